This design comes from an exercise in tuning for small area on the open sky130 flow, not from production work.
Function was checked by simulation only, so behaviour that the tests miss may differ from the original.
The runs stand in the order in which they began. Some may have run side by side, so a run need not build on the results above it, and the first need not be the original design.
Not every run is shown, and edits may drop behaviour that the tests do not exercise.

**flow/config.mk**
```make
export PLATFORM = sky130hd
export DESIGN_NAME = autocorrelation_top
export DESIGN_NICKNAME = autocorrelation_top
export VERILOG_FILES = /design/flow/design.v
export SDC_FILE = /design/flow/constraint.sdc
export NUM_CORES = 4
export LEC_CHECK = 0
export CAP_MARGIN = 20
export CORE_MARGIN = 2
export CORE_UTILIZATION = 40
export SLEW_MARGIN = 20
```
**flow/constraint.sdc**
```tcl
create_clock -name core_clock -period 7.5 [get_ports {iClock}]
set_input_delay 1.5000 -clock core_clock [delete_from_list [all_inputs] [get_ports {iClock}]]
set_output_delay 1.5000 -clock core_clock [all_outputs]
set_load 0.01 [all_outputs]
```
**flow/design.v**
```verilog
package acf_pkg;
    typedef logic signed [16-1:0] sample_t;
    typedef logic signed [43-1:0]    acf_sum_t;
    typedef struct packed {
        logic        sign;
        logic [7:0]  exponent;
        logic [22:0] fraction;
    } fp32_t;
    typedef struct packed {
        acf_sum_t [4:0] sums;
    } acf_block_t;
    typedef struct packed {
        logic [4-1:0] lag;
        acf_sum_t                  raw_sum;
        fp32_t                     norm;
    } acf_coef_t;
    typedef enum logic [2:0] {
        NORM_IDLE,
        NORM_CONV_DEN,
        NORM_CONV_NUM,
        NORM_DIVIDE,
        NORM_EMIT
    } norm_state_e;
endpackage
module acf_accumulator (
    input  logic               iClock,
    input  logic               rst_n,
    input  logic               sample_valid,
    input  acf_pkg::sample_t   sample,
    output logic               snap,
    output logic [36:0]        sum0,
    output logic [36:0]        sum1,
    output logic [36:0]        sum2,
    output logic [36:0]        sum3,
    output logic [36:0]        sum4
);
    logic [5:0]         count;
    logic               hnew;
    logic               hlast;
    logic               aclr;
    logic signed [15:0] x0, x1, x2, x3, x4;
    logic signed [15:0] xg;
    logic signed [36:0] acc0, acc1, acc2, acc3, acc4;
    logic signed [36:0] base0, base1, base2, base3, base4;
    always_ff @(posedge iClock or negedge rst_n) begin
        if (!rst_n) begin
            count <= '0;
            hnew  <= 1'b0;
            hlast <= 1'b0;
            aclr  <= 1'b1;
        end else begin
            hnew  <= sample_valid;
            hlast <= sample_valid && (count == 6'd63);
            if (sample_valid) begin
                count <= count + 1'b1;
            end
            if (hnew) begin
                aclr <= hlast;
            end
        end
    end
    always_ff @(posedge iClock) begin
        if (sample_valid) begin
            x0 <= sample;
            x1 <= (count == 6'd0) ? '0 : x0;
            x2 <= (count == 6'd0) ? '0 : x1;
            x3 <= (count == 6'd0) ? '0 : x2;
            x4 <= (count == 6'd0) ? '0 : x3;
        end
    end
    assign xg    = hnew ? x0 : '0;
    assign base0 = aclr ? '0 : acc0;
    assign base1 = aclr ? '0 : acc1;
    assign base2 = aclr ? '0 : acc2;
    assign base3 = aclr ? '0 : acc3;
    assign base4 = aclr ? '0 : acc4;
    assign sum0  = base0 + xg * x0;
    assign sum1  = base1 + xg * x1;
    assign sum2  = base2 + xg * x2;
    assign sum3  = base3 + xg * x3;
    assign sum4  = base4 + xg * x4;
    assign snap  = hnew && hlast;
    always_ff @(posedge iClock) begin
        acc0 <= sum0;
        acc1 <= sum1;
        acc2 <= sum2;
        acc3 <= sum3;
        acc4 <= sum4;
    end
endmodule
module acf_normalizer (
    input  logic               iClock,
    input  logic               rst_n,
    input  logic               snap,
    input  logic [36:0]        sum0,
    input  logic [36:0]        sum1,
    input  logic [36:0]        sum2,
    input  logic [36:0]        sum3,
    input  logic [36:0]        sum4,
    output logic               coef_valid,
    output acf_pkg::acf_coef_t coef,
    output logic               block_done,
    output logic               overrun
);
    logic [36:0] h0, h1, h2, h3, h4;
    logic        busy;
    logic        ld;
    logic        em;
    logic [2:0]  lag;
    logic [5:0]  cnt;
    logic [6:0]  ptr;
    logic [5:0]  p0;
    logic        z0;
    logic [23:0] sb;
    logic [23:0] rem;
    logic [24:0] q;
    logic [36:0] cur;
    logic        neg;
    logic [36:0] mag;
    logic [5:0]  lod;
    logic        zero;
    logic        bit_in;
    logic [24:0] rem2;
    logic [25:0] diff;
    logic        ge;
    logic [7:0]  expo;
    always_comb begin
        case (lag)
            3'd0:    cur = h0;
            3'd1:    cur = h1;
            3'd2:    cur = h2;
            3'd3:    cur = h3;
            default: cur = h4;
        endcase
    end
    assign neg  = (lag != 3'd0) && cur[36];
    assign mag  = neg ? -cur : cur;
    assign zero = (cur == '0);
    always_comb begin
        lod = '0;
        for (int i = 0; i < 37; i++) begin
            if (mag[i]) begin
                lod = 6'(i);
            end
        end
    end
    assign bit_in = (cnt < 6'd24) && !ptr[6] && mag[ptr[5:0]];
    assign rem2   = {rem, bit_in};
    assign diff   = {1'b0, rem2} - {2'b00, sb};
    assign ge     = !diff[25];
    always_ff @(posedge iClock or negedge rst_n) begin
        if (!rst_n) begin
            busy       <= 1'b0;
            ld         <= 1'b0;
            em         <= 1'b0;
            lag        <= '0;
            coef_valid <= 1'b0;
            block_done <= 1'b0;
            overrun    <= 1'b0;
        end else begin
            coef_valid <= 1'b0;
            block_done <= 1'b0;
            overrun    <= snap && busy;
            if (!busy) begin
                if (snap) begin
                    busy       <= 1'b1;
                    lag        <= '0;
                    ld         <= 1'b1;
                    coef_valid <= 1'b1;
                end
            end else if (ld) begin
                ld <= 1'b0;
            end else if (em) begin
                em <= 1'b0;
                if (lag == 3'd4) begin
                    busy <= 1'b0;
                end else begin
                    lag <= lag + 1'b1;
                    ld  <= 1'b1;
                end
            end else if (lag == 3'd0) begin
                if (cnt == 6'd23) begin
                    lag <= 3'd1;
                    ld  <= 1'b1;
                end
            end else if (cnt == 6'd47) begin
                em         <= 1'b1;
                coef_valid <= 1'b1;
                block_done <= (lag == 3'd4);
            end
        end
    end
    always_ff @(posedge iClock) begin
        if (!busy && snap) begin
            h0 <= sum0;
            h1 <= sum1;
            h2 <= sum2;
            h3 <= sum3;
            h4 <= sum4;
        end
        if (ld) begin
            ptr <= {1'b0, lod};
            cnt <= '0;
            rem <= '0;
            if (lag == 3'd0) begin
                p0 <= lod;
                z0 <= zero;
            end
        end else begin
            ptr <= ptr - 1'b1;
            cnt <= cnt + 1'b1;
            if (lag == 3'd0) begin
                sb <= {sb[22:0], bit_in};
            end else begin
                rem <= ge ? diff[23:0] : rem2[23:0];
                q   <= {q[23:0], ge};
            end
        end
    end
    assign expo = 8'd126 + {2'b00, lod} - {2'b00, p0} + {7'd0, q[24]};
    always_comb begin
        coef.lag     = {1'b0, lag};
        coef.raw_sum = {{6{neg}}, cur};
        if (lag == 3'd0) begin
            coef.norm = zero ? 32'd0 : 32'h3F80_0000;
        end else if (zero || z0) begin
            coef.norm = '0;
        end else begin
            coef.norm = {neg, expo, q[24] ? q[23:1] : q[22:0]};
        end
    end
endmodule
module autocorrelation_top (
    input  logic               iClock,
    input  logic               rst_n,
    input  logic               sample_valid,
    input  acf_pkg::sample_t   sample,
    output logic               coef_valid,
    output acf_pkg::acf_coef_t coef,
    output logic               block_done,
    output logic               overrun
);
    logic        snap;
    logic        busy;
    logic [36:0] sum0, sum1, sum2, sum3, sum4;
    acf_accumulator acc0 (
        .iClock       (iClock),
        .rst_n        (rst_n),
        .sample_valid (sample_valid),
        .sample       (sample),
        .snap         (snap),
        .sum0         (sum0),
        .sum1         (sum1),
        .sum2         (sum2),
        .sum3         (sum3),
        .sum4         (sum4)
    );
    acf_normalizer norm0 (
        .iClock     (iClock),
        .rst_n      (rst_n),
        .snap       (snap),
        .sum0       (sum0),
        .sum1       (sum1),
        .sum2       (sum2),
        .sum3       (sum3),
        .sum4       (sum4),
        .coef_valid (coef_valid),
        .coef       (coef),
        .block_done (block_done),
        .overrun    (overrun)
    );
endmodule
```
**flow/run.sh**
```bash
#!/bin/bash
# synth_recipe.tcl (not shown) runs the flow's synth.tcl, then flattens the netlist and writes it again
# the make line also repeats each setting of config.mk as NAME=value (left out here)
make -C /OpenROAD-flow-scripts/flow DESIGN_CONFIG=/design/flow/config.mk WORK_HOME=/design/flow/orfs CLKGATE_MAP_FILE= SYNTH_SCRIPT=/design/flow/synth_recipe.tcl finish
```
==> results_dict.tcl, run 1 <==
set metrics [dict create \
    status "finished with violations" \
    violatedChecks "setup timing" \
    synth_ff_type "edfxtp_1" \
    cp_max_fo 5 \
    clk_latency_ns 0.76 \
    setup_slack_ns -1.30 \
    ff2ff_path_depth 33 \
    fp.dieH_um 448 \
    cts-hold-fix-buffers 0 \
    final_area_um2 103000 \
    fillers 17500 \
    cp_data_arrival_time_ns 9.23 \
    wl_met3_mm 21.1 \
    grt_max_degree 146 \
    r2r-start "acc0.hnew" \
    die_width_um 448 \
    cp.depth 33 \
    clkTransAtPathRegs_ns 0.07 \
    drt_iter0_drc 4643 \
    yosys-top-cells-area "fa_1, edfxtp_1, ha_1, inv_1, dfxtp_1" \
    syn_area_per_cell_um2 9.45 \
    grt_pass1_wl_mm 396 \
    grt_usage_pct 25.8 \
    yosysTopAreaCell "fa_1" \
    synth_top_area_share_pct 33.4 \
    slew_violations 0 \
    wl_met2_mm 118 \
    areaGrowthSynthToFinish_pct 30.5 \
    num_vias 64700 \
    cap_violations 0 \
    drt-total-wl_mm 259 \
    cts_max_path_buffers 3 \
    hold_depth 0 \
    fin_nets 11800 \
    cts_tree "done" \
    crit_type "reg -> reg" \
    die_area_um2 201000 \
    antenna_left 0 \
    clock_skew_ns 0.110 \
    fmaxAchievable_mhz 114 \
    num_rows 163 \
    cp_top_family "adder cells" \
    layout_commonest_cell "inv_1" \
    hpwl_mm 206 \
    drtPass1Iterations 6 \
    synth_cell_types 98 \
    layout_common_cells "inv_1, buf_4, fa_1" \
    drt-met1-wl_mm 109 \
    ys_warn_count 2 \
    placed_cell_area_um2 93800 \
    top_layer "met5" \
    overflow 0 \
    cts_buffers 74 \
    antenna_found_initial 8 \
    synth_edf_count 321 \
    seq_area_frac_synth_pct 18.4 \
    fp.coreArea_um2 197000 \
    max_stage_delay_ns 0.56 \
    syn_area_um2 78900 \
    gp_congestion 0.953 \
    io_pins 101 \
    reg2reg_slack_ns -1.30 \
    crit_required_ns 7.93 \
    wl_per_cell_um 20.7 \
    r2r-end "norm0.h0[36]" \
    tns_ns -122.21 \
    fin_crit_ns 8.80 \
    finalCritPeriodShare_pct 117 \
    cp-start-kind "flop" \
    initial_core_util_pct 40.1 \
    hold_end "norm0.sb[14]" \
    relSlewSlack_pct 34.9 \
    hold_viol_final 0 \
    hold_path.startpoint "norm0.sb[13]" \
    cts_root_buffer "clkbuf_16" \
    cp-end-kind "flop" \
    port_buffers 99 \
    multi_input_area_um2 61400 \
    cp_common_cell "fa_1" \
    drive_gt1_share_pct 25.7 \
    ys_async_sr_fraction_pct 3.21 \
    clkSinkCount 561 \
    drc_errors 0 \
    hp-class "reg -> reg" \
    worstMarginPinSlew_ns 0.976 \
    synth_seq_cells 561 \
    netlist_instances 8347 \
    setup_viol 184 \
    ff_latch_area_um2 14500 \
    htreeDepth 3 \
    path_buf_inv 9 \
    slowest_stage "fa_1" \
    routed_via_density 5.18 \
    grt_pass1_vias 67700 \
    rsz0062_at_grt "true" \
]
## metal layers
metal  global-route usage (%)  vias up
met5                        0        -
met4                     9.88        4
met3                     5.08      491
met2                     41.1     2212
met1                     34.8    32600
li1                         -    29500
## worst max path at each step
| stage | start | endpoint | slack, ns |
|---|---|---|---|
| finish | acc0.hnew | norm0.h0[36] | -1.30 |
| global route | acc0.hnew | norm0.h0[36] | -1.53 |
| CTS | acc0.hnew | norm0.h0[36] | -1.21 |
| detailed placement | acc0.hnew | norm0.h0[36] | -1.84 |
| global placement | acc0.hnew | norm0.h0[36] | -1.88 |
| floorplan | acc0.hnew | norm0.h0[36] | -0.59 |
## sequential cells by signal, indices dropped and copies added, names as in the netlist, 7 cells and up
register and flops:
acc0.acc0 37, acc0.acc1 37, acc0.acc2 37, acc0.acc3 37, acc0.acc4 37, norm0.h0 37
norm0.h1 37, norm0.h2 37, norm0.h3 37, norm0.h4 37, norm0.q 25, norm0.rem 24
norm0.sb 24, acc0.x0 16, acc0.x1 16, acc0.x2 16, acc0.x3 16, acc0.x4 16
norm0.ptr 7
## cells in the mapped netlist, drive strengths merged (17+ instances only)
library cell,count
o21a,65
dfxtp,222
a22oi,71
nand3,68
clkbuf,308
o211ai,18
a211oi,51
fa,1317
nand2b,60
buf,74
xnor2,309
edfxtp,321
o31ai,17
mux2i,30
nand2,962
a21oi,282
nor2b,315
and3,464
inv,1571
a21o,79
nor3,85
a31oi,82
o21ai,186
xor2,107
o21bai,35
or3,32
nor2,294
ha,636
or2,17
and2,32
dfrtp,17
## through the flow
stage,std cells,hold slack [ns],setup WS [ns],util (%)
global placement,12200,0.429,-1.88,47.7
CTS,12400,0.411,-1.21,51.4
detailed placement,12200,0.434,-1.84,47.7
global route,12500,0.429,-1.53,52.4
finish,12500,0.411,-1.30,52.4
floorplan,8347,0.418,-0.586,-
## timing repair
action                     4_1_cts  5_1_grt
resized for setup              760      265
setup endpoints to repair      236      241
setup buffers                  151       80
hold endpoints to repair         0        0
cloned                           7        2
pin swaps                      344      200
## layout make-up
type,count,share of cell area (%)
multi-input cells,5832,59.6
repair buffers,1752,14.8
flip-flops and latches,561,14.1
inverters,1572,5.77
well taps,2640,3.21
clock buffers,82,1.84
clock inverters,56,0.648
diodes,3,0.00729
## logic make-up (layout without fill, tap and decap cells)
| group | Yosys count | after routing | share of synthesized area (%) |
|---|---|---|---|
| compound gates | 1028 | 1028 | 8.53 |
| xor+xnor | 416 | 416 | 4.62 |
| fa+ha+maj | 1953 | 1953 | 43.5 |
| buf+inv | 1954 | 3462 | 9.44 |
| flops | 561 | 561 | 18.4 |
| mux | 39 | 39 | 0.552 |
| other cells | 1 | 4 | 0.00475 |
| simple gates | 2395 | 2395 | 14.9 |
Power of run 1 is not shown: default switching activity piles up to over one toggle a cycle in this logic, so the estimate is an artifact.
==> run 2: changes to the inputs <==
==> flow/design.v (replaced) <==
package acf_pkg;
    typedef logic signed [16-1:0] sample_t;
    typedef logic signed [43-1:0]    acf_sum_t;
    typedef struct packed {
        logic        sign;
        logic [7:0]  exponent;
        logic [22:0] fraction;
    } fp32_t;
    typedef struct packed {
        acf_sum_t [4:0] sums;
    } acf_block_t;
    typedef struct packed {
        logic [4-1:0] lag;
        acf_sum_t                  raw_sum;
        fp32_t                     norm;
    } acf_coef_t;
    typedef enum logic [2:0] {
        NORM_IDLE,
        NORM_CONV_DEN,
        NORM_CONV_NUM,
        NORM_DIVIDE,
        NORM_EMIT
    } norm_state_e;
endpackage
module acf_tree_sq (
    input  logic [15:0] x,
    input  logic [36:0] accn,
    output logic [36:0] accn_next
);
    logic w1;
    logic w2;
    logic w4;
    logic w5;
    logic w7;
    logic w8;
    logic w10;
    logic w11;
    logic w13;
    logic w14;
    logic w16;
    logic w17;
    logic w19;
    logic w20;
    logic w22;
    logic w23;
    logic w25;
    logic w26;
    logic w28;
    logic w29;
    logic w31;
    logic w32;
    logic w34;
    logic w35;
    logic w37;
    logic w38;
    logic w40;
    logic w41;
    logic w43;
    logic w44;
    logic w46;
    logic w47;
    logic w49;
    logic w50;
    logic w52;
    logic w53;
    logic w55;
    logic w56;
    logic w58;
    logic w59;
    logic w61;
    logic w62;
    logic w64;
    logic w65;
    logic w67;
    logic w68;
    logic w70;
    logic w71;
    logic w73;
    logic w74;
    logic w76;
    logic w77;
    logic w79;
    logic w80;
    logic w82;
    logic w83;
    logic w85;
    logic w86;
    logic w88;
    logic w89;
    logic w91;
    logic w92;
    logic w94;
    logic w95;
    logic w97;
    logic w98;
    logic w100;
    logic w101;
    logic w103;
    logic w104;
    logic w106;
    logic w107;
    logic w109;
    logic w110;
    logic w112;
    logic w113;
    logic w115;
    logic w116;
    logic w118;
    logic w119;
    logic w121;
    logic w122;
    logic w124;
    logic w125;
    logic w127;
    logic w128;
    logic w130;
    logic w131;
    logic w133;
    logic w134;
    logic w136;
    logic w137;
    logic w139;
    logic w140;
    logic w142;
    logic w143;
    logic w145;
    logic w146;
    logic w148;
    logic w149;
    logic w151;
    logic w152;
    logic w154;
    logic w155;
    logic w157;
    logic w158;
    logic w160;
    logic w161;
    logic w163;
    logic w164;
    logic w166;
    logic w167;
    logic w169;
    logic w170;
    logic w172;
    logic w173;
    logic w175;
    logic w176;
    logic w178;
    logic w179;
    logic w181;
    logic w182;
    logic w184;
    logic w185;
    logic w187;
    logic w188;
    logic w190;
    logic w191;
    logic w193;
    logic w194;
    logic w196;
    logic w197;
    logic w199;
    logic w200;
    logic w202;
    logic w203;
    logic w205;
    logic w206;
    logic w208;
    logic w209;
    logic w211;
    logic w212;
    logic w214;
    logic w215;
    logic w217;
    logic w218;
    logic w220;
    logic w221;
    logic w223;
    logic w224;
    logic w226;
    logic w227;
    logic w229;
    logic w230;
    logic w232;
    logic w233;
    logic w235;
    logic w236;
    logic w238;
    logic w239;
    logic w241;
    logic w242;
    logic w244;
    logic w245;
    logic w247;
    logic w248;
    logic w250;
    logic w251;
    logic w253;
    logic w254;
    logic w256;
    logic w257;
    logic w259;
    logic w260;
    logic w262;
    logic w263;
    logic w265;
    logic w266;
    logic w268;
    logic w269;
    logic w271;
    logic w272;
    logic w274;
    logic w275;
    logic w277;
    logic w278;
    logic w280;
    logic w281;
    logic w283;
    logic w284;
    logic w286;
    logic w287;
    logic w289;
    logic w290;
    logic w292;
    logic w293;
    logic w295;
    logic w296;
    logic w298;
    logic w299;
    logic w301;
    logic w302;
    logic w304;
    logic w305;
    logic w307;
    logic w308;
    logic w310;
    logic w311;
    logic w313;
    logic w314;
    logic w316;
    logic w317;
    logic w319;
    logic w320;
    logic w322;
    logic w323;
    logic w325;
    logic w326;
    logic w328;
    logic w329;
    logic w331;
    logic w332;
    logic w334;
    logic w335;
    logic w337;
    logic w338;
    logic w340;
    logic w341;
    logic w343;
    logic w344;
    logic w346;
    logic w347;
    logic w349;
    logic w350;
    logic w352;
    logic w353;
    logic w355;
    logic w356;
    logic w358;
    logic w359;
    logic w361;
    logic w362;
    logic w363;
    logic w364;
    logic w365;
    logic w366;
    logic [36:0] r0, r1;
    acf_ha u3 (.a(accn[16]), .b((x[0] & x[15])), .s(w1), .co(w2));
    acf_hac u6 (.a(accn[10]), .b(~(x[0] & x[9])), .s(w4), .co(w5));
    acf_hac u9 (.a(accn[11]), .b(~(x[0] & x[10])), .s(w7), .co(w8));
    acf_fa u12 (.a(accn[12]), .b(~(x[0] & x[11])), .c(~(x[1] & x[10])), .s(w10), .co(w11));
    acf_hac u15 (.a(~(x[2] & x[9])), .b(~(x[3] & x[8])), .s(w13), .co(w14));
    acf_fa u18 (.a(accn[13]), .b(~(x[0] & x[12])), .c(~(x[1] & x[11])), .s(w16), .co(w17));
    acf_hac u21 (.a(~(x[2] & x[10])), .b(~(x[3] & x[9])), .s(w19), .co(w20));
    acf_fa u24 (.a(accn[14]), .b(~(x[0] & x[13])), .c(~(x[1] & x[12])), .s(w22), .co(w23));
    acf_fa u27 (.a(~(x[2] & x[11])), .b(~(x[3] & x[10])), .c(~(x[4] & x[9])), .s(w25), .co(w26));
    acf_hac u30 (.a(~(x[5] & x[8])), .b(~(x[6] & x[7])), .s(w28), .co(w29));
    acf_fa u33 (.a(accn[15]), .b(~(x[0] & x[14])), .c(~(x[1] & x[13])), .s(w31), .co(w32));
    acf_fa u36 (.a(~(x[2] & x[12])), .b(~(x[3] & x[11])), .c(~(x[4] & x[10])), .s(w34), .co(w35));
    acf_hac u39 (.a(~(x[5] & x[9])), .b(~(x[6] & x[8])), .s(w37), .co(w38));
    acf_fa u42 (.a(~(x[1] & x[14])), .b(~(x[2] & x[13])), .c(~(x[3] & x[12])), .s(w40), .co(w41));
    acf_fa u45 (.a(~(x[4] & x[11])), .b(~(x[5] & x[10])), .c(~(x[6] & x[9])), .s(w43), .co(w44));
    acf_fa u48 (.a(~(x[7] & x[8])), .b(~x[8]), .c(w1), .s(w46), .co(w47));
    acf_fa u51 (.a(accn[17]), .b((x[1] & x[15])), .c(~(x[2] & x[14])), .s(w49), .co(w50));
    acf_fa u54 (.a(~(x[3] & x[13])), .b(~(x[4] & x[12])), .c(~(x[5] & x[11])), .s(w52), .co(w53));
    acf_fa u57 (.a(~(x[6] & x[10])), .b(~(x[7] & x[9])), .c(w2), .s(w55), .co(w56));
    acf_fa u60 (.a(accn[18]), .b((x[2] & x[15])), .c(~(x[3] & x[14])), .s(w58), .co(w59));
    acf_fa u63 (.a(~(x[4] & x[13])), .b(~(x[5] & x[12])), .c(~(x[6] & x[11])), .s(w61), .co(w62));
    acf_fa u66 (.a(~(x[7] & x[10])), .b(~(x[8] & x[9])), .c(~x[9]), .s(w64), .co(w65));
    acf_fa u69 (.a(accn[19]), .b((x[3] & x[15])), .c(~(x[4] & x[14])), .s(w67), .co(w68));
    acf_fa u72 (.a(~(x[5] & x[13])), .b(~(x[6] & x[12])), .c(~(x[7] & x[11])), .s(w70), .co(w71));
    acf_fa u75 (.a(accn[20]), .b((x[4] & x[15])), .c(~(x[5] & x[14])), .s(w73), .co(w74));
    acf_fa u78 (.a(~(x[6] & x[13])), .b(~(x[7] & x[12])), .c(~(x[8] & x[11])), .s(w76), .co(w77));
    acf_fa u81 (.a(accn[21]), .b((x[5] & x[15])), .c(~(x[6] & x[14])), .s(w79), .co(w80));
    acf_fa u84 (.a(accn[22]), .b((x[6] & x[15])), .c(~(x[7] & x[14])), .s(w82), .co(w83));
    acf_hac u87 (.a(accn[6]), .b(~(x[0] & x[5])), .s(w85), .co(w86));
    acf_hac u90 (.a(accn[7]), .b(~(x[0] & x[6])), .s(w88), .co(w89));
    acf_fa u93 (.a(accn[8]), .b(~(x[0] & x[7])), .c(~(x[1] & x[6])), .s(w91), .co(w92));
    acf_hac u96 (.a(~(x[2] & x[5])), .b(~(x[3] & x[4])), .s(w94), .co(w95));
    acf_fa u99 (.a(accn[9]), .b(~(x[0] & x[8])), .c(~(x[1] & x[7])), .s(w97), .co(w98));
    acf_hac u102 (.a(~(x[2] & x[6])), .b(~(x[3] & x[5])), .s(w100), .co(w101));
    acf_fa u105 (.a(~(x[1] & x[8])), .b(~(x[2] & x[7])), .c(~(x[3] & x[6])), .s(w103), .co(w104));
    acf_fa u108 (.a(~(x[4] & x[5])), .b(~x[5]), .c(w4), .s(w106), .co(w107));
    acf_fa u111 (.a(~(x[1] & x[9])), .b(~(x[2] & x[8])), .c(~(x[3] & x[7])), .s(w109), .co(w110));
    acf_fa u114 (.a(~(x[4] & x[6])), .b(w5), .c(w7), .s(w112), .co(w113));
    acf_fa u117 (.a(~(x[4] & x[7])), .b(~(x[5] & x[6])), .c(~x[6]), .s(w115), .co(w116));
    acf_fa u120 (.a(w8), .b(w10), .c(w13), .s(w118), .co(w119));
    acf_fa u123 (.a(~(x[4] & x[8])), .b(~(x[5] & x[7])), .c(w11), .s(w121), .co(w122));
    acf_fa u126 (.a(w14), .b(w16), .c(w19), .s(w124), .co(w125));
    acf_fa u129 (.a(~x[7]), .b(w17), .c(w20), .s(w127), .co(w128));
    acf_fa u132 (.a(w22), .b(w25), .c(w28), .s(w130), .co(w131));
    acf_fa u135 (.a(w23), .b(w26), .c(w29), .s(w133), .co(w134));
    acf_fa u138 (.a(w31), .b(w34), .c(w37), .s(w136), .co(w137));
    acf_fa u141 (.a(w32), .b(w35), .c(w38), .s(w139), .co(w140));
    acf_fa u144 (.a(w40), .b(w43), .c(w46), .s(w142), .co(w143));
    acf_fa u147 (.a(w41), .b(w44), .c(w47), .s(w145), .co(w146));
    acf_fa u150 (.a(w49), .b(w52), .c(w55), .s(w148), .co(w149));
    acf_fa u153 (.a(w50), .b(w53), .c(w56), .s(w151), .co(w152));
    acf_fa u156 (.a(w58), .b(w61), .c(w64), .s(w154), .co(w155));
    acf_fa u159 (.a(~(x[8] & x[10])), .b(w59), .c(w62), .s(w157), .co(w158));
    acf_fa u162 (.a(w65), .b(w67), .c(w70), .s(w160), .co(w161));
    acf_fa u165 (.a(~(x[9] & x[10])), .b(~x[10]), .c(w68), .s(w163), .co(w164));
    acf_fa u168 (.a(w71), .b(w73), .c(w76), .s(w166), .co(w167));
    acf_fa u171 (.a(~(x[7] & x[13])), .b(~(x[8] & x[12])), .c(~(x[9] & x[11])), .s(w169), .co(w170));
    acf_fa u174 (.a(w74), .b(w77), .c(w79), .s(w172), .co(w173));
    acf_fa u177 (.a(~(x[8] & x[13])), .b(~(x[9] & x[12])), .c(~(x[10] & x[11])), .s(w175), .co(w176));
    acf_fa u180 (.a(~x[11]), .b(w80), .c(w82), .s(w178), .co(w179));
    acf_fa u183 (.a(accn[23]), .b((x[7] & x[15])), .c(~(x[8] & x[14])), .s(w181), .co(w182));
    acf_fa u186 (.a(~(x[9] & x[13])), .b(~(x[10] & x[12])), .c(w83), .s(w184), .co(w185));
    acf_fa u189 (.a(accn[24]), .b((x[8] & x[15])), .c(~(x[9] & x[14])), .s(w187), .co(w188));
    acf_fa u192 (.a(~(x[10] & x[13])), .b(~(x[11] & x[12])), .c(~x[12]), .s(w190), .co(w191));
    acf_fa u195 (.a(accn[25]), .b((x[9] & x[15])), .c(~(x[10] & x[14])), .s(w193), .co(w194));
    acf_fa u198 (.a(accn[26]), .b((x[10] & x[15])), .c(~(x[11] & x[14])), .s(w196), .co(w197));
    acf_hac u201 (.a(accn[4]), .b(~(x[0] & x[3])), .s(w199), .co(w200));
    acf_hac u204 (.a(accn[5]), .b(~(x[0] & x[4])), .s(w202), .co(w203));
    acf_fa u207 (.a(~(x[1] & x[4])), .b(~(x[2] & x[3])), .c(~x[3]), .s(w205), .co(w206));
    acf_fa u210 (.a(~(x[1] & x[5])), .b(~(x[2] & x[4])), .c(w86), .s(w208), .co(w209));
    acf_fa u213 (.a(~x[4]), .b(w89), .c(w91), .s(w211), .co(w212));
    acf_fa u216 (.a(w92), .b(w95), .c(w97), .s(w214), .co(w215));
    acf_fa u219 (.a(w98), .b(w101), .c(w103), .s(w217), .co(w218));
    acf_fa u222 (.a(w104), .b(w107), .c(w109), .s(w220), .co(w221));
    acf_fa u225 (.a(w110), .b(w113), .c(w115), .s(w223), .co(w224));
    acf_fa u228 (.a(w116), .b(w119), .c(w121), .s(w226), .co(w227));
    acf_fa u231 (.a(w122), .b(w125), .c(w127), .s(w229), .co(w230));
    acf_fa u234 (.a(w128), .b(w131), .c(w133), .s(w232), .co(w233));
    acf_fa u237 (.a(w134), .b(w137), .c(w139), .s(w235), .co(w236));
    acf_fa u240 (.a(w140), .b(w143), .c(w145), .s(w238), .co(w239));
    acf_fa u243 (.a(w146), .b(w149), .c(w151), .s(w241), .co(w242));
    acf_fa u246 (.a(w152), .b(w155), .c(w157), .s(w244), .co(w245));
    acf_fa u249 (.a(w158), .b(w161), .c(w163), .s(w247), .co(w248));
    acf_fa u252 (.a(w164), .b(w167), .c(w169), .s(w250), .co(w251));
    acf_fa u255 (.a(w170), .b(w173), .c(w175), .s(w253), .co(w254));
    acf_fa u258 (.a(w176), .b(w179), .c(w181), .s(w256), .co(w257));
    acf_fa u261 (.a(w182), .b(w185), .c(w187), .s(w259), .co(w260));
    acf_fa u264 (.a(~(x[11] & x[13])), .b(w188), .c(w191), .s(w262), .co(w263));
    acf_fa u267 (.a(~(x[12] & x[13])), .b(~x[13]), .c(w194), .s(w265), .co(w266));
    acf_fa u270 (.a(accn[27]), .b((x[11] & x[15])), .c(~(x[12] & x[14])), .s(w268), .co(w269));
    acf_fa u273 (.a(accn[28]), .b((x[12] & x[15])), .c(~(x[13] & x[14])), .s(w271), .co(w272));
    acf_hac u276 (.a(accn[2]), .b(~(x[0] & x[1])), .s(w274), .co(w275));
    acf_hac u279 (.a(accn[3]), .b(~(x[0] & x[2])), .s(w277), .co(w278));
    acf_fa u282 (.a(~(x[1] & x[2])), .b(~x[2]), .c(w199), .s(w280), .co(w281));
    acf_fa u285 (.a(~(x[1] & x[3])), .b(w200), .c(w202), .s(w283), .co(w284));
    acf_fa u288 (.a(w85), .b(w203), .c(w205), .s(w286), .co(w287));
    acf_fa u291 (.a(w88), .b(w206), .c(w208), .s(w289), .co(w290));
    acf_fa u294 (.a(w94), .b(w209), .c(w211), .s(w292), .co(w293));
    acf_fa u297 (.a(w100), .b(w212), .c(w214), .s(w295), .co(w296));
    acf_fa u300 (.a(w106), .b(w215), .c(w217), .s(w298), .co(w299));
    acf_fa u303 (.a(w112), .b(w218), .c(w220), .s(w301), .co(w302));
    acf_fa u306 (.a(w118), .b(w221), .c(w223), .s(w304), .co(w305));
    acf_fa u309 (.a(w124), .b(w224), .c(w226), .s(w307), .co(w308));
    acf_fa u312 (.a(w130), .b(w227), .c(w229), .s(w310), .co(w311));
    acf_fa u315 (.a(w136), .b(w230), .c(w232), .s(w313), .co(w314));
    acf_fa u318 (.a(w142), .b(w233), .c(w235), .s(w316), .co(w317));
    acf_fa u321 (.a(w148), .b(w236), .c(w238), .s(w319), .co(w320));
    acf_fa u324 (.a(w154), .b(w239), .c(w241), .s(w322), .co(w323));
    acf_fa u327 (.a(w160), .b(w242), .c(w244), .s(w325), .co(w326));
    acf_fa u330 (.a(w166), .b(w245), .c(w247), .s(w328), .co(w329));
    acf_fa u333 (.a(w172), .b(w248), .c(w250), .s(w331), .co(w332));
    acf_fa u336 (.a(w178), .b(w251), .c(w253), .s(w334), .co(w335));
    acf_fa u339 (.a(w184), .b(w254), .c(w256), .s(w337), .co(w338));
    acf_fa u342 (.a(w190), .b(w257), .c(w259), .s(w340), .co(w341));
    acf_fa u345 (.a(w193), .b(w260), .c(w262), .s(w343), .co(w344));
    acf_fa u348 (.a(w196), .b(w263), .c(w265), .s(w346), .co(w347));
    acf_fa u351 (.a(w197), .b(w266), .c(w268), .s(w349), .co(w350));
    acf_fa u354 (.a(~x[14]), .b(w269), .c(w271), .s(w352), .co(w353));
    acf_fa u357 (.a(accn[29]), .b((x[13] & x[15])), .c(w272), .s(w355), .co(w356));
    acf_fa u360 (.a(accn[30]), .b((x[14] & x[15])), .c(~x[15]), .s(w358), .co(w359));
    assign w361 = ~accn[31];
    assign w362 = ~accn[32];
    assign w363 = ~accn[33];
    assign w364 = ~accn[34];
    assign w365 = ~accn[35];
    assign w366 = ~accn[36];
    assign r0 = {accn[35], accn[34], accn[33], accn[32], accn[31], w359, w356, w353, w350, w347, w344, w341, w338, w335, w332, w329, w326, w323, w320, w317, w314, w311, w308, w305, w302, w299, w296, w293, w290, w287, w284, w281, w278, w275, ~x[1], accn[1], accn[0]};
    assign r1 = {w366, w365, w364, w363, w362, w361, w358, w355, w352, w349, w346, w343, w340, w337, w334, w331, w328, w325, w322, w319, w316, w313, w310, w307, w304, w301, w298, w295, w292, w289, w286, w283, w280, w277, w274, 1'b1, ~x[0]};
    assign accn_next = r0 + r1 + 1'b1;
endmodule
module acf_tree_mul (
    input  logic [15:0] x,
    input  logic [15:0] h,
    input  logic [36:0] accn,
    output logic [36:0] accn_next
);
    logic w1;
    logic w2;
    logic w4;
    logic w5;
    logic w7;
    logic w8;
    logic w10;
    logic w11;
    logic w13;
    logic w14;
    logic w16;
    logic w17;
    logic w19;
    logic w20;
    logic w22;
    logic w23;
    logic w25;
    logic w26;
    logic w28;
    logic w29;
    logic w31;
    logic w32;
    logic w34;
    logic w35;
    logic w37;
    logic w38;
    logic w40;
    logic w41;
    logic w43;
    logic w44;
    logic w46;
    logic w47;
    logic w49;
    logic w50;
    logic w52;
    logic w53;
    logic w55;
    logic w56;
    logic w58;
    logic w59;
    logic w61;
    logic w62;
    logic w64;
    logic w65;
    logic w67;
    logic w68;
    logic w70;
    logic w71;
    logic w73;
    logic w74;
    logic w76;
    logic w77;
    logic w79;
    logic w80;
    logic w82;
    logic w83;
    logic w85;
    logic w86;
    logic w88;
    logic w89;
    logic w91;
    logic w92;
    logic w94;
    logic w95;
    logic w97;
    logic w98;
    logic w100;
    logic w101;
    logic w103;
    logic w104;
    logic w106;
    logic w107;
    logic w109;
    logic w110;
    logic w112;
    logic w113;
    logic w115;
    logic w116;
    logic w118;
    logic w119;
    logic w121;
    logic w122;
    logic w124;
    logic w125;
    logic w127;
    logic w128;
    logic w130;
    logic w131;
    logic w133;
    logic w134;
    logic w136;
    logic w137;
    logic w139;
    logic w140;
    logic w142;
    logic w143;
    logic w145;
    logic w146;
    logic w148;
    logic w149;
    logic w151;
    logic w152;
    logic w154;
    logic w155;
    logic w157;
    logic w158;
    logic w160;
    logic w161;
    logic w163;
    logic w164;
    logic w166;
    logic w167;
    logic w169;
    logic w170;
    logic w172;
    logic w173;
    logic w175;
    logic w176;
    logic w178;
    logic w179;
    logic w181;
    logic w182;
    logic w184;
    logic w185;
    logic w187;
    logic w188;
    logic w190;
    logic w191;
    logic w193;
    logic w194;
    logic w196;
    logic w197;
    logic w199;
    logic w200;
    logic w202;
    logic w203;
    logic w205;
    logic w206;
    logic w208;
    logic w209;
    logic w211;
    logic w212;
    logic w214;
    logic w215;
    logic w217;
    logic w218;
    logic w220;
    logic w221;
    logic w223;
    logic w224;
    logic w226;
    logic w227;
    logic w229;
    logic w230;
    logic w232;
    logic w233;
    logic w235;
    logic w236;
    logic w238;
    logic w239;
    logic w241;
    logic w242;
    logic w244;
    logic w245;
    logic w247;
    logic w248;
    logic w250;
    logic w251;
    logic w253;
    logic w254;
    logic w256;
    logic w257;
    logic w259;
    logic w260;
    logic w262;
    logic w263;
    logic w265;
    logic w266;
    logic w268;
    logic w269;
    logic w271;
    logic w272;
    logic w274;
    logic w275;
    logic w277;
    logic w278;
    logic w280;
    logic w281;
    logic w283;
    logic w284;
    logic w286;
    logic w287;
    logic w289;
    logic w290;
    logic w292;
    logic w293;
    logic w295;
    logic w296;
    logic w298;
    logic w299;
    logic w301;
    logic w302;
    logic w304;
    logic w305;
    logic w307;
    logic w308;
    logic w310;
    logic w311;
    logic w313;
    logic w314;
    logic w316;
    logic w317;
    logic w319;
    logic w320;
    logic w322;
    logic w323;
    logic w325;
    logic w326;
    logic w328;
    logic w329;
    logic w331;
    logic w332;
    logic w334;
    logic w335;
    logic w337;
    logic w338;
    logic w340;
    logic w341;
    logic w343;
    logic w344;
    logic w346;
    logic w347;
    logic w349;
    logic w350;
    logic w352;
    logic w353;
    logic w355;
    logic w356;
    logic w358;
    logic w359;
    logic w361;
    logic w362;
    logic w364;
    logic w365;
    logic w367;
    logic w368;
    logic w370;
    logic w371;
    logic w373;
    logic w374;
    logic w376;
    logic w377;
    logic w379;
    logic w380;
    logic w382;
    logic w383;
    logic w385;
    logic w386;
    logic w388;
    logic w389;
    logic w391;
    logic w392;
    logic w394;
    logic w395;
    logic w397;
    logic w398;
    logic w400;
    logic w401;
    logic w403;
    logic w404;
    logic w406;
    logic w407;
    logic w409;
    logic w410;
    logic w412;
    logic w413;
    logic w415;
    logic w416;
    logic w418;
    logic w419;
    logic w421;
    logic w422;
    logic w424;
    logic w425;
    logic w427;
    logic w428;
    logic w430;
    logic w431;
    logic w433;
    logic w434;
    logic w436;
    logic w437;
    logic w439;
    logic w440;
    logic w442;
    logic w443;
    logic w445;
    logic w446;
    logic w448;
    logic w449;
    logic w451;
    logic w452;
    logic w454;
    logic w455;
    logic w457;
    logic w458;
    logic w460;
    logic w461;
    logic w463;
    logic w464;
    logic w466;
    logic w467;
    logic w469;
    logic w470;
    logic w472;
    logic w473;
    logic w475;
    logic w476;
    logic w478;
    logic w479;
    logic w481;
    logic w482;
    logic w484;
    logic w485;
    logic w487;
    logic w488;
    logic w490;
    logic w491;
    logic w493;
    logic w494;
    logic w496;
    logic w497;
    logic w499;
    logic w500;
    logic w502;
    logic w503;
    logic w505;
    logic w506;
    logic w508;
    logic w509;
    logic w511;
    logic w512;
    logic w514;
    logic w515;
    logic w517;
    logic w518;
    logic w520;
    logic w521;
    logic w523;
    logic w524;
    logic w526;
    logic w527;
    logic w529;
    logic w530;
    logic w532;
    logic w533;
    logic w535;
    logic w536;
    logic w538;
    logic w539;
    logic w541;
    logic w542;
    logic w544;
    logic w545;
    logic w547;
    logic w548;
    logic w550;
    logic w551;
    logic w553;
    logic w554;
    logic w556;
    logic w557;
    logic w559;
    logic w560;
    logic w562;
    logic w563;
    logic w565;
    logic w566;
    logic w568;
    logic w569;
    logic w571;
    logic w572;
    logic w574;
    logic w575;
    logic w577;
    logic w578;
    logic w580;
    logic w581;
    logic w583;
    logic w584;
    logic w586;
    logic w587;
    logic w589;
    logic w590;
    logic w592;
    logic w593;
    logic w595;
    logic w596;
    logic w598;
    logic w599;
    logic w601;
    logic w602;
    logic w604;
    logic w605;
    logic w607;
    logic w608;
    logic w610;
    logic w611;
    logic w613;
    logic w614;
    logic w616;
    logic w617;
    logic w619;
    logic w620;
    logic w622;
    logic w623;
    logic w625;
    logic w626;
    logic w628;
    logic w629;
    logic w631;
    logic w632;
    logic w634;
    logic w635;
    logic w637;
    logic w638;
    logic w640;
    logic w641;
    logic w643;
    logic w644;
    logic w646;
    logic w647;
    logic w649;
    logic w650;
    logic w652;
    logic w653;
    logic w655;
    logic w656;
    logic w658;
    logic w659;
    logic w661;
    logic w662;
    logic w664;
    logic w665;
    logic w667;
    logic w668;
    logic w670;
    logic w671;
    logic w673;
    logic w674;
    logic w676;
    logic w677;
    logic w679;
    logic w680;
    logic w682;
    logic w683;
    logic w685;
    logic w686;
    logic w688;
    logic w689;
    logic w691;
    logic w692;
    logic w694;
    logic w695;
    logic w697;
    logic w698;
    logic w700;
    logic w701;
    logic w703;
    logic w704;
    logic w706;
    logic w707;
    logic w709;
    logic w710;
    logic w712;
    logic w713;
    logic w715;
    logic w716;
    logic w718;
    logic w719;
    logic w721;
    logic w722;
    logic w723;
    logic w724;
    logic w725;
    logic w726;
    logic [36:0] r0, r1;
    acf_hac u3 (.a(accn[12]), .b(~(x[0] & h[12])), .s(w1), .co(w2));
    acf_fa u6 (.a(accn[13]), .b(~(x[0] & h[13])), .c(~(x[1] & h[12])), .s(w4), .co(w5));
    acf_hac u9 (.a(~(x[2] & h[11])), .b(~(x[3] & h[10])), .s(w7), .co(w8));
    acf_fa u12 (.a(accn[14]), .b(~(x[0] & h[14])), .c(~(x[1] & h[13])), .s(w10), .co(w11));
    acf_fa u15 (.a(~(x[2] & h[12])), .b(~(x[3] & h[11])), .c(~(x[4] & h[10])), .s(w13), .co(w14));
    acf_hac u18 (.a(~(x[5] & h[9])), .b(~(x[6] & h[8])), .s(w16), .co(w17));
    acf_fa u21 (.a(accn[15]), .b((x[0] & h[15])), .c(~(x[1] & h[14])), .s(w19), .co(w20));
    acf_fa u24 (.a(~(x[2] & h[13])), .b(~(x[3] & h[12])), .c(~(x[4] & h[11])), .s(w22), .co(w23));
    acf_fa u27 (.a(~(x[5] & h[10])), .b(~(x[6] & h[9])), .c(~(x[7] & h[8])), .s(w25), .co(w26));
    acf_hac u30 (.a(~(x[8] & h[7])), .b(~(x[9] & h[6])), .s(w28), .co(w29));
    acf_ha u33 (.a(accn[16]), .b((x[1] & h[15])), .s(w31), .co(w32));
    acf_fa u36 (.a(~(x[2] & h[14])), .b(~(x[3] & h[13])), .c(~(x[4] & h[12])), .s(w34), .co(w35));
    acf_fa u39 (.a(~(x[5] & h[11])), .b(~(x[6] & h[10])), .c(~(x[7] & h[9])), .s(w37), .co(w38));
    acf_fa u42 (.a(~(x[8] & h[8])), .b(~(x[9] & h[7])), .c(~(x[10] & h[6])), .s(w40), .co(w41));
    acf_fa u45 (.a(accn[17]), .b((x[2] & h[15])), .c(~(x[3] & h[14])), .s(w43), .co(w44));
    acf_fa u48 (.a(~(x[4] & h[13])), .b(~(x[5] & h[12])), .c(~(x[6] & h[11])), .s(w46), .co(w47));
    acf_fa u51 (.a(~(x[7] & h[10])), .b(~(x[8] & h[9])), .c(~(x[9] & h[8])), .s(w49), .co(w50));
    acf_fa u54 (.a(accn[18]), .b((x[3] & h[15])), .c(~(x[4] & h[14])), .s(w52), .co(w53));
    acf_fa u57 (.a(~(x[5] & h[13])), .b(~(x[6] & h[12])), .c(~(x[7] & h[11])), .s(w55), .co(w56));
    acf_fa u60 (.a(accn[19]), .b((x[4] & h[15])), .c(~(x[5] & h[14])), .s(w58), .co(w59));
    acf_hac u63 (.a(accn[8]), .b(~(x[0] & h[8])), .s(w61), .co(w62));
    acf_fa u66 (.a(accn[9]), .b(~(x[0] & h[9])), .c(~(x[1] & h[8])), .s(w64), .co(w65));
    acf_hac u69 (.a(~(x[2] & h[7])), .b(~(x[3] & h[6])), .s(w67), .co(w68));
    acf_fa u72 (.a(accn[10]), .b(~(x[0] & h[10])), .c(~(x[1] & h[9])), .s(w70), .co(w71));
    acf_fa u75 (.a(~(x[2] & h[8])), .b(~(x[3] & h[7])), .c(~(x[4] & h[6])), .s(w73), .co(w74));
    acf_hac u78 (.a(~(x[5] & h[5])), .b(~(x[6] & h[4])), .s(w76), .co(w77));
    acf_fa u81 (.a(accn[11]), .b(~(x[0] & h[11])), .c(~(x[1] & h[10])), .s(w79), .co(w80));
    acf_fa u84 (.a(~(x[2] & h[9])), .b(~(x[3] & h[8])), .c(~(x[4] & h[7])), .s(w82), .co(w83));
    acf_fa u87 (.a(~(x[5] & h[6])), .b(~(x[6] & h[5])), .c(~(x[7] & h[4])), .s(w85), .co(w86));
    acf_hac u90 (.a(~(x[8] & h[3])), .b(~(x[9] & h[2])), .s(w88), .co(w89));
    acf_fa u93 (.a(~(x[1] & h[11])), .b(~(x[2] & h[10])), .c(~(x[3] & h[9])), .s(w91), .co(w92));
    acf_fa u96 (.a(~(x[4] & h[8])), .b(~(x[5] & h[7])), .c(~(x[6] & h[6])), .s(w94), .co(w95));
    acf_fa u99 (.a(~(x[7] & h[5])), .b(~(x[8] & h[4])), .c(~(x[9] & h[3])), .s(w97), .co(w98));
    acf_fa u102 (.a(~(x[10] & h[2])), .b(~(x[11] & h[1])), .c(~(x[12] & h[0])), .s(w100), .co(w101));
    acf_fa u105 (.a(~(x[4] & h[9])), .b(~(x[5] & h[8])), .c(~(x[6] & h[7])), .s(w103), .co(w104));
    acf_fa u108 (.a(~(x[7] & h[6])), .b(~(x[8] & h[5])), .c(~(x[9] & h[4])), .s(w106), .co(w107));
    acf_fa u111 (.a(~(x[10] & h[3])), .b(~(x[11] & h[2])), .c(~(x[12] & h[1])), .s(w109), .co(w110));
    acf_fa u114 (.a(~(x[13] & h[0])), .b(w2), .c(w4), .s(w112), .co(w113));
    acf_fa u117 (.a(~(x[7] & h[7])), .b(~(x[8] & h[6])), .c(~(x[9] & h[5])), .s(w115), .co(w116));
    acf_fa u120 (.a(~(x[10] & h[4])), .b(~(x[11] & h[3])), .c(~(x[12] & h[2])), .s(w118), .co(w119));
    acf_fa u123 (.a(~(x[13] & h[1])), .b(~(x[14] & h[0])), .c(w5), .s(w121), .co(w122));
    acf_fa u126 (.a(w8), .b(w10), .c(w13), .s(w124), .co(w125));
    acf_fa u129 (.a(~(x[10] & h[5])), .b(~(x[11] & h[4])), .c(~(x[12] & h[3])), .s(w127), .co(w128));
    acf_fa u132 (.a(~(x[13] & h[2])), .b(~(x[14] & h[1])), .c((x[15] & h[0])), .s(w130), .co(w131));
    acf_fa u135 (.a(w11), .b(w14), .c(w17), .s(w133), .co(w134));
    acf_fa u138 (.a(w19), .b(w22), .c(w25), .s(w136), .co(w137));
    acf_fa u141 (.a(~(x[11] & h[5])), .b(~(x[12] & h[4])), .c(~(x[13] & h[3])), .s(w139), .co(w140));
    acf_fa u144 (.a(~(x[14] & h[2])), .b((x[15] & h[1])), .c(w20), .s(w142), .co(w143));
    acf_fa u147 (.a(w23), .b(w26), .c(w29), .s(w145), .co(w146));
    acf_fa u150 (.a(w31), .b(w34), .c(w37), .s(w148), .co(w149));
    acf_fa u153 (.a(~(x[10] & h[7])), .b(~(x[11] & h[6])), .c(~(x[12] & h[5])), .s(w151), .co(w152));
    acf_fa u156 (.a(~(x[13] & h[4])), .b(~(x[14] & h[3])), .c((x[15] & h[2])), .s(w154), .co(w155));
    acf_fa u159 (.a(w32), .b(w35), .c(w38), .s(w157), .co(w158));
    acf_fa u162 (.a(w41), .b(w43), .c(w46), .s(w160), .co(w161));
    acf_fa u165 (.a(~(x[8] & h[10])), .b(~(x[9] & h[9])), .c(~(x[10] & h[8])), .s(w163), .co(w164));
    acf_fa u168 (.a(~(x[11] & h[7])), .b(~(x[12] & h[6])), .c(~(x[13] & h[5])), .s(w166), .co(w167));
    acf_fa u171 (.a(~(x[14] & h[4])), .b((x[15] & h[3])), .c(w44), .s(w169), .co(w170));
    acf_fa u174 (.a(w47), .b(w50), .c(w52), .s(w172), .co(w173));
    acf_fa u177 (.a(~(x[6] & h[13])), .b(~(x[7] & h[12])), .c(~(x[8] & h[11])), .s(w175), .co(w176));
    acf_fa u180 (.a(~(x[9] & h[10])), .b(~(x[10] & h[9])), .c(~(x[11] & h[8])), .s(w178), .co(w179));
    acf_fa u183 (.a(~(x[12] & h[7])), .b(~(x[13] & h[6])), .c(~(x[14] & h[5])), .s(w181), .co(w182));
    acf_fa u186 (.a((x[15] & h[4])), .b(w53), .c(w56), .s(w184), .co(w185));
    acf_fa u189 (.a(accn[20]), .b((x[5] & h[15])), .c(~(x[6] & h[14])), .s(w187), .co(w188));
    acf_fa u192 (.a(~(x[7] & h[13])), .b(~(x[8] & h[12])), .c(~(x[9] & h[11])), .s(w190), .co(w191));
    acf_fa u195 (.a(~(x[10] & h[10])), .b(~(x[11] & h[9])), .c(~(x[12] & h[8])), .s(w193), .co(w194));
    acf_fa u198 (.a(~(x[13] & h[7])), .b(~(x[14] & h[6])), .c((x[15] & h[5])), .s(w196), .co(w197));
    acf_fa u201 (.a(accn[21]), .b((x[6] & h[15])), .c(~(x[7] & h[14])), .s(w199), .co(w200));
    acf_fa u204 (.a(~(x[8] & h[13])), .b(~(x[9] & h[12])), .c(~(x[10] & h[11])), .s(w202), .co(w203));
    acf_fa u207 (.a(~(x[11] & h[10])), .b(~(x[12] & h[9])), .c(~(x[13] & h[8])), .s(w205), .co(w206));
    acf_fa u210 (.a(accn[22]), .b((x[7] & h[15])), .c(~(x[8] & h[14])), .s(w208), .co(w209));
    acf_fa u213 (.a(~(x[9] & h[13])), .b(~(x[10] & h[12])), .c(~(x[11] & h[11])), .s(w211), .co(w212));
    acf_fa u216 (.a(accn[23]), .b((x[8] & h[15])), .c(~(x[9] & h[14])), .s(w214), .co(w215));
    acf_hac u219 (.a(accn[5]), .b(~(x[0] & h[5])), .s(w217), .co(w218));
    acf_fa u222 (.a(accn[6]), .b(~(x[0] & h[6])), .c(~(x[1] & h[5])), .s(w220), .co(w221));
    acf_hac u225 (.a(~(x[2] & h[4])), .b(~(x[3] & h[3])), .s(w223), .co(w224));
    acf_fa u228 (.a(accn[7]), .b(~(x[0] & h[7])), .c(~(x[1] & h[6])), .s(w226), .co(w227));
    acf_fa u231 (.a(~(x[2] & h[5])), .b(~(x[3] & h[4])), .c(~(x[4] & h[3])), .s(w229), .co(w230));
    acf_hac u234 (.a(~(x[5] & h[2])), .b(~(x[6] & h[1])), .s(w232), .co(w233));
    acf_fa u237 (.a(~(x[1] & h[7])), .b(~(x[2] & h[6])), .c(~(x[3] & h[5])), .s(w235), .co(w236));
    acf_fa u240 (.a(~(x[4] & h[4])), .b(~(x[5] & h[3])), .c(~(x[6] & h[2])), .s(w238), .co(w239));
    acf_fa u243 (.a(~(x[7] & h[1])), .b(~(x[8] & h[0])), .c(w61), .s(w241), .co(w242));
    acf_fa u246 (.a(~(x[4] & h[5])), .b(~(x[5] & h[4])), .c(~(x[6] & h[3])), .s(w244), .co(w245));
    acf_fa u249 (.a(~(x[7] & h[2])), .b(~(x[8] & h[1])), .c(~(x[9] & h[0])), .s(w247), .co(w248));
    acf_fa u252 (.a(w62), .b(w64), .c(w67), .s(w250), .co(w251));
    acf_fa u255 (.a(~(x[7] & h[3])), .b(~(x[8] & h[2])), .c(~(x[9] & h[1])), .s(w253), .co(w254));
    acf_fa u258 (.a(~(x[10] & h[0])), .b(w65), .c(w68), .s(w256), .co(w257));
    acf_fa u261 (.a(w70), .b(w73), .c(w76), .s(w259), .co(w260));
    acf_fa u264 (.a(~(x[10] & h[1])), .b(~(x[11] & h[0])), .c(w71), .s(w262), .co(w263));
    acf_fa u267 (.a(w74), .b(w77), .c(w79), .s(w265), .co(w266));
    acf_fa u270 (.a(w82), .b(w85), .c(w88), .s(w268), .co(w269));
    acf_fa u273 (.a(w1), .b(w80), .c(w83), .s(w271), .co(w272));
    acf_fa u276 (.a(w86), .b(w89), .c(w91), .s(w274), .co(w275));
    acf_fa u279 (.a(w94), .b(w97), .c(w100), .s(w277), .co(w278));
    acf_fa u282 (.a(w7), .b(w92), .c(w95), .s(w280), .co(w281));
    acf_fa u285 (.a(w98), .b(w101), .c(w103), .s(w283), .co(w284));
    acf_fa u288 (.a(w106), .b(w109), .c(w112), .s(w286), .co(w287));
    acf_fa u291 (.a(w16), .b(w104), .c(w107), .s(w289), .co(w290));
    acf_fa u294 (.a(w110), .b(w113), .c(w115), .s(w292), .co(w293));
    acf_fa u297 (.a(w118), .b(w121), .c(w124), .s(w295), .co(w296));
    acf_fa u300 (.a(w28), .b(w116), .c(w119), .s(w298), .co(w299));
    acf_fa u303 (.a(w122), .b(w125), .c(w127), .s(w301), .co(w302));
    acf_fa u306 (.a(w130), .b(w133), .c(w136), .s(w304), .co(w305));
    acf_fa u309 (.a(w40), .b(w128), .c(w131), .s(w307), .co(w308));
    acf_fa u312 (.a(w134), .b(w137), .c(w139), .s(w310), .co(w311));
    acf_fa u315 (.a(w142), .b(w145), .c(w148), .s(w313), .co(w314));
    acf_fa u318 (.a(w49), .b(w140), .c(w143), .s(w316), .co(w317));
    acf_fa u321 (.a(w146), .b(w149), .c(w151), .s(w319), .co(w320));
    acf_fa u324 (.a(w154), .b(w157), .c(w160), .s(w322), .co(w323));
    acf_fa u327 (.a(w55), .b(w152), .c(w155), .s(w325), .co(w326));
    acf_fa u330 (.a(w158), .b(w161), .c(w163), .s(w328), .co(w329));
    acf_fa u333 (.a(w166), .b(w169), .c(w172), .s(w331), .co(w332));
    acf_fa u336 (.a(w58), .b(w164), .c(w167), .s(w334), .co(w335));
    acf_fa u339 (.a(w170), .b(w173), .c(w175), .s(w337), .co(w338));
    acf_fa u342 (.a(w178), .b(w181), .c(w184), .s(w340), .co(w341));
    acf_fa u345 (.a(w59), .b(w176), .c(w179), .s(w343), .co(w344));
    acf_fa u348 (.a(w182), .b(w185), .c(w187), .s(w346), .co(w347));
    acf_fa u351 (.a(w190), .b(w193), .c(w196), .s(w349), .co(w350));
    acf_fa u354 (.a(~(x[14] & h[7])), .b((x[15] & h[6])), .c(w188), .s(w352), .co(w353));
    acf_fa u357 (.a(w191), .b(w194), .c(w197), .s(w355), .co(w356));
    acf_fa u360 (.a(w199), .b(w202), .c(w205), .s(w358), .co(w359));
    acf_fa u363 (.a(~(x[12] & h[10])), .b(~(x[13] & h[9])), .c(~(x[14] & h[8])), .s(w361), .co(w362));
    acf_fa u366 (.a((x[15] & h[7])), .b(w200), .c(w203), .s(w364), .co(w365));
    acf_fa u369 (.a(w206), .b(w208), .c(w211), .s(w367), .co(w368));
    acf_fa u372 (.a(~(x[10] & h[13])), .b(~(x[11] & h[12])), .c(~(x[12] & h[11])), .s(w370), .co(w371));
    acf_fa u375 (.a(~(x[13] & h[10])), .b(~(x[14] & h[9])), .c((x[15] & h[8])), .s(w373), .co(w374));
    acf_fa u378 (.a(w209), .b(w212), .c(w214), .s(w376), .co(w377));
    acf_fa u381 (.a(accn[24]), .b((x[9] & h[15])), .c(~(x[10] & h[14])), .s(w379), .co(w380));
    acf_fa u384 (.a(~(x[11] & h[13])), .b(~(x[12] & h[12])), .c(~(x[13] & h[11])), .s(w382), .co(w383));
    acf_fa u387 (.a(~(x[14] & h[10])), .b((x[15] & h[9])), .c(w215), .s(w385), .co(w386));
    acf_fa u390 (.a(accn[25]), .b((x[10] & h[15])), .c(~(x[11] & h[14])), .s(w388), .co(w389));
    acf_fa u393 (.a(~(x[12] & h[13])), .b(~(x[13] & h[12])), .c(~(x[14] & h[11])), .s(w391), .co(w392));
    acf_fa u396 (.a(accn[26]), .b((x[11] & h[15])), .c(~(x[12] & h[14])), .s(w394), .co(w395));
    acf_hac u399 (.a(accn[3]), .b(~(x[0] & h[3])), .s(w397), .co(w398));
    acf_fa u402 (.a(accn[4]), .b(~(x[0] & h[4])), .c(~(x[1] & h[3])), .s(w400), .co(w401));
    acf_hac u405 (.a(~(x[2] & h[2])), .b(~(x[3] & h[1])), .s(w403), .co(w404));
    acf_fa u408 (.a(~(x[1] & h[4])), .b(~(x[2] & h[3])), .c(~(x[3] & h[2])), .s(w406), .co(w407));
    acf_fa u411 (.a(~(x[4] & h[1])), .b(~(x[5] & h[0])), .c(w217), .s(w409), .co(w410));
    acf_fa u414 (.a(~(x[4] & h[2])), .b(~(x[5] & h[1])), .c(~(x[6] & h[0])), .s(w412), .co(w413));
    acf_fa u417 (.a(w218), .b(w220), .c(w223), .s(w415), .co(w416));
    acf_fa u420 (.a(~(x[7] & h[0])), .b(w221), .c(w224), .s(w418), .co(w419));
    acf_fa u423 (.a(w226), .b(w229), .c(w232), .s(w421), .co(w422));
    acf_fa u426 (.a(w227), .b(w230), .c(w233), .s(w424), .co(w425));
    acf_fa u429 (.a(w235), .b(w238), .c(w241), .s(w427), .co(w428));
    acf_fa u432 (.a(w236), .b(w239), .c(w242), .s(w430), .co(w431));
    acf_fa u435 (.a(w244), .b(w247), .c(w250), .s(w433), .co(w434));
    acf_fa u438 (.a(w245), .b(w248), .c(w251), .s(w436), .co(w437));
    acf_fa u441 (.a(w253), .b(w256), .c(w259), .s(w439), .co(w440));
    acf_fa u444 (.a(w254), .b(w257), .c(w260), .s(w442), .co(w443));
    acf_fa u447 (.a(w262), .b(w265), .c(w268), .s(w445), .co(w446));
    acf_fa u450 (.a(w263), .b(w266), .c(w269), .s(w448), .co(w449));
    acf_fa u453 (.a(w271), .b(w274), .c(w277), .s(w451), .co(w452));
    acf_fa u456 (.a(w272), .b(w275), .c(w278), .s(w454), .co(w455));
    acf_fa u459 (.a(w280), .b(w283), .c(w286), .s(w457), .co(w458));
    acf_fa u462 (.a(w281), .b(w284), .c(w287), .s(w460), .co(w461));
    acf_fa u465 (.a(w289), .b(w292), .c(w295), .s(w463), .co(w464));
    acf_fa u468 (.a(w290), .b(w293), .c(w296), .s(w466), .co(w467));
    acf_fa u471 (.a(w298), .b(w301), .c(w304), .s(w469), .co(w470));
    acf_fa u474 (.a(w299), .b(w302), .c(w305), .s(w472), .co(w473));
    acf_fa u477 (.a(w307), .b(w310), .c(w313), .s(w475), .co(w476));
    acf_fa u480 (.a(w308), .b(w311), .c(w314), .s(w478), .co(w479));
    acf_fa u483 (.a(w316), .b(w319), .c(w322), .s(w481), .co(w482));
    acf_fa u486 (.a(w317), .b(w320), .c(w323), .s(w484), .co(w485));
    acf_fa u489 (.a(w325), .b(w328), .c(w331), .s(w487), .co(w488));
    acf_fa u492 (.a(w326), .b(w329), .c(w332), .s(w490), .co(w491));
    acf_fa u495 (.a(w334), .b(w337), .c(w340), .s(w493), .co(w494));
    acf_fa u498 (.a(w335), .b(w338), .c(w341), .s(w496), .co(w497));
    acf_fa u501 (.a(w343), .b(w346), .c(w349), .s(w499), .co(w500));
    acf_fa u504 (.a(w344), .b(w347), .c(w350), .s(w502), .co(w503));
    acf_fa u507 (.a(w352), .b(w355), .c(w358), .s(w505), .co(w506));
    acf_fa u510 (.a(w353), .b(w356), .c(w359), .s(w508), .co(w509));
    acf_fa u513 (.a(w361), .b(w364), .c(w367), .s(w511), .co(w512));
    acf_fa u516 (.a(w362), .b(w365), .c(w368), .s(w514), .co(w515));
    acf_fa u519 (.a(w370), .b(w373), .c(w376), .s(w517), .co(w518));
    acf_fa u522 (.a(w371), .b(w374), .c(w377), .s(w520), .co(w521));
    acf_fa u525 (.a(w379), .b(w382), .c(w385), .s(w523), .co(w524));
    acf_fa u528 (.a((x[15] & h[10])), .b(w380), .c(w383), .s(w526), .co(w527));
    acf_fa u531 (.a(w386), .b(w388), .c(w391), .s(w529), .co(w530));
    acf_fa u534 (.a(~(x[13] & h[13])), .b(~(x[14] & h[12])), .c((x[15] & h[11])), .s(w532), .co(w533));
    acf_fa u537 (.a(w389), .b(w392), .c(w394), .s(w535), .co(w536));
    acf_fa u540 (.a(accn[27]), .b((x[12] & h[15])), .c(~(x[13] & h[14])), .s(w538), .co(w539));
    acf_fa u543 (.a(~(x[14] & h[13])), .b((x[15] & h[12])), .c(w395), .s(w541), .co(w542));
    acf_fa u546 (.a(accn[28]), .b((x[13] & h[15])), .c(~(x[14] & h[14])), .s(w544), .co(w545));
    acf_hac u549 (.a(accn[2]), .b(~(x[0] & h[2])), .s(w547), .co(w548));
    acf_fa u552 (.a(~(x[1] & h[2])), .b(~(x[2] & h[1])), .c(~(x[3] & h[0])), .s(w550), .co(w551));
    acf_fa u555 (.a(~(x[4] & h[0])), .b(w398), .c(w400), .s(w553), .co(w554));
    acf_fa u558 (.a(w401), .b(w404), .c(w406), .s(w556), .co(w557));
    acf_fa u561 (.a(w407), .b(w410), .c(w412), .s(w559), .co(w560));
    acf_fa u564 (.a(w413), .b(w416), .c(w418), .s(w562), .co(w563));
    acf_fa u567 (.a(w419), .b(w422), .c(w424), .s(w565), .co(w566));
    acf_fa u570 (.a(w425), .b(w428), .c(w430), .s(w568), .co(w569));
    acf_fa u573 (.a(w431), .b(w434), .c(w436), .s(w571), .co(w572));
    acf_fa u576 (.a(w437), .b(w440), .c(w442), .s(w574), .co(w575));
    acf_fa u579 (.a(w443), .b(w446), .c(w448), .s(w577), .co(w578));
    acf_fa u582 (.a(w449), .b(w452), .c(w454), .s(w580), .co(w581));
    acf_fa u585 (.a(w455), .b(w458), .c(w460), .s(w583), .co(w584));
    acf_fa u588 (.a(w461), .b(w464), .c(w466), .s(w586), .co(w587));
    acf_fa u591 (.a(w467), .b(w470), .c(w472), .s(w589), .co(w590));
    acf_fa u594 (.a(w473), .b(w476), .c(w478), .s(w592), .co(w593));
    acf_fa u597 (.a(w479), .b(w482), .c(w484), .s(w595), .co(w596));
    acf_fa u600 (.a(w485), .b(w488), .c(w490), .s(w598), .co(w599));
    acf_fa u603 (.a(w491), .b(w494), .c(w496), .s(w601), .co(w602));
    acf_fa u606 (.a(w497), .b(w500), .c(w502), .s(w604), .co(w605));
    acf_fa u609 (.a(w503), .b(w506), .c(w508), .s(w607), .co(w608));
    acf_fa u612 (.a(w509), .b(w512), .c(w514), .s(w610), .co(w611));
    acf_fa u615 (.a(w515), .b(w518), .c(w520), .s(w613), .co(w614));
    acf_fa u618 (.a(w521), .b(w524), .c(w526), .s(w616), .co(w617));
    acf_fa u621 (.a(w527), .b(w530), .c(w532), .s(w619), .co(w620));
    acf_fa u624 (.a(w533), .b(w536), .c(w538), .s(w622), .co(w623));
    acf_fa u627 (.a((x[15] & h[13])), .b(w539), .c(w542), .s(w625), .co(w626));
    acf_fa u630 (.a(accn[29]), .b((x[14] & h[15])), .c((x[15] & h[14])), .s(w628), .co(w629));
    acf_hac u633 (.a(accn[1]), .b(~(x[0] & h[1])), .s(w631), .co(w632));
    acf_fa u636 (.a(~(x[1] & h[1])), .b(~(x[2] & h[0])), .c(w547), .s(w634), .co(w635));
    acf_fa u639 (.a(w397), .b(w548), .c(w550), .s(w637), .co(w638));
    acf_fa u642 (.a(w403), .b(w551), .c(w553), .s(w640), .co(w641));
    acf_fa u645 (.a(w409), .b(w554), .c(w556), .s(w643), .co(w644));
    acf_fa u648 (.a(w415), .b(w557), .c(w559), .s(w646), .co(w647));
    acf_fa u651 (.a(w421), .b(w560), .c(w562), .s(w649), .co(w650));
    acf_fa u654 (.a(w427), .b(w563), .c(w565), .s(w652), .co(w653));
    acf_fa u657 (.a(w433), .b(w566), .c(w568), .s(w655), .co(w656));
    acf_fa u660 (.a(w439), .b(w569), .c(w571), .s(w658), .co(w659));
    acf_fa u663 (.a(w445), .b(w572), .c(w574), .s(w661), .co(w662));
    acf_fa u666 (.a(w451), .b(w575), .c(w577), .s(w664), .co(w665));
    acf_fa u669 (.a(w457), .b(w578), .c(w580), .s(w667), .co(w668));
    acf_fa u672 (.a(w463), .b(w581), .c(w583), .s(w670), .co(w671));
    acf_fa u675 (.a(w469), .b(w584), .c(w586), .s(w673), .co(w674));
    acf_fa u678 (.a(w475), .b(w587), .c(w589), .s(w676), .co(w677));
    acf_fa u681 (.a(w481), .b(w590), .c(w592), .s(w679), .co(w680));
    acf_fa u684 (.a(w487), .b(w593), .c(w595), .s(w682), .co(w683));
    acf_fa u687 (.a(w493), .b(w596), .c(w598), .s(w685), .co(w686));
    acf_fa u690 (.a(w499), .b(w599), .c(w601), .s(w688), .co(w689));
    acf_fa u693 (.a(w505), .b(w602), .c(w604), .s(w691), .co(w692));
    acf_fa u696 (.a(w511), .b(w605), .c(w607), .s(w694), .co(w695));
    acf_fa u699 (.a(w517), .b(w608), .c(w610), .s(w697), .co(w698));
    acf_fa u702 (.a(w523), .b(w611), .c(w613), .s(w700), .co(w701));
    acf_fa u705 (.a(w529), .b(w614), .c(w616), .s(w703), .co(w704));
    acf_fa u708 (.a(w535), .b(w617), .c(w619), .s(w706), .co(w707));
    acf_fa u711 (.a(w541), .b(w620), .c(w622), .s(w709), .co(w710));
    acf_fa u714 (.a(w544), .b(w623), .c(w625), .s(w712), .co(w713));
    acf_fa u717 (.a(w545), .b(w626), .c(w628), .s(w715), .co(w716));
    acf_fa u720 (.a(accn[30]), .b(~(x[15] & h[15])), .c(w629), .s(w718), .co(w719));
    assign w721 = ~accn[31];
    assign w722 = ~accn[32];
    assign w723 = ~accn[33];
    assign w724 = ~accn[34];
    assign w725 = ~accn[35];
    assign w726 = ~accn[36];
    assign r0 = {accn[35], accn[34], accn[33], accn[32], accn[31], w719, w716, w713, w710, w707, w704, w701, w698, w695, w692, w689, w686, w683, w680, w677, w674, w671, w668, w665, w662, w659, w656, w653, w650, w647, w644, w641, w638, w635, w632, ~(x[1] & h[0]), accn[0]};
    assign r1 = {w726, w725, w724, w723, w722, w721, w718, w715, w712, w709, w706, w703, w700, w697, w694, w691, w688, w685, w682, w679, w676, w673, w670, w667, w664, w661, w658, w655, w652, w649, w646, w643, w640, w637, w634, w631, ~(x[0] & h[0])};
    assign accn_next = r0 + r1 + 1'b1;
endmodule
module acf_fa (
    input  logic a,
    input  logic b,
    input  logic c,
    output logic s,
    output logic co
);
    assign s  = a ^ b ^ c;
    assign co = (a & b) | (a & c) | (b & c);
endmodule
module acf_ha (
    input  logic a,
    input  logic b,
    output logic s,
    output logic co
);
    assign s  = a ^ b;
    assign co = a & b;
endmodule
module acf_hac (
    input  logic a,
    input  logic b,
    output logic s,
    output logic co
);
    assign s  = ~(a ^ b);
    assign co = a | b;
endmodule
module autocorrelation_top (
    input  logic               iClock,
    input  logic               rst_n,
    input  logic               sample_valid,
    input  acf_pkg::sample_t   sample,
    output logic               coef_valid,
    output acf_pkg::acf_coef_t coef,
    output logic               block_done,
    output logic               overrun
);
    logic [5:0]  count;
    logic        hnew;
    logic        hlast;
    logic        aclr;
    logic [15:0] x0, x1, x2, x3, x4;
    logic [15:0] xg;
    logic [36:0] accn0, accn1, accn2, accn3, accn4;
    logic [36:0] basen0, basen1, basen2, basen3, basen4;
    logic [36:0] nxtn0, nxtn1, nxtn2, nxtn3, nxtn4;
    logic        snap;
    always_ff @(posedge iClock or negedge rst_n) begin
        if (!rst_n) begin
            count <= '0;
            hnew  <= 1'b0;
            hlast <= 1'b0;
            aclr  <= 1'b1;
        end else begin
            hnew  <= sample_valid;
            hlast <= sample_valid && (count == 6'd63);
            if (sample_valid) begin
                count <= count + 1'b1;
            end
            if (hnew) begin
                aclr <= hlast;
            end
        end
    end
    always_ff @(posedge iClock) begin
        if (sample_valid) begin
            x0 <= sample;
            x1 <= (count == 6'd0) ? '0 : x0;
            x2 <= (count == 6'd0) ? '0 : x1;
            x3 <= (count == 6'd0) ? '0 : x2;
            x4 <= (count == 6'd0) ? '0 : x3;
        end
    end
    assign xg     = hnew ? x0 : '0;
    assign basen0 = accn0 | {37{aclr}};
    assign basen1 = accn1 | {37{aclr}};
    assign basen2 = accn2 | {37{aclr}};
    assign basen3 = accn3 | {37{aclr}};
    assign basen4 = accn4 | {37{aclr}};
    assign snap   = hnew && hlast;
    acf_tree_sq  t0 (.x(xg),          .accn(basen0), .accn_next(nxtn0));
    acf_tree_mul t1 (.x(xg), .h(x1), .accn(basen1), .accn_next(nxtn1));
    acf_tree_mul t2 (.x(xg), .h(x2), .accn(basen2), .accn_next(nxtn2));
    acf_tree_mul t3 (.x(xg), .h(x3), .accn(basen3), .accn_next(nxtn3));
    acf_tree_mul t4 (.x(xg), .h(x4), .accn(basen4), .accn_next(nxtn4));
    always_ff @(posedge iClock) begin
        accn0 <= nxtn0;
        accn1 <= nxtn1;
        accn2 <= nxtn2;
        accn3 <= nxtn3;
        accn4 <= nxtn4;
    end
    logic [36:0] hn0, hn1, hn2, hn3, hn4;
    logic        busy;
    logic        ld;
    logic        em;
    logic [2:0]  lag;
    logic [5:0]  cnt;
    logic [6:0]  ptr;
    logic [5:0]  p0;
    logic        z0;
    logic [23:0] sb;
    logic [23:0] rem;
    logic [24:0] q;
    logic [36:0] cur;
    logic        neg;
    logic [36:0] mag;
    logic [5:0]  lod;
    logic        zero;
    logic        bit_in;
    logic [24:0] rem2;
    logic [25:0] diff;
    logic        ge;
    logic [7:0]  expo;
    always_comb begin
        case (lag)
            3'd0:    cur = ~hn0;
            3'd1:    cur = ~hn1;
            3'd2:    cur = ~hn2;
            3'd3:    cur = ~hn3;
            default: cur = ~hn4;
        endcase
    end
    assign neg  = (lag != 3'd0) && cur[36];
    assign mag  = neg ? -cur : cur;
    assign zero = (cur == '0);
    always_comb begin
        lod = '0;
        for (int i = 0; i < 37; i++) begin
            if (mag[i]) begin
                lod = 6'(i);
            end
        end
    end
    assign bit_in = (cnt < 6'd24) && !ptr[6] && mag[ptr[5:0]];
    assign rem2   = {rem, bit_in};
    assign diff   = {1'b0, rem2} - {2'b00, sb};
    assign ge     = !diff[25];
    always_ff @(posedge iClock or negedge rst_n) begin
        if (!rst_n) begin
            busy       <= 1'b0;
            ld         <= 1'b0;
            em         <= 1'b0;
            lag        <= '0;
            coef_valid <= 1'b0;
            block_done <= 1'b0;
            overrun    <= 1'b0;
        end else begin
            coef_valid <= 1'b0;
            block_done <= 1'b0;
            overrun    <= snap && busy;
            if (!busy) begin
                if (snap) begin
                    busy       <= 1'b1;
                    lag        <= '0;
                    ld         <= 1'b1;
                    coef_valid <= 1'b1;
                end
            end else if (ld) begin
                ld <= 1'b0;
            end else if (em) begin
                em <= 1'b0;
                if (lag == 3'd4) begin
                    busy <= 1'b0;
                end else begin
                    lag <= lag + 1'b1;
                    ld  <= 1'b1;
                end
            end else if (lag == 3'd0) begin
                if (cnt == 6'd23) begin
                    lag <= 3'd1;
                    ld  <= 1'b1;
                end
            end else if (cnt == 6'd47) begin
                em         <= 1'b1;
                coef_valid <= 1'b1;
                block_done <= (lag == 3'd4);
            end
        end
    end
    always_ff @(posedge iClock) begin
        if (!busy && snap) begin
            hn0 <= nxtn0;
            hn1 <= nxtn1;
            hn2 <= nxtn2;
            hn3 <= nxtn3;
            hn4 <= nxtn4;
        end
        if (ld) begin
            ptr <= {1'b0, lod};
            cnt <= '0;
            rem <= '0;
            if (lag == 3'd0) begin
                p0 <= lod;
                z0 <= zero;
            end
        end else begin
            ptr <= ptr - 1'b1;
            cnt <= cnt + 1'b1;
            if (lag == 3'd0) begin
                sb <= {sb[22:0], bit_in};
            end else begin
                rem <= ge ? diff[23:0] : rem2[23:0];
                q   <= {q[23:0], ge};
            end
        end
    end
    assign expo = 8'd126 + {2'b00, lod} - {2'b00, p0} + {7'd0, q[24]};
    always_comb begin
        coef.lag     = {1'b0, lag};
        coef.raw_sum = {{6{neg}}, cur};
        if (lag == 3'd0) begin
            coef.norm = zero ? 32'd0 : 32'h3F80_0000;
        end else if (zero || z0) begin
            coef.norm = '0;
        end else begin
            coef.norm = {neg, expo, q[24] ? q[23:1] : q[22:0]};
        end
    end
endmodule
--- a/flow/config.mk
+++ b/flow/config.mk
@@ -10,2 +10,4 @@
 export CORE_UTILIZATION = 40
 export SLEW_MARGIN = 20
+export SYNTH_HIERARCHICAL = 1
+export SYNTH_MINIMUM_KEEP_SIZE = 0
==> run 2 against run 1 <==
Effect of this change: the layout still fails its checks (setup timing); register-to-register slack improved by 1.7 ns; critical path depth decreased by 4; utilization fell by 6.6 points; via count decreased by 29%; clock-buffer cell count up 5; synthesized cell count decreased by 28%; design area is 33% lower; fmax is 11% higher; hold slack better by 0.040 ns.
==> results_dict.tcl, run 2 <==
set metrics [dict create \
    reg2reg_slack_ns 0.38 \
    drt-total-wl_mm 193 \
    finalCritPeriodShare_pct 106 \
    synth_most_common_cell "nand2_1" \
    ff_latch_area_um2 14500 \
    num_rows 143 \
    crit_start "lag[1]" \
    netlist_instances 6051 \
    clock_skew_ns 0.0396 \
    io_pins 101 \
    initial_core_util_pct 40.2 \
    synth_seq_cells 561 \
    grt_pass1_wl_mm 298 \
    worstMarginPinSlew_ns 1.10 \
    drc_errors 0 \
    hold_ws_ns 0.450 \
    ys_async_sr_fraction_pct 3.21 \
    syn_area_um2 61000 \
    num_vias 46300 \
    cp-end-kind "output port" \
    cts_buffers 71 \
    dp_cells 8242 \
    clkSinkCount 561 \
    r2r-end "hn2[29]" \
    yosysTopAreaCell "fa_1" \
    final_util_pct 45.8 \
    synth_top_area_share_pct 33.0 \
    slew_violations 0 \
    wl_per_cell_um 22.9 \
    r2r-start "hnew" \
    gp_congestion 0.936 \
    grt_usage_pct 24.9 \
    synth_cell_types 114 \
    fp.coreArea_um2 152000 \
    drive_gt1_share_pct 14.0 \
    hold_depth 0 \
    ys_warn_count 7 \
    seq_area_frac_synth_pct 23.8 \
    synthTopCellsByCount "nand2_1, fa_1, inv_1" \
    drtPass1Iterations 8 \
    cts_root_buffer "clkbuf_16" \
    clkTransAtPathRegs_ns 0.06 \
    ff2ff_path_depth 16 \
    setup_slack_ns -0.442 \
    fp.dieH_um 395 \
    clk_latency_ns 0.67 \
    cts-hold-fix-buffers 0 \
    slowest_stage "or4_4" \
    crit_type "reg -> out" \
    synth_edf_count 321 \
    hold_viol_final 0 \
    antenna_found_initial 13 \
    hold_end "sb[15]" \
    cap_violations 0 \
    grt_pass1_vias 48600 \
    multi_input_area_um2 43900 \
    violatedChecks "setup timing" \
    crit_required_ns 6.00 \
    status "finished with violations" \
    cp-start-kind "flop" \
    max_stage_delay_ns 0.53 \
    rsz0062_at_grt "true" \
    grt_max_degree 168 \
    fin_crit_ns 7.94 \
    hpwl_mm 149 \
    synth_ff_type "edfxtp_1" \
    antenna_left 0 \
    dp_worst_setup_slack_ns -0.458 \
    hp-class "reg -> reg" \
    fin_cells 8405 \
    cp_max_fo 8 \
    cts_tree "done" \
    port_buffers 99 \
    htreeDepth 3 \
    fmaxAchievable_mhz 126 \
    cp_data_arrival_time_ns 6.44 \
    syn_area_per_cell_um2 10.1 \
    die_width_um 395 \
    fillers 14400 \
    drt_iter0_drc 3754 \
    yosys-top-cells-area "fa_1, edfxtp_1, dfxtp_1, nand2_1, ha_1" \
    fin_nets 7647 \
    cts_max_path_buffers 3 \
    routed_via_density 5.50 \
    relSlewSlack_pct 26.8 \
    setup_viol 5 \
    overflow 0 \
    layout_commonest_cell "nand2_1" \
    hold_path.startpoint "sb[14]" \
    areaGrowthSynthToFinish_pct 13.8 \
    layout_common_cells "nand2_1, fa_1, inv_1" \
    die_area_um2 156000 \
]
[run 2: cell count changes after synthesis, sizes merged, moves of 69 or more]
cell	change
inv	-1076
and3	-438
ha	-331
fa	-310
nor2b	-219
nand2	+216
or2	+181
xnor2	-144
and2	+124
clkbuf	-69
[run 2: metal layers]
| metal | up-vias | wire (µm) | share of wire, % | track usage (%) |
|---|---|---|---|---|
| met1 | 23700 | 82700 | 43 | 34.3 |
| met5 | - | 69 | 0.036 | 0 |
| met3 | 333 | 16300 | 8.5 | 5.80 |
| met4 | 10 | 6340 | 3.3 | 7.40 |
| met2 | 1817 | 87400 | 45 | 39.1 |
| li1 | 20400 | - | - | - |
[run 2: area by class of cell]
class,instances,area share (%)
inverter,498,2.70
clock inverter,44,0.766
timing repair buffer,477,5.90
multi-input combinational,4707,63.3
sequential,561,20.9
tap,2030,3.66
clock buffer,87,2.75
antenna,1,0.00360
[run 2: repair_timing]
item / 4_1_cts / 5_1_grt
endpoints found under the setup margin: 8 / 10
gates resized for setup: 93 / 30
hold endpoints to repair: 0 / 0
cloned: 1 / 1
pin swaps: 47 / 14
setup buffers: 26 / 4
[run 2: worst max-delay path by stage]
stage,end,slack [ns]
2_1_floorplan,coef[29],0.02
3_3_place_gp,coef[29],-0.51
3_5_place_dp,coef[29],-0.46
4_1_cts,coef[29],-0.45
5_1_grt,coef[29],-0.69
6_report,coef[29],-0.44
[run 2: logic make-up (layout without fill, tap and decap cells)]
family	Yosys count	count (layout)	share of synthesized area [%]
AOI/OAI and AO/OA	926	926	11.0
xor gates and xnor gates	239	239	3.43
adders and majority gates	1312	1312	39.3
buffers and inverters	784	1106	5.03
DFF	561	561	23.8
muxes	37	37	0.613
other	1	2	0.00615
and+or+nand+nor	2191	2192	16.8
[run 2: metrics by stage]
step	cell area, µm²	TNS [ns]
final	69400	-1.59
after detailed placement	66300	-1.28
after floorplan	61000	0
after global placement	66300	-1.23
after CTS	69200	-1.40
after global routing	69400	-3.18
[run 2: Yosys stat by module (local to each module, per instance)]
| module | flops+latches | copies in the design | cells |
|---|---|---|---|
| acf_fa | 0 | 1001 | 1 |
| acf_tree_sq | 0 | 1 | 449 |
| acf_ha | 0 | 5 | 1 |
| acf_hac | 0 | 74 | 5 |
| autocorrelation_top | 561 | 1 | 1998 |
| acf_tree_mul | 0 | 4 | 557 |
[run 2: critical path: cells and delay by family, from the launching register on]
kind | cells | cell delay (ns)
fa+ha+maj | 4 | 1.02
flops | 1 | 0.47
simple gates | 6 | 1.55
compound gates | 10 | 1.55
xor+xnor | 2 | 0.23
buf+inv | 7 | 0.93
Power of run 2 is left out for the same reason.
==> run 3: changes to the inputs <==
--- a/flow/design.v
+++ b/flow/design.v
@@ -403,5 +403,202 @@
     assign r0 = {accn[35], accn[34], accn[33], accn[32], accn[31], w359, w356, w353, w350, w347, w344, w341, w338, w335, w332, w329, w326, w323, w320, w317, w314, w311, w308, w305, w302, w299, w296, w293, w290, w287, w284, w281, w278, w275, ~x[1], accn[1], accn[0]};
     assign r1 = {w366, w365, w364, w363, w362, w361, w358, w355, w352, w349, w346, w343, w340, w337, w334, w331, w328, w325, w322, w319, w316, w313, w310, w307, w304, w301, w298, w295, w292, w289, w286, w283, w280, w277, w274, 1'b1, ~x[0]};
-    assign accn_next = r0 + r1 + 1'b1;
+    logic [7:0] sr;
+    logic [36:0] g, p, c;
+    assign g = r0 & r1;
+    assign p = r0 ^ r1;
+    logic [36:0] G0, P0;
+    assign G0 = {g[36:1], g[0] | p[0]};
+    assign P0 = p;
+    acf_hac f0 (.a(r0[0]), .b(r1[0]), .s(sr[0]), .co(c[0]));
+    acf_fa f1 (.a(r0[1]), .b(r1[1]), .c(c[0]), .s(sr[1]), .co(c[1]));
+    acf_fa f2 (.a(r0[2]), .b(r1[2]), .c(c[1]), .s(sr[2]), .co(c[2]));
+    acf_fa f3 (.a(r0[3]), .b(r1[3]), .c(c[2]), .s(sr[3]), .co(c[3]));
+    acf_fa f4 (.a(r0[4]), .b(r1[4]), .c(c[3]), .s(sr[4]), .co(c[4]));
+    acf_fa f5 (.a(r0[5]), .b(r1[5]), .c(c[4]), .s(sr[5]), .co(c[5]));
+    acf_fa f6 (.a(r0[6]), .b(r1[6]), .c(c[5]), .s(sr[6]), .co(c[6]));
+    acf_fa f7 (.a(r0[7]), .b(r1[7]), .c(c[6]), .s(sr[7]), .co(c[7]));
+    logic Gh1_8, Ph1_8;
+    assign Gh1_8 = G0[8] | (P0[8] & c[7]);
+    assign Ph1_8 = P0[8] & 1'b0;
+    logic Gh1_10, Ph1_10;
+    assign Gh1_10 = G0[10] | (P0[10] & G0[9]);
+    assign Ph1_10 = P0[10] & P0[9];
+    logic Gh1_12, Ph1_12;
+    assign Gh1_12 = G0[12] | (P0[12] & G0[11]);
+    assign Ph1_12 = P0[12] & P0[11];
+    logic Gh1_14, Ph1_14;
+    assign Gh1_14 = G0[14] | (P0[14] & G0[13]);
+    assign Ph1_14 = P0[14] & P0[13];
+    logic Gh1_16, Ph1_16;
+    assign Gh1_16 = G0[16] | (P0[16] & G0[15]);
+    assign Ph1_16 = P0[16] & P0[15];
+    logic Gh1_18, Ph1_18;
+    assign Gh1_18 = G0[18] | (P0[18] & G0[17]);
+    assign Ph1_18 = P0[18] & P0[17];
+    logic Gh1_20, Ph1_20;
+    assign Gh1_20 = G0[20] | (P0[20] & G0[19]);
+    assign Ph1_20 = P0[20] & P0[19];
+    logic Gh1_22, Ph1_22;
+    assign Gh1_22 = G0[22] | (P0[22] & G0[21]);
+    assign Ph1_22 = P0[22] & P0[21];
+    logic Gh1_24, Ph1_24;
+    assign Gh1_24 = G0[24] | (P0[24] & G0[23]);
+    assign Ph1_24 = P0[24] & P0[23];
+    logic Gh1_26, Ph1_26;
+    assign Gh1_26 = G0[26] | (P0[26] & G0[25]);
+    assign Ph1_26 = P0[26] & P0[25];
+    logic Gh1_28, Ph1_28;
+    assign Gh1_28 = G0[28] | (P0[28] & G0[27]);
+    assign Ph1_28 = P0[28] & P0[27];
+    logic Gh1_30, Ph1_30;
+    assign Gh1_30 = G0[30] | (P0[30] & G0[29]);
+    assign Ph1_30 = P0[30] & P0[29];
+    logic Gh1_32, Ph1_32;
+    assign Gh1_32 = G0[32] | (P0[32] & G0[31]);
+    assign Ph1_32 = P0[32] & P0[31];
+    logic Gh1_34, Ph1_34;
+    assign Gh1_34 = G0[34] | (P0[34] & G0[33]);
+    assign Ph1_34 = P0[34] & P0[33];
+    logic Gh1_36, Ph1_36;
+    assign Gh1_36 = G0[36] | (P0[36] & G0[35]);
+    assign Ph1_36 = P0[36] & P0[35];
+    logic Gh2_10, Ph2_10;
+    assign Gh2_10 = Gh1_10 | (Ph1_10 & Gh1_8);
+    assign Ph2_10 = Ph1_10 & Ph1_8;
+    logic Gh2_14, Ph2_14;
+    assign Gh2_14 = Gh1_14 | (Ph1_14 & Gh1_12);
+    assign Ph2_14 = Ph1_14 & Ph1_12;
+    logic Gh2_18, Ph2_18;
+    assign Gh2_18 = Gh1_18 | (Ph1_18 & Gh1_16);
+    assign Ph2_18 = Ph1_18 & Ph1_16;
+    logic Gh2_22, Ph2_22;
+    assign Gh2_22 = Gh1_22 | (Ph1_22 & Gh1_20);
+    assign Ph2_22 = Ph1_22 & Ph1_20;
+    logic Gh2_26, Ph2_26;
+    assign Gh2_26 = Gh1_26 | (Ph1_26 & Gh1_24);
+    assign Ph2_26 = Ph1_26 & Ph1_24;
+    logic Gh2_30, Ph2_30;
+    assign Gh2_30 = Gh1_30 | (Ph1_30 & Gh1_28);
+    assign Ph2_30 = Ph1_30 & Ph1_28;
+    logic Gh2_34, Ph2_34;
+    assign Gh2_34 = Gh1_34 | (Ph1_34 & Gh1_32);
+    assign Ph2_34 = Ph1_34 & Ph1_32;
+    logic Gh3_14, Ph3_14;
+    assign Gh3_14 = Gh2_14 | (Ph2_14 & Gh2_10);
+    assign Ph3_14 = Ph2_14 & Ph2_10;
+    logic Gh3_22, Ph3_22;
+    assign Gh3_22 = Gh2_22 | (Ph2_22 & Gh2_18);
+    assign Ph3_22 = Ph2_22 & Ph2_18;
+    logic Gh3_30, Ph3_30;
+    assign Gh3_30 = Gh2_30 | (Ph2_30 & Gh2_26);
+    assign Ph3_30 = Ph2_30 & Ph2_26;
+    logic Gh4_22, Ph4_22;
+    assign Gh4_22 = Gh3_22 | (Ph3_22 & Gh3_14);
+    assign Ph4_22 = Ph3_22 & Ph3_14;
+    logic Gh7_30, Ph7_30;
+    assign Gh7_30 = Gh3_30 | (Ph3_30 & Gh4_22);
+    assign Ph7_30 = Ph3_30 & Ph4_22;
+    logic Gh8_18, Ph8_18;
+    assign Gh8_18 = Gh2_18 | (Ph2_18 & Gh3_14);
+    assign Ph8_18 = Ph2_18 & Ph3_14;
+    logic Gh8_26, Ph8_26;
+    assign Gh8_26 = Gh2_26 | (Ph2_26 & Gh4_22);
+    assign Ph8_26 = Ph2_26 & Ph4_22;
+    logic Gh8_34, Ph8_34;
+    assign Gh8_34 = Gh2_34 | (Ph2_34 & Gh7_30);
+    assign Ph8_34 = Ph2_34 & Ph7_30;
+    logic Gh9_12, Ph9_12;
+    assign Gh9_12 = Gh1_12 | (Ph1_12 & Gh2_10);
+    assign Ph9_12 = Ph1_12 & Ph2_10;
+    logic Gh9_16, Ph9_16;
+    assign Gh9_16 = Gh1_16 | (Ph1_16 & Gh3_14);
+    assign Ph9_16 = Ph1_16 & Ph3_14;
+    logic Gh9_20, Ph9_20;
+    assign Gh9_20 = Gh1_20 | (Ph1_20 & Gh8_18);
+    assign Ph9_20 = Ph1_20 & Ph8_18;
+    logic Gh9_24, Ph9_24;
+    assign Gh9_24 = Gh1_24 | (Ph1_24 & Gh4_22);
+    assign Ph9_24 = Ph1_24 & Ph4_22;
+    logic Gh9_28, Ph9_28;
+    assign Gh9_28 = Gh1_28 | (Ph1_28 & Gh8_26);
+    assign Ph9_28 = Ph1_28 & Ph8_26;
+    logic Gh9_32, Ph9_32;
+    assign Gh9_32 = Gh1_32 | (Ph1_32 & Gh7_30);
+    assign Ph9_32 = Ph1_32 & Ph7_30;
+    logic Gh9_36, Ph9_36;
+    assign Gh9_36 = Gh1_36 | (Ph1_36 & Gh8_34);
+    assign Ph9_36 = Ph1_36 & Ph8_34;
+    logic Gh10_9, Ph10_9;
+    assign Gh10_9 = G0[9] | (P0[9] & Gh1_8);
+    assign Ph10_9 = P0[9] & Ph1_8;
+    logic Gh10_11, Ph10_11;
+    assign Gh10_11 = G0[11] | (P0[11] & Gh2_10);
+    assign Ph10_11 = P0[11] & Ph2_10;
+    logic Gh10_13, Ph10_13;
+    assign Gh10_13 = G0[13] | (P0[13] & Gh9_12);
+    assign Ph10_13 = P0[13] & Ph9_12;
+    logic Gh10_15, Ph10_15;
+    assign Gh10_15 = G0[15] | (P0[15] & Gh3_14);
+    assign Ph10_15 = P0[15] & Ph3_14;
+    logic Gh10_17, Ph10_17;
+    assign Gh10_17 = G0[17] | (P0[17] & Gh9_16);
+    assign Ph10_17 = P0[17] & Ph9_16;
+    logic Gh10_19, Ph10_19;
+    assign Gh10_19 = G0[19] | (P0[19] & Gh8_18);
+    assign Ph10_19 = P0[19] & Ph8_18;
+    logic Gh10_21, Ph10_21;
+    assign Gh10_21 = G0[21] | (P0[21] & Gh9_20);
+    assign Ph10_21 = P0[21] & Ph9_20;
+    logic Gh10_23, Ph10_23;
+    assign Gh10_23 = G0[23] | (P0[23] & Gh4_22);
+    assign Ph10_23 = P0[23] & Ph4_22;
+    logic Gh10_25, Ph10_25;
+    assign Gh10_25 = G0[25] | (P0[25] & Gh9_24);
+    assign Ph10_25 = P0[25] & Ph9_24;
+    logic Gh10_27, Ph10_27;
+    assign Gh10_27 = G0[27] | (P0[27] & Gh8_26);
+    assign Ph10_27 = P0[27] & Ph8_26;
+    logic Gh10_29, Ph10_29;
+    assign Gh10_29 = G0[29] | (P0[29] & Gh9_28);
+    assign Ph10_29 = P0[29] & Ph9_28;
+    logic Gh10_31, Ph10_31;
+    assign Gh10_31 = G0[31] | (P0[31] & Gh7_30);
+    assign Ph10_31 = P0[31] & Ph7_30;
+    logic Gh10_33, Ph10_33;
+    assign Gh10_33 = G0[33] | (P0[33] & Gh9_32);
+    assign Ph10_33 = P0[33] & Ph9_32;
+    logic Gh10_35, Ph10_35;
+    assign Gh10_35 = G0[35] | (P0[35] & Gh8_34);
+    assign Ph10_35 = P0[35] & Ph8_34;
+    assign c[8] = Gh1_8;
+    assign c[9] = Gh10_9;
+    assign c[10] = Gh2_10;
+    assign c[11] = Gh10_11;
+    assign c[12] = Gh9_12;
+    assign c[13] = Gh10_13;
+    assign c[14] = Gh3_14;
+    assign c[15] = Gh10_15;
+    assign c[16] = Gh9_16;
+    assign c[17] = Gh10_17;
+    assign c[18] = Gh8_18;
+    assign c[19] = Gh10_19;
+    assign c[20] = Gh9_20;
+    assign c[21] = Gh10_21;
+    assign c[22] = Gh4_22;
+    assign c[23] = Gh10_23;
+    assign c[24] = Gh9_24;
+    assign c[25] = Gh10_25;
+    assign c[26] = Gh8_26;
+    assign c[27] = Gh10_27;
+    assign c[28] = Gh9_28;
+    assign c[29] = Gh10_29;
+    assign c[30] = Gh7_30;
+    assign c[31] = Gh10_31;
+    assign c[32] = Gh9_32;
+    assign c[33] = Gh10_33;
+    assign c[34] = Gh8_34;
+    assign c[35] = Gh10_35;
+    assign c[36] = Gh9_36;
+    assign accn_next = {p[36:8] ^ c[35:7], sr};
 endmodule
 module acf_tree_mul (
@@ -1146,5 +1343,202 @@
     assign r0 = {accn[35], accn[34], accn[33], accn[32], accn[31], w719, w716, w713, w710, w707, w704, w701, w698, w695, w692, w689, w686, w683, w680, w677, w674, w671, w668, w665, w662, w659, w656, w653, w650, w647, w644, w641, w638, w635, w632, ~(x[1] & h[0]), accn[0]};
     assign r1 = {w726, w725, w724, w723, w722, w721, w718, w715, w712, w709, w706, w703, w700, w697, w694, w691, w688, w685, w682, w679, w676, w673, w670, w667, w664, w661, w658, w655, w652, w649, w646, w643, w640, w637, w634, w631, ~(x[0] & h[0])};
-    assign accn_next = r0 + r1 + 1'b1;
+    logic [7:0] sr;
+    logic [36:0] g, p, c;
+    assign g = r0 & r1;
+    assign p = r0 ^ r1;
+    logic [36:0] G0, P0;
+    assign G0 = {g[36:1], g[0] | p[0]};
+    assign P0 = p;
+    acf_hac f0 (.a(r0[0]), .b(r1[0]), .s(sr[0]), .co(c[0]));
+    acf_fa f1 (.a(r0[1]), .b(r1[1]), .c(c[0]), .s(sr[1]), .co(c[1]));
+    acf_fa f2 (.a(r0[2]), .b(r1[2]), .c(c[1]), .s(sr[2]), .co(c[2]));
+    acf_fa f3 (.a(r0[3]), .b(r1[3]), .c(c[2]), .s(sr[3]), .co(c[3]));
+    acf_fa f4 (.a(r0[4]), .b(r1[4]), .c(c[3]), .s(sr[4]), .co(c[4]));
+    acf_fa f5 (.a(r0[5]), .b(r1[5]), .c(c[4]), .s(sr[5]), .co(c[5]));
+    acf_fa f6 (.a(r0[6]), .b(r1[6]), .c(c[5]), .s(sr[6]), .co(c[6]));
+    acf_fa f7 (.a(r0[7]), .b(r1[7]), .c(c[6]), .s(sr[7]), .co(c[7]));
+    logic Gh1_8, Ph1_8;
+    assign Gh1_8 = G0[8] | (P0[8] & c[7]);
+    assign Ph1_8 = P0[8] & 1'b0;
+    logic Gh1_10, Ph1_10;
+    assign Gh1_10 = G0[10] | (P0[10] & G0[9]);
+    assign Ph1_10 = P0[10] & P0[9];
+    logic Gh1_12, Ph1_12;
+    assign Gh1_12 = G0[12] | (P0[12] & G0[11]);
+    assign Ph1_12 = P0[12] & P0[11];
+    logic Gh1_14, Ph1_14;
+    assign Gh1_14 = G0[14] | (P0[14] & G0[13]);
+    assign Ph1_14 = P0[14] & P0[13];
+    logic Gh1_16, Ph1_16;
+    assign Gh1_16 = G0[16] | (P0[16] & G0[15]);
+    assign Ph1_16 = P0[16] & P0[15];
+    logic Gh1_18, Ph1_18;
+    assign Gh1_18 = G0[18] | (P0[18] & G0[17]);
+    assign Ph1_18 = P0[18] & P0[17];
+    logic Gh1_20, Ph1_20;
+    assign Gh1_20 = G0[20] | (P0[20] & G0[19]);
+    assign Ph1_20 = P0[20] & P0[19];
+    logic Gh1_22, Ph1_22;
+    assign Gh1_22 = G0[22] | (P0[22] & G0[21]);
+    assign Ph1_22 = P0[22] & P0[21];
+    logic Gh1_24, Ph1_24;
+    assign Gh1_24 = G0[24] | (P0[24] & G0[23]);
+    assign Ph1_24 = P0[24] & P0[23];
+    logic Gh1_26, Ph1_26;
+    assign Gh1_26 = G0[26] | (P0[26] & G0[25]);
+    assign Ph1_26 = P0[26] & P0[25];
+    logic Gh1_28, Ph1_28;
+    assign Gh1_28 = G0[28] | (P0[28] & G0[27]);
+    assign Ph1_28 = P0[28] & P0[27];
+    logic Gh1_30, Ph1_30;
+    assign Gh1_30 = G0[30] | (P0[30] & G0[29]);
+    assign Ph1_30 = P0[30] & P0[29];
+    logic Gh1_32, Ph1_32;
+    assign Gh1_32 = G0[32] | (P0[32] & G0[31]);
+    assign Ph1_32 = P0[32] & P0[31];
+    logic Gh1_34, Ph1_34;
+    assign Gh1_34 = G0[34] | (P0[34] & G0[33]);
+    assign Ph1_34 = P0[34] & P0[33];
+    logic Gh1_36, Ph1_36;
+    assign Gh1_36 = G0[36] | (P0[36] & G0[35]);
+    assign Ph1_36 = P0[36] & P0[35];
+    logic Gh2_10, Ph2_10;
+    assign Gh2_10 = Gh1_10 | (Ph1_10 & Gh1_8);
+    assign Ph2_10 = Ph1_10 & Ph1_8;
+    logic Gh2_14, Ph2_14;
+    assign Gh2_14 = Gh1_14 | (Ph1_14 & Gh1_12);
+    assign Ph2_14 = Ph1_14 & Ph1_12;
+    logic Gh2_18, Ph2_18;
+    assign Gh2_18 = Gh1_18 | (Ph1_18 & Gh1_16);
+    assign Ph2_18 = Ph1_18 & Ph1_16;
+    logic Gh2_22, Ph2_22;
+    assign Gh2_22 = Gh1_22 | (Ph1_22 & Gh1_20);
+    assign Ph2_22 = Ph1_22 & Ph1_20;
+    logic Gh2_26, Ph2_26;
+    assign Gh2_26 = Gh1_26 | (Ph1_26 & Gh1_24);
+    assign Ph2_26 = Ph1_26 & Ph1_24;
+    logic Gh2_30, Ph2_30;
+    assign Gh2_30 = Gh1_30 | (Ph1_30 & Gh1_28);
+    assign Ph2_30 = Ph1_30 & Ph1_28;
+    logic Gh2_34, Ph2_34;
+    assign Gh2_34 = Gh1_34 | (Ph1_34 & Gh1_32);
+    assign Ph2_34 = Ph1_34 & Ph1_32;
+    logic Gh3_14, Ph3_14;
+    assign Gh3_14 = Gh2_14 | (Ph2_14 & Gh2_10);
+    assign Ph3_14 = Ph2_14 & Ph2_10;
+    logic Gh3_22, Ph3_22;
+    assign Gh3_22 = Gh2_22 | (Ph2_22 & Gh2_18);
+    assign Ph3_22 = Ph2_22 & Ph2_18;
+    logic Gh3_30, Ph3_30;
+    assign Gh3_30 = Gh2_30 | (Ph2_30 & Gh2_26);
+    assign Ph3_30 = Ph2_30 & Ph2_26;
+    logic Gh4_22, Ph4_22;
+    assign Gh4_22 = Gh3_22 | (Ph3_22 & Gh3_14);
+    assign Ph4_22 = Ph3_22 & Ph3_14;
+    logic Gh7_30, Ph7_30;
+    assign Gh7_30 = Gh3_30 | (Ph3_30 & Gh4_22);
+    assign Ph7_30 = Ph3_30 & Ph4_22;
+    logic Gh8_18, Ph8_18;
+    assign Gh8_18 = Gh2_18 | (Ph2_18 & Gh3_14);
+    assign Ph8_18 = Ph2_18 & Ph3_14;
+    logic Gh8_26, Ph8_26;
+    assign Gh8_26 = Gh2_26 | (Ph2_26 & Gh4_22);
+    assign Ph8_26 = Ph2_26 & Ph4_22;
+    logic Gh8_34, Ph8_34;
+    assign Gh8_34 = Gh2_34 | (Ph2_34 & Gh7_30);
+    assign Ph8_34 = Ph2_34 & Ph7_30;
+    logic Gh9_12, Ph9_12;
+    assign Gh9_12 = Gh1_12 | (Ph1_12 & Gh2_10);
+    assign Ph9_12 = Ph1_12 & Ph2_10;
+    logic Gh9_16, Ph9_16;
+    assign Gh9_16 = Gh1_16 | (Ph1_16 & Gh3_14);
+    assign Ph9_16 = Ph1_16 & Ph3_14;
+    logic Gh9_20, Ph9_20;
+    assign Gh9_20 = Gh1_20 | (Ph1_20 & Gh8_18);
+    assign Ph9_20 = Ph1_20 & Ph8_18;
+    logic Gh9_24, Ph9_24;
+    assign Gh9_24 = Gh1_24 | (Ph1_24 & Gh4_22);
+    assign Ph9_24 = Ph1_24 & Ph4_22;
+    logic Gh9_28, Ph9_28;
+    assign Gh9_28 = Gh1_28 | (Ph1_28 & Gh8_26);
+    assign Ph9_28 = Ph1_28 & Ph8_26;
+    logic Gh9_32, Ph9_32;
+    assign Gh9_32 = Gh1_32 | (Ph1_32 & Gh7_30);
+    assign Ph9_32 = Ph1_32 & Ph7_30;
+    logic Gh9_36, Ph9_36;
+    assign Gh9_36 = Gh1_36 | (Ph1_36 & Gh8_34);
+    assign Ph9_36 = Ph1_36 & Ph8_34;
+    logic Gh10_9, Ph10_9;
+    assign Gh10_9 = G0[9] | (P0[9] & Gh1_8);
+    assign Ph10_9 = P0[9] & Ph1_8;
+    logic Gh10_11, Ph10_11;
+    assign Gh10_11 = G0[11] | (P0[11] & Gh2_10);
+    assign Ph10_11 = P0[11] & Ph2_10;
+    logic Gh10_13, Ph10_13;
+    assign Gh10_13 = G0[13] | (P0[13] & Gh9_12);
+    assign Ph10_13 = P0[13] & Ph9_12;
+    logic Gh10_15, Ph10_15;
+    assign Gh10_15 = G0[15] | (P0[15] & Gh3_14);
+    assign Ph10_15 = P0[15] & Ph3_14;
+    logic Gh10_17, Ph10_17;
+    assign Gh10_17 = G0[17] | (P0[17] & Gh9_16);
+    assign Ph10_17 = P0[17] & Ph9_16;
+    logic Gh10_19, Ph10_19;
+    assign Gh10_19 = G0[19] | (P0[19] & Gh8_18);
+    assign Ph10_19 = P0[19] & Ph8_18;
+    logic Gh10_21, Ph10_21;
+    assign Gh10_21 = G0[21] | (P0[21] & Gh9_20);
+    assign Ph10_21 = P0[21] & Ph9_20;
+    logic Gh10_23, Ph10_23;
+    assign Gh10_23 = G0[23] | (P0[23] & Gh4_22);
+    assign Ph10_23 = P0[23] & Ph4_22;
+    logic Gh10_25, Ph10_25;
+    assign Gh10_25 = G0[25] | (P0[25] & Gh9_24);
+    assign Ph10_25 = P0[25] & Ph9_24;
+    logic Gh10_27, Ph10_27;
+    assign Gh10_27 = G0[27] | (P0[27] & Gh8_26);
+    assign Ph10_27 = P0[27] & Ph8_26;
+    logic Gh10_29, Ph10_29;
+    assign Gh10_29 = G0[29] | (P0[29] & Gh9_28);
+    assign Ph10_29 = P0[29] & Ph9_28;
+    logic Gh10_31, Ph10_31;
+    assign Gh10_31 = G0[31] | (P0[31] & Gh7_30);
+    assign Ph10_31 = P0[31] & Ph7_30;
+    logic Gh10_33, Ph10_33;
+    assign Gh10_33 = G0[33] | (P0[33] & Gh9_32);
+    assign Ph10_33 = P0[33] & Ph9_32;
+    logic Gh10_35, Ph10_35;
+    assign Gh10_35 = G0[35] | (P0[35] & Gh8_34);
+    assign Ph10_35 = P0[35] & Ph8_34;
+    assign c[8] = Gh1_8;
+    assign c[9] = Gh10_9;
+    assign c[10] = Gh2_10;
+    assign c[11] = Gh10_11;
+    assign c[12] = Gh9_12;
+    assign c[13] = Gh10_13;
+    assign c[14] = Gh3_14;
+    assign c[15] = Gh10_15;
+    assign c[16] = Gh9_16;
+    assign c[17] = Gh10_17;
+    assign c[18] = Gh8_18;
+    assign c[19] = Gh10_19;
+    assign c[20] = Gh9_20;
+    assign c[21] = Gh10_21;
+    assign c[22] = Gh4_22;
+    assign c[23] = Gh10_23;
+    assign c[24] = Gh9_24;
+    assign c[25] = Gh10_25;
+    assign c[26] = Gh8_26;
+    assign c[27] = Gh10_27;
+    assign c[28] = Gh9_28;
+    assign c[29] = Gh10_29;
+    assign c[30] = Gh7_30;
+    assign c[31] = Gh10_31;
+    assign c[32] = Gh9_32;
+    assign c[33] = Gh10_33;
+    assign c[34] = Gh8_34;
+    assign c[35] = Gh10_35;
+    assign c[36] = Gh9_36;
+    assign accn_next = {p[36:8] ^ c[35:7], sr};
 endmodule
 module acf_fa (
@@ -1167,4 +1561,18 @@
     assign co = a & b;
 endmodule
+module acf_xn (
+    input  logic a,
+    input  logic b,
+    output logic y
+);
+    assign y = ~(a ^ b);
+endmodule
+module acf_or (
+    input  logic a,
+    input  logic b,
+    output logic y
+);
+    assign y = a | b;
+endmodule
 module acf_hac (
     input  logic a,
@@ -1173,6 +1581,6 @@
     output logic co
 );
-    assign s  = ~(a ^ b);
-    assign co = a | b;
+    acf_xn u0 (.a(a), .b(b), .y(s));
+    acf_or u1 (.a(a), .b(b), .y(co));
 endmodule
 module autocorrelation_top (
@@ -1250,4 +1658,6 @@
     logic [5:0]  p0;
     logic        z0;
+    logic        zk;
+    logic [7:0]  ebase;
     logic [23:0] sb;
     logic [23:0] rem;
@@ -1341,4 +1751,6 @@
             cnt <= '0;
             rem <= '0;
+            zk    <= zero;
+            ebase <= 8'd126 + {2'b00, lod} - {2'b00, p0};
             if (lag == 3'd0) begin
                 p0 <= lod;
@@ -1356,5 +1768,5 @@
         end
     end
-    assign expo = 8'd126 + {2'b00, lod} - {2'b00, p0} + {7'd0, q[24]};
+    assign expo = ebase + {7'd0, q[24]};
     always_comb begin
         coef.lag     = {1'b0, lag};
@@ -1362,5 +1774,5 @@
         if (lag == 3'd0) begin
             coef.norm = zero ? 32'd0 : 32'h3F80_0000;
-        end else if (zero || z0) begin
+        end else if (zk || z0) begin
             coef.norm = '0;
         end else begin
==> run 3 against run 2 <==
Effect of this change: now clean on timing, DRC and antenna; via count shrank 12%; setup slack gained 0.74 ns; design area decreased by 7.0%; die area fell by 5.3%; utilization decreased by 0.77 points; global-route usage increased by 0.085 points; clock skew fell by 0.0097 ns; area after synthesis down 5.3%; critical path depth decreased by 11; final cell count decreased by 12%; clock-buffer cell count grew 3; hold slack gained 0.00055 ns; largest cell class unchanged; highest routed layer unchanged.
==> results_dict.tcl, run 3 <==
set metrics [dict create \
    status "no timing/DRC/antenna violations" \
    syn_area_um2 57700 \
    slew_violations 0 \
    cts_max_path_buffers 3 \
    r2r-start "aclr" \
    final_util_pct 45.0 \
    cp-end-kind "output port" \
    port_buffers 99 \
    yosys-top-cells-area "fa_1, edfxtp_1, dfxtp_1, nand2_1, ha_1" \
    cp_max_fo 16 \
    crit_type "reg -> out" \
    cts_tree "done" \
    hold_ws_ns 0.451 \
    clock_skew_ns 0.0299 \
    areaGrowthSynthToFinish_pct 11.8 \
    fillers 13300 \
    fp.dieH_um 384 \
    routed_via_density 5.50 \
    setup_slack_ns 0.298 \
    wl_met3_mm 13.1 \
    clk_latency_ns 0.67 \
    cts_root_buffer "clkbuf_16" \
    reg2reg_slack_ns 0.38 \
    worstMarginPinSlew_ns 1.11 \
    hold_viol_final 0 \
    grt_pass1_wl_mm 277 \
    drc_errors 0 \
    io_pins 101 \
    htreeDepth 3 \
    cap_violations 0 \
    drive_gt1_share_pct 11.3 \
    grt_max_degree 174 \
    yosysTopAreaCell "fa_1" \
    finalCritPeriodShare_pct 96.0 \
    max_stage_delay_ns 0.57 \
    syn_area_per_cell_um2 10.8 \
    crit_required_ns 6.00 \
    crit_start "lag[0]" \
    synth_most_common_cell "nand2_1" \
    synth_top_area_share_pct 38.6 \
    hp-class "reg -> reg" \
    drt_iter0_drc 3416 \
    grt_usage_pct 25.0 \
    cp_cell_sequence "ha_1, ha_1, buf_4, or2b_2, nand2_8, o2bb2ai_2, ha_1, nand2_1, or4_4, a211o_4, nor3_2, buf_4, nand4_1, or2_1, buf_4, o21ai_0, o21ai_0, clkdlybuf4s50_1" \
    synth_ff_type "edfxtp_1" \
    antenna_found_initial 10 \
    synth_edf_count 330 \
    ys_async_sr_fraction_pct 3.16 \
    wl_per_cell_um 24.3 \
    fmaxAchievable_mhz 139 \
    ys_warn_count 7 \
    layout_common_cells "nand2_1, fa_1, edfxtp_1" \
    cp_data_arrival_time_ns 5.70 \
    antenna_left 0 \
    top_layer "met5" \
    synth_seq_cells 570 \
    num_vias 40800 \
    setup.worst_path.end "coef[23]" \
    gp_congestion 0.975 \
    netlist_instances 5328 \
    tns_ns 0 \
    hpwl_mm 136 \
    layout_commonest_cell "nand2_1" \
    synth_cell_types 106 \
    clkSinkCount 570 \
    dp_worst_setup_slack_ns -0.178 \
    grt_pass1_vias 44200 \
    wl_met2_mm 84.1 \
    synthTopCellsByCount "nand2_1, fa_1, edfxtp_1" \
    cts_buffers 73 \
    die_width_um 384 \
    fp.coreArea_um2 143000 \
    r2r-end "hn4[30]" \
    initial_core_util_pct 40.2 \
    slowest_stage "clkdlybuf4s50_1" \
    cp-start-kind "flop" \
    setup_viol 0 \
    drt-total-wl_mm 181 \
    num_rows 139 \
    fin_crit_ns 7.20 \
    drt-met1-wl_mm 75.9 \
    seq_area_frac_synth_pct 25.6 \
    ff2ff_path_depth 18 \
    relSlewSlack_pct 26.3 \
    overflow 0 \
    fin_nets 6778 \
    die_area_um2 147000 \
    clkTransAtPathRegs_ns 0.06 \
    drtPass1Iterations 8 \
]
==> run 3: worst max-delay path, delay by kind of cell, from the launching register on <==
| kind | cells | cell delay (ns) |
|---|---|---|
| and+or+nand+nor | 7 | 1.60 |
| AOI/OAI and AO/OA | 4 | 1.30 |
| buffers and inverters | 4 | 1.03 |
| adders and majority gates | 3 | 0.65 |
| DFF | 1 | 0.44 |
==> run 3: logic make-up after synthesis <==
family,count (synthesis),share of synthesized area (%)
and+or+nand+nor,2117,17.4
adders and majority gates,1295,42.5
DFF,570,25.6
AOI/OAI and AO/OA,549,6.80
buffers and inverters,540,3.70
xor gates and xnor gates,218,3.31
muxes,37,0.650
other,2,0.0130
==> run 3: metal layers <==
| metal | up-vias | GRT usage (%) |
|---|---|---|
| met3 | 388 | 4.69 |
| met4 | 10 | 9.19 |
| met5 | - | 0 |
| met2 | 1644 | 39.8 |
| li1 | 17600 | - |
| met1 | 21200 | 34.0 |
==> run 3: worst min path at each step <==
stage / startpoint / cells after the start / end
finish: sb[5] / 0 / sb[6]
global route: q[23] / 0 / q[24]
CTS: sb[3] / 0 / sb[4]
detailed placement: sb[3] / 0 / sb[4]
global placement: cnt[0] / 1 / cnt[0]
floorplan: cnt[0] / 1 / cnt[0]
==> run 3: repair_timing <==
| action | CTS | global route |
|---|---|---|
| pin swaps | 1 | 9 |
| gates resized for setup | 6 | 21 |
| cloned | 0 | 0 |
| endpoints found under the setup margin | 5 | 32 |
| setup buffers | 1 | 13 |
| hold buffers | 0 | 0 |
==> run 3: cell type report <==
type,instances,area [µm²],area share (%)
diodes,1,2.50,0.00388
clock buffers,90,1950,3.03
clock inverters,45,497,0.769
inverters,290,1090,1.69
multi-input cells,4218,41000,63.4
flip-flops and latches,570,14800,22.9
well taps,1903,2380,3.69
repair buffers,311,2870,4.45
==> run 3: metrics by stage <==
step | instances | cell area (µm²)
global placement | 7278 | 61900
detailed placement | 7278 | 61900
floorplan | 5328 | 57700
CTS | 7414 | 64400
finish | 7428 | 64600
global route | 7427 | 64600
==> run 3: Yosys stat by module, one instance, submodules excluded, excerpt <==
| module | cells inside | flops+latches | times used | cell area, µm² |
|---|---|---|---|---|
| autocorrelation_top | 2076 | 570 | 1 | 24200 |
| acf_tree_mul | 437 | 0 | 4 | 2420 |
| acf_tree_sq | 305 | 0 | 1 | 1840 |
| acf_fa | 1 | 0 | 1036 | 20.0 |
| acf_ha | 1 | 0 | 5 | 12.5 |
| acf_xn | 1 | 0 | 79 | 8.76 |
| acf_or | 1 | 0 | 79 | 6.26 |
Power of run 3 is left out for the same reason.
==> run 4: changes to the inputs <==
==> flow/design.v (replaced) <==
package acf_pkg;
    typedef logic signed [16-1:0] sample_t;
    typedef logic signed [43-1:0]    acf_sum_t;
    typedef struct packed {
        logic        sign;
        logic [7:0]  exponent;
        logic [22:0] fraction;
    } fp32_t;
    typedef struct packed {
        acf_sum_t [4:0] sums;
    } acf_block_t;
    typedef struct packed {
        logic [4-1:0] lag;
        acf_sum_t                  raw_sum;
        fp32_t                     norm;
    } acf_coef_t;
    typedef enum logic [2:0] {
        NORM_IDLE,
        NORM_CONV_DEN,
        NORM_CONV_NUM,
        NORM_DIVIDE,
        NORM_EMIT
    } norm_state_e;
endpackage
module acf_sq16 (
    input  logic [15:0] x,
    output logic [31:0] accn_next
);
    logic w1;
    logic w2;
    logic w3;
    logic w5;
    logic w6;
    logic w8;
    logic w9;
    logic w11;
    logic w12;
    logic w14;
    logic w15;
    logic w17;
    logic w18;
    logic w20;
    logic w21;
    logic w23;
    logic w24;
    logic w26;
    logic w27;
    logic w29;
    logic w30;
    logic w32;
    logic w33;
    logic w35;
    logic w36;
    logic w38;
    logic w39;
    logic w41;
    logic w42;
    logic w44;
    logic w45;
    logic w47;
    logic w48;
    logic w50;
    logic w51;
    logic w53;
    logic w54;
    logic w56;
    logic w57;
    logic w59;
    logic w60;
    logic w62;
    logic w63;
    logic w65;
    logic w66;
    logic w68;
    logic w69;
    logic w71;
    logic w72;
    logic w74;
    logic w75;
    logic w77;
    logic w78;
    logic w80;
    logic w81;
    logic w83;
    logic w84;
    logic w86;
    logic w87;
    logic w89;
    logic w90;
    logic w92;
    logic w93;
    logic w95;
    logic w96;
    logic w98;
    logic w99;
    logic w101;
    logic w102;
    logic w104;
    logic w105;
    logic w107;
    logic w108;
    logic w110;
    logic w111;
    logic w113;
    logic w114;
    logic w116;
    logic w117;
    logic w119;
    logic w120;
    logic w122;
    logic w123;
    logic w125;
    logic w126;
    logic w128;
    logic w129;
    logic w131;
    logic w132;
    logic w134;
    logic w135;
    logic w137;
    logic w138;
    logic w140;
    logic w141;
    logic w143;
    logic w144;
    logic w146;
    logic w147;
    logic w149;
    logic w150;
    logic w152;
    logic w153;
    logic w155;
    logic w156;
    logic w158;
    logic w159;
    logic w161;
    logic w162;
    logic w164;
    logic w165;
    logic w167;
    logic w168;
    logic w170;
    logic w171;
    logic w173;
    logic w174;
    logic w176;
    logic w177;
    logic w179;
    logic w180;
    logic w182;
    logic w183;
    logic w185;
    logic w186;
    logic w188;
    logic w189;
    logic w191;
    logic w192;
    logic w194;
    logic w195;
    logic w197;
    logic w198;
    logic w200;
    logic w201;
    logic w203;
    logic w204;
    logic w206;
    logic w207;
    logic w209;
    logic w210;
    logic w212;
    logic w213;
    logic w215;
    logic w216;
    logic w218;
    logic w219;
    logic w221;
    logic w222;
    logic w224;
    logic w225;
    logic w227;
    logic w228;
    logic w230;
    logic w231;
    logic w233;
    logic w234;
    logic w236;
    logic w237;
    logic w239;
    logic w240;
    logic w242;
    logic w243;
    logic w245;
    logic w246;
    logic w248;
    logic w249;
    logic w251;
    logic w252;
    logic w254;
    logic w255;
    logic w257;
    logic w258;
    logic w260;
    logic w261;
    logic w263;
    logic w264;
    logic w266;
    logic w267;
    logic w269;
    logic w270;
    logic w272;
    logic w273;
    logic w275;
    logic w276;
    logic w278;
    logic w279;
    logic w281;
    logic w282;
    logic w284;
    logic w285;
    logic w287;
    logic w288;
    logic w290;
    logic w291;
    logic w293;
    logic w294;
    logic w296;
    logic w297;
    logic w299;
    logic w300;
    logic w302;
    logic w303;
    logic w305;
    logic w306;
    logic w308;
    logic w309;
    logic w311;
    logic w312;
    logic w314;
    logic w315;
    logic [31:0] r0, r1;
    assign w1 = ~(x[0] & x[15]);
    acf_hac u4 (.a(~(x[0] & x[11])), .b(~(x[1] & x[10])), .s(w2), .co(w3));
    acf_hac u7 (.a(~(x[0] & x[12])), .b(~(x[1] & x[11])), .s(w5), .co(w6));
    acf_fa u10 (.a(~(x[0] & x[13])), .b(~(x[1] & x[12])), .c(~(x[2] & x[11])), .s(w8), .co(w9));
    acf_hac u13 (.a(~(x[3] & x[10])), .b(~(x[4] & x[9])), .s(w11), .co(w12));
    acf_fa u16 (.a(~(x[0] & x[14])), .b(~(x[1] & x[13])), .c(~(x[2] & x[12])), .s(w14), .co(w15));
    acf_hac u19 (.a(~(x[3] & x[11])), .b(~(x[4] & x[10])), .s(w17), .co(w18));
    acf_fa u22 (.a(~(x[1] & x[14])), .b(~(x[2] & x[13])), .c(~(x[3] & x[12])), .s(w20), .co(w21));
    acf_fa u25 (.a(~(x[4] & x[11])), .b(~(x[5] & x[10])), .c(~(x[6] & x[9])), .s(w23), .co(w24));
    acf_hac u28 (.a(~(x[7] & x[8])), .b(~x[8]), .s(w26), .co(w27));
    acf_fa u31 (.a((x[1] & x[15])), .b(~(x[2] & x[14])), .c(~(x[3] & x[13])), .s(w29), .co(w30));
    acf_fa u34 (.a(~(x[4] & x[12])), .b(~(x[5] & x[11])), .c(~(x[6] & x[10])), .s(w32), .co(w33));
    acf_hac u37 (.a(~(x[7] & x[9])), .b((x[0] & x[15])), .s(w35), .co(w36));
    acf_fa u40 (.a((x[2] & x[15])), .b(~(x[3] & x[14])), .c(~(x[4] & x[13])), .s(w38), .co(w39));
    acf_fa u43 (.a(~(x[5] & x[12])), .b(~(x[6] & x[11])), .c(~(x[7] & x[10])), .s(w41), .co(w42));
    acf_hac u46 (.a(~(x[8] & x[9])), .b(~x[9]), .s(w44), .co(w45));
    acf_fa u49 (.a((x[3] & x[15])), .b(~(x[4] & x[14])), .c(~(x[5] & x[13])), .s(w47), .co(w48));
    acf_hac u52 (.a(~(x[6] & x[12])), .b(~(x[7] & x[11])), .s(w50), .co(w51));
    acf_fa u55 (.a((x[4] & x[15])), .b(~(x[5] & x[14])), .c(~(x[6] & x[13])), .s(w53), .co(w54));
    acf_hac u58 (.a(~(x[7] & x[12])), .b(~(x[8] & x[11])), .s(w56), .co(w57));
    acf_hac u61 (.a((x[5] & x[15])), .b(~(x[6] & x[14])), .s(w59), .co(w60));
    acf_hac u64 (.a((x[6] & x[15])), .b(~(x[7] & x[14])), .s(w62), .co(w63));
    acf_hac u67 (.a(~(x[0] & x[7])), .b(~(x[1] & x[6])), .s(w65), .co(w66));
    acf_hac u70 (.a(~(x[0] & x[8])), .b(~(x[1] & x[7])), .s(w68), .co(w69));
    acf_fa u73 (.a(~(x[0] & x[9])), .b(~(x[1] & x[8])), .c(~(x[2] & x[7])), .s(w71), .co(w72));
    acf_hac u76 (.a(~(x[3] & x[6])), .b(~(x[4] & x[5])), .s(w74), .co(w75));
    acf_fa u79 (.a(~(x[0] & x[10])), .b(~(x[1] & x[9])), .c(~(x[2] & x[8])), .s(w77), .co(w78));
    acf_hac u82 (.a(~(x[3] & x[7])), .b(~(x[4] & x[6])), .s(w80), .co(w81));
    acf_fa u85 (.a(~(x[2] & x[9])), .b(~(x[3] & x[8])), .c(~(x[4] & x[7])), .s(w83), .co(w84));
    acf_fa u88 (.a(~(x[5] & x[6])), .b(~x[6]), .c(w2), .s(w86), .co(w87));
    acf_fa u91 (.a(~(x[2] & x[10])), .b(~(x[3] & x[9])), .c(~(x[4] & x[8])), .s(w89), .co(w90));
    acf_fa u94 (.a(~(x[5] & x[7])), .b(w3), .c(w5), .s(w92), .co(w93));
    acf_fa u97 (.a(~(x[5] & x[8])), .b(~(x[6] & x[7])), .c(~x[7]), .s(w95), .co(w96));
    acf_fa u100 (.a(w6), .b(w8), .c(w11), .s(w98), .co(w99));
    acf_fa u103 (.a(~(x[5] & x[9])), .b(~(x[6] & x[8])), .c(w9), .s(w101), .co(w102));
    acf_fa u106 (.a(w12), .b(w14), .c(w17), .s(w104), .co(w105));
    acf_fa u109 (.a(w1), .b(w15), .c(w18), .s(w107), .co(w108));
    acf_fa u112 (.a(w20), .b(w23), .c(w26), .s(w110), .co(w111));
    acf_fa u115 (.a(w21), .b(w24), .c(w27), .s(w113), .co(w114));
    acf_fa u118 (.a(w29), .b(w32), .c(w35), .s(w116), .co(w117));
    acf_fa u121 (.a(w30), .b(w33), .c(w36), .s(w119), .co(w120));
    acf_fa u124 (.a(w38), .b(w41), .c(w44), .s(w122), .co(w123));
    acf_fa u127 (.a(~(x[8] & x[10])), .b(w39), .c(w42), .s(w125), .co(w126));
    acf_fa u130 (.a(w45), .b(w47), .c(w50), .s(w128), .co(w129));
    acf_fa u133 (.a(~(x[9] & x[10])), .b(~x[10]), .c(w48), .s(w131), .co(w132));
    acf_fa u136 (.a(w51), .b(w53), .c(w56), .s(w134), .co(w135));
    acf_fa u139 (.a(~(x[7] & x[13])), .b(~(x[8] & x[12])), .c(~(x[9] & x[11])), .s(w137), .co(w138));
    acf_fa u142 (.a(w54), .b(w57), .c(w59), .s(w140), .co(w141));
    acf_fa u145 (.a(~(x[8] & x[13])), .b(~(x[9] & x[12])), .c(~(x[10] & x[11])), .s(w143), .co(w144));
    acf_fa u148 (.a(~x[11]), .b(w60), .c(w62), .s(w146), .co(w147));
    acf_fa u151 (.a((x[7] & x[15])), .b(~(x[8] & x[14])), .c(~(x[9] & x[13])), .s(w149), .co(w150));
    acf_hac u154 (.a(~(x[10] & x[12])), .b(w63), .s(w152), .co(w153));
    acf_fa u157 (.a((x[8] & x[15])), .b(~(x[9] & x[14])), .c(~(x[10] & x[13])), .s(w155), .co(w156));
    acf_hac u160 (.a(~(x[11] & x[12])), .b(~x[12]), .s(w158), .co(w159));
    acf_hac u163 (.a((x[9] & x[15])), .b(~(x[10] & x[14])), .s(w161), .co(w162));
    acf_hac u166 (.a((x[10] & x[15])), .b(~(x[11] & x[14])), .s(w164), .co(w165));
    acf_hac u169 (.a(~(x[0] & x[5])), .b(~(x[1] & x[4])), .s(w167), .co(w168));
    acf_hac u172 (.a(~(x[0] & x[6])), .b(~(x[1] & x[5])), .s(w170), .co(w171));
    acf_fa u175 (.a(~(x[2] & x[5])), .b(~(x[3] & x[4])), .c(~x[4]), .s(w173), .co(w174));
    acf_fa u178 (.a(~(x[2] & x[6])), .b(~(x[3] & x[5])), .c(w66), .s(w176), .co(w177));
    acf_fa u181 (.a(~x[5]), .b(w69), .c(w71), .s(w179), .co(w180));
    acf_fa u184 (.a(w72), .b(w75), .c(w77), .s(w182), .co(w183));
    acf_fa u187 (.a(w78), .b(w81), .c(w83), .s(w185), .co(w186));
    acf_fa u190 (.a(w84), .b(w87), .c(w89), .s(w188), .co(w189));
    acf_fa u193 (.a(w90), .b(w93), .c(w95), .s(w191), .co(w192));
    acf_fa u196 (.a(w96), .b(w99), .c(w101), .s(w194), .co(w195));
    acf_fa u199 (.a(w102), .b(w105), .c(w107), .s(w197), .co(w198));
    acf_fa u202 (.a(w108), .b(w111), .c(w113), .s(w200), .co(w201));
    acf_fa u205 (.a(w114), .b(w117), .c(w119), .s(w203), .co(w204));
    acf_fa u208 (.a(w120), .b(w123), .c(w125), .s(w206), .co(w207));
    acf_fa u211 (.a(w126), .b(w129), .c(w131), .s(w209), .co(w210));
    acf_fa u214 (.a(w132), .b(w135), .c(w137), .s(w212), .co(w213));
    acf_fa u217 (.a(w138), .b(w141), .c(w143), .s(w215), .co(w216));
    acf_fa u220 (.a(w144), .b(w147), .c(w149), .s(w218), .co(w219));
    acf_fa u223 (.a(w150), .b(w153), .c(w155), .s(w221), .co(w222));
    acf_fa u226 (.a(~(x[11] & x[13])), .b(w156), .c(w159), .s(w224), .co(w225));
    acf_fa u229 (.a(~(x[12] & x[13])), .b(~x[13]), .c(w162), .s(w227), .co(w228));
    acf_hac u232 (.a((x[11] & x[15])), .b(~(x[12] & x[14])), .s(w230), .co(w231));
    acf_hac u235 (.a((x[12] & x[15])), .b(~(x[13] & x[14])), .s(w233), .co(w234));
    acf_hac u238 (.a(~(x[0] & x[3])), .b(~(x[1] & x[2])), .s(w236), .co(w237));
    acf_hac u241 (.a(~(x[0] & x[4])), .b(~(x[1] & x[3])), .s(w239), .co(w240));
    acf_fa u244 (.a(~(x[2] & x[3])), .b(~x[3]), .c(w167), .s(w242), .co(w243));
    acf_fa u247 (.a(~(x[2] & x[4])), .b(w168), .c(w170), .s(w245), .co(w246));
    acf_fa u250 (.a(w65), .b(w171), .c(w173), .s(w248), .co(w249));
    acf_fa u253 (.a(w68), .b(w174), .c(w176), .s(w251), .co(w252));
    acf_fa u256 (.a(w74), .b(w177), .c(w179), .s(w254), .co(w255));
    acf_fa u259 (.a(w80), .b(w180), .c(w182), .s(w257), .co(w258));
    acf_fa u262 (.a(w86), .b(w183), .c(w185), .s(w260), .co(w261));
    acf_fa u265 (.a(w92), .b(w186), .c(w188), .s(w263), .co(w264));
    acf_fa u268 (.a(w98), .b(w189), .c(w191), .s(w266), .co(w267));
    acf_fa u271 (.a(w104), .b(w192), .c(w194), .s(w269), .co(w270));
    acf_fa u274 (.a(w110), .b(w195), .c(w197), .s(w272), .co(w273));
    acf_fa u277 (.a(w116), .b(w198), .c(w200), .s(w275), .co(w276));
    acf_fa u280 (.a(w122), .b(w201), .c(w203), .s(w278), .co(w279));
    acf_fa u283 (.a(w128), .b(w204), .c(w206), .s(w281), .co(w282));
    acf_fa u286 (.a(w134), .b(w207), .c(w209), .s(w284), .co(w285));
    acf_fa u289 (.a(w140), .b(w210), .c(w212), .s(w287), .co(w288));
    acf_fa u292 (.a(w146), .b(w213), .c(w215), .s(w290), .co(w291));
    acf_fa u295 (.a(w152), .b(w216), .c(w218), .s(w293), .co(w294));
    acf_fa u298 (.a(w158), .b(w219), .c(w221), .s(w296), .co(w297));
    acf_fa u301 (.a(w161), .b(w222), .c(w224), .s(w299), .co(w300));
    acf_fa u304 (.a(w164), .b(w225), .c(w227), .s(w302), .co(w303));
    acf_fa u307 (.a(w165), .b(w228), .c(w230), .s(w305), .co(w306));
    acf_fa u310 (.a(~x[14]), .b(w231), .c(w233), .s(w308), .co(w309));
    acf_hac u313 (.a((x[13] & x[15])), .b(w234), .s(w311), .co(w312));
    acf_hac u316 (.a((x[14] & x[15])), .b(~x[15]), .s(w314), .co(w315));
    assign r0 = {1'b0, w312, w309, w306, w303, w300, w297, w294, w291, w288, w285, w282, w279, w276, w273, w270, w267, w264, w261, w258, w255, w252, w249, w246, w243, w240, w237, ~x[2], ~(x[0] & x[2]), ~(x[0] & x[1]), 1'b1, ~x[0]};
    assign r1 = {w315, w314, w311, w308, w305, w302, w299, w296, w293, w290, w287, w284, w281, w278, w275, w272, w269, w266, w263, w260, w257, w254, w251, w248, w245, w242, w239, w236, 1'b1, ~x[1], 1'b1, 1'b1};
    logic [7:0] sr;
    logic [31:0] g, p, c;
    assign g = r0 & r1;
    assign p = r0 ^ r1;
    logic [31:0] G0, P0;
    assign G0 = {g[31:1], g[0] | p[0]};
    assign P0 = p;
    acf_hac f0 (.a(r0[0]), .b(r1[0]), .s(sr[0]), .co(c[0]));
    acf_fa f1 (.a(r0[1]), .b(r1[1]), .c(c[0]), .s(sr[1]), .co(c[1]));
    acf_fa f2 (.a(r0[2]), .b(r1[2]), .c(c[1]), .s(sr[2]), .co(c[2]));
    acf_fa f3 (.a(r0[3]), .b(r1[3]), .c(c[2]), .s(sr[3]), .co(c[3]));
    acf_fa f4 (.a(r0[4]), .b(r1[4]), .c(c[3]), .s(sr[4]), .co(c[4]));
    acf_fa f5 (.a(r0[5]), .b(r1[5]), .c(c[4]), .s(sr[5]), .co(c[5]));
    acf_fa f6 (.a(r0[6]), .b(r1[6]), .c(c[5]), .s(sr[6]), .co(c[6]));
    acf_fa f7 (.a(r0[7]), .b(r1[7]), .c(c[6]), .s(sr[7]), .co(c[7]));
    logic Gh1_8, Ph1_8;
    assign Gh1_8 = G0[8] | (P0[8] & c[7]);
    assign Ph1_8 = P0[8] & 1'b0;
    logic Gh1_10, Ph1_10;
    assign Gh1_10 = G0[10] | (P0[10] & G0[9]);
    assign Ph1_10 = P0[10] & P0[9];
    logic Gh1_12, Ph1_12;
    assign Gh1_12 = G0[12] | (P0[12] & G0[11]);
    assign Ph1_12 = P0[12] & P0[11];
    logic Gh1_14, Ph1_14;
    assign Gh1_14 = G0[14] | (P0[14] & G0[13]);
    assign Ph1_14 = P0[14] & P0[13];
    logic Gh1_16, Ph1_16;
    assign Gh1_16 = G0[16] | (P0[16] & G0[15]);
    assign Ph1_16 = P0[16] & P0[15];
    logic Gh1_18, Ph1_18;
    assign Gh1_18 = G0[18] | (P0[18] & G0[17]);
    assign Ph1_18 = P0[18] & P0[17];
    logic Gh1_20, Ph1_20;
    assign Gh1_20 = G0[20] | (P0[20] & G0[19]);
    assign Ph1_20 = P0[20] & P0[19];
    logic Gh1_22, Ph1_22;
    assign Gh1_22 = G0[22] | (P0[22] & G0[21]);
    assign Ph1_22 = P0[22] & P0[21];
    logic Gh1_24, Ph1_24;
    assign Gh1_24 = G0[24] | (P0[24] & G0[23]);
    assign Ph1_24 = P0[24] & P0[23];
    logic Gh1_26, Ph1_26;
    assign Gh1_26 = G0[26] | (P0[26] & G0[25]);
    assign Ph1_26 = P0[26] & P0[25];
    logic Gh1_28, Ph1_28;
    assign Gh1_28 = G0[28] | (P0[28] & G0[27]);
    assign Ph1_28 = P0[28] & P0[27];
    logic Gh1_30, Ph1_30;
    assign Gh1_30 = G0[30] | (P0[30] & G0[29]);
    assign Ph1_30 = P0[30] & P0[29];
    logic Gh2_10, Ph2_10;
    assign Gh2_10 = Gh1_10 | (Ph1_10 & Gh1_8);
    assign Ph2_10 = Ph1_10 & Ph1_8;
    logic Gh2_14, Ph2_14;
    assign Gh2_14 = Gh1_14 | (Ph1_14 & Gh1_12);
    assign Ph2_14 = Ph1_14 & Ph1_12;
    logic Gh2_18, Ph2_18;
    assign Gh2_18 = Gh1_18 | (Ph1_18 & Gh1_16);
    assign Ph2_18 = Ph1_18 & Ph1_16;
    logic Gh2_22, Ph2_22;
    assign Gh2_22 = Gh1_22 | (Ph1_22 & Gh1_20);
    assign Ph2_22 = Ph1_22 & Ph1_20;
    logic Gh2_26, Ph2_26;
    assign Gh2_26 = Gh1_26 | (Ph1_26 & Gh1_24);
    assign Ph2_26 = Ph1_26 & Ph1_24;
    logic Gh2_30, Ph2_30;
    assign Gh2_30 = Gh1_30 | (Ph1_30 & Gh1_28);
    assign Ph2_30 = Ph1_30 & Ph1_28;
    logic Gh3_14, Ph3_14;
    assign Gh3_14 = Gh2_14 | (Ph2_14 & Gh2_10);
    assign Ph3_14 = Ph2_14 & Ph2_10;
    logic Gh3_22, Ph3_22;
    assign Gh3_22 = Gh2_22 | (Ph2_22 & Gh2_18);
    assign Ph3_22 = Ph2_22 & Ph2_18;
    logic Gh3_30, Ph3_30;
    assign Gh3_30 = Gh2_30 | (Ph2_30 & Gh2_26);
    assign Ph3_30 = Ph2_30 & Ph2_26;
    logic Gh4_22, Ph4_22;
    assign Gh4_22 = Gh3_22 | (Ph3_22 & Gh3_14);
    assign Ph4_22 = Ph3_22 & Ph3_14;
    logic Gh7_30, Ph7_30;
    assign Gh7_30 = Gh3_30 | (Ph3_30 & Gh4_22);
    assign Ph7_30 = Ph3_30 & Ph4_22;
    logic Gh8_18, Ph8_18;
    assign Gh8_18 = Gh2_18 | (Ph2_18 & Gh3_14);
    assign Ph8_18 = Ph2_18 & Ph3_14;
    logic Gh8_26, Ph8_26;
    assign Gh8_26 = Gh2_26 | (Ph2_26 & Gh4_22);
    assign Ph8_26 = Ph2_26 & Ph4_22;
    logic Gh9_12, Ph9_12;
    assign Gh9_12 = Gh1_12 | (Ph1_12 & Gh2_10);
    assign Ph9_12 = Ph1_12 & Ph2_10;
    logic Gh9_16, Ph9_16;
    assign Gh9_16 = Gh1_16 | (Ph1_16 & Gh3_14);
    assign Ph9_16 = Ph1_16 & Ph3_14;
    logic Gh9_20, Ph9_20;
    assign Gh9_20 = Gh1_20 | (Ph1_20 & Gh8_18);
    assign Ph9_20 = Ph1_20 & Ph8_18;
    logic Gh9_24, Ph9_24;
    assign Gh9_24 = Gh1_24 | (Ph1_24 & Gh4_22);
    assign Ph9_24 = Ph1_24 & Ph4_22;
    logic Gh9_28, Ph9_28;
    assign Gh9_28 = Gh1_28 | (Ph1_28 & Gh8_26);
    assign Ph9_28 = Ph1_28 & Ph8_26;
    logic Gh10_9, Ph10_9;
    assign Gh10_9 = G0[9] | (P0[9] & Gh1_8);
    assign Ph10_9 = P0[9] & Ph1_8;
    logic Gh10_11, Ph10_11;
    assign Gh10_11 = G0[11] | (P0[11] & Gh2_10);
    assign Ph10_11 = P0[11] & Ph2_10;
    logic Gh10_13, Ph10_13;
    assign Gh10_13 = G0[13] | (P0[13] & Gh9_12);
    assign Ph10_13 = P0[13] & Ph9_12;
    logic Gh10_15, Ph10_15;
    assign Gh10_15 = G0[15] | (P0[15] & Gh3_14);
    assign Ph10_15 = P0[15] & Ph3_14;
    logic Gh10_17, Ph10_17;
    assign Gh10_17 = G0[17] | (P0[17] & Gh9_16);
    assign Ph10_17 = P0[17] & Ph9_16;
    logic Gh10_19, Ph10_19;
    assign Gh10_19 = G0[19] | (P0[19] & Gh8_18);
    assign Ph10_19 = P0[19] & Ph8_18;
    logic Gh10_21, Ph10_21;
    assign Gh10_21 = G0[21] | (P0[21] & Gh9_20);
    assign Ph10_21 = P0[21] & Ph9_20;
    logic Gh10_23, Ph10_23;
    assign Gh10_23 = G0[23] | (P0[23] & Gh4_22);
    assign Ph10_23 = P0[23] & Ph4_22;
    logic Gh10_25, Ph10_25;
    assign Gh10_25 = G0[25] | (P0[25] & Gh9_24);
    assign Ph10_25 = P0[25] & Ph9_24;
    logic Gh10_27, Ph10_27;
    assign Gh10_27 = G0[27] | (P0[27] & Gh8_26);
    assign Ph10_27 = P0[27] & Ph8_26;
    logic Gh10_29, Ph10_29;
    assign Gh10_29 = G0[29] | (P0[29] & Gh9_28);
    assign Ph10_29 = P0[29] & Ph9_28;
    logic Gh10_31, Ph10_31;
    assign Gh10_31 = G0[31] | (P0[31] & Gh7_30);
    assign Ph10_31 = P0[31] & Ph7_30;
    assign c[8] = Gh1_8;
    assign c[9] = Gh10_9;
    assign c[10] = Gh2_10;
    assign c[11] = Gh10_11;
    assign c[12] = Gh9_12;
    assign c[13] = Gh10_13;
    assign c[14] = Gh3_14;
    assign c[15] = Gh10_15;
    assign c[16] = Gh9_16;
    assign c[17] = Gh10_17;
    assign c[18] = Gh8_18;
    assign c[19] = Gh10_19;
    assign c[20] = Gh9_20;
    assign c[21] = Gh10_21;
    assign c[22] = Gh4_22;
    assign c[23] = Gh10_23;
    assign c[24] = Gh9_24;
    assign c[25] = Gh10_25;
    assign c[26] = Gh8_26;
    assign c[27] = Gh10_27;
    assign c[28] = Gh9_28;
    assign c[29] = Gh10_29;
    assign c[30] = Gh7_30;
    assign c[31] = Gh10_31;
    assign accn_next = {p[31:8] ^ c[30:7], sr};
endmodule
module acf_acc0 (
    input  logic [36:0] accn,
    input  logic [31:0] xn,
    output logic [36:0] accn_next
);
    logic [36:0] r0, r1;
    assign r0 = {accn[36], accn[35], accn[34], accn[33], accn[32], accn[31], accn[30], accn[29], accn[28], accn[27], accn[26], accn[25], accn[24], accn[23], accn[22], accn[21], accn[20], accn[19], accn[18], accn[17], accn[16], accn[15], accn[14], accn[13], accn[12], accn[11], accn[10], accn[9], accn[8], accn[7], accn[6], accn[5], accn[4], accn[3], accn[2], accn[1], accn[0]};
    assign r1 = {1'b1, 1'b1, 1'b1, 1'b1, 1'b1, xn[31], xn[30], xn[29], xn[28], xn[27], xn[26], xn[25], xn[24], xn[23], xn[22], xn[21], xn[20], xn[19], xn[18], xn[17], xn[16], xn[15], xn[14], xn[13], xn[12], xn[11], xn[10], xn[9], xn[8], xn[7], xn[6], xn[5], xn[4], xn[3], xn[2], xn[1], xn[0]};
    logic [7:0] sr;
    logic [36:0] g, p, c;
    assign g = r0 & r1;
    assign p = r0 ^ r1;
    logic [36:0] G0, P0;
    assign G0 = {g[36:1], g[0] | p[0]};
    assign P0 = p;
    acf_hac f0 (.a(r0[0]), .b(r1[0]), .s(sr[0]), .co(c[0]));
    acf_fa f1 (.a(r0[1]), .b(r1[1]), .c(c[0]), .s(sr[1]), .co(c[1]));
    acf_fa f2 (.a(r0[2]), .b(r1[2]), .c(c[1]), .s(sr[2]), .co(c[2]));
    acf_fa f3 (.a(r0[3]), .b(r1[3]), .c(c[2]), .s(sr[3]), .co(c[3]));
    acf_fa f4 (.a(r0[4]), .b(r1[4]), .c(c[3]), .s(sr[4]), .co(c[4]));
    acf_fa f5 (.a(r0[5]), .b(r1[5]), .c(c[4]), .s(sr[5]), .co(c[5]));
    acf_fa f6 (.a(r0[6]), .b(r1[6]), .c(c[5]), .s(sr[6]), .co(c[6]));
    acf_fa f7 (.a(r0[7]), .b(r1[7]), .c(c[6]), .s(sr[7]), .co(c[7]));
    logic Gh1_8, Ph1_8;
    assign Gh1_8 = G0[8] | (P0[8] & c[7]);
    assign Ph1_8 = P0[8] & 1'b0;
    logic Gh1_10, Ph1_10;
    assign Gh1_10 = G0[10] | (P0[10] & G0[9]);
    assign Ph1_10 = P0[10] & P0[9];
    logic Gh1_12, Ph1_12;
    assign Gh1_12 = G0[12] | (P0[12] & G0[11]);
    assign Ph1_12 = P0[12] & P0[11];
    logic Gh1_14, Ph1_14;
    assign Gh1_14 = G0[14] | (P0[14] & G0[13]);
    assign Ph1_14 = P0[14] & P0[13];
    logic Gh1_16, Ph1_16;
    assign Gh1_16 = G0[16] | (P0[16] & G0[15]);
    assign Ph1_16 = P0[16] & P0[15];
    logic Gh1_18, Ph1_18;
    assign Gh1_18 = G0[18] | (P0[18] & G0[17]);
    assign Ph1_18 = P0[18] & P0[17];
    logic Gh1_20, Ph1_20;
    assign Gh1_20 = G0[20] | (P0[20] & G0[19]);
    assign Ph1_20 = P0[20] & P0[19];
    logic Gh1_22, Ph1_22;
    assign Gh1_22 = G0[22] | (P0[22] & G0[21]);
    assign Ph1_22 = P0[22] & P0[21];
    logic Gh1_24, Ph1_24;
    assign Gh1_24 = G0[24] | (P0[24] & G0[23]);
    assign Ph1_24 = P0[24] & P0[23];
    logic Gh1_26, Ph1_26;
    assign Gh1_26 = G0[26] | (P0[26] & G0[25]);
    assign Ph1_26 = P0[26] & P0[25];
    logic Gh1_28, Ph1_28;
    assign Gh1_28 = G0[28] | (P0[28] & G0[27]);
    assign Ph1_28 = P0[28] & P0[27];
    logic Gh1_30, Ph1_30;
    assign Gh1_30 = G0[30] | (P0[30] & G0[29]);
    assign Ph1_30 = P0[30] & P0[29];
    logic Gh1_32, Ph1_32;
    assign Gh1_32 = G0[32] | (P0[32] & G0[31]);
    assign Ph1_32 = P0[32] & P0[31];
    logic Gh1_34, Ph1_34;
    assign Gh1_34 = G0[34] | (P0[34] & G0[33]);
    assign Ph1_34 = P0[34] & P0[33];
    logic Gh1_36, Ph1_36;
    assign Gh1_36 = G0[36] | (P0[36] & G0[35]);
    assign Ph1_36 = P0[36] & P0[35];
    logic Gh2_10, Ph2_10;
    assign Gh2_10 = Gh1_10 | (Ph1_10 & Gh1_8);
    assign Ph2_10 = Ph1_10 & Ph1_8;
    logic Gh2_14, Ph2_14;
    assign Gh2_14 = Gh1_14 | (Ph1_14 & Gh1_12);
    assign Ph2_14 = Ph1_14 & Ph1_12;
    logic Gh2_18, Ph2_18;
    assign Gh2_18 = Gh1_18 | (Ph1_18 & Gh1_16);
    assign Ph2_18 = Ph1_18 & Ph1_16;
    logic Gh2_22, Ph2_22;
    assign Gh2_22 = Gh1_22 | (Ph1_22 & Gh1_20);
    assign Ph2_22 = Ph1_22 & Ph1_20;
    logic Gh2_26, Ph2_26;
    assign Gh2_26 = Gh1_26 | (Ph1_26 & Gh1_24);
    assign Ph2_26 = Ph1_26 & Ph1_24;
    logic Gh2_30, Ph2_30;
    assign Gh2_30 = Gh1_30 | (Ph1_30 & Gh1_28);
    assign Ph2_30 = Ph1_30 & Ph1_28;
    logic Gh2_34, Ph2_34;
    assign Gh2_34 = Gh1_34 | (Ph1_34 & Gh1_32);
    assign Ph2_34 = Ph1_34 & Ph1_32;
    logic Gh3_14, Ph3_14;
    assign Gh3_14 = Gh2_14 | (Ph2_14 & Gh2_10);
    assign Ph3_14 = Ph2_14 & Ph2_10;
    logic Gh3_22, Ph3_22;
    assign Gh3_22 = Gh2_22 | (Ph2_22 & Gh2_18);
    assign Ph3_22 = Ph2_22 & Ph2_18;
    logic Gh3_30, Ph3_30;
    assign Gh3_30 = Gh2_30 | (Ph2_30 & Gh2_26);
    assign Ph3_30 = Ph2_30 & Ph2_26;
    logic Gh4_22, Ph4_22;
    assign Gh4_22 = Gh3_22 | (Ph3_22 & Gh3_14);
    assign Ph4_22 = Ph3_22 & Ph3_14;
    logic Gh7_30, Ph7_30;
    assign Gh7_30 = Gh3_30 | (Ph3_30 & Gh4_22);
    assign Ph7_30 = Ph3_30 & Ph4_22;
    logic Gh8_18, Ph8_18;
    assign Gh8_18 = Gh2_18 | (Ph2_18 & Gh3_14);
    assign Ph8_18 = Ph2_18 & Ph3_14;
    logic Gh8_26, Ph8_26;
    assign Gh8_26 = Gh2_26 | (Ph2_26 & Gh4_22);
    assign Ph8_26 = Ph2_26 & Ph4_22;
    logic Gh8_34, Ph8_34;
    assign Gh8_34 = Gh2_34 | (Ph2_34 & Gh7_30);
    assign Ph8_34 = Ph2_34 & Ph7_30;
    logic Gh9_12, Ph9_12;
    assign Gh9_12 = Gh1_12 | (Ph1_12 & Gh2_10);
    assign Ph9_12 = Ph1_12 & Ph2_10;
    logic Gh9_16, Ph9_16;
    assign Gh9_16 = Gh1_16 | (Ph1_16 & Gh3_14);
    assign Ph9_16 = Ph1_16 & Ph3_14;
    logic Gh9_20, Ph9_20;
    assign Gh9_20 = Gh1_20 | (Ph1_20 & Gh8_18);
    assign Ph9_20 = Ph1_20 & Ph8_18;
    logic Gh9_24, Ph9_24;
    assign Gh9_24 = Gh1_24 | (Ph1_24 & Gh4_22);
    assign Ph9_24 = Ph1_24 & Ph4_22;
    logic Gh9_28, Ph9_28;
    assign Gh9_28 = Gh1_28 | (Ph1_28 & Gh8_26);
    assign Ph9_28 = Ph1_28 & Ph8_26;
    logic Gh9_32, Ph9_32;
    assign Gh9_32 = Gh1_32 | (Ph1_32 & Gh7_30);
    assign Ph9_32 = Ph1_32 & Ph7_30;
    logic Gh9_36, Ph9_36;
    assign Gh9_36 = Gh1_36 | (Ph1_36 & Gh8_34);
    assign Ph9_36 = Ph1_36 & Ph8_34;
    logic Gh10_9, Ph10_9;
    assign Gh10_9 = G0[9] | (P0[9] & Gh1_8);
    assign Ph10_9 = P0[9] & Ph1_8;
    logic Gh10_11, Ph10_11;
    assign Gh10_11 = G0[11] | (P0[11] & Gh2_10);
    assign Ph10_11 = P0[11] & Ph2_10;
    logic Gh10_13, Ph10_13;
    assign Gh10_13 = G0[13] | (P0[13] & Gh9_12);
    assign Ph10_13 = P0[13] & Ph9_12;
    logic Gh10_15, Ph10_15;
    assign Gh10_15 = G0[15] | (P0[15] & Gh3_14);
    assign Ph10_15 = P0[15] & Ph3_14;
    logic Gh10_17, Ph10_17;
    assign Gh10_17 = G0[17] | (P0[17] & Gh9_16);
    assign Ph10_17 = P0[17] & Ph9_16;
    logic Gh10_19, Ph10_19;
    assign Gh10_19 = G0[19] | (P0[19] & Gh8_18);
    assign Ph10_19 = P0[19] & Ph8_18;
    logic Gh10_21, Ph10_21;
    assign Gh10_21 = G0[21] | (P0[21] & Gh9_20);
    assign Ph10_21 = P0[21] & Ph9_20;
    logic Gh10_23, Ph10_23;
    assign Gh10_23 = G0[23] | (P0[23] & Gh4_22);
    assign Ph10_23 = P0[23] & Ph4_22;
    logic Gh10_25, Ph10_25;
    assign Gh10_25 = G0[25] | (P0[25] & Gh9_24);
    assign Ph10_25 = P0[25] & Ph9_24;
    logic Gh10_27, Ph10_27;
    assign Gh10_27 = G0[27] | (P0[27] & Gh8_26);
    assign Ph10_27 = P0[27] & Ph8_26;
    logic Gh10_29, Ph10_29;
    assign Gh10_29 = G0[29] | (P0[29] & Gh9_28);
    assign Ph10_29 = P0[29] & Ph9_28;
    logic Gh10_31, Ph10_31;
    assign Gh10_31 = G0[31] | (P0[31] & Gh7_30);
    assign Ph10_31 = P0[31] & Ph7_30;
    logic Gh10_33, Ph10_33;
    assign Gh10_33 = G0[33] | (P0[33] & Gh9_32);
    assign Ph10_33 = P0[33] & Ph9_32;
    logic Gh10_35, Ph10_35;
    assign Gh10_35 = G0[35] | (P0[35] & Gh8_34);
    assign Ph10_35 = P0[35] & Ph8_34;
    assign c[8] = Gh1_8;
    assign c[9] = Gh10_9;
    assign c[10] = Gh2_10;
    assign c[11] = Gh10_11;
    assign c[12] = Gh9_12;
    assign c[13] = Gh10_13;
    assign c[14] = Gh3_14;
    assign c[15] = Gh10_15;
    assign c[16] = Gh9_16;
    assign c[17] = Gh10_17;
    assign c[18] = Gh8_18;
    assign c[19] = Gh10_19;
    assign c[20] = Gh9_20;
    assign c[21] = Gh10_21;
    assign c[22] = Gh4_22;
    assign c[23] = Gh10_23;
    assign c[24] = Gh9_24;
    assign c[25] = Gh10_25;
    assign c[26] = Gh8_26;
    assign c[27] = Gh10_27;
    assign c[28] = Gh9_28;
    assign c[29] = Gh10_29;
    assign c[30] = Gh7_30;
    assign c[31] = Gh10_31;
    assign c[32] = Gh9_32;
    assign c[33] = Gh10_33;
    assign c[34] = Gh8_34;
    assign c[35] = Gh10_35;
    assign c[36] = Gh9_36;
    assign accn_next = {p[36:8] ^ c[35:7], sr};
endmodule
module acf_padd (
    input  logic [15:0] x,
    input  logic [15:0] h,
    output logic [16:0] accn_next
);
    logic [16:0] r0, r1;
    assign r0 = {1'b0, x[15], ~x[14], ~x[13], ~x[12], ~x[11], ~x[10], ~x[9], ~x[8], ~x[7], ~x[6], ~x[5], ~x[4], ~x[3], ~x[2], ~x[1], ~x[0]};
    assign r1 = {1'b1, h[15], ~h[14], ~h[13], ~h[12], ~h[11], ~h[10], ~h[9], ~h[8], ~h[7], ~h[6], ~h[5], ~h[4], ~h[3], ~h[2], ~h[1], ~h[0]};
    logic [7:0] sr;
    logic [16:0] g, p, c;
    assign g = r0 & r1;
    assign p = r0 ^ r1;
    logic [16:0] G0, P0;
    assign G0 = {g[16:1], g[0] | p[0]};
    assign P0 = p;
    acf_hac f0 (.a(r0[0]), .b(r1[0]), .s(sr[0]), .co(c[0]));
    acf_fa f1 (.a(r0[1]), .b(r1[1]), .c(c[0]), .s(sr[1]), .co(c[1]));
    acf_fa f2 (.a(r0[2]), .b(r1[2]), .c(c[1]), .s(sr[2]), .co(c[2]));
    acf_fa f3 (.a(r0[3]), .b(r1[3]), .c(c[2]), .s(sr[3]), .co(c[3]));
    acf_fa f4 (.a(r0[4]), .b(r1[4]), .c(c[3]), .s(sr[4]), .co(c[4]));
    acf_fa f5 (.a(r0[5]), .b(r1[5]), .c(c[4]), .s(sr[5]), .co(c[5]));
    acf_fa f6 (.a(r0[6]), .b(r1[6]), .c(c[5]), .s(sr[6]), .co(c[6]));
    acf_fa f7 (.a(r0[7]), .b(r1[7]), .c(c[6]), .s(sr[7]), .co(c[7]));
    logic Gh1_8, Ph1_8;
    assign Gh1_8 = G0[8] | (P0[8] & c[7]);
    assign Ph1_8 = P0[8] & 1'b0;
    logic Gh1_10, Ph1_10;
    assign Gh1_10 = G0[10] | (P0[10] & G0[9]);
    assign Ph1_10 = P0[10] & P0[9];
    logic Gh1_12, Ph1_12;
    assign Gh1_12 = G0[12] | (P0[12] & G0[11]);
    assign Ph1_12 = P0[12] & P0[11];
    logic Gh1_14, Ph1_14;
    assign Gh1_14 = G0[14] | (P0[14] & G0[13]);
    assign Ph1_14 = P0[14] & P0[13];
    logic Gh1_16, Ph1_16;
    assign Gh1_16 = G0[16] | (P0[16] & G0[15]);
    assign Ph1_16 = P0[16] & P0[15];
    logic Gh2_10, Ph2_10;
    assign Gh2_10 = Gh1_10 | (Ph1_10 & Gh1_8);
    assign Ph2_10 = Ph1_10 & Ph1_8;
    logic Gh2_14, Ph2_14;
    assign Gh2_14 = Gh1_14 | (Ph1_14 & Gh1_12);
    assign Ph2_14 = Ph1_14 & Ph1_12;
    logic Gh3_14, Ph3_14;
    assign Gh3_14 = Gh2_14 | (Ph2_14 & Gh2_10);
    assign Ph3_14 = Ph2_14 & Ph2_10;
    logic Gh7_12, Ph7_12;
    assign Gh7_12 = Gh1_12 | (Ph1_12 & Gh2_10);
    assign Ph7_12 = Ph1_12 & Ph2_10;
    logic Gh7_16, Ph7_16;
    assign Gh7_16 = Gh1_16 | (Ph1_16 & Gh3_14);
    assign Ph7_16 = Ph1_16 & Ph3_14;
    logic Gh8_9, Ph8_9;
    assign Gh8_9 = G0[9] | (P0[9] & Gh1_8);
    assign Ph8_9 = P0[9] & Ph1_8;
    logic Gh8_11, Ph8_11;
    assign Gh8_11 = G0[11] | (P0[11] & Gh2_10);
    assign Ph8_11 = P0[11] & Ph2_10;
    logic Gh8_13, Ph8_13;
    assign Gh8_13 = G0[13] | (P0[13] & Gh7_12);
    assign Ph8_13 = P0[13] & Ph7_12;
    logic Gh8_15, Ph8_15;
    assign Gh8_15 = G0[15] | (P0[15] & Gh3_14);
    assign Ph8_15 = P0[15] & Ph3_14;
    assign c[8] = Gh1_8;
    assign c[9] = Gh8_9;
    assign c[10] = Gh2_10;
    assign c[11] = Gh8_11;
    assign c[12] = Gh7_12;
    assign c[13] = Gh8_13;
    assign c[14] = Gh3_14;
    assign c[15] = Gh8_15;
    assign c[16] = Gh7_16;
    assign accn_next = {p[16:8] ^ c[15:7], sr};
endmodule
module acf_lag (
    input  logic [16:0] s,
    input  logic [31:0] xn,
    input  logic c2,
    input  logic [37:0] accn,
    output logic [37:0] accn_next
);
    logic [32:0] mn;
    assign mn = c2 ? {xn, 1'b1} : {1'b1, xn};
    logic w1;
    logic w2;
    logic w4;
    logic w5;
    logic w7;
    logic w8;
    logic w10;
    logic w11;
    logic w13;
    logic w14;
    logic w16;
    logic w17;
    logic w19;
    logic w20;
    logic w22;
    logic w23;
    logic w25;
    logic w26;
    logic w28;
    logic w29;
    logic w31;
    logic w32;
    logic w34;
    logic w35;
    logic w37;
    logic w38;
    logic w40;
    logic w41;
    logic w43;
    logic w44;
    logic w46;
    logic w47;
    logic w49;
    logic w50;
    logic w52;
    logic w53;
    logic w55;
    logic w56;
    logic w58;
    logic w59;
    logic w61;
    logic w62;
    logic w64;
    logic w65;
    logic w67;
    logic w68;
    logic w70;
    logic w71;
    logic w73;
    logic w74;
    logic w76;
    logic w77;
    logic w79;
    logic w80;
    logic w82;
    logic w83;
    logic w85;
    logic w86;
    logic w88;
    logic w89;
    logic w91;
    logic w92;
    logic w94;
    logic w95;
    logic w97;
    logic w98;
    logic w100;
    logic w101;
    logic w103;
    logic w104;
    logic w106;
    logic w107;
    logic w109;
    logic w110;
    logic w112;
    logic w113;
    logic w115;
    logic w116;
    logic w118;
    logic w119;
    logic w121;
    logic w122;
    logic w124;
    logic w125;
    logic w127;
    logic w128;
    logic w130;
    logic w131;
    logic w133;
    logic w134;
    logic w136;
    logic w137;
    logic w139;
    logic w140;
    logic w142;
    logic w143;
    logic w145;
    logic w146;
    logic w148;
    logic w149;
    logic w151;
    logic w152;
    logic w154;
    logic w155;
    logic w157;
    logic w158;
    logic w160;
    logic w161;
    logic w163;
    logic w164;
    logic w166;
    logic w167;
    logic w169;
    logic w170;
    logic w172;
    logic w173;
    logic w175;
    logic w176;
    logic w178;
    logic w179;
    logic w181;
    logic w182;
    logic w184;
    logic w185;
    logic w187;
    logic w188;
    logic w190;
    logic w191;
    logic w193;
    logic w194;
    logic w196;
    logic w197;
    logic w199;
    logic w200;
    logic w202;
    logic w203;
    logic w205;
    logic w206;
    logic w208;
    logic w209;
    logic w211;
    logic w212;
    logic w214;
    logic w215;
    logic w217;
    logic w218;
    logic w220;
    logic w221;
    logic w223;
    logic w224;
    logic w226;
    logic w227;
    logic w229;
    logic w230;
    logic w232;
    logic w233;
    logic w235;
    logic w236;
    logic w238;
    logic w239;
    logic w241;
    logic w242;
    logic w244;
    logic w245;
    logic w247;
    logic w248;
    logic w250;
    logic w251;
    logic w253;
    logic w254;
    logic w256;
    logic w257;
    logic w259;
    logic w260;
    logic w262;
    logic w263;
    logic w265;
    logic w266;
    logic w268;
    logic w269;
    logic w271;
    logic w272;
    logic w274;
    logic w275;
    logic w277;
    logic w278;
    logic w280;
    logic w281;
    logic w283;
    logic w284;
    logic w286;
    logic w287;
    logic w289;
    logic w290;
    logic w292;
    logic w293;
    logic w295;
    logic w296;
    logic w298;
    logic w299;
    logic w301;
    logic w302;
    logic w304;
    logic w305;
    logic w307;
    logic w308;
    logic w310;
    logic w311;
    logic w313;
    logic w314;
    logic w316;
    logic w317;
    logic w318;
    logic w320;
    logic w321;
    logic w323;
    logic w324;
    logic w326;
    logic w327;
    logic w329;
    logic w330;
    logic w332;
    logic w333;
    logic w335;
    logic w336;
    logic w338;
    logic w339;
    logic w341;
    logic w342;
    logic w344;
    logic w345;
    logic w347;
    logic w348;
    logic w350;
    logic w351;
    logic w353;
    logic w354;
    logic w356;
    logic w357;
    logic w359;
    logic w360;
    logic w362;
    logic w363;
    logic w365;
    logic w366;
    logic w368;
    logic w369;
    logic w371;
    logic w372;
    logic w374;
    logic w375;
    logic w377;
    logic w378;
    logic w380;
    logic w381;
    logic w383;
    logic w384;
    logic w386;
    logic w387;
    logic w389;
    logic w390;
    logic w392;
    logic w393;
    logic w395;
    logic w396;
    logic w398;
    logic w399;
    logic w401;
    logic w402;
    logic w404;
    logic w405;
    logic w407;
    logic w408;
    logic w410;
    logic w411;
    logic w413;
    logic w414;
    logic w416;
    logic w417;
    logic w419;
    logic w420;
    logic w422;
    logic w423;
    logic w425;
    logic w426;
    logic w428;
    logic w429;
    logic w431;
    logic w432;
    logic w434;
    logic w435;
    logic w437;
    logic w438;
    logic w440;
    logic w441;
    logic w443;
    logic w444;
    logic w446;
    logic w447;
    logic w449;
    logic w450;
    logic w452;
    logic w453;
    logic w455;
    logic w456;
    logic w458;
    logic w459;
    logic w461;
    logic w462;
    logic w464;
    logic w465;
    logic w467;
    logic w468;
    logic w470;
    logic w471;
    logic w473;
    logic w474;
    logic w476;
    logic w477;
    logic w479;
    logic w480;
    logic w482;
    logic w483;
    logic w485;
    logic w486;
    logic w488;
    logic w489;
    logic w491;
    logic w492;
    logic w494;
    logic w495;
    logic w497;
    logic w498;
    logic w500;
    logic w501;
    logic w503;
    logic w504;
    logic w506;
    logic w507;
    logic w509;
    logic w510;
    logic w512;
    logic w513;
    logic w514;
    logic w515;
    logic [37:0] r0, r1;
    acf_hac u3 (.a(accn[14]), .b(~(s[0] & s[13])), .s(w1), .co(w2));
    acf_hac u6 (.a(accn[15]), .b(~(s[0] & s[14])), .s(w4), .co(w5));
    acf_fa u9 (.a(accn[16]), .b(~(s[0] & s[15])), .c(~(s[1] & s[14])), .s(w7), .co(w8));
    acf_hac u12 (.a(~(s[2] & s[13])), .b(~(s[3] & s[12])), .s(w10), .co(w11));
    acf_ha u15 (.a(accn[17]), .b((s[0] & s[16])), .s(w13), .co(w14));
    acf_fa u18 (.a(~(s[1] & s[15])), .b(~(s[2] & s[14])), .c(~(s[3] & s[13])), .s(w16), .co(w17));
    acf_fa u21 (.a(accn[18]), .b((s[1] & s[16])), .c(~(s[2] & s[15])), .s(w19), .co(w20));
    acf_fa u24 (.a(~(s[3] & s[14])), .b(~(s[4] & s[13])), .c(~(s[5] & s[12])), .s(w22), .co(w23));
    acf_fa u27 (.a(accn[19]), .b((s[2] & s[16])), .c(~(s[3] & s[15])), .s(w25), .co(w26));
    acf_fa u30 (.a(accn[20]), .b((s[3] & s[16])), .c(~(s[4] & s[15])), .s(w28), .co(w29));
    acf_hac u33 (.a(accn[8]), .b(~(s[0] & s[7])), .s(w31), .co(w32));
    acf_hac u36 (.a(accn[9]), .b(~(s[0] & s[8])), .s(w34), .co(w35));
    acf_fa u39 (.a(accn[10]), .b(~(s[0] & s[9])), .c(~(s[1] & s[8])), .s(w37), .co(w38));
    acf_hac u42 (.a(~(s[2] & s[7])), .b(~(s[3] & s[6])), .s(w40), .co(w41));
    acf_fa u45 (.a(accn[11]), .b(~(s[0] & s[10])), .c(~(s[1] & s[9])), .s(w43), .co(w44));
    acf_hac u48 (.a(~(s[2] & s[8])), .b(~(s[3] & s[7])), .s(w46), .co(w47));
    acf_fa u51 (.a(accn[12]), .b(~(s[0] & s[11])), .c(~(s[1] & s[10])), .s(w49), .co(w50));
    acf_fa u54 (.a(~(s[2] & s[9])), .b(~(s[3] & s[8])), .c(~(s[4] & s[7])), .s(w52), .co(w53));
    acf_hac u57 (.a(~(s[5] & s[6])), .b(~s[6]), .s(w55), .co(w56));
    acf_fa u60 (.a(accn[13]), .b(~(s[0] & s[12])), .c(~(s[1] & s[11])), .s(w58), .co(w59));
    acf_fa u63 (.a(~(s[2] & s[10])), .b(~(s[3] & s[9])), .c(~(s[4] & s[8])), .s(w61), .co(w62));
    acf_hac u66 (.a(~(s[5] & s[7])), .b(~mn[13]), .s(w64), .co(w65));
    acf_fa u69 (.a(~(s[1] & s[12])), .b(~(s[2] & s[11])), .c(~(s[3] & s[10])), .s(w67), .co(w68));
    acf_fa u72 (.a(~(s[4] & s[9])), .b(~(s[5] & s[8])), .c(~(s[6] & s[7])), .s(w70), .co(w71));
    acf_fa u75 (.a(~s[7]), .b(~mn[14]), .c(w1), .s(w73), .co(w74));
    acf_fa u78 (.a(~(s[1] & s[13])), .b(~(s[2] & s[12])), .c(~(s[3] & s[11])), .s(w76), .co(w77));
    acf_fa u81 (.a(~(s[4] & s[10])), .b(~(s[5] & s[9])), .c(~(s[6] & s[8])), .s(w79), .co(w80));
    acf_fa u84 (.a(~mn[15]), .b(w2), .c(w4), .s(w82), .co(w83));
    acf_fa u87 (.a(~(s[4] & s[11])), .b(~(s[5] & s[10])), .c(~(s[6] & s[9])), .s(w85), .co(w86));
    acf_fa u90 (.a(~(s[7] & s[8])), .b(~s[8]), .c(~mn[16]), .s(w88), .co(w89));
    acf_fa u93 (.a(w5), .b(w7), .c(w10), .s(w91), .co(w92));
    acf_fa u96 (.a(~(s[4] & s[12])), .b(~(s[5] & s[11])), .c(~(s[6] & s[10])), .s(w94), .co(w95));
    acf_fa u99 (.a(~(s[7] & s[9])), .b(~mn[17]), .c(w8), .s(w97), .co(w98));
    acf_fa u102 (.a(w11), .b(w13), .c(w16), .s(w100), .co(w101));
    acf_fa u105 (.a(~(s[6] & s[11])), .b(~(s[7] & s[10])), .c(~(s[8] & s[9])), .s(w103), .co(w104));
    acf_fa u108 (.a(~s[9]), .b(~mn[18]), .c(w14), .s(w106), .co(w107));
    acf_fa u111 (.a(w17), .b(w19), .c(w22), .s(w109), .co(w110));
    acf_fa u114 (.a(~(s[4] & s[14])), .b(~(s[5] & s[13])), .c(~(s[6] & s[12])), .s(w112), .co(w113));
    acf_fa u117 (.a(~(s[7] & s[11])), .b(~(s[8] & s[10])), .c(~mn[19]), .s(w115), .co(w116));
    acf_fa u120 (.a(w20), .b(w23), .c(w25), .s(w118), .co(w119));
    acf_fa u123 (.a(~(s[5] & s[14])), .b(~(s[6] & s[13])), .c(~(s[7] & s[12])), .s(w121), .co(w122));
    acf_fa u126 (.a(~(s[8] & s[11])), .b(~(s[9] & s[10])), .c(~s[10]), .s(w124), .co(w125));
    acf_fa u129 (.a(~mn[20]), .b(w26), .c(w28), .s(w127), .co(w128));
    acf_fa u132 (.a(accn[21]), .b((s[4] & s[16])), .c(~(s[5] & s[15])), .s(w130), .co(w131));
    acf_fa u135 (.a(~(s[6] & s[14])), .b(~(s[7] & s[13])), .c(~(s[8] & s[12])), .s(w133), .co(w134));
    acf_fa u138 (.a(~(s[9] & s[11])), .b(~mn[21]), .c(w29), .s(w136), .co(w137));
    acf_fa u141 (.a(accn[22]), .b((s[5] & s[16])), .c(~(s[6] & s[15])), .s(w139), .co(w140));
    acf_fa u144 (.a(~(s[7] & s[14])), .b(~(s[8] & s[13])), .c(~(s[9] & s[12])), .s(w142), .co(w143));
    acf_fa u147 (.a(~(s[10] & s[11])), .b(~s[11]), .c(~mn[22]), .s(w145), .co(w146));
    acf_fa u150 (.a(accn[23]), .b((s[6] & s[16])), .c(~(s[7] & s[15])), .s(w148), .co(w149));
    acf_fa u153 (.a(~(s[8] & s[14])), .b(~(s[9] & s[13])), .c(~(s[10] & s[12])), .s(w151), .co(w152));
    acf_fa u156 (.a(accn[24]), .b((s[7] & s[16])), .c(~(s[8] & s[15])), .s(w154), .co(w155));
    acf_fa u159 (.a(~(s[9] & s[14])), .b(~(s[10] & s[13])), .c(~(s[11] & s[12])), .s(w157), .co(w158));
    acf_fa u162 (.a(accn[25]), .b((s[8] & s[16])), .c(~(s[9] & s[15])), .s(w160), .co(w161));
    acf_fa u165 (.a(accn[26]), .b((s[9] & s[16])), .c(~(s[10] & s[15])), .s(w163), .co(w164));
    acf_hac u168 (.a(accn[4]), .b(~(s[0] & s[3])), .s(w166), .co(w167));
    acf_hac u171 (.a(accn[5]), .b(~(s[0] & s[4])), .s(w169), .co(w170));
    acf_fa u174 (.a(accn[6]), .b(~(s[0] & s[5])), .c(~(s[1] & s[4])), .s(w172), .co(w173));
    acf_hac u177 (.a(~(s[2] & s[3])), .b(~s[3]), .s(w175), .co(w176));
    acf_fa u180 (.a(accn[7]), .b(~(s[0] & s[6])), .c(~(s[1] & s[5])), .s(w178), .co(w179));
    acf_hac u183 (.a(~(s[2] & s[4])), .b(~mn[7]), .s(w181), .co(w182));
    acf_fa u186 (.a(~(s[1] & s[6])), .b(~(s[2] & s[5])), .c(~(s[3] & s[4])), .s(w184), .co(w185));
    acf_fa u189 (.a(~s[4]), .b(~mn[8]), .c(w31), .s(w187), .co(w188));
    acf_fa u192 (.a(~(s[1] & s[7])), .b(~(s[2] & s[6])), .c(~(s[3] & s[5])), .s(w190), .co(w191));
    acf_fa u195 (.a(~mn[9]), .b(w32), .c(w34), .s(w193), .co(w194));
    acf_fa u198 (.a(~(s[4] & s[5])), .b(~s[5]), .c(~mn[10]), .s(w196), .co(w197));
    acf_fa u201 (.a(w35), .b(w37), .c(w40), .s(w199), .co(w200));
    acf_fa u204 (.a(~(s[4] & s[6])), .b(~mn[11]), .c(w38), .s(w202), .co(w203));
    acf_fa u207 (.a(w41), .b(w43), .c(w46), .s(w205), .co(w206));
    acf_fa u210 (.a(~mn[12]), .b(w44), .c(w47), .s(w208), .co(w209));
    acf_fa u213 (.a(w49), .b(w52), .c(w55), .s(w211), .co(w212));
    acf_fa u216 (.a(w50), .b(w53), .c(w56), .s(w214), .co(w215));
    acf_fa u219 (.a(w58), .b(w61), .c(w64), .s(w217), .co(w218));
    acf_fa u222 (.a(w59), .b(w62), .c(w65), .s(w220), .co(w221));
    acf_fa u225 (.a(w67), .b(w70), .c(w73), .s(w223), .co(w224));
    acf_fa u228 (.a(w68), .b(w71), .c(w74), .s(w226), .co(w227));
    acf_fa u231 (.a(w76), .b(w79), .c(w82), .s(w229), .co(w230));
    acf_fa u234 (.a(w77), .b(w80), .c(w83), .s(w232), .co(w233));
    acf_fa u237 (.a(w85), .b(w88), .c(w91), .s(w235), .co(w236));
    acf_fa u240 (.a(w86), .b(w89), .c(w92), .s(w238), .co(w239));
    acf_fa u243 (.a(w94), .b(w97), .c(w100), .s(w241), .co(w242));
    acf_fa u246 (.a(w95), .b(w98), .c(w101), .s(w244), .co(w245));
    acf_fa u249 (.a(w103), .b(w106), .c(w109), .s(w247), .co(w248));
    acf_fa u252 (.a(w104), .b(w107), .c(w110), .s(w250), .co(w251));
    acf_fa u255 (.a(w112), .b(w115), .c(w118), .s(w253), .co(w254));
    acf_fa u258 (.a(w113), .b(w116), .c(w119), .s(w256), .co(w257));
    acf_fa u261 (.a(w121), .b(w124), .c(w127), .s(w259), .co(w260));
    acf_fa u264 (.a(w122), .b(w125), .c(w128), .s(w262), .co(w263));
    acf_fa u267 (.a(w130), .b(w133), .c(w136), .s(w265), .co(w266));
    acf_fa u270 (.a(w131), .b(w134), .c(w137), .s(w268), .co(w269));
    acf_fa u273 (.a(w139), .b(w142), .c(w145), .s(w271), .co(w272));
    acf_fa u276 (.a(~mn[23]), .b(w140), .c(w143), .s(w274), .co(w275));
    acf_fa u279 (.a(w146), .b(w148), .c(w151), .s(w277), .co(w278));
    acf_fa u282 (.a(~s[12]), .b(~mn[24]), .c(w149), .s(w280), .co(w281));
    acf_fa u285 (.a(w152), .b(w154), .c(w157), .s(w283), .co(w284));
    acf_fa u288 (.a(~(s[10] & s[14])), .b(~(s[11] & s[13])), .c(~mn[25]), .s(w286), .co(w287));
    acf_fa u291 (.a(w155), .b(w158), .c(w160), .s(w289), .co(w290));
    acf_fa u294 (.a(~(s[11] & s[14])), .b(~(s[12] & s[13])), .c(~s[13]), .s(w292), .co(w293));
    acf_fa u297 (.a(~mn[26]), .b(w161), .c(w163), .s(w295), .co(w296));
    acf_fa u300 (.a(accn[27]), .b((s[10] & s[16])), .c(~(s[11] & s[15])), .s(w298), .co(w299));
    acf_fa u303 (.a(~(s[12] & s[14])), .b(~mn[27]), .c(w164), .s(w301), .co(w302));
    acf_fa u306 (.a(accn[28]), .b((s[11] & s[16])), .c(~(s[12] & s[15])), .s(w304), .co(w305));
    acf_fa u309 (.a(~(s[13] & s[14])), .b(~s[14]), .c(~mn[28]), .s(w307), .co(w308));
    acf_fa u312 (.a(accn[29]), .b((s[12] & s[16])), .c(~(s[13] & s[15])), .s(w310), .co(w311));
    acf_fa u315 (.a(accn[30]), .b((s[13] & s[16])), .c(~(s[14] & s[15])), .s(w313), .co(w314));
    assign w316 = ~accn[0];
    acf_hac u319 (.a(accn[2]), .b(~(s[0] & s[1])), .s(w317), .co(w318));
    acf_hac u322 (.a(accn[3]), .b(~(s[0] & s[2])), .s(w320), .co(w321));
    acf_fa u325 (.a(~(s[1] & s[2])), .b(~s[2]), .c(~mn[4]), .s(w323), .co(w324));
    acf_fa u328 (.a(~(s[1] & s[3])), .b(~mn[5]), .c(w167), .s(w326), .co(w327));
    acf_fa u331 (.a(~mn[6]), .b(w170), .c(w172), .s(w329), .co(w330));
    acf_fa u334 (.a(w173), .b(w176), .c(w178), .s(w332), .co(w333));
    acf_fa u337 (.a(w179), .b(w182), .c(w184), .s(w335), .co(w336));
    acf_fa u340 (.a(w185), .b(w188), .c(w190), .s(w338), .co(w339));
    acf_fa u343 (.a(w191), .b(w194), .c(w196), .s(w341), .co(w342));
    acf_fa u346 (.a(w197), .b(w200), .c(w202), .s(w344), .co(w345));
    acf_fa u349 (.a(w203), .b(w206), .c(w208), .s(w347), .co(w348));
    acf_fa u352 (.a(w209), .b(w212), .c(w214), .s(w350), .co(w351));
    acf_fa u355 (.a(w215), .b(w218), .c(w220), .s(w353), .co(w354));
    acf_fa u358 (.a(w221), .b(w224), .c(w226), .s(w356), .co(w357));
    acf_fa u361 (.a(w227), .b(w230), .c(w232), .s(w359), .co(w360));
    acf_fa u364 (.a(w233), .b(w236), .c(w238), .s(w362), .co(w363));
    acf_fa u367 (.a(w239), .b(w242), .c(w244), .s(w365), .co(w366));
    acf_fa u370 (.a(w245), .b(w248), .c(w250), .s(w368), .co(w369));
    acf_fa u373 (.a(w251), .b(w254), .c(w256), .s(w371), .co(w372));
    acf_fa u376 (.a(w257), .b(w260), .c(w262), .s(w374), .co(w375));
    acf_fa u379 (.a(w263), .b(w266), .c(w268), .s(w377), .co(w378));
    acf_fa u382 (.a(w269), .b(w272), .c(w274), .s(w380), .co(w381));
    acf_fa u385 (.a(w275), .b(w278), .c(w280), .s(w383), .co(w384));
    acf_fa u388 (.a(w281), .b(w284), .c(w286), .s(w386), .co(w387));
    acf_fa u391 (.a(w287), .b(w290), .c(w292), .s(w389), .co(w390));
    acf_fa u394 (.a(w293), .b(w296), .c(w298), .s(w392), .co(w393));
    acf_fa u397 (.a(w299), .b(w302), .c(w304), .s(w395), .co(w396));
    acf_fa u400 (.a(~mn[29]), .b(w305), .c(w308), .s(w398), .co(w399));
    acf_fa u403 (.a(~s[15]), .b(~mn[30]), .c(w311), .s(w401), .co(w402));
    acf_fa u406 (.a(accn[31]), .b((s[14] & s[16])), .c(~mn[31]), .s(w404), .co(w405));
    acf_fa u409 (.a(accn[32]), .b((s[15] & s[16])), .c(~s[16]), .s(w407), .co(w408));
    acf_hac u412 (.a(~s[0]), .b(~mn[0]), .s(w410), .co(w411));
    acf_fa u415 (.a(accn[1]), .b(~mn[1]), .c(accn[0]), .s(w413), .co(w414));
    acf_fa u418 (.a(~s[1]), .b(~mn[2]), .c(w317), .s(w416), .co(w417));
    acf_fa u421 (.a(~mn[3]), .b(w318), .c(w320), .s(w419), .co(w420));
    acf_fa u424 (.a(w166), .b(w321), .c(w323), .s(w422), .co(w423));
    acf_fa u427 (.a(w169), .b(w324), .c(w326), .s(w425), .co(w426));
    acf_fa u430 (.a(w175), .b(w327), .c(w329), .s(w428), .co(w429));
    acf_fa u433 (.a(w181), .b(w330), .c(w332), .s(w431), .co(w432));
    acf_fa u436 (.a(w187), .b(w333), .c(w335), .s(w434), .co(w435));
    acf_fa u439 (.a(w193), .b(w336), .c(w338), .s(w437), .co(w438));
    acf_fa u442 (.a(w199), .b(w339), .c(w341), .s(w440), .co(w441));
    acf_fa u445 (.a(w205), .b(w342), .c(w344), .s(w443), .co(w444));
    acf_fa u448 (.a(w211), .b(w345), .c(w347), .s(w446), .co(w447));
    acf_fa u451 (.a(w217), .b(w348), .c(w350), .s(w449), .co(w450));
    acf_fa u454 (.a(w223), .b(w351), .c(w353), .s(w452), .co(w453));
    acf_fa u457 (.a(w229), .b(w354), .c(w356), .s(w455), .co(w456));
    acf_fa u460 (.a(w235), .b(w357), .c(w359), .s(w458), .co(w459));
    acf_fa u463 (.a(w241), .b(w360), .c(w362), .s(w461), .co(w462));
    acf_fa u466 (.a(w247), .b(w363), .c(w365), .s(w464), .co(w465));
    acf_fa u469 (.a(w253), .b(w366), .c(w368), .s(w467), .co(w468));
    acf_fa u472 (.a(w259), .b(w369), .c(w371), .s(w470), .co(w471));
    acf_fa u475 (.a(w265), .b(w372), .c(w374), .s(w473), .co(w474));
    acf_fa u478 (.a(w271), .b(w375), .c(w377), .s(w476), .co(w477));
    acf_fa u481 (.a(w277), .b(w378), .c(w380), .s(w479), .co(w480));
    acf_fa u484 (.a(w283), .b(w381), .c(w383), .s(w482), .co(w483));
    acf_fa u487 (.a(w289), .b(w384), .c(w386), .s(w485), .co(w486));
    acf_fa u490 (.a(w295), .b(w387), .c(w389), .s(w488), .co(w489));
    acf_fa u493 (.a(w301), .b(w390), .c(w392), .s(w491), .co(w492));
    acf_fa u496 (.a(w307), .b(w393), .c(w395), .s(w494), .co(w495));
    acf_fa u499 (.a(w310), .b(w396), .c(w398), .s(w497), .co(w498));
    acf_fa u502 (.a(w313), .b(w399), .c(w401), .s(w500), .co(w501));
    acf_fa u505 (.a(w314), .b(w402), .c(w404), .s(w503), .co(w504));
    acf_fa u508 (.a(~mn[32]), .b(w405), .c(w407), .s(w506), .co(w507));
    acf_hac u511 (.a(accn[33]), .b(w408), .s(w509), .co(w510));
    assign w512 = ~accn[34];
    assign w513 = ~accn[35];
    assign w514 = ~accn[36];
    assign w515 = ~accn[37];
    assign r0 = {accn[36], accn[35], accn[34], w510, w507, w504, w501, w498, w495, w492, w489, w486, w483, w480, w477, w474, w471, w468, w465, w462, w459, w456, w453, w450, w447, w444, w441, w438, w435, w432, w429, w426, w423, w420, w417, w414, w411, w316};
    assign r1 = {w515, w514, w513, w512, w509, w506, w503, w500, w497, w494, w491, w488, w485, w482, w479, w476, w473, w470, w467, w464, w461, w458, w455, w452, w449, w446, w443, w440, w437, w434, w431, w428, w425, w422, w419, w416, w413, w410};
    logic [7:0] sr;
    logic [37:0] g, p, c;
    assign g = r0 & r1;
    assign p = r0 ^ r1;
    logic [37:0] G0, P0;
    assign G0 = {g[37:1], g[0] | p[0]};
    assign P0 = p;
    acf_hac f0 (.a(r0[0]), .b(r1[0]), .s(sr[0]), .co(c[0]));
    acf_fa f1 (.a(r0[1]), .b(r1[1]), .c(c[0]), .s(sr[1]), .co(c[1]));
    acf_fa f2 (.a(r0[2]), .b(r1[2]), .c(c[1]), .s(sr[2]), .co(c[2]));
    acf_fa f3 (.a(r0[3]), .b(r1[3]), .c(c[2]), .s(sr[3]), .co(c[3]));
    acf_fa f4 (.a(r0[4]), .b(r1[4]), .c(c[3]), .s(sr[4]), .co(c[4]));
    acf_fa f5 (.a(r0[5]), .b(r1[5]), .c(c[4]), .s(sr[5]), .co(c[5]));
    acf_fa f6 (.a(r0[6]), .b(r1[6]), .c(c[5]), .s(sr[6]), .co(c[6]));
    acf_fa f7 (.a(r0[7]), .b(r1[7]), .c(c[6]), .s(sr[7]), .co(c[7]));
    logic Gh1_8, Ph1_8;
    assign Gh1_8 = G0[8] | (P0[8] & c[7]);
    assign Ph1_8 = P0[8] & 1'b0;
    logic Gh1_10, Ph1_10;
    assign Gh1_10 = G0[10] | (P0[10] & G0[9]);
    assign Ph1_10 = P0[10] & P0[9];
    logic Gh1_12, Ph1_12;
    assign Gh1_12 = G0[12] | (P0[12] & G0[11]);
    assign Ph1_12 = P0[12] & P0[11];
    logic Gh1_14, Ph1_14;
    assign Gh1_14 = G0[14] | (P0[14] & G0[13]);
    assign Ph1_14 = P0[14] & P0[13];
    logic Gh1_16, Ph1_16;
    assign Gh1_16 = G0[16] | (P0[16] & G0[15]);
    assign Ph1_16 = P0[16] & P0[15];
    logic Gh1_18, Ph1_18;
    assign Gh1_18 = G0[18] | (P0[18] & G0[17]);
    assign Ph1_18 = P0[18] & P0[17];
    logic Gh1_20, Ph1_20;
    assign Gh1_20 = G0[20] | (P0[20] & G0[19]);
    assign Ph1_20 = P0[20] & P0[19];
    logic Gh1_22, Ph1_22;
    assign Gh1_22 = G0[22] | (P0[22] & G0[21]);
    assign Ph1_22 = P0[22] & P0[21];
    logic Gh1_24, Ph1_24;
    assign Gh1_24 = G0[24] | (P0[24] & G0[23]);
    assign Ph1_24 = P0[24] & P0[23];
    logic Gh1_26, Ph1_26;
    assign Gh1_26 = G0[26] | (P0[26] & G0[25]);
    assign Ph1_26 = P0[26] & P0[25];
    logic Gh1_28, Ph1_28;
    assign Gh1_28 = G0[28] | (P0[28] & G0[27]);
    assign Ph1_28 = P0[28] & P0[27];
    logic Gh1_30, Ph1_30;
    assign Gh1_30 = G0[30] | (P0[30] & G0[29]);
    assign Ph1_30 = P0[30] & P0[29];
    logic Gh1_32, Ph1_32;
    assign Gh1_32 = G0[32] | (P0[32] & G0[31]);
    assign Ph1_32 = P0[32] & P0[31];
    logic Gh1_34, Ph1_34;
    assign Gh1_34 = G0[34] | (P0[34] & G0[33]);
    assign Ph1_34 = P0[34] & P0[33];
    logic Gh1_36, Ph1_36;
    assign Gh1_36 = G0[36] | (P0[36] & G0[35]);
    assign Ph1_36 = P0[36] & P0[35];
    logic Gh2_10, Ph2_10;
    assign Gh2_10 = Gh1_10 | (Ph1_10 & Gh1_8);
    assign Ph2_10 = Ph1_10 & Ph1_8;
    logic Gh2_14, Ph2_14;
    assign Gh2_14 = Gh1_14 | (Ph1_14 & Gh1_12);
    assign Ph2_14 = Ph1_14 & Ph1_12;
    logic Gh2_18, Ph2_18;
    assign Gh2_18 = Gh1_18 | (Ph1_18 & Gh1_16);
    assign Ph2_18 = Ph1_18 & Ph1_16;
    logic Gh2_22, Ph2_22;
    assign Gh2_22 = Gh1_22 | (Ph1_22 & Gh1_20);
    assign Ph2_22 = Ph1_22 & Ph1_20;
    logic Gh2_26, Ph2_26;
    assign Gh2_26 = Gh1_26 | (Ph1_26 & Gh1_24);
    assign Ph2_26 = Ph1_26 & Ph1_24;
    logic Gh2_30, Ph2_30;
    assign Gh2_30 = Gh1_30 | (Ph1_30 & Gh1_28);
    assign Ph2_30 = Ph1_30 & Ph1_28;
    logic Gh2_34, Ph2_34;
    assign Gh2_34 = Gh1_34 | (Ph1_34 & Gh1_32);
    assign Ph2_34 = Ph1_34 & Ph1_32;
    logic Gh3_14, Ph3_14;
    assign Gh3_14 = Gh2_14 | (Ph2_14 & Gh2_10);
    assign Ph3_14 = Ph2_14 & Ph2_10;
    logic Gh3_22, Ph3_22;
    assign Gh3_22 = Gh2_22 | (Ph2_22 & Gh2_18);
    assign Ph3_22 = Ph2_22 & Ph2_18;
    logic Gh3_30, Ph3_30;
    assign Gh3_30 = Gh2_30 | (Ph2_30 & Gh2_26);
    assign Ph3_30 = Ph2_30 & Ph2_26;
    logic Gh4_22, Ph4_22;
    assign Gh4_22 = Gh3_22 | (Ph3_22 & Gh3_14);
    assign Ph4_22 = Ph3_22 & Ph3_14;
    logic Gh7_30, Ph7_30;
    assign Gh7_30 = Gh3_30 | (Ph3_30 & Gh4_22);
    assign Ph7_30 = Ph3_30 & Ph4_22;
    logic Gh8_18, Ph8_18;
    assign Gh8_18 = Gh2_18 | (Ph2_18 & Gh3_14);
    assign Ph8_18 = Ph2_18 & Ph3_14;
    logic Gh8_26, Ph8_26;
    assign Gh8_26 = Gh2_26 | (Ph2_26 & Gh4_22);
    assign Ph8_26 = Ph2_26 & Ph4_22;
    logic Gh8_34, Ph8_34;
    assign Gh8_34 = Gh2_34 | (Ph2_34 & Gh7_30);
    assign Ph8_34 = Ph2_34 & Ph7_30;
    logic Gh9_12, Ph9_12;
    assign Gh9_12 = Gh1_12 | (Ph1_12 & Gh2_10);
    assign Ph9_12 = Ph1_12 & Ph2_10;
    logic Gh9_16, Ph9_16;
    assign Gh9_16 = Gh1_16 | (Ph1_16 & Gh3_14);
    assign Ph9_16 = Ph1_16 & Ph3_14;
    logic Gh9_20, Ph9_20;
    assign Gh9_20 = Gh1_20 | (Ph1_20 & Gh8_18);
    assign Ph9_20 = Ph1_20 & Ph8_18;
    logic Gh9_24, Ph9_24;
    assign Gh9_24 = Gh1_24 | (Ph1_24 & Gh4_22);
    assign Ph9_24 = Ph1_24 & Ph4_22;
    logic Gh9_28, Ph9_28;
    assign Gh9_28 = Gh1_28 | (Ph1_28 & Gh8_26);
    assign Ph9_28 = Ph1_28 & Ph8_26;
    logic Gh9_32, Ph9_32;
    assign Gh9_32 = Gh1_32 | (Ph1_32 & Gh7_30);
    assign Ph9_32 = Ph1_32 & Ph7_30;
    logic Gh9_36, Ph9_36;
    assign Gh9_36 = Gh1_36 | (Ph1_36 & Gh8_34);
    assign Ph9_36 = Ph1_36 & Ph8_34;
    logic Gh10_9, Ph10_9;
    assign Gh10_9 = G0[9] | (P0[9] & Gh1_8);
    assign Ph10_9 = P0[9] & Ph1_8;
    logic Gh10_11, Ph10_11;
    assign Gh10_11 = G0[11] | (P0[11] & Gh2_10);
    assign Ph10_11 = P0[11] & Ph2_10;
    logic Gh10_13, Ph10_13;
    assign Gh10_13 = G0[13] | (P0[13] & Gh9_12);
    assign Ph10_13 = P0[13] & Ph9_12;
    logic Gh10_15, Ph10_15;
    assign Gh10_15 = G0[15] | (P0[15] & Gh3_14);
    assign Ph10_15 = P0[15] & Ph3_14;
    logic Gh10_17, Ph10_17;
    assign Gh10_17 = G0[17] | (P0[17] & Gh9_16);
    assign Ph10_17 = P0[17] & Ph9_16;
    logic Gh10_19, Ph10_19;
    assign Gh10_19 = G0[19] | (P0[19] & Gh8_18);
    assign Ph10_19 = P0[19] & Ph8_18;
    logic Gh10_21, Ph10_21;
    assign Gh10_21 = G0[21] | (P0[21] & Gh9_20);
    assign Ph10_21 = P0[21] & Ph9_20;
    logic Gh10_23, Ph10_23;
    assign Gh10_23 = G0[23] | (P0[23] & Gh4_22);
    assign Ph10_23 = P0[23] & Ph4_22;
    logic Gh10_25, Ph10_25;
    assign Gh10_25 = G0[25] | (P0[25] & Gh9_24);
    assign Ph10_25 = P0[25] & Ph9_24;
    logic Gh10_27, Ph10_27;
    assign Gh10_27 = G0[27] | (P0[27] & Gh8_26);
    assign Ph10_27 = P0[27] & Ph8_26;
    logic Gh10_29, Ph10_29;
    assign Gh10_29 = G0[29] | (P0[29] & Gh9_28);
    assign Ph10_29 = P0[29] & Ph9_28;
    logic Gh10_31, Ph10_31;
    assign Gh10_31 = G0[31] | (P0[31] & Gh7_30);
    assign Ph10_31 = P0[31] & Ph7_30;
    logic Gh10_33, Ph10_33;
    assign Gh10_33 = G0[33] | (P0[33] & Gh9_32);
    assign Ph10_33 = P0[33] & Ph9_32;
    logic Gh10_35, Ph10_35;
    assign Gh10_35 = G0[35] | (P0[35] & Gh8_34);
    assign Ph10_35 = P0[35] & Ph8_34;
    logic Gh10_37, Ph10_37;
    assign Gh10_37 = G0[37] | (P0[37] & Gh9_36);
    assign Ph10_37 = P0[37] & Ph9_36;
    assign c[8] = Gh1_8;
    assign c[9] = Gh10_9;
    assign c[10] = Gh2_10;
    assign c[11] = Gh10_11;
    assign c[12] = Gh9_12;
    assign c[13] = Gh10_13;
    assign c[14] = Gh3_14;
    assign c[15] = Gh10_15;
    assign c[16] = Gh9_16;
    assign c[17] = Gh10_17;
    assign c[18] = Gh8_18;
    assign c[19] = Gh10_19;
    assign c[20] = Gh9_20;
    assign c[21] = Gh10_21;
    assign c[22] = Gh4_22;
    assign c[23] = Gh10_23;
    assign c[24] = Gh9_24;
    assign c[25] = Gh10_25;
    assign c[26] = Gh8_26;
    assign c[27] = Gh10_27;
    assign c[28] = Gh9_28;
    assign c[29] = Gh10_29;
    assign c[30] = Gh7_30;
    assign c[31] = Gh10_31;
    assign c[32] = Gh9_32;
    assign c[33] = Gh10_33;
    assign c[34] = Gh8_34;
    assign c[35] = Gh10_35;
    assign c[36] = Gh9_36;
    assign c[37] = Gh10_37;
    assign accn_next = {p[37:8] ^ c[36:7], sr};
endmodule
module acf_fa (
    input  logic a,
    input  logic b,
    input  logic c,
    output logic s,
    output logic co
);
    assign s  = a ^ b ^ c;
    assign co = (a & b) | (a & c) | (b & c);
endmodule
module acf_ha (
    input  logic a,
    input  logic b,
    output logic s,
    output logic co
);
    assign s  = a ^ b;
    assign co = a & b;
endmodule
module acf_xn (
    input  logic a,
    input  logic b,
    output logic y
);
    assign y = ~(a ^ b);
endmodule
module acf_or (
    input  logic a,
    input  logic b,
    output logic y
);
    assign y = a | b;
endmodule
module acf_hac (
    input  logic a,
    input  logic b,
    output logic s,
    output logic co
);
    acf_xn u0 (.a(a), .b(b), .y(s));
    acf_or u1 (.a(a), .b(b), .y(co));
endmodule
module autocorrelation_top (
    input  logic               iClock,
    input  logic               rst_n,
    input  logic               sample_valid,
    input  acf_pkg::sample_t   sample,
    output logic               coef_valid,
    output acf_pkg::acf_coef_t coef,
    output logic               block_done,
    output logic               overrun
);
    logic [5:0]  count;
    logic        hnew;
    logic        hlast;
    logic        aclr;
    logic [15:0] x0, x1, x2, x3, x4;
    logic [15:0] xin;
    logic [31:0] sqn;
    logic [31:0] xn;
    logic [16:0] pn1, pn2, pn3, pn4;
    logic [16:0] s1, s2, s3, s4;
    logic        c21, c22, c23, c24;
    logic [36:0] accn0;
    logic [37:0] accn1, accn2, accn3, accn4;
    logic [36:0] basen0;
    logic [37:0] basen1, basen2, basen3, basen4;
    logic [36:0] nxtn0;
    logic [37:0] nxtn1, nxtn2, nxtn3, nxtn4;
    logic        snap;
    always_ff @(posedge iClock or negedge rst_n) begin
        if (!rst_n) begin
            count <= '0;
            hnew  <= 1'b0;
            hlast <= 1'b0;
            aclr  <= 1'b1;
        end else begin
            hnew  <= sample_valid;
            hlast <= sample_valid && (count == 6'd63);
            if (sample_valid) begin
                count <= count + 1'b1;
            end
            if (hnew) begin
                aclr <= hlast;
            end
        end
    end
    always_ff @(posedge iClock) begin
        if (sample_valid) begin
            x0 <= sample;
            x1 <= (count == 6'd0) ? '0 : x0;
            x2 <= (count == 6'd0) ? '0 : x1;
            x3 <= (count == 6'd0) ? '0 : x2;
            x4 <= (count == 6'd0) ? '0 : x3;
        end
    end
    assign xin = sample_valid ? sample : '0;
    acf_sq16 sq (.x(xin), .accn_next(sqn));
    always_ff @(posedge iClock) begin
        xn <= sqn;
    end
    acf_padd p1 (.x(x0), .h(x1), .accn_next(pn1));
    acf_padd p2 (.x(x0), .h(x2), .accn_next(pn2));
    acf_padd p3 (.x(x0), .h(x3), .accn_next(pn3));
    acf_padd p4 (.x(x0), .h(x4), .accn_next(pn4));
    assign s1 = ~pn1 & {17{hnew}};
    assign s2 = ~pn2 & {17{hnew}};
    assign s3 = ~pn3 & {17{hnew}};
    assign s4 = ~pn4 & {17{hnew}};
    assign c21 = (count != 6'd0) && (count <= 6'd63);
    assign c22 = (count != 6'd0) && (count <= 6'd62);
    assign c23 = (count != 6'd0) && (count <= 6'd61);
    assign c24 = (count != 6'd0) && (count <= 6'd60);
    assign basen0 = accn0 | {37{aclr}};
    assign basen1 = accn1 | {38{aclr}};
    assign basen2 = accn2 | {38{aclr}};
    assign basen3 = accn3 | {38{aclr}};
    assign basen4 = accn4 | {38{aclr}};
    assign snap   = hnew && hlast;
    acf_acc0 t0 (.accn(basen0), .xn(xn), .accn_next(nxtn0));
    acf_lag  t1 (.s(s1), .xn(xn), .c2(c21), .accn(basen1), .accn_next(nxtn1));
    acf_lag  t2 (.s(s2), .xn(xn), .c2(c22), .accn(basen2), .accn_next(nxtn2));
    acf_lag  t3 (.s(s3), .xn(xn), .c2(c23), .accn(basen3), .accn_next(nxtn3));
    acf_lag  t4 (.s(s4), .xn(xn), .c2(c24), .accn(basen4), .accn_next(nxtn4));
    always_ff @(posedge iClock) begin
        accn0 <= nxtn0;
        accn1 <= nxtn1;
        accn2 <= nxtn2;
        accn3 <= nxtn3;
        accn4 <= nxtn4;
    end
    logic [36:0] hn0, hn1, hn2, hn3, hn4;
    logic        busy;
    logic        ld;
    logic        em;
    logic [2:0]  lag;
    logic [5:0]  cnt;
    logic [6:0]  ptr;
    logic [5:0]  p0;
    logic        z0;
    logic        zk;
    logic [7:0]  ebase;
    logic [22:0] sb;
    logic [23:0] rem;
    logic [22:0] q;
    logic        f;
    logic [36:0] cur;
    logic        neg;
    logic [36:0] mag;
    logic [5:0]  lod;
    logic        zero;
    logic        bit_in;
    logic [24:0] rem2;
    logic [25:0] diff;
    logic        ge;
    logic [7:0]  expo;
    always_comb begin
        case (lag)
            3'd0:    cur = ~hn0;
            3'd1:    cur = ~hn1;
            3'd2:    cur = ~hn2;
            3'd3:    cur = ~hn3;
            default: cur = ~hn4;
        endcase
    end
    assign neg  = (lag != 3'd0) && cur[36];
    assign mag  = neg ? -cur : cur;
    assign zero = (cur == '0);
    always_comb begin
        lod = '0;
        for (int i = 0; i < 37; i++) begin
            if (mag[i]) begin
                lod = 6'(i);
            end
        end
    end
    assign bit_in = (cnt < 6'd24) && !ptr[6] && mag[ptr[5:0]];
    assign rem2   = {rem, bit_in};
    assign diff   = {1'b0, rem2} - {2'b01, sb};
    assign ge     = !diff[25];
    always_ff @(posedge iClock or negedge rst_n) begin
        if (!rst_n) begin
            busy       <= 1'b0;
            ld         <= 1'b0;
            em         <= 1'b0;
            lag        <= '0;
            coef_valid <= 1'b0;
            block_done <= 1'b0;
            overrun    <= 1'b0;
        end else begin
            coef_valid <= 1'b0;
            block_done <= 1'b0;
            overrun    <= snap && busy;
            if (!busy) begin
                if (snap) begin
                    busy       <= 1'b1;
                    lag        <= '0;
                    ld         <= 1'b1;
                    coef_valid <= 1'b1;
                end
            end else if (ld) begin
                ld <= 1'b0;
            end else if (em) begin
                em <= 1'b0;
                if (lag == 3'd4) begin
                    busy <= 1'b0;
                end else begin
                    lag <= lag + 1'b1;
                    ld  <= 1'b1;
                end
            end else if (lag == 3'd0) begin
                if (cnt == 6'd23) begin
                    lag <= 3'd1;
                    ld  <= 1'b1;
                end
            end else if (cnt == 6'd47 || (cnt == 6'd46 && f)) begin
                em         <= 1'b1;
                coef_valid <= 1'b1;
                block_done <= (lag == 3'd4);
            end
        end
    end
    always_ff @(posedge iClock) begin
        if (!busy && snap) begin
            hn0 <= nxtn0;
            hn1 <= nxtn1[37:1];
            hn2 <= nxtn2[37:1];
            hn3 <= nxtn3[37:1];
            hn4 <= nxtn4[37:1];
        end
        rem <= ld ? '0 : (ge ? diff[23:0] : rem2[23:0]);
        q   <= {q[21:0], ge};
        if (ld) begin
            ptr <= {1'b0, lod};
            cnt <= '0;
            zk    <= zero;
            ebase <= 8'd126 + {2'b00, lod} - {2'b00, p0};
            if (lag == 3'd0) begin
                p0 <= lod;
                z0 <= zero;
            end
        end else begin
            ptr <= ptr - 1'b1;
            cnt <= cnt + 1'b1;
            if (lag == 3'd0) begin
                sb <= {sb[21:0], bit_in};
            end
            if (cnt == 6'd23) begin
                f <= ge;
            end
        end
    end
    assign expo = ebase + {7'd0, f};
    always_comb begin
        coef.lag     = {1'b0, lag};
        coef.raw_sum = {{6{neg}}, cur};
        if (lag == 3'd0) begin
            coef.norm = zero ? 32'd0 : 32'h3F80_0000;
        end else if (zk || z0) begin
            coef.norm = '0;
        end else begin
            coef.norm = {neg, expo, q};
        end
    end
endmodule
==> run 4 against run 3 <==
Effect of this change: now fails the layout checks on setup timing; utilization is 4.1 points higher; sequential share of layout area decreased by 0.41 points; flip-flop and latch count is 34 higher; critical path type is now reg -> reg; critical endpoint is now hn2[29]; highest routed layer unchanged.
==> results_dict.tcl, run 4 <==
set metrics [dict create \
    cap_violations 0 \
    hold_end "q[21]" \
    hold_depth 0 \
    crit_type "reg -> reg" \
    layout_common_cells "nand2_1, fa_1, buf_4" \
    syn_area_per_cell_um2 10.6 \
    status "finished with violations" \
    hold_ws_ns 0.343 \
    synthXorXnorAreaFrac_pct 4.27 \
    ys_async_sr_fraction_pct 2.98 \
    antenna_found_initial 5 \
    grt_pass1_wl_mm 265 \
    r2r-start "x0[0]" \
    slowest_stage "fa_1" \
    synthTopCellsByCount "fa_1, nand2_1, inv_1" \
    muxShareOfSynthArea_pct 2.51 \
    clkSinkCount 604 \
    fp.coreArea_um2 138000 \
    cp_max_fo 4 \
    cp-end-kind "flop" \
    synth_seq_cells 604 \
    cts_max_path_buffers 3 \
    synth_most_common_cell "fa_1" \
    cts-hold-fix-buffers 0 \
    r2r-end "hn2[29]" \
    fin_nets 6987 \
    num_rows 136 \
    hold_path.startpoint "q[20]" \
    ys_warn_count 7 \
    reg2reg_slack_ns -2.16 \
    violatedChecks "setup timing" \
    synth_top_area_share_pct 31.1 \
    max_stage_delay_ns 0.60 \
    num_vias 40300 \
    clock_skew_ns 0.0295 \
    synth-compound-area-share_pct 8.03 \
    die_area_um2 142000 \
    yosysTopAreaCell "fa_1" \
    fmaxAchievable_mhz 103 \
    synthAdderAreaFrac_pct 36.4 \
    gp_congestion 0.936 \
    cp_data_arrival_time_ns 10.08 \
    seq_area_frac_synth_pct 27.4 \
    cts_tree "done" \
    port_buffers 99 \
    htreeDepth 3 \
    initial_core_util_pct 40.4 \
    io_pins 101 \
    netlist_instances 5270 \
    synth_cell_types 103 \
    setup_viol 207 \
    fin_crit_ns 9.66 \
    cts_root_buffer "clkbuf_16" \
    drt-total-wl_mm 176 \
    drt_iter0_drc 2614 \
    syn_area_um2 55600 \
    ff2ff_path_depth 35 \
    hpwl_mm 138 \
    grt_pass1_vias 42400 \
    rsz0062_at_grt "true" \
    cp-start-kind "flop" \
    yosys-top-cells-area "fa_1, edfxtp_1, dfxtp_1, ha_1, nand2_1" \
    cp_common_cell "fa_2" \
    finalCritPeriodShare_pct 129 \
    worstMarginPinSlew_ns 1.27 \
    hold_viol_final 0 \
    grt_max_degree 124 \
    clk_latency_ns 0.68 \
    antenna_left 0 \
    synth_edf_count 305 \
    setup_slack_ns -2.16 \
    drc_errors 0 \
    synth_ff_type "edfxtp_1" \
    drtPass1Iterations 6 \
    crit_required_ns 7.91 \
    grt_usage_pct 25.0 \
    routed_via_density 5.22 \
    slew_violations 0 \
    overflow 0 \
    relSlewSlack_pct 14.9 \
    drive_gt1_share_pct 24.8 \
    fp.dieH_um 377 \
    yosys.area_share.simple_pct 16.1 \
    cts_buffers 76 \
    wl_per_cell_um 22.7 \
    areaGrowthSynthToFinish_pct 21.6 \
    die_width_um 377 \
    synth_comb_area_leader "adder cells" \
    clkTransAtPathRegs_ns 0.06 \
    hp-class "reg -> reg" \
    crit_start "x0[0]" \
]
-- run 4: Yosys stat by module (local to each module, per instance), a selection --
| module | cells inside | flip-flops and latches |
|---|---|---|
| acf_ha | 1 | 0 |
| acf_xn | 1 | 0 |
| acf_padd | 57 | 0 |
| acf_lag | 385 | 0 |
| acf_fa | 1 | 0 |
| autocorrelation_top | 2128 | 604 |
| acf_sq16 | 281 | 0 |
| acf_or | 1 | 0 |
| acf_acc0 | 123 | 0 |
-- run 4: worst max-delay path by stage --
stage,slack (ns),end
4_1_cts,-2.09,hn2[29]
5_1_grt,-2.43,hn2[29]
2_1_floorplan,-1.84,hn1[29]
3_5_place_dp,-2.26,hn2[29]
3_3_place_gp,-2.19,hn2[29]
6_report,-2.16,hn2[29]
-- run 4: cell families (layout without fill, tap and decap cells) --
| kind of cell | Yosys count | after routing |
|---|---|---|
| other cells | 2 | 7 |
| xor+xnor | 271 | 271 |
| simple gates | 1786 | 1786 |
| flops | 604 | 604 |
| mux | 139 | 139 |
| compound gates | 613 | 613 |
| fa+ha+maj | 1099 | 1099 |
| buf+inv | 756 | 1415 |
-- run 4: metrics by stage --
step	instance area [µm²]	setup slack, ns	setup TNS (ns)	cells	utilization, %
after detailed placement	63100	-2.26	-297.26	7504	45.8
final	67600	-2.16	-288.18	7728	49.1
after global placement	63100	-2.19	-287.12	7504	45.8
after CTS	67000	-2.09	-284.93	7703	48.6
after floorplan	56400	-1.84	-197.58	5274	-
after global routing	67600	-2.43	-358.20	7728	49.1
-- run 4: area by class of cell --
type                       instances  area, µm²
fill                           12500      70200
multi-input combinational       3914      39300
sequential                       604      15200
timing repair buffer             783       6490
tap                             1794       2240
clock buffer                     104       2140
inverter                         490       1850
clock inverter                    38        414
antenna                            1       2.50
-- run 4: timing repair --
action	in CTS	in global routing
setup buffers	72	33
gates cloned	0	0
pin swaps	101	57
endpoints found under the setup margin	202	239
gates resized for setup	203	105
-- run 4: metal layers --
metal,vias up,share of wire [%],global-route usage [%]
met1,20500,43,33.2
met5,-,0.032,0
met4,8,4.0,8.64
met3,259,6.7,4.87
li1,18300,-,-
met2,1255,47,40.9
-- run 4: critical path, delay by kind of cell (launching register included) --
family	cells	cell delay (ns)
AND/OR/NAND/NOR	8	1.29
flip-flops	1	0.41
buffers and inverters	3	0.29
AO/OA/AOI/OAI	6	0.96
adder cells (fa/ha/maj)	16	6.10
XOR/XNOR	2	0.33
Power of run 4 is left out for the same reason.
## Run 5: large edit since run 4, in outline
flow/design.v: 1798 -> 1989 lines; modules unchanged: 5
  acf_tree_sq: new, 579 lines, not shown
  acf_tree_mul: new, 940 lines, shown in part
  acf_sub: new, 201 lines
  autocorrelation_top: edited, 223 -> 203 lines
  removed: acf_sq16, acf_acc0, acf_padd, acf_lag
==> module acf_tree_mul as of run 5, first 114 of 940 lines <==
module acf_tree_mul (
    input  logic [15:0] x,
    input  logic [15:0] h,
    input  logic [36:0] accn,
    output logic [36:0] accn_next
);
    logic w1;
    logic w2;
    logic w4;
    logic w5;
    logic w7;
    logic w8;
    logic w10;
    logic w11;
    logic w13;
    logic w14;
    logic w16;
    logic w17;
    logic w19;
    logic w20;
    logic w22;
    logic w23;
    logic w25;
    logic w26;
    logic w28;
    logic w29;
    logic w31;
    logic w32;
    logic w34;
    logic w35;
    logic w37;
    logic w38;
    logic w40;
    logic w41;
    logic w43;
    logic w44;
    logic w46;
    logic w47;
    logic w49;
    logic w50;
    logic w52;
    logic w53;
    logic w55;
    logic w56;
    logic w58;
    logic w59;
    logic w61;
    logic w62;
    logic w64;
    logic w65;
    logic w67;
    logic w68;
    logic w70;
    logic w71;
    logic w73;
    logic w74;
    logic w76;
    logic w77;
    logic w79;
    logic w80;
    logic w82;
    logic w83;
    logic w85;
    logic w86;
    logic w88;
    logic w89;
    logic w91;
    logic w92;
    logic w94;
    logic w95;
    logic w97;
    logic w98;
    logic w100;
    logic w101;
    logic w103;
    logic w104;
    logic w106;
    logic w107;
    logic w109;
    logic w110;
    logic w112;
    logic w113;
    logic w115;
    logic w116;
    logic w118;
    logic w119;
    logic w121;
    logic w122;
    logic w124;
    logic w125;
    logic w127;
    logic w128;
    logic w130;
    logic w131;
    logic w133;
    logic w134;
    logic w136;
    logic w137;
    logic w139;
    logic w140;
    logic w142;
    logic w143;
    logic w145;
    logic w146;
    logic w148;
    logic w149;
    logic w151;
    logic w152;
    logic w154;
    logic w155;
    logic w157;
    logic w158;
    logic w160;
    logic w161;
==> module acf_sub as of run 5 <==
module acf_sub (
    input  logic [24:0] a,
    input  logic [22:0] b,
    output logic [25:0] accn_next
);
    logic w1;
    logic w2;
    logic w3;
    logic w5;
    logic w6;
    logic w8;
    logic w9;
    logic w11;
    logic w12;
    logic w14;
    logic w15;
    logic w17;
    logic w18;
    logic w20;
    logic w21;
    logic w23;
    logic w24;
    logic w26;
    logic w27;
    logic w29;
    logic w30;
    logic w32;
    logic w33;
    logic w35;
    logic w36;
    logic w38;
    logic w39;
    logic w41;
    logic w42;
    logic w44;
    logic w45;
    logic w47;
    logic w48;
    logic w50;
    logic w51;
    logic w53;
    logic w54;
    logic w56;
    logic w57;
    logic w59;
    logic w60;
    logic w62;
    logic w63;
    logic w65;
    logic w66;
    logic [25:0] r0, r1;
    assign w1 = ~(~a[0]);
    acf_hac u4 (.a(~a[1]), .b(b[1]), .s(w2), .co(w3));
    acf_hac u7 (.a(~a[2]), .b(b[2]), .s(w5), .co(w6));
    acf_hac u10 (.a(~a[3]), .b(b[3]), .s(w8), .co(w9));
    acf_hac u13 (.a(~a[4]), .b(b[4]), .s(w11), .co(w12));
    acf_hac u16 (.a(~a[5]), .b(b[5]), .s(w14), .co(w15));
    acf_hac u19 (.a(~a[6]), .b(b[6]), .s(w17), .co(w18));
    acf_hac u22 (.a(~a[7]), .b(b[7]), .s(w20), .co(w21));
    acf_hac u25 (.a(~a[8]), .b(b[8]), .s(w23), .co(w24));
    acf_hac u28 (.a(~a[9]), .b(b[9]), .s(w26), .co(w27));
    acf_hac u31 (.a(~a[10]), .b(b[10]), .s(w29), .co(w30));
    acf_hac u34 (.a(~a[11]), .b(b[11]), .s(w32), .co(w33));
    acf_hac u37 (.a(~a[12]), .b(b[12]), .s(w35), .co(w36));
    acf_hac u40 (.a(~a[13]), .b(b[13]), .s(w38), .co(w39));
    acf_hac u43 (.a(~a[14]), .b(b[14]), .s(w41), .co(w42));
    acf_hac u46 (.a(~a[15]), .b(b[15]), .s(w44), .co(w45));
    acf_hac u49 (.a(~a[16]), .b(b[16]), .s(w47), .co(w48));
    acf_hac u52 (.a(~a[17]), .b(b[17]), .s(w50), .co(w51));
    acf_hac u55 (.a(~a[18]), .b(b[18]), .s(w53), .co(w54));
    acf_hac u58 (.a(~a[19]), .b(b[19]), .s(w56), .co(w57));
    acf_hac u61 (.a(~a[20]), .b(b[20]), .s(w59), .co(w60));
    acf_hac u64 (.a(~a[21]), .b(b[21]), .s(w62), .co(w63));
    acf_hac u67 (.a(~a[22]), .b(b[22]), .s(w65), .co(w66));
    assign r0 = {1'b0, 1'b0, ~a[23], w63, w60, w57, w54, w51, w48, w45, w42, w39, w36, w33, w30, w27, w24, w21, w18, w15, w12, w9, w6, w3, ~a[0], b[0]};
    assign r1 = {1'b1, ~a[24], w66, w65, w62, w59, w56, w53, w50, w47, w44, w41, w38, w35, w32, w29, w26, w23, w20, w17, w14, w11, w8, w5, w2, w1};
    logic [7:0] sr;
    logic [25:0] g, p, c;
    assign g = r0 & r1;
    assign p = r0 ^ r1;
    logic [25:0] G0, P0;
    assign G0 = {g[25:1], g[0] | p[0]};
    assign P0 = p;
    acf_hac f0 (.a(r0[0]), .b(r1[0]), .s(sr[0]), .co(c[0]));
    acf_fa f1 (.a(r0[1]), .b(r1[1]), .c(c[0]), .s(sr[1]), .co(c[1]));
    acf_fa f2 (.a(r0[2]), .b(r1[2]), .c(c[1]), .s(sr[2]), .co(c[2]));
    acf_fa f3 (.a(r0[3]), .b(r1[3]), .c(c[2]), .s(sr[3]), .co(c[3]));
    acf_fa f4 (.a(r0[4]), .b(r1[4]), .c(c[3]), .s(sr[4]), .co(c[4]));
    acf_fa f5 (.a(r0[5]), .b(r1[5]), .c(c[4]), .s(sr[5]), .co(c[5]));
    acf_fa f6 (.a(r0[6]), .b(r1[6]), .c(c[5]), .s(sr[6]), .co(c[6]));
    acf_fa f7 (.a(r0[7]), .b(r1[7]), .c(c[6]), .s(sr[7]), .co(c[7]));
    logic Gh1_8, Ph1_8;
    assign Gh1_8 = G0[8] | (P0[8] & c[7]);
    assign Ph1_8 = P0[8] & 1'b0;
    logic Gh1_10, Ph1_10;
    assign Gh1_10 = G0[10] | (P0[10] & G0[9]);
    assign Ph1_10 = P0[10] & P0[9];
    logic Gh1_12, Ph1_12;
    assign Gh1_12 = G0[12] | (P0[12] & G0[11]);
    assign Ph1_12 = P0[12] & P0[11];
    logic Gh1_14, Ph1_14;
    assign Gh1_14 = G0[14] | (P0[14] & G0[13]);
    assign Ph1_14 = P0[14] & P0[13];
    logic Gh1_16, Ph1_16;
    assign Gh1_16 = G0[16] | (P0[16] & G0[15]);
    assign Ph1_16 = P0[16] & P0[15];
    logic Gh1_18, Ph1_18;
    assign Gh1_18 = G0[18] | (P0[18] & G0[17]);
    assign Ph1_18 = P0[18] & P0[17];
    logic Gh1_20, Ph1_20;
    assign Gh1_20 = G0[20] | (P0[20] & G0[19]);
    assign Ph1_20 = P0[20] & P0[19];
    logic Gh1_22, Ph1_22;
    assign Gh1_22 = G0[22] | (P0[22] & G0[21]);
    assign Ph1_22 = P0[22] & P0[21];
    logic Gh1_24, Ph1_24;
    assign Gh1_24 = G0[24] | (P0[24] & G0[23]);
    assign Ph1_24 = P0[24] & P0[23];
    logic Gh2_10, Ph2_10;
    assign Gh2_10 = Gh1_10 | (Ph1_10 & Gh1_8);
    assign Ph2_10 = Ph1_10 & Ph1_8;
    logic Gh2_14, Ph2_14;
    assign Gh2_14 = Gh1_14 | (Ph1_14 & Gh1_12);
    assign Ph2_14 = Ph1_14 & Ph1_12;
    logic Gh2_18, Ph2_18;
    assign Gh2_18 = Gh1_18 | (Ph1_18 & Gh1_16);
    assign Ph2_18 = Ph1_18 & Ph1_16;
    logic Gh2_22, Ph2_22;
    assign Gh2_22 = Gh1_22 | (Ph1_22 & Gh1_20);
    assign Ph2_22 = Ph1_22 & Ph1_20;
    logic Gh3_14, Ph3_14;
    assign Gh3_14 = Gh2_14 | (Ph2_14 & Gh2_10);
    assign Ph3_14 = Ph2_14 & Ph2_10;
    logic Gh3_22, Ph3_22;
    assign Gh3_22 = Gh2_22 | (Ph2_22 & Gh2_18);
    assign Ph3_22 = Ph2_22 & Ph2_18;
    logic Gh4_22, Ph4_22;
    assign Gh4_22 = Gh3_22 | (Ph3_22 & Gh3_14);
    assign Ph4_22 = Ph3_22 & Ph3_14;
    logic Gh8_18, Ph8_18;
    assign Gh8_18 = Gh2_18 | (Ph2_18 & Gh3_14);
    assign Ph8_18 = Ph2_18 & Ph3_14;
    logic Gh9_12, Ph9_12;
    assign Gh9_12 = Gh1_12 | (Ph1_12 & Gh2_10);
    assign Ph9_12 = Ph1_12 & Ph2_10;
    logic Gh9_16, Ph9_16;
    assign Gh9_16 = Gh1_16 | (Ph1_16 & Gh3_14);
    assign Ph9_16 = Ph1_16 & Ph3_14;
    logic Gh9_20, Ph9_20;
    assign Gh9_20 = Gh1_20 | (Ph1_20 & Gh8_18);
    assign Ph9_20 = Ph1_20 & Ph8_18;
    logic Gh9_24, Ph9_24;
    assign Gh9_24 = Gh1_24 | (Ph1_24 & Gh4_22);
    assign Ph9_24 = Ph1_24 & Ph4_22;
    logic Gh10_9, Ph10_9;
    assign Gh10_9 = G0[9] | (P0[9] & Gh1_8);
    assign Ph10_9 = P0[9] & Ph1_8;
    logic Gh10_11, Ph10_11;
    assign Gh10_11 = G0[11] | (P0[11] & Gh2_10);
    assign Ph10_11 = P0[11] & Ph2_10;
    logic Gh10_13, Ph10_13;
    assign Gh10_13 = G0[13] | (P0[13] & Gh9_12);
    assign Ph10_13 = P0[13] & Ph9_12;
    logic Gh10_15, Ph10_15;
    assign Gh10_15 = G0[15] | (P0[15] & Gh3_14);
    assign Ph10_15 = P0[15] & Ph3_14;
    logic Gh10_17, Ph10_17;
    assign Gh10_17 = G0[17] | (P0[17] & Gh9_16);
    assign Ph10_17 = P0[17] & Ph9_16;
    logic Gh10_19, Ph10_19;
    assign Gh10_19 = G0[19] | (P0[19] & Gh8_18);
    assign Ph10_19 = P0[19] & Ph8_18;
    logic Gh10_21, Ph10_21;
    assign Gh10_21 = G0[21] | (P0[21] & Gh9_20);
    assign Ph10_21 = P0[21] & Ph9_20;
    logic Gh10_23, Ph10_23;
    assign Gh10_23 = G0[23] | (P0[23] & Gh4_22);
    assign Ph10_23 = P0[23] & Ph4_22;
    logic Gh10_25, Ph10_25;
    assign Gh10_25 = G0[25] | (P0[25] & Gh9_24);
    assign Ph10_25 = P0[25] & Ph9_24;
    assign c[8] = Gh1_8;
    assign c[9] = Gh10_9;
    assign c[10] = Gh2_10;
    assign c[11] = Gh10_11;
    assign c[12] = Gh9_12;
    assign c[13] = Gh10_13;
    assign c[14] = Gh3_14;
    assign c[15] = Gh10_15;
    assign c[16] = Gh9_16;
    assign c[17] = Gh10_17;
    assign c[18] = Gh8_18;
    assign c[19] = Gh10_19;
    assign c[20] = Gh9_20;
    assign c[21] = Gh10_21;
    assign c[22] = Gh4_22;
    assign c[23] = Gh10_23;
    assign c[24] = Gh9_24;
    assign c[25] = Gh10_25;
    assign accn_next = {p[25:8] ^ c[24:7], sr};
endmodule
==> module autocorrelation_top as of run 5 <==
module autocorrelation_top (
    input  logic               iClock,
    input  logic               rst_n,
    input  logic               sample_valid,
    input  acf_pkg::sample_t   sample,
    output logic               coef_valid,
    output acf_pkg::acf_coef_t coef,
    output logic               block_done,
    output logic               overrun
);
    logic [5:0]  count;
    logic        hnew;
    logic        hlast;
    logic        aclr;
    logic [15:0] x0, x1, x2, x3, x4;
    logic [15:0] xg;
    logic [36:0] accn0, accn1, accn2, accn3, accn4;
    logic [36:0] basen0, basen1, basen2, basen3, basen4;
    logic [36:0] nxtn0, nxtn1, nxtn2, nxtn3, nxtn4;
    logic        snap;
    always_ff @(posedge iClock or negedge rst_n) begin
        if (!rst_n) begin
            count <= '0;
            hnew  <= 1'b0;
            hlast <= 1'b0;
            aclr  <= 1'b1;
        end else begin
            hnew  <= sample_valid;
            hlast <= sample_valid && (count == 6'd63);
            if (sample_valid) begin
                count <= count + 1'b1;
            end
            if (hnew) begin
                aclr <= hlast;
            end
        end
    end
    always_ff @(posedge iClock) begin
        if (sample_valid) begin
            x0 <= sample;
            x1 <= (count == 6'd0) ? '0 : x0;
            x2 <= (count == 6'd0) ? '0 : x1;
            x3 <= (count == 6'd0) ? '0 : x2;
            x4 <= (count == 6'd0) ? '0 : x3;
        end
    end
    assign xg     = hnew ? x0 : '0;
    assign basen0 = accn0 | {37{aclr}};
    assign basen1 = accn1 | {37{aclr}};
    assign basen2 = accn2 | {37{aclr}};
    assign basen3 = accn3 | {37{aclr}};
    assign basen4 = accn4 | {37{aclr}};
    assign snap   = hnew && hlast;
    acf_tree_sq  t0 (.x(xg),          .accn(basen0), .accn_next(nxtn0));
    acf_tree_mul t1 (.x(xg), .h(x1), .accn(basen1), .accn_next(nxtn1));
    acf_tree_mul t2 (.x(xg), .h(x2), .accn(basen2), .accn_next(nxtn2));
    acf_tree_mul t3 (.x(xg), .h(x3), .accn(basen3), .accn_next(nxtn3));
    acf_tree_mul t4 (.x(xg), .h(x4), .accn(basen4), .accn_next(nxtn4));
    always_ff @(posedge iClock) begin
        accn0 <= nxtn0;
        accn1 <= nxtn1;
        accn2 <= nxtn2;
        accn3 <= nxtn3;
        accn4 <= nxtn4;
    end
    logic [36:0] hn0, hn1, hn2, hn3, hn4;
    logic        busy;
    logic        ld;
    logic        em;
    logic [2:0]  lag;
    logic [5:0]  cnt;
    logic [6:0]  ptr;
    logic [5:0]  p0;
    logic        z0;
    logic        zk;
    logic [7:0]  ebase;
    logic [22:0] sb;
    logic [23:0] rem;
    logic [22:0] q;
    logic        f;
    logic [36:0] cur;
    logic        neg;
    logic [36:0] mag;
    logic [5:0]  lod;
    logic        zero;
    logic        bit_in;
    logic        br;
    logic [25:0] diffn;
    logic [24:0] rem2;
    logic [25:0] diff;
    logic        ge;
    logic [7:0]  expo;
    always_comb begin
        case (lag)
            3'd0:    cur = ~hn0;
            3'd1:    cur = ~hn1;
            3'd2:    cur = ~hn2;
            3'd3:    cur = ~hn3;
            default: cur = ~hn4;
        endcase
    end
    assign neg  = (lag != 3'd0) && cur[36];
    assign mag  = neg ? -cur : cur;
    assign zero = (cur == '0);
    always_comb begin
        lod = '0;
        for (int i = 0; i < 37; i++) begin
            if (mag[i]) begin
                lod = 6'(i);
            end
        end
    end
    assign bit_in = (cnt < 6'd24) && !ptr[6] && mag[ptr[5:0]];
    assign rem2   = {rem, br};
    acf_sub sub (.a(rem2), .b(sb), .accn_next(diffn));
    assign diff   = ~diffn;
    assign ge     = !diff[25];
    always_ff @(posedge iClock or negedge rst_n) begin
        if (!rst_n) begin
            busy       <= 1'b0;
            ld         <= 1'b0;
            em         <= 1'b0;
            lag        <= '0;
            coef_valid <= 1'b0;
            block_done <= 1'b0;
            overrun    <= 1'b0;
        end else begin
            coef_valid <= 1'b0;
            block_done <= 1'b0;
            overrun    <= snap && busy;
            if (!busy) begin
                if (snap) begin
                    busy       <= 1'b1;
                    lag        <= '0;
                    ld         <= 1'b1;
                    coef_valid <= 1'b1;
                end
            end else if (ld) begin
                ld <= 1'b0;
            end else if (em) begin
                em <= 1'b0;
                if (lag == 3'd4) begin
                    busy <= 1'b0;
                end else begin
                    lag <= lag + 1'b1;
                    ld  <= 1'b1;
                end
            end else if (lag == 3'd0) begin
                if (cnt == 6'd24) begin
                    lag <= 3'd1;
                    ld  <= 1'b1;
                end
            end else if (cnt == 6'd48 || (cnt == 6'd47 && f)) begin
                em         <= 1'b1;
                coef_valid <= 1'b1;
                block_done <= (lag == 3'd4);
            end
        end
    end
    always_ff @(posedge iClock) begin
        if (!busy && snap) begin
            hn0 <= nxtn0;
            hn1 <= nxtn1;
            hn2 <= nxtn2;
            hn3 <= nxtn3;
            hn4 <= nxtn4;
        end
        rem <= ld ? '0 : (ge ? diff[23:0] : rem2[23:0]);
        q   <= {q[21:0], ge};
        br  <= !ld && bit_in;
        if (ld) begin
            ptr <= {1'b0, lod};
            cnt <= '0;
            zk    <= zero;
            ebase <= 8'd126 + {2'b00, lod} - {2'b00, p0};
            if (lag == 3'd0) begin
                p0 <= lod;
                z0 <= zero;
            end
        end else begin
            ptr <= ptr - 1'b1;
            cnt <= cnt + 1'b1;
            if (lag == 3'd0) begin
                sb <= {sb[21:0], br};
            end
            if (cnt == 6'd24) begin
                f <= ge;
            end
        end
    end
    assign expo = ebase + {7'd0, f};
    always_comb begin
        coef.lag     = {1'b0, lag};
        coef.raw_sum = {{6{neg}}, cur};
        if (lag == 3'd0) begin
            coef.norm = zero ? 32'd0 : 32'h3F80_0000;
        end else if (zk || z0) begin
            coef.norm = '0;
        end else begin
            coef.norm = {neg, expo, q};
        end
    end
endmodule
==> run 5 against run 4 <==
Effect of this change: now clean on timing, DRC and antenna; final cell count down 6.6%; synthesized cell count down 1.8%; via count down 4.2%; first-iteration DRC count up 17%; hold slack worse by 0.0030 ns; routed wire length down 3.8%; clock-buffer cell count down 2; die area up 2.3%; utilization down 4.3 points; flip-flop and latch count down 35; highest routed layer unchanged.
==> results_dict.tcl, run 5 <==
set metrics [dict create \
    status "no timing/DRC/antenna violations" \
    fin_crit_ns 7.23 \
    cts_root_buffer "clkbuf_16" \
    cp_common_cell "buf_4" \
    hold_depth 0 \
    wl_per_cell_um 23.4 \
    crit_required_ns 6.00 \
    gp_congestion 0.895 \
    die_area_um2 145000 \
    drive_gt1_share_pct 11.0 \
    cts_tree "done" \
    layout_commonest_cell "fa_1" \
    r2r-start "hnew" \
    drc_errors 0 \
    htreeDepth 3 \
    crit_type "reg -> out" \
    fin_cells 7220 \
    port_buffers 99 \
    drtPass1Iterations 6 \
    syn_area_um2 56900 \
    cp-end-kind "output port" \
    path_buf_inv 5 \
    overflow 0 \
    grt_pass1_wl_mm 262 \
    rsz0062_at_grt "false" \
    drt_iter0_drc 3054 \
    clk_latency_ns 0.70 \
    initial_core_util_pct 40.2 \
    dp_cells 7070 \
    reg2reg_slack_ns 0.31 \
    relSlewSlack_pct 23.5 \
    setup_viol 0 \
    clkSinkCount 569 \
    num_vias 38600 \
    clkTransAtPathRegs_ns 0.06 \
    fmaxAchievable_mhz 138 \
    ff2ff_path_depth 19 \
    slowest_stage "a31oi_1" \
    cap_violations 0 \
    fp.coreArea_um2 141000 \
    hold_path.startpoint "q[15]" \
    cp-start-kind "flop" \
    tns_ns 0 \
    syn_area_per_cell_um2 11.0 \
    slew_violations 0 \
    io_pins 101 \
    routed_via_density 5.35 \
    cp_top_family "buffers and inverters" \
    layout_common_cells "fa_1, nand2_1, inv_1" \
    grt_pass1_vias 42700 \
    ys_warn_count 7 \
    cp_cell_sequence "inv_1, ha_2, buf_4, nand2b_1, a31oi_1, o2bb2ai_2, ha_1, nand2_1, nor2_1, a31oi_1, buf_4, nor3_2, buf_4, and3_1, nand2_1, nor3_2, nand2b_1, o21ai_0, clkdlybuf4s50_1" \
    hold_viol_final 0 \
    fin_nets 6585 \
    drt-total-wl_mm 169 \
    cts_max_path_buffers 3 \
    num_rows 138 \
    areaGrowthSynthToFinish_pct 11.2 \
    worstMarginPinSlew_ns 1.15 \
    hpwl_mm 126 \
    hold_end "q[16]" \
    antenna_found_initial 7 \
    netlist_instances 5176 \
    cp_data_arrival_time_ns 5.73 \
    fp.dieH_um 381 \
    finalCritPeriodShare_pct 96.4 \
    grt_usage_pct 23.9 \
    cts-hold-fix-buffers 0 \
    cts_buffers 74 \
    hp-class "reg -> reg" \
    antenna_left 0 \
    cp_max_fo 18 \
    max_stage_delay_ns 0.68 \
    r2r-end "hn4[36]" \
    clock_skew_ns 0.0549 \
    grt_max_degree 126 \
    die_width_um 381 \
]
## run 5: worst max path at each step
stage	slack, ns	start	endpoint	cells after the start
2_1_floorplan	0.66	hnew	hn1[36]	21
3_3_place_gp	0.48	aclr	hn4[36]	18
3_5_place_dp	0.44	hnew	hn4[36]	19
4_1_cts	0.12	lag[0]	coef[25]	14
5_1_grt	0.005	lag[0]	coef[26]	18
6_report	0.27	lag[1]	coef[25]	19
## run 5: layout make-up
cell class	count	area (µm²)
clock buffer	102	2110
timing repair buffer	247	2250
antenna	4	10.0
fill	13000	78100
tap	1890	2360
multi-input combinational	4018	40200
sequential	569	14500
inverter	354	1330
clock inverter	36	482
## run 5: through the flow
| step | util, % | hold slack [ns] | setup slack [ns] | cell area [µm²] |
|---|---|---|---|---|
| after detailed placement | 42.8 | 0.328 | 0.440 | 60600 |
| after global routing | 44.7 | 0.348 | 0.00467 | 63300 |
| after CTS | 44.7 | 0.342 | 0.119 | 63200 |
| after global placement | 42.8 | 0.330 | 0.484 | 60600 |
| after floorplan | - | 0.323 | 0.656 | 56900 |
| final | 44.7 | 0.340 | 0.269 | 63300 |
## run 5: layer usage
metal / share of wire (%) / up-vias / track usage, %
met5: 0.027 / - / 0
met4: 4.6 / 6 / 10.4
met3: 8.8 / 333 / 6.63
met2: 45 / 1574 / 37.3
met1: 41 / 20000 / 31.1
li1: - / 16700 / -
## run 5: timing repair
item / CTS / global route
resized for setup: 2 / 4
cloned: 0 / 1
setup endpoints to repair: 4 / 7
setup buffers: 0 / 7
pin swaps: 0 / 3
Power of run 5 is left out for the same reason.
==> run 6: changes to the inputs <==
--- a/flow/config.mk
+++ b/flow/config.mk
@@ -9,4 +9,5 @@
 export CORE_MARGIN = 2
 export CORE_UTILIZATION = 40
+export CTS_BUF_LIST = sky130_fd_sc_hd__clkbuf_4
 export SLEW_MARGIN = 20
 export SYNTH_HIERARCHICAL = 1
==> run 6 against run 5 <==
Effect of this change: sequential share of layout area increased by 0.073 points; final cell count increased by 2.5%; flip-flop and latch count did not move; utilization is 0.14 points lower; hold slack got worse by 0.0015 ns; routed wire length grew 0.55%; global-route usage increased by 0.17 points; die area did not move; setup slack improved by 0.0047 ns; non-clock buffer count increased by 1; via count up 2.2%; critical path type unchanged.
==> results_dict.tcl, run 6 <==
set metrics [dict create \
    gp_congestion 0.895 \
    clkSinkCount 569 \
    hold_ws_ns 0.338 \
    netlist_instances 5176 \
    cts_buffers 168 \
    cap_violations 0 \
    cts_max_path_buffers 3 \
    grt_pass1_wl_mm 264 \
    setup_slack_ns 0.274 \
    tns_ns 0 \
    num_rows 138 \
    fin_cells 7404 \
    cts_tree "done" \
    grt_max_degree 126 \
    routed_via_density 5.33 \
    hold_end "q[22]" \
    layout_common_cells "fa_1, nand2_1, inv_1" \
    ff2ff_path_depth 19 \
    ys_warn_count 7 \
    relSlewSlack_pct 22.1 \
    cp-end-kind "output port" \
    dp_worst_setup_slack_ns 0.440 \
    slew_violations 0 \
    drtPass1Iterations 7 \
    layout_commonest_cell "fa_1" \
    drt_iter0_drc 3224 \
    fin_nets 6682 \
    r2r-end "hn4[36]" \
    fp.coreArea_um2 141000 \
    dp_cells 7070 \
    htreeDepth 4 \
    clock_skew_ns 0.104 \
    clkTransAtPathRegs_ns 0.07 \
    syn_area_um2 56900 \
    worstMarginPinSlew_ns 1.17 \
    grt_usage_pct 24.0 \
    cp_max_fo 16 \
    cp_data_arrival_time_ns 5.73 \
    initial_core_util_pct 40.2 \
    max_stage_delay_ns 0.83 \
    num_vias 39500 \
    hold_path.startpoint "q[21]" \
    finalCritPeriodShare_pct 96.3 \
    fp.dieH_um 381 \
    hp-class "reg -> reg" \
    hold_viol_final 0 \
    syn_area_per_cell_um2 11.0 \
    antenna_found_initial 12 \
    drt-total-wl_mm 170 \
    crit_required_ns 6.00 \
    cts_root_buffer "clkbuf_4" \
    hold_depth 0 \
    cp_cell_sequence "inv_1, ha_4, buf_4, nand2b_1, a31oi_1, o2bb2ai_4, inv_2, or4_4, and4bb_2, and3_2, nand2_1, nor3_4, nand2b_2, o21ai_0, clkdlybuf4s50_1" \
    hpwl_mm 126 \
    antenna_left 0 \
    die_width_um 381 \
    fin_crit_ns 7.23 \
    r2r-start "hnew" \
    wl_per_cell_um 23.0 \
    overflow 0 \
    cp_top_family "simple AND/OR/NAND/NOR gates" \
    setup_viol 0 \
    drc_errors 0 \
    cp-start-kind "flop" \
    drive_gt1_share_pct 13.7 \
    grt_pass1_vias 43400 \
    port_buffers 99 \
    die_area_um2 145000 \
    areaGrowthSynthToFinish_pct 10.9 \
    io_pins 101 \
    path_buf_inv 4 \
    slowest_stage "a31oi_1" \
    fmaxAchievable_mhz 138 \
    crit_start "lag[1]" \
    clk_latency_ns 1.19 \
    crit_type "reg -> out" \
    reg2reg_slack_ns 0.38 \
    status "no timing/DRC/antenna violations" \
]
[run 6: per-layer routing]
layer	GRT usage [%]	part of all wire (%)
met1	31.6	41
met2	37.2	45
met3	6.56	9.3
met4	10.7	4.6
met5	0	0.012
[run 6: worst max-delay path by stage]
| stage | cells after the start | slack, ns | end |
|---|---|---|---|
| floorplan | 21 | 0.66 | hn1[36] |
| global placement | 18 | 0.48 | hn4[36] |
| detailed placement | 19 | 0.44 | hn4[36] |
| CTS | 15 | 0.001 | coef[26] |
| global route | 18 | -0.04 | coef[26] |
| finish | 15 | 0.27 | coef[26] |
[run 6: cell type report]
| cell class | count | area (µm²) |
|---|---|---|
| multi-input cells | 4020 | 40300 |
| clock buffers | 248 | 1860 |
| clock inverters | 62 | 337 |
| well taps | 1890 | 2360 |
| fillers | 13200 | 78300 |
| diodes | 13 | 32.5 |
| inverters | 354 | 1330 |
| flip-flops and latches | 569 | 14500 |
| repair buffers | 248 | 2280 |
[run 6: per-stage QoR]
step,utilization [%],cell area [µm²]
floorplan,-,56900
global placement,42.8,60600
detailed placement,42.8,60600
CTS,44.5,63000
global route,44.6,63100
finish,44.6,63100
[run 6: repair_timing]
item | CTS | global route
gates resized for setup | 21 | 9
cloned | 3 | 0
setup buffers | 4 | 4
setup endpoints to repair | 7 | 7
pin swaps | 5 | 2
hold buffers | 0 | 0
Power of run 6 is left out for the same reason.
==> run 7: changes to the inputs <==
--- a/flow/design.v
+++ b/flow/design.v
@@ -600,5 +600,5 @@
     assign c[35] = Gh10_35;
     assign c[36] = Gh9_36;
-    assign accn_next = {p[36:8] ^ c[35:7], sr};
+    assign accn_next = {~(p[36:8] ^ c[35:7]), sr};
 endmodule
 module acf_tree_mul (
@@ -1540,5 +1540,5 @@
     assign c[35] = Gh10_35;
     assign c[36] = Gh9_36;
-    assign accn_next = {p[36:8] ^ c[35:7], sr};
+    assign accn_next = {~(p[36:8] ^ c[35:7]), sr};
 endmodule
 module acf_sub (
@@ -1832,9 +1832,10 @@
     end
     assign xg     = hnew ? x0 : '0;
-    assign basen0 = accn0 | {37{aclr}};
-    assign basen1 = accn1 | {37{aclr}};
-    assign basen2 = accn2 | {37{aclr}};
-    assign basen3 = accn3 | {37{aclr}};
-    assign basen4 = accn4 | {37{aclr}};
+    localparam logic [36:0] MASK = 37'h00_0000_00FF;
+    assign basen0 = ~((accn0 ^ MASK) & {37{!aclr}});
+    assign basen1 = ~((accn1 ^ MASK) & {37{!aclr}});
+    assign basen2 = ~((accn2 ^ MASK) & {37{!aclr}});
+    assign basen3 = ~((accn3 ^ MASK) & {37{!aclr}});
+    assign basen4 = ~((accn4 ^ MASK) & {37{!aclr}});
     assign snap   = hnew && hlast;
     acf_tree_sq  t0 (.x(xg),          .accn(basen0), .accn_next(nxtn0));
@@ -1879,9 +1880,9 @@
     always_comb begin
         case (lag)
-            3'd0:    cur = ~hn0;
-            3'd1:    cur = ~hn1;
-            3'd2:    cur = ~hn2;
-            3'd3:    cur = ~hn3;
-            default: cur = ~hn4;
+            3'd0:    cur = hn0 ^ MASK;
+            3'd1:    cur = hn1 ^ MASK;
+            3'd2:    cur = hn2 ^ MASK;
+            3'd3:    cur = hn3 ^ MASK;
+            default: cur = hn4 ^ MASK;
         endcase
     end
--- a/flow/config.mk
+++ b/flow/config.mk
@@ -9,5 +9,4 @@
 export CORE_MARGIN = 2
 export CORE_UTILIZATION = 40
-export CTS_BUF_LIST = sky130_fd_sc_hd__clkbuf_4
 export SLEW_MARGIN = 20
 export SYNTH_HIERARCHICAL = 1
==> run 7 against run 6 <==
Effect of this change: register-to-register slack improved by 0.24 ns; critical path depth fell by 2; first-iteration DRC count is 3.3% higher; clock skew fell by 0.046 ns; final cell count down 2.4%; flip-flop and latch count did not move; critical endpoint is now coef[27]; design area about the same; clock-buffer cell count decreased by 157; critical path type unchanged.
==> results_dict.tcl, run 7 <==
set metrics [dict create \
    status "no timing/DRC/antenna violations" \
    cp_cell_sequence "inv_1, ha_2, buf_6, a222oi_1, o21ai_0, mux2i_1, nand4_1, nor3_1, nand2_1, nor3_2, nand2b_1, o21ai_0, clkdlybuf4s50_1" \
    syn_area_um2 57000 \
    ys_warn_count 7 \
    fillers 13100 \
    gp_congestion 0.961 \
    die_width_um 381 \
    num_rows 138 \
    clkSinkCount 569 \
    multi_input_area_um2 40200 \
    setup.worst_path.end "coef[27]" \
    r2r-end "hn4[36]" \
    drive_gt1_share_pct 8.97 \
    syn_area_per_cell_um2 11.0 \
    fp.coreArea_um2 141000 \
    clk_latency_ns 0.69 \
    cp_max_fo 38 \
    cts-hold-fix-buffers 0 \
    areaGrowthSynthToFinish_pct 10.7 \
    crit_type "reg -> out" \
    slowest_stage "a222oi_1" \
    fin_nets 6603 \
    max_stage_delay_ns 0.74 \
    num_vias 39300 \
    routed_via_density 5.44 \
    grt_usage_pct 23.6 \
    rsz0062_at_grt "false" \
    layout_commonest_cell "nand2_1" \
    cp_data_arrival_time_ns 5.56 \
    clkTransAtPathRegs_ns 0.06 \
    cp_common_cell "o21ai_0" \
    reg2reg_slack_ns 0.62 \
    cts_root_buffer "clkbuf_16" \
    worstMarginPinSlew_ns 1.06 \
    dp_worst_setup_slack_ns 0.466 \
    io_pins 101 \
    ff2ff_path_depth 18 \
    initial_core_util_pct 40.3 \
    cts_tree "done" \
    drt-total-wl_mm 168 \
    antenna_left 0 \
    crit_required_ns 6.00 \
    hold_viol_final 0 \
    post_cts_buffers 0 \
    ff_latch_area_um2 14500 \
    antenna_found_initial 8 \
    cts_buffers 71 \
    cts_max_path_buffers 3 \
    fp.dieH_um 381 \
    netlist_instances 5198 \
    overflow 0 \
    slew_violations 0 \
    wl_per_cell_um 23.3 \
    grt_pass1_vias 42400 \
    r2r-start "hnew" \
    hold_path.startpoint "q[0]" \
    hpwl_mm 127 \
    drc_errors 0 \
    grt_max_degree 76 \
    setup_viol 0 \
    layout_common_cells "nand2_1, fa_1, inv_1" \
    num_antenna_cells 0 \
    cp-end-kind "output port" \
    cp-start-kind "flop" \
    tns_ns 0 \
    fmaxAchievable_mhz 142 \
    htreeDepth 3 \
    fin_crit_ns 7.06 \
    drt_iter0_drc 3329 \
    setup_slack_ns 0.441 \
    relSlewSlack_pct 29.0 \
    finalCritPeriodShare_pct 94.1 \
    cap_violations 0 \
    clock_skew_ns 0.0586 \
    drtPass1Iterations 10 \
    crit_start "lag[0]" \
    die_area_um2 146000 \
    hp-class "reg -> reg" \
    grt_pass1_wl_mm 261 \
    port_buffers 99 \
]
[run 7: cell count changes in the layout (fill, tap and decap cells not counted), sizes merged, moves of 18 or more]
cell | before | now
xnor2 | 211 | 159
nand2 | 1112 | 1265
clkbuf | 248 | 91
nand2b | 99 | 35
nor2 | 107 | 130
mux2i | 28 | 54
clkinv | 53 | 29
nand3 | 23 | 42
a41oi | 18 | 0
xor2 | 36 | 75
a222oi | 7 | 29
or2 | 296 | 145
[run 7: area by class of cell]
type	count	area share [%]
Clock buffer	91	3.18
Clock inverter	40	0.726
Inverter	342	2.04
Multi-Input combinational cell	4051	63.8
Sequential cell	569	23.0
Tap cell	1890	3.75
Timing Repair Buffer	247	3.48
[run 7: worst min-delay path by stage]
stage,depth (start not counted),slack [ns],endpoint
final,0,0.34,q[1]
after global routing,0,0.35,q[10]
after CTS,0,0.34,q[22]
after detailed placement,0,0.33,q[10]
after global placement,0,0.33,q[1]
after floorplan,0,0.32,q[10]
[run 7: worst max-delay path: cells and delay by family (launching register included)]
kind / cells / cell delay [ns]
simple gates: 5 / 1.39
compound gates: 3 / 1.30
buf+inv: 3 / 0.81
mux: 1 / 0.72
flops: 1 / 0.43
fa+ha+maj: 1 / 0.21
[run 7: layer usage]
metal  vias to the layer above  wire [µm]  global-route usage, %
met1                     20500      71800                   32.8
met4                         4       5740                   7.43
li1                      16900          -                      -
met3                       315      13900                   5.12
met2                      1671      76800                   37.1
met5                         -         24                      0
[run 7: repair_timing]
action,4_1_cts,5_1_grt
gates cloned,0,0
gates resized for setup,3,3
setup endpoints to repair,7,7
[run 7: stage by stage]
step / instances / utilization [%] / cell area [µm²] / hold slack [ns]
global placement: 7098 / 42.8 / 60600 / 0.327
finish: 7230 / 44.6 / 63100 / 0.343
CTS: 7230 / 44.6 / 63100 / 0.344
detailed placement: 7099 / 42.8 / 60600 / 0.331
global route: 7230 / 44.6 / 63100 / 0.347
floorplan: 5198 / - / 57000 / 0.323
Power of run 7 is left out for the same reason.
==> run 8: changes to the inputs <==
--- a/flow/config.mk
+++ b/flow/config.mk
@@ -6,8 +6,8 @@
 export NUM_CORES = 4
 export LEC_CHECK = 0
-export CAP_MARGIN = 20
+export CAP_MARGIN = 0
 export CORE_MARGIN = 2
 export CORE_UTILIZATION = 40
-export SLEW_MARGIN = 20
+export SLEW_MARGIN = 0
 export SYNTH_HIERARCHICAL = 1
 export SYNTH_MINIMUM_KEEP_SIZE = 0
==> run 8 against run 7 <==
Effect of this change: area after synthesis unchanged; setup slack worse by 0.16 ns; clock skew down 0.0033 ns; utilization about the same; non-clock buffer count down 1; global-route usage about the same; die area unchanged; hold slack worse by 0.00089 ns; register-to-register slack worse by 0.02 ns; synthesized cell count unchanged; via count about the same.
==> results_dict.tcl, run 8 <==
set metrics [dict create \
    clk_latency_ns 0.67 \
    top_usage_layer "met2" \
    syn_area_um2 57000 \
    grt.met3_usage_pct 5.23 \
    use_met1_pct 32.6 \
    fp.dieH_um 381 \
    cts_buffers 70 \
    relSlewSlack_pct 24.2 \
    hp-class "reg -> reg" \
    setup.worst_path.end "coef[27]" \
    initial_core_util_pct 40.3 \
    die_width_um 381 \
    netlist_instances 5198 \
    cp_data_arrival_time_ns 5.72 \
    gp_congestion 0.961 \
    fin_cells 7230 \
    ys_warn_count 7 \
    htreeDepth 3 \
    antenna_found_initial 7 \
    clock_skew_ns 0.0553 \
    hold_viol_final 0 \
    crit_required_ns 6.00 \
    finalCritPeriodShare_pct 96.2 \
    cp-start-kind "flop" \
    placed_cell_area_um2 60600 \
    tns_ns 0 \
    overflow 0 \
    crit_start "lag[0]" \
    drive_gt1_share_pct 8.92 \
    grt_max_degree 76 \
    cap_violations 0 \
    drt-total-wl_mm 168 \
    ff2ff_path_depth 17 \
    met2_usage_pct 37.2 \
    num_rows 138 \
    reg2reg_slack_ns 0.60 \
    r2r-start "hnew" \
    r2r-end "hn2[31]" \
    hpwl_mm 127 \
    io_pins 101 \
    cp-end-kind "output port" \
    die_area_um2 146000 \
    drt_iter0_drc 3272 \
    num_vias 39400 \
    worstMarginPinSlew_ns 1.13 \
    routed_via_density 5.44 \
    status "no timing/DRC/antenna violations" \
    syn_area_per_cell_um2 11.0 \
    rsz0062_at_grt "false" \
    crit_type "reg -> out" \
    dp_cells 7098 \
    clkTransAtPathRegs_ns 0.06 \
    cp_max_fo 38 \
    final_util_pct 44.6 \
    cts_max_path_buffers 3 \
    grt_pass1_vias 42300 \
    slew_violations 0 \
    fmaxAchievable_mhz 139 \
    fp.coreArea_um2 141000 \
    post_cts_buffers 0 \
    fin_nets 6601 \
    fin_crit_ns 7.22 \
    drtPass1Iterations 6 \
    port_buffers 99 \
    setup_viol 0 \
    areaGrowthSynthToFinish_pct 10.6 \
    cts_root_buffer "clkbuf_16" \
    layout_commonest_cell "nand2_1" \
    drc_errors 0 \
    final_area_um2 63000 \
    cts-hold-fix-buffers 0 \
    antenna_left 0 \
    wl_per_cell_um 23.3 \
    layout_common_cells "nand2_1, fa_1, inv_1" \
    grt_usage_pct 23.6 \
    clkSinkCount 569 \
    cts_tree "done" \
    grt_pass1_wl_mm 261 \
]
-- run 8: worst min path at each step --
stage / startpoint / endpoint / slack (ns) / depth (start not counted)
detailed placement: q[9] / q[10] / 0.33 / 0
global placement: q[0] / q[1] / 0.33 / 0
finish: q[19] / q[20] / 0.34 / 0
CTS: q[9] / q[10] / 0.34 / 0
global route: q[9] / q[10] / 0.35 / 0
floorplan: q[9] / q[10] / 0.32 / 0
-- run 8: timing repair --
item,in CTS,in global routing
resized for setup,2,4
setup endpoints to repair,7,9
pin swaps,0,0
gates cloned,0,0
-- run 8: per-layer routing --
metal	part of all wire (%)	routed length, µm	up-vias
met2	46	76900	1697
met4	3.3	5490	4
met5	0.016	27	-
met1	43	71600	20500
li1	-	-	16800
met3	8.5	14400	296
-- run 8: metrics by stage --
stage / hold WS, ns / setup slack (ns)
finish: 0.342 / 0.283
CTS: 0.343 / 0.0106
global route: 0.348 / 0.00830
detailed placement: 0.329 / 0.447
floorplan: 0.323 / 0.388
global placement: 0.327 / 0.656
-- run 8: layout make-up --
class,instances,area [µm²]
Sequential cell,569,14500
Timing Repair Buffer,246,2160
Clock inverter,41,518
Antenna cell,2,5.00
Inverter,342,1290
Clock buffer,89,1920
Multi-Input combinational cell,4051,40200
Fill cell,13100,78400
Tap cell,1890,2360
-- run 8: critical path, cell delays in order (launching register included) --
cell and delay [ns]:
dfrtp_1 0.43, inv_1 0.11, ha_2 0.20, buf_4 0.28, a222oi_1 0.81, o21ai_0 0.49
mux2i_1 0.71, nand4_1 0.32, nor3_1 0.34, nand2_1 0.16, nor3_2 0.29, nand2b_1 0.28
o21ai_0 0.14, clkdlybuf4s50_1 0.49
Power of run 8 is left out for the same reason.
==> run 9: changes to the inputs <==
--- a/flow/design.v
+++ b/flow/design.v
@@ -603,5 +603,7 @@
 endmodule
 module acf_tree_mul (
-    input  logic [15:0] x,
+    input  logic [7:0] one,
+    input  logic [7:0] two,
+    input  logic [7:0] neg,
     input  logic [15:0] h,
     input  logic [36:0] accn,
@@ -616,160 +618,161 @@
     logic w10;
     logic w11;
-    logic w13;
+    logic w12;
     logic w14;
-    logic w16;
+    logic w15;
     logic w17;
-    logic w19;
+    logic w18;
     logic w20;
-    logic w22;
+    logic w21;
     logic w23;
-    logic w25;
+    logic w24;
     logic w26;
-    logic w28;
+    logic w27;
     logic w29;
-    logic w31;
+    logic w30;
     logic w32;
-    logic w34;
+    logic w33;
     logic w35;
-    logic w37;
+    logic w36;
     logic w38;
-    logic w40;
+    logic w39;
     logic w41;
-    logic w43;
+    logic w42;
     logic w44;
-    logic w46;
+    logic w45;
     logic w47;
-    logic w49;
+    logic w48;
     logic w50;
-    logic w52;
+    logic w51;
     logic w53;
-    logic w55;
+    logic w54;
     logic w56;
-    logic w58;
+    logic w57;
     logic w59;
-    logic w61;
+    logic w60;
     logic w62;
-    logic w64;
+    logic w63;
     logic w65;
-    logic w67;
+    logic w66;
     logic w68;
-    logic w70;
+    logic w69;
     logic w71;
-    logic w73;
+    logic w72;
     logic w74;
-    logic w76;
+    logic w75;
     logic w77;
-    logic w79;
+    logic w78;
     logic w80;
-    logic w82;
+    logic w81;
     logic w83;
-    logic w85;
+    logic w84;
     logic w86;
-    logic w88;
+    logic w87;
     logic w89;
-    logic w91;
+    logic w90;
     logic w92;
-    logic w94;
+    logic w93;
     logic w95;
-    logic w97;
+    logic w96;
     logic w98;
-    logic w100;
+    logic w99;
     logic w101;
-    logic w103;
+    logic w102;
     logic w104;
-    logic w106;
+    logic w105;
     logic w107;
-    logic w109;
+    logic w108;
     logic w110;
-    logic w112;
+    logic w111;
     logic w113;
-    logic w115;
+    logic w114;
     logic w116;
+    logic w117;
     logic w118;
-    logic w119;
+    logic w120;
     logic w121;
-    logic w122;
+    logic w123;
     logic w124;
-    logic w125;
+    logic w126;
     logic w127;
-    logic w128;
+    logic w129;
     logic w130;
-    logic w131;
+    logic w132;
     logic w133;
-    logic w134;
+    logic w135;
     logic w136;
-    logic w137;
+    logic w138;
     logic w139;
-    logic w140;
+    logic w141;
     logic w142;
-    logic w143;
+    logic w144;
     logic w145;
-    logic w146;
+    logic w147;
     logic w148;
-    logic w149;
+    logic w150;
     logic w151;
-    logic w152;
+    logic w153;
     logic w154;
-    logic w155;
+    logic w156;
     logic w157;
-    logic w158;
+    logic w159;
     logic w160;
-    logic w161;
+    logic w162;
     logic w163;
-    logic w164;
+    logic w165;
     logic w166;
-    logic w167;
+    logic w168;
     logic w169;
-    logic w170;
+    logic w171;
     logic w172;
-    logic w173;
+    logic w174;
     logic w175;
-    logic w176;
+    logic w177;
     logic w178;
-    logic w179;
+    logic w180;
     logic w181;
-    logic w182;
+    logic w183;
     logic w184;
-    logic w185;
+    logic w186;
     logic w187;
-    logic w188;
+    logic w189;
     logic w190;
-    logic w191;
+    logic w192;
     logic w193;
-    logic w194;
+    logic w195;
     logic w196;
-    logic w197;
+    logic w198;
     logic w199;
-    logic w200;
+    logic w201;
     logic w202;
-    logic w203;
+    logic w204;
     logic w205;
-    logic w206;
+    logic w207;
     logic w208;
-    logic w209;
+    logic w210;
     logic w211;
-    logic w212;
+    logic w213;
     logic w214;
-    logic w215;
+    logic w216;
     logic w217;
-    logic w218;
+    logic w219;
     logic w220;
-    logic w221;
+    logic w222;
     logic w223;
-    logic w224;
+    logic w225;
     logic w226;
-    logic w227;
+    logic w228;
     logic w229;
-    logic w230;
+    logic w231;
     logic w232;
-    logic w233;
+    logic w234;
     logic w235;
-    logic w236;
+    logic w237;
     logic w238;
-    logic w239;
+    logic w240;
     logic w241;
-    logic w242;
+    logic w243;
     logic w244;
-    logic w245;
+    logic w246;
     logic w247;
     logic w248;
@@ -828,519 +831,223 @@
     logic w328;
     logic w329;
-    logic w331;
+    logic w330;
     logic w332;
-    logic w334;
+    logic w333;
     logic w335;
-    logic w337;
+    logic w336;
     logic w338;
-    logic w340;
+    logic w339;
     logic w341;
-    logic w343;
+    logic w342;
     logic w344;
-    logic w346;
+    logic w345;
     logic w347;
-    logic w349;
+    logic w348;
     logic w350;
-    logic w352;
+    logic w351;
     logic w353;
-    logic w355;
+    logic w354;
     logic w356;
-    logic w358;
+    logic w357;
     logic w359;
-    logic w361;
+    logic w360;
     logic w362;
-    logic w364;
+    logic w363;
     logic w365;
-    logic w367;
+    logic w366;
     logic w368;
-    logic w370;
+    logic w369;
     logic w371;
-    logic w373;
+    logic w372;
     logic w374;
-    logic w376;
+    logic w375;
     logic w377;
-    logic w379;
+    logic w378;
     logic w380;
-    logic w382;
+    logic w381;
     logic w383;
-    logic w385;
+    logic w384;
     logic w386;
-    logic w388;
+    logic w387;
     logic w389;
-    logic w391;
+    logic w390;
     logic w392;
-    logic w394;
+    logic w393;
     logic w395;
-    logic w397;
+    logic w396;
     logic w398;
-    logic w400;
+    logic w399;
     logic w401;
-    logic w403;
+    logic w402;
     logic w404;
-    logic w406;
+    logic w405;
     logic w407;
-    logic w409;
+    logic w408;
     logic w410;
-    logic w412;
+    logic w411;
     logic w413;
-    logic w415;
+    logic w414;
     logic w416;
-    logic w418;
+    logic w417;
     logic w419;
-    logic w421;
+    logic w420;
     logic w422;
+    logic w423;
     logic w424;
     logic w425;
+    logic w426;
     logic w427;
-    logic w428;
-    logic w430;
-    logic w431;
-    logic w433;
-    logic w434;
-    logic w436;
-    logic w437;
-    logic w439;
-    logic w440;
-    logic w442;
-    logic w443;
-    logic w445;
-    logic w446;
-    logic w448;
-    logic w449;
-    logic w451;
-    logic w452;
-    logic w454;
-    logic w455;
-    logic w457;
-    logic w458;
-    logic w460;
-    logic w461;
-    logic w463;
-    logic w464;
-    logic w466;
-    logic w467;
-    logic w469;
-    logic w470;
-    logic w472;
-    logic w473;
-    logic w475;
-    logic w476;
-    logic w478;
-    logic w479;
-    logic w481;
-    logic w482;
-    logic w484;
-    logic w485;
-    logic w487;
-    logic w488;
-    logic w490;
-    logic w491;
-    logic w493;
-    logic w494;
-    logic w496;
-    logic w497;
-    logic w499;
-    logic w500;
-    logic w502;
-    logic w503;
-    logic w505;
-    logic w506;
-    logic w508;
-    logic w509;
-    logic w511;
-    logic w512;
-    logic w514;
-    logic w515;
-    logic w517;
-    logic w518;
-    logic w520;
-    logic w521;
-    logic w523;
-    logic w524;
-    logic w526;
-    logic w527;
-    logic w529;
-    logic w530;
-    logic w532;
-    logic w533;
-    logic w535;
-    logic w536;
-    logic w538;
-    logic w539;
-    logic w541;
-    logic w542;
-    logic w544;
-    logic w545;
-    logic w547;
-    logic w548;
-    logic w550;
-    logic w551;
-    logic w553;
-    logic w554;
-    logic w556;
-    logic w557;
-    logic w559;
-    logic w560;
-    logic w562;
-    logic w563;
-    logic w565;
-    logic w566;
-    logic w568;
-    logic w569;
-    logic w571;
-    logic w572;
-    logic w574;
-    logic w575;
-    logic w577;
-    logic w578;
-    logic w580;
-    logic w581;
-    logic w583;
-    logic w584;
-    logic w586;
-    logic w587;
-    logic w589;
-    logic w590;
-    logic w592;
-    logic w593;
-    logic w595;
-    logic w596;
-    logic w598;
-    logic w599;
-    logic w601;
-    logic w602;
-    logic w604;
-    logic w605;
-    logic w607;
-    logic w608;
-    logic w610;
-    logic w611;
-    logic w613;
-    logic w614;
-    logic w616;
-    logic w617;
-    logic w619;
-    logic w620;
-    logic w622;
-    logic w623;
-    logic w625;
-    logic w626;
-    logic w628;
-    logic w629;
-    logic w631;
-    logic w632;
-    logic w634;
-    logic w635;
-    logic w637;
-    logic w638;
-    logic w640;
-    logic w641;
-    logic w643;
-    logic w644;
-    logic w646;
-    logic w647;
-    logic w649;
-    logic w650;
-    logic w652;
-    logic w653;
-    logic w655;
-    logic w656;
-    logic w658;
-    logic w659;
-    logic w661;
-    logic w662;
-    logic w664;
-    logic w665;
-    logic w667;
-    logic w668;
-    logic w670;
-    logic w671;
-    logic w673;
-    logic w674;
-    logic w676;
-    logic w677;
-    logic w679;
-    logic w680;
-    logic w682;
-    logic w683;
-    logic w685;
-    logic w686;
-    logic w688;
-    logic w689;
-    logic w691;
-    logic w692;
-    logic w694;
-    logic w695;
-    logic w697;
-    logic w698;
-    logic w700;
-    logic w701;
-    logic w703;
-    logic w704;
-    logic w706;
-    logic w707;
-    logic w709;
-    logic w710;
-    logic w712;
-    logic w713;
-    logic w715;
-    logic w716;
-    logic w718;
-    logic w719;
-    logic w721;
-    logic w722;
-    logic w723;
-    logic w724;
-    logic w725;
-    logic w726;
     logic [36:0] r0, r1;
-    acf_hac u3 (.a(accn[12]), .b(~(x[0] & h[12])), .s(w1), .co(w2));
-    acf_fa u6 (.a(accn[13]), .b(~(x[0] & h[13])), .c(~(x[1] & h[12])), .s(w4), .co(w5));
-    acf_hac u9 (.a(~(x[2] & h[11])), .b(~(x[3] & h[10])), .s(w7), .co(w8));
-    acf_fa u12 (.a(accn[14]), .b(~(x[0] & h[14])), .c(~(x[1] & h[13])), .s(w10), .co(w11));
-    acf_fa u15 (.a(~(x[2] & h[12])), .b(~(x[3] & h[11])), .c(~(x[4] & h[10])), .s(w13), .co(w14));
-    acf_hac u18 (.a(~(x[5] & h[9])), .b(~(x[6] & h[8])), .s(w16), .co(w17));
-    acf_fa u21 (.a(accn[15]), .b((x[0] & h[15])), .c(~(x[1] & h[14])), .s(w19), .co(w20));
-    acf_fa u24 (.a(~(x[2] & h[13])), .b(~(x[3] & h[12])), .c(~(x[4] & h[11])), .s(w22), .co(w23));
-    acf_fa u27 (.a(~(x[5] & h[10])), .b(~(x[6] & h[9])), .c(~(x[7] & h[8])), .s(w25), .co(w26));
-    acf_hac u30 (.a(~(x[8] & h[7])), .b(~(x[9] & h[6])), .s(w28), .co(w29));
-    acf_ha u33 (.a(accn[16]), .b((x[1] & h[15])), .s(w31), .co(w32));
-    acf_fa u36 (.a(~(x[2] & h[14])), .b(~(x[3] & h[13])), .c(~(x[4] & h[12])), .s(w34), .co(w35));
-    acf_fa u39 (.a(~(x[5] & h[11])), .b(~(x[6] & h[10])), .c(~(x[7] & h[9])), .s(w37), .co(w38));
-    acf_fa u42 (.a(~(x[8] & h[8])), .b(~(x[9] & h[7])), .c(~(x[10] & h[6])), .s(w40), .co(w41));
-    acf_fa u45 (.a(accn[17]), .b((x[2] & h[15])), .c(~(x[3] & h[14])), .s(w43), .co(w44));
-    acf_fa u48 (.a(~(x[4] & h[13])), .b(~(x[5] & h[12])), .c(~(x[6] & h[11])), .s(w46), .co(w47));
-    acf_fa u51 (.a(~(x[7] & h[10])), .b(~(x[8] & h[9])), .c(~(x[9] & h[8])), .s(w49), .co(w50));
-    acf_fa u54 (.a(accn[18]), .b((x[3] & h[15])), .c(~(x[4] & h[14])), .s(w52), .co(w53));
-    acf_fa u57 (.a(~(x[5] & h[13])), .b(~(x[6] & h[12])), .c(~(x[7] & h[11])), .s(w55), .co(w56));
-    acf_fa u60 (.a(accn[19]), .b((x[4] & h[15])), .c(~(x[5] & h[14])), .s(w58), .co(w59));
-    acf_hac u63 (.a(accn[8]), .b(~(x[0] & h[8])), .s(w61), .co(w62));
-    acf_fa u66 (.a(accn[9]), .b(~(x[0] & h[9])), .c(~(x[1] & h[8])), .s(w64), .co(w65));
-    acf_hac u69 (.a(~(x[2] & h[7])), .b(~(x[3] & h[6])), .s(w67), .co(w68));
-    acf_fa u72 (.a(accn[10]), .b(~(x[0] & h[10])), .c(~(x[1] & h[9])), .s(w70), .co(w71));
-    acf_fa u75 (.a(~(x[2] & h[8])), .b(~(x[3] & h[7])), .c(~(x[4] & h[6])), .s(w73), .co(w74));
-    acf_hac u78 (.a(~(x[5] & h[5])), .b(~(x[6] & h[4])), .s(w76), .co(w77));
-    acf_fa u81 (.a(accn[11]), .b(~(x[0] & h[11])), .c(~(x[1] & h[10])), .s(w79), .co(w80));
-    acf_fa u84 (.a(~(x[2] & h[9])), .b(~(x[3] & h[8])), .c(~(x[4] & h[7])), .s(w82), .co(w83));
-    acf_fa u87 (.a(~(x[5] & h[6])), .b(~(x[6] & h[5])), .c(~(x[7] & h[4])), .s(w85), .co(w86));
-    acf_hac u90 (.a(~(x[8] & h[3])), .b(~(x[9] & h[2])), .s(w88), .co(w89));
-    acf_fa u93 (.a(~(x[1] & h[11])), .b(~(x[2] & h[10])), .c(~(x[3] & h[9])), .s(w91), .co(w92));
-    acf_fa u96 (.a(~(x[4] & h[8])), .b(~(x[5] & h[7])), .c(~(x[6] & h[6])), .s(w94), .co(w95));
-    acf_fa u99 (.a(~(x[7] & h[5])), .b(~(x[8] & h[4])), .c(~(x[9] & h[3])), .s(w97), .co(w98));
-    acf_fa u102 (.a(~(x[10] & h[2])), .b(~(x[11] & h[1])), .c(~(x[12] & h[0])), .s(w100), .co(w101));
-    acf_fa u105 (.a(~(x[4] & h[9])), .b(~(x[5] & h[8])), .c(~(x[6] & h[7])), .s(w103), .co(w104));
-    acf_fa u108 (.a(~(x[7] & h[6])), .b(~(x[8] & h[5])), .c(~(x[9] & h[4])), .s(w106), .co(w107));
-    acf_fa u111 (.a(~(x[10] & h[3])), .b(~(x[11] & h[2])), .c(~(x[12] & h[1])), .s(w109), .co(w110));
-    acf_fa u114 (.a(~(x[13] & h[0])), .b(w2), .c(w4), .s(w112), .co(w113));
-    acf_fa u117 (.a(~(x[7] & h[7])), .b(~(x[8] & h[6])), .c(~(x[9] & h[5])), .s(w115), .co(w116));
-    acf_fa u120 (.a(~(x[10] & h[4])), .b(~(x[11] & h[3])), .c(~(x[12] & h[2])), .s(w118), .co(w119));
-    acf_fa u123 (.a(~(x[13] & h[1])), .b(~(x[14] & h[0])), .c(w5), .s(w121), .co(w122));
-    acf_fa u126 (.a(w8), .b(w10), .c(w13), .s(w124), .co(w125));
-    acf_fa u129 (.a(~(x[10] & h[5])), .b(~(x[11] & h[4])), .c(~(x[12] & h[3])), .s(w127), .co(w128));
-    acf_fa u132 (.a(~(x[13] & h[2])), .b(~(x[14] & h[1])), .c((x[15] & h[0])), .s(w130), .co(w131));
-    acf_fa u135 (.a(w11), .b(w14), .c(w17), .s(w133), .co(w134));
-    acf_fa u138 (.a(w19), .b(w22), .c(w25), .s(w136), .co(w137));
-    acf_fa u141 (.a(~(x[11] & h[5])), .b(~(x[12] & h[4])), .c(~(x[13] & h[3])), .s(w139), .co(w140));
-    acf_fa u144 (.a(~(x[14] & h[2])), .b((x[15] & h[1])), .c(w20), .s(w142), .co(w143));
-    acf_fa u147 (.a(w23), .b(w26), .c(w29), .s(w145), .co(w146));
-    acf_fa u150 (.a(w31), .b(w34), .c(w37), .s(w148), .co(w149));
-    acf_fa u153 (.a(~(x[10] & h[7])), .b(~(x[11] & h[6])), .c(~(x[12] & h[5])), .s(w151), .co(w152));
-    acf_fa u156 (.a(~(x[13] & h[4])), .b(~(x[14] & h[3])), .c((x[15] & h[2])), .s(w154), .co(w155));
-    acf_fa u159 (.a(w32), .b(w35), .c(w38), .s(w157), .co(w158));
-    acf_fa u162 (.a(w41), .b(w43), .c(w46), .s(w160), .co(w161));
-    acf_fa u165 (.a(~(x[8] & h[10])), .b(~(x[9] & h[9])), .c(~(x[10] & h[8])), .s(w163), .co(w164));
-    acf_fa u168 (.a(~(x[11] & h[7])), .b(~(x[12] & h[6])), .c(~(x[13] & h[5])), .s(w166), .co(w167));
-    acf_fa u171 (.a(~(x[14] & h[4])), .b((x[15] & h[3])), .c(w44), .s(w169), .co(w170));
-    acf_fa u174 (.a(w47), .b(w50), .c(w52), .s(w172), .co(w173));
-    acf_fa u177 (.a(~(x[6] & h[13])), .b(~(x[7] & h[12])), .c(~(x[8] & h[11])), .s(w175), .co(w176));
-    acf_fa u180 (.a(~(x[9] & h[10])), .b(~(x[10] & h[9])), .c(~(x[11] & h[8])), .s(w178), .co(w179));
-    acf_fa u183 (.a(~(x[12] & h[7])), .b(~(x[13] & h[6])), .c(~(x[14] & h[5])), .s(w181), .co(w182));
-    acf_fa u186 (.a((x[15] & h[4])), .b(w53), .c(w56), .s(w184), .co(w185));
-    acf_fa u189 (.a(accn[20]), .b((x[5] & h[15])), .c(~(x[6] & h[14])), .s(w187), .co(w188));
-    acf_fa u192 (.a(~(x[7] & h[13])), .b(~(x[8] & h[12])), .c(~(x[9] & h[11])), .s(w190), .co(w191));
-    acf_fa u195 (.a(~(x[10] & h[10])), .b(~(x[11] & h[9])), .c(~(x[12] & h[8])), .s(w193), .co(w194));
-    acf_fa u198 (.a(~(x[13] & h[7])), .b(~(x[14] & h[6])), .c((x[15] & h[5])), .s(w196), .co(w197));
-    acf_fa u201 (.a(accn[21]), .b((x[6] & h[15])), .c(~(x[7] & h[14])), .s(w199), .co(w200));
-    acf_fa u204 (.a(~(x[8] & h[13])), .b(~(x[9] & h[12])), .c(~(x[10] & h[11])), .s(w202), .co(w203));
-    acf_fa u207 (.a(~(x[11] & h[10])), .b(~(x[12] & h[9])), .c(~(x[13] & h[8])), .s(w205), .co(w206));
-    acf_fa u210 (.a(accn[22]), .b((x[7] & h[15])), .c(~(x[8] & h[14])), .s(w208), .co(w209));
-    acf_fa u213 (.a(~(x[9] & h[13])), .b(~(x[10] & h[12])), .c(~(x[11] & h[11])), .s(w211), .co(w212));
-    acf_fa u216 (.a(accn[23]), .b((x[8] & h[15])), .c(~(x[9] & h[14])), .s(w214), .co(w215));
-    acf_hac u219 (.a(accn[5]), .b(~(x[0] & h[5])), .s(w217), .co(w218));
-    acf_fa u222 (.a(accn[6]), .b(~(x[0] & h[6])), .c(~(x[1] & h[5])), .s(w220), .co(w221));
-    acf_hac u225 (.a(~(x[2] & h[4])), .b(~(x[3] & h[3])), .s(w223), .co(w224));
-    acf_fa u228 (.a(accn[7]), .b(~(x[0] & h[7])), .c(~(x[1] & h[6])), .s(w226), .co(w227));
-    acf_fa u231 (.a(~(x[2] & h[5])), .b(~(x[3] & h[4])), .c(~(x[4] & h[3])), .s(w229), .co(w230));
-    acf_hac u234 (.a(~(x[5] & h[2])), .b(~(x[6] & h[1])), .s(w232), .co(w233));
-    acf_fa u237 (.a(~(x[1] & h[7])), .b(~(x[2] & h[6])), .c(~(x[3] & h[5])), .s(w235), .co(w236));
-    acf_fa u240 (.a(~(x[4] & h[4])), .b(~(x[5] & h[3])), .c(~(x[6] & h[2])), .s(w238), .co(w239));
-    acf_fa u243 (.a(~(x[7] & h[1])), .b(~(x[8] & h[0])), .c(w61), .s(w241), .co(w242));
-    acf_fa u246 (.a(~(x[4] & h[5])), .b(~(x[5] & h[4])), .c(~(x[6] & h[3])), .s(w244), .co(w245));
-    acf_fa u249 (.a(~(x[7] & h[2])), .b(~(x[8] & h[1])), .c(~(x[9] & h[0])), .s(w247), .co(w248));
-    acf_fa u252 (.a(w62), .b(w64), .c(w67), .s(w250), .co(w251));
-    acf_fa u255 (.a(~(x[7] & h[3])), .b(~(x[8] & h[2])), .c(~(x[9] & h[1])), .s(w253), .co(w254));
-    acf_fa u258 (.a(~(x[10] & h[0])), .b(w65), .c(w68), .s(w256), .co(w257));
-    acf_fa u261 (.a(w70), .b(w73), .c(w76), .s(w259), .co(w260));
-    acf_fa u264 (.a(~(x[10] & h[1])), .b(~(x[11] & h[0])), .c(w71), .s(w262), .co(w263));
-    acf_fa u267 (.a(w74), .b(w77), .c(w79), .s(w265), .co(w266));
-    acf_fa u270 (.a(w82), .b(w85), .c(w88), .s(w268), .co(w269));
-    acf_fa u273 (.a(w1), .b(w80), .c(w83), .s(w271), .co(w272));
-    acf_fa u276 (.a(w86), .b(w89), .c(w91), .s(w274), .co(w275));
-    acf_fa u279 (.a(w94), .b(w97), .c(w100), .s(w277), .co(w278));
-    acf_fa u282 (.a(w7), .b(w92), .c(w95), .s(w280), .co(w281));
-    acf_fa u285 (.a(w98), .b(w101), .c(w103), .s(w283), .co(w284));
-    acf_fa u288 (.a(w106), .b(w109), .c(w112), .s(w286), .co(w287));
-    acf_fa u291 (.a(w16), .b(w104), .c(w107), .s(w289), .co(w290));
-    acf_fa u294 (.a(w110), .b(w113), .c(w115), .s(w292), .co(w293));
-    acf_fa u297 (.a(w118), .b(w121), .c(w124), .s(w295), .co(w296));
-    acf_fa u300 (.a(w28), .b(w116), .c(w119), .s(w298), .co(w299));
-    acf_fa u303 (.a(w122), .b(w125), .c(w127), .s(w301), .co(w302));
-    acf_fa u306 (.a(w130), .b(w133), .c(w136), .s(w304), .co(w305));
-    acf_fa u309 (.a(w40), .b(w128), .c(w131), .s(w307), .co(w308));
-    acf_fa u312 (.a(w134), .b(w137), .c(w139), .s(w310), .co(w311));
-    acf_fa u315 (.a(w142), .b(w145), .c(w148), .s(w313), .co(w314));
-    acf_fa u318 (.a(w49), .b(w140), .c(w143), .s(w316), .co(w317));
-    acf_fa u321 (.a(w146), .b(w149), .c(w151), .s(w319), .co(w320));
-    acf_fa u324 (.a(w154), .b(w157), .c(w160), .s(w322), .co(w323));
-    acf_fa u327 (.a(w55), .b(w152), .c(w155), .s(w325), .co(w326));
-    acf_fa u330 (.a(w158), .b(w161), .c(w163), .s(w328), .co(w329));
-    acf_fa u333 (.a(w166), .b(w169), .c(w172), .s(w331), .co(w332));
-    acf_fa u336 (.a(w58), .b(w164), .c(w167), .s(w334), .co(w335));
-    acf_fa u339 (.a(w170), .b(w173), .c(w175), .s(w337), .co(w338));
-    acf_fa u342 (.a(w178), .b(w181), .c(w184), .s(w340), .co(w341));
-    acf_fa u345 (.a(w59), .b(w176), .c(w179), .s(w343), .co(w344));
-    acf_fa u348 (.a(w182), .b(w185), .c(w187), .s(w346), .co(w347));
-    acf_fa u351 (.a(w190), .b(w193), .c(w196), .s(w349), .co(w350));
-    acf_fa u354 (.a(~(x[14] & h[7])), .b((x[15] & h[6])), .c(w188), .s(w352), .co(w353));
-    acf_fa u357 (.a(w191), .b(w194), .c(w197), .s(w355), .co(w356));
-    acf_fa u360 (.a(w199), .b(w202), .c(w205), .s(w358), .co(w359));
-    acf_fa u363 (.a(~(x[12] & h[10])), .b(~(x[13] & h[9])), .c(~(x[14] & h[8])), .s(w361), .co(w362));
-    acf_fa u366 (.a((x[15] & h[7])), .b(w200), .c(w203), .s(w364), .co(w365));
-    acf_fa u369 (.a(w206), .b(w208), .c(w211), .s(w367), .co(w368));
-    acf_fa u372 (.a(~(x[10] & h[13])), .b(~(x[11] & h[12])), .c(~(x[12] & h[11])), .s(w370), .co(w371));
-    acf_fa u375 (.a(~(x[13] & h[10])), .b(~(x[14] & h[9])), .c((x[15] & h[8])), .s(w373), .co(w374));
-    acf_fa u378 (.a(w209), .b(w212), .c(w214), .s(w376), .co(w377));
-    acf_fa u381 (.a(accn[24]), .b((x[9] & h[15])), .c(~(x[10] & h[14])), .s(w379), .co(w380));
-    acf_fa u384 (.a(~(x[11] & h[13])), .b(~(x[12] & h[12])), .c(~(x[13] & h[11])), .s(w382), .co(w383));
-    acf_fa u387 (.a(~(x[14] & h[10])), .b((x[15] & h[9])), .c(w215), .s(w385), .co(w386));
-    acf_fa u390 (.a(accn[25]), .b((x[10] & h[15])), .c(~(x[11] & h[14])), .s(w388), .co(w389));
-    acf_fa u393 (.a(~(x[12] & h[13])), .b(~(x[13] & h[12])), .c(~(x[14] & h[11])), .s(w391), .co(w392));
-    acf_fa u396 (.a(accn[26]), .b((x[11] & h[15])), .c(~(x[12] & h[14])), .s(w394), .co(w395));
-    acf_hac u399 (.a(accn[3]), .b(~(x[0] & h[3])), .s(w397), .co(w398));
-    acf_fa u402 (.a(accn[4]), .b(~(x[0] & h[4])), .c(~(x[1] & h[3])), .s(w400), .co(w401));
-    acf_hac u405 (.a(~(x[2] & h[2])), .b(~(x[3] & h[1])), .s(w403), .co(w404));
-    acf_fa u408 (.a(~(x[1] & h[4])), .b(~(x[2] & h[3])), .c(~(x[3] & h[2])), .s(w406), .co(w407));
-    acf_fa u411 (.a(~(x[4] & h[1])), .b(~(x[5] & h[0])), .c(w217), .s(w409), .co(w410));
-    acf_fa u414 (.a(~(x[4] & h[2])), .b(~(x[5] & h[1])), .c(~(x[6] & h[0])), .s(w412), .co(w413));
-    acf_fa u417 (.a(w218), .b(w220), .c(w223), .s(w415), .co(w416));
-    acf_fa u420 (.a(~(x[7] & h[0])), .b(w221), .c(w224), .s(w418), .co(w419));
-    acf_fa u423 (.a(w226), .b(w229), .c(w232), .s(w421), .co(w422));
-    acf_fa u426 (.a(w227), .b(w230), .c(w233), .s(w424), .co(w425));
-    acf_fa u429 (.a(w235), .b(w238), .c(w241), .s(w427), .co(w428));
-    acf_fa u432 (.a(w236), .b(w239), .c(w242), .s(w430), .co(w431));
-    acf_fa u435 (.a(w244), .b(w247), .c(w250), .s(w433), .co(w434));
-    acf_fa u438 (.a(w245), .b(w248), .c(w251), .s(w436), .co(w437));
-    acf_fa u441 (.a(w253), .b(w256), .c(w259), .s(w439), .co(w440));
-    acf_fa u444 (.a(w254), .b(w257), .c(w260), .s(w442), .co(w443));
-    acf_fa u447 (.a(w262), .b(w265), .c(w268), .s(w445), .co(w446));
-    acf_fa u450 (.a(w263), .b(w266), .c(w269), .s(w448), .co(w449));
-    acf_fa u453 (.a(w271), .b(w274), .c(w277), .s(w451), .co(w452));
-    acf_fa u456 (.a(w272), .b(w275), .c(w278), .s(w454), .co(w455));
-    acf_fa u459 (.a(w280), .b(w283), .c(w286), .s(w457), .co(w458));
-    acf_fa u462 (.a(w281), .b(w284), .c(w287), .s(w460), .co(w461));
-    acf_fa u465 (.a(w289), .b(w292), .c(w295), .s(w463), .co(w464));
-    acf_fa u468 (.a(w290), .b(w293), .c(w296), .s(w466), .co(w467));
-    acf_fa u471 (.a(w298), .b(w301), .c(w304), .s(w469), .co(w470));
-    acf_fa u474 (.a(w299), .b(w302), .c(w305), .s(w472), .co(w473));
-    acf_fa u477 (.a(w307), .b(w310), .c(w313), .s(w475), .co(w476));
-    acf_fa u480 (.a(w308), .b(w311), .c(w314), .s(w478), .co(w479));
-    acf_fa u483 (.a(w316), .b(w319), .c(w322), .s(w481), .co(w482));
-    acf_fa u486 (.a(w317), .b(w320), .c(w323), .s(w484), .co(w485));
-    acf_fa u489 (.a(w325), .b(w328), .c(w331), .s(w487), .co(w488));
-    acf_fa u492 (.a(w326), .b(w329), .c(w332), .s(w490), .co(w491));
-    acf_fa u495 (.a(w334), .b(w337), .c(w340), .s(w493), .co(w494));
-    acf_fa u498 (.a(w335), .b(w338), .c(w341), .s(w496), .co(w497));
-    acf_fa u501 (.a(w343), .b(w346), .c(w349), .s(w499), .co(w500));
-    acf_fa u504 (.a(w344), .b(w347), .c(w350), .s(w502), .co(w503));
-    acf_fa u507 (.a(w352), .b(w355), .c(w358), .s(w505), .co(w506));
-    acf_fa u510 (.a(w353), .b(w356), .c(w359), .s(w508), .co(w509));
-    acf_fa u513 (.a(w361), .b(w364), .c(w367), .s(w511), .co(w512));
-    acf_fa u516 (.a(w362), .b(w365), .c(w368), .s(w514), .co(w515));
-    acf_fa u519 (.a(w370), .b(w373), .c(w376), .s(w517), .co(w518));
-    acf_fa u522 (.a(w371), .b(w374), .c(w377), .s(w520), .co(w521));
-    acf_fa u525 (.a(w379), .b(w382), .c(w385), .s(w523), .co(w524));
-    acf_fa u528 (.a((x[15] & h[10])), .b(w380), .c(w383), .s(w526), .co(w527));
-    acf_fa u531 (.a(w386), .b(w388), .c(w391), .s(w529), .co(w530));
-    acf_fa u534 (.a(~(x[13] & h[13])), .b(~(x[14] & h[12])), .c((x[15] & h[11])), .s(w532), .co(w533));
-    acf_fa u537 (.a(w389), .b(w392), .c(w394), .s(w535), .co(w536));
-    acf_fa u540 (.a(accn[27]), .b((x[12] & h[15])), .c(~(x[13] & h[14])), .s(w538), .co(w539));
-    acf_fa u543 (.a(~(x[14] & h[13])), .b((x[15] & h[12])), .c(w395), .s(w541), .co(w542));
-    acf_fa u546 (.a(accn[28]), .b((x[13] & h[15])), .c(~(x[14] & h[14])), .s(w544), .co(w545));
-    acf_hac u549 (.a(accn[2]), .b(~(x[0] & h[2])), .s(w547), .co(w548));
-    acf_fa u552 (.a(~(x[1] & h[2])), .b(~(x[2] & h[1])), .c(~(x[3] & h[0])), .s(w550), .co(w551));
-    acf_fa u555 (.a(~(x[4] & h[0])), .b(w398), .c(w400), .s(w553), .co(w554));
-    acf_fa u558 (.a(w401), .b(w404), .c(w406), .s(w556), .co(w557));
-    acf_fa u561 (.a(w407), .b(w410), .c(w412), .s(w559), .co(w560));
-    acf_fa u564 (.a(w413), .b(w416), .c(w418), .s(w562), .co(w563));
-    acf_fa u567 (.a(w419), .b(w422), .c(w424), .s(w565), .co(w566));
-    acf_fa u570 (.a(w425), .b(w428), .c(w430), .s(w568), .co(w569));
-    acf_fa u573 (.a(w431), .b(w434), .c(w436), .s(w571), .co(w572));
-    acf_fa u576 (.a(w437), .b(w440), .c(w442), .s(w574), .co(w575));
-    acf_fa u579 (.a(w443), .b(w446), .c(w448), .s(w577), .co(w578));
-    acf_fa u582 (.a(w449), .b(w452), .c(w454), .s(w580), .co(w581));
-    acf_fa u585 (.a(w455), .b(w458), .c(w460), .s(w583), .co(w584));
-    acf_fa u588 (.a(w461), .b(w464), .c(w466), .s(w586), .co(w587));
-    acf_fa u591 (.a(w467), .b(w470), .c(w472), .s(w589), .co(w590));
-    acf_fa u594 (.a(w473), .b(w476), .c(w478), .s(w592), .co(w593));
-    acf_fa u597 (.a(w479), .b(w482), .c(w484), .s(w595), .co(w596));
-    acf_fa u600 (.a(w485), .b(w488), .c(w490), .s(w598), .co(w599));
-    acf_fa u603 (.a(w491), .b(w494), .c(w496), .s(w601), .co(w602));
-    acf_fa u606 (.a(w497), .b(w500), .c(w502), .s(w604), .co(w605));
-    acf_fa u609 (.a(w503), .b(w506), .c(w508), .s(w607), .co(w608));
-    acf_fa u612 (.a(w509), .b(w512), .c(w514), .s(w610), .co(w611));
-    acf_fa u615 (.a(w515), .b(w518), .c(w520), .s(w613), .co(w614));
-    acf_fa u618 (.a(w521), .b(w524), .c(w526), .s(w616), .co(w617));
-    acf_fa u621 (.a(w527), .b(w530), .c(w532), .s(w619), .co(w620));
-    acf_fa u624 (.a(w533), .b(w536), .c(w538), .s(w622), .co(w623));
-    acf_fa u627 (.a((x[15] & h[13])), .b(w539), .c(w542), .s(w625), .co(w626));
-    acf_fa u630 (.a(accn[29]), .b((x[14] & h[15])), .c((x[15] & h[14])), .s(w628), .co(w629));
-    acf_hac u633 (.a(accn[1]), .b(~(x[0] & h[1])), .s(w631), .co(w632));
-    acf_fa u636 (.a(~(x[1] & h[1])), .b(~(x[2] & h[0])), .c(w547), .s(w634), .co(w635));
-    acf_fa u639 (.a(w397), .b(w548), .c(w550), .s(w637), .co(w638));
-    acf_fa u642 (.a(w403), .b(w551), .c(w553), .s(w640), .co(w641));
-    acf_fa u645 (.a(w409), .b(w554), .c(w556), .s(w643), .co(w644));
-    acf_fa u648 (.a(w415), .b(w557), .c(w559), .s(w646), .co(w647));
-    acf_fa u651 (.a(w421), .b(w560), .c(w562), .s(w649), .co(w650));
-    acf_fa u654 (.a(w427), .b(w563), .c(w565), .s(w652), .co(w653));
-    acf_fa u657 (.a(w433), .b(w566), .c(w568), .s(w655), .co(w656));
-    acf_fa u660 (.a(w439), .b(w569), .c(w571), .s(w658), .co(w659));
-    acf_fa u663 (.a(w445), .b(w572), .c(w574), .s(w661), .co(w662));
-    acf_fa u666 (.a(w451), .b(w575), .c(w577), .s(w664), .co(w665));
-    acf_fa u669 (.a(w457), .b(w578), .c(w580), .s(w667), .co(w668));
-    acf_fa u672 (.a(w463), .b(w581), .c(w583), .s(w670), .co(w671));
-    acf_fa u675 (.a(w469), .b(w584), .c(w586), .s(w673), .co(w674));
-    acf_fa u678 (.a(w475), .b(w587), .c(w589), .s(w676), .co(w677));
-    acf_fa u681 (.a(w481), .b(w590), .c(w592), .s(w679), .co(w680));
-    acf_fa u684 (.a(w487), .b(w593), .c(w595), .s(w682), .co(w683));
-    acf_fa u687 (.a(w493), .b(w596), .c(w598), .s(w685), .co(w686));
-    acf_fa u690 (.a(w499), .b(w599), .c(w601), .s(w688), .co(w689));
-    acf_fa u693 (.a(w505), .b(w602), .c(w604), .s(w691), .co(w692));
-    acf_fa u696 (.a(w511), .b(w605), .c(w607), .s(w694), .co(w695));
-    acf_fa u699 (.a(w517), .b(w608), .c(w610), .s(w697), .co(w698));
-    acf_fa u702 (.a(w523), .b(w611), .c(w613), .s(w700), .co(w701));
-    acf_fa u705 (.a(w529), .b(w614), .c(w616), .s(w703), .co(w704));
-    acf_fa u708 (.a(w535), .b(w617), .c(w619), .s(w706), .co(w707));
-    acf_fa u711 (.a(w541), .b(w620), .c(w622), .s(w709), .co(w710));
-    acf_fa u714 (.a(w544), .b(w623), .c(w625), .s(w712), .co(w713));
-    acf_fa u717 (.a(w545), .b(w626), .c(w628), .s(w715), .co(w716));
-    acf_fa u720 (.a(accn[30]), .b(~(x[15] & h[15])), .c(w629), .s(w718), .co(w719));
-    assign w721 = ~(accn[31]);
-    assign w722 = ~(accn[32]);
-    assign w723 = ~(accn[33]);
-    assign w724 = ~(accn[34]);
-    assign w725 = ~(accn[35]);
-    assign w726 = ~(accn[36]);
-    assign r0 = {accn[35], accn[34], accn[33], accn[32], accn[31], w719, w716, w713, w710, w707, w704, w701, w698, w695, w692, w689, w686, w683, w680, w677, w674, w671, w668, w665, w662, w659, w656, w653, w650, w647, w644, w641, w638, w635, w632, ~(x[1] & h[0]), accn[0]};
-    assign r1 = {w726, w725, w724, w723, w722, w721, w718, w715, w712, w709, w706, w703, w700, w697, w694, w691, w688, w685, w682, w679, w676, w673, w670, w667, w664, w661, w658, w655, w652, w649, w646, w643, w640, w637, w634, w631, ~(x[0] & h[0])};
+    acf_hac u3 (.a(accn[14]), .b(~(((one[0] & h[14]) | (two[0] & h[13])) ^ neg[0])), .s(w1), .co(w2));
+    acf_hac u6 (.a(accn[15]), .b(~(((one[0] & h[15]) | (two[0] & h[14])) ^ neg[0])), .s(w4), .co(w5));
+    acf_ha u9 (.a(accn[16]), .b((((one[0] & h[15]) | (two[0] & h[15])) ^ neg[0])), .s(w7), .co(w8));
+    assign w10 = ~(accn[17]);
+    acf_hac u13 (.a(accn[8]), .b(~(((one[0] & h[8]) | (two[0] & h[7])) ^ neg[0])), .s(w11), .co(w12));
+    acf_hac u16 (.a(accn[9]), .b(~(((one[0] & h[9]) | (two[0] & h[8])) ^ neg[0])), .s(w14), .co(w15));
+    acf_fa u19 (.a(accn[10]), .b(~(((one[0] & h[10]) | (two[0] & h[9])) ^ neg[0])), .c(~(((one[1] & h[8]) | (two[1] & h[7])) ^ neg[1])), .s(w17), .co(w18));
+    acf_hac u22 (.a(~(((one[2] & h[6]) | (two[2] & h[5])) ^ neg[2])), .b(~(((one[3] & h[4]) | (two[3] & h[3])) ^ neg[3])), .s(w20), .co(w21));
+    acf_fa u25 (.a(accn[11]), .b(~(((one[0] & h[11]) | (two[0] & h[10])) ^ neg[0])), .c(~(((one[1] & h[9]) | (two[1] & h[8])) ^ neg[1])), .s(w23), .co(w24));
+    acf_hac u28 (.a(~(((one[2] & h[7]) | (two[2] & h[6])) ^ neg[2])), .b(~(((one[3] & h[5]) | (two[3] & h[4])) ^ neg[3])), .s(w26), .co(w27));
+    acf_fa u31 (.a(accn[12]), .b(~(((one[0] & h[12]) | (two[0] & h[11])) ^ neg[0])), .c(~(((one[1] & h[10]) | (two[1] & h[9])) ^ neg[1])), .s(w29), .co(w30));
+    acf_fa u34 (.a(~(((one[2] & h[8]) | (two[2] & h[7])) ^ neg[2])), .b(~(((one[3] & h[6]) | (two[3] & h[5])) ^ neg[3])), .c(~(((one[4] & h[4]) | (two[4] & h[3])) ^ neg[4])), .s(w32), .co(w33));
+    acf_hac u37 (.a(~(((one[5] & h[2]) | (two[5] & h[1])) ^ neg[5])), .b(~((one[6] & h[0]) ^ neg[6])), .s(w35), .co(w36));
+    acf_fa u40 (.a(accn[13]), .b(~(((one[0] & h[13]) | (two[0] & h[12])) ^ neg[0])), .c(~(((one[1] & h[11]) | (two[1] & h[10])) ^ neg[1])), .s(w38), .co(w39));
+    acf_fa u43 (.a(~(((one[2] & h[9]) | (two[2] & h[8])) ^ neg[2])), .b(~(((one[3] & h[7]) | (two[3] & h[6])) ^ neg[3])), .c(~(((one[4] & h[5]) | (two[4] & h[4])) ^ neg[4])), .s(w41), .co(w42));
+    acf_hac u46 (.a(~(((one[5] & h[3]) | (two[5] & h[2])) ^ neg[5])), .b(~(((one[6] & h[1]) | (two[6] & h[0])) ^ neg[6])), .s(w44), .co(w45));
+    acf_fa u49 (.a(~(((one[1] & h[12]) | (two[1] & h[11])) ^ neg[1])), .b(~(((one[2] & h[10]) | (two[2] & h[9])) ^ neg[2])), .c(~(((one[3] & h[8]) | (two[3] & h[7])) ^ neg[3])), .s(w47), .co(w48));
+    acf_fa u52 (.a(~(((one[4] & h[6]) | (two[4] & h[5])) ^ neg[4])), .b(~(((one[5] & h[4]) | (two[5] & h[3])) ^ neg[5])), .c(~(((one[6] & h[2]) | (two[6] & h[1])) ^ neg[6])), .s(w50), .co(w51));
+    acf_fa u55 (.a(~((one[7] & h[0]) ^ neg[7])), .b(~neg[7]), .c(w1), .s(w53), .co(w54));
+    acf_fa u58 (.a(~(((one[1] & h[13]) | (two[1] & h[12])) ^ neg[1])), .b(~(((one[2] & h[11]) | (two[2] & h[10])) ^ neg[2])), .c(~(((one[3] & h[9]) | (two[3] & h[8])) ^ neg[3])), .s(w56), .co(w57));
+    acf_fa u61 (.a(~(((one[4] & h[7]) | (two[4] & h[6])) ^ neg[4])), .b(~(((one[5] & h[5]) | (two[5] & h[4])) ^ neg[5])), .c(~(((one[6] & h[3]) | (two[6] & h[2])) ^ neg[6])), .s(w59), .co(w60));
+    acf_fa u64 (.a(~(((one[7] & h[1]) | (two[7] & h[0])) ^ neg[7])), .b(w2), .c(w4), .s(w62), .co(w63));
+    acf_fa u67 (.a(~(((one[1] & h[14]) | (two[1] & h[13])) ^ neg[1])), .b(~(((one[2] & h[12]) | (two[2] & h[11])) ^ neg[2])), .c(~(((one[3] & h[10]) | (two[3] & h[9])) ^ neg[3])), .s(w65), .co(w66));
+    acf_fa u70 (.a(~(((one[4] & h[8]) | (two[4] & h[7])) ^ neg[4])), .b(~(((one[5] & h[6]) | (two[5] & h[5])) ^ neg[5])), .c(~(((one[6] & h[4]) | (two[6] & h[3])) ^ neg[6])), .s(w68), .co(w69));
+    acf_fa u73 (.a(~(((one[7] & h[2]) | (two[7] & h[1])) ^ neg[7])), .b(w5), .c(w7), .s(w71), .co(w72));
+    acf_fa u76 (.a(~(((one[1] & h[15]) | (two[1] & h[14])) ^ neg[1])), .b(~(((one[2] & h[13]) | (two[2] & h[12])) ^ neg[2])), .c(~(((one[3] & h[11]) | (two[3] & h[10])) ^ neg[3])), .s(w74), .co(w75));
+    acf_fa u79 (.a(~(((one[4] & h[9]) | (two[4] & h[8])) ^ neg[4])), .b(~(((one[5] & h[7]) | (two[5] & h[6])) ^ neg[5])), .c(~(((one[6] & h[5]) | (two[6] & h[4])) ^ neg[6])), .s(w77), .co(w78));
+    acf_fa u82 (.a(~(((one[7] & h[3]) | (two[7] & h[2])) ^ neg[7])), .b(w8), .c(w10), .s(w80), .co(w81));
+    acf_fa u85 (.a(accn[18]), .b((((one[1] & h[15]) | (two[1] & h[15])) ^ neg[1])), .c(~(((one[2] & h[14]) | (two[2] & h[13])) ^ neg[2])), .s(w83), .co(w84));
+    acf_fa u88 (.a(~(((one[3] & h[12]) | (two[3] & h[11])) ^ neg[3])), .b(~(((one[4] & h[10]) | (two[4] & h[9])) ^ neg[4])), .c(~(((one[5] & h[8]) | (two[5] & h[7])) ^ neg[5])), .s(w86), .co(w87));
+    acf_fa u91 (.a(~(((one[6] & h[6]) | (two[6] & h[5])) ^ neg[6])), .b(~(((one[7] & h[4]) | (two[7] & h[3])) ^ neg[7])), .c(accn[17]), .s(w89), .co(w90));
+    acf_ha u94 (.a(accn[19]), .b(~(((one[2] & h[15]) | (two[2] & h[14])) ^ neg[2])), .s(w92), .co(w93));
+    acf_fa u97 (.a(~(((one[3] & h[13]) | (two[3] & h[12])) ^ neg[3])), .b(~(((one[4] & h[11]) | (two[4] & h[10])) ^ neg[4])), .c(~(((one[5] & h[9]) | (two[5] & h[8])) ^ neg[5])), .s(w95), .co(w96));
+    acf_hac u100 (.a(~(((one[6] & h[7]) | (two[6] & h[6])) ^ neg[6])), .b(~(((one[7] & h[5]) | (two[7] & h[4])) ^ neg[7])), .s(w98), .co(w99));
+    acf_fa u103 (.a(accn[20]), .b((((one[2] & h[15]) | (two[2] & h[15])) ^ neg[2])), .c(~(((one[3] & h[14]) | (two[3] & h[13])) ^ neg[3])), .s(w101), .co(w102));
+    acf_fa u106 (.a(~(((one[4] & h[12]) | (two[4] & h[11])) ^ neg[4])), .b(~(((one[5] & h[10]) | (two[5] & h[9])) ^ neg[5])), .c(~(((one[6] & h[8]) | (two[6] & h[7])) ^ neg[6])), .s(w104), .co(w105));
+    acf_ha u109 (.a(accn[21]), .b(~(((one[3] & h[15]) | (two[3] & h[14])) ^ neg[3])), .s(w107), .co(w108));
+    acf_hac u112 (.a(~(((one[4] & h[13]) | (two[4] & h[12])) ^ neg[4])), .b(~(((one[5] & h[11]) | (two[5] & h[10])) ^ neg[5])), .s(w110), .co(w111));
+    acf_fa u115 (.a(accn[22]), .b((((one[3] & h[15]) | (two[3] & h[15])) ^ neg[3])), .c(~(((one[4] & h[14]) | (two[4] & h[13])) ^ neg[4])), .s(w113), .co(w114));
+    assign w116 = ~(accn[23]);
+    acf_hac u119 (.a(accn[4]), .b(~(((one[0] & h[4]) | (two[0] & h[3])) ^ neg[0])), .s(w117), .co(w118));
+    acf_hac u122 (.a(accn[5]), .b(~(((one[0] & h[5]) | (two[0] & h[4])) ^ neg[0])), .s(w120), .co(w121));
+    acf_fa u125 (.a(accn[6]), .b(~(((one[0] & h[6]) | (two[0] & h[5])) ^ neg[0])), .c(~(((one[1] & h[4]) | (two[1] & h[3])) ^ neg[1])), .s(w123), .co(w124));
+    acf_hac u128 (.a(~(((one[2] & h[2]) | (two[2] & h[1])) ^ neg[2])), .b(~((one[3] & h[0]) ^ neg[3])), .s(w126), .co(w127));
+    acf_fa u131 (.a(accn[7]), .b(~(((one[0] & h[7]) | (two[0] & h[6])) ^ neg[0])), .c(~(((one[1] & h[5]) | (two[1] & h[4])) ^ neg[1])), .s(w129), .co(w130));
+    acf_hac u134 (.a(~(((one[2] & h[3]) | (two[2] & h[2])) ^ neg[2])), .b(~(((one[3] & h[1]) | (two[3] & h[0])) ^ neg[3])), .s(w132), .co(w133));
+    acf_fa u137 (.a(~(((one[1] & h[6]) | (two[1] & h[5])) ^ neg[1])), .b(~(((one[2] & h[4]) | (two[2] & h[3])) ^ neg[2])), .c(~(((one[3] & h[2]) | (two[3] & h[1])) ^ neg[3])), .s(w135), .co(w136));
+    acf_fa u140 (.a(~((one[4] & h[0]) ^ neg[4])), .b(~neg[4]), .c(w11), .s(w138), .co(w139));
+    acf_fa u143 (.a(~(((one[1] & h[7]) | (two[1] & h[6])) ^ neg[1])), .b(~(((one[2] & h[5]) | (two[2] & h[4])) ^ neg[2])), .c(~(((one[3] & h[3]) | (two[3] & h[2])) ^ neg[3])), .s(w141), .co(w142));
+    acf_fa u146 (.a(~(((one[4] & h[1]) | (two[4] & h[0])) ^ neg[4])), .b(w12), .c(w14), .s(w144), .co(w145));
+    acf_fa u149 (.a(~(((one[4] & h[2]) | (two[4] & h[1])) ^ neg[4])), .b(~((one[5] & h[0]) ^ neg[5])), .c(~neg[5]), .s(w147), .co(w148));
+    acf_fa u152 (.a(w15), .b(w17), .c(w20), .s(w150), .co(w151));
+    acf_fa u155 (.a(~(((one[4] & h[3]) | (two[4] & h[2])) ^ neg[4])), .b(~(((one[5] & h[1]) | (two[5] & h[0])) ^ neg[5])), .c(w18), .s(w153), .co(w154));
+    acf_fa u158 (.a(w21), .b(w23), .c(w26), .s(w156), .co(w157));
+    acf_fa u161 (.a(~neg[6]), .b(w24), .c(w27), .s(w159), .co(w160));
+    acf_fa u164 (.a(w29), .b(w32), .c(w35), .s(w162), .co(w163));
+    acf_fa u167 (.a(w30), .b(w33), .c(w36), .s(w165), .co(w166));
+    acf_fa u170 (.a(w38), .b(w41), .c(w44), .s(w168), .co(w169));
+    acf_fa u173 (.a(w39), .b(w42), .c(w45), .s(w171), .co(w172));
+    acf_fa u176 (.a(w47), .b(w50), .c(w53), .s(w174), .co(w175));
+    acf_fa u179 (.a(w48), .b(w51), .c(w54), .s(w177), .co(w178));
+    acf_fa u182 (.a(w56), .b(w59), .c(w62), .s(w180), .co(w181));
+    acf_fa u185 (.a(w57), .b(w60), .c(w63), .s(w183), .co(w184));
+    acf_fa u188 (.a(w65), .b(w68), .c(w71), .s(w186), .co(w187));
+    acf_fa u191 (.a(w66), .b(w69), .c(w72), .s(w189), .co(w190));
+    acf_fa u194 (.a(w74), .b(w77), .c(w80), .s(w192), .co(w193));
+    acf_fa u197 (.a(w75), .b(w78), .c(w81), .s(w195), .co(w196));
+    acf_fa u200 (.a(w83), .b(w86), .c(w89), .s(w198), .co(w199));
+    acf_fa u203 (.a(w84), .b(w87), .c(w90), .s(w201), .co(w202));
+    acf_fa u206 (.a(w92), .b(w95), .c(w98), .s(w204), .co(w205));
+    acf_fa u209 (.a(~(((one[7] & h[6]) | (two[7] & h[5])) ^ neg[7])), .b(w93), .c(w96), .s(w207), .co(w208));
+    acf_fa u212 (.a(w99), .b(w101), .c(w104), .s(w210), .co(w211));
+    acf_fa u215 (.a(~(((one[6] & h[9]) | (two[6] & h[8])) ^ neg[6])), .b(~(((one[7] & h[7]) | (two[7] & h[6])) ^ neg[7])), .c(w102), .s(w213), .co(w214));
+    acf_fa u218 (.a(w105), .b(w107), .c(w110), .s(w216), .co(w217));
+    acf_fa u221 (.a(~(((one[5] & h[12]) | (two[5] & h[11])) ^ neg[5])), .b(~(((one[6] & h[10]) | (two[6] & h[9])) ^ neg[6])), .c(~(((one[7] & h[8]) | (two[7] & h[7])) ^ neg[7])), .s(w219), .co(w220));
+    acf_fa u224 (.a(w108), .b(w111), .c(w113), .s(w222), .co(w223));
+    acf_fa u227 (.a(~(((one[4] & h[15]) | (two[4] & h[14])) ^ neg[4])), .b(~(((one[5] & h[13]) | (two[5] & h[12])) ^ neg[5])), .c(~(((one[6] & h[11]) | (two[6] & h[10])) ^ neg[6])), .s(w225), .co(w226));
+    acf_fa u230 (.a(~(((one[7] & h[9]) | (two[7] & h[8])) ^ neg[7])), .b(w114), .c(w116), .s(w228), .co(w229));
+    acf_fa u233 (.a(accn[24]), .b((((one[4] & h[15]) | (two[4] & h[15])) ^ neg[4])), .c(~(((one[5] & h[14]) | (two[5] & h[13])) ^ neg[5])), .s(w231), .co(w232));
+    acf_fa u236 (.a(~(((one[6] & h[12]) | (two[6] & h[11])) ^ neg[6])), .b(~(((one[7] & h[10]) | (two[7] & h[9])) ^ neg[7])), .c(accn[23]), .s(w234), .co(w235));
+    acf_ha u239 (.a(accn[25]), .b(~(((one[5] & h[15]) | (two[5] & h[14])) ^ neg[5])), .s(w237), .co(w238));
+    acf_hac u242 (.a(~(((one[6] & h[13]) | (two[6] & h[12])) ^ neg[6])), .b(~(((one[7] & h[11]) | (two[7] & h[10])) ^ neg[7])), .s(w240), .co(w241));
+    acf_fa u245 (.a(accn[26]), .b((((one[5] & h[15]) | (two[5] & h[15])) ^ neg[5])), .c(~(((one[6] & h[14]) | (two[6] & h[13])) ^ neg[6])), .s(w243), .co(w244));
+    assign w246 = ~(accn[27]);
+    acf_hac u249 (.a(accn[2]), .b(~(((one[0] & h[2]) | (two[0] & h[1])) ^ neg[0])), .s(w247), .co(w248));
+    acf_hac u252 (.a(accn[3]), .b(~(((one[0] & h[3]) | (two[0] & h[2])) ^ neg[0])), .s(w250), .co(w251));
+    acf_fa u255 (.a(~(((one[1] & h[2]) | (two[1] & h[1])) ^ neg[1])), .b(~((one[2] & h[0]) ^ neg[2])), .c(~neg[2]), .s(w253), .co(w254));
+    acf_fa u258 (.a(~(((one[1] & h[3]) | (two[1] & h[2])) ^ neg[1])), .b(~(((one[2] & h[1]) | (two[2] & h[0])) ^ neg[2])), .c(w118), .s(w256), .co(w257));
+    acf_fa u261 (.a(~neg[3]), .b(w121), .c(w123), .s(w259), .co(w260));
+    acf_fa u264 (.a(w124), .b(w127), .c(w129), .s(w262), .co(w263));
+    acf_fa u267 (.a(w130), .b(w133), .c(w135), .s(w265), .co(w266));
+    acf_fa u270 (.a(w136), .b(w139), .c(w141), .s(w268), .co(w269));
+    acf_fa u273 (.a(w142), .b(w145), .c(w147), .s(w271), .co(w272));
+    acf_fa u276 (.a(w148), .b(w151), .c(w153), .s(w274), .co(w275));
+    acf_fa u279 (.a(w154), .b(w157), .c(w159), .s(w277), .co(w278));
+    acf_fa u282 (.a(w160), .b(w163), .c(w165), .s(w280), .co(w281));
+    acf_fa u285 (.a(w166), .b(w169), .c(w171), .s(w283), .co(w284));
+    acf_fa u288 (.a(w172), .b(w175), .c(w177), .s(w286), .co(w287));
+    acf_fa u291 (.a(w178), .b(w181), .c(w183), .s(w289), .co(w290));
+    acf_fa u294 (.a(w184), .b(w187), .c(w189), .s(w292), .co(w293));
+    acf_fa u297 (.a(w190), .b(w193), .c(w195), .s(w295), .co(w296));
+    acf_fa u300 (.a(w196), .b(w199), .c(w201), .s(w298), .co(w299));
+    acf_fa u303 (.a(w202), .b(w205), .c(w207), .s(w301), .co(w302));
+    acf_fa u306 (.a(w208), .b(w211), .c(w213), .s(w304), .co(w305));
+    acf_fa u309 (.a(w214), .b(w217), .c(w219), .s(w307), .co(w308));
+    acf_fa u312 (.a(w220), .b(w223), .c(w225), .s(w310), .co(w311));
+    acf_fa u315 (.a(w226), .b(w229), .c(w231), .s(w313), .co(w314));
+    acf_fa u318 (.a(w232), .b(w235), .c(w237), .s(w316), .co(w317));
+    acf_fa u321 (.a(~(((one[7] & h[12]) | (two[7] & h[11])) ^ neg[7])), .b(w238), .c(w241), .s(w319), .co(w320));
+    acf_fa u324 (.a(~(((one[6] & h[15]) | (two[6] & h[14])) ^ neg[6])), .b(~(((one[7] & h[13]) | (two[7] & h[12])) ^ neg[7])), .c(w244), .s(w322), .co(w323));
+    acf_fa u327 (.a(accn[28]), .b((((one[6] & h[15]) | (two[6] & h[15])) ^ neg[6])), .c(~(((one[7] & h[14]) | (two[7] & h[13])) ^ neg[7])), .s(w325), .co(w326));
+    assign w328 = ~(accn[29]);
+    acf_hac u331 (.a(accn[0]), .b(~((one[0] & h[0]) ^ neg[0])), .s(w329), .co(w330));
+    acf_hac u334 (.a(accn[1]), .b(~(((one[0] & h[1]) | (two[0] & h[0])) ^ neg[0])), .s(w332), .co(w333));
+    acf_fa u337 (.a(~((one[1] & h[0]) ^ neg[1])), .b(~neg[1]), .c(w247), .s(w335), .co(w336));
+    acf_fa u340 (.a(~(((one[1] & h[1]) | (two[1] & h[0])) ^ neg[1])), .b(w248), .c(w250), .s(w338), .co(w339));
+    acf_fa u343 (.a(w117), .b(w251), .c(w253), .s(w341), .co(w342));
+    acf_fa u346 (.a(w120), .b(w254), .c(w256), .s(w344), .co(w345));
+    acf_fa u349 (.a(w126), .b(w257), .c(w259), .s(w347), .co(w348));
+    acf_fa u352 (.a(w132), .b(w260), .c(w262), .s(w350), .co(w351));
+    acf_fa u355 (.a(w138), .b(w263), .c(w265), .s(w353), .co(w354));
+    acf_fa u358 (.a(w144), .b(w266), .c(w268), .s(w356), .co(w357));
+    acf_fa u361 (.a(w150), .b(w269), .c(w271), .s(w359), .co(w360));
+    acf_fa u364 (.a(w156), .b(w272), .c(w274), .s(w362), .co(w363));
+    acf_fa u367 (.a(w162), .b(w275), .c(w277), .s(w365), .co(w366));
+    acf_fa u370 (.a(w168), .b(w278), .c(w280), .s(w368), .co(w369));
+    acf_fa u373 (.a(w174), .b(w281), .c(w283), .s(w371), .co(w372));
+    acf_fa u376 (.a(w180), .b(w284), .c(w286), .s(w374), .co(w375));
+    acf_fa u379 (.a(w186), .b(w287), .c(w289), .s(w377), .co(w378));
+    acf_fa u382 (.a(w192), .b(w290), .c(w292), .s(w380), .co(w381));
+    acf_fa u385 (.a(w198), .b(w293), .c(w295), .s(w383), .co(w384));
+    acf_fa u388 (.a(w204), .b(w296), .c(w298), .s(w386), .co(w387));
+    acf_fa u391 (.a(w210), .b(w299), .c(w301), .s(w389), .co(w390));
+    acf_fa u394 (.a(w216), .b(w302), .c(w304), .s(w392), .co(w393));
+    acf_fa u397 (.a(w222), .b(w305), .c(w307), .s(w395), .co(w396));
+    acf_fa u400 (.a(w228), .b(w308), .c(w310), .s(w398), .co(w399));
+    acf_fa u403 (.a(w234), .b(w311), .c(w313), .s(w401), .co(w402));
+    acf_fa u406 (.a(w240), .b(w314), .c(w316), .s(w404), .co(w405));
+    acf_fa u409 (.a(w243), .b(w317), .c(w319), .s(w407), .co(w408));
+    acf_fa u412 (.a(w246), .b(w320), .c(w322), .s(w410), .co(w411));
+    acf_fa u415 (.a(accn[27]), .b(w323), .c(w325), .s(w413), .co(w414));
+    acf_fa u418 (.a(~(((one[7] & h[15]) | (two[7] & h[14])) ^ neg[7])), .b(w326), .c(w328), .s(w416), .co(w417));
+    acf_fa u421 (.a(accn[30]), .b((((one[7] & h[15]) | (two[7] & h[15])) ^ neg[7])), .c(accn[29]), .s(w419), .co(w420));
+    assign w422 = ~(accn[31]);
+    assign w423 = ~(accn[32]);
+    assign w424 = ~(accn[33]);
+    assign w425 = ~(accn[34]);
+    assign w426 = ~(accn[35]);
+    assign w427 = ~(accn[36]);
+    assign r0 = {accn[35], accn[34], accn[33], accn[32], accn[31], w420, w417, w414, w411, w408, w405, w402, w399, w396, w393, w390, w387, w384, w381, w378, w375, w372, w369, w366, w363, w360, w357, w354, w351, w348, w345, w342, w339, w336, w333, w330, ~neg[0]};
+    assign r1 = {w427, w426, w425, w424, w423, w422, w419, w416, w413, w410, w407, w404, w401, w398, w395, w392, w389, w386, w383, w380, w377, w374, w371, w368, w365, w362, w359, w356, w353, w350, w347, w344, w341, w338, w335, w332, w329};
     logic [7:0] sr;
     logic [36:0] g, p, c;
@@ -1840,8 +1547,18 @@
     assign snap   = hnew && hlast;
     acf_tree_sq  t0 (.x(xg),          .accn(basen0), .accn_next(nxtn0));
-    acf_tree_mul t1 (.x(xg), .h(x1), .accn(basen1), .accn_next(nxtn1));
-    acf_tree_mul t2 (.x(xg), .h(x2), .accn(basen2), .accn_next(nxtn2));
-    acf_tree_mul t3 (.x(xg), .h(x3), .accn(basen3), .accn_next(nxtn3));
-    acf_tree_mul t4 (.x(xg), .h(x4), .accn(basen4), .accn_next(nxtn4));
+    logic [7:0]  b_one, b_two, b_neg;
+    logic [16:0] xe;
+    assign xe = {(sample_valid ? sample : 16'd0), 1'b0};
+    always_ff @(posedge iClock) begin
+        for (int i = 0; i < 8; i++) begin
+            b_one[i] <= xe[2*i+1] ^ xe[2*i];
+            b_two[i] <= (xe[2*i+2] & !xe[2*i+1] & !xe[2*i]) | (!xe[2*i+2] & xe[2*i+1] & xe[2*i]);
+            b_neg[i] <= xe[2*i+2];
+        end
+    end
+    acf_tree_mul t1 (.one(b_one), .two(b_two), .neg(b_neg), .h(x1), .accn(basen1), .accn_next(nxtn1));
+    acf_tree_mul t2 (.one(b_one), .two(b_two), .neg(b_neg), .h(x2), .accn(basen2), .accn_next(nxtn2));
+    acf_tree_mul t3 (.one(b_one), .two(b_two), .neg(b_neg), .h(x3), .accn(basen3), .accn_next(nxtn3));
+    acf_tree_mul t4 (.one(b_one), .two(b_two), .neg(b_neg), .h(x4), .accn(basen4), .accn_next(nxtn4));
     always_ff @(posedge iClock) begin
         accn0 <= nxtn0;
--- a/flow/config.mk
+++ b/flow/config.mk
@@ -6,8 +6,8 @@
 export NUM_CORES = 4
 export LEC_CHECK = 0
-export CAP_MARGIN = 0
+export CAP_MARGIN = 20
 export CORE_MARGIN = 2
 export CORE_UTILIZATION = 40
-export SLEW_MARGIN = 0
+export SLEW_MARGIN = 20
 export SYNTH_HIERARCHICAL = 1
 export SYNTH_MINIMUM_KEEP_SIZE = 0
==> run 9 against run 8 <==
Effect of this change: non-clock buffer count increased by 32; area after synthesis decreased by 4.3%; still clean; synthesized cell count decreased by 1.1%; final cell count decreased by 3.6%; largest cell class unchanged; sequential share of layout area increased by 1.9 points; hold slack improved by 0.00056 ns; first-iteration DRC count increased by 26%; register-to-register slack got worse by 0.28 ns; critical path depth increased by 2; routed wire length increased by 0.35%.
==> results_dict.tcl, run 9 <==
set metrics [dict create \
    grt_pass1_vias 41000 \
    crit_start "lag[0]" \
    htreeDepth 3 \
    fin_crit_ns 7.19 \
    grt_max_degree 124 \
    cts_max_path_buffers 3 \
    cp_top_family "compound AO/OA/AOI/OAI gates" \
    syn_area_per_cell_um2 10.6 \
    hpwl_mm 127 \
    areaGrowthSynthToFinish_pct 10.5 \
    cap_violations 0 \
    max_stage_delay_ns 0.74 \
    slowest_stage "a222oi_1" \
    hold_viol_final 0 \
    path_buf_inv 5 \
    relSlewSlack_pct 26.3 \
    syn_area_um2 54600 \
    tns_ns 0 \
    gp_congestion 0.928 \
    ff_latch_area_um2 15000 \
    initial_core_util_pct 40.3 \
    drc_errors 0 \
    die_width_um 373 \
    crit_type "reg -> out" \
    hold_ws_ns 0.342 \
    hp-class "reg -> reg" \
    layout_commonest_cell "xnor2_1" \
    antenna_found_initial 6 \
    num_rows 135 \
    cp_data_arrival_time_ns 5.69 \
    setup_viol 0 \
    cts_root_buffer "clkbuf_16" \
    clkTransAtPathRegs_ns 0.06 \
    fin_nets 6028 \
    cp-start-kind "flop" \
    dp_cells 6826 \
    hold_path.startpoint "q[2]" \
    grt_pass1_wl_mm 259 \
    cts_buffers 73 \
    num_vias 39500 \
    drtPass1Iterations 7 \
    clock_skew_ns 0.0430 \
    clk_latency_ns 0.70 \
    cts_tree "done" \
    drive_gt1_share_pct 9.54 \
    ys_warn_count 7 \
    fin_cells 6968 \
    overflow 0 \
    drt_iter0_drc 4132 \
    fmaxAchievable_mhz 139 \
    cp.depth 15 \
    crit_required_ns 6.00 \
    wl_per_cell_um 24.3 \
    fillers 12700 \
    drt-total-wl_mm 169 \
    slew_violations 0 \
    status "no timing/DRC/antenna violations" \
    worstMarginPinSlew_ns 1.09 \
    io_pins 101 \
    antenna_left 0 \
    multi_input_area_um2 36600 \
    fp.coreArea_um2 135000 \
    fp.dieH_um 373 \
    grt_usage_pct 24.3 \
    finalCritPeriodShare_pct 95.8 \
    ff2ff_path_depth 19 \
    layout_common_cells "xnor2_1, fa_1, a22oi_1" \
    cp-end-kind "output port" \
    netlist_instances 5140 \
    die_area_um2 139000 \
    r2r-start "b_neg[0]" \
    hold_depth 0 \
    final_util_pct 44.5 \
    cp_cell_sequence "inv_1, ha_1, buf_4, a222oi_1, o21ai_0, mux2i_1, nand4_2, nor3_2, buf_4, and3_1, nand3_1, o21ai_0, buf_4, o21ai_0, clkdlybuf4s50_1" \
    clkSinkCount 593 \
    rsz0062_at_grt "false" \
    cp_max_fo 25 \
    routed_via_density 5.67 \
    num_antenna_cells 0 \
    port_buffers 99 \
    cts-hold-fix-buffers 0 \
]
[run 9: cell types whose count changed in the layout (fill, tap and decap cells not counted), sizes merged, moves of 12 or more]
cell / change
ha: +12
dfxtp: +24
buf: +32
o21ai: +40
xnor2: +563
inv: +57
or2: +17
nand2: -840
clkinv: +12
fa: -432
a21oi: -15
and2: -99
a22oi: +483
[run 9: worst reg2reg max path, delay by kind of cell (launching register included)]
| family | cells | cell delay (ns) |
|---|---|---|
| AO/OA/AOI/OAI | 5 | 1.38 |
| XOR/XNOR | 3 | 0.58 |
| buffers and inverters | 2 | 0.41 |
| adder cells (fa/ha/maj) | 9 | 3.85 |
| flip-flops | 1 | 0.77 |
[run 9: metal layers]
layer	up-vias	track usage, %	part of all wire [%]
met4	4	9.66	4.1
met2	1751	37.8	45
met3	342	4.55	8.1
met1	20100	33.6	43
li1	17400	-	-
met5	-	0	0.014
[run 9: cell type report]
cell class | count | area share, %
inverters | 398 | 2.50
multi-input cells | 3783 | 60.7
well taps | 1781 | 3.70
flip-flops and latches | 593 | 25.0
clock buffers | 89 | 3.20
repair buffers | 278 | 4.03
clock inverters | 46 | 0.880
[run 9: worst paths after layout]
| check | to | slack (ns) |
|---|---|---|
| max | coef[26] | 0.31 |
| min | q[3] | 0.34 |
| max reg2reg | hn4[36] | 0.32 |
| min reg2reg | q[3] | 0.34 |
| max in group asynchronous | ld | 6.23 |
| min in group asynchronous | coef_valid | 0.82 |
[run 9: per-stage QoR]
| stage | worst slack [ns] | area (µm²) |
|---|---|---|
| 5_1_grt | 0.0189 | 60300 |
| 3_5_place_dp | 0.382 | 57700 |
| 6_report | 0.314 | 60300 |
| 2_1_floorplan | 0.888 | 54600 |
| 4_1_cts | 0.200 | 60200 |
| 3_3_place_gp | 0.440 | 57700 |
[run 9: what timing repair did]
item	4_1_cts	5_1_grt
resized for setup	1	2
cloned	0	0
setup endpoints to repair	5	7
setup buffers	0	7
pin swaps	0	3
Power of run 9 is left out for the same reason.
==> run 10: changes to the inputs <==
--- a/flow/config.mk
+++ b/flow/config.mk
@@ -9,4 +9,6 @@
 export CORE_MARGIN = 2
 export CORE_UTILIZATION = 40
+export CTS_CLUSTER_DIAMETER = 80
+export CTS_CLUSTER_SIZE = 20
 export SLEW_MARGIN = 20
 export SYNTH_HIERARCHICAL = 1
==> run 10 against run 9 <==
Effect of this change: still clean on timing, DRC and antenna; global-route usage down 0.21 points; die area unchanged; clock-buffer cell count down 28; routed wire length down 0.49%; sequential share of layout area up 0.37 points; non-clock buffer count unchanged; flip-flop and latch count unchanged; area after synthesis unchanged; critical path type unchanged.
==> results_dict.tcl, run 10 <==
set metrics [dict create \
    netlist_instances 5140 \
    fp.dieH_um 373 \
    tns_ns 0 \
    rsz0062_at_grt "false" \
    die_width_um 373 \
    cts_tree "done" \
    slowest_stage "a222oi_1" \
    cp_common_cell "buf_4" \
    grt_pass1_wl_mm 258 \
    areaGrowthSynthToFinish_pct 8.85 \
    cts_buffers 45 \
    cp-end-kind "output port" \
    clkSinkCount 593 \
    path_buf_inv 6 \
    die_area_um2 139000 \
    final_util_pct 43.8 \
    slew_violations 0 \
    fin_nets 6000 \
    drt_iter0_drc 4084 \
    cp_cell_sequence "inv_1, ha_1, buf_4, a222oi_1, o21ai_0, mux2i_1, buf_4, nand4_1, nor3_2, buf_4, and3_1, nand3_1, o21ai_0, buf_4, o21ai_0, clkdlybuf4s50_1" \
    port_buffers 99 \
    gp_congestion 0.928 \
    cp_data_arrival_time_ns 5.74 \
    antenna_left 0 \
    overflow 0 \
    hold_viol_final 0 \
    cts_max_path_buffers 3 \
    grt_usage_pct 24.1 \
    relSlewSlack_pct 19.9 \
    fin_crit_ns 7.24 \
    crit_required_ns 6.00 \
    hp-class "reg -> reg" \
    syn_area_per_cell_um2 10.6 \
    cap_violations 0 \
    fillers 12800 \
    finalCritPeriodShare_pct 96.5 \
    num_rows 135 \
    setup_viol 0 \
    antenna_found_initial 5 \
    routed_via_density 5.68 \
    io_pins 101 \
    worstMarginPinSlew_ns 1.19 \
    crit_type "reg -> out" \
    cp_max_fo 25 \
    dp_cells 6826 \
    cts_root_buffer "clkbuf_16" \
    syn_area_um2 54600 \
    fin_cells 6916 \
    layout_commonest_cell "xnor2_1" \
    fp.coreArea_um2 135000 \
    clkTransAtPathRegs_ns 0.08 \
    htreeDepth 2 \
    drt-total-wl_mm 168 \
    cp_top_family "compound AO/OA/AOI/OAI gates" \
    wl_per_cell_um 24.3 \
    ys_warn_count 7 \
    clock_skew_ns 0.0431 \
    grt_max_degree 124 \
    drtPass1Iterations 7 \
    layout_common_cells "xnor2_1, fa_1, a22oi_1" \
    num_antenna_cells 0 \
    num_vias 39300 \
    fmaxAchievable_mhz 138 \
    grt_pass1_vias 40700 \
    hpwl_mm 127 \
    status "no timing/DRC/antenna violations" \
    drc_errors 0 \
    drive_gt1_share_pct 8.84 \
    clk_latency_ns 0.67 \
    initial_core_util_pct 40.3 \
    max_stage_delay_ns 0.90 \
    cp-start-kind "flop" \
    cts-hold-fix-buffers 0 \
]
-- run 10: cell types whose count changed in the layout (fill, tap and decap cells not counted), moves of 5 or more --
cell,before,now
clkbuf_16,74,47
clkinv_1,10,2
clkinv_2,12,1
clkinvlp_4,6,1
-- run 10: through the flow --
| step | worst slack (ns) | hold WS (ns) | area (µm²) |
|---|---|---|---|
| 3_5_place_dp | 0.382 | 0.331 | 57700 |
| 6_report | 0.260 | 0.346 | 59400 |
| 3_3_place_gp | 0.440 | 0.327 | 57700 |
| 4_1_cts | 0.210 | 0.349 | 59300 |
| 2_1_floorplan | 0.888 | 0.323 | 54600 |
| 5_1_grt | 0.0155 | 0.356 | 59400 |
-- run 10: layout make-up --
type                            count  area (µm²)  area share, %
Multi-Input combinational cell   3783       36600           61.6
Clock buffer                       61        1260           2.12
Tap cell                         1781        2230           3.75
Inverter                          398        1500           2.53
Sequential cell                   593       15000           25.3
Timing Repair Buffer              278        2430           4.09
Clock inverter                     22         320          0.539
-- run 10: worst reg2reg max path: stages (launching register included) --
cell	delay (ns)
dfstp_2	0.92
or2_2	0.25
xnor2_1	0.09
or2_1	0.26
fa_1	0.41
fa_1	0.39
fa_1	0.39
fa_1	0.40
fa_1	0.39
fa_1	0.40
fa_1	0.42
fa_1	0.51
a211oi_2	0.27
o211ai_1	0.26
a32o_2	0.35
a21oi_1	0.33
o211ai_2	0.16
fa_1	0.40
xnor2_1	0.16
-- run 10: final timing paths --
path / slack (ns) / cells past startpoint / endpoint / start
setup / recovery: 0.26 / 16 / coef[26] / lag[0]
hold / removal: 0.35 / 0 / q[5] / q[4]
setup reg to reg: 0.49 / 18 / hn4[36] / aclr
hold reg to reg: 0.35 / 0 / q[5] / q[4]
max in group asynchronous: 6.20 / 1 / ld / rst_n
min in group asynchronous: 0.85 / 1 / count[4] / rst_n
-- run 10: timing repair --
item,CTS,global route
cloned,0,0
setup buffers,0,7
resized for setup,1,3
endpoints found under the setup margin,1,9
hold endpoints to repair,0,0
pin swaps,0,2
-- run 10: layer usage --
| layer | share of wire [%] | GRT usage, % |
|---|---|---|
| met4 | 3.7 | 8.96 |
| met5 | 0.013 | 0 |
| met3 | 7.7 | 4.18 |
| met2 | 45 | 37.9 |
| met1 | 43 | 33.4 |
Power of run 10 is left out for the same reason.
==> run 11: changes to the inputs <==
--- a/flow/config.mk
+++ b/flow/config.mk
@@ -9,6 +9,6 @@
 export CORE_MARGIN = 2
 export CORE_UTILIZATION = 40
-export CTS_CLUSTER_DIAMETER = 80
-export CTS_CLUSTER_SIZE = 20
+export CTS_CLUSTER_DIAMETER = 100
+export CTS_CLUSTER_SIZE = 26
 export SLEW_MARGIN = 20
 export SYNTH_HIERARCHICAL = 1
==> run 11 against run 10 <==
Effect of this change: still clean; non-clock buffer count rose by 1; design area fell by 0.52%; flip-flop and latch count did not move; clock skew rose by 0.0013 ns; highest routed layer unchanged.
==> results_dict.tcl, run 11 <==
set metrics [dict create \
    drc_errors 0 \
    hpwl_mm 127 \
    grt_usage_pct 24.1 \
    slew_violations 0 \
    clkSinkCount 593 \
    cp_data_arrival_time_ns 5.70 \
    cts_buffers 36 \
    clk_latency_ns 0.65 \
    path_buf_inv 6 \
    fin_crit_ns 7.20 \
    fillers 12800 \
    layout_commonest_cell "xnor2_1" \
    drtPass1Iterations 6 \
    antenna_found_initial 4 \
    status "no timing/DRC/antenna violations" \
    clkTransAtPathRegs_ns 0.10 \
    dp_cells 6826 \
    cp-start-kind "flop" \
    grt_max_degree 124 \
    cts_tree "done" \
    drive_gt1_share_pct 8.54 \
    cp_common_cell "buf_4" \
    fp.dieH_um 373 \
    fp.coreArea_um2 135000 \
    grt_pass1_vias 40500 \
    drt_iter0_drc 4105 \
    drt-total-wl_mm 168 \
    crit_required_ns 6.00 \
    worstMarginPinSlew_ns 1.12 \
    netlist_instances 5140 \
    io_pins 101 \
    crit_type "reg -> out" \
    die_area_um2 139000 \
    grt_pass1_wl_mm 257 \
    final_util_pct 43.6 \
    initial_core_util_pct 40.3 \
    finalCritPeriodShare_pct 96.0 \
    ys_warn_count 7 \
    slowest_stage "a222oi_1" \
    multi_input_area_um2 36600 \
    hold_viol_final 0 \
    routed_via_density 5.68 \
    die_width_um 373 \
    port_buffers 99 \
    fmaxAchievable_mhz 139 \
    cap_violations 0 \
    antenna_left 0 \
    max_stage_delay_ns 0.88 \
    num_vias 39200 \
    areaGrowthSynthToFinish_pct 8.28 \
    hp-class "reg -> reg" \
    syn_area_per_cell_um2 10.6 \
    gp_congestion 0.928 \
    cp_max_fo 25 \
    overflow 0 \
    cts_max_path_buffers 3 \
    num_rows 135 \
    syn_area_um2 54600 \
    relSlewSlack_pct 24.6 \
    cp-end-kind "output port" \
    layout_common_cells "xnor2_1, fa_1, a22oi_1" \
    clock_skew_ns 0.0444 \
    cts_root_buffer "clkbuf_16" \
    cts-hold-fix-buffers 0 \
    setup_viol 0 \
    cp_cell_sequence "inv_1, ha_1, buf_4, a222oi_1, o21ai_0, mux2i_1, buf_4, nand4_1, nor3_2, buf_4, and3_1, nand3_1, o21ai_0, buf_4, o21ai_0, clkdlybuf4s50_1" \
    ff_latch_area_um2 15000 \
    fin_cells 6900 \
    htreeDepth 2 \
    wl_per_cell_um 24.3 \
    fin_nets 5992 \
    num_antenna_cells 0 \
    cp_top_family "compound AO/OA/AOI/OAI gates" \
]
-- run 11: changes by cell type in the layout (fill, tap and decap cells not counted), sizes merged --
| cell | previous run | this run |
|---|---|---|
| clkbuf | 61 | 48 |
| clkinv | 11 | 7 |
| buf | 181 | 182 |
| bufinv | 1 | 0 |
| inv | 407 | 408 |
-- run 11: area by class of cell --
cell class / count / area share (%)
clock buffers: 48 / 1.65
clock inverters: 18 / 0.494
inverters: 398 / 2.55
multi-input cells: 3783 / 61.9
flip-flops and latches: 593 / 25.5
well taps: 1781 / 3.77
repair buffers: 279 / 4.12
-- run 11: worst paths after layout --
kind                            startpoint        to  slack (ns)  cells after the start
worst max-delay path                lag[0]  coef[26]        0.30                     16
worst min-delay path                  q[8]      q[9]        0.35                      0
worst max register to register    b_neg[0]   hn2[34]        0.34                     19
worst min register to register        q[8]      q[9]        0.35                      0
max in group asynchronous            rst_n        ld        6.21                      1
min in group asynchronous            rst_n        em        0.85                      1
-- run 11: through the flow --
step	TNS [ns]	hold slack [ns]	instance area, µm²	setup WS (ns)
5_1_grt	-0.122	0.361	59100	-0.0485
3_5_place_dp	0	0.331	57700	0.382
3_3_place_gp	0	0.327	57700	0.440
6_report	0	0.351	59100	0.301
2_1_floorplan	0	0.323	54600	0.888
4_1_cts	0	0.352	59000	0.0165
-- run 11: worst reg2reg max path, cell delays in order, from the launching register on --
cell and delay, ns:
dfxtp_1 0.79, inv_2 0.17, buf_4 0.26, xnor2_1 0.27, xnor2_1 0.17, fa_1 0.47, fa_1 0.44, fa_1 0.40
fa_1 0.39, fa_1 0.40, fa_1 0.41, fa_1 0.42, fa_1 0.50, a211oi_2 0.25, o211ai_1 0.22, a32o_2 0.31
a21oi_1 0.35, o21ai_1 0.16, fa_1 0.39, xnor2_1 0.15
-- run 11: what timing repair did --
item	in CTS	in global routing
resized for setup	0	2
endpoints found under the hold margin	0	0
setup buffers	0	8
endpoints found under the setup margin	0	7
-- run 11: routing by layer --
layer,share of wire (%),global-route usage (%),up-vias
li1,-,-,17300
met1,43,33.6,19900
met2,45,37.9,1733
met3,8.0,4.30,303
met4,3.6,8.10,4
met5,0.013,0,-
Power of run 11 is left out for the same reason.
==> run 12: changes to the inputs <==
--- a/flow/design.v
+++ b/flow/design.v
@@ -1579,5 +1579,4 @@
     logic        zk;
     logic [7:0]  ebase;
-    logic [22:0] sb;
     logic [23:0] rem;
     logic [22:0] q;
@@ -1617,5 +1616,5 @@
     assign bit_in = (cnt < 6'd24) && !ptr[6] && mag[ptr[5:0]];
     assign rem2   = {rem, br};
-    acf_sub sub (.a(rem2), .b(sb), .accn_next(diffn));
+    acf_sub sub (.a(rem2), .b(hn0[35:13]), .accn_next(diffn));
     assign diff   = ~diffn;
     assign ge     = !diff[25];
@@ -1651,5 +1650,5 @@
                 end
             end else if (lag == 3'd0) begin
-                if (cnt == 6'd24) begin
+                if (hn0[36] || z0) begin
                     lag <= 3'd1;
                     ld  <= 1'b1;
@@ -1665,4 +1664,8 @@
         if (!busy && snap) begin
             hn0 <= nxtn0;
+        end else if (busy && !ld && !em && lag == 3'd0 && !hn0[36] && !z0) begin
+            hn0 <= (((hn0 ^ MASK) << 1) ^ MASK);
+        end
+        if (!busy && snap) begin
             hn1 <= nxtn1;
             hn2 <= nxtn2;
@@ -1685,7 +1688,4 @@
             ptr <= ptr - 1'b1;
             cnt <= cnt + 1'b1;
-            if (lag == 3'd0) begin
-                sb <= {sb[21:0], br};
-            end
             if (cnt == 6'd24) begin
                 f <= ge;
--- a/flow/config.mk
+++ b/flow/config.mk
@@ -9,6 +9,6 @@
 export CORE_MARGIN = 2
 export CORE_UTILIZATION = 40
-export CTS_CLUSTER_DIAMETER = 100
-export CTS_CLUSTER_SIZE = 26
+export CTS_CLUSTER_DIAMETER = 90
+export CTS_CLUSTER_SIZE = 24
 export SLEW_MARGIN = 20
 export SYNTH_HIERARCHICAL = 1
==> run 12 against run 11 <==
Effect of this change: register-to-register slack is essentially flat; global-route usage grew 0.69 points; fmax shrank 0.90%; still clean; design area shrank 0.93%; via count grew 0.98%; hold slack lost 0.0045 ns; non-clock buffer count shrank 10; critical path type unchanged; flip-flop and latch count shrank 23.
==> results_dict.tcl, run 12 <==
set metrics [dict create \
    status "no timing/DRC/antenna violations" \
    htreeDepth 2 \
    drtPass1Iterations 10 \
    fin_crit_ns 7.26 \
    die_width_um 371 \
    layout_commonest_cell "xnor2_1" \
    num_vias 39600 \
    drt_iter0_drc 4399 \
    layout_common_cells "xnor2_1, fa_1, nand2_1" \
    num_antenna_cells 0 \
    worstMarginPinSlew_ns 1.15 \
    tns_ns 0 \
    io_pins 101 \
    cts_tree "done" \
    netlist_instances 5198 \
    clkTransAtPathRegs_ns 0.10 \
    finalCritPeriodShare_pct 96.9 \
    die_area_um2 138000 \
    grt_pass1_vias 40100 \
    drt-met1-wl_mm 72.6 \
    fin_nets 6040 \
    cts_max_path_buffers 3 \
    drive_gt1_share_pct 8.13 \
    hp-class "reg -> reg" \
    r2r-start "b_neg[0]" \
    fmaxAchievable_mhz 138 \
    cp_common_cell "o21ai_0" \
    fillers 12600 \
    hold_path.startpoint "q[0]" \
    crit_required_ns 6.00 \
    max_stage_delay_ns 0.72 \
    gp_congestion 0.947 \
    hold_viol_final 0 \
    final_area_um2 58500 \
    slew_violations 0 \
    syn_area_um2 54000 \
    fp.coreArea_um2 134000 \
    crit_start "lag[0]" \
    wl_per_cell_um 24.6 \
    num_rows 134 \
    cts_root_buffer "clkbuf_16" \
    wl_met3_mm 14.2 \
    areaGrowthSynthToFinish_pct 8.42 \
    cp_cell_sequence "inv_1, ha_1, buf_4, a222oi_1, o21ai_0, mux2_2, nand3b_1, nor2_2, nand4_2, or3_1, o21ai_0, buf_4, o21ai_0, clkdlybuf4s50_1" \
    clock_skew_ns 0.0316 \
    placed_cell_area_um2 57100 \
    cp-start-kind "flop" \
    rsz0062_at_grt "false" \
    cp_data_arrival_time_ns 5.76 \
    cp_max_fo 37 \
    hpwl_mm 129 \
    drt-total-wl_mm 171 \
    drc_errors 0 \
    dp_worst_setup_slack_ns 0.375 \
    wl_met2_mm 77.4 \
    slowest_stage "a222oi_1" \
    crit_type "reg -> out" \
    ff2ff_path_depth 19 \
    fp.dieH_um 371 \
    top_layer "met5" \
    ys_warn_count 7 \
    setup_viol 0 \
    grt_usage_pct 24.8 \
    cp-end-kind "output port" \
    syn_area_per_cell_um2 10.4 \
    clkSinkCount 570 \
    port_buffers 99 \
    grt_pass1_wl_mm 258 \
    grt_max_degree 111 \
    antenna_left 0 \
    hold_depth 0 \
    initial_core_util_pct 40.4 \
    cap_violations 0 \
    antenna_found_initial 8 \
    relSlewSlack_pct 23.6 \
    cts_buffers 38 \
    overflow 0 \
    routed_via_density 5.71 \
    clk_latency_ns 0.65 \
    setup_slack_ns 0.235 \
]
[run 12: what timing repair did]
item / CTS / global route
hold buffers: 0 / 0
setup buffers: 0 / 2
endpoints found under the setup margin: 1 / 7
pin swaps: 0 / 1
gates resized for setup: 1 / 4
[run 12: area by class of cell]
| cell class | count | area [µm²] | area share, % |
|---|---|---|---|
| Clock buffer | 46 | 1050 | 1.80 |
| Inverter | 390 | 1470 | 2.52 |
| Timing Repair Buffer | 269 | 2370 | 4.05 |
| Multi-Input combinational cell | 3870 | 36800 | 62.8 |
| Sequential cell | 570 | 14400 | 24.5 |
| Tap cell | 1768 | 2210 | 3.78 |
| Clock inverter | 23 | 279 | 0.477 |
[run 12: critical path: cells and delay by family (launching register included)]
kind	cells	cell delay [ns]
flip-flops	1	0.45
adder cells (fa/ha/maj)	1	0.22
AND/OR/NAND/NOR	4	1.34
AO/OA/AOI/OAI	4	1.56
buffers and inverters	4	1.08
multiplexers	1	0.45
[run 12: final timing paths]
kind | end | slack (ns)
min | q[1] | 0.35
max reg2reg | hn4[36] | 0.34
min in group asynchronous | count[2] | 1.30
max in group asynchronous | aclr | 5.84
min reg2reg | q[1] | 0.35
max | coef[28] | 0.24
[run 12: metrics by stage]
stage / hold slack, ns / instances / util (%)
5_1_grt: 0.359 / 6936 / 43.8
4_1_cts: 0.350 / 6933 / 43.8
2_1_floorplan: 0.323 / 5198 / -
6_report: 0.347 / 6936 / 43.8
3_3_place_gp: 0.330 / 6864 / 42.8
3_5_place_dp: 0.329 / 6864 / 42.8
[run 12: per-layer routing]
layer	track usage [%]	vias up
li1	-	17300
met1	34.4	20200
met2	38.9	1788
met3	4.31	325
met4	8.88	4
met5	0	-
Power of run 12 is left out for the same reason.
==> run 13: changes to the inputs <==
--- a/flow/design.v
+++ b/flow/design.v
@@ -1050,5 +1050,5 @@
     assign r0 = {accn[35], accn[34], accn[33], accn[32], accn[31], w420, w417, w414, w411, w408, w405, w402, w399, w396, w393, w390, w387, w384, w381, w378, w375, w372, w369, w366, w363, w360, w357, w354, w351, w348, w345, w342, w339, w336, w333, w330, ~neg[0]};
     assign r1 = {w427, w426, w425, w424, w423, w422, w419, w416, w413, w410, w407, w404, w401, w398, w395, w392, w389, w386, w383, w380, w377, w374, w371, w368, w365, w362, w359, w356, w353, w350, w347, w344, w341, w338, w335, w332, w329};
-    logic [7:0] sr;
+    logic [3:0] sr;
     logic [36:0] g, p, c;
     assign g = r0 & r1;
@@ -1061,11 +1061,13 @@
     acf_fa f2 (.a(r0[2]), .b(r1[2]), .c(c[1]), .s(sr[2]), .co(c[2]));
     acf_fa f3 (.a(r0[3]), .b(r1[3]), .c(c[2]), .s(sr[3]), .co(c[3]));
-    acf_fa f4 (.a(r0[4]), .b(r1[4]), .c(c[3]), .s(sr[4]), .co(c[4]));
-    acf_fa f5 (.a(r0[5]), .b(r1[5]), .c(c[4]), .s(sr[5]), .co(c[5]));
-    acf_fa f6 (.a(r0[6]), .b(r1[6]), .c(c[5]), .s(sr[6]), .co(c[6]));
-    acf_fa f7 (.a(r0[7]), .b(r1[7]), .c(c[6]), .s(sr[7]), .co(c[7]));
+    logic Gh1_4, Ph1_4;
+    assign Gh1_4 = G0[4] | (P0[4] & c[3]);
+    assign Ph1_4 = P0[4] & 1'b0;
+    logic Gh1_6, Ph1_6;
+    assign Gh1_6 = G0[6] | (P0[6] & G0[5]);
+    assign Ph1_6 = P0[6] & P0[5];
     logic Gh1_8, Ph1_8;
-    assign Gh1_8 = G0[8] | (P0[8] & c[7]);
-    assign Ph1_8 = P0[8] & 1'b0;
+    assign Gh1_8 = G0[8] | (P0[8] & G0[7]);
+    assign Ph1_8 = P0[8] & P0[7];
     logic Gh1_10, Ph1_10;
     assign Gh1_10 = G0[10] | (P0[10] & G0[9]);
@@ -1110,4 +1112,7 @@
     assign Gh1_36 = G0[36] | (P0[36] & G0[35]);
     assign Ph1_36 = P0[36] & P0[35];
+    logic Gh2_6, Ph2_6;
+    assign Gh2_6 = Gh1_6 | (Ph1_6 & Gh1_4);
+    assign Ph2_6 = Ph1_6 & Ph1_4;
     logic Gh2_10, Ph2_10;
     assign Gh2_10 = Gh1_10 | (Ph1_10 & Gh1_8);
@@ -1131,121 +1136,143 @@
     assign Gh2_34 = Gh1_34 | (Ph1_34 & Gh1_32);
     assign Ph2_34 = Ph1_34 & Ph1_32;
-    logic Gh3_14, Ph3_14;
-    assign Gh3_14 = Gh2_14 | (Ph2_14 & Gh2_10);
-    assign Ph3_14 = Ph2_14 & Ph2_10;
-    logic Gh3_22, Ph3_22;
-    assign Gh3_22 = Gh2_22 | (Ph2_22 & Gh2_18);
-    assign Ph3_22 = Ph2_22 & Ph2_18;
-    logic Gh3_30, Ph3_30;
-    assign Gh3_30 = Gh2_30 | (Ph2_30 & Gh2_26);
-    assign Ph3_30 = Ph2_30 & Ph2_26;
-    logic Gh4_22, Ph4_22;
-    assign Gh4_22 = Gh3_22 | (Ph3_22 & Gh3_14);
-    assign Ph4_22 = Ph3_22 & Ph3_14;
-    logic Gh7_30, Ph7_30;
-    assign Gh7_30 = Gh3_30 | (Ph3_30 & Gh4_22);
-    assign Ph7_30 = Ph3_30 & Ph4_22;
-    logic Gh8_18, Ph8_18;
-    assign Gh8_18 = Gh2_18 | (Ph2_18 & Gh3_14);
-    assign Ph8_18 = Ph2_18 & Ph3_14;
-    logic Gh8_26, Ph8_26;
-    assign Gh8_26 = Gh2_26 | (Ph2_26 & Gh4_22);
-    assign Ph8_26 = Ph2_26 & Ph4_22;
-    logic Gh8_34, Ph8_34;
-    assign Gh8_34 = Gh2_34 | (Ph2_34 & Gh7_30);
-    assign Ph8_34 = Ph2_34 & Ph7_30;
-    logic Gh9_12, Ph9_12;
-    assign Gh9_12 = Gh1_12 | (Ph1_12 & Gh2_10);
-    assign Ph9_12 = Ph1_12 & Ph2_10;
-    logic Gh9_16, Ph9_16;
-    assign Gh9_16 = Gh1_16 | (Ph1_16 & Gh3_14);
-    assign Ph9_16 = Ph1_16 & Ph3_14;
-    logic Gh9_20, Ph9_20;
-    assign Gh9_20 = Gh1_20 | (Ph1_20 & Gh8_18);
-    assign Ph9_20 = Ph1_20 & Ph8_18;
-    logic Gh9_24, Ph9_24;
-    assign Gh9_24 = Gh1_24 | (Ph1_24 & Gh4_22);
-    assign Ph9_24 = Ph1_24 & Ph4_22;
-    logic Gh9_28, Ph9_28;
-    assign Gh9_28 = Gh1_28 | (Ph1_28 & Gh8_26);
-    assign Ph9_28 = Ph1_28 & Ph8_26;
-    logic Gh9_32, Ph9_32;
-    assign Gh9_32 = Gh1_32 | (Ph1_32 & Gh7_30);
-    assign Ph9_32 = Ph1_32 & Ph7_30;
-    logic Gh9_36, Ph9_36;
-    assign Gh9_36 = Gh1_36 | (Ph1_36 & Gh8_34);
-    assign Ph9_36 = Ph1_36 & Ph8_34;
-    logic Gh10_9, Ph10_9;
-    assign Gh10_9 = G0[9] | (P0[9] & Gh1_8);
-    assign Ph10_9 = P0[9] & Ph1_8;
-    logic Gh10_11, Ph10_11;
-    assign Gh10_11 = G0[11] | (P0[11] & Gh2_10);
-    assign Ph10_11 = P0[11] & Ph2_10;
-    logic Gh10_13, Ph10_13;
-    assign Gh10_13 = G0[13] | (P0[13] & Gh9_12);
-    assign Ph10_13 = P0[13] & Ph9_12;
-    logic Gh10_15, Ph10_15;
-    assign Gh10_15 = G0[15] | (P0[15] & Gh3_14);
-    assign Ph10_15 = P0[15] & Ph3_14;
-    logic Gh10_17, Ph10_17;
-    assign Gh10_17 = G0[17] | (P0[17] & Gh9_16);
-    assign Ph10_17 = P0[17] & Ph9_16;
-    logic Gh10_19, Ph10_19;
-    assign Gh10_19 = G0[19] | (P0[19] & Gh8_18);
-    assign Ph10_19 = P0[19] & Ph8_18;
-    logic Gh10_21, Ph10_21;
-    assign Gh10_21 = G0[21] | (P0[21] & Gh9_20);
-    assign Ph10_21 = P0[21] & Ph9_20;
-    logic Gh10_23, Ph10_23;
-    assign Gh10_23 = G0[23] | (P0[23] & Gh4_22);
-    assign Ph10_23 = P0[23] & Ph4_22;
-    logic Gh10_25, Ph10_25;
-    assign Gh10_25 = G0[25] | (P0[25] & Gh9_24);
-    assign Ph10_25 = P0[25] & Ph9_24;
-    logic Gh10_27, Ph10_27;
-    assign Gh10_27 = G0[27] | (P0[27] & Gh8_26);
-    assign Ph10_27 = P0[27] & Ph8_26;
-    logic Gh10_29, Ph10_29;
-    assign Gh10_29 = G0[29] | (P0[29] & Gh9_28);
-    assign Ph10_29 = P0[29] & Ph9_28;
-    logic Gh10_31, Ph10_31;
-    assign Gh10_31 = G0[31] | (P0[31] & Gh7_30);
-    assign Ph10_31 = P0[31] & Ph7_30;
-    logic Gh10_33, Ph10_33;
-    assign Gh10_33 = G0[33] | (P0[33] & Gh9_32);
-    assign Ph10_33 = P0[33] & Ph9_32;
-    logic Gh10_35, Ph10_35;
-    assign Gh10_35 = G0[35] | (P0[35] & Gh8_34);
-    assign Ph10_35 = P0[35] & Ph8_34;
-    assign c[8] = Gh1_8;
-    assign c[9] = Gh10_9;
-    assign c[10] = Gh2_10;
-    assign c[11] = Gh10_11;
-    assign c[12] = Gh9_12;
-    assign c[13] = Gh10_13;
-    assign c[14] = Gh3_14;
-    assign c[15] = Gh10_15;
-    assign c[16] = Gh9_16;
-    assign c[17] = Gh10_17;
-    assign c[18] = Gh8_18;
-    assign c[19] = Gh10_19;
-    assign c[20] = Gh9_20;
-    assign c[21] = Gh10_21;
-    assign c[22] = Gh4_22;
-    assign c[23] = Gh10_23;
-    assign c[24] = Gh9_24;
-    assign c[25] = Gh10_25;
-    assign c[26] = Gh8_26;
-    assign c[27] = Gh10_27;
-    assign c[28] = Gh9_28;
-    assign c[29] = Gh10_29;
-    assign c[30] = Gh7_30;
-    assign c[31] = Gh10_31;
-    assign c[32] = Gh9_32;
-    assign c[33] = Gh10_33;
-    assign c[34] = Gh8_34;
-    assign c[35] = Gh10_35;
-    assign c[36] = Gh9_36;
-    assign accn_next = {~(p[36:8] ^ c[35:7]), sr};
+    logic Gh3_10, Ph3_10;
+    assign Gh3_10 = Gh2_10 | (Ph2_10 & Gh2_6);
+    assign Ph3_10 = Ph2_10 & Ph2_6;
+    logic Gh3_18, Ph3_18;
+    assign Gh3_18 = Gh2_18 | (Ph2_18 & Gh2_14);
+    assign Ph3_18 = Ph2_18 & Ph2_14;
+    logic Gh3_26, Ph3_26;
+    assign Gh3_26 = Gh2_26 | (Ph2_26 & Gh2_22);
+    assign Ph3_26 = Ph2_26 & Ph2_22;
+    logic Gh3_34, Ph3_34;
+    assign Gh3_34 = Gh2_34 | (Ph2_34 & Gh2_30);
+    assign Ph3_34 = Ph2_34 & Ph2_30;
+    logic Gh4_18, Ph4_18;
+    assign Gh4_18 = Gh3_18 | (Ph3_18 & Gh3_10);
+    assign Ph4_18 = Ph3_18 & Ph3_10;
+    logic Gh4_34, Ph4_34;
+    assign Gh4_34 = Gh3_34 | (Ph3_34 & Gh3_26);
+    assign Ph4_34 = Ph3_34 & Ph3_26;
+    logic Gh5_34, Ph5_34;
+    assign Gh5_34 = Gh4_34 | (Ph4_34 & Gh4_18);
+    assign Ph5_34 = Ph4_34 & Ph4_18;
+    logic Gh9_26, Ph9_26;
+    assign Gh9_26 = Gh3_26 | (Ph3_26 & Gh4_18);
+    assign Ph9_26 = Ph3_26 & Ph4_18;
+    logic Gh10_14, Ph10_14;
+    assign Gh10_14 = Gh2_14 | (Ph2_14 & Gh3_10);
+    assign Ph10_14 = Ph2_14 & Ph3_10;
+    logic Gh10_22, Ph10_22;
+    assign Gh10_22 = Gh2_22 | (Ph2_22 & Gh4_18);
+    assign Ph10_22 = Ph2_22 & Ph4_18;
+    logic Gh10_30, Ph10_30;
+    assign Gh10_30 = Gh2_30 | (Ph2_30 & Gh9_26);
+    assign Ph10_30 = Ph2_30 & Ph9_26;
+    logic Gh11_8, Ph11_8;
+    assign Gh11_8 = Gh1_8 | (Ph1_8 & Gh2_6);
+    assign Ph11_8 = Ph1_8 & Ph2_6;
+    logic Gh11_12, Ph11_12;
+    assign Gh11_12 = Gh1_12 | (Ph1_12 & Gh3_10);
+    assign Ph11_12 = Ph1_12 & Ph3_10;
+    logic Gh11_16, Ph11_16;
+    assign Gh11_16 = Gh1_16 | (Ph1_16 & Gh10_14);
+    assign Ph11_16 = Ph1_16 & Ph10_14;
+    logic Gh11_20, Ph11_20;
+    assign Gh11_20 = Gh1_20 | (Ph1_20 & Gh4_18);
+    assign Ph11_20 = Ph1_20 & Ph4_18;
+    logic Gh11_24, Ph11_24;
+    assign Gh11_24 = Gh1_24 | (Ph1_24 & Gh10_22);
+    assign Ph11_24 = Ph1_24 & Ph10_22;
+    logic Gh11_28, Ph11_28;
+    assign Gh11_28 = Gh1_28 | (Ph1_28 & Gh9_26);
+    assign Ph11_28 = Ph1_28 & Ph9_26;
+    logic Gh11_32, Ph11_32;
+    assign Gh11_32 = Gh1_32 | (Ph1_32 & Gh10_30);
+    assign Ph11_32 = Ph1_32 & Ph10_30;
+    logic Gh11_36, Ph11_36;
+    assign Gh11_36 = Gh1_36 | (Ph1_36 & Gh5_34);
+    assign Ph11_36 = Ph1_36 & Ph5_34;
+    logic Gh12_5, Ph12_5;
+    assign Gh12_5 = G0[5] | (P0[5] & Gh1_4);
+    assign Ph12_5 = P0[5] & Ph1_4;
+    logic Gh12_7, Ph12_7;
+    assign Gh12_7 = G0[7] | (P0[7] & Gh2_6);
+    assign Ph12_7 = P0[7] & Ph2_6;
+    logic Gh12_9, Ph12_9;
+    assign Gh12_9 = G0[9] | (P0[9] & Gh11_8);
+    assign Ph12_9 = P0[9] & Ph11_8;
+    logic Gh12_11, Ph12_11;
+    assign Gh12_11 = G0[11] | (P0[11] & Gh3_10);
+    assign Ph12_11 = P0[11] & Ph3_10;
+    logic Gh12_13, Ph12_13;
+    assign Gh12_13 = G0[13] | (P0[13] & Gh11_12);
+    assign Ph12_13 = P0[13] & Ph11_12;
+    logic Gh12_15, Ph12_15;
+    assign Gh12_15 = G0[15] | (P0[15] & Gh10_14);
+    assign Ph12_15 = P0[15] & Ph10_14;
+    logic Gh12_17, Ph12_17;
+    assign Gh12_17 = G0[17] | (P0[17] & Gh11_16);
+    assign Ph12_17 = P0[17] & Ph11_16;
+    logic Gh12_19, Ph12_19;
+    assign Gh12_19 = G0[19] | (P0[19] & Gh4_18);
+    assign Ph12_19 = P0[19] & Ph4_18;
+    logic Gh12_21, Ph12_21;
+    assign Gh12_21 = G0[21] | (P0[21] & Gh11_20);
+    assign Ph12_21 = P0[21] & Ph11_20;
+    logic Gh12_23, Ph12_23;
+    assign Gh12_23 = G0[23] | (P0[23] & Gh10_22);
+    assign Ph12_23 = P0[23] & Ph10_22;
+    logic Gh12_25, Ph12_25;
+    assign Gh12_25 = G0[25] | (P0[25] & Gh11_24);
+    assign Ph12_25 = P0[25] & Ph11_24;
+    logic Gh12_27, Ph12_27;
+    assign Gh12_27 = G0[27] | (P0[27] & Gh9_26);
+    assign Ph12_27 = P0[27] & Ph9_26;
+    logic Gh12_29, Ph12_29;
+    assign Gh12_29 = G0[29] | (P0[29] & Gh11_28);
+    assign Ph12_29 = P0[29] & Ph11_28;
+    logic Gh12_31, Ph12_31;
+    assign Gh12_31 = G0[31] | (P0[31] & Gh10_30);
+    assign Ph12_31 = P0[31] & Ph10_30;
+    logic Gh12_33, Ph12_33;
+    assign Gh12_33 = G0[33] | (P0[33] & Gh11_32);
+    assign Ph12_33 = P0[33] & Ph11_32;
+    logic Gh12_35, Ph12_35;
+    assign Gh12_35 = G0[35] | (P0[35] & Gh5_34);
+    assign Ph12_35 = P0[35] & Ph5_34;
+    assign c[4] = Gh1_4;
+    assign c[5] = Gh12_5;
+    assign c[6] = Gh2_6;
+    assign c[7] = Gh12_7;
+    assign c[8] = Gh11_8;
+    assign c[9] = Gh12_9;
+    assign c[10] = Gh3_10;
+    assign c[11] = Gh12_11;
+    assign c[12] = Gh11_12;
+    assign c[13] = Gh12_13;
+    assign c[14] = Gh10_14;
+    assign c[15] = Gh12_15;
+    assign c[16] = Gh11_16;
+    assign c[17] = Gh12_17;
+    assign c[18] = Gh4_18;
+    assign c[19] = Gh12_19;
+    assign c[20] = Gh11_20;
+    assign c[21] = Gh12_21;
+    assign c[22] = Gh10_22;
+    assign c[23] = Gh12_23;
+    assign c[24] = Gh11_24;
+    assign c[25] = Gh12_25;
+    assign c[26] = Gh9_26;
+    assign c[27] = Gh12_27;
+    assign c[28] = Gh11_28;
+    assign c[29] = Gh12_29;
+    assign c[30] = Gh10_30;
+    assign c[31] = Gh12_31;
+    assign c[32] = Gh11_32;
+    assign c[33] = Gh12_33;
+    assign c[34] = Gh5_34;
+    assign c[35] = Gh12_35;
+    assign c[36] = Gh11_36;
+    assign accn_next = {~(p[36:4] ^ c[35:3]), sr};
 endmodule
 module acf_sub (
@@ -1539,20 +1566,21 @@
     end
     assign xg     = hnew ? x0 : '0;
-    localparam logic [36:0] MASK = 37'h00_0000_00FF;
+    localparam logic [36:0] MASK  = 37'h00_0000_00FF;
+    localparam logic [36:0] MASKL = 37'h00_0000_000F;
     assign basen0 = ~((accn0 ^ MASK) & {37{!aclr}});
-    assign basen1 = ~((accn1 ^ MASK) & {37{!aclr}});
-    assign basen2 = ~((accn2 ^ MASK) & {37{!aclr}});
-    assign basen3 = ~((accn3 ^ MASK) & {37{!aclr}});
-    assign basen4 = ~((accn4 ^ MASK) & {37{!aclr}});
+    assign basen1 = ~((accn1 ^ MASKL) & {37{!aclr}});
+    assign basen2 = ~((accn2 ^ MASKL) & {37{!aclr}});
+    assign basen3 = ~((accn3 ^ MASKL) & {37{!aclr}});
+    assign basen4 = ~((accn4 ^ MASKL) & {37{!aclr}});
     assign snap   = hnew && hlast;
     acf_tree_sq  t0 (.x(xg),          .accn(basen0), .accn_next(nxtn0));
     logic [7:0]  b_one, b_two, b_neg;
     logic [16:0] xe;
-    assign xe = {(sample_valid ? sample : 16'd0), 1'b0};
-    always_ff @(posedge iClock) begin
+    assign xe = {xg, 1'b0};
+    always_comb begin
         for (int i = 0; i < 8; i++) begin
-            b_one[i] <= xe[2*i+1] ^ xe[2*i];
-            b_two[i] <= (xe[2*i+2] & !xe[2*i+1] & !xe[2*i]) | (!xe[2*i+2] & xe[2*i+1] & xe[2*i]);
-            b_neg[i] <= xe[2*i+2];
+            b_one[i] = xe[2*i+1] ^ xe[2*i];
+            b_two[i] = (xe[2*i+2] & !xe[2*i+1] & !xe[2*i]) | (!xe[2*i+2] & xe[2*i+1] & xe[2*i]);
+            b_neg[i] = xe[2*i+2];
         end
     end
@@ -1597,8 +1625,8 @@
         case (lag)
             3'd0:    cur = hn0 ^ MASK;
-            3'd1:    cur = hn1 ^ MASK;
-            3'd2:    cur = hn2 ^ MASK;
-            3'd3:    cur = hn3 ^ MASK;
-            default: cur = hn4 ^ MASK;
+            3'd1:    cur = hn1 ^ MASKL;
+            3'd2:    cur = hn2 ^ MASKL;
+            3'd3:    cur = hn3 ^ MASKL;
+            default: cur = hn4 ^ MASKL;
         endcase
     end
==> run 13 against run 12 <==
Effect of this change: first-iteration DRC count is 8.3% lower; via count is 2.6% lower; hold slack worse by 0.017 ns; die area is 0.88% lower; area after synthesis is 0.89% lower; non-clock buffer count is 44 lower; highest routed layer unchanged; clock skew is 0.0020 ns higher; global-route usage is 0.94 points lower; sequential share of layout area is 0.55 points lower; still clean on timing, DRC and antenna; register-to-register slack better by 0.07 ns; clock-buffer cell count is 3 lower; critical path depth is 3 higher.
==> results_dict.tcl, run 13 <==
set metrics [dict create \
    cts_max_path_buffers 3 \
    syn_area_per_cell_um2 10.4 \
    cts_buffers 38 \
    ys_warn_count 7 \
    r2r-start "x0[3]" \
    grt_usage_pct 23.9 \
    port_buffers 99 \
    areaGrowthSynthToFinish_pct 7.93 \
    wl_per_cell_um 23.9 \
    ff2ff_path_depth 18 \
    io_pins 101 \
    hp-class "reg -> reg" \
    fin_nets 5963 \
    setup_slack_ns 0.411 \
    num_rows 134 \
    drc_errors 0 \
    clk_latency_ns 0.64 \
    crit_type "reg -> out" \
    relSlewSlack_pct 29.5 \
    clock_skew_ns 0.0336 \
    fin_crit_ns 7.09 \
    drt_iter0_drc 4032 \
    hold_viol_final 0 \
    die_area_um2 137000 \
    cap_violations 0 \
    routed_via_density 5.63 \
    drive_gt1_share_pct 7.42 \
    layout_common_cells "xnor2_1, fa_1, nand2_1" \
    cp_max_fo 10 \
    cp_cell_sequence "ha_1, ha_2, nor4_4, o21ai_0, o41a_1, inv_2, ha_1, inv_1, nor4_1, a32oi_1, nor4_4, and4_1, and3_2, nand3_2, o21ai_4, o21ai_0, clkdlybuf4s50_1" \
    crit_required_ns 6.00 \
    cp_data_arrival_time_ns 5.59 \
    met2_usage_pct 37.6 \
    clkTransAtPathRegs_ns 0.09 \
    gp_congestion 0.908 \
    dp_worst_setup_slack_ns 0.471 \
    fmaxAchievable_mhz 141 \
    fp.dieH_um 370 \
    crit_start "lag[0]" \
    finalCritPeriodShare_pct 94.5 \
    worstMarginPinSlew_ns 1.06 \
    htreeDepth 2 \
    initial_core_util_pct 40.2 \
    grt_pass1_wl_mm 249 \
    reg2reg_slack_ns 0.41 \
    die_width_um 370 \
    hpwl_mm 121 \
    antenna_left 0 \
    layout_commonest_cell "xnor2_1" \
    drtPass1Iterations 11 \
    fp.coreArea_um2 133000 \
    use_met1_pct 32.9 \
    rsz0062_at_grt "false" \
    cts-hold-fix-buffers 0 \
    cts_root_buffer "clkbuf_16" \
    top_usage_layer "met2" \
    slowest_stage "nor4_4" \
    hold_path.startpoint "q[0]" \
    tns_ns 0 \
    cp-end-kind "output port" \
    antenna_found_initial 5 \
    max_stage_delay_ns 0.55 \
    setup_viol 0 \
    status "no timing/DRC/antenna violations" \
    drt-total-wl_mm 164 \
    hold_end "q[1]" \
    num_vias 38600 \
    netlist_instances 5151 \
    overflow 0 \
    syn_area_um2 53500 \
    r2r-end "hn3[36]" \
    slew_violations 0 \
    grt_max_degree 74 \
    hold_depth 0 \
    cp-start-kind "flop" \
    cts_tree "done" \
    clkSinkCount 546 \
    grt_pass1_vias 40000 \
    grt.met3_usage_pct 4.42 \
]
==> run 13: final cells by class <==
| class | count | area (µm²) |
|---|---|---|
| multi-input combinational | 3852 | 36800 |
| sequential | 546 | 13800 |
| tap | 1768 | 2210 |
| fill | 12600 | 75400 |
| clock buffer | 43 | 970 |
| inverter | 391 | 1480 |
| clock inverter | 27 | 308 |
| timing repair buffer | 225 | 2130 |
| antenna | 1 | 2.50 |
==> run 13: layer usage <==
| metal | part of all wire, % | up-vias |
|---|---|---|
| li1 | - | 17100 |
| met1 | 43 | 19500 |
| met4 | 3.6 | 4 |
| met2 | 45 | 1704 |
| met3 | 8.0 | 276 |
| met5 | 0.017 | - |
==> run 13: worst max-delay path, delay by kind of cell (launching register included) <==
kind / cells / cell delay (ns)
flops: 1 / 0.45
compound gates: 5 / 0.94
simple gates: 6 / 2.05
fa+ha+maj: 3 / 0.75
buf+inv: 3 / 0.75
==> run 13: metrics by stage <==
stage	area (µm²)	hold slack [ns]	cells	utilization, %
global placement	56400	0.328	6780	42.4
CTS	57700	0.313	6850	43.3
detailed placement	56400	0.329	6780	42.4
floorplan	53500	0.323	5151	-
global route	57700	0.326	6852	43.4
finish	57700	0.330	6853	43.4
==> run 13: what timing repair did <==
action,in CTS,in global routing
hold endpoints to repair,0,0
setup buffers,0,2
pin swaps,0,1
setup endpoints to repair,7,10
gates resized for setup,2,6
==> run 13: worst max path at each step <==
| stage | end | slack (ns) | depth (start not counted) |
|---|---|---|---|
| 3_3_place_gp | coef[27] | 0.61 | 16 |
| 5_1_grt | coef[28] | 0.04 | 18 |
| 2_1_floorplan | hn1[34] | 0.53 | 18 |
| 6_report | coef[29] | 0.41 | 17 |
| 4_1_cts | coef[29] | 0.07 | 16 |
| 3_5_place_dp | coef[29] | 0.47 | 16 |
Power of run 13 is left out for the same reason.
==> run 14: changes to the inputs <==
==> flow/flow/run.sh (new file) <==
#!/bin/bash
# The standard layout (standard.sh: standard synthesis, floorplan, placement,
# CTS, routing, finish), with one change: the port buffers that global placement
# inserts are the smallest buffer cell instead of the flow's default choice.
# make's full output goes to flow.log in the work folder; ORFS keeps each
# step's own log under orfs/logs.
set -euo pipefail
export BUFFER_PORTS_ARGS="-buffer_cell sky130_fd_sc_hd__buf_1"
bash standard.sh > flow.log 2>&1
==> flow/standard.sh (new file) <==
#!/bin/bash
# synth_recipe.tcl (not shown) runs the flow's synth.tcl, then flattens the netlist and writes it again
# the make line also repeats each setting of config.mk as NAME=value (left out here)
make -C /OpenROAD-flow-scripts/flow DESIGN_CONFIG=/design/flow/config.mk WORK_HOME=/design/flow/orfs CLKGATE_MAP_FILE= SYNTH_SCRIPT=/design/flow/synth_recipe.tcl "${@:-finish}"
removed: flow/run.sh
==> run 14 against run 13 <==
Effect of this change: setup slack improved by 0.0046 ns; die area did not move; sequential share of layout area rose by 0.21 points; still clean; highest routed layer unchanged; critical endpoint is now hn3[36]; via count barely moved; critical path depth rose by 1; design area fell by 0.86%; fmax barely moved; largest cell class unchanged; flip-flop and latch count did not move.
==> results_dict.tcl, run 14 <==
set metrics [dict create \
    cp_common_cell "fa_1" \
    relSlewSlack_pct 28.8 \
    grt_usage_pct 23.8 \
    clock_skew_ns 0.0416 \
    fin_nets 5969 \
    dp_cells 6786 \
    hpwl_mm 121 \
    ff_latch_area_um2 13800 \
    antenna_left 0 \
    io_pins 101 \
    cap_violations 0 \
    wl_met2_mm 74.3 \
    cp-end-kind "flop" \
    cts_tree "done" \
    clkTransAtPathRegs_ns 0.10 \
    multi_input_area_um2 36800 \
    fin_crit_ns 7.08 \
    syn_area_per_cell_um2 10.4 \
    cp-start-kind "flop" \
    drt-met1-wl_mm 69.9 \
    clkSinkCount 546 \
    wl_met3_mm 13.3 \
    setup_viol 0 \
    fillers 12800 \
    worstMarginPinSlew_ns 1.07 \
    num_rows 134 \
    cts-hold-fix-buffers 0 \
    max_stage_delay_ns 0.72 \
    grt_pass1_wl_mm 250 \
    drt_iter0_drc 3805 \
    die_area_um2 137000 \
    areaGrowthSynthToFinish_pct 7.00 \
    slew_violations 0 \
    cp_data_arrival_time_ns 7.48 \
    hp-class "reg -> reg" \
    hold_viol_final 0 \
    netlist_instances 5151 \
    fp.coreArea_um2 133000 \
    crit_required_ns 7.90 \
    syn_area_um2 53500 \
    final_util_pct 43.0 \
    die_width_um 370 \
    ys_warn_count 7 \
    drc_errors 0 \
    fp.dieH_um 370 \
    fin_cells 6861 \
    overflow 0 \
    initial_core_util_pct 40.2 \
    gp_congestion 0.904 \
    drive_gt1_share_pct 7.48 \
    grt_pass1_vias 40100 \
    cts_max_path_buffers 3 \
    htreeDepth 2 \
    cts_buffers 39 \
    clk_latency_ns 0.66 \
    tns_ns 0 \
    num_vias 38600 \
    drtPass1Iterations 10 \
    layout_commonest_cell "xnor2_1" \
    drt-total-wl_mm 162 \
    antenna_found_initial 6 \
    port_buffers 99 \
    cts_root_buffer "clkbuf_16" \
    slowest_stage "dfrtp_1" \
    cp_cell_sequence "buf_4, and2_2, buf_4, a22oi_1, xnor2_1, fa_1, fa_1, fa_1, fa_1, ha_1, nand2_1, o21ai_0, a32oi_1, o41ai_4, a21oi_2, o21ai_1, fa_1, xnor2_1" \
    wl_per_cell_um 23.7 \
    finalCritPeriodShare_pct 94.5 \
    grt_max_degree 103 \
    layout_common_cells "xnor2_1, fa_1, nand2_1" \
    routed_via_density 5.63 \
    crit_type "reg -> reg" \
    fmaxAchievable_mhz 141 \
    top_layer "met5" \
    cp_top_family "adder cells" \
    rsz0062_at_grt "false" \
    path_buf_inv 2 \
    status "no timing/DRC/antenna violations" \
    cp_max_fo 28 \
]
==> run 14: repair_timing <==
action | CTS | global route
pin swaps | 0 | 1
setup endpoints to repair | 7 | 9
setup buffers | 0 | 1
resized for setup | 1 | 2
hold endpoints to repair | 0 | 0
==> run 14: layout make-up <==
type / count / area share (%)
diodes: 2 / 0.00874
clock buffers: 47 / 1.83
clock inverters: 25 / 0.678
inverters: 391 / 2.58
multi-input cells: 3852 / 64.2
flip-flops and latches: 546 / 24.2
well taps: 1768 / 3.86
repair buffers: 230 / 2.61
==> run 14: worst paths after layout <==
check / slack, ns / cells past startpoint / from / end
worst max-delay path: 0.42 / 18 / hnew / hn3[36]
min in group asynchronous: 0.83 / 2 / rst_n / lag[2]
worst min-delay path: 0.35 / 0 / q[21] / q[22]
max in group asynchronous: 6.38 / 2 / rst_n / aclr
worst min register to register: 0.35 / 0 / q[21] / q[22]
worst max register to register: 0.42 / 18 / hnew / hn3[36]
==> run 14: through the flow <==
| stage | setup WS, ns | hold WS, ns | instance area, µm² |
|---|---|---|---|
| after detailed placement | 0.566 | 0.329 | 55800 |
| after CTS | 0.0928 | 0.351 | 57200 |
| after floorplan | 0.530 | 0.323 | 53500 |
| after global placement | 0.659 | 0.326 | 55800 |
| after global routing | 0.00834 | 0.363 | 57200 |
| final | 0.415 | 0.347 | 57200 |
==> run 14: routing by layer <==
metal | up-vias | GRT usage [%]
met1 | 19600 | 33.2
met4 | 2 | 7.36
met2 | 1707 | 37.9
met3 | 229 | 3.92
met5 | - | 0
li1 | 17100 | -
Power of run 14 is left out for the same reason.
==> run 15: changes to the inputs <==
--- a/flow/config.mk
+++ b/flow/config.mk
@@ -9,6 +9,6 @@
 export CORE_MARGIN = 2
 export CORE_UTILIZATION = 40
-export CTS_CLUSTER_DIAMETER = 90
-export CTS_CLUSTER_SIZE = 24
+export CTS_CLUSTER_DIAMETER = 100
+export CTS_CLUSTER_SIZE = 28
 export SLEW_MARGIN = 20
 export SYNTH_HIERARCHICAL = 1
==> run 15 against run 14 <==
Effect of this change: still clean; setup slack worse by 0.0045 ns; design area is 0.40% lower; critical path depth stayed put; final cell count is 0.16% lower; sequential share of layout area is 0.098 points higher; utilization is 0.17 points lower; global-route usage hardly changed; flip-flop and latch count stayed put; register-to-register slack hardly changed; hold slack better by 0.0042 ns; area after synthesis stayed put; critical endpoint unchanged.
==> results_dict.tcl, run 15 <==
set metrics [dict create \
    hpwl_mm 121 \
    relSlewSlack_pct 30.5 \
    cts_tree "done" \
    cts_max_path_buffers 3 \
    clkTransAtPathRegs_ns 0.11 \
    areaGrowthSynthToFinish_pct 6.57 \
    drc_errors 0 \
    layout_commonest_cell "xnor2_1" \
    cts_buffers 34 \
    hold_viol_final 0 \
    fmaxAchievable_mhz 141 \
    htreeDepth 2 \
    hold_end "q[1]" \
    fp.coreArea_um2 133000 \
    ff2ff_path_depth 18 \
    cts_root_buffer "clkbuf_16" \
    grt_usage_pct 23.8 \
    cp_data_arrival_time_ns 7.49 \
    antenna_found_initial 5 \
    setup_slack_ns 0.411 \
    fin_nets 5964 \
    ys_warn_count 7 \
    r2r-end "hn3[36]" \
    io_pins 101 \
    dp_worst_setup_slack_ns 0.566 \
    layout_common_cells "xnor2_1, fa_1, nand2_1" \
    tns_ns 0 \
    num_vias 38500 \
    crit_required_ns 7.90 \
    rsz0062_at_grt "true" \
    port_buffers 99 \
    grt_max_degree 103 \
    drive_gt1_share_pct 7.26 \
    clkSinkCount 546 \
    crit_type "reg -> reg" \
    hold_ws_ns 0.351 \
    hp-class "reg -> reg" \
    cp_max_fo 28 \
    clk_latency_ns 0.65 \
    initial_core_util_pct 40.2 \
    drt_iter0_drc 3647 \
    drtPass1Iterations 9 \
    fin_crit_ns 7.09 \
    gp_congestion 0.904 \
    slew_violations 0 \
    reg2reg_slack_ns 0.41 \
    cap_violations 0 \
    worstMarginPinSlew_ns 1.04 \
    hold_path.startpoint "q[0]" \
    syn_area_um2 53500 \
    die_area_um2 137000 \
    cp-start-kind "flop" \
    cp-end-kind "flop" \
    overflow 0 \
    grt_pass1_wl_mm 249 \
    wl_per_cell_um 23.7 \
    clock_skew_ns 0.0619 \
    fillers 12800 \
    r2r-start "hnew" \
    fp.dieH_um 370 \
    finalCritPeriodShare_pct 94.5 \
    syn_area_per_cell_um2 10.4 \
    antenna_left 0 \
    num_rows 134 \
    die_width_um 370 \
    netlist_instances 5151 \
    hold_depth 0 \
    setup_viol 0 \
    status "no timing/DRC/antenna violations" \
    cts-hold-fix-buffers 0 \
    drt-total-wl_mm 162 \
    routed_via_density 5.62 \
    grt_pass1_vias 40000 \
]
==> run 15: worst max-delay path by stage <==
| stage | cells after the start | end | startpoint | slack (ns) |
|---|---|---|---|---|
| CTS | 16 | coef[27] | lag[0] | 0.1 |
| floorplan | 18 | hn1[34] | x0[4] | 0.53 |
| detailed placement | 16 | coef[27] | lag[0] | 0.57 |
| finish | 18 | hn3[36] | hnew | 0.41 |
| global placement | 19 | hn2[36] | hnew | 0.66 |
| global route | 17 | coef[25] | lag[0] | -0.0005 |
==> run 15: per-stage QoR <==
stage / area (µm²) / utilization (%) / cells
6_report: 57000 / 42.8 / 6850
5_1_grt: 57000 / 42.8 / 6848
4_1_cts: 57000 / 42.8 / 6847
3_5_place_dp: 55800 / 41.9 / 6786
3_3_place_gp: 55800 / 41.9 / 6786
2_1_floorplan: 53500 / - / 5151
==> run 15: layer usage <==
| metal | wire (µm) | global-route usage [%] | vias up |
|---|---|---|---|
| met4 | 4510 | 6.77 | 2 |
| met5 | 14 | 0 | - |
| met2 | 74500 | 37.8 | 1626 |
| met3 | 13000 | 4.13 | 218 |
| li1 | - | - | 17100 |
| met1 | 70200 | 33.3 | 19500 |
==> run 15: final cells by class <==
type	count	area (µm²)	area share [%]
Tap cell	1768	2210	3.88
Inverter	391	1480	2.59
Clock inverter	21	309	0.542
Timing Repair Buffer	230	1500	2.62
Clock buffer	40	896	1.57
Antenna cell	2	5.00	0.00878
Sequential cell	546	13800	24.3
Multi-Input combinational cell	3852	36800	64.5
==> run 15: timing repair <==
action,CTS,global route
pin swaps,0,1
setup buffers,0,1
setup endpoints to repair,7,9
cloned,0,0
resized for setup,1,2
==> run 15: critical path, cell delays in order, from the launching register on <==
cell and delay [ns]:
dfrtp_1 0.74, buf_4 0.29, and2_2 0.72, buf_4 0.37, a22oi_1 0.13, xnor2_1 0.29, fa_1 0.47, fa_1 0.43
fa_1 0.54, fa_1 0.42, ha_1 0.33, a21oi_1 0.20, o21ai_0 0.17, a32oi_1 0.28, o41ai_4 0.19, a21oi_2 0.46
o21ai_1 0.19, fa_1 0.41, xnor2_1 0.15
Power of run 15 is left out for the same reason.
==> run 16: changes to the inputs <==
--- a/flow/design.v
+++ b/flow/design.v
@@ -1532,5 +1532,5 @@
     logic        hnew;
     logic        hlast;
-    logic        aclr;
+    logic [4:0]  keep;
     logic [15:0] x0, x1, x2, x3, x4;
     logic [15:0] xg;
@@ -1544,5 +1544,4 @@
             hnew  <= 1'b0;
             hlast <= 1'b0;
-            aclr  <= 1'b1;
         end else begin
             hnew  <= sample_valid;
@@ -1551,7 +1550,4 @@
                 count <= count + 1'b1;
             end
-            if (hnew) begin
-                aclr <= hlast;
-            end
         end
     end
@@ -1559,8 +1555,13 @@
         if (sample_valid) begin
             x0 <= sample;
-            x1 <= (count == 6'd0) ? '0 : x0;
-            x2 <= (count == 6'd0) ? '0 : x1;
-            x3 <= (count == 6'd0) ? '0 : x2;
-            x4 <= (count == 6'd0) ? '0 : x3;
+            x1 <= x0;
+            x2 <= x1;
+            x3 <= x2;
+            x4 <= x3;
+        end
+    end
+    always_ff @(posedge iClock) begin
+        for (int k = 0; k < 5; k++) begin
+            keep[k] <= !(sample_valid && (count == 6'(k)));
         end
     end
@@ -1568,9 +1569,9 @@
     localparam logic [36:0] MASK  = 37'h00_0000_00FF;
     localparam logic [36:0] MASKL = 37'h00_0000_000F;
-    assign basen0 = ~((accn0 ^ MASK) & {37{!aclr}});
-    assign basen1 = ~((accn1 ^ MASKL) & {37{!aclr}});
-    assign basen2 = ~((accn2 ^ MASKL) & {37{!aclr}});
-    assign basen3 = ~((accn3 ^ MASKL) & {37{!aclr}});
-    assign basen4 = ~((accn4 ^ MASKL) & {37{!aclr}});
+    assign basen0 = ~((accn0 ^ MASK) & {37{keep[0]}});
+    assign basen1 = ~((accn1 ^ MASKL) & {37{keep[1]}});
+    assign basen2 = ~((accn2 ^ MASKL) & {37{keep[2]}});
+    assign basen3 = ~((accn3 ^ MASKL) & {37{keep[3]}});
+    assign basen4 = ~((accn4 ^ MASKL) & {37{keep[4]}});
     assign snap   = hnew && hlast;
     acf_tree_sq  t0 (.x(xg),          .accn(basen0), .accn_next(nxtn0));
--- a/flow/config.mk
+++ b/flow/config.mk
@@ -9,6 +9,6 @@
 export CORE_MARGIN = 2
 export CORE_UTILIZATION = 40
-export CTS_CLUSTER_DIAMETER = 100
-export CTS_CLUSTER_SIZE = 28
+export CTS_CLUSTER_DIAMETER = 90
+export CTS_CLUSTER_SIZE = 24
 export SLEW_MARGIN = 20
 export SYNTH_HIERARCHICAL = 1
==> run 16 against run 15 <==
Effect of this change: hold slack got worse by 0.00091 ns; area after synthesis fell by 0.92%; still clean; design area fell by 0.31%; sequential share of layout area rose by 0.21 points; clock skew fell by 0.0092 ns; global-route usage rose by 0.51 points; synthesized cell count fell by 1.3%.
==> results_dict.tcl, run 16 <==
set metrics [dict create \
    overflow 0 \
    ys_warn_count 7 \
    hold_depth 0 \
    num_rows 133 \
    drt_iter0_drc 3576 \
    fin_nets 5897 \
    hold_path.startpoint "q[8]" \
    drt-total-wl_mm 165 \
    rsz0062_at_grt "false" \
    cp-start-kind "flop" \
    cp-end-kind "output port" \
    layout_commonest_cell "xnor2_1" \
    cts_resized 0 \
    grt_pass1_vias 39800 \
    crit_type "reg -> out" \
    syn_area_per_cell_um2 10.4 \
    clkTransAtPathRegs_ns 0.09 \
    hp-class "reg -> reg" \
    hold_end "q[9]" \
    cts_tree "done" \
    slew_violations 0 \
    cap_violations 0 \
    hpwl_mm 121 \
    clkSinkCount 550 \
    initial_core_util_pct 40.3 \
    drc_errors 0 \
    crit_required_ns 6.00 \
    fp.coreArea_um2 131000 \
    htreeDepth 2 \
    hold_viol_final 0 \
    clk_latency_ns 0.67 \
    post_cts_buffers 0 \
    num_vias 38600 \
    tns_ns 0 \
    layout_common_cells "xnor2_1, fa_1, a22oi_1" \
    syn_area_um2 53000 \
    die_area_um2 135000 \
    clock_skew_ns 0.0527 \
    areaGrowthSynthToFinish_pct 7.23 \
    port_buffers 99 \
    cts_root_buffer "clkbuf_16" \
    drive_gt1_share_pct 6.40 \
    antenna_found_initial 6 \
    cp_data_arrival_time_ns 5.74 \
    r2r-end "hn4[26]" \
    io_pins 101 \
    die_width_um 368 \
    netlist_instances 5084 \
    setup_viol 0 \
    fmaxAchievable_mhz 138 \
    cts-hold-fix-buffers 0 \
    antenna_left 0 \
    fp.dieH_um 368 \
    grt_usage_pct 24.3 \
    cp_max_fo 24 \
    routed_via_density 5.69 \
    wl_per_cell_um 24.3 \
    cts_max_path_buffers 3 \
    grt_max_degree 74 \
    grt_pass1_wl_mm 252 \
    status "no timing/DRC/antenna violations" \
    drtPass1Iterations 6 \
    r2r-start "x0[8]" \
    ff2ff_path_depth 19 \
    fin_crit_ns 7.24 \
    hold_ws_ns 0.350 \
    reg2reg_slack_ns 0.60 \
    worstMarginPinSlew_ns 1.12 \
    gp_congestion 0.919 \
    relSlewSlack_pct 25.3 \
    cts_buffers 39 \
    finalCritPeriodShare_pct 96.5 \
]
run 16: cell types whose count changed in the layout (fill, tap and decap cells not counted), sizes merged, moves of 22 or more:
cell / delta
nor2b: -46
inv: -23
or2: -30
a22oi: +49
a31oi: +22
a222oi: -27
run 16: worst max-delay path by stage:
stage	from	endpoint	slack [ns]	depth (start not counted)
final	lag[0]	coef[26]	0.26	13
after detailed placement	x0[3]	hn2[36]	0.75	18
after CTS	lag[0]	coef[26]	0.46	13
after global placement	x0[6]	hn3[36]	0.83	19
after global routing	lag[0]	coef[26]	0.11	13
after floorplan	x0[4]	hn1[34]	0.53	18
run 16: worst max-delay path, cell delays in order (launching register included):
cell     delay [ns]
dfrtp_1        0.43
inv_1          0.10
ha_1           0.40
buf_4          0.34
a22oi_1        0.77
a31oi_1        0.25
or4_4          0.61
nor3_4         0.14
buf_4          0.20
nand4_1        0.27
or4_1          0.63
o21ai_0        0.49
o21ai_0        0.23
buf_1          0.17
run 16: cell type report:
cell class	count	area, µm²
Clock buffer	48	1060
Sequential cell	550	13900
Fill cell	12400	74600
Antenna cell	3	7.51
Tap cell	1755	2200
Timing Repair Buffer	223	1520
Multi-Input combinational cell	3809	36400
Clock inverter	24	390
Inverter	363	1370
run 16: layer usage:
| layer | GRT usage (%) | share of wire, % | up-vias |
|---|---|---|---|
| met5 | 0 | 0.013 | - |
| met4 | 8.24 | 3.4 | 4 |
| met3 | 5.19 | 9.0 | 311 |
| met2 | 38.5 | 46 | 1774 |
| met1 | 33.0 | 42 | 19500 |
| li1 | - | - | 16900 |
run 16: stage by stage:
| stage | instances | utilization [%] | setup WS [ns] | cell area [µm²] |
|---|---|---|---|---|
| final | 6775 | 43.2 | 0.264 | 56800 |
| after global routing | 6772 | 43.2 | 0.112 | 56800 |
| after CTS | 6771 | 43.2 | 0.458 | 56800 |
| after detailed placement | 6699 | 42.1 | 0.752 | 55300 |
| after global placement | 6699 | 42.1 | 0.833 | 55300 |
| after floorplan | 5084 | - | 0.528 | 53000 |
Power of run 16 is left out for the same reason.
==> run 17: changes to the inputs <==
--- a/flow/config.mk
+++ b/flow/config.mk
@@ -9,6 +9,7 @@
 export CORE_MARGIN = 2
 export CORE_UTILIZATION = 40
-export CTS_CLUSTER_DIAMETER = 90
-export CTS_CLUSTER_SIZE = 24
+export CTS_BUF_LIST = sky130_fd_sc_hd__clkbuf_8
+export CTS_CLUSTER_DIAMETER = 70
+export CTS_CLUSTER_SIZE = 16
 export SLEW_MARGIN = 20
 export SYNTH_HIERARCHICAL = 1
==> run 17 against run 16 <==
Effect of this change: critical path depth up 1; via count up 0.78%; flip-flop and latch count unchanged; area after synthesis unchanged; design area down 0.41%; routed wire length up 0.40%; synthesized cell count unchanged; clock-buffer cell count up 8; utilization down 0.18 points; hold slack worse by 0.0088 ns; register-to-register slack better by 0.02 ns.
==> results_dict.tcl, run 17 <==
set metrics [dict create \
    status "no timing/DRC/antenna violations" \
    die_area_um2 135000 \
    hold_end "q[17]" \
    num_rows 133 \
    fin_crit_ns 7.14 \
    ff2ff_path_depth 18 \
    grt_pass1_vias 40000 \
    cp-start-kind "flop" \
    cts-hold-fix-buffers 0 \
    slew_violations 0 \
    grt.met3_usage_pct 5.59 \
    slowest_stage "a22oi_1" \
    grt_pass1_wl_mm 253 \
    routed_via_density 5.71 \
    rsz0062_at_grt "false" \
    io_pins 101 \
    met2_usage_pct 38.4 \
    cts_root_buffer "clkbuf_8" \
    cts_max_path_buffers 3 \
    fp.dieH_um 368 \
    port_buffers 99 \
    crit_start "lag[0]" \
    drt_iter0_drc 3729 \
    htreeDepth 2 \
    hold_depth 0 \
    hold_path.startpoint "q[16]" \
    crit_type "reg -> out" \
    die_width_um 368 \
    wl_per_cell_um 24.3 \
    max_stage_delay_ns 0.74 \
    drt-total-wl_mm 165 \
    tns_ns 0 \
    cap_violations 0 \
    clkTransAtPathRegs_ns 0.11 \
    antenna_left 0 \
    num_vias 38900 \
    clkSinkCount 550 \
    drc_errors 0 \
    grt_usage_pct 24.4 \
    r2r-start "x0[3]" \
    layout_common_cells "xnor2_1, fa_1, a22oi_1" \
    top_usage_layer "met2" \
    overflow 0 \
    worstMarginPinSlew_ns 1.09 \
    reg2reg_slack_ns 0.62 \
    hold_viol_final 0 \
    crit_required_ns 6.00 \
    hpwl_mm 121 \
    syn_area_per_cell_um2 10.4 \
    netlist_instances 5084 \
    cp_max_fo 24 \
    hp-class "reg -> reg" \
    fp.coreArea_um2 131000 \
    areaGrowthSynthToFinish_pct 6.79 \
    fin_nets 5912 \
    setup_viol 0 \
    fillers 12500 \
    grt_max_degree 74 \
    cp_common_cell "buf_4" \
    fmaxAchievable_mhz 140 \
    clock_skew_ns 0.0610 \
    cts_buffers 54 \
    path_buf_inv 5 \
    initial_core_util_pct 40.3 \
    r2r-end "hn3[34]" \
    use_met1_pct 33.1 \
    cp_top_family "simple AND/OR/NAND/NOR gates" \
    antenna_found_initial 7 \
    cts_tree "done" \
    drive_gt1_share_pct 6.82 \
    layout_commonest_cell "xnor2_1" \
    ys_warn_count 7 \
    cp-end-kind "output port" \
    cp_cell_sequence "inv_1, ha_1, buf_4, a22oi_1, a31oi_1, buf_4, or4_4, nor3_4, buf_4, nand4_1, or4_1, o21ai_1, o21ai_0, buf_1" \
    gp_congestion 0.919 \
    cp_data_arrival_time_ns 5.64 \
    finalCritPeriodShare_pct 95.2 \
    clk_latency_ns 0.80 \
    relSlewSlack_pct 27.2 \
    syn_area_um2 53000 \
    drtPass1Iterations 6 \
]
-- run 17: cell count changes in the layout (fill, tap and decap cells not counted), moves of 4 or more --
cell and delta:
inv_16 -5, clkbuf_1 -6, inv_1 +11, clkinv_8 +4
clkbuf_16 -41, clkbuf_8 +55, clkinvlp_4 +4
-- run 17: what timing repair did --
action                     in CTS  in global routing
hold endpoints to repair        0                  0
setup endpoints to repair       0                  6
resized for setup               0                  2
setup buffers                   0                  0
-- run 17: final cells by class --
cell class / count / area, µm² / area share [%]
clock inverter: 45 / 435 / 0.769
tap: 1755 / 2200 / 3.88
clock buffer: 56 / 771 / 1.36
inverter: 363 / 1370 / 2.42
antenna: 6 / 15.0 / 0.0265
multi-input combinational: 3809 / 36400 / 64.3
sequential: 550 / 13900 / 24.6
timing repair buffer: 223 / 1520 / 2.68
-- run 17: worst max path at each step --
| stage | endpoint | slack [ns] | cells after the start |
|---|---|---|---|
| 2_1_floorplan | hn1[34] | 0.53 | 18 |
| 4_1_cts | coef[26] | 0.27 | 13 |
| 3_5_place_dp | hn2[36] | 0.75 | 18 |
| 5_1_grt | coef[26] | 0.17 | 14 |
| 6_report | coef[26] | 0.36 | 14 |
| 3_3_place_gp | hn3[36] | 0.83 | 19 |
-- run 17: metal layers --
layer | vias up | share of wire (%)
li1 | 17000 | -
met1 | 19700 | 42
met2 | 1811 | 46
met3 | 354 | 9.1
met4 | 8 | 3.5
met5 | - | 0.028
-- run 17: metrics by stage --
step,worst slack (ns),instance area (µm²),util (%),std cells,hold slack (ns)
after floorplan,0.528,53000,-,5084,0.323
after global placement,0.833,55300,42.1,6699,0.327
after detailed placement,0.752,55300,42.1,6699,0.331
after CTS,0.266,56500,43.0,6800,0.343
final,0.357,56600,43.1,6807,0.341
after global routing,0.172,56600,43.1,6806,0.354
-- run 17: worst reg2reg max path, stage by stage (launching register included) --
cell,delay (ns)
edfxtp_1,0.55
or3b_2,0.53
a21boi_4,0.51
buf_12,0.32
a22oi_1,0.19
xnor2_1,0.23
fa_1,0.48
fa_1,0.46
fa_1,0.55
fa_1,0.42
ha_1,0.35
a21oi_1,0.21
o21ai_0,0.14
a32oi_1,0.32
o41ai_4,0.22
a21oi_2,0.41
o21ai_1,0.16
fa_1,0.41
xnor2_1,0.15
Power of run 17 is left out for the same reason.

[port drivers added, routing unchanged]
The flow's constraints put no driver on any port. The routed layouts listed below were extracted and timed again, unchanged, in two steps.
Step 1 assumes that a clkbuf_16 drives the clock port and a buf_2 every other input.
Step 2 moves the port delays by t, midway between the first and last clock arrival at a register: inputs arrive t later, outputs are due t later. That takes back most of the time a late clock gives input paths.
Three values: ideal, step 1, step 2; two values: the first two.
run	t, ns	setup slack, ns	worst register clock-pin slew, ns	pins driven straight from the clock port
run 1	0.794	-1.297 / -1.297 / -1.297	0.07 / 0.07	1
run 2	0.736	-0.442 / -0.525 / 0.211	0.07 / 0.07	1
run 3	0.740	0.298 / 0.216 / 0.384	0.07 / 0.07	1
run 4	0.740	-2.164 / -2.164 / -2.164	0.07 / 0.07	1
run 5	0.755	0.269 / 0.189 / 0.308	0.07 / 0.07	1
run 6	1.207	0.274 / 0.201 / 0.377	0.08 / 0.08	1
run 7	0.734	0.441 / 0.365 / 0.623	0.07 / 0.07	1
run 8	0.711	0.283 / 0.209 / 0.603	0.07 / 0.07	1
run 9	0.754	0.314 / 0.237 / 0.316	0.07 / 0.07	1
run 10	0.728	0.260 / 0.185 / 0.493	0.09 / 0.09	1
run 11	0.712	0.301 / 0.220 / 0.336	0.11 / 0.11	1
run 12	0.712	0.235 / 0.162 / 0.335	0.10 / 0.10	1
run 13	0.709	0.411 / 0.330 / 0.413	0.11 / 0.11	1
run 14	0.727	0.415 / 0.349 / 0.415	0.10 / 0.10	1
run 15	0.708	0.411 / 0.363 / 0.411	0.11 / 0.11	1
run 16	0.726	0.264 / 0.183 / 0.601	0.10 / 0.10	1
run 17	0.859	0.357 / 0.269 / 0.621	0.12 / 0.12	1
